This design comes from an exercise in tuning for a short achievable clock period and few clock cycles on the open sky130 flow, not from production work.
RTL that was checked went through simulation tests only; none was proved equivalent to the original.
The runs stand in the order in which they began. Some may have run side by side, so a run need not build on the results above it, and the first need not be the original design.
Not every run is shown, and edits may drop behaviour that the tests do not exercise.
For run 1, only the layout was checked, not whether the RTL still works.
Power figures rest on the tool's default switching activity, not on a simulated workload.

**flow/config.mk**
```make
export PLATFORM = sky130hd
export DESIGN_NAME = tinyCore
export DESIGN_NICKNAME = tinyCore
export VERILOG_FILES = /design/flow/design.v
export SDC_FILE = /design/flow/constraint.sdc
export NUM_CORES = 4
export LEC_CHECK = 0
export CAP_MARGIN = 20
export CORE_MARGIN = 2
export CORE_UTILIZATION = 30
export SLEW_MARGIN = 20
```
**flow/run.sh**
```bash
#!/bin/bash
# synth_recipe.tcl (not shown) runs the flow's synth.tcl, then flattens the netlist and writes it again
# the make line also repeats each setting of config.mk as NAME=value (left out here)
make -C /OpenROAD-flow-scripts/flow DESIGN_CONFIG=/design/flow/config.mk WORK_HOME=/design/flow/orfs CLKGATE_MAP_FILE= SYNTH_SCRIPT=/design/flow/synth_recipe.tcl finish
```
**flow/constraint.sdc**
```tcl
create_clock -name core_clock -period 16.0 [get_ports {clk}]
set_input_delay 3.2000 -clock core_clock [delete_from_list [all_inputs] [get_ports {clk}]]
set_output_delay 3.2000 -clock core_clock [all_outputs]
set_load 0.01 [all_outputs]
```
**flow/design.v**
```verilog
`timescale 1ns/1ps
package coreTypes;
    typedef logic [31:0] wordT;         
    typedef logic [3:0]  regIndexT;     
    typedef logic [11:0] immT;          
    localparam regIndexT pcIndex = 4'd15;   
    typedef enum logic [3:0] {
        opOr      = 4'd0,
        opAnd     = 4'd1,
        opAdd     = 4'd2,
        opMul     = 4'd3,
        opRsvd4   = 4'd4,
        opShl     = 4'd5,
        opLt      = 4'd6,
        opEq      = 4'd7,
        opGt      = 4'd8,
        opAndNot  = 4'd9,
        opXor     = 4'd10,
        opSub     = 4'd11,
        opXnor    = 4'd12,
        opShr     = 4'd13,
        opNe      = 4'd14,
        opRsvd15  = 4'd15
    } aluOpT;
    typedef enum logic [3:0] {
        stIdle,
        stExec,
        stLatch,
        stMulWait,
        stMem,
        stCommit,
        stFetch,
        stThrow,
        stTrapIn,
        stVecRead,
        stSaveRet,
        stVecJump
    } coreStateT;
endpackage
`timescale 1ns/1ps
module instrDecode (
    input  coreTypes::wordT     insn,
    input  logic                enable,
    output coreTypes::regIndexT dest,
    output coreTypes::regIndexT srcX,
    output coreTypes::regIndexT srcY,
    output coreTypes::immT      imm,
    output coreTypes::aluOpT    op,
    output logic                swap,        
    output logic                storing,
    output logic                derefRhs,
    output logic                branch,
    output logic                throwReq,
    output logic [4:0]          vector
);
    coreTypes::wordT gated;     
    assign gated = enable ? insn : '0;
    assign swap     = gated[30];
    assign storing  = gated[29];
    assign derefRhs = gated[28];
    assign dest     = gated[27:24];
    assign srcX     = gated[23:20];
    assign srcY     = gated[19:16];
    assign op       = coreTypes::aluOpT'(gated[15:12]);
    assign imm      = gated[11:0];
    assign vector   = gated[4:0];    
    assign throwReq = gated[31] & gated[30];
    assign branch = (gated[27:24] == coreTypes::pcIndex) & ~gated[29];
endmodule
`timescale 1ns/1ps
module regFile (
    input  logic                clk,
    input  coreTypes::regIndexT readX,
    input  coreTypes::regIndexT readY,
    input  coreTypes::regIndexT readZ,
    output coreTypes::wordT     valueX,
    output coreTypes::wordT     valueY,
    output coreTypes::wordT     valueZ,
    input  logic                writeEn,
    input  coreTypes::wordT     writeData,
    input  coreTypes::wordT     nextPc
);
    coreTypes::wordT store [1:14];
    logic writeOk;
    assign valueX = (readX == coreTypes::pcIndex) ? nextPc : (readX == '0) ? '0 : store[readX];
    assign valueY = (readY == coreTypes::pcIndex) ? nextPc : (readY == '0) ? '0 : store[readY];
    assign valueZ = (readZ == coreTypes::pcIndex) ? nextPc : (readZ == '0) ? '0 : store[readZ];
    assign writeOk = writeEn && (readZ != '0) && (readZ != coreTypes::pcIndex);    
    always_ff @(posedge clk) begin
        if (writeOk) begin
            store[readZ] <= writeData;   
        end
    end
endmodule
`timescale 1ns/1ps
module aluExec (
    input  logic             clk,
    input  logic             enable,
    input  coreTypes::aluOpT op,
    input  logic             swap,
    input  coreTypes::immT   imm,
    input  coreTypes::wordT  valueX,
    input  coreTypes::wordT  valueY,
    output coreTypes::wordT  result
);
    coreTypes::wordT immExt;
    coreTypes::wordT operand;
    coreTypes::wordT addend;
    coreTypes::wordT base;
    logic lessThan;
    logic greaterThan;
    assign immExt = {{20{imm[11]}}, imm};    
    assign operand = swap ? immExt : valueY;
    assign addend  = swap ? valueY : immExt;
    assign lessThan    = $signed(valueX) < $signed(operand);
    assign greaterThan = $signed(valueX) > $signed(operand);
    always_comb begin
        base = '0;
        case (op)
            coreTypes::opOr:     base = valueX | operand;
            coreTypes::opAnd:    base = valueX & operand;
            coreTypes::opAdd:    base = valueX + operand;
            coreTypes::opMul:    base = valueX * operand;
            coreTypes::opShl:    base = valueX << operand;      
            coreTypes::opLt:     base = {32{lessThan}};         
            coreTypes::opEq:     base = {32{valueX == operand}};
            coreTypes::opGt:     base = {32{greaterThan}};
            coreTypes::opAndNot: base = valueX & ~operand;
            coreTypes::opXor:    base = valueX ^ operand;
            coreTypes::opSub:    base = valueX - operand;
            coreTypes::opXnor:   base = valueX ^~ operand;
            coreTypes::opShr:    base = valueX >> operand;      
            coreTypes::opNe:     base = {32{valueX != operand}};
            default:  base = '0;                     
        endcase
    end
    always_ff @(posedge clk) begin
        if (enable) begin
            result <= base + addend;
        end
    end
endmodule
`timescale 1ns/1ps
module coreSequencer #(
    parameter coreTypes::wordT RESET_VECTOR   = 32'h0000_0000,
    parameter coreTypes::wordT VECTOR_BASE    = 32'h0000_0040,
    parameter coreTypes::wordT TRAMP_BOTTOM   = 32'h0000_00c8,
    parameter coreTypes::wordT TRAP_SAVE_ADDR = 32'h0000_0060
) (
    input  logic            clk,
    input  logic            reset_n,
    input  logic            halt,
    input  logic            trap,
    input  logic            storing,
    input  logic            derefRhs,
    input  logic            branch,
    input  logic            throwReq,
    input  logic [4:0]      vector,
    input  coreTypes::wordT aluResult,
    input  coreTypes::wordT dIn,
    input  coreTypes::wordT valueZ,
    output coreTypes::wordT iAddr,
    output coreTypes::wordT nextPc,
    output logic            decodeEnable,
    output logic            aluEnable,
    output logic            regWrite,
    output coreTypes::wordT writeData,
    output coreTypes::wordT dAddr,
    output coreTypes::wordT dOut,
    output logic            memRw,
    output logic            strobe
);
    coreTypes::coreStateT state;
    coreTypes::coreStateT stateNext;
    coreTypes::wordT      resultQ;      
    coreTypes::wordT      loadQ;
    coreTypes::wordT      vectorQ;      
    logic      loading;
    logic      trapWrite;
    always_comb begin
        stateNext = state;
        case (state)
            coreTypes::stIdle:    stateNext = halt ? coreTypes::stIdle : coreTypes::stFetch;
            coreTypes::stExec: begin
                if (halt) begin
                    stateNext = coreTypes::stIdle;
                end else if (trap) begin
                    stateNext = coreTypes::stTrapIn;
                end else if (throwReq) begin
                    stateNext = coreTypes::stThrow;
                end else begin
                    stateNext = coreTypes::stLatch;
                end
            end
            coreTypes::stLatch:   stateNext = coreTypes::stMulWait;
            coreTypes::stMulWait: stateNext = coreTypes::stMem;        
            coreTypes::stMem:     stateNext = coreTypes::stCommit;
            coreTypes::stCommit:  stateNext = coreTypes::stFetch;
            coreTypes::stFetch:   stateNext = coreTypes::stExec;
            coreTypes::stThrow:   stateNext = coreTypes::stVecRead;
            coreTypes::stVecRead: stateNext = coreTypes::stSaveRet;
            coreTypes::stTrapIn:  stateNext = coreTypes::stSaveRet;
            coreTypes::stSaveRet: stateNext = coreTypes::stVecJump;
            coreTypes::stVecJump: stateNext = coreTypes::stFetch;
            default:   stateNext = coreTypes::stIdle;
        endcase
    end
    always_ff @(posedge clk) begin
        if (!reset_n) begin
            state  <= coreTypes::stIdle;
            iAddr  <= RESET_VECTOR;
            nextPc <= RESET_VECTOR + 32'd1;
        end else begin
            state <= stateNext;
            case (state)
                coreTypes::stIdle:    iAddr  <= RESET_VECTOR;
                coreTypes::stCommit:  iAddr  <= branch ? writeData : nextPc;
                coreTypes::stVecJump: iAddr  <= vectorQ;
                coreTypes::stFetch:   nextPc <= iAddr + 32'd1;
                default: ;
            endcase
        end
    end
    always_ff @(posedge clk) begin
        if (!reset_n) begin
            resultQ <= '0;       
        end else case (state)
            coreTypes::stLatch:   resultQ <= aluResult;
            coreTypes::stMem:     loadQ   <= dIn;
            coreTypes::stThrow:   resultQ <= VECTOR_BASE | {27'd0, vector};
            coreTypes::stVecRead: vectorQ <= dIn;               
            coreTypes::stTrapIn:  vectorQ <= TRAMP_BOTTOM;
            coreTypes::stSaveRet: resultQ <= iAddr;             
            default: ;
        endcase
    end
    assign decodeEnable = (state != coreTypes::stFetch);    
    assign aluEnable    = (state == coreTypes::stExec);
    assign loading      = derefRhs & ~storing;
    assign regWrite  = (state == coreTypes::stCommit) & ~storing;
    assign writeData = derefRhs ? loadQ : resultQ;
    assign trapWrite = (state == coreTypes::stSaveRet) || (state == coreTypes::stVecJump);
    assign dAddr     = trapWrite ? TRAP_SAVE_ADDR : resultQ;
    assign dOut      = trapWrite ? resultQ : valueZ;
    assign strobe = ((state == coreTypes::stMem) & (loading | storing)) | (state == coreTypes::stVecJump);
    assign memRw  = ((state == coreTypes::stMem) & storing) | (state == coreTypes::stVecJump);
endmodule
`timescale 1ns/1ps
module tinyCore #(
    parameter coreTypes::wordT RESET_VECTOR   = 32'h0000_0000,
    parameter coreTypes::wordT VECTOR_BASE    = 32'h0000_0040,
    parameter coreTypes::wordT TRAMP_BOTTOM   = 32'h0000_00c8,
    parameter coreTypes::wordT TRAP_SAVE_ADDR = 32'h0000_0060
) (
    input  logic            clk,
    input  logic            reset_n,
    input  logic            halt,
    input  logic            trap,
    output coreTypes::wordT iAddr,
    input  coreTypes::wordT iData,
    output coreTypes::wordT dAddr,
    input  coreTypes::wordT dIn,
    output coreTypes::wordT dOut,
    output logic            memRw,
    output logic            strobe
);
    coreTypes::wordT valueX;
    coreTypes::wordT valueY;
    coreTypes::wordT valueZ;
    coreTypes::wordT aluResult;
    coreTypes::wordT writeData;
    coreTypes::wordT nextPc;
    logic decodeEnable;
    logic aluEnable;
    logic regWrite;
    coreTypes::regIndexT   decDest;
    coreTypes::regIndexT   decSrcX;
    coreTypes::regIndexT   decSrcY;
    coreTypes::immT        decImm;
    coreTypes::aluOpT      decOp;
    logic       decSwap;
    logic       decStoring;
    logic       decDerefRhs;
    logic       decBranch;
    logic       decThrowReq;
    logic [4:0] decVector;
    instrDecode uDecode (
        .insn     (iData),
        .enable   (decodeEnable),
        .dest     (decDest),
        .srcX     (decSrcX),
        .srcY     (decSrcY),
        .imm      (decImm),
        .op       (decOp),
        .swap     (decSwap),
        .storing  (decStoring),
        .derefRhs (decDerefRhs),
        .branch   (decBranch),
        .throwReq (decThrowReq),
        .vector   (decVector)
    );
    regFile uRegs (
        .clk       (clk),
        .readX     (decSrcX),
        .readY     (decSrcY),
        .readZ     (decDest),
        .valueX    (valueX),
        .valueY    (valueY),
        .valueZ    (valueZ),
        .writeEn   (regWrite),
        .writeData (writeData),
        .nextPc    (nextPc)
    );
    aluExec uAlu (
        .clk    (clk),
        .enable (aluEnable),
        .op     (decOp),
        .swap   (decSwap),
        .imm    (decImm),
        .valueX (valueX),
        .valueY (valueY),
        .result (aluResult)
    );
    coreSequencer #(
        .RESET_VECTOR   (RESET_VECTOR),
        .VECTOR_BASE    (VECTOR_BASE),
        .TRAMP_BOTTOM   (TRAMP_BOTTOM),
        .TRAP_SAVE_ADDR (TRAP_SAVE_ADDR)
    ) uSeq (
        .clk          (clk),
        .reset_n      (reset_n),
        .halt         (halt),
        .trap         (trap),
        .storing      (decStoring),
        .derefRhs     (decDerefRhs),
        .branch       (decBranch),
        .throwReq     (decThrowReq),
        .vector       (decVector),
        .aluResult    (aluResult),
        .dIn          (dIn),
        .valueZ       (valueZ),
        .iAddr        (iAddr),
        .nextPc       (nextPc),
        .decodeEnable (decodeEnable),
        .aluEnable    (aluEnable),
        .regWrite     (regWrite),
        .writeData    (writeData),
        .dAddr        (dAddr),
        .dOut         (dOut),
        .memRw        (memRw),
        .strobe       (strobe)
    );
endmodule
```
==> PnR_summary.wiki, run 1 <==
{| class="wikitable"
! Metric !! Value
|-
| Largest net degree at the start of global routing || approximately 100
|-
| Yosys Warn Count || 3
|-
| Synth-to-layout area growth || 11.7%
|-
| Number of antenna violations at the first check in global routing || 26
|-
| Via count of the first global-routing pass || roughly 56,000
|-
| Synthesized netlist cell count || 6,747
|-
| Arrival time reported for the critical path endpoint || 15,830 ps
|-
| Port Buffer Count || approximately 170
|-
| GRT Total Usage || 0.286
|-
| FFs w/ async S/R, synth || 0
|-
| CTS tree || built
|-
| Avg Inst Size Synth || 9.24 sq um
|-
| Post-Layout Cell Count || 9,517
|-
| Number of endpoints failing setup at the final stage || 0
|-
| Capturing element type of the critical path || flip-flop
|-
| Instance count after placement with tap cells included || 9,381
|-
| Xor-xnor portion of the synthesized cell area || 0.0248
|-
| Number of buffers inserted by post-CTS setup repair || 0
|-
| Global-route wire length before repair || 435,000 microns
|-
| Adder-Cell Fraction of Synth Area || 0.182
|-
| Fraction of the mapped netlist area in simple logic gates || 0.141
|-
| Slowest cell delay on critical path || 950 ps
|-
| Remaining antenna violation count after routing || 0
|-
| Slowest stage cell on the critical path || sky130_fd_sc_hd__a221oi_1
|-
| Routability cong. || 1.05
|-
| Setup Skew || 39.3 ps
|-
| EDFF count, synth || 544
|-
| Final Hold Fails || 0
|-
| Top post-synthesis cells by count || 792 x sky130_fd_sc_hd__nand2_1, 596 x sky130_fd_sc_hd__nor2_1, 575 x sky130_fd_sc_hd__inv_1
|-
| Source-to-sink clock delay at the later pin of the worst-skew pair || 670 ps
|-
| Library cell occupying the most area in the post-synthesis netlist || sky130_fd_sc_hd__edfxtp_1
|-
| Post-layout minimum cycle time || around 15,000 ps
|-
| Net Count, Synth || 7,476
|-
| CP Data Required Time || 16,380 ps
|-
| Die span in x || 460 microns
|-
| Worst setup path class || input pin to flip-flop
|-
| TritonRoute pass-1 iters || 10
|-
| Clock Sinks || 644
|-
| Unrepaired setup endpoints after global routing || false
|-
| Clock buffer count from CTS || 66
|-
| Standard cell core area || just over 200,000 sq um
|-
| Main flop type after synthesis || sky130_fd_sc_hd__edfxtp_1
|-
| Pins Over Slew Limit || 0
|-
| DIE HEIGHT || between 400 and 500 microns
|-
| Number of violations of the max-capacitance limit || 0
|-
| Master cell of the clock root buffer || sky130_fd_sc_hd__clkbuf_16
|-
| Met1 demand-to-capacity share in global routing || 0.360
|-
| Count of unresolved DRC violations after routing || 0
|-
| Fraction of layout instances using a drive strength above 1 || 0.104
|-
| Netlist area before placement || 62,300 sq um
|-
| Maximum achievable frequency || between 60 and 70 MHz
|-
| Worst rel slew slack || 0.151
|-
| Via density || 6.20
|-
| Post-synthesis mux area share || 0.0935
|-
| Number of buffers on the longest clock path || 3
|-
| Remaining global-route overflow || 0
|-
| Synth unique cells || ~120
|-
| Initial Utilization || 0.301
|-
| Nature of the critical path startpoint || input pin
|-
| Number of gates given a new drive strength after cts || 0
|-
| Area share of the largest cell type after synthesis || 0.262
|-
| Area used by multi-input combinational logic || 39,600 sq um
|-
| Busiest layer in global routing || met2
|-
| Met2 Track Usage GR || 0.425
|-
| Post-DP HPWL || 230,000 microns
|-
| Net count of the finished layout || 7,475
|-
| Leading post-synthesis cells by cell area || sky130_fd_sc_hd__edfxtp_1 26%, sky130_fd_sc_hd__fa_1 13%, sky130_fd_sc_hd__mux2i_1 5.0%
|-
| Worst Max-Slew Pin Slew || roughly 1300 ps
|-
| Post-CTS Hold Fix Bufs || 0
|-
| Routed wire per std cell || about 33 microns
|-
| Global routing met3 resource utilization || 0.0790
|-
| Sequential cell area || roughly 18,000 sq um
|-
| Worst hold path type || flip-flop to flip-flop
|-
| Part of the Yosys area used for sequential elements || 0.294
|-
| Share of the synthesized area in compound gates (AO/OA/AOI/OAI) || 0.188
|-
| Clock transition time at the flip-flop clock pins of the worst setup and hold paths || 70 ps
|-
| DRC violation total after the first TritonRoute iteration || between 9,000 and 10,000
|-
| Via count || 59,000
|-
| Total Die Area || 211,000 sq um
|-
| Dominant combinational cell family by area after synthesis || compound AO/OA/AOI/OAI gates
|-
| Final cycle utilization of the critical path || 0.965
|-
| Largest fanout on the critical path || 16
|-
| Std-Cell Rows || between 150 and 200
|-
| H-tree depth || 3
|-
| Post-Route Hold Slack || 539 ps
|-
| Drt total wl || 312,000 microns
|-
| Count leader, synth || sky130_fd_sc_hd__nand2_1
|-
| Number of inserted filler cells in the final layout || between 20,000 and 25,000
|-
| Flop and latch count out of synthesis || 644
|-
| Total Neg Setup Slack || 0 ps
|-
| Number of top-level pins || 166
|-
| Outcome || complete, no violations
|}
## kinds of logic after synthesis
family          Yosys count
simple gates           1998
compound gates         1673
buf+inv                1114
fa+ha+maj               661
flops                   644
mux                     489
xor+xnor                168
## layer usage
layer | vias up | wire length, microns
li1 | 24000 | -
met2 | 4824 | 132000
met3 | 1187 | 39600
met5 | - | 131
met4 | 20 | 26300
met1 | 29000 | 115000
## path summary, 6_finish.rpt
| path | slack, ps | startpoint | depth (start not counted) | end |
|---|---|---|---|---|
| max reg2reg | 2260 | uSeq.state[1] | 41 | uAlu.result[29] |
| max | 550 | iData[19] | 44 | uAlu.result[29] |
| min reg2reg | 540 | uSeq.vectorQ[10] | 2 | uSeq.iAddr[10] |
| min | 540 | uSeq.vectorQ[10] | 2 | uSeq.iAddr[10] |
## layout by cell type, fill, tap and decap left out, types with 102 or more instances in the layout
master / count
sky130_fd_sc_hd__mux2_2: 102
sky130_fd_sc_hd__o211ai_1: 117
sky130_fd_sc_hd__a21oi_1: 327
sky130_fd_sc_hd__nand3_1: 188
sky130_fd_sc_hd__ha_1: 250
sky130_fd_sc_hd__fa_1: 411
sky130_fd_sc_hd__xnor2_1: 120
sky130_fd_sc_hd__buf_4: 285
sky130_fd_sc_hd__edfxtp_1: 544
sky130_fd_sc_hd__a31oi_1: 126
sky130_fd_sc_hd__nand2_1: 790
sky130_fd_sc_hd__inv_1: 575
sky130_fd_sc_hd__nor2_1: 587
sky130_fd_sc_hd__clkdlybuf4s50_1: 155
sky130_fd_sc_hd__mux2i_1: 313
sky130_fd_sc_hd__o21ai_0: 314
## flip-flops by register name (all words and copies together) (netlist names)
signal,cells
uSeq.nextPc,32
uRegs.store,448
uSeq.state,4
uSeq.loadQ,32
uSeq.vectorQ,32
uSeq.resultQ,32
uAlu.result,32
uSeq.iAddr,32
## final cells by class
cell class                      instances  share of cell area
Timing Repair Buffer                  452              0.0563
Clock inverter                         34             0.00440
Tap cell                             2704              0.0486
Sequential cell                       644               0.263
Multi-Input combinational cell       4989               0.569
Clock buffer                           86              0.0259
Antenna cell                           15            0.000539
Inverter                              593              0.0320
## through the flow
step / area (sq um) / setup WS [ps] / utilization
5_1_grt: 69600 / 211 / 0.337
2_1_floorplan: 62300 / 1910 / -
3_3_place_gp: 67400 / 499 / 0.326
3_5_place_dp: 67500 / 408 / 0.326
6_report: 69600 / 553 / 0.337
4_1_cts: 69600 / 991 / 0.336
## critical path: cells and delay by family
kind                       cells  cell delay (ps)
AOI/OAI and AO/OA             14             4710
adders and majority gates     10             3950
buffers and inverters         11             1750
and+or+nand+nor                7             1750
xor gates and xnor gates       2              420
Power of run 1 is left out: the tool's default activity adds up to more than one toggle a clock period on the data nets, which glitch-free logic cannot reach.
==> run 2, diff against run 1 <==
==> flow/design.v (replaced) <==
`timescale 1ns/1ps
package coreTypes;
    typedef logic [31:0] wordT;         
    typedef logic [3:0]  regIndexT;     
    localparam regIndexT pcIndex = 4'd15;   
    localparam logic [3:0] opOr     = 4'd0;
    localparam logic [3:0] opAnd    = 4'd1;
    localparam logic [3:0] opAdd    = 4'd2;
    localparam logic [3:0] opMul    = 4'd3;
    localparam logic [3:0] opShl    = 4'd5;
    localparam logic [3:0] opLt     = 4'd6;
    localparam logic [3:0] opEq     = 4'd7;
    localparam logic [3:0] opGt     = 4'd8;
    localparam logic [3:0] opAndNot = 4'd9;
    localparam logic [3:0] opXor    = 4'd10;
    localparam logic [3:0] opSub    = 4'd11;
    localparam logic [3:0] opXnor   = 4'd12;
    localparam logic [3:0] opShr    = 4'd13;
    localparam logic [3:0] opNe     = 4'd14;
endpackage
`timescale 1ns/1ps
`timescale 1ns/1ps
module regFile (
    input  logic        clk,
    input  logic [3:0]  readX,
    input  logic [3:0]  readY,
    input  logic [3:0]  readZ,
    output logic [31:0] valueX,
    output logic [31:0] valueY,
    output logic [31:0] valueZ,
    input  logic        writeEn,
    input  logic [3:0]  writeIdx,
    input  logic [31:0] writeData
);
    logic [31:0] store [1:14];
    assign valueX = (readX == 4'd0 || readX == 4'd15) ? 32'd0 : store[readX];
    assign valueY = (readY == 4'd0 || readY == 4'd15) ? 32'd0 : store[readY];
    assign valueZ = (readZ == 4'd0 || readZ == 4'd15) ? 32'd0 : store[readZ];
    always_ff @(posedge clk) begin
        if (writeEn && writeIdx != 4'd0 && writeIdx != 4'd15) begin
            store[writeIdx] <= writeData;
        end
    end
endmodule
`timescale 1ns/1ps
module aluExec (
    input  logic [31:0] x,
    input  logic [31:0] b,
    input  logic [31:0] ad,
    input  logic        isAdd,
    input  logic        isSub,
    input  logic        isCmp,
    input  logic [3:0]  op,
    output logic [31:0] result
);
    logic [31:0] logicVal;
    logic [31:0] inA;
    logic [31:0] inB;
    logic [31:0] csaS;
    logic [32:0] csaC;
    logic [31:0] sum;
    logic        lt;
    logic        gt;
    logic        eq;
    logic        flag;
    logic [31:0] cmpVal;
    always_comb begin
        case (op)
            coreTypes::opOr:     logicVal = x | b;
            coreTypes::opAnd:    logicVal = x & b;
            coreTypes::opAndNot: logicVal = x & ~b;
            coreTypes::opXor:    logicVal = x ^ b;
            coreTypes::opXnor:   logicVal = ~(x ^ b);
            default:             logicVal = 32'd0;
        endcase
    end
    assign inA  = (isAdd | isSub) ? x : logicVal;
    assign inB  = isAdd ? b : isSub ? ~b : 32'd0;
    assign csaS = inA ^ inB ^ ad;
    assign csaC = {(inA & inB) | (inA & ad) | (inB & ad), isSub};
    assign sum  = csaS + csaC[31:0];
    assign lt   = $signed(x) < $signed(b);
    assign gt   = $signed(x) > $signed(b);
    assign eq   = (x == b);
    always_comb begin
        case (op)
            coreTypes::opLt: flag = lt;
            coreTypes::opGt: flag = gt;
            coreTypes::opEq: flag = eq;
            default:         flag = ~eq;
        endcase
    end
    assign cmpVal = flag ? ad - 32'd1 : ad;
    assign result = isCmp ? cmpVal : sum;
endmodule
module aluSlow (
    input  logic [31:0] x,
    input  logic [31:0] b,
    input  logic        isMul,
    input  logic        isShl,
    output logic [31:0] partial
);
    logic big;
    assign big = |b[31:5];
    always_comb begin
        if (isMul)      partial = x * b;
        else if (big)   partial = 32'd0;
        else if (isShl) partial = x << b[4:0];
        else            partial = x >> b[4:0];
    end
endmodule
`timescale 1ns/1ps
`timescale 1ns/1ps
module tinyCore (
    input  logic        clk,
    input  logic        reset_n,
    input  logic        halt,
    input  logic        trap,
    output logic [31:0] iAddr,
    input  logic [31:0] iData,
    output logic [31:0] dAddr,
    input  logic [31:0] dIn,
    output logic [31:0] dOut,
    output logic        memRw,
    output logic        strobe
);
    localparam logic [31:0] RESET_VECTOR   = 32'h0000_0000;
    localparam logic [31:0] VECTOR_BASE    = 32'h0000_0040;
    localparam logic [31:0] TRAMP_BOTTOM   = 32'h0000_00c8;
    localparam logic [31:0] TRAP_SAVE_ADDR = 32'h0000_0060;
    logic        running;
    logic [31:0] pcF;
    logic        eValid;
    logic [31:0] eX, eB, eAd, eS;
    logic [31:0] ePc1;
    logic        eFwdX, eFwdB, eFwdAd, eFwdS;
    logic [3:0]  eOp;
    logic        eIsAdd, eIsSub, eIsCmp, eIsMul, eIsShl, eSlow;
    logic        eLoad, eStore, eJump, eThrow, eTrap, eWrites;
    logic [3:0]  eDest;
    logic        mValid;
    logic [31:0] mR, mPart, mAd, mStoreData;
    logic        mSlow, mLoad, mStore, mJump, mThrow, mTrap, mWrites;
    logic [3:0]  mDest;
    logic [31:0] r2;
    logic [31:0] mVal;
    logic        mHold;
    logic        redirectM;
    logic [31:0] targetM;
    assign r2   = mPart + mAd;
    assign mVal = mLoad ? dIn : mSlow ? r2 : mR;
    assign mHold     = mValid & ((mSlow & (mLoad | mStore)) | mThrow);
    assign redirectM = mValid & ((mJump & (mLoad | mSlow) & ~(mSlow & mLoad)) | mThrow);
    assign targetM   = mThrow ? dIn : mVal;
    assign dAddr  = mR;
    assign dOut   = mStoreData;
    assign memRw  = mValid & mStore & ~mSlow;
    assign strobe = mValid & ~mSlow & (mStore | mLoad | mThrow);
    logic [31:0] x, b, ad;
    logic [31:0] fastR;
    logic [31:0] slowPart;
    logic        taken;
    logic        redirectE;
    logic [31:0] targetE;
    assign x  = eFwdX  ? mR : eX;
    assign b  = eFwdB  ? mR : eB;
    assign ad = eFwdAd ? mR : eAd;
    aluExec uAlu (
        .x      (x),
        .b      (b),
        .ad     (ad),
        .isAdd  (eIsAdd),
        .isSub  (eIsSub),
        .isCmp  (eIsCmp),
        .op     (eOp),
        .result (fastR)
    );
    aluSlow uSlow (
        .x       (x),
        .b       (b),
        .isMul   (eIsMul),
        .isShl   (eIsShl),
        .partial (slowPart)
    );
    assign taken     = eJump & ~eLoad & ~eSlow & (fastR != ePc1);
    assign redirectE = eValid & (taken | eTrap);
    assign targetE   = eTrap ? TRAMP_BOTTOM : fastR;
    logic [31:0] ins;
    logic        dT, dK, dS, dD;
    logic [3:0]  dDest, dX, dY, dOp;
    logic [31:0] dImm;
    logic        dThrow;
    logic [31:0] pcF1;
    logic [31:0] rfX, rfY, rfZ;
    logic [31:0] vX, vY, vZ;
    logic        prodX, prodY, prodZ;
    logic        hazard;
    logic        blockIrq;
    logic        haltTake, trapTake;
    logic        dAccept;
    logic        rfWrite;
    assign ins    = iData;
    assign dT     = ins[31];
    assign dK     = ins[30];
    assign dS     = ins[29];
    assign dD     = ins[28];
    assign dDest  = ins[27:24];
    assign dX     = ins[23:20];
    assign dY     = ins[19:16];
    assign dOp    = ins[15:12];
    assign dImm   = {{20{ins[11]}}, ins[11:0]};
    assign dThrow = dT & dK;
    assign pcF1   = pcF + 32'd1;
    assign rfWrite = reset_n & mValid & ~mHold & mWrites;
    regFile uRegs (
        .clk       (clk),
        .readX     (dX),
        .readY     (dY),
        .readZ     (dDest),
        .valueX    (rfX),
        .valueY    (rfY),
        .valueZ    (rfZ),
        .writeEn   (rfWrite),
        .writeIdx  (mDest),
        .writeData (mVal)
    );
    function automatic logic [31:0] readVal(input logic [3:0] r, input logic [31:0] rf,
                                            input logic [31:0] pc1, input logic mV,
                                            input logic mW, input logic [3:0] mD,
                                            input logic [31:0] mv);
        if (r == 4'd15)                     readVal = pc1;
        else if (r == 4'd0)                 readVal = 32'd0;
        else if (mV && mW && mD == r)       readVal = mv;
        else                                readVal = rf;
    endfunction
    assign vX = readVal(dX,    rfX, pcF1, mValid, mWrites, mDest, mVal);
    assign vY = readVal(dY,    rfY, pcF1, mValid, mWrites, mDest, mVal);
    assign vZ = readVal(dDest, rfZ, pcF1, mValid, mWrites, mDest, mVal);
    assign prodX = eValid & eWrites & (eDest == dX);
    assign prodY = eValid & eWrites & (eDest == dY);
    assign prodZ = eValid & eWrites & (eDest == dDest);
    assign hazard = ~dThrow & eValid & (eLoad | eSlow) & (prodX | prodY);
    assign blockIrq = redirectE | redirectM | (eValid & (eJump | eThrow | eTrap)) | (mValid & mTrap);
    assign haltTake = running & halt & ~blockIrq;
    assign trapTake = running & ~halt & trap & ~blockIrq;
    assign dAccept = running & ~mHold & ~redirectE & ~redirectM & ~haltTake & (trapTake | ~hazard);
    assign iAddr = pcF;
    always_ff @(posedge clk) begin
        if (!reset_n) begin
            running <= 1'b1;
            pcF     <= RESET_VECTOR;
            eValid  <= 1'b0;
            mValid  <= 1'b0;
        end else begin
            if (!running || haltTake) begin
                pcF <= RESET_VECTOR;
            end else if (redirectM) begin
                pcF <= targetM;
            end else if (redirectE) begin
                pcF <= targetE;
            end else if (dAccept && !trapTake) begin
                pcF <= pcF1;
            end
            if (haltTake) running <= 1'b0;
            else if (!running && !halt) running <= 1'b1;
            if (!mHold) begin
                mValid <= eValid & ~redirectM;
            end else if (mThrow) begin
                mValid <= 1'b1;
            end
            if (redirectM) begin
                eValid <= 1'b0;
            end else if (!mHold) begin
                eValid <= dAccept;
            end
        end
    end
    always_ff @(posedge clk) begin
        if (!mHold) begin
            mR         <= fastR;
            mPart      <= slowPart;
            mAd        <= ad;
            mStoreData <= eFwdS ? mVal : eS;
            mSlow      <= eSlow;
            mLoad      <= eLoad;
            mStore     <= eStore;
            mJump      <= eJump;
            mThrow     <= eThrow;
            mTrap      <= eTrap;
            mWrites    <= eWrites;
            mDest      <= eDest;
        end else if (mThrow) begin
            mR     <= TRAP_SAVE_ADDR;
            mThrow <= 1'b0;
            mStore <= 1'b1;
        end else begin
            mR    <= r2;
            mSlow <= 1'b0;
        end
    end
    always_ff @(posedge clk) begin
        if (!mHold) begin
            ePc1   <= pcF1;
            eDest  <= dDest;
            eS     <= (trapTake | dThrow) ? pcF : vZ;
            eFwdS  <= ~trapTake & ~dThrow & prodZ;
            if (trapTake) begin
                eX      <= 32'd0;
                eB      <= TRAP_SAVE_ADDR;
                eAd     <= 32'd0;
                eFwdX   <= 1'b0;
                eFwdB   <= 1'b0;
                eFwdAd  <= 1'b0;
                eOp     <= coreTypes::opOr;
                eIsAdd  <= 1'b0;
                eIsSub  <= 1'b0;
                eIsCmp  <= 1'b0;
                eIsMul  <= 1'b0;
                eIsShl  <= 1'b0;
                eSlow   <= 1'b0;
                eLoad   <= 1'b0;
                eStore  <= 1'b1;
                eJump   <= 1'b0;
                eThrow  <= 1'b0;
                eTrap   <= 1'b1;
                eWrites <= 1'b0;
            end else if (dThrow) begin
                eX      <= 32'd0;
                eB      <= VECTOR_BASE | {27'd0, ins[4:0]};
                eAd     <= 32'd0;
                eFwdX   <= 1'b0;
                eFwdB   <= 1'b0;
                eFwdAd  <= 1'b0;
                eOp     <= coreTypes::opOr;
                eIsAdd  <= 1'b0;
                eIsSub  <= 1'b0;
                eIsCmp  <= 1'b0;
                eIsMul  <= 1'b0;
                eIsShl  <= 1'b0;
                eSlow   <= 1'b0;
                eLoad   <= 1'b0;
                eStore  <= 1'b0;
                eJump   <= 1'b0;
                eThrow  <= 1'b1;
                eTrap   <= 1'b0;
                eWrites <= 1'b0;
            end else begin
                eX      <= vX;
                eB      <= dK ? dImm : vY;
                eAd     <= dK ? vY : dImm;
                eFwdX   <= prodX;
                eFwdB   <= ~dK & prodY;
                eFwdAd  <= dK & prodY;
                eOp     <= dOp;
                eIsAdd  <= dOp == coreTypes::opAdd;
                eIsSub  <= dOp == coreTypes::opSub;
                eIsCmp  <= dOp == coreTypes::opLt || dOp == coreTypes::opGt ||
                           dOp == coreTypes::opEq || dOp == coreTypes::opNe;
                eIsMul  <= dOp == coreTypes::opMul;
                eIsShl  <= dOp == coreTypes::opShl;
                eSlow   <= dOp == coreTypes::opMul || dOp == coreTypes::opShl ||
                           dOp == coreTypes::opShr;
                eLoad   <= ~dS & dD;
                eStore  <= dS;
                eJump   <= ~dS & (dDest == 4'd15);
                eThrow  <= 1'b0;
                eTrap   <= 1'b0;
                eWrites <= ~dS & (dDest != 4'd15) & (dDest != 4'd0);
            end
        end
    end
endmodule
==> run 2 against run 1 <==
Against the previous run: highest routed layer unchanged; clock skew increased by 32 ps; hold slack got worse by 75 ps; non-clock buffer count decreased by 85; via count increased by 3.3%; synthesized area increased by 15%; still clean on timing, DRC and antenna; routed wire length decreased by 2.5%.
==> PnR_summary.wiki, run 2 <==
{| class="wikitable"
! Metric !! Value
|-
| Outcome || complete, no violations
|-
| Std-Cell Rows || 179 (+7.2%)
|-
| Count of unresolved DRC violations after routing || 0 (unchanged)
|-
| DIE HEIGHT || 494 microns (+7.3%)
|-
| Die span in x || 494 microns (+7.3%)
|-
| Fraction of the mapped netlist area in simple logic gates || 0.119 (-0.0218)
|-
| Post-DP HPWL || 224,000 microns (-2.6%)
|-
| Remaining antenna violation count after routing || 0 (unchanged)
|-
| Number of stages on the worst hold path || 0 (-2)
|-
| Avg Inst Size Synth || 9.89 sq um (+7.0%)
|-
| R2R cell count || 25 (-39%)
|-
| Capturing element type of the critical path || flip-flop
|-
| Worst rel slew slack || 0.202 (+0.0510)
|-
| Yosys Warn Count || 4 (+1)
|-
| Number of inserted filler cells in the final layout || 24,000 (+13%)
|-
| Number of top-level pins || 166 (unchanged)
|-
| Top post-synthesis cells by count || 804 x sky130_fd_sc_hd__nand2_1, 738 x sky130_fd_sc_hd__edfxtp_1, 713 x sky130_fd_sc_hd__inv_1
|-
| Synthesized netlist cell count || 7,273 (+7.8%)
|-
| Unrepaired setup endpoints after global routing || false
|-
| Synth-to-layout area growth || 11.7% (about the same)
|-
| Number of gates given a new drive strength after cts || 0 (unchanged)
|-
| Met2 Track Usage GR || 0.391 (-0.0349)
|-
| End-of-flow core utilization || 0.337 (+0.000720)
|-
| Via count of the first global-routing pass || 59,300 (+5.4%)
|-
| Initial Utilization || 0.302 (+0.000708)
|-
| Clock buffer count from CTS || 88 (+33%)
|-
| Setup slack, reg-to-reg || 6070 ps (+3810 ps)
|-
| Arrival time reported for the critical path endpoint || 10,330 ps (-5500 ps)
|-
| Largest fanout on the critical path || 70 (+54)
|-
| Smallest setup slack after layout || 6070 ps (+5510 ps)
|-
| Maximum achievable frequency || 101 MHz (+56%)
|-
| Clock Sinks || 806 (+25%)
|-
| RR Endpoint || eB[7]
|-
| Setup Skew || 71.4 ps (+32.1 ps)
|-
| Standard cell core area || 238,000 sq um (+15%)
|-
| Net Switching || around 8 mW
|-
| Adder-Cell Fraction of Synth Area || 0.169 (-0.0128)
|-
| Synth unique cells || 112 (-9.7%)
|-
| Worst reg2reg path startpoint || eFwdB
|-
| Pre-CTS WS || 6190 ps (+5780 ps)
|-
| Final cycle utilization of the critical path || 0.621 (-0.345)
|-
| Post-CTS Hold Fix Bufs || 0 (unchanged)
|-
| Worst hold path type || flip-flop to flip-flop
|-
| Final Hold Fails || 0 (unchanged)
|-
| Source-to-sink clock delay at the later pin of the worst-skew pair || 740 ps (+70 ps)
|-
| Sequential Power Share || 0.182
|-
| Number of antenna violations at the first check in global routing || 9 (-65%)
|-
| Net count of the finished layout || 8,014 (+7.2%)
|-
| Drt total wl || 305,000 microns (-2.5%)
|-
| H-tree depth || 3 (unchanged)
|-
| Dominant combinational cell family by area after synthesis || adder cells
|-
| Worst ir drop on vdd || 665 uV
|-
| Post-layout minimum cycle time || 9930 ps (-5510 ps)
|-
| TritonRoute pass-1 iters || 7 (-3)
|-
| Cell Area, Placed || 77,400 sq um (+15%)
|-
| Worst Max-Slew Pin Slew || 1190 ps (-67.5 ps)
|-
| Routed wire per std cell || 29.1 microns (-11%)
|-
| Number of endpoints failing setup at the final stage || 0 (unchanged)
|-
| Share of the synthesized area in compound gates (AO/OA/AOI/OAI) || 0.135 (-0.0530)
|-
| Netlist area before placement || 71,900 sq um (+15%)
|-
| Global routing met3 resource utilization || 0.0468 (-0.0322)
|-
| Max reg flops || 448 (unchanged)
|-
| Switching part of the total || 0.496
|-
| Worst setup path class || flip-flop to flip-flop
|-
| CTS tree || built
|-
| Xor-xnor portion of the synthesized cell area || 0.0348 (+0.00995)
|-
| Start point of the worst hold path || eLoad
|-
| CP Data Required Time || 16,400 ps (+20 ps)
|-
| Busiest layer in global routing || met2
|-
| Global-route wire length before repair || 434,000 microns (-0.23%)
|-
| Remaining global-route overflow || 0 (unchanged)
|-
| Number of buffers on the longest clock path || 3 (unchanged)
|-
| Commonest cells after routing, fill and taps aside || 803 x sky130_fd_sc_hd__nand2_1, 738 x sky130_fd_sc_hd__edfxtp_1, 711 x sky130_fd_sc_hd__inv_1
|-
| Master cell of the clock root buffer || sky130_fd_sc_hd__clkbuf_16
|-
| Power density of the placed cells || 201 nW/um^2
|-
| Fraction of layout instances using a drive strength above 1 || 0.115 (+0.0105)
|-
| Count leader, synth || sky130_fd_sc_hd__nand2_1
|-
| Sequential cell area || 23,500 sq um (+28%)
|-
| Main flop type after synthesis || sky130_fd_sc_hd__edfxtp_1
|-
| Total Die Area || 244,000 sq um (+15%)
|-
| Hold Crit Endpoint || mLoad
|-
| Register with the most flip-flops || uRegs.store
|-
| Leading post-synthesis cells by cell area || sky130_fd_sc_hd__edfxtp_1 31%, sky130_fd_sc_hd__fa_1 12%, sky130_fd_sc_hd__mux4_2 7.8%
|-
| Library cell occupying the most area in the post-synthesis netlist || sky130_fd_sc_hd__edfxtp_1
|-
| FFs w/ async S/R, synth || 0 (unchanged)
|-
| Clock transition time at the flip-flop clock pins of the worst setup and hold paths || 60 ps (about the same)
|-
| Total Neg Setup Slack || 0 ps (unchanged)
|-
| Flop and latch count out of synthesis || 806 (+25%)
|-
| EDFF count, synth || 738 (+36%)
|-
| Area used by multi-input combinational logic || 43,900 sq um (+11%)
|-
| Number of violations of the max-capacitance limit || 0 (unchanged)
|-
| Largest net degree at the start of global routing || 139 (+36%)
|-
| Net Count, Synth || 8,050 (+7.7%)
|-
| Via count || 61,000 (+3.3%)
|-
| GRT Total Usage || 0.244 (-0.0427)
|-
| Area share of the largest cell type after synthesis || 0.308 (+0.0461)
|-
| Port Buffer Count || 165 (unchanged)
|-
| Routability cong. || 1.03 (-1.6%)
|-
| Summed area of non-filler cells in the final layout || 80,300 sq um (+15%)
|-
| Lkg Pwr || 31.8 nW
|-
| Number of buffers inserted by post-CTS setup repair || 0 (unchanged)
|-
| Crit path launch || eFwdB
|-
| Met1 demand-to-capacity share in global routing || 0.318 (-0.0417)
|-
| Post-synthesis mux area share || 0.148 (+0.0548)
|-
| DRC violation total after the first TritonRoute iteration || 8,423 (-8.4%)
|-
| Pins Over Slew Limit || 0 (unchanged)
|-
| Logic gate share of total power || 0.688
|-
| Most common cell after layout, fill and taps aside || sky130_fd_sc_hd__nand2_1
|-
| Clock network fraction of design power || 0.130
|-
| Nature of the critical path startpoint || flip-flop
|-
| Part of the Yosys area used for sequential elements || 0.327 (+0.0329)
|-
| Internal || between 8 and 9 mW
|-
| Via density || 5.81 (-6.3%)
|}
-- run 2: changes by cell type after synthesis, sizes merged, moves of 90 or more --
cell	previous run	this run
mux4	62	250
edfxtp	544	738
inv	584	723
buf	233	120
a21oi	331	470
a31oi	130	40
-- run 2: worst max path at each step --
stage	end	slack [ps]
CTS	eAd[13]	6180
finish	eB[7]	6070
detailed placement	eB[7]	6190
global placement	mPart[31]	6210
global route	eAd[13]	5500
floorplan	mR[6]	6100
-- run 2: logic make-up after synthesis --
kind of cell               after synthesis
buffers and inverters                 1242
adders and majority gates              709
xor gates and xnor gates               276
and+or+nand+nor                       1954
muxes                                  728
DFF                                    806
AOI/OAI and AO/OA                     1558
-- run 2: worst max-delay path, cell delays in order (launching register included) --
cell and delay, ps:
sky130_fd_sc_hd__edfxtp_1 320, sky130_fd_sc_hd__buf_4 580, sky130_fd_sc_hd__mux2i_4 440, sky130_fd_sc_hd__clkinv_1 680
sky130_fd_sc_hd__buf_4 520, sky130_fd_sc_hd__nor2_1 150, sky130_fd_sc_hd__a21oi_1 70, sky130_fd_sc_hd__fa_1 590
sky130_fd_sc_hd__inv_1 70, sky130_fd_sc_hd__ha_1 290, sky130_fd_sc_hd__a211oi_1 90, sky130_fd_sc_hd__o21a_1 240
sky130_fd_sc_hd__or4b_4 570, sky130_fd_sc_hd__a31oi_2 440, sky130_fd_sc_hd__a31oi_1 240, sky130_fd_sc_hd__xnor2_1 300
sky130_fd_sc_hd__xnor2_1 110, sky130_fd_sc_hd__nor4_1 400, sky130_fd_sc_hd__o22ai_1 160, sky130_fd_sc_hd__a2111o_1 410
sky130_fd_sc_hd__a2111oi_4 490, sky130_fd_sc_hd__and4_1 880, sky130_fd_sc_hd__o211ai_4 230, sky130_fd_sc_hd__buf_4 320
sky130_fd_sc_hd__nand2_4 750, sky130_fd_sc_hd__nor2_1 140
-- run 2: area by class of cell --
type / count / share of cell area
Clock inverter: 44 / 0.00650
Sequential cell: 806 / 0.293
Timing Repair Buffer: 367 / 0.0398
Tap cell: 3167 / 0.0493
Antenna cell: 9 / 0.000280
Inverter: 749 / 0.0351
Clock buffer: 117 / 0.0298
Multi-Input combinational cell: 5225 / 0.546
-- run 2: per-stage QoR --
step | hold WS [ps] | power (mW) | instances
floorplan | 424 | 10.4 | 7273
global placement | 440 | 13.8 | 10300
detailed placement | 451 | 13.8 | 10300
CTS | 455 | 16.0 | 10500
global route | 473 | 17.5 | 10500
finish | 464 | 16.1 | 10500
-- run 2: power by group through the flow --
stage               Clock [mW]  Combinational [mW]  Sequential (mW)
floorplan                    0                7.59             2.82
CTS                       2.12                11.0             2.92
detailed placement           0                10.9             2.96
global route              2.20                12.3             2.93
global placement             0                10.8             2.97
finish                    2.10                11.1             2.93
-- run 2: metal layers --
layer	share of wire	vias up
li1	-	25800
met1	0.39	30700
met2	0.46	3821
met3	0.10	713
met4	0.054	8
met5	0.00020	-
Testbench counts for the RTL of run 2, summed over its fixed seeds: cycles 78,438.
==> run 3, diff against run 2 <==
--- a/flow/config.mk
+++ b/flow/config.mk
@@ -5,7 +5,8 @@
 export SDC_FILE = /design/flow/constraint.sdc
 export NUM_CORES = 4
 export LEC_CHECK = 0
+export ABC_CLOCK_PERIOD_IN_PS = 3000
 export CAP_MARGIN = 20
 export CORE_MARGIN = 2
-export CORE_UTILIZATION = 30
+export CORE_UTILIZATION = 50
 export SLEW_MARGIN = 20
==> run 3 against run 2 <==
Against the previous run: still clean; synthesized cell count is the same; synthesized area stayed put; non-clock buffer count is 7 lower; global-route usage increased by 17 points; hold slack improved by 31 ps; critical path depth increased by 3; sequential cell count unchanged; die area shrank 40%; clock power is essentially flat; register-to-register slack better by 60 ps; first-iteration DRC count fell by 10%; critical path type unchanged; largest power group unchanged; highest routed layer unchanged.
==> PnR_summary.wiki, run 3 <==
{| class="wikitable"
! Metric !! Value
|-
| Area used by multi-input combinational logic || 43,900 sq um (about the same)
|-
| Arrival time reported for the critical path endpoint || 10,300 ps (-30 ps)
|-
| Start point of the worst hold path || eWrites
|-
| Count of unresolved DRC violations after routing || 0 (unchanged)
|-
| Unrepaired setup endpoints after global routing || false
|-
| GRT Total Usage || 0.411 (+0.167)
|-
| Slowest cell delay on critical path || 890 ps (about the same)
|-
| H-tree depth || 3 (unchanged)
|-
| Standard cell core area || 143,000 sq um (-40%)
|-
| End-of-flow core utilization || 0.550 (+0.212)
|-
| EDFF count, synth || 738 (unchanged)
|-
| Leading post-synthesis cells by cell area || sky130_fd_sc_hd__edfxtp_1 31%, sky130_fd_sc_hd__fa_1 12%, sky130_fd_sc_hd__mux4_2 7.8%
|-
| Synth-to-layout area growth || 9.43%
|-
| CP Data Required Time || 16,420 ps (+20 ps)
|-
| Commonest cells after routing, fill and taps aside || 802 x sky130_fd_sc_hd__nand2_1, 738 x sky130_fd_sc_hd__edfxtp_1, 709 x sky130_fd_sc_hd__inv_1
|-
| Initial Utilization || 0.502 (+0.200)
|-
| Count leader, synth || sky130_fd_sc_hd__nand2_1
|-
| Port Buffer Count || 165 (unchanged)
|-
| Part of the Yosys area used for sequential elements || 0.327 (unchanged)
|-
| Register with the most flip-flops || uRegs.store
|-
| Hold Crit Endpoint || mWrites
|-
| Total Neg Setup Slack || 0 ps (unchanged)
|-
| DRC violation total after the first TritonRoute iteration || 7,560 (-10%)
|-
| Number of stages on the worst hold path || 0 (unchanged)
|-
| Via count of the first global-routing pass || 58,900 (-0.71%)
|-
| Number of buffers inserted by post-CTS setup repair || 0 (unchanged)
|-
| Crit path buffers/inverters || 6 (+1)
|-
| Library cell occupying the most area in the post-synthesis netlist || sky130_fd_sc_hd__edfxtp_1
|-
| Sequential cell area || 23,500 sq um (unchanged)
|-
| Max reg flops || 448 (unchanged)
|-
| Clock Sinks || 806 (unchanged)
|-
| Net Count, Synth || 8,050 (unchanged)
|-
| Largest fanout on the critical path || 47 (-33%)
|-
| Master cell of the clock root buffer || sky130_fd_sc_hd__clkbuf_16
|-
| CTS tree || built
|-
| Yosys Warn Count || 4 (unchanged)
|-
| Fraction of layout instances using a drive strength above 1 || 0.114 (-0.000332)
|-
| Worst setup path class || flip-flop to flip-flop
|-
| Drt total wl || 304,000 microns (-0.21%)
|-
| RR Endpoint || eIsCmp
|-
| Slowest stage cell on the critical path || sky130_fd_sc_hd__edfxtp_1
|-
| Number of gates given a new drive strength after cts || 0 (unchanged)
|-
| Routability cong. || 1.07 (+4.1%)
|-
| Flop and latch count out of synthesis || 806 (unchanged)
|-
| Setup slack, reg-to-reg || 6130 ps (+60 ps)
|-
| Global-route wire length before repair || 432,000 microns (-0.48%)
|-
| Worst reg2reg path startpoint || eOp[3]
|-
| Main flop type after synthesis || sky130_fd_sc_hd__edfxtp_1
|-
| Capturing element type of the critical path || flip-flop
|-
| Net count of the finished layout || 8,007 (-0.087%)
|-
| Top post-synthesis cells by count || 804 x sky130_fd_sc_hd__nand2_1, 738 x sky130_fd_sc_hd__edfxtp_1, 713 x sky130_fd_sc_hd__inv_1
|-
| Avg Inst Size Synth || 9.89 sq um (unchanged)
|-
| Area share of the largest cell type after synthesis || 0.308 (unchanged)
|-
| Source-to-sink clock delay at the later pin of the worst-skew pair || 730 ps (about the same)
|-
| Outcome || complete, no violations
|-
| Routed wire per std cell || 33.0 microns (+14%)
|-
| Clock transition time at the flip-flop clock pins of the worst setup and hold paths || 60 ps (about the same)
|-
| Die span in x || 383 microns (-22%)
|-
| Worst ir drop on vdd || 727 uV (+9.3%)
|-
| DIE HEIGHT || 383 microns (-22%)
|-
| Library cell appearing most often on the critical path || sky130_fd_sc_hd__buf_4
|-
| Number of violations of the max-capacitance limit || 0 (unchanged)
|-
| Most common cell after layout, fill and taps aside || sky130_fd_sc_hd__nand2_1
|-
| Power density of the placed cells || 215 nW/um^2 (+6.9%)
|-
| Worst hold path type || flip-flop to flip-flop
|-
| Final Hold Fails || 0 (unchanged)
|-
| Netlist area before placement || 71,900 sq um (unchanged)
|-
| Via density || 6.61 (+14%)
|-
| Post-DP HPWL || 223,000 microns (-0.36%)
|-
| Number of endpoints failing setup at the final stage || 0 (unchanged)
|-
| Number of top-level pins || 166 (unchanged)
|-
| R2R cell count || 28 (+12%)
|-
| Setup Skew || 44.8 ps (-26.7 ps)
|-
| Post-CTS Hold Fix Bufs || 0 (unchanged)
|-
| Largest net degree at the start of global routing || 131 (-5.8%)
|-
| Worst Max-Slew Pin Slew || 1270 ps (+73.4 ps)
|-
| Number of buffers on the longest clock path || 3 (unchanged)
|-
| Number of antenna violations at the first check in global routing || 12 (+3)
|-
| Number of inserted filler cells in the final layout || 12,600 (-48%)
|-
| Remaining global-route overflow || 0 (unchanged)
|-
| Std-Cell Rows || 139 (-22%)
|-
| Lkg Pwr || 31.7 nW (-0.20%)
|-
| Synthesized netlist cell count || 7,273 (unchanged)
|-
| Synth unique cells || 112 (unchanged)
|-
| Pins Over Slew Limit || 0 (unchanged)
|-
| Via count || 60,900 (-0.12%)
|-
| FFs w/ async S/R, synth || 0 (unchanged)
|-
| TritonRoute pass-1 iters || 6 (-1)
|-
| Total Die Area || 147,000 sq um (-40%)
|-
| Final cycle utilization of the critical path || 0.617 (-0.00363)
|-
| Cell family with the largest share of critical-path delay || simple AND/OR/NAND/NOR gates
|-
| Maximum achievable frequency || 101 MHz (+0.59%)
|-
| Clock buffer count from CTS || 88 (unchanged)
|-
| Remaining antenna violation count after routing || 0 (unchanged)
|-
| Worst rel slew slack || 0.150 (-0.0520)
|-
| Post-layout minimum cycle time || 9870 ps (-58.1 ps)
|-
| Nature of the critical path startpoint || flip-flop
|}
## run 3: cell counts after synthesis
Identical to the previous run, type by type.
## run 3: kinds of logic after synthesis
family	synth area share
AND/OR/NAND/NOR	0.119
multiplexers	0.148
flip-flops	0.327
adder cells (fa/ha/maj)	0.169
AO/OA/AOI/OAI	0.135
buffers and inverters	0.0662
XOR/XNOR	0.0348
## run 3: area by class of cell
type,count,share of cell area
multi-input cells,5225,0.558
flip-flops and latches,806,0.299
repair buffers,360,0.0398
inverters,749,0.0358
well taps,1903,0.0303
clock buffers,100,0.0286
clock inverters,63,0.00844
diodes,1,0.0000318
## run 3: worst max-delay path by stage
| stage | start | endpoint | depth (start not counted) |
|---|---|---|---|
| floorplan | mSlow | mR[6] | 9 |
| global placement | eFwdX | eFwdS | 22 |
| detailed placement | eOp[3] | eS[10] | 28 |
| CTS | eOp[3] | eAd[13] | 28 |
| global route | eOp[3] | eIsAdd | 27 |
| finish | eOp[3] | eIsCmp | 28 |
## run 3: through the flow
| step | total power, mW | std cells | hold slack, ps | setup WS, ps | area [sq um] |
|---|---|---|---|---|---|
| finish | 16.9 | 9207 | 495 | 6130 | 78700 |
| global route | 17.9 | 9206 | 500 | 5800 | 78700 |
| CTS | 16.8 | 9206 | 480 | 6310 | 78700 |
| detailed placement | 14.6 | 9043 | 433 | 6330 | 75800 |
| global placement | 14.5 | 9042 | 460 | 6390 | 75800 |
| floorplan | 10.4 | 7273 | 424 | 6100 | 71900 |
## run 3: routing by layer
| layer | GRT usage | part of all wire |
|---|---|---|
| met5 | 0 | 0.00040 |
| met4 | 0.230 | 0.065 |
| met3 | 0.0825 | 0.10 |
| met2 | 0.642 | 0.45 |
| met1 | 0.535 | 0.38 |
## run 3: report_power, final
group          leakage [nW]  switching (mW)  internal (mW)  total (mW)
Clock                  1.40           0.933           1.18        2.11
Combinational          22.4            7.45           4.40        11.9
Sequential             7.92           0.276           2.66        2.94
==> run 4, diff against run 3 <==
--- a/flow/design.v
+++ b/flow/design.v
@@ -51,19 +51,26 @@
     input  logic        isSub,
     input  logic        isCmp,
     input  logic [3:0]  op,
-    output logic [31:0] result
+    input  logic [31:0] pc1,
+    input  logic [31:0] pc2,
+    output logic [31:0] result,
+    output logic        differs
 );
     logic [31:0] logicVal;
     logic [31:0] inA;
     logic [31:0] inB;
     logic [31:0] csaS;
-    logic [32:0] csaC;
+    logic [31:0] csaC;
+    logic [31:0] csaM;
     logic [31:0] sum;
     logic        lt;
     logic        gt;
     logic        eq;
     logic        flag;
     logic [31:0] cmpVal;
+    logic [31:0] need;       
+    logic [31:0] carryOut;   
+    logic        sumIsPc1;
     always_comb begin
         case (op)
             coreTypes::opOr:     logicVal = x | b;
@@ -77,8 +84,9 @@
     assign inA  = (isAdd | isSub) ? x : logicVal;
     assign inB  = isAdd ? b : isSub ? ~b : 32'd0;
     assign csaS = inA ^ inB ^ ad;
-    assign csaC = {(inA & inB) | (inA & ad) | (inB & ad), isSub};
-    assign sum  = csaS + csaC[31:0];
+    assign csaM = (inA & inB) | (inA & ad) | (inB & ad);
+    assign csaC = {csaM[30:0], isSub};
+    assign sum  = csaS + csaC;
     assign lt   = $signed(x) < $signed(b);
     assign gt   = $signed(x) > $signed(b);
     assign eq   = (x == b);
@@ -92,22 +100,91 @@
     end
     assign cmpVal = flag ? ad - 32'd1 : ad;
     assign result = isCmp ? cmpVal : sum;
+    assign need     = csaS ^ csaC ^ pc1;
+    assign carryOut = ((csaS ^ csaC) & ~pc1) | (csaS & csaC);
+    assign sumIsPc1 = (need[0] == 1'b0) && (need[31:1] == carryOut[30:0]);
+    assign differs = isCmp ? (flag ? (ad != pc2) : (ad != pc1)) : ~sumIsPc1;
+endmodule
+module csaLevel #(
+    parameter int N = 3
+) (
+    input  logic [N*32-1:0]                  in,
+    output logic [(2*(N/3)+(N%3))*32-1:0]    out
+);
+    genvar g;
+    generate
+        for (g = 0; g < N / 3; g = g + 1) begin : grp
+            logic [31:0] a;
+            logic [31:0] b;
+            logic [31:0] c;
+            assign a = in[(3*g)*32 +: 32];
+            assign b = in[(3*g+1)*32 +: 32];
+            assign c = in[(3*g+2)*32 +: 32];
+            assign out[(2*g)*32 +: 32]   = a ^ b ^ c;
+            logic [31:0] m;
+            assign m = (a & b) | (a & c) | (b & c);
+            assign out[(2*g+1)*32 +: 32] = {m[30:0], 1'b0};
+        end
+        for (g = 0; g < N % 3; g = g + 1) begin : pass
+            assign out[(2*(N/3)+g)*32 +: 32] = in[(3*(N/3)+g)*32 +: 32];
+        end
+    endgenerate
 endmodule
 module aluSlow (
     input  logic [31:0] x,
     input  logic [31:0] b,
     input  logic        isMul,
     input  logic        isShl,
-    output logic [31:0] partial
+    output logic [31:0] partS,
+    output logic [31:0] partC
 );
-    logic big;
+    logic        big;
+    logic [31:0] shifted;
+    logic [17*32-1:0] rows;
+    logic [12*32-1:0] l1;
+    logic [8*32-1:0]  l2;
+    logic [6*32-1:0]  l3;
+    logic [4*32-1:0]  l4;
+    logic [3*32-1:0]  l5;
+    logic [2*32-1:0]  l6;
+    logic [31:0]      corr;
     assign big = |b[31:5];
     always_comb begin
-        if (isMul)      partial = x * b;
-        else if (big)   partial = 32'd0;
-        else if (isShl) partial = x << b[4:0];
-        else            partial = x >> b[4:0];
+        if (big)        shifted = 32'd0;
+        else if (isShl) shifted = x << b[4:0];
+        else            shifted = x >> b[4:0];
     end
+    genvar i;
+    generate
+        for (i = 0; i < 16; i = i + 1) begin : booth
+            logic        hi, mid, lo;
+            logic        one, two, neg;
+            logic [31:0] v;
+            assign hi  = b[2*i+1];
+            assign mid = b[2*i];
+            if (i == 0) begin : first
+                assign lo = 1'b0;
+            end else begin : rest
+                assign lo = b[2*i-1];
+            end
+            assign one = mid ^ lo;
+            assign two = (hi & ~mid & ~lo) | (~hi & mid & lo);
+            assign neg = hi & ~(mid & lo);
+            assign v   = one ? x : two ? {x[30:0], 1'b0} : 32'd0;
+            assign rows[i*32 +: 32] = (neg ? ~v : v) << (2 * i);
+            assign corr[2*i]   = neg;
+            assign corr[2*i+1] = 1'b0;
+        end
+    endgenerate
+    assign rows[16*32 +: 32] = corr;
+    csaLevel #(.N(17)) uL1 (.in(rows), .out(l1));
+    csaLevel #(.N(12)) uL2 (.in(l1),   .out(l2));
+    csaLevel #(.N(8))  uL3 (.in(l2),   .out(l3));
+    csaLevel #(.N(6))  uL4 (.in(l3),   .out(l4));
+    csaLevel #(.N(4))  uL5 (.in(l4),   .out(l5));
+    csaLevel #(.N(3))  uL6 (.in(l5),   .out(l6));
+    assign partS = isMul ? l6[31:0]  : shifted;
+    assign partC = isMul ? l6[63:32] : 32'd0;
 endmodule
 `timescale 1ns/1ps
 `timescale 1ns/1ps
@@ -132,14 +209,14 @@
     logic [31:0] pcF;
     logic        eValid;
     logic [31:0] eX, eB, eAd, eS;
-    logic [31:0] ePc1;
+    logic [31:0] ePc1, ePc2;
     logic        eFwdX, eFwdB, eFwdAd, eFwdS;
     logic [3:0]  eOp;
     logic        eIsAdd, eIsSub, eIsCmp, eIsMul, eIsShl, eSlow;
     logic        eLoad, eStore, eJump, eThrow, eTrap, eWrites;
     logic [3:0]  eDest;
     logic        mValid;
-    logic [31:0] mR, mPart, mAd, mStoreData;
+    logic [31:0] mR, mPartS, mPartC, mAd, mStoreData;
     logic        mSlow, mLoad, mStore, mJump, mThrow, mTrap, mWrites;
     logic [3:0]  mDest;
     logic [31:0] r2;
@@ -147,7 +224,7 @@
     logic        mHold;
     logic        redirectM;
     logic [31:0] targetM;
-    assign r2   = mPart + mAd;
+    assign r2   = mPartS + mPartC + mAd;
     assign mVal = mLoad ? dIn : mSlow ? r2 : mR;
     assign mHold     = mValid & ((mSlow & (mLoad | mStore)) | mThrow);
     assign redirectM = mValid & ((mJump & (mLoad | mSlow) & ~(mSlow & mLoad)) | mThrow);
@@ -158,7 +235,8 @@
     assign strobe = mValid & ~mSlow & (mStore | mLoad | mThrow);
     logic [31:0] x, b, ad;
     logic [31:0] fastR;
-    logic [31:0] slowPart;
+    logic [31:0] slowS, slowC;
+    logic        differs;
     logic        taken;
     logic        redirectE;
     logic [31:0] targetE;
@@ -173,16 +251,20 @@
         .isSub  (eIsSub),
         .isCmp  (eIsCmp),
         .op     (eOp),
-        .result (fastR)
+        .pc1    (ePc1),
+        .pc2    (ePc2),
+        .result (fastR),
+        .differs(differs)
     );
     aluSlow uSlow (
         .x       (x),
         .b       (b),
         .isMul   (eIsMul),
         .isShl   (eIsShl),
-        .partial (slowPart)
+        .partS   (slowS),
+        .partC   (slowC)
     );
-    assign taken     = eJump & ~eLoad & ~eSlow & (fastR != ePc1);
+    assign taken     = eJump & ~eLoad & ~eSlow & differs;
     assign redirectE = eValid & (taken | eTrap);
     assign targetE   = eTrap ? TRAMP_BOTTOM : fastR;
     logic [31:0] ins;
@@ -240,7 +322,8 @@
     assign prodY = eValid & eWrites & (eDest == dY);
     assign prodZ = eValid & eWrites & (eDest == dDest);
     assign hazard = ~dThrow & eValid & (eLoad | eSlow) & (prodX | prodY);
-    assign blockIrq = redirectE | redirectM | (eValid & (eJump | eThrow | eTrap)) | (mValid & mTrap);
+    assign blockIrq = (eValid & (eJump | eThrow | eTrap)) |
+                      (mValid & ((mJump & (mLoad | mSlow)) | mThrow | mTrap));
     assign haltTake = running & halt & ~blockIrq;
     assign trapTake = running & ~halt & trap & ~blockIrq;
     assign dAccept = running & ~mHold & ~redirectE & ~redirectM & ~haltTake & (trapTake | ~hazard);
@@ -278,7 +361,8 @@
     always_ff @(posedge clk) begin
         if (!mHold) begin
             mR         <= fastR;
-            mPart      <= slowPart;
+            mPartS     <= slowS;
+            mPartC     <= slowC;
             mAd        <= ad;
             mStoreData <= eFwdS ? mVal : eS;
             mSlow      <= eSlow;
@@ -301,6 +385,7 @@
     always_ff @(posedge clk) begin
         if (!mHold) begin
             ePc1   <= pcF1;
+            ePc2   <= pcF + 32'd2;
             eDest  <= dDest;
             eS     <= (trapTake | dThrow) ? pcF : vZ;
             eFwdS  <= ~trapTake & ~dThrow & prodZ;
==> flow/flow/run.sh (new file) <==
#!/bin/bash
# The standard layout, with timing repair aimed below the clock period
# (a setup margin), so that the achieved period shrinks.
set -uo pipefail
bash standard.sh SETUP_SLACK_MARGIN=11 finish > layout.log 2>&1
==> flow/standard.sh (new file) <==
#!/bin/bash
# synth_recipe.tcl (not shown) runs the flow's synth.tcl, then flattens the netlist and writes it again
# the make line also repeats each setting of config.mk as NAME=value (left out here)
make -C /OpenROAD-flow-scripts/flow DESIGN_CONFIG=/design/flow/config.mk WORK_HOME=/design/flow/orfs CLKGATE_MAP_FILE= SYNTH_SCRIPT=/design/flow/synth_recipe.tcl "${@:-finish}"
--- a/flow/config.mk
+++ b/flow/config.mk
@@ -5,8 +5,7 @@
 export SDC_FILE = /design/flow/constraint.sdc
 export NUM_CORES = 4
 export LEC_CHECK = 0
-export ABC_CLOCK_PERIOD_IN_PS = 3000
 export CAP_MARGIN = 20
 export CORE_MARGIN = 2
-export CORE_UTILIZATION = 50
+export CORE_UTILIZATION = 30
 export SLEW_MARGIN = 20
removed: flow/run.sh
==> run 4 against run 3 <==
Against the previous run: still clean on timing, DRC and antenna; hold slack got worse by 48 ps; worst setup slack improved by 3700 ps; synthesized cell count fell by 8.4%; clock skew rose by 15 ps; cell area rose by 13%; sequential share of layout area fell by 1.2 points; clock power rose by 13%; non-clock buffer count rose by 427; clock-buffer cell count rose by 13; sequential cell count rose by 59; largest power group unchanged.
==> PnR_summary.wiki, run 4 <==
{| class="wikitable"
! Metric !! Value
|-
| Smallest setup slack after layout || 9830 ps (+3700 ps)
|-
| Net Count, Synth || 7,252 (-9.9%)
|-
| Logic gate share of total power || 0.698 (-0.003)
|-
| Initial Utilization || 0.302 (-0.201)
|-
| Area share of the largest cell type after synthesis || 0.345 (+0.0368)
|-
| Fraction of the mapped netlist area in simple logic gates || 0.0895 (-0.0300)
|-
| Commonest cells after routing, fill and taps aside || 797 x sky130_fd_sc_hd__edfxtp_1, 469 x sky130_fd_sc_hd__nand2_1, 457 x sky130_fd_sc_hd__nor2_1
|-
| Nature of the critical path startpoint || flip-flop
|-
| Unrepaired setup endpoints after global routing || true
|-
| Register with the most flip-flops || uRegs.store
|-
| Netlist area before placement || 69,400 sq um (-3.5%)
|-
| CP Data Required Time || 16,660 ps (+240 ps)
|-
| Number of antenna violations at the first check in global routing || 29 (+17)
|-
| Standard cell core area || 230,000 sq um (+61%)
|-
| Switching part of the total || 0.461 (-0.0512)
|-
| TritonRoute pass-1 iters || 8 (+2)
|-
| Net Switching || 8.48 mW (-2.1%)
|-
| Lkg Pwr || 33.2 nW (+4.7%)
|-
| Arrival time reported for the critical path endpoint || 6830 ps (-3470 ps)
|-
| Most common cell after layout, fill and taps aside || sky130_fd_sc_hd__edfxtp_1
|-
| Synthesized netlist cell count || 6,659 (-8.4%)
|-
| Post-synthesis mux area share || 0.142 (-0.00627)
|-
| Via count of the first global-routing pass || 59,800 (+1.6%)
|-
| Net count of the finished layout || 7,626 (-4.8%)
|-
| Main flop type after synthesis || sky130_fd_sc_hd__edfxtp_1
|-
| Post-layout minimum cycle time || 6170 ps (-3700 ps)
|-
| Via count || 62,800 (+3.1%)
|-
| GRT Total Usage || 0.276 (-0.135)
|-
| Instance count after placement with tap cells included || 9,506 (+5.1%)
|-
| Xor-xnor portion of the synthesized cell area || 0.0635 (+0.0287)
|-
| Drt total wl || 339,000 microns (+12%)
|-
| Adder-Cell Fraction of Synth Area || 0.126 (-0.0434)
|-
| Clock transition time at the flip-flop clock pins of the worst setup and hold paths || 70 ps (about the same)
|-
| DRC violation total after the first TritonRoute iteration || 9,490 (+26%)
|-
| Worst hold path type || flip-flop to flip-flop
|-
| Yosys Warn Count || 4 (unchanged)
|-
| Pre-CTS WS || 8310 ps (+1980 ps)
|-
| Number of violations of the max-capacitance limit || 0 (unchanged)
|-
| Synth-to-layout area growth || 27.9%
|-
| EDFF count, synth || 797 (+8.0%)
|-
| DIE HEIGHT || 485 microns (+27%)
|-
| Clock buffer count from CTS || 97 (+10%)
|-
| Master cell of the clock root buffer || sky130_fd_sc_hd__clkbuf_16
|-
| Largest net degree at the start of global routing || 124 (-5.3%)
|-
| Worst Max-Slew Pin Slew || 1120 ps (-151 ps)
|-
| Remaining antenna violation count after routing || 0 (unchanged)
|-
| Worst setup path class || flip-flop to flip-flop
|-
| Fraction of layout instances using a drive strength above 1 || 0.270 (+0.156)
|-
| Total Die Area || 235,000 sq um (+60%)
|-
| Port Buffer Count || 165 (unchanged)
|-
| Capturing element type of the critical path || flip-flop
|-
| Flop and latch count out of synthesis || 865 (+7.3%)
|-
| Final cycle utilization of the critical path || 0.386 (-0.231)
|-
| Leading post-synthesis cells by cell area || sky130_fd_sc_hd__edfxtp_1 34%, sky130_fd_sc_hd__fa_1 8.3%, sky130_fd_sc_hd__mux4_2 7.8%
|-
| Die span in x || 485 microns (+27%)
|-
| Worst rel slew slack || 0.256 (+0.106)
|-
| Count of unresolved DRC violations after routing || 0 (unchanged)
|-
| Routability cong. || 1.03 (-3.6%)
|-
| End-of-flow core utilization || 0.386 (-0.164)
|-
| Largest fanout on the critical path || 7 (-85%)
|-
| Setup Skew || 59.9 ps (+15.1 ps)
|-
| Count leader, synth || sky130_fd_sc_hd__edfxtp_1
|-
| Post-Layout Cell Count || 10,200 (+10%)
|-
| Routed wire per std cell || 33.4 microns (+1.2%)
|-
| Share of the synthesized area in compound gates (AO/OA/AOI/OAI) || 0.163 (+0.0287)
|-
| Internal || 9.91 mW (+20%)
|-
| Clock network fraction of design power || 0.130 (+0.005)
|-
| Maximum achievable frequency || 162 MHz (+60%)
|-
| H-tree depth || 3 (unchanged)
|-
| Final Hold Fails || 0 (unchanged)
|-
| Number of endpoints failing setup at the final stage || 0 (unchanged)
|-
| Number of buffers on the longest clock path || 3 (unchanged)
|-
| CTS tree || built
|-
| FFs w/ async S/R, synth || 0 (unchanged)
|-
| Cell Area, Placed || 74,700 sq um (-1.5%)
|-
| Power density of the placed cells || 207 nW/um^2 (-3.5%)
|-
| Remaining global-route overflow || 0 (unchanged)
|-
| Sequential Power Share || 0.172 (-0.002)
|-
| Top post-synthesis cells by count || 797 x sky130_fd_sc_hd__edfxtp_1, 505 x sky130_fd_sc_hd__nor2_1, 480 x sky130_fd_sc_hd__nand2_1
|-
| Post-DP HPWL || 223,000 microns (about the same)
|-
| Library cell occupying the most area in the post-synthesis netlist || sky130_fd_sc_hd__edfxtp_1
|-
| Via density || 6.18 (-6.5%)
|-
| Avg Inst Size Synth || 10.4 sq um (+5.4%)
|-
| Outcome || complete, no violations
|-
| Max reg flops || 448 (unchanged)
|-
| Number of top-level pins || 166 (unchanged)
|-
| Std-Cell Rows || 176 (+27%)
|-
| Clock Sinks || 865 (+7.3%)
|-
| Synth unique cells || 91 (-19%)
|-
| Dominant combinational cell family by area after synthesis || compound AO/OA/AOI/OAI gates
|-
| Worst ir drop on vdd || 550 uV (-24%)
|-
| Total Neg Setup Slack || 0 ps (unchanged)
|-
| Summed area of non-filler cells in the final layout || 88,700 sq um (+13%)
|-
| Pins Over Slew Limit || 0 (unchanged)
|-
| Part of the Yosys area used for sequential elements || 0.365 (+0.0375)
|-
| Post-CTS Hold Fix Bufs || 0 (unchanged)
|-
| Global-route wire length before repair || 466,000 microns (+7.9%)
|-
| Source-to-sink clock delay at the later pin of the worst-skew pair || 780 ps (+50 ps)
|}
-- run 4: critical path, stage by stage (launching register included) --
cell and delay (ps):
sky130_fd_sc_hd__edfxtp_1 450, sky130_fd_sc_hd__buf_12 190, sky130_fd_sc_hd__buf_6 130, sky130_fd_sc_hd__mux2i_4 220, sky130_fd_sc_hd__buf_6 160, sky130_fd_sc_hd__buf_6 100
sky130_fd_sc_hd__buf_4 120, sky130_fd_sc_hd__buf_6 110, sky130_fd_sc_hd__buf_6 120, sky130_fd_sc_hd__ha_4 280, sky130_fd_sc_hd__o22ai_4 70, sky130_fd_sc_hd__a21oi_2 150
sky130_fd_sc_hd__nor2_1 70, sky130_fd_sc_hd__a21oi_2 120, sky130_fd_sc_hd__fa_2 480, sky130_fd_sc_hd__fa_1 510, sky130_fd_sc_hd__a221o_1 410, sky130_fd_sc_hd__a2111oi_4 220
sky130_fd_sc_hd__nand4_1 260, sky130_fd_sc_hd__nor4_4 410, sky130_fd_sc_hd__a21oi_2 130, sky130_fd_sc_hd__buf_4 180, sky130_fd_sc_hd__nand4_1 240, sky130_fd_sc_hd__buf_6 170
sky130_fd_sc_hd__a21o_4 310, sky130_fd_sc_hd__o32ai_2 140, sky130_fd_sc_hd__o221a_4 260
-- run 4: stage by stage --
step                power [mW]  hold WS [ps]
detailed placement        13.3           450
global route              19.9           474
finish                    18.4           447
CTS                       17.5           454
floorplan                 9.99           427
global placement          13.4           443
-- run 4: logic make-up after synthesis --
logic type                 after synthesis
buffers and inverters                  937
xor gates and xnor gates               503
and+or+nand+nor                       1396
DFF                                    865
adders and majority gates              525
AOI/OAI and AO/OA                     1761
muxes                                  672
-- run 4: worst paths after layout --
| check | slack (ps) | from | endpoint | depth (start not counted) |
|---|---|---|---|---|
| max | 9830 | eFwdB | pcF[25] | 26 |
| min | 450 | eWrites | mWrites | 0 |
| max reg2reg | 9830 | eFwdB | pcF[25] | 26 |
| min reg2reg | 450 | eWrites | mWrites | 0 |
-- run 4: what timing repair did --
action                                  4_1_cts  5_1_grt
endpoints found under the setup margin      921      363
gates resized for setup                    1044      342
setup buffers                               311       70
pin swaps                                   220      174
cloned                                       63       10
-- run 4: power by group through the flow --
stage               Sequential (mW)  Clock (mW)  Combinational [mW]
global placement               3.20           0                10.2
global route                   3.16        2.48                14.2
detailed placement             3.19           0                10.1
CTS                            3.15        2.40                11.9
finish                         3.16        2.38                12.8
floorplan                      3.04           0                6.96
-- run 4: area by class of cell --
cell class                 count  area [sq um]
fill                       22100        141000
sequential                   865         25400
tap                         3026          3790
inverter                     413          1640
multi-input combinational   4869         45100
timing repair buffer         787          9430
antenna                       17          42.5
clock buffer                 113          2540
clock inverter                67           792
-- run 4: routing by layer --
layer  track usage  vias up  part of all wire
li1              -    25400                 -
met1         0.334    31300              0.35
met2         0.418     4837              0.44
met3        0.0784     1229              0.12
met4         0.201       18             0.093
met5             0        -           0.00036
Testbench counts for the RTL of run 4, summed over its fixed seeds: cycles 78,438.
==> run 5, diff against run 4 <==
==> flow/flow/run.sh (replaced) <==
#!/bin/bash
# The standard layout, with timing repair aimed below the clock period
# (a setup margin), so that the achieved period shrinks.
set -uo pipefail
bash standard.sh SETUP_SLACK_MARGIN=12 finish > layout.log 2>&1
==> run 5 against run 4 <==
Against the previous run: largest cell class unchanged; clock-buffer cell count rose by 10; global-route usage rose by 3.0 points; clock skew rose by 29 ps; sequential power barely moved; sequential cell count did not move; routed wire length rose by 14%; synthesized area did not move; hold slack improved by 21 ps; final cell count rose by 5.6%; die area did not move.
==> PnR_summary.wiki, run 5 <==
{| class="wikitable"
! Metric !! Value
|-
| Via density || 6.40 (+3.6%)
|-
| Total Die Area || 235,000 sq um (unchanged)
|-
| Max reg flops || 448 (unchanged)
|-
| Avg Inst Size Synth || 10.4 sq um (unchanged)
|-
| Setup slack, reg-to-reg || 9820 ps (about the same)
|-
| Worst rel slew slack || 0.137 (-0.119)
|-
| Pre-CTS WS || 8060 ps (-247 ps)
|-
| Remaining antenna violation count after routing || 0 (unchanged)
|-
| Number of inserted filler cells in the final layout || 20,800 (-5.7%)
|-
| Global-route wire length before repair || 512,000 microns (+10%)
|-
| Clock Sinks || 865 (unchanged)
|-
| Net Count, Synth || 7,252 (unchanged)
|-
| Maximum achievable frequency || 162 MHz (about the same)
|-
| Lkg Pwr || 38.1 nW (+15%)
|-
| Start point of the worst hold path || eThrow
|-
| Fraction of layout instances using a drive strength above 1 || 0.379 (+0.108)
|-
| Final Hold Fails || 0 (unchanged)
|-
| Power density of the placed cells || 194 nW/um^2 (-6.2%)
|-
| Via count of the first global-routing pass || 64,900 (+8.5%)
|-
| Net count of the finished layout || 8,193 (+7.4%)
|-
| Yosys Warn Count || 4 (unchanged)
|-
| Clock transition time at the flip-flop clock pins of the worst setup and hold paths || 70 ps (about the same)
|-
| Worst Max-Slew Pin Slew || 1290 ps (+169 ps)
|-
| Capturing element type of the critical path || flip-flop
|-
| Pins Over Slew Limit || 0 (unchanged)
|-
| Arrival time reported for the critical path endpoint || 6860 ps (+30 ps)
|-
| R2R cell count || 26 (unchanged)
|-
| Synthesized netlist cell count || 6,659 (unchanged)
|-
| Die span in x || 485 microns (unchanged)
|-
| Count of unresolved DRC violations after routing || 0 (unchanged)
|-
| Sequential cell area || 25,500 sq um (+0.44%)
|-
| Number of violations of the max-capacitance limit || 0 (unchanged)
|-
| Post-CTS Hold Fix Bufs || 0 (unchanged)
|-
| Remaining global-route overflow || 0 (unchanged)
|-
| Netlist area before placement || 69,400 sq um (unchanged)
|-
| Worst ir drop on vdd || 528 uV (-4.0%)
|-
| Source-to-sink clock delay at the later pin of the worst-skew pair || 800 ps (+20 ps)
|-
| Port Buffer Count || 165 (unchanged)
|-
| Drt total wl || 388,000 microns (+14%)
|-
| Nature of the critical path startpoint || flip-flop
|-
| Register with the most flip-flops || uRegs.store
|-
| Most common cell after layout, fill and taps aside || sky130_fd_sc_hd__edfxtp_1
|-
| Clock buffer count from CTS || 97 (unchanged)
|-
| Master cell of the clock root buffer || sky130_fd_sc_hd__clkbuf_16
|-
| Number of endpoints failing setup at the final stage || 0 (unchanged)
|-
| Flop and latch count out of synthesis || 865 (unchanged)
|-
| Number of buffers on the longest clock path || 3 (unchanged)
|-
| Outcome || complete, no violations
|-
| Part of the Yosys area used for sequential elements || 0.365 (unchanged)
|-
| Synth unique cells || 91 (unchanged)
|-
| Synth-to-layout area growth || 43.9%
|-
| Total Neg Setup Slack || 0 ps (unchanged)
|-
| End-of-flow core utilization || 0.434 (+0.0482)
|-
| Final cycle utilization of the critical path || 0.386 (about the same)
|-
| Area used by multi-input combinational logic || 47,300 sq um (+5.0%)
|-
| Setup Skew || 89.2 ps (+29.4 ps)
|-
| Number of antenna violations at the first check in global routing || 33 (+14%)
|-
| Main flop type after synthesis || sky130_fd_sc_hd__edfxtp_1
|-
| CP Data Required Time || 16,680 ps (+20 ps)
|-
| Leading post-synthesis cells by cell area || sky130_fd_sc_hd__edfxtp_1 34%, sky130_fd_sc_hd__fa_1 8.3%, sky130_fd_sc_hd__mux4_2 7.8%
|-
| Smallest setup slack after layout || 9820 ps (-4.58 ps)
|-
| Library cell occupying the most area in the post-synthesis netlist || sky130_fd_sc_hd__edfxtp_1
|-
| TritonRoute pass-1 iters || 9 (+1)
|-
| Post-layout minimum cycle time || 6180 ps (+4.58 ps)
|-
| DIE HEIGHT || 485 microns (unchanged)
|-
| Via count || 68,600 (+9.3%)
|-
| GRT Total Usage || 0.306 (+0.0304)
|-
| RR Endpoint || pcF[22]
|-
| Worst hold path type || flip-flop to flip-flop
|-
| Routed wire per std cell || 36.2 microns (+8.4%)
|-
| Top post-synthesis cells by count || 797 x sky130_fd_sc_hd__edfxtp_1, 505 x sky130_fd_sc_hd__nor2_1, 480 x sky130_fd_sc_hd__nand2_1
|-
| Routability cong. || 1.03 (-0.53%)
|-
| Worst reg2reg path startpoint || eFwdB
|-
| Count leader, synth || sky130_fd_sc_hd__edfxtp_1
|-
| Largest fanout on the critical path || 7 (unchanged)
|-
| Number of top-level pins || 166 (unchanged)
|-
| Standard cell core area || 230,000 sq um (unchanged)
|-
| Hold Crit Endpoint || mThrow
|-
| Post-DP HPWL || 220,000 microns (-1.1%)
|-
| EDFF count, synth || 797 (unchanged)
|-
| Area share of the largest cell type after synthesis || 0.345 (unchanged)
|-
| Std-Cell Rows || 176 (unchanged)
|-
| Unrepaired setup endpoints after global routing || true
|-
| H-tree depth || 3 (unchanged)
|-
| Number of stages on the worst hold path || 1 (+1)
|-
| Commonest cells after routing, fill and taps aside || 797 x sky130_fd_sc_hd__edfxtp_1, 571 x sky130_fd_sc_hd__buf_4, 442 x sky130_fd_sc_hd__nor2_1
|-
| Post-Route Hold Slack || 469 ps (+21.5 ps)
|-
| FFs w/ async S/R, synth || 0 (unchanged)
|-
| Largest net degree at the start of global routing || 94 (-24%)
|-
| Initial Utilization || 0.302 (unchanged)
|-
| CTS tree || built
|-
| Worst setup path class || flip-flop to flip-flop
|-
| DRC violation total after the first TritonRoute iteration || 11,300 (+19%)
|}
run 5: cell counts after synthesis:
Identical to the previous run, type by type.
run 5: per-stage QoR:
stage	instances	total power, mW	instance area [sq um]
after floorplan	6659	10.1	71600
after global placement	9503	13.5	75200
after detailed placement	9503	13.6	75200
after CTS	10500	18.0	94400
after global routing	10700	20.6	99800
final	10700	19.4	99800
run 5: worst max-delay path, cell delays in order, from the launching register on:
cell	delay (ps)
sky130_fd_sc_hd__edfxtp_1	490
sky130_fd_sc_hd__buf_6	190
sky130_fd_sc_hd__buf_12	130
sky130_fd_sc_hd__buf_16	140
sky130_fd_sc_hd__mux2i_1	140
sky130_fd_sc_hd__buf_4	170
sky130_fd_sc_hd__buf_4	140
sky130_fd_sc_hd__buf_12	120
sky130_fd_sc_hd__ha_1	350
sky130_fd_sc_hd__nor4_4	210
sky130_fd_sc_hd__nand4_1	230
sky130_fd_sc_hd__or4_4	520
sky130_fd_sc_hd__nand3_4	110
sky130_fd_sc_hd__o221ai_4	120
sky130_fd_sc_hd__a41o_4	330
sky130_fd_sc_hd__buf_12	160
sky130_fd_sc_hd__or4_1	470
sky130_fd_sc_hd__o211ai_1	180
sky130_fd_sc_hd__nand4_1	210
sky130_fd_sc_hd__buf_4	190
sky130_fd_sc_hd__nor4b_4	270
sky130_fd_sc_hd__buf_6	160
sky130_fd_sc_hd__buf_4	120
sky130_fd_sc_hd__a31o_4	290
sky130_fd_sc_hd__buf_4	170
sky130_fd_sc_hd__a221oi_1	70
sky130_fd_sc_hd__nor4_1	330
run 5: kinds of logic after synthesis:
kind of cell             after synthesis  synth area share
AO/OA/AOI/OAI                       1761             0.163
multiplexers                         672             0.142
flip-flops                           865             0.365
buffers and inverters                937            0.0509
XOR/XNOR                             503            0.0635
AND/OR/NAND/NOR                     1396            0.0895
adder cells (fa/ha/maj)              525             0.126
run 5: worst max path at each step:
stage               startpoint          to  slack (ps)  depth (start not counted)
floorplan                eFwdB  mPartS[31]       10030                         28
global placement         mR[3]  mPartS[31]        8050                         22
detailed placement       mR[3]  mPartS[31]        8060                         22
CTS                      eFwdB  mPartS[31]       10030                         22
global route             eFwdB  mPartS[31]        9800                         26
finish                   eFwdB     pcF[22]        9820                         26
run 5: layer usage:
layer | share of wire | global-route usage
met1 | 0.32 | 0.352
met2 | 0.42 | 0.460
met3 | 0.14 | 0.101
met4 | 0.12 | 0.257
met5 | 0.00041 | 0
run 5: final cells by class:
class | instances | share of cell area
Multi-Input combinational cell | 4871 | 0.474
Sequential cell | 865 | 0.256
Inverter | 413 | 0.0181
Timing Repair inverter | 4 | 0.000501
Clock inverter | 54 | 0.00673
Tap cell | 3026 | 0.0379
Timing Repair Buffer | 1348 | 0.180
Antenna cell | 17 | 0.000426
Clock buffer | 123 | 0.0263
run 5: power by group:
| part | internal (mW) | switching (mW) | total, mW | leakage (nW) |
|---|---|---|---|---|
| clock | 1.35 | 1.07 | 2.42 | 1.60 |
| sequential | 2.89 | 0.274 | 3.17 | 8.68 |
| combinational | 6.25 | 7.57 | 13.8 | 27.9 |
run 5: repair_timing:
item                       in CTS  in global routing
gates cloned                  150                 34
pin swaps                     334                302
resized for setup            2104                601
setup buffers                 625                215
setup endpoints to repair    1231               1058
==> run 6, diff against run 5 <==
--- a/flow/design.v
+++ b/flow/design.v
@@ -210,7 +210,7 @@
     logic        eValid;
     logic [31:0] eX, eB, eAd, eS;
     logic [31:0] ePc1, ePc2;
-    logic        eFwdX, eFwdB, eFwdAd, eFwdS;
+    logic        eFwdS;
     logic [3:0]  eOp;
     logic        eIsAdd, eIsSub, eIsCmp, eIsMul, eIsShl, eSlow;
     logic        eLoad, eStore, eJump, eThrow, eTrap, eWrites;
@@ -240,9 +240,9 @@
     logic        taken;
     logic        redirectE;
     logic [31:0] targetE;
-    assign x  = eFwdX  ? mR : eX;
-    assign b  = eFwdB  ? mR : eB;
-    assign ad = eFwdAd ? mR : eAd;
+    assign x  = eX;
+    assign b  = eB;
+    assign ad = eAd;
     aluExec uAlu (
         .x      (x),
         .b      (b),
@@ -278,6 +278,8 @@
     logic        prodX, prodY, prodZ;
     logic        hazard;
     logic        blockIrq;
+    logic        haltQ, trapQ, savedQ;
+    logic        eLate;
     logic        haltTake, trapTake;
     logic        dAccept;
     logic        rfWrite;
@@ -321,14 +323,20 @@
     assign prodX = eValid & eWrites & (eDest == dX);
     assign prodY = eValid & eWrites & (eDest == dY);
     assign prodZ = eValid & eWrites & (eDest == dDest);
+    assign eLate  = eLoad | eSlow;
     assign hazard = ~dThrow & eValid & (eLoad | eSlow) & (prodX | prodY);
-    assign blockIrq = (eValid & (eJump | eThrow | eTrap)) |
+    assign blockIrq = savedQ | (eValid & (eJump | eThrow | eTrap)) |
                       (mValid & ((mJump & (mLoad | mSlow)) | mThrow | mTrap));
-    assign haltTake = running & halt & ~blockIrq;
-    assign trapTake = running & ~halt & trap & ~blockIrq;
+    assign haltTake = running & haltQ & ~blockIrq;
+    assign trapTake = running & ~haltQ & trapQ & ~blockIrq;
     assign dAccept = running & ~mHold & ~redirectE & ~redirectM & ~haltTake & (trapTake | ~hazard);
     assign iAddr = pcF;
     always_ff @(posedge clk) begin
+        haltQ  <= halt;
+        trapQ  <= trap;
+        savedQ <= reset_n & mValid & mTrap;
+    end
+    always_ff @(posedge clk) begin
         if (!reset_n) begin
             running <= 1'b1;
             pcF     <= RESET_VECTOR;
@@ -345,7 +353,7 @@
                 pcF <= pcF1;
             end
             if (haltTake) running <= 1'b0;
-            else if (!running && !halt) running <= 1'b1;
+            else if (!running && !haltQ) running <= 1'b1;
             if (!mHold) begin
                 mValid <= eValid & ~redirectM;
             end else if (mThrow) begin
@@ -387,15 +395,12 @@
             ePc1   <= pcF1;
             ePc2   <= pcF + 32'd2;
             eDest  <= dDest;
-            eS     <= (trapTake | dThrow) ? pcF : vZ;
-            eFwdS  <= ~trapTake & ~dThrow & prodZ;
+            eS     <= (trapTake | dThrow) ? pcF : (prodZ & ~eLate) ? fastR : vZ;
+            eFwdS  <= ~trapTake & ~dThrow & prodZ & eLate;
             if (trapTake) begin
                 eX      <= 32'd0;
                 eB      <= TRAP_SAVE_ADDR;
                 eAd     <= 32'd0;
-                eFwdX   <= 1'b0;
-                eFwdB   <= 1'b0;
-                eFwdAd  <= 1'b0;
                 eOp     <= coreTypes::opOr;
                 eIsAdd  <= 1'b0;
                 eIsSub  <= 1'b0;
@@ -413,9 +418,6 @@
                 eX      <= 32'd0;
                 eB      <= VECTOR_BASE | {27'd0, ins[4:0]};
                 eAd     <= 32'd0;
-                eFwdX   <= 1'b0;
-                eFwdB   <= 1'b0;
-                eFwdAd  <= 1'b0;
                 eOp     <= coreTypes::opOr;
                 eIsAdd  <= 1'b0;
                 eIsSub  <= 1'b0;
@@ -430,12 +432,9 @@
                 eTrap   <= 1'b0;
                 eWrites <= 1'b0;
             end else begin
-                eX      <= vX;
-                eB      <= dK ? dImm : vY;
-                eAd     <= dK ? vY : dImm;
-                eFwdX   <= prodX;
-                eFwdB   <= ~dK & prodY;
-                eFwdAd  <= dK & prodY;
+                eX      <= prodX ? fastR : vX;
+                eB      <= dK ? dImm : prodY ? fastR : vY;
+                eAd     <= dK ? (prodY ? fastR : vY) : dImm;
                 eOp     <= dOp;
                 eIsAdd  <= dOp == coreTypes::opAdd;
                 eIsSub  <= dOp == coreTypes::opSub;
==> flow/flow/run.sh (replaced) <==
#!/bin/bash
# The standard layout, with timing repair aimed below the clock period
# (a setup margin), so that the achieved period shrinks.
set -uo pipefail
bash standard.sh SETUP_SLACK_MARGIN=11 finish > layout.log 2>&1
==> run 6 against run 5 <==
Against the previous run: critical endpoint is now mPartS[27]; non-clock buffer count decreased by 471; final cell count decreased by 3.8%; still clean; synthesized cell count increased by 0.99%; sequential cell count unchanged.
==> PnR_summary.wiki, run 6 <==
{| class="wikitable"
! Metric !! Value
|-
| Number of top-level pins || 166 (unchanged)
|-
| Clock Sinks || 865 (unchanged)
|-
| Smallest setup slack after layout || 10,330 ps (+504 ps)
|-
| CTS tree || built
|-
| Number of inserted filler cells in the final layout || 22,000 (+5.5%)
|-
| DIE HEIGHT || 488 microns (+0.58%)
|-
| Area share of the largest cell type after synthesis || 0.340 (-0.00532)
|-
| TritonRoute pass-1 iters || 9 (unchanged)
|-
| Yosys Warn Count || 4 (unchanged)
|-
| Pins Over Slew Limit || 0 (unchanged)
|-
| Met3 WL post-DR || 39,200 microns (-28%)
|-
| Largest net degree at the start of global routing || 140 (+49%)
|-
| Standard cell core area || 233,000 sq um (+1.1%)
|-
| Port Buffer Count || 165 (unchanged)
|-
| Count of unresolved DRC violations after routing || 0 (unchanged)
|-
| Instance count after placement with tap cells included || 9,552 (+0.52%)
|-
| Top routing layer in use || met5
|-
| Most common cell after layout, fill and taps aside || sky130_fd_sc_hd__edfxtp_1
|-
| H-tree depth || 3 (unchanged)
|-
| Worst setup path class || flip-flop to flip-flop
|-
| Post-Route Hold Slack || 404 ps (-64.5 ps)
|-
| EDFF count, synth || 794 (-0.38%)
|-
| Flop and latch count out of synthesis || 865 (unchanged)
|-
| Die span in x || 488 microns (+0.58%)
|-
| Clock transition time at the flip-flop clock pins of the worst setup and hold paths || 60 ps (about the same)
|-
| Commonest cells after routing, fill and taps aside || 794 x sky130_fd_sc_hd__edfxtp_1, 468 x sky130_fd_sc_hd__nand2_1, 442 x sky130_fd_sc_hd__nor2_1
|-
| Avg Inst Size Synth || 10.4 sq um (+0.19%)
|-
| Dominant combinational cell family by area after synthesis || compound AO/OA/AOI/OAI gates
|-
| Max reg flops || 448 (unchanged)
|-
| Leading post-synthesis cells by cell area || sky130_fd_sc_hd__edfxtp_1 34%, sky130_fd_sc_hd__mux4_2 8.6%, sky130_fd_sc_hd__fa_1 8.2%
|-
| Routed wire per std cell || 33.2 microns (-8.3%)
|-
| CP Data Required Time || 16,470 ps (-210 ps)
|-
| Cell Area, Placed || 75,500 sq um (+0.42%)
|-
| FFs w/ async S/R, synth || 0 (unchanged)
|-
| Xor-xnor portion of the synthesized cell area || 0.0680 (+0.00450)
|-
| Met2 Routed Length || 151,000 microns (-7.9%)
|-
| Register with the most flip-flops || uRegs.store
|-
| Synth unique cells || 97 (+6.6%)
|-
| End-of-flow core utilization || 0.393 (-0.0411)
|-
| Worst ir drop on vdd || 532 uV (+0.68%)
|-
| Via count || 63,800 (-7.0%)
|-
| Synthesized netlist cell count || 6,725 (+0.99%)
|-
| Std-Cell Rows || 177 (+0.57%)
|-
| Fraction of the mapped netlist area in simple logic gates || 0.0962 (+0.00676)
|-
| Netlist area before placement || 70,200 sq um (+1.2%)
|-
| Lkg Pwr || 34.6 nW (-9.4%)
|-
| Via count of the first global-routing pass || 61,300 (-5.5%)
|-
| Arrival time reported for the critical path endpoint || 6140 ps (-720 ps)
|-
| Worst Max-Slew Pin Slew || 1250 ps (-39.8 ps)
|-
| Number of endpoints failing setup at the final stage || 0 (unchanged)
|-
| Fraction of layout instances using a drive strength above 1 || 0.288 (-0.0905)
|-
| Post-layout minimum cycle time || 5670 ps (-504 ps)
|-
| Adder-Cell Fraction of Synth Area || 0.124 (-0.00147)
|-
| Top post-synthesis cells by count || 794 x sky130_fd_sc_hd__edfxtp_1, 504 x sky130_fd_sc_hd__nand2_1, 493 x sky130_fd_sc_hd__nor2_1
|-
| Post-Layout Cell Count || 10,300 (-3.8%)
|-
| Share of the synthesized area in compound gates (AO/OA/AOI/OAI) || 0.152 (-0.0113)
|-
| Master cell of the clock root buffer || sky130_fd_sc_hd__clkbuf_16
|-
| Remaining antenna violation count after routing || 0 (unchanged)
|-
| Unrepaired setup endpoints after global routing || true
|-
| Post-synthesis mux area share || 0.147 (+0.00529)
|-
| Source-to-sink clock delay at the later pin of the worst-skew pair || 780 ps (-20 ps)
|-
| Routed length on met1 || 121,000 microns (-2.7%)
|-
| Nature of the critical path startpoint || flip-flop
|-
| Count leader, synth || sky130_fd_sc_hd__edfxtp_1
|-
| Number of antenna violations at the first check in global routing || 35 (+6.1%)
|-
| Worst hold path type || flip-flop to flip-flop
|-
| Routability cong. || 1.04 (+0.81%)
|-
| Capturing element type of the critical path || flip-flop
|-
| Post-DP HPWL || 214,000 microns (-2.9%)
|-
| Synth-to-layout area growth || 30.2%
|-
| Outcome || complete, no violations
|-
| Final cycle utilization of the critical path || 0.355 (-0.0315)
|-
| Number of buffers on the longest clock path || 3 (unchanged)
|-
| Remaining global-route overflow || 0 (unchanged)
|-
| Largest fanout on the critical path || 5 (-2)
|-
| Clock buffer count from CTS || 98 (+1.0%)
|-
| Number of violations of the max-capacitance limit || 0 (unchanged)
|-
| Setup Skew || 72.6 ps (-16.7 ps)
|-
| Initial Utilization || 0.302 (about the same)
|-
| Total Die Area || 238,000 sq um (+1.2%)
|-
| Summed area of non-filler cells in the final layout || 91,400 sq um (-8.4%)
|-
| Worst rel slew slack || 0.168 (+0.0307)
|-
| Pre-CTS WS || 8460 ps (+395 ps)
|-
| Maximum achievable frequency || 176 MHz (+8.9%)
|-
| Global-route wire length before repair || 468,000 microns (-8.6%)
|-
| Library cell occupying the most area in the post-synthesis netlist || sky130_fd_sc_hd__edfxtp_1
|-
| Via density || 6.19 (-3.3%)
|-
| Power density of the placed cells || 204 nW/um^2 (+4.8%)
|-
| Main flop type after synthesis || sky130_fd_sc_hd__edfxtp_1
|-
| Part of the Yosys area used for sequential elements || 0.360 (-0.00469)
|-
| Post-CTS Hold Fix Bufs || 0 (unchanged)
|-
| Net Count, Synth || 7,318 (+0.91%)
|-
| Total Neg Setup Slack || 0 ps (unchanged)
|-
| DRC violation total after the first TritonRoute iteration || 9,572 (-15%)
|-
| Final Hold Fails || 0 (unchanged)
|-
| Net count of the finished layout || 7,763 (-5.2%)
|-
| GRT Total Usage || 0.274 (-0.0319)
|-
| Total power after layout || 18.6 mW (-4.0%)
|-
| Drt total wl || 343,000 microns (-12%)
|}
[run 6: cell types whose count changed in the layout (fill, tap and decap cells not counted), moves of 38 or more]
cell                              previous run  this run
sky130_fd_sc_hd__mux2_4                     83        14
sky130_fd_sc_hd__buf_12                    187        77
sky130_fd_sc_hd__clkdlybuf4s50_1            42       114
sky130_fd_sc_hd__buf_4                     571       401
sky130_fd_sc_hd__o21ai_0                   232       330
sky130_fd_sc_hd__mux2i_1                   261       345
sky130_fd_sc_hd__xnor2_1                   309       352
sky130_fd_sc_hd__buf_6                     251       113
sky130_fd_sc_hd__buf_16                    110        41
sky130_fd_sc_hd__nand2b_1                   18        56
[run 6: power breakdown]
part | internal (mW) | switching (mW)
Clock | 1.31 | 1.03
Combinational | 5.91 | 7.22
Sequential | 2.88 | 0.283
[run 6: worst paths after layout]
path	slack, ps	from	depth (start not counted)	end
worst min register to register	400	haltQ	1	running
worst max register to register	10330	eB[1]	20	mPartS[27]
worst min-delay path	400	haltQ	1	running
worst max-delay path	10330	eB[1]	20	mPartS[27]
[run 6: cell families (layout without fill, tap and decap cells)]
logic type                 Yosys count  in the layout
DFF                                865            865
muxes                              691            691
AOI/OAI and AO/OA                 1651           1656
xor gates and xnor gates           545            545
and+or+nand+nor                   1488           1490
other                                0             18
buffers and inverters              960           1482
adders and majority gates          525            525
[run 6: layer usage]
layer,vias to the layer above,GRT usage
met1,31700,0.334
met2,5076,0.420
li1,25700,-
met5,-,0
met4,10,0.199
met3,1301,0.0699
[run 6: area by class of cell]
type / instances / area [sq um] / area share
Tap cell: 3043 / 3810 / 0.0417
Clock buffer: 122 / 2590 / 0.0284
Antenna cell: 18 / 45.0 / 0.000493
Sequential cell: 865 / 25400 / 0.278
Timing Repair inverter: 2 / 17.5 / 0.000192
Timing Repair Buffer: 877 / 10700 / 0.117
Inverter: 419 / 1710 / 0.0187
Multi-Input combinational cell: 4907 / 46400 / 0.508
Clock inverter: 62 / 674 / 0.00738
[run 6: what timing repair did]
action	4_1_cts	5_1_grt
setup buffers	329	137
gates resized for setup	1002	454
pin swaps	224	235
gates cloned	81	14
endpoints found under the setup margin	831	375
[run 6: critical path: stages (launching register included)]
cell and delay [ps]:
sky130_fd_sc_hd__edfxtp_1 520, sky130_fd_sc_hd__clkinvlp_4 200, sky130_fd_sc_hd__buf_12 170, sky130_fd_sc_hd__nor3_4 200, sky130_fd_sc_hd__a21oi_4 50, sky130_fd_sc_hd__nor2_4 120
sky130_fd_sc_hd__buf_12 140, sky130_fd_sc_hd__buf_12 120, sky130_fd_sc_hd__buf_16 140, sky130_fd_sc_hd__buf_6 120, sky130_fd_sc_hd__a22oi_2 70, sky130_fd_sc_hd__xnor2_2 160
sky130_fd_sc_hd__fa_2 550, sky130_fd_sc_hd__inv_2 40, sky130_fd_sc_hd__fa_2 530, sky130_fd_sc_hd__fa_2 460, sky130_fd_sc_hd__fa_2 540, sky130_fd_sc_hd__inv_2 40
sky130_fd_sc_hd__fa_2 530, sky130_fd_sc_hd__fa_2 430, sky130_fd_sc_hd__a22o_1 280
Testbench counts for the RTL of run 6, summed over its fixed seeds: cycles 78,438.
==> run 7, diff against run 6 <==
--- a/flow/design.v
+++ b/flow/design.v
@@ -43,67 +43,134 @@
     end
 endmodule
 `timescale 1ns/1ps
+module prefixAdd (
+    input  logic [31:0] a,
+    input  logic [31:0] b,
+    input  logic        cin,
+    output logic [31:0] sum,
+    output logic        cout
+);
+    logic [31:0] p0, g0;
+    logic [31:0] p1, g1, p2, g2, p3, g3, p4, g4, p5, g5;
+    assign p0 = a ^ b;
+    assign g0 = (a & b);
+    genvar i;
+    generate
+        for (i = 0; i < 32; i = i + 1) begin : lv1
+            if (i == 0) begin : z
+                assign g1[i] = g0[0] | (p0[0] & cin);
+                assign p1[i] = 1'b0;
+            end else begin : n
+                assign g1[i] = g0[i] | (p0[i] & ((i == 1) ? (g0[0] | (p0[0] & cin)) : g0[i-1]));
+                assign p1[i] = p0[i] & ((i == 1) ? 1'b0 : p0[i-1]);
+            end
+        end
+        for (i = 0; i < 32; i = i + 1) begin : lv2
+            if (i < 2) begin : z
+                assign g2[i] = g1[i];
+                assign p2[i] = p1[i];
+            end else begin : n
+                assign g2[i] = g1[i] | (p1[i] & g1[i-2]);
+                assign p2[i] = p1[i] & p1[i-2];
+            end
+        end
+        for (i = 0; i < 32; i = i + 1) begin : lv3
+            if (i < 4) begin : z
+                assign g3[i] = g2[i];
+                assign p3[i] = p2[i];
+            end else begin : n
+                assign g3[i] = g2[i] | (p2[i] & g2[i-4]);
+                assign p3[i] = p2[i] & p2[i-4];
+            end
+        end
+        for (i = 0; i < 32; i = i + 1) begin : lv4
+            if (i < 8) begin : z
+                assign g4[i] = g3[i];
+                assign p4[i] = p3[i];
+            end else begin : n
+                assign g4[i] = g3[i] | (p3[i] & g3[i-8]);
+                assign p4[i] = p3[i] & p3[i-8];
+            end
+        end
+        for (i = 0; i < 32; i = i + 1) begin : lv5
+            if (i < 16) begin : z
+                assign g5[i] = g4[i];
+                assign p5[i] = p4[i];
+            end else begin : n
+                assign g5[i] = g4[i] | (p4[i] & g4[i-16]);
+                assign p5[i] = p4[i] & p4[i-16];
+            end
+        end
+    endgenerate
+    assign sum  = p0 ^ {g5[30:0], cin};
+    assign cout = g5[31];
+endmodule
 module aluExec (
     input  logic [31:0] x,
     input  logic [31:0] b,
     input  logic [31:0] ad,
-    input  logic        isAdd,
-    input  logic        isSub,
+    input  logic        selOr,
+    input  logic        selAnd,
+    input  logic        selAndNot,
+    input  logic        selXor,
+    input  logic        selXnor,
+    input  logic        useX,        
+    input  logic        bPlain,      
+    input  logic        bInv,        
     input  logic        isCmp,
-    input  logic [3:0]  op,
-    input  logic [31:0] pc1,
-    input  logic [31:0] pc2,
+    input  logic        selLt,
+    input  logic        selGt,
+    input  logic        selEq,
+    input  logic        selNe,
+    input  logic [31:0] next,
+    input  logic [31:0] next2,
     output logic [31:0] result,
+    output logic        flag,
     output logic        differs
 );
     logic [31:0] logicVal;
     logic [31:0] inA;
     logic [31:0] inB;
     logic [31:0] csaS;
-    logic [31:0] csaC;
     logic [31:0] csaM;
+    logic [31:0] csaC;
     logic [31:0] sum;
+    logic        sumCout;
+    logic [31:0] cmpDiff;
+    logic        noBorrow;
     logic        lt;
     logic        gt;
     logic        eq;
-    logic        flag;
+    logic [31:0] adM1;
+    logic        adCout;
     logic [31:0] cmpVal;
     logic [31:0] need;       
     logic [31:0] carryOut;   
-    logic        sumIsPc1;
-    always_comb begin
-        case (op)
-            coreTypes::opOr:     logicVal = x | b;
-            coreTypes::opAnd:    logicVal = x & b;
-            coreTypes::opAndNot: logicVal = x & ~b;
-            coreTypes::opXor:    logicVal = x ^ b;
-            coreTypes::opXnor:   logicVal = ~(x ^ b);
-            default:             logicVal = 32'd0;
-        endcase
-    end
-    assign inA  = (isAdd | isSub) ? x : logicVal;
-    assign inB  = isAdd ? b : isSub ? ~b : 32'd0;
+    logic        sumIsNext;
+    assign logicVal = ({32{selOr}}     & (x | b)) |
+                      ({32{selAnd}}    & (x & b)) |
+                      ({32{selAndNot}} & (x & ~b)) |
+                      ({32{selXor}}    & (x ^ b)) |
+                      ({32{selXnor}}   & ~(x ^ b));
+    assign inA  = ({32{useX}} & x) | logicVal;
+    assign inB  = ({32{bPlain}} & b) | ({32{bInv}} & ~b);
     assign csaS = inA ^ inB ^ ad;
     assign csaM = (inA & inB) | (inA & ad) | (inB & ad);
-    assign csaC = {csaM[30:0], isSub};
-    assign sum  = csaS + csaC;
-    assign lt   = $signed(x) < $signed(b);
-    assign gt   = $signed(x) > $signed(b);
-    assign eq   = (x == b);
-    always_comb begin
-        case (op)
-            coreTypes::opLt: flag = lt;
-            coreTypes::opGt: flag = gt;
-            coreTypes::opEq: flag = eq;
-            default:         flag = ~eq;
-        endcase
-    end
-    assign cmpVal = flag ? ad - 32'd1 : ad;
+    assign csaC = {csaM[30:0], bInv};
+    prefixAdd uSum (.a(csaS), .b(csaC), .cin(1'b0), .sum(sum), .cout(sumCout));
+    prefixAdd uCmp (.a({~x[31], x[30:0]}), .b({b[31], ~b[30:0]}), .cin(1'b1),
+                    .sum(cmpDiff), .cout(noBorrow));
+    assign eq = (x == b);
+    assign lt = ~noBorrow;
+    assign gt = noBorrow & ~eq;
+    assign flag = (selLt & lt) | (selGt & gt) | (selEq & eq) | (selNe & ~eq);
+    prefixAdd uDec (.a(ad), .b(32'hFFFF_FFFF), .cin(1'b0), .sum(adM1), .cout(adCout));
+    assign cmpVal = flag ? adM1 : ad;
     assign result = isCmp ? cmpVal : sum;
-    assign need     = csaS ^ csaC ^ pc1;
-    assign carryOut = ((csaS ^ csaC) & ~pc1) | (csaS & csaC);
-    assign sumIsPc1 = (need[0] == 1'b0) && (need[31:1] == carryOut[30:0]);
-    assign differs = isCmp ? (flag ? (ad != pc2) : (ad != pc1)) : ~sumIsPc1;
+    assign need      = csaS ^ csaC ^ next;
+    assign carryOut  = ((csaS ^ csaC) & ~next) | (csaS & csaC);
+    assign sumIsNext = (need[0] == 1'b0) && (need[31:1] == carryOut[30:0]);
+    assign differs = isCmp ? (flag ? (ad != next2) : (ad != next)) : ~sumIsNext;
 endmodule
 module csaLevel #(
     parameter int N = 3
@@ -117,12 +184,12 @@
             logic [31:0] a;
             logic [31:0] b;
             logic [31:0] c;
+            logic [31:0] m;
             assign a = in[(3*g)*32 +: 32];
             assign b = in[(3*g+1)*32 +: 32];
             assign c = in[(3*g+2)*32 +: 32];
-            assign out[(2*g)*32 +: 32]   = a ^ b ^ c;
-            logic [31:0] m;
             assign m = (a & b) | (a & c) | (b & c);
+            assign out[(2*g)*32 +: 32]   = a ^ b ^ c;
             assign out[(2*g+1)*32 +: 32] = {m[30:0], 1'b0};
         end
         for (g = 0; g < N % 3; g = g + 1) begin : pass
@@ -135,8 +202,9 @@
     input  logic [31:0] b,
     input  logic        isMul,
     input  logic        isShl,
-    output logic [31:0] partS,
-    output logic [31:0] partC
+    output logic [31:0] part0,
+    output logic [31:0] part1,
+    output logic [31:0] part2
 );
     logic        big;
     logic [31:0] shifted;
@@ -146,7 +214,6 @@
     logic [6*32-1:0]  l3;
     logic [4*32-1:0]  l4;
     logic [3*32-1:0]  l5;
-    logic [2*32-1:0]  l6;
     logic [31:0]      corr;
     assign big = |b[31:5];
     always_comb begin
@@ -182,9 +249,25 @@
     csaLevel #(.N(8))  uL3 (.in(l2),   .out(l3));
     csaLevel #(.N(6))  uL4 (.in(l3),   .out(l4));
     csaLevel #(.N(4))  uL5 (.in(l4),   .out(l5));
-    csaLevel #(.N(3))  uL6 (.in(l5),   .out(l6));
-    assign partS = isMul ? l6[31:0]  : shifted;
-    assign partC = isMul ? l6[63:32] : 32'd0;
+    assign part0 = isMul ? l5[31:0] : shifted;
+    assign part1 = {32{isMul}} & l5[63:32];
+    assign part2 = {32{isMul}} & l5[95:64];
+endmodule
+module slowSum (
+    input  logic [31:0] part0,
+    input  logic [31:0] part1,
+    input  logic [31:0] part2,
+    input  logic [31:0] ad,
+    output logic [31:0] result
+);
+    logic [4*32-1:0] rows;
+    logic [3*32-1:0] l1;
+    logic [2*32-1:0] l2;
+    logic            cout;
+    assign rows = {ad, part2, part1, part0};
+    csaLevel #(.N(4)) uL1 (.in(rows), .out(l1));
+    csaLevel #(.N(3)) uL2 (.in(l1),   .out(l2));
+    prefixAdd uAdd (.a(l2[31:0]), .b(l2[63:32]), .cin(1'b0), .sum(result), .cout(cout));
 endmodule
 `timescale 1ns/1ps
 `timescale 1ns/1ps
@@ -211,12 +294,15 @@
     logic [31:0] eX, eB, eAd, eS;
     logic [31:0] ePc1, ePc2;
     logic        eFwdS;
-    logic [3:0]  eOp;
-    logic        eIsAdd, eIsSub, eIsCmp, eIsMul, eIsShl, eSlow;
+    logic        eSelOr, eSelAnd, eSelAndNot, eSelXor, eSelXnor;
+    logic        eUseX, eBPlain, eBInv;
+    logic        eSelLt, eSelGt, eSelEq, eSelNe;
+    logic        eIsCmp, eIsMul, eIsShl, eSlow, eAdZero;
     logic        eLoad, eStore, eJump, eThrow, eTrap, eWrites;
     logic [3:0]  eDest;
     logic        mValid;
-    logic [31:0] mR, mPartS, mPartC, mAd, mStoreData;
+    logic [31:0] mR, mP0, mP1, mP2, mAd, mStoreData;
+    logic        strobeQ, memRwQ;
     logic        mSlow, mLoad, mStore, mJump, mThrow, mTrap, mWrites;
     logic [3:0]  mDest;
     logic [31:0] r2;
@@ -224,18 +310,19 @@
     logic        mHold;
     logic        redirectM;
     logic [31:0] targetM;
-    assign r2   = mPartS + mPartC + mAd;
+    slowSum uSum2 (.part0(mP0), .part1(mP1), .part2(mP2), .ad(mAd), .result(r2));
     assign mVal = mLoad ? dIn : mSlow ? r2 : mR;
     assign mHold     = mValid & ((mSlow & (mLoad | mStore)) | mThrow);
     assign redirectM = mValid & ((mJump & (mLoad | mSlow) & ~(mSlow & mLoad)) | mThrow);
     assign targetM   = mThrow ? dIn : mVal;
     assign dAddr  = mR;
     assign dOut   = mStoreData;
-    assign memRw  = mValid & mStore & ~mSlow;
-    assign strobe = mValid & ~mSlow & (mStore | mLoad | mThrow);
+    assign memRw  = memRwQ;
+    assign strobe = strobeQ;
     logic [31:0] x, b, ad;
     logic [31:0] fastR;
-    logic [31:0] slowS, slowC;
+    logic [31:0] slow0, slow1, slow2;
+    logic        eFlag;
     logic        differs;
     logic        taken;
     logic        redirectE;
@@ -247,13 +334,23 @@
         .x      (x),
         .b      (b),
         .ad     (ad),
-        .isAdd  (eIsAdd),
-        .isSub  (eIsSub),
-        .isCmp  (eIsCmp),
-        .op     (eOp),
-        .pc1    (ePc1),
-        .pc2    (ePc2),
-        .result (fastR),
+        .selOr     (eSelOr),
+        .selAnd    (eSelAnd),
+        .selAndNot (eSelAndNot),
+        .selXor    (eSelXor),
+        .selXnor   (eSelXnor),
+        .useX      (eUseX),
+        .bPlain    (eBPlain),
+        .bInv      (eBInv),
+        .isCmp     (eIsCmp),
+        .selLt     (eSelLt),
+        .selGt     (eSelGt),
+        .selEq     (eSelEq),
+        .selNe     (eSelNe),
+        .next      (ePc1),
+        .next2     (ePc2),
+        .result    (fastR),
+        .flag      (eFlag),
         .differs(differs)
     );
     aluSlow uSlow (
@@ -261,8 +358,9 @@
         .b       (b),
         .isMul   (eIsMul),
         .isShl   (eIsShl),
-        .partS   (slowS),
-        .partC   (slowC)
+        .part0   (slow0),
+        .part1   (slow1),
+        .part2   (slow2)
     );
     assign taken     = eJump & ~eLoad & ~eSlow & differs;
     assign redirectE = eValid & (taken | eTrap);
@@ -282,6 +380,10 @@
     logic        eLate;
     logic        haltTake, trapTake;
     logic        dAccept;
+    logic        dStall;
+    logic        dCmpJump;
+    logic        steer;
+    logic [31:0] pcImm;
     logic        rfWrite;
     assign ins    = iData;
     assign dT     = ins[31];
@@ -329,7 +431,12 @@
                       (mValid & ((mJump & (mLoad | mSlow)) | mThrow | mTrap));
     assign haltTake = running & haltQ & ~blockIrq;
     assign trapTake = running & ~haltQ & trapQ & ~blockIrq;
-    assign dAccept = running & ~mHold & ~redirectE & ~redirectM & ~haltTake & (trapTake | ~hazard);
+    assign pcImm    = pcF1 + dImm;
+    assign dCmpJump = ~dThrow & ~dS & ~dD & dK & (dDest == 4'd15) & (dY == 4'd15) &
+                      (dOp == coreTypes::opAnd) & (ins[11:0] != 12'd0);
+    assign steer    = dCmpJump & prodX & eIsCmp & ~eLate & eAdZero & eFlag;
+    assign dStall  = mHold | (hazard & ~trapTake);
+    assign dAccept = running & ~dStall & ~haltTake & ~redirectE & ~redirectM;
     assign iAddr = pcF;
     always_ff @(posedge clk) begin
         haltQ  <= halt;
@@ -342,6 +449,8 @@
             pcF     <= RESET_VECTOR;
             eValid  <= 1'b0;
             mValid  <= 1'b0;
+            strobeQ <= 1'b0;
+            memRwQ  <= 1'b0;
         end else begin
             if (!running || haltTake) begin
                 pcF <= RESET_VECTOR;
@@ -349,15 +458,18 @@
                 pcF <= targetM;
             end else if (redirectE) begin
                 pcF <= targetE;
-            end else if (dAccept && !trapTake) begin
-                pcF <= pcF1;
+            end else if (!dStall && !trapTake) begin
+                pcF <= steer ? pcImm : pcF1;
             end
             if (haltTake) running <= 1'b0;
             else if (!running && !haltQ) running <= 1'b1;
             if (!mHold) begin
-                mValid <= eValid & ~redirectM;
-            end else if (mThrow) begin
-                mValid <= 1'b1;
+                mValid  <= eValid & ~redirectM;
+                strobeQ <= eValid & ~redirectM & ~eSlow & (eStore | eLoad | eThrow);
+                memRwQ  <= eValid & ~redirectM & ~eSlow & eStore;
+            end else begin
+                strobeQ <= 1'b1;
+                memRwQ  <= mThrow | mStore;
             end
             if (redirectM) begin
                 eValid <= 1'b0;
@@ -369,8 +481,9 @@
     always_ff @(posedge clk) begin
         if (!mHold) begin
             mR         <= fastR;
-            mPartS     <= slowS;
-            mPartC     <= slowC;
+            mP0        <= slow0;
+            mP1        <= slow1;
+            mP2        <= slow2;
             mAd        <= ad;
             mStoreData <= eFwdS ? mVal : eS;
             mSlow      <= eSlow;
@@ -392,7 +505,7 @@
     end
     always_ff @(posedge clk) begin
         if (!mHold) begin
-            ePc1   <= pcF1;
+            ePc1   <= steer ? pcImm : pcF1;
             ePc2   <= pcF + 32'd2;
             eDest  <= dDest;
             eS     <= (trapTake | dThrow) ? pcF : (prodZ & ~eLate) ? fastR : vZ;
@@ -401,10 +514,20 @@
                 eX      <= 32'd0;
                 eB      <= TRAP_SAVE_ADDR;
                 eAd     <= 32'd0;
-                eOp     <= coreTypes::opOr;
-                eIsAdd  <= 1'b0;
-                eIsSub  <= 1'b0;
+                eSelOr     <= 1'b1;
+                eSelAnd    <= 1'b0;
+                eSelAndNot <= 1'b0;
+                eSelXor    <= 1'b0;
+                eSelXnor   <= 1'b0;
+                eUseX      <= 1'b0;
+                eBPlain    <= 1'b0;
+                eBInv      <= 1'b0;
+                eSelLt     <= 1'b0;
+                eSelGt     <= 1'b0;
+                eSelEq     <= 1'b0;
+                eSelNe     <= 1'b0;
                 eIsCmp  <= 1'b0;
+                eAdZero <= 1'b1;
                 eIsMul  <= 1'b0;
                 eIsShl  <= 1'b0;
                 eSlow   <= 1'b0;
@@ -418,10 +541,20 @@
                 eX      <= 32'd0;
                 eB      <= VECTOR_BASE | {27'd0, ins[4:0]};
                 eAd     <= 32'd0;
-                eOp     <= coreTypes::opOr;
-                eIsAdd  <= 1'b0;
-                eIsSub  <= 1'b0;
+                eSelOr     <= 1'b1;
+                eSelAnd    <= 1'b0;
+                eSelAndNot <= 1'b0;
+                eSelXor    <= 1'b0;
+                eSelXnor   <= 1'b0;
+                eUseX      <= 1'b0;
+                eBPlain    <= 1'b0;
+                eBInv      <= 1'b0;
+                eSelLt     <= 1'b0;
+                eSelGt     <= 1'b0;
+                eSelEq     <= 1'b0;
+                eSelNe     <= 1'b0;
                 eIsCmp  <= 1'b0;
+                eAdZero <= 1'b1;
                 eIsMul  <= 1'b0;
                 eIsShl  <= 1'b0;
                 eSlow   <= 1'b0;
@@ -435,15 +568,25 @@
                 eX      <= prodX ? fastR : vX;
                 eB      <= dK ? dImm : prodY ? fastR : vY;
                 eAd     <= dK ? (prodY ? fastR : vY) : dImm;
-                eOp     <= dOp;
-                eIsAdd  <= dOp == coreTypes::opAdd;
-                eIsSub  <= dOp == coreTypes::opSub;
+                eSelOr     <= dOp == coreTypes::opOr;
+                eSelAnd    <= dOp == coreTypes::opAnd;
+                eSelAndNot <= dOp == coreTypes::opAndNot;
+                eSelXor    <= dOp == coreTypes::opXor;
+                eSelXnor   <= dOp == coreTypes::opXnor;
+                eUseX      <= dOp == coreTypes::opAdd || dOp == coreTypes::opSub;
+                eBPlain    <= dOp == coreTypes::opAdd;
+                eBInv      <= dOp == coreTypes::opSub;
+                eSelLt     <= dOp == coreTypes::opLt;
+                eSelGt     <= dOp == coreTypes::opGt;
+                eSelEq     <= dOp == coreTypes::opEq;
+                eSelNe     <= dOp == coreTypes::opNe;
                 eIsCmp  <= dOp == coreTypes::opLt || dOp == coreTypes::opGt ||
                            dOp == coreTypes::opEq || dOp == coreTypes::opNe;
                 eIsMul  <= dOp == coreTypes::opMul;
                 eIsShl  <= dOp == coreTypes::opShl;
                 eSlow   <= dOp == coreTypes::opMul || dOp == coreTypes::opShl ||
                            dOp == coreTypes::opShr;
+                eAdZero <= dK ? (dY == 4'd0) : (ins[11:0] == 12'd0);
                 eLoad   <= ~dS & dD;
                 eStore  <= dS;
                 eJump   <= ~dS & (dDest == 4'd15);
==> run 7 against run 6 <==
Against the previous run: sequential share of layout area is 0.92 points lower; core utilization is 0.76 points higher; critical endpoint is now pcF[30]; clock power grew 12%; still clean.
==> PnR_summary.wiki, run 7 <==
{| class="wikitable"
! Metric !! Value
|-
| Largest fanout on the critical path || 4 (-1)
|-
| H-tree depth || 3 (unchanged)
|-
| Number of endpoints failing setup at the final stage || 0 (unchanged)
|-
| Count leader, synth || sky130_fd_sc_hd__edfxtp_1
|-
| Worst ir drop on vdd || 374 uV (-30%)
|-
| Synth unique cells || 97 (unchanged)
|-
| Instance count after placement with tap cells included || 10,100 (+6.0%)
|-
| Max reg flops || 448 (unchanged)
|-
| Slowest stage cell on the critical path || sky130_fd_sc_hd__fa_2
|-
| Worst Max-Slew Pin Slew || 1390 ps (+149 ps)
|-
| Main flop type after synthesis || sky130_fd_sc_hd__edfxtp_1
|-
| Number of inserted filler cells in the final layout || 22,900 (+4.0%)
|-
| Pins Over Slew Limit || 0 (unchanged)
|-
| Fraction of layout instances using a drive strength above 1 || 0.294 (+0.00591)
|-
| DIE HEIGHT || 497 microns (+1.9%)
|-
| Library cell occupying the most area in the post-synthesis netlist || sky130_fd_sc_hd__edfxtp_1
|-
| Count of unresolved DRC violations after routing || 0 (unchanged)
|-
| DRC violation total after the first TritonRoute iteration || 9,895 (+3.4%)
|-
| Crit path launch || iData[0]
|-
| Final cycle utilization of the critical path || 0.336 (-0.0187)
|-
| Final Hold Fails || 0 (unchanged)
|-
| Post-DP HPWL || 255,000 microns (+19%)
|-
| Flop and latch count out of synthesis || 883 (+2.1%)
|-
| Critical path, cell by cell || buf_12 -> ha_4 -> fa_2 -> a21o_1 -> a21oi_4 -> o21ai_4 -> a21oi_4 -> buf_6 -> nor3_4 -> o21ai_2 -> o2bb2ai_4 -> o311ai_2 -> xor2_1 -> mux2_4 -> o21ba_4 -> o221a_1
|-
| Arrival time reported for the critical path endpoint || 6040 ps (-100 ps)
|-
| Part of the Yosys area used for sequential elements || 0.354 (-0.00598)
|-
| Post-layout minimum cycle time || 5370 ps (-299 ps)
|-
| Nature of the critical path startpoint || input pin
|-
| Routed wire per std cell || 36.0 microns (+8.4%)
|-
| CTS tree || built
|-
| Library cell appearing most often on the critical path || sky130_fd_sc_hd__a21oi_4
|-
| Outcome || complete, no violations
|-
| Number of antenna violations at the first check in global routing || 25 (-29%)
|-
| Cell Area, Placed || 79,000 sq um (+4.5%)
|-
| Clock transition time at the flip-flop clock pins of the worst setup and hold paths || 60 ps (about the same)
|-
| GRT Total Usage || 0.302 (+0.0283)
|-
| Source-to-sink clock delay at the later pin of the worst-skew pair || 800 ps (+20 ps)
|-
| Via count || 67,800 (+6.3%)
|-
| Standard cell core area || 241,000 sq um (+3.6%)
|-
| Total Neg Setup Slack || 0 ps (unchanged)
|-
| Initial Utilization || 0.302 (+0.000443)
|-
| Capturing element type of the critical path || flip-flop
|-
| Start point of the worst hold path || haltQ
|-
| Slowest cell delay on critical path || 380 ps (-170 ps)
|-
| Top post-synthesis cells by count || 810 x sky130_fd_sc_hd__edfxtp_1, 552 x sky130_fd_sc_hd__nand2_1, 504 x sky130_fd_sc_hd__inv_1
|-
| Worst setup path class || input pin to flip-flop
|-
| Most common cell after layout, fill and taps aside || sky130_fd_sc_hd__edfxtp_1
|-
| Largest net degree at the start of global routing || 149 (+6.4%)
|-
| Avg Inst Size Synth || 10.2 sq um (-1.9%)
|-
| Power density of the placed cells || 176 nW/um^2 (-14%)
|-
| Port Buffer Count || 165 (unchanged)
|-
| Remaining antenna violation count after routing || 0 (unchanged)
|-
| Worst rel slew slack || 0.0661 (-0.102)
|-
| R2R cell count || 18 (-10%)
|-
| Lkg Pwr || 37.1 nW (+7.3%)
|-
| Setup Skew || 79.1 ps (+6.56 ps)
|-
| Post-Layout Cell Count || 11,000 (+6.4%)
|-
| Worst reg2reg path startpoint || eX[19]
|-
| Area share of the largest cell type after synthesis || 0.334 (-0.00579)
|-
| EDFF count, synth || 810 (+2.0%)
|-
| Commonest cells after routing, fill and taps aside || 810 x sky130_fd_sc_hd__edfxtp_1, 529 x sky130_fd_sc_hd__buf_4, 521 x sky130_fd_sc_hd__nand2_1
|-
| TritonRoute pass-1 iters || 7 (-2)
|-
| Routability cong. || 1.08 (+3.8%)
|-
| Remaining global-route overflow || 0 (unchanged)
|-
| Total Die Area || 247,000 sq um (+3.8%)
|-
| Worst hold path type || flip-flop to flip-flop
|-
| Number of top-level pins || 166 (unchanged)
|-
| Number of buffers on the longest clock path || 3 (unchanged)
|-
| Number of violations of the max-capacitance limit || 0 (unchanged)
|-
| Via count of the first global-routing pass || 63,400 (+3.4%)
|-
| Net count of the finished layout || 8,353 (+7.6%)
|-
| Global-route wire length before repair || 523,000 microns (+12%)
|-
| FFs w/ async S/R, synth || 0 (unchanged)
|-
| Register with the most flip-flops || uRegs.store
|-
| Clock buffer count from CTS || 102 (+4.1%)
|-
| Clock Sinks || 883 (+2.1%)
|-
| Leading post-synthesis cells by cell area || sky130_fd_sc_hd__edfxtp_1 33%, sky130_fd_sc_hd__fa_1 8.0%, sky130_fd_sc_hd__mux4_2 7.0%
|-
| Yosys Warn Count || 3 (-1)
|-
| Post-CTS Hold Fix Bufs || 0 (unchanged)
|-
| Summed area of non-filler cells in the final layout || 96,500 sq um (+5.6%)
|-
| CP Data Required Time || 16,670 ps (+200 ps)
|-
| Drt total wl || 395,000 microns (+15%)
|-
| Via density || 6.18 (-0.13%)
|-
| Synth-to-layout area growth || 32.5%
|-
| Unrepaired setup endpoints after global routing || true
|-
| Netlist area before placement || 72,900 sq um (+3.8%)
|-
| Die span in x || 497 microns (+1.9%)
|-
| Synthesized netlist cell count || 7,112 (+5.8%)
|-
| Net Count, Synth || 7,769 (+6.2%)
|-
| Std-Cell Rows || 180 (+1.7%)
|-
| End-of-flow core utilization || 0.401 (+0.00761)
|-
| Master cell of the clock root buffer || sky130_fd_sc_hd__clkbuf_16
|-
| Maximum achievable frequency || 186 MHz (+5.6%)
|-
| Number of stages on the worst hold path || 1 (unchanged)
|}
-- run 7: final timing paths --
check	endpoint	slack (ps)
worst max register to register	pcF[28]	10750
worst max-delay path	pcF[30]	10630
worst min register to register	running	430
worst min-delay path	running	430
-- run 7: area by class of cell --
cell class	count	area, sq um	area share
antenna	15	37.5	0.000389
clock buffer	126	2760	0.0286
clock inverter	60	913	0.00946
inverter	525	2220	0.0230
multi-input combinational	5157	48400	0.501
sequential	883	25900	0.268
tap	3185	3990	0.0413
timing repair buffer	1025	12300	0.127
timing repair inverter	2	12.5	0.000130
-- run 7: critical path: cells and delay by family --
family                     cells  cell delay (ps)
adders and majority gates      2              540
and+or+nand+nor                1               30
AOI/OAI and AO/OA              9             1560
xor gates and xnor gates       1              190
muxes                          1              280
buffers and inverters          2              240
-- run 7: power breakdown --
part | leakage [nW] | switching [mW] | total, mW | internal (mW)
combinational | 26.4 | 6.70 | 11.2 | 4.52
sequential | 8.87 | 0.253 | 3.18 | 2.93
clock | 1.78 | 1.10 | 2.62 | 1.51
-- run 7: cell families (layout without fill, tap and decap cells) --
| kind of cell | Yosys count | in the layout | share of synthesized area |
|---|---|---|---|
| adder cells (fa/ha/maj) | 589 | 589 | 0.131 |
| AND/OR/NAND/NOR | 1465 | 1470 | 0.0898 |
| multiplexers | 693 | 693 | 0.136 |
| other | 0 | 15 | 0 |
| buffers and inverters | 1078 | 1738 | 0.0560 |
| flip-flops | 883 | 883 | 0.354 |
| XOR/XNOR | 551 | 551 | 0.0662 |
| AO/OA/AOI/OAI | 1853 | 1854 | 0.167 |
-- run 7: routing by layer --
metal	share of wire	GRT usage	vias up	wire, microns
li1	-	-	27400	-
met1	0.35	0.365	33800	138000
met2	0.44	0.465	5159	173000
met3	0.11	0.0736	1511	43200
met4	0.10	0.232	16	40900
met5	0.00027	0	-	108
-- run 7: what timing repair did --
action                                  in CTS  in global routing
gates resized for setup                    881                753
hold endpoints to repair                     0                  0
endpoints found under the setup margin     690                441
setup buffers                              284                268
pin swaps                                  138                393
gates cloned                                68                 27
-- run 7: per-stage QoR --
stage	total power [mW]	setup WS (ps)	hold slack, ps
2_1_floorplan	8.13	10210	382
3_3_place_gp	12.0	8320	404
3_5_place_dp	12.0	8370	419
4_1_cts	15.5	10720	433
5_1_grt	17.7	10560	450
6_report	17.0	10630	426
Testbench counts for the RTL of run 7, summed over its fixed seeds: cycles 73,641.
==> run 8, diff against run 7 <==
--- a/flow/design.v
+++ b/flow/design.v
@@ -384,6 +384,8 @@
     logic        dCmpJump;
     logic        steer;
     logic [31:0] pcImm;
+    logic [12:0] pcLo;
+    logic [19:0] pcHiInc, pcHiDec;
     logic        rfWrite;
     assign ins    = iData;
     assign dT     = ins[31];
@@ -431,7 +433,12 @@
                       (mValid & ((mJump & (mLoad | mSlow)) | mThrow | mTrap));
     assign haltTake = running & haltQ & ~blockIrq;
     assign trapTake = running & ~haltQ & trapQ & ~blockIrq;
-    assign pcImm    = pcF1 + dImm;
+    assign pcLo     = {1'b0, pcF1[11:0]} + {1'b0, ins[11:0]};
+    assign pcHiInc  = pcF1[31:12] + 20'd1;
+    assign pcHiDec  = pcF1[31:12] - 20'd1;
+    assign pcImm    = {ins[11] ? (pcLo[12] ? pcF1[31:12] : pcHiDec)
+                               : (pcLo[12] ? pcHiInc : pcF1[31:12]),
+                       pcLo[11:0]};
     assign dCmpJump = ~dThrow & ~dS & ~dD & dK & (dDest == 4'd15) & (dY == 4'd15) &
                       (dOp == coreTypes::opAnd) & (ins[11:0] != 12'd0);
     assign steer    = dCmpJump & prodX & eIsCmp & ~eLate & eAdZero & eFlag;
==> run 8 against run 7 <==
Against the previous run: non-clock buffer count fell by 123; sequential power about the same; core utilization is 1.2 points lower; critical path depth is 2 higher; synthesized area is 0.59% higher; clock-buffer cell count is 6 lower; register-to-register slack worse by 270 ps; sequential cell count is the same; power increased by 4.5%; routed wire length shrank 1.6%.
==> PnR_summary.wiki, run 8 <==
{| class="wikitable"
! Metric !! Value
|-
| Outcome || complete, no violations
|-
| Hold Crit Endpoint || mWrites
|-
| Via density || 6.31 (+2.1%)
|-
| Standard cell core area || 243,000 sq um (+0.84%)
|-
| Die span in x || 498 microns (+0.29%)
|-
| Avg Inst Size Synth || 10.3 sq um (+0.34%)
|-
| Slowest cell delay on critical path || 590 ps (+210 ps)
|-
| Global-route wire length before repair || 527,000 microns (+0.69%)
|-
| Remaining antenna violation count after routing || 0 (unchanged)
|-
| Most common cell after layout, fill and taps aside || sky130_fd_sc_hd__edfxtp_1
|-
| Arrival time reported for the critical path endpoint || 6200 ps (+160 ps)
|-
| Routability cong. || 1.03 (-4.1%)
|-
| Synth-to-layout area growth || 28.9%
|-
| CP Data Required Time || 16,680 ps (about the same)
|-
| Net Count, Synth || 7,770 (+0.013%)
|-
| Number of buffers on the longest clock path || 3 (unchanged)
|-
| Net Switching || 8.51 mW (+5.6%)
|-
| Clock Sinks || 883 (unchanged)
|-
| Lkg Pwr || 35.9 nW (-3.1%)
|-
| Start point of the worst hold path || eWrites
|-
| Total Neg Setup Slack || 0 ps (unchanged)
|-
| Remaining global-route overflow || 0 (unchanged)
|-
| Final cycle utilization of the critical path || 0.345 (+0.00931)
|-
| End-of-flow core utilization || 0.389 (-0.0120)
|-
| Worst Max-Slew Pin Slew || 1180 ps (-209 ps)
|-
| Flop and latch count out of synthesis || 883 (unchanged)
|-
| Worst hold path type || flip-flop to flip-flop
|-
| Synth unique cells || 107 (+10%)
|-
| Largest fanout on the critical path || 4 (unchanged)
|-
| Fraction of layout instances using a drive strength above 1 || 0.266 (-0.0282)
|-
| Worst reg2reg path startpoint || eX[27]
|-
| Post-layout minimum cycle time || 5520 ps (+149 ps)
|-
| Post-DP HPWL || 255,000 microns (about the same)
|-
| Synthesized netlist cell count || 7,130 (+0.25%)
|-
| EDFF count, synth || 810 (unchanged)
|-
| Number of antenna violations at the first check in global routing || 34 (+36%)
|-
| Part of the Yosys area used for sequential elements || 0.352 (-0.00209)
|-
| Post-Route Hold Slack || 484 ps (+57.6 ps)
|-
| Yosys Warn Count || 3 (unchanged)
|-
| Port Buffer Count || 165 (unchanged)
|-
| Number of top-level pins || 166 (unchanged)
|-
| Pins Over Slew Limit || 0 (unchanged)
|-
| FFs w/ async S/R, synth || 0 (unchanged)
|-
| Total Die Area || 248,000 sq um (+0.59%)
|-
| Area share of the largest cell type after synthesis || 0.332 (-0.00197)
|-
| Register with the most flip-flops || uRegs.store
|-
| Routed wire per std cell || 35.6 microns (-1.0%)
|-
| DIE HEIGHT || 498 microns (+0.29%)
|-
| Internal || 9.27 mW (+3.5%)
|-
| Top post-synthesis cells by count || 810 x sky130_fd_sc_hd__edfxtp_1, 495 x sky130_fd_sc_hd__inv_1, 493 x sky130_fd_sc_hd__nand2_1
|-
| Post-CTS Hold Fix Bufs || 0 (unchanged)
|-
| Largest net degree at the start of global routing || 113 (-24%)
|-
| Net count of the finished layout || 8,230 (-1.5%)
|-
| Smallest setup slack after layout || 10,480 ps (-149 ps)
|-
| Number of endpoints failing setup at the final stage || 0 (unchanged)
|-
| Master cell of the clock root buffer || sky130_fd_sc_hd__clkbuf_16
|-
| Nature of the critical path startpoint || flip-flop
|-
| Maximum achievable frequency || 181 MHz (-2.7%)
|-
| Worst ir drop on vdd || 431 uV (+15%)
|-
| DRC violation total after the first TritonRoute iteration || 10,700 (+8.3%)
|-
| Source-to-sink clock delay at the later pin of the worst-skew pair || 810 ps (about the same)
|-
| Switching part of the total || 0.479 (+0.00495)
|-
| Worst rel slew slack || 0.188 (+0.122)
|-
| Count leader, synth || sky130_fd_sc_hd__edfxtp_1
|-
| Setup slack, reg-to-reg || 10,480 ps (-270 ps)
|-
| Leading post-synthesis cells by cell area || sky130_fd_sc_hd__edfxtp_1 33%, sky130_fd_sc_hd__fa_1 7.9%, sky130_fd_sc_hd__mux4_2 6.9%
|-
| Count of unresolved DRC violations after routing || 0 (unchanged)
|-
| Clock transition time at the flip-flop clock pins of the worst setup and hold paths || 70 ps (about the same)
|-
| Setup Skew || 84.0 ps (+4.84 ps)
|-
| R2R cell count || 18 (unchanged)
|-
| Std-Cell Rows || 181 (+0.56%)
|-
| Worst setup path class || flip-flop to flip-flop
|-
| Main flop type after synthesis || sky130_fd_sc_hd__edfxtp_1
|-
| Power density of the placed cells || 188 nW/um^2 (+6.8%)
|-
| Via count || 68,800 (+1.5%)
|-
| Crit path buffers/inverters || 2 (unchanged)
|-
| Netlist area before placement || 73,300 sq um (+0.59%)
|-
| Pre-CTS WS || 8790 ps (+422 ps)
|-
| Number of stages on the worst hold path || 0 (-1)
|-
| GRT Total Usage || 0.299 (-0.00311)
|-
| Final Hold Fails || 0 (unchanged)
|-
| Fraction of the mapped netlist area in simple logic gates || 0.0987 (+0.00889)
|-
| TritonRoute pass-1 iters || 8 (+1)
|-
| Cell family with the largest share of critical-path delay || compound AO/OA/AOI/OAI gates
|-
| H-tree depth || 3 (unchanged)
|-
| Critical path, cell by cell || inv_1 -> ha_1 -> mux2i_1 -> nand2_1 -> a221oi_4 -> fa_1 -> fa_1 -> xnor2_1 -> nor4_1 -> nand4_1 -> nor3_2 -> nand4_1 -> o211ai_1 -> a311o_2 -> nor3_4 -> buf_4 -> o2bb2ai_1 -> o221a_1
|-
| Slowest stage cell on the critical path || sky130_fd_sc_hd__edfxtp_1
|-
| Via count of the first global-routing pass || 64,800 (+2.2%)
|-
| Adder-Cell Fraction of Synth Area || 0.127 (-0.00368)
|-
| Post-synthesis mux area share || 0.135 (-0.000237)
|-
| RR Endpoint || pcF[16]
|-
| Commonest cells after routing, fill and taps aside || 810 x sky130_fd_sc_hd__edfxtp_1, 463 x sky130_fd_sc_hd__nand2_1, 441 x sky130_fd_sc_hd__buf_4
|-
| Share of the synthesized area in compound gates (AO/OA/AOI/OAI) || 0.167 (-0.000938)
|-
| Drt total wl || 389,000 microns (-1.6%)
|-
| Sequential Power Share || 0.179 (-0.008)
|-
| Clock network fraction of design power || 0.148 (-0.006)
|-
| Logic gate share of total power || 0.673 (+0.014)
|-
| Unrepaired setup endpoints after global routing || true
|-
| Library cell occupying the most area in the post-synthesis netlist || sky130_fd_sc_hd__edfxtp_1
|-
| Initial Utilization || 0.302 (-0.000729)
|-
| Dominant combinational cell family by area after synthesis || compound AO/OA/AOI/OAI gates
|-
| Capturing element type of the critical path || flip-flop
|-
| CTS tree || built
|-
| Clock buffer count from CTS || 104 (+2.0%)
|-
| Xor-xnor portion of the synthesized cell area || 0.0639 (-0.00232)
|-
| Number of inserted filler cells in the final layout || 23,100 (+1.0%)
|-
| Max reg flops || 448 (unchanged)
|-
| Number of violations of the max-capacitance limit || 0 (unchanged)
|}
-- run 8: changes by cell type after synthesis, moves of 20 or more --
cell / before / now
sky130_fd_sc_hd__nor2b_1: 18 / 38
sky130_fd_sc_hd__o21ai_0: 472 / 432
sky130_fd_sc_hd__a21oi_1: 361 / 332
sky130_fd_sc_hd__mux2i_1: 403 / 438
sky130_fd_sc_hd__nand2_1: 552 / 493
sky130_fd_sc_hd__nand2b_1: 26 / 62
sky130_fd_sc_hd__nor2_1: 474 / 433
sky130_fd_sc_hd__a211oi_1: 193 / 229
sky130_fd_sc_hd__nand3_1: 97 / 126
-- run 8: logic make-up (layout without fill, tap and decap cells) --
group	Yosys count	after routing
flops	883	883
other cells	0	28
xor+xnor	534	534
fa+ha+maj	572	572
compound gates	1839	1840
simple gates	1523	1527
mux	706	706
buf+inv	1073	1617
-- run 8: worst max-delay path by stage --
stage	end	depth (start not counted)	from	slack [ps]
after floorplan	pcF[27]	13	iData[0]	10290
after global placement	eB[0]	10	iData[16]	8600
after global routing	mP0[31]	20	eB[5]	10410
after detailed placement	eS[26]	10	iData[25]	8790
after CTS	mP0[31]	19	eB[18]	10530
final	pcF[16]	18	eX[27]	10480
-- run 8: routing by layer --
layer  track usage  part of all wire  vias to the layer above
met2         0.449              0.43                     5681
met1         0.358              0.35                    34200
met5             0           0.00036                        -
li1              -                 -                    27400
met3        0.0901              0.12                     1552
met4         0.233             0.099                       18
-- run 8: power groups by stage --
stage	sequential (mW)	clock [mW]	combinational [mW]
after floorplan	3.09	0	5.19
after CTS	3.18	2.64	10.9
final	3.19	2.63	12.0
after global placement	3.24	0	9.46
after global routing	3.18	2.73	12.4
after detailed placement	3.24	0	9.46
-- run 8: metrics by stage --
step	cell area, sq um	total power [mW]	std cells
after floorplan	74700	8.28	7130
after global placement	79200	12.7	10200
after detailed placement	79200	12.7	10200
after CTS	91900	16.7	10800
after global routing	94400	18.4	10900
final	94400	17.8	10900
-- run 8: area by class of cell --
cell class | count | area (sq um) | area share
multi-input cells | 5179 | 47900 | 0.507
flip-flops and latches | 883 | 25900 | 0.274
repair buffers | 902 | 10600 | 0.113
well taps | 3202 | 4010 | 0.0424
clock buffers | 120 | 2710 | 0.0287
inverters | 516 | 2150 | 0.0228
clock inverters | 75 | 1010 | 0.0107
diodes | 28 | 70.1 | 0.000742
repair inverters | 4 | 35.0 | 0.000371
-- run 8: timing repair --
item | 4_1_cts | 5_1_grt
endpoints found under the setup margin | 653 | 554
resized for setup | 1080 | 353
gates cloned | 65 | 11
setup buffers | 353 | 87
pin swaps | 236 | 182
hold endpoints to repair | 0 | 0
-- run 8: worst register-to-register path, delay by kind of cell, from the launching register on --
family / cells / cell delay [ps]
AOI/OAI and AO/OA: 5 / 1620
muxes: 1 / 240
and+or+nand+nor: 6 / 970
DFF: 1 / 590
xor gates and xnor gates: 1 / 300
adders and majority gates: 3 / 1340
buffers and inverters: 2 / 370
Testbench counts for the RTL of run 8, summed over its fixed seeds: cycles 73,641.
==> run 9, diff against run 8 <==
--- a/flow/design.v
+++ b/flow/design.v
@@ -129,13 +129,14 @@
     output logic        differs
 );
     logic [31:0] logicVal;
-    logic [31:0] inA;
-    logic [31:0] inB;
+    logic [31:0] bArith;
     logic [31:0] csaS;
     logic [31:0] csaM;
     logic [31:0] csaC;
-    logic [31:0] sum;
-    logic        sumCout;
+    logic [31:0] arithSum;
+    logic        arithCout;
+    logic [31:0] logicSum;
+    logic        logicCout;
     logic [31:0] cmpDiff;
     logic        noBorrow;
     logic        lt;
@@ -144,20 +145,27 @@
     logic [31:0] adM1;
     logic        adCout;
     logic [31:0] cmpVal;
-    logic [31:0] need;       
-    logic [31:0] carryOut;   
-    logic        sumIsNext;
+    logic        arithIsNext;
+    logic        logicIsNext;
+    function automatic logic sumIs(input logic [31:0] a, input logic [31:0] c,
+                                   input logic [31:0] k);
+        logic [31:0] need;
+        logic [31:0] carryOut;
+        need     = a ^ c ^ k;
+        carryOut = ((a ^ c) & ~k) | (a & c);
+        sumIs    = (need[0] == 1'b0) && (need[31:1] == carryOut[30:0]);
+    endfunction
+    assign bArith = b ^ {32{bInv}};
+    assign csaS   = x ^ bArith ^ ad;
+    assign csaM   = (x & bArith) | (x & ad) | (bArith & ad);
+    assign csaC   = {csaM[30:0], bInv};
+    prefixAdd uArith (.a(csaS), .b(csaC), .cin(1'b0), .sum(arithSum), .cout(arithCout));
     assign logicVal = ({32{selOr}}     & (x | b)) |
                       ({32{selAnd}}    & (x & b)) |
                       ({32{selAndNot}} & (x & ~b)) |
                       ({32{selXor}}    & (x ^ b)) |
                       ({32{selXnor}}   & ~(x ^ b));
-    assign inA  = ({32{useX}} & x) | logicVal;
-    assign inB  = ({32{bPlain}} & b) | ({32{bInv}} & ~b);
-    assign csaS = inA ^ inB ^ ad;
-    assign csaM = (inA & inB) | (inA & ad) | (inB & ad);
-    assign csaC = {csaM[30:0], bInv};
-    prefixAdd uSum (.a(csaS), .b(csaC), .cin(1'b0), .sum(sum), .cout(sumCout));
+    prefixAdd uLogic (.a(logicVal), .b(ad), .cin(1'b0), .sum(logicSum), .cout(logicCout));
     prefixAdd uCmp (.a({~x[31], x[30:0]}), .b({b[31], ~b[30:0]}), .cin(1'b1),
                     .sum(cmpDiff), .cout(noBorrow));
     assign eq = (x == b);
@@ -166,11 +174,11 @@
     assign flag = (selLt & lt) | (selGt & gt) | (selEq & eq) | (selNe & ~eq);
     prefixAdd uDec (.a(ad), .b(32'hFFFF_FFFF), .cin(1'b0), .sum(adM1), .cout(adCout));
     assign cmpVal = flag ? adM1 : ad;
-    assign result = isCmp ? cmpVal : sum;
-    assign need      = csaS ^ csaC ^ next;
-    assign carryOut  = ((csaS ^ csaC) & ~next) | (csaS & csaC);
-    assign sumIsNext = (need[0] == 1'b0) && (need[31:1] == carryOut[30:0]);
-    assign differs = isCmp ? (flag ? (ad != next2) : (ad != next)) : ~sumIsNext;
+    assign result = useX ? arithSum : isCmp ? cmpVal : logicSum;
+    assign arithIsNext = sumIs(csaS, csaC, next);
+    assign logicIsNext = sumIs(logicVal, ad, next);
+    assign differs = useX  ? ~arithIsNext :
+                     isCmp ? (flag ? (ad != next2) : (ad != next)) : ~logicIsNext;
 endmodule
 module csaLevel #(
     parameter int N = 3
@@ -371,6 +379,7 @@
     logic [31:0] dImm;
     logic        dThrow;
     logic [31:0] pcF1;
+    logic        pcF1Cout;
     logic [31:0] rfX, rfY, rfZ;
     logic [31:0] vX, vY, vZ;
     logic        prodX, prodY, prodZ;
@@ -386,6 +395,8 @@
     logic [31:0] pcImm;
     logic [12:0] pcLo;
     logic [19:0] pcHiInc, pcHiDec;
+    logic [31:0] pcLoSum, pcHiIncSum, pcHiDecSum;
+    logic        pcLoCout, pcHiIncCout, pcHiDecCout;
     logic        rfWrite;
     assign ins    = iData;
     assign dT     = ins[31];
@@ -398,7 +409,7 @@
     assign dOp    = ins[15:12];
     assign dImm   = {{20{ins[11]}}, ins[11:0]};
     assign dThrow = dT & dK;
-    assign pcF1   = pcF + 32'd1;
+    prefixAdd uPc1 (.a(pcF), .b(32'd0), .cin(1'b1), .sum(pcF1), .cout(pcF1Cout));
     assign rfWrite = reset_n & mValid & ~mHold & mWrites;
     regFile uRegs (
         .clk       (clk),
@@ -433,11 +444,17 @@
                       (mValid & ((mJump & (mLoad | mSlow)) | mThrow | mTrap));
     assign haltTake = running & haltQ & ~blockIrq;
     assign trapTake = running & ~haltQ & trapQ & ~blockIrq;
-    assign pcLo     = {1'b0, pcF1[11:0]} + {1'b0, ins[11:0]};
-    assign pcHiInc  = pcF1[31:12] + 20'd1;
-    assign pcHiDec  = pcF1[31:12] - 20'd1;
-    assign pcImm    = {ins[11] ? (pcLo[12] ? pcF1[31:12] : pcHiDec)
-                               : (pcLo[12] ? pcHiInc : pcF1[31:12]),
+    prefixAdd uPcLo  (.a({20'd0, pcF[11:0]}), .b({20'd0, ins[11:0]}), .cin(1'b1),
+                      .sum(pcLoSum), .cout(pcLoCout));
+    prefixAdd uPcInc (.a({12'd0, pcF[31:12]}), .b(32'd0), .cin(1'b1),
+                      .sum(pcHiIncSum), .cout(pcHiIncCout));
+    prefixAdd uPcDec (.a({12'd0, pcF[31:12]}), .b({12'd0, 20'hFFFFF}), .cin(1'b0),
+                      .sum(pcHiDecSum), .cout(pcHiDecCout));
+    assign pcLo     = pcLoSum[12:0];
+    assign pcHiInc  = pcHiIncSum[19:0];
+    assign pcHiDec  = pcHiDecSum[19:0];
+    assign pcImm    = {ins[11] ? (pcLo[12] ? pcF[31:12] : pcHiDec)
+                               : (pcLo[12] ? pcHiInc : pcF[31:12]),
                        pcLo[11:0]};
     assign dCmpJump = ~dThrow & ~dS & ~dD & dK & (dDest == 4'd15) & (dY == 4'd15) &
                       (dOp == coreTypes::opAnd) & (ins[11:0] != 12'd0);
==> run 9 against run 8 <==
Against the previous run: still clean; sequential power fell by 1%; combinational power barely moved; routed wire length rose by 4.8%; die area rose by 3.4%; clock power fell by 6%; critical path type is now input pin to flip-flop; largest power group unchanged.
==> PnR_summary.wiki, run 9 <==
{| class="wikitable"
! Metric !! Value
|-
| Smallest setup slack after layout || 10,410 ps (-63.8 ps)
|-
| Yosys Warn Count || 4 (+1)
|-
| Critical path, cell by cell || buf_8 -> nor4b_4 -> nand3_2 -> nor4_4 -> nand4_1 -> or4_4 -> and2_4 -> buf_6 -> nand2_4 -> o311a_4 -> mux2i_1 -> a31oi_1 -> a21oi_1
|-
| Number of antenna violations at the first check in global routing || 24 (-29%)
|-
| Std-Cell Rows || 184 (+1.7%)
|-
| Crit path buffers/inverters || 2 (unchanged)
|-
| Synthesized netlist cell count || 7,414 (+4.0%)
|-
| Slowest cell delay on critical path || 650 ps (+60 ps)
|-
| Final cycle utilization of the critical path || 0.349 (+0.00399)
|-
| Count of unresolved DRC violations after routing || 0 (unchanged)
|-
| EDFF count, synth || 809 (-0.12%)
|-
| Setup Skew || 56.1 ps (-27.8 ps)
|-
| Synth unique cells || 96 (-10%)
|-
| Outcome || complete, no violations
|-
| Unrepaired setup endpoints after global routing || true
|-
| Count leader, synth || sky130_fd_sc_hd__edfxtp_1
|-
| Largest fanout on the critical path || 5 (+1)
|-
| Standard cell core area || 251,000 sq um (+3.4%)
|-
| Pins Over Slew Limit || 0 (unchanged)
|-
| Worst ir drop on vdd || 338 uV (-21%)
|-
| Clock buffer count from CTS || 101 (-2.9%)
|-
| Total Die Area || 257,000 sq um (+3.4%)
|-
| CTS tree || built
|-
| Top post-synthesis cells by count || 809 x sky130_fd_sc_hd__edfxtp_1, 585 x sky130_fd_sc_hd__inv_1, 512 x sky130_fd_sc_hd__nand2_1
|-
| Clock Sinks || 882 (-0.11%)
|-
| Master cell of the clock root buffer || sky130_fd_sc_hd__clkbuf_16
|-
| Netlist area before placement || 75,800 sq um (+3.4%)
|-
| TritonRoute pass-1 iters || 8 (unchanged)
|-
| Routed wire per std cell || 36.0 microns (+1.1%)
|-
| Commonest cells after routing, fill and taps aside || 809 x sky130_fd_sc_hd__edfxtp_1, 512 x sky130_fd_sc_hd__inv_1, 489 x sky130_fd_sc_hd__nand2_1
|-
| Fraction of layout instances using a drive strength above 1 || 0.243 (-0.0228)
|-
| DIE HEIGHT || 507 microns (+1.7%)
|-
| Worst rel slew slack || 0.0958 (-0.0920)
|-
| Maximum achievable frequency || 179 MHz (-1.1%)
|-
| Max reg flops || 448 (unchanged)
|-
| Remaining antenna violation count after routing || 0 (unchanged)
|-
| Initial Utilization || 0.302 (about the same)
|-
| Internal || 8.89 mW (-4.1%)
|-
| Power density of the placed cells || 181 nW/um^2 (-4.1%)
|-
| DRC violation total after the first TritonRoute iteration || 11,400 (+6.4%)
|-
| Flop and latch count out of synthesis || 882 (-0.11%)
|-
| Xor-xnor portion of the synthesized cell area || 0.0740 (+0.0100)
|-
| Net Switching || 8.39 mW (-1.4%)
|-
| Cell family with the largest share of critical-path delay || simple AND/OR/NAND/NOR gates
|-
| Largest net degree at the start of global routing || 91 (-19%)
|-
| Main flop type after synthesis || sky130_fd_sc_hd__edfxtp_1
|-
| Global-route wire length before repair || 549,000 microns (+4.3%)
|-
| Source-to-sink clock delay at the later pin of the worst-skew pair || 770 ps (-40 ps)
|-
| Port Buffer Count || 165 (unchanged)
|-
| Nature of the critical path startpoint || input pin
|-
| H-tree depth || 3 (unchanged)
|-
| Net count of the finished layout || 8,553 (+3.9%)
|-
| Dominant combinational cell family by area after synthesis || compound AO/OA/AOI/OAI gates
|-
| GRT Total Usage || 0.304 (+0.00472)
|-
| Via count || 71,000 (+3.1%)
|-
| Sequential Power Share || 0.182 (+0.003)
|-
| Leading post-synthesis cells by cell area || sky130_fd_sc_hd__edfxtp_1 32%, sky130_fd_sc_hd__fa_1 8.5%, sky130_fd_sc_hd__mux4_2 7.8%
|-
| Capturing element type of the critical path || flip-flop
|-
| Final Hold Fails || 0 (unchanged)
|-
| Number of buffers on the longest clock path || 3 (unchanged)
|-
| Switching part of the total || 0.486 (+0.00709)
|-
| CP Data Required Time || 16,660 ps (-20 ps)
|-
| Fraction of the mapped netlist area in simple logic gates || 0.0942 (-0.00447)
|-
| Via count of the first global-routing pass || 66,700 (+2.9%)
|-
| Worst setup path class || input pin to flip-flop
|-
| Drt total wl || 407,000 microns (+4.8%)
|-
| Library cell occupying the most area in the post-synthesis netlist || sky130_fd_sc_hd__edfxtp_1
|-
| Post-DP HPWL || 275,000 microns (+7.9%)
|-
| Logic gate share of total power || 0.674 (about the same)
|-
| Via density || 6.28 (-0.45%)
|-
| Total Neg Setup Slack || 0 ps (unchanged)
|-
| Lkg Pwr || 36.5 nW (+1.7%)
|-
| Number of inserted filler cells in the final layout || 24,100 (+4.3%)
|-
| Net Count, Synth || 8,117 (+4.5%)
|-
| Arrival time reported for the critical path endpoint || 6240 ps (+40 ps)
|-
| Part of the Yosys area used for sequential elements || 0.340 (-0.0120)
|-
| Worst Max-Slew Pin Slew || 1350 ps (+162 ps)
|-
| Post-CTS Hold Fix Bufs || 0 (unchanged)
|-
| FFs w/ async S/R, synth || 0 (unchanged)
|-
| Most common cell after layout, fill and taps aside || sky130_fd_sc_hd__edfxtp_1
|-
| Synth-to-layout area growth || 26.3%
|-
| Slowest stage cell on the critical path || sky130_fd_sc_hd__nor4b_4
|-
| Number of endpoints failing setup at the final stage || 0 (unchanged)
|-
| Die span in x || 507 microns (+1.7%)
|-
| Routability cong. || 1.06 (+3.0%)
|-
| Post-synthesis mux area share || 0.138 (+0.00251)
|-
| Clock transition time at the flip-flop clock pins of the worst setup and hold paths || 60 ps (about the same)
|-
| End-of-flow core utilization || 0.381 (-0.00769)
|-
| Worst hold path type || flip-flop to flip-flop
|-
| Post-layout minimum cycle time || 5590 ps (+63.8 ps)
|-
| Avg Inst Size Synth || 10.2 sq um (-0.55%)
|-
| Register with the most flip-flops || uRegs.store
|-
| Number of top-level pins || 166 (unchanged)
|-
| Number of violations of the max-capacitance limit || 0 (unchanged)
|-
| Share of the synthesized area in compound gates (AO/OA/AOI/OAI) || 0.160 (-0.00641)
|-
| Area share of the largest cell type after synthesis || 0.321 (-0.0113)
|-
| Remaining global-route overflow || 0 (unchanged)
|-
| Adder-Cell Fraction of Synth Area || 0.137 (+0.00938)
|-
| Clock network fraction of design power || 0.143 (-0.005)
|-
| Pre-CTS WS || 8350 ps (-439 ps)
|}
## run 9: changes by cell type in the layout (fill, tap and decap cells not counted), sizes merged, moves of 25 or more
cell	change
mux2i	-44
mux4	+41
ha	+31
fa	+32
xor2	+25
o21ai	+57
inv	+66
xnor2	+81
a21oi	+50
a211oi	-96
## run 9: power by group through the flow
| stage | clock, mW | combinational, mW | sequential [mW] |
|---|---|---|---|
| 6_report | 2.47 | 11.7 | 3.15 |
| 3_3_place_gp | 0 | 9.55 | 3.21 |
| 4_1_cts | 2.49 | 10.6 | 3.14 |
| 5_1_grt | 2.57 | 12.2 | 3.15 |
| 3_5_place_dp | 0 | 9.58 | 3.21 |
| 2_1_floorplan | 0 | 5.44 | 3.09 |
## run 9: layer usage
layer | wire length, microns | vias to the layer above | part of all wire | GRT usage
li1 | - | 28100 | - | -
met1 | 138000 | 35200 | 0.34 | 0.359
met2 | 175000 | 5929 | 0.43 | 0.460
met3 | 47400 | 1706 | 0.12 | 0.0786
met4 | 45800 | 18 | 0.11 | 0.260
met5 | 213 | - | 0.00052 | 0.00333
## run 9: area by class of cell
| cell class | instances | area (sq um) | share of cell area |
|---|---|---|---|
| repair inverters | 1 | 7.51 | 0.0000785 |
| diodes | 20 | 50.0 | 0.000523 |
| multi-input cells | 5389 | 49600 | 0.518 |
| repair buffers | 877 | 10100 | 0.105 |
| flip-flops and latches | 882 | 25800 | 0.270 |
| clock inverters | 67 | 825 | 0.00862 |
| inverters | 598 | 2500 | 0.0261 |
| well taps | 3348 | 4190 | 0.0438 |
| clock buffers | 117 | 2610 | 0.0273 |
## run 9: kinds of logic (layout without fill, tap and decap cells)
logic type,Yosys count,in the layout
other,0,20
flip-flops,882,882
multiplexers,707,707
adder cells (fa/ha/maj),635,635
XOR/XNOR,640,640
buffers and inverters,1146,1660
AND/OR/NAND/NOR,1541,1543
AO/OA/AOI/OAI,1863,1864
## run 9: repair_timing
item	in CTS	in global routing
pin swaps	177	193
gates resized for setup	813	388
gates cloned	54	12
setup buffers	282	139
endpoints found under the setup margin	756	380
## run 9: worst register-to-register path: cells and delay by family, from the launching register on
family                     cells  cell delay (ps)
xor gates and xnor gates       9             1620
and+or+nand+nor                2              340
AOI/OAI and AO/OA              3              230
adders and majority gates      4             1930
buffers and inverters          4              540
DFF                            1              420
## run 9: worst paths after layout
path,start,end,slack [ps],cells after the start
worst max-delay path,iData[28],pcF[18],10410,13
worst min register to register,haltQ,running,430,1
worst max register to register,eB[4],mP0[31],10650,22
worst min-delay path,haltQ,running,430,1
## run 9: metrics by stage
| stage | cell area, sq um | total power [mW] | hold slack (ps) | std cells |
|---|---|---|---|---|
| final | 95700 | 17.3 | 426 | 11300 |
| after global routing | 95600 | 17.9 | 440 | 11300 |
| after CTS | 92400 | 16.3 | 432 | 11100 |
| after detailed placement | 82000 | 12.8 | 418 | 10600 |
| after global placement | 82000 | 12.8 | 402 | 10600 |
| after floorplan | 77400 | 8.52 | 382 | 7414 |
Testbench counts for the RTL of run 9, summed over its fixed seeds: cycles 73,641.
==> run 10, diff against run 9 <==
==> flow/flow/run.sh (replaced) <==
#!/bin/bash
# The standard layout, with timing repair aimed below the clock period
# (a setup margin), so that the achieved period shrinks, and the port
# buffers made with a plain buffer cell.
set -uo pipefail
bash standard.sh SETUP_SLACK_MARGIN=11 "BUFFER_PORTS_ARGS=-buffer_cell sky130_fd_sc_hd__buf_4" finish > layout.log 2>&1
==> run 10 against run 9 <==
Against the previous run: hold slack got worse by 4.2 ps; sequential cell count unchanged; critical path depth increased by 2; clock-buffer cell count is 6 higher; clock power hardly changed; die area is the same; routed wire length fell by 1.6%; register-to-register slack lost 200 ps; largest cell class unchanged; highest routed layer unchanged.
==> PnR_summary.wiki, run 10 <==
{| class="wikitable"
! Metric !! Value
|-
| Part of the Yosys area used for sequential elements || 0.340 (unchanged)
|-
| Library cell occupying the most area in the post-synthesis netlist || sky130_fd_sc_hd__edfxtp_1
|-
| CP Data Required Time || 16,600 ps (-60 ps)
|-
| TritonRoute pass-1 iters || 9 (+1)
|-
| Capturing element type of the critical path || flip-flop
|-
| Logic gate share of total power || 0.669 (-0.005)
|-
| Number of endpoints failing setup at the final stage || 0 (unchanged)
|-
| Via count || 69,900 (-1.5%)
|-
| Total Die Area || 257,000 sq um (unchanged)
|-
| Post-layout minimum cycle time || 5600 ps (+12.7 ps)
|-
| Netlist area before placement || 75,800 sq um (unchanged)
|-
| Standard cell core area || 251,000 sq um (unchanged)
|-
| Total power after layout || 16.8 mW (-2.5%)
|-
| GRT Total Usage || 0.300 (-0.00441)
|-
| Post-DP HPWL || 278,000 microns (+0.95%)
|-
| Worst ir drop on vdd || 346 uV (+2.3%)
|-
| Setup Skew || 56.7 ps (+0.620 ps)
|-
| Nature of the critical path startpoint || input pin
|-
| Net Switching || 8.17 mW (-2.7%)
|-
| Number of violations of the max-capacitance limit || 0 (unchanged)
|-
| Unrepaired setup endpoints after global routing || true
|-
| FFs w/ async S/R, synth || 0 (unchanged)
|-
| Number of top-level pins || 166 (unchanged)
|-
| Post-Layout Cell Count || 11,300 (-0.071%)
|-
| Synth-to-layout area growth || 25.3%
|-
| Initial Utilization || 0.302 (unchanged)
|-
| Synth unique cells || 96 (unchanged)
|-
| Number of stages on the worst hold path || 1 (unchanged)
|-
| Remaining global-route overflow || 0 (unchanged)
|-
| Worst Max-Slew Pin Slew || 1290 ps (-60.8 ps)
|-
| Outcome || complete, no violations
|-
| Register with the most flip-flops || uRegs.store
|-
| Most common cell after layout, fill and taps aside || sky130_fd_sc_hd__edfxtp_1
|-
| Fraction of layout instances using a drive strength above 1 || 0.260 (+0.0166)
|-
| EDFF count, synth || 809 (unchanged)
|-
| Count of unresolved DRC violations after routing || 0 (unchanged)
|-
| Clock network fraction of design power || 0.145 (+0.002)
|-
| Leading post-synthesis cells by cell area || sky130_fd_sc_hd__edfxtp_1 32%, sky130_fd_sc_hd__fa_1 8.5%, sky130_fd_sc_hd__mux4_2 7.8%
|-
| Maximum achievable frequency || 179 MHz (-0.23%)
|-
| Drt total wl || 401,000 microns (-1.6%)
|-
| Power density of the placed cells || 177 nW/um^2 (-1.8%)
|-
| Area share of the largest cell type after synthesis || 0.321 (unchanged)
|-
| Worst setup path class || input pin to flip-flop
|-
| H-tree depth || 3 (unchanged)
|-
| Worst rel slew slack || 0.137 (+0.0408)
|-
| Final cycle utilization of the critical path || 0.350 (+0.000794)
|-
| Commonest cells after routing, fill and taps aside || 809 x sky130_fd_sc_hd__edfxtp_1, 603 x sky130_fd_sc_hd__buf_4, 509 x sky130_fd_sc_hd__inv_1
|-
| Global-route wire length before repair || 542,000 microns (-1.3%)
|-
| Synthesized netlist cell count || 7,414 (unchanged)
|-
| Die span in x || 507 microns (unchanged)
|-
| DIE HEIGHT || 507 microns (unchanged)
|-
| DRC violation total after the first TritonRoute iteration || 11,200 (-2.0%)
|-
| Std-Cell Rows || 184 (unchanged)
|-
| Master cell of the clock root buffer || sky130_fd_sc_hd__clkbuf_16
|-
| Internal || 8.67 mW (-2.4%)
|-
| Via density || 6.19 (-1.4%)
|-
| Largest net degree at the start of global routing || 96 (+5.5%)
|-
| Worst hold path type || flip-flop to flip-flop
|-
| Max reg flops || 448 (unchanged)
|-
| Instance count after placement with tap cells included || 10,600 (+0.066%)
|-
| Routability cong. || 1.08 (+2.0%)
|-
| Sequential Power Share || 0.186 (+0.004)
|-
| CTS tree || built
|-
| Number of buffers on the longest clock path || 3 (unchanged)
|-
| R2R cell count || 19 (-14%)
|-
| Pins Over Slew Limit || 0 (unchanged)
|-
| Count leader, synth || sky130_fd_sc_hd__edfxtp_1
|-
| Arrival time reported for the critical path endpoint || 6190 ps (-50 ps)
|-
| Final Hold Fails || 0 (unchanged)
|-
| Total Neg Setup Slack || 0 ps (unchanged)
|-
| Flop and latch count out of synthesis || 882 (unchanged)
|-
| Via count of the first global-routing pass || 65,700 (-1.4%)
|-
| Routed wire per std cell || 35.5 microns (-1.5%)
|-
| Clock transition time at the flip-flop clock pins of the worst setup and hold paths || 60 ps (about the same)
|-
| Number of antenna violations at the first check in global routing || 28 (+17%)
|-
| Main flop type after synthesis || sky130_fd_sc_hd__edfxtp_1
|-
| Top post-synthesis cells by count || 809 x sky130_fd_sc_hd__edfxtp_1, 585 x sky130_fd_sc_hd__inv_1, 512 x sky130_fd_sc_hd__nand2_1
|-
| Largest fanout on the critical path || 4 (-1)
|-
| Avg Inst Size Synth || 10.2 sq um (unchanged)
|-
| Net count of the finished layout || 8,541 (-0.14%)
|-
| Yosys Warn Count || 4 (unchanged)
|-
| Clock Sinks || 882 (unchanged)
|-
| Remaining antenna violation count after routing || 0 (unchanged)
|-
| Clock buffer count from CTS || 103 (+2.0%)
|-
| Lkg Pwr || 36.4 nW (-0.39%)
|-
| Net Count, Synth || 8,117 (unchanged)
|-
| Source-to-sink clock delay at the later pin of the worst-skew pair || 790 ps (+20 ps)
|-
| Port Buffer Count || 165 (unchanged)
|-
| Switching part of the total || 0.485 (-0.000623)
|}
run 10: power by group through the flow:
stage                     Clock [mW]  Combinational (mW)  Sequential (mW)
final                           2.45                11.3             3.13
after global routing            2.54                11.9             3.13
after detailed placement           0                9.34             3.22
after floorplan                    0                5.44             3.09
after global placement             0                9.28             3.22
after CTS                       2.46                10.2             3.12
run 10: layer usage:
layer,vias up,share of wire,global-route usage
met1,34700,0.35,0.354
li1,28100,-,-
met5,-,0.00033,0.00111
met4,22,0.10,0.242
met3,1551,0.12,0.0983
met2,5576,0.43,0.445
run 10: cell families (layout without fill, tap and decap cells):
logic type | count (synthesis) | in the layout | share of synthesized area
AOI/OAI and AO/OA | 1863 | 1864 | 0.160
and+or+nand+nor | 1541 | 1546 | 0.0942
buffers and inverters | 1146 | 1651 | 0.0573
DFF | 882 | 882 | 0.340
muxes | 707 | 707 | 0.138
xor gates and xnor gates | 640 | 640 | 0.0740
adders and majority gates | 635 | 635 | 0.137
other | 0 | 18 | 0
run 10: path summary, 6_finish.rpt:
kind	start	endpoint	slack (ps)
worst max-delay path	iData[31]	pcF[2]	10400
worst max register to register	eBInv	pcF[15]	10450
worst min register to register	haltQ	running	420
worst min-delay path	haltQ	running	420
run 10: what timing repair did:
action	in CTS	in global routing
cloned	44	11
endpoints found under the setup margin	403	290
resized for setup	658	434
hold buffers	0	0
setup buffers	264	145
pin swaps	152	240
run 10: layout make-up:
class | count | area (sq um)
fill | 24300 | 156000
multi-input combinational | 5392 | 49800
sequential | 882 | 25800
timing repair buffer | 860 | 9280
tap | 3348 | 4190
clock buffer | 123 | 2690
inverter | 598 | 2480
clock inverter | 69 | 708
antenna | 18 | 45.0
timing repair inverter | 1 | 5.00
run 10: worst max-delay path, cell delays in order:
cell                        delay [ps]
sky130_fd_sc_hd__buf_12            110
sky130_fd_sc_hd__nor4b_4           580
sky130_fd_sc_hd__nand3_2           190
sky130_fd_sc_hd__nor4_4            240
sky130_fd_sc_hd__buf_4             200
sky130_fd_sc_hd__nand4_1            90
sky130_fd_sc_hd__or4_4             580
sky130_fd_sc_hd__and2_4            210
sky130_fd_sc_hd__buf_6             120
sky130_fd_sc_hd__buf_6             130
sky130_fd_sc_hd__a21oi_4           130
sky130_fd_sc_hd__a21oi_4            50
sky130_fd_sc_hd__nor2_1            100
sky130_fd_sc_hd__a2bb2oi_1         180
sky130_fd_sc_hd__a221oi_1           90
run 10: metrics by stage:
stage	cell area, sq um	worst slack [ps]	utilization	hold slack, ps
floorplan	77400	10150	-	382
global placement	81700	8360	0.325	400
detailed placement	81700	8350	0.325	413
CTS	91500	10480	0.364	426
global route	94900	10290	0.378	437
finish	94900	10400	0.378	422
==> run 11, diff against run 10 <==
--- a/flow/design.v
+++ b/flow/design.v
@@ -297,10 +297,14 @@
     localparam logic [31:0] TRAMP_BOTTOM   = 32'h0000_00c8;
     localparam logic [31:0] TRAP_SAVE_ADDR = 32'h0000_0060;
     logic        running;
-    logic [31:0] pcF;
+    logic [31:0] pcF;        
+    logic [31:0] pcSeq;      
+    logic        redirQ;     
+    logic [31:0] tgtQ;
     logic        eValid;
     logic [31:0] eX, eB, eAd, eS;
     logic [31:0] ePc1, ePc2;
+    logic        eSteered;
     logic        eFwdS;
     logic        eSelOr, eSelAnd, eSelAndNot, eSelXor, eSelXnor;
     logic        eUseX, eBPlain, eBInv;
@@ -370,7 +374,7 @@
         .part1   (slow1),
         .part2   (slow2)
     );
-    assign taken     = eJump & ~eLoad & ~eSlow & differs;
+    assign taken     = eJump & ~eLoad & ~eSlow & ~eSteered & differs;
     assign redirectE = eValid & (taken | eTrap);
     assign targetE   = eTrap ? TRAMP_BOTTOM : fastR;
     logic [31:0] ins;
@@ -393,10 +397,9 @@
     logic        dCmpJump;
     logic        steer;
     logic [31:0] pcImm;
-    logic [12:0] pcLo;
-    logic [19:0] pcHiInc, pcHiDec;
-    logic [31:0] pcLoSum, pcHiIncSum, pcHiDecSum;
-    logic        pcLoCout, pcHiIncCout, pcHiDecCout;
+    logic [6:0]  pcLo;
+    logic [5:0]  pcMidInc, pcMidDec;
+    logic        shortJump;
     logic        rfWrite;
     assign ins    = iData;
     assign dT     = ins[31];
@@ -444,23 +447,21 @@
                       (mValid & ((mJump & (mLoad | mSlow)) | mThrow | mTrap));
     assign haltTake = running & haltQ & ~blockIrq;
     assign trapTake = running & ~haltQ & trapQ & ~blockIrq;
-    prefixAdd uPcLo  (.a({20'd0, pcF[11:0]}), .b({20'd0, ins[11:0]}), .cin(1'b1),
-                      .sum(pcLoSum), .cout(pcLoCout));
-    prefixAdd uPcInc (.a({12'd0, pcF[31:12]}), .b(32'd0), .cin(1'b1),
-                      .sum(pcHiIncSum), .cout(pcHiIncCout));
-    prefixAdd uPcDec (.a({12'd0, pcF[31:12]}), .b({12'd0, 20'hFFFFF}), .cin(1'b0),
-                      .sum(pcHiDecSum), .cout(pcHiDecCout));
-    assign pcLo     = pcLoSum[12:0];
-    assign pcHiInc  = pcHiIncSum[19:0];
-    assign pcHiDec  = pcHiDecSum[19:0];
-    assign pcImm    = {ins[11] ? (pcLo[12] ? pcF[31:12] : pcHiDec)
-                               : (pcLo[12] ? pcHiInc : pcF[31:12]),
-                       pcLo[11:0]};
+    assign pcLo     = {1'b0, pcF[5:0]} + {1'b0, ins[5:0]} + 7'd1;
+    assign pcMidInc = pcF[11:6] + 6'd1;
+    assign pcMidDec = pcF[11:6] - 6'd1;
+    assign pcImm    = {pcF[31:12],
+                       ins[11] ? (pcLo[6] ? pcF[11:6] : pcMidDec)
+                               : (pcLo[6] ? pcMidInc : pcF[11:6]),
+                       pcLo[5:0]};
+    assign shortJump = (ins[11:6] == {6{ins[11]}}) &
+                       (ins[11] ? (pcF[11:6] != 6'h00) : (pcF[11:6] != 6'h3F));
     assign dCmpJump = ~dThrow & ~dS & ~dD & dK & (dDest == 4'd15) & (dY == 4'd15) &
                       (dOp == coreTypes::opAnd) & (ins[11:0] != 12'd0);
-    assign steer    = dCmpJump & prodX & eIsCmp & ~eLate & eAdZero & eFlag;
+    assign steer    = dCmpJump & prodX & eIsCmp & ~eLate & eAdZero & eFlag & shortJump;
     assign dStall  = mHold | (hazard & ~trapTake);
     assign dAccept = running & ~dStall & ~haltTake & ~redirectE & ~redirectM;
+    assign pcF   = redirQ ? tgtQ : pcSeq;
     assign iAddr = pcF;
     always_ff @(posedge clk) begin
         haltQ  <= halt;
@@ -470,20 +471,26 @@
     always_ff @(posedge clk) begin
         if (!reset_n) begin
             running <= 1'b1;
-            pcF     <= RESET_VECTOR;
+            pcSeq   <= RESET_VECTOR;
+            redirQ  <= 1'b0;
             eValid  <= 1'b0;
             mValid  <= 1'b0;
             strobeQ <= 1'b0;
             memRwQ  <= 1'b0;
         end else begin
             if (!running || haltTake) begin
-                pcF <= RESET_VECTOR;
-            end else if (redirectM) begin
-                pcF <= targetM;
-            end else if (redirectE) begin
-                pcF <= targetE;
+                redirQ <= 1'b0;
+                pcSeq  <= RESET_VECTOR;
+            end else if (redirectM || redirectE) begin
+                redirQ <= 1'b1;
+                tgtQ   <= redirectM ? targetM : targetE;
             end else if (!dStall && !trapTake) begin
-                pcF <= steer ? pcImm : pcF1;
+                redirQ <= steer;
+                tgtQ   <= pcImm;
+                pcSeq  <= pcF1;
+            end else begin
+                redirQ <= 1'b0;
+                pcSeq  <= pcF;
             end
             if (haltTake) running <= 1'b0;
             else if (!running && !haltQ) running <= 1'b1;
@@ -529,7 +536,8 @@
     end
     always_ff @(posedge clk) begin
         if (!mHold) begin
-            ePc1   <= steer ? pcImm : pcF1;
+            ePc1   <= pcF1;
+            eSteered <= steer & ~trapTake;
             ePc2   <= pcF + 32'd2;
             eDest  <= dDest;
             eS     <= (trapTake | dThrow) ? pcF : (prodZ & ~eLate) ? fastR : vZ;
==> run 11 against run 10 <==
Against the previous run: synthesized cell count is 0.24% higher; clock power increased by 8%; synthesized area up 1.5%; maximum frequency rose by 1.5%; final cell count up 2.0%; die area grew 1.5%; sequential share of layout area about the same; worst setup slack better by 85 ps; critical endpoint is now iAddr[17].
==> PnR_summary.wiki, run 11 <==
{| class="wikitable"
! Metric !! Value
|-
| Final cycle utilization of the critical path || 0.345 (-0.00534)
|-
| Dominant combinational cell family by area after synthesis || compound AO/OA/AOI/OAI gates
|-
| Maximum achievable frequency || 181 MHz (+1.5%)
|-
| DRC violation total after the first TritonRoute iteration || 11,100 (-1.1%)
|-
| Count of unresolved DRC violations after routing || 0 (unchanged)
|-
| Fraction of the mapped netlist area in simple logic gates || 0.0962 (+0.00196)
|-
| Nature of the critical path startpoint || flip-flop
|-
| Clock buffer count from CTS || 108 (+4.9%)
|-
| Unrepaired setup endpoints after global routing || true
|-
| Adder-Cell Fraction of Synth Area || 0.134 (-0.00266)
|-
| End-of-flow core utilization || 0.387 (+0.00918)
|-
| Synthesized netlist cell count || 7,432 (+0.24%)
|-
| Die span in x || 510 microns (+0.74%)
|-
| Number of top-level pins || 166 (unchanged)
|-
| Worst reg2reg path startpoint || eB[19]
|-
| Part of the Yosys area used for sequential elements || 0.348 (+0.00814)
|-
| Remaining global-route overflow || 0 (unchanged)
|-
| Fraction of layout instances using a drive strength above 1 || 0.278 (+0.0184)
|-
| Most common cell after layout, fill and taps aside || sky130_fd_sc_hd__edfxtp_1
|-
| Start point of the worst hold path || pcSeq[15]
|-
| Post-DP HPWL || 284,000 microns (+2.3%)
|-
| Setup Skew || 85.5 ps (+28.7 ps)
|-
| Commonest cells after routing, fill and taps aside || 842 x sky130_fd_sc_hd__edfxtp_1, 709 x sky130_fd_sc_hd__buf_4, 505 x sky130_fd_sc_hd__inv_1
|-
| Net Count, Synth || 8,131 (+0.17%)
|-
| Standard cell core area || 255,000 sq um (+1.4%)
|-
| Global-route wire length before repair || 563,000 microns (+3.8%)
|-
| Xor-xnor portion of the synthesized cell area || 0.0719 (-0.00211)
|-
| Synth unique cells || 101 (+5.2%)
|-
| Via count of the first global-routing pass || 67,000 (+2.0%)
|-
| Master cell of the clock root buffer || sky130_fd_sc_hd__clkbuf_16
|-
| Worst rel slew slack || 0.162 (+0.0255)
|-
| Worst Max-Slew Pin Slew || 1250 ps (-34.5 ps)
|-
| Library cell occupying the most area in the post-synthesis netlist || sky130_fd_sc_hd__edfxtp_1
|-
| Pins Over Slew Limit || 0 (unchanged)
|-
| CTS tree || built
|-
| Final Hold Fails || 0 (unchanged)
|-
| EDFF count, synth || 842 (+4.1%)
|-
| Post-synthesis mux area share || 0.140 (+0.00189)
|-
| Synth-to-layout area growth || 28.2%
|-
| H-tree depth || 3 (unchanged)
|-
| Remaining antenna violation count after routing || 0 (unchanged)
|-
| Number of inserted filler cells in the final layout || 24,500 (+0.98%)
|-
| Avg Inst Size Synth || 10.3 sq um (+1.2%)
|-
| Outcome || complete, no violations
|-
| Total Neg Setup Slack || 0 ps (unchanged)
|-
| Netlist area before placement || 76,900 sq um (+1.5%)
|-
| GRT Total Usage || 0.310 (+0.0105)
|-
| Port Buffer Count || 165 (unchanged)
|-
| Crit path launch || redirQ
|-
| Register with the most flip-flops || uRegs.store
|-
| Post-layout minimum cycle time || 5510 ps (-85.4 ps)
|-
| Share of the synthesized area in compound gates (AO/OA/AOI/OAI) || 0.153 (-0.00761)
|-
| Count leader, synth || sky130_fd_sc_hd__edfxtp_1
|-
| Post-CTS Hold Fix Bufs || 0 (unchanged)
|-
| Std-Cell Rows || 185 (+0.54%)
|-
| Drt total wl || 425,000 microns (+6.0%)
|-
| Power density of the placed cells || 176 nW/um^2 (-0.58%)
|-
| TritonRoute pass-1 iters || 9 (unchanged)
|-
| Area share of the largest cell type after synthesis || 0.329 (+0.00816)
|-
| Smallest setup slack after layout || 10,490 ps (+85.4 ps)
|-
| Clock Sinks || 916 (+3.9%)
|-
| Largest fanout on the critical path || 7 (+3)
|-
| Leading post-synthesis cells by cell area || sky130_fd_sc_hd__edfxtp_1 33%, sky130_fd_sc_hd__fa_1 8.4%, sky130_fd_sc_hd__mux4_2 7.5%
|-
| Largest net degree at the start of global routing || 86 (-10%)
|-
| Number of violations of the max-capacitance limit || 0 (unchanged)
|-
| Worst hold path type || flip-flop to flip-flop
|-
| Number of antenna violations at the first check in global routing || 45 (+61%)
|-
| CP Data Required Time || 12,800 ps (-3800 ps)
|-
| Total Die Area || 260,000 sq um (+1.5%)
|-
| Area used by multi-input combinational logic || 49,900 sq um (+0.16%)
|-
| Routed wire per std cell || 36.9 microns (+4.0%)
|-
| Number of buffers on the longest clock path || 3 (unchanged)
|-
| Lkg Pwr || 38.2 nW (+5.1%)
|-
| Net count of the finished layout || 8,739 (+2.3%)
|-
| Max reg flops || 448 (unchanged)
|-
| Number of endpoints failing setup at the final stage || 0 (unchanged)
|-
| Flop and latch count out of synthesis || 916 (+3.9%)
|-
| Arrival time reported for the critical path endpoint || 2310 ps (-3880 ps)
|-
| Sequential cell area || 26,800 sq um (+3.9%)
|-
| Worst ir drop on vdd || 384 uV (+11%)
|-
| Routability cong. || 1.03 (-5.5%)
|-
| Source-to-sink clock delay at the later pin of the worst-skew pair || 830 ps (+40 ps)
|-
| Yosys Warn Count || 4 (unchanged)
|-
| DIE HEIGHT || 510 microns (+0.74%)
|-
| Main flop type after synthesis || sky130_fd_sc_hd__edfxtp_1
|-
| Via count || 71,800 (+2.7%)
|-
| Pre-CTS WS || 7850 ps (-497 ps)
|-
| Initial Utilization || 0.302 (+0.000361)
|-
| Capturing element type of the critical path || output pin
|-
| Worst setup path class || flip-flop to output pin
|-
| Clock transition time at the flip-flop clock pins of the worst setup and hold paths || 70 ps (about the same)
|-
| Via density || 6.24 (+0.69%)
|-
| FFs w/ async S/R, synth || 0 (unchanged)
|-
| Top post-synthesis cells by count || 842 x sky130_fd_sc_hd__edfxtp_1, 590 x sky130_fd_sc_hd__inv_1, 523 x sky130_fd_sc_hd__nand2_1
|}
-- run 11: final cells by class --
cell class,instances,share of cell area
antenna,16,0.000406
timing repair inverter,3,0.000241
timing repair buffer,1026,0.115
sequential,916,0.272
clock buffer,128,0.0287
tap,3366,0.0427
multi-input combinational,5370,0.506
clock inverter,77,0.00933
inverter,615,0.0266
-- run 11: through the flow --
| step | power, mW | hold WS [ps] | instances | area [sq um] |
|---|---|---|---|---|
| after CTS | 16.2 | 460 | 11300 | 94000 |
| after global routing | 18.0 | 497 | 11500 | 98600 |
| final | 17.4 | 480 | 11500 | 98600 |
| after floorplan | 8.55 | 409 | 7432 | 78500 |
| after global placement | 12.6 | 444 | 10700 | 83100 |
| after detailed placement | 12.6 | 444 | 10700 | 83200 |
-- run 11: kinds of logic after synthesis --
kind of cell / count (synthesis)
AOI/OAI and AO/OA: 1769
and+or+nand+nor: 1581
buffers and inverters: 1158
DFF: 916
muxes: 746
xor gates and xnor gates: 631
adders and majority gates: 631
-- run 11: what timing repair did --
item | 4_1_cts | 5_1_grt
gates resized for setup | 668 | 456
setup endpoints to repair | 387 | 483
setup buffers | 311 | 205
pin swaps | 104 | 201
cloned | 61 | 32
-- run 11: path summary, 6_finish.rpt --
| kind | cells past startpoint | end | slack [ps] |
|---|---|---|---|
| setup / recovery | 6 | iAddr[17] | 10490 |
| setup reg to reg | 18 | mP0[31] | 10570 |
| hold reg to reg | 2 | pcSeq[15] | 480 |
| hold / removal | 2 | pcSeq[15] | 480 |
-- run 11: routing by layer --
metal / global-route usage / routed length, microns / vias to the layer above
li1: - / - / 28600
met1: 0.378 / 150000 / 35800
met2: 0.463 / 181000 / 5870
met3: 0.0869 / 50600 / 1533
met4: 0.241 / 43300 / 36
met5: 0 / 345 / -
-- run 11: critical path, cell delays in order (launching register included) --
cell and delay (ps):
sky130_fd_sc_hd__dfxtp_4 420, sky130_fd_sc_hd__buf_16 170, sky130_fd_sc_hd__buf_12 170, sky130_fd_sc_hd__mux2i_2 230, sky130_fd_sc_hd__buf_6 140, sky130_fd_sc_hd__clkinvlp_4 210, sky130_fd_sc_hd__buf_6 200
-- run 11: report_power, final --
part	leakage, nW	internal, mW	switching, mW
registers	9.15	3.01	0.236
logic	27.3	4.44	7.05
clock network	1.77	1.48	1.17
Testbench counts for the RTL of run 11, summed over its fixed seeds: cycles 73,641.
==> run 12, diff against run 11 <==
--- a/flow/design.v
+++ b/flow/design.v
@@ -216,6 +216,7 @@
 );
     logic        big;
     logic [31:0] shifted;
+    logic [31:0] shiftRow;
     logic [17*32-1:0] rows;
     logic [12*32-1:0] l1;
     logic [8*32-1:0]  l2;
@@ -229,6 +230,7 @@
         else if (isShl) shifted = x << b[4:0];
         else            shifted = x >> b[4:0];
     end
+    assign shiftRow = {32{~isMul}} & shifted;
     genvar i;
     generate
         for (i = 0; i < 16; i = i + 1) begin : booth
@@ -242,9 +244,9 @@
             end else begin : rest
                 assign lo = b[2*i-1];
             end
-            assign one = mid ^ lo;
-            assign two = (hi & ~mid & ~lo) | (~hi & mid & lo);
-            assign neg = hi & ~(mid & lo);
+            assign one = isMul & (mid ^ lo);
+            assign two = isMul & ((hi & ~mid & ~lo) | (~hi & mid & lo));
+            assign neg = isMul & hi & ~(mid & lo);
             assign v   = one ? x : two ? {x[30:0], 1'b0} : 32'd0;
             assign rows[i*32 +: 32] = (neg ? ~v : v) << (2 * i);
             assign corr[2*i]   = neg;
@@ -252,14 +254,14 @@
         end
     endgenerate
     assign rows[16*32 +: 32] = corr;
-    csaLevel #(.N(17)) uL1 (.in(rows), .out(l1));
-    csaLevel #(.N(12)) uL2 (.in(l1),   .out(l2));
-    csaLevel #(.N(8))  uL3 (.in(l2),   .out(l3));
-    csaLevel #(.N(6))  uL4 (.in(l3),   .out(l4));
-    csaLevel #(.N(4))  uL5 (.in(l4),   .out(l5));
-    assign part0 = isMul ? l5[31:0] : shifted;
-    assign part1 = {32{isMul}} & l5[63:32];
-    assign part2 = {32{isMul}} & l5[95:64];
+    csaLevel #(.N(17)) uL1 (.in(rows),           .out(l1));
+    csaLevel #(.N(12)) uL2 (.in(l1),             .out(l2));
+    csaLevel #(.N(9))  uL3 (.in({shiftRow, l2}), .out(l3));
+    csaLevel #(.N(6))  uL4 (.in(l3),             .out(l4));
+    csaLevel #(.N(4))  uL5 (.in(l4),             .out(l5));
+    assign part0 = l5[31:0];
+    assign part1 = l5[63:32];
+    assign part2 = l5[95:64];
 endmodule
 module slowSum (
     input  logic [31:0] part0,
==> run 12 against run 11 <==
Against the previous run: power fell by 31%; final cell count rose by 1.7%; critical path depth fell by 1; still clean on timing, DRC and antenna.
==> PnR_summary.wiki, run 12 <==
{| class="wikitable"
! Metric !! Value
|-
| Area share of the largest cell type after synthesis || 0.332 (+0.00330)
|-
| Global-route wire length before repair || 564,000 microns (+0.20%)
|-
| H-tree depth || 3 (unchanged)
|-
| Count of unresolved DRC violations after routing || 0 (unchanged)
|-
| Library cell occupying the most area in the post-synthesis netlist || sky130_fd_sc_hd__edfxtp_1
|-
| FFs w/ async S/R, synth || 0 (unchanged)
|-
| Max reg flops || 448 (unchanged)
|-
| CP Data Required Time || 12,800 ps (about the same)
|-
| Standard cell core area || 257,000 sq um (+0.91%)
|-
| TritonRoute pass-1 iters || 10 (+1)
|-
| Library cell appearing most often on the critical path || sky130_fd_sc_hd__buf_4
|-
| Slowest stage cell on the critical path || sky130_fd_sc_hd__dfxtp_4
|-
| Capturing element type of the critical path || output pin
|-
| Top post-synthesis cells by count || 858 x sky130_fd_sc_hd__edfxtp_1, 568 x sky130_fd_sc_hd__inv_1, 527 x sky130_fd_sc_hd__nor2_1
|-
| Arrival time reported for the critical path endpoint || 2230 ps (-80 ps)
|-
| Net count of the finished layout || 8,960 (+2.5%)
|-
| Worst setup path class || flip-flop to output pin
|-
| Total Die Area || 263,000 sq um (+0.88%)
|-
| Part of the Yosys area used for sequential elements || 0.351 (+0.00313)
|-
| Power density of the placed cells || 117 nW/um^2 (-34%)
|-
| Synthesized netlist cell count || 7,522 (+1.2%)
|-
| Critical path, cell by cell || buf_4 -> buf_16 -> mux2i_4 -> inv_1 -> buf_4
|-
| Total Neg Setup Slack || 0 ps (unchanged)
|-
| Main flop type after synthesis || sky130_fd_sc_hd__edfxtp_1
|-
| Remaining antenna violation count after routing || 0 (unchanged)
|-
| Std-Cell Rows || 186 (+0.54%)
|-
| Drt total wl || 425,000 microns (+0.15%)
|-
| Largest net degree at the start of global routing || 154 (+79%)
|-
| EDFF count, synth || 858 (+1.9%)
|-
| Fraction of layout instances using a drive strength above 1 || 0.301 (+0.0226)
|-
| Synth unique cells || 98 (-3.0%)
|-
| Via count of the first global-routing pass || 68,200 (+1.8%)
|-
| GRT Total Usage || 0.305 (-0.00522)
|-
| Setup Skew || 88.4 ps (+2.87 ps)
|-
| Unrepaired setup endpoints after global routing || true
|-
| Port Buffer Count || 165 (unchanged)
|-
| Number of top-level pins || 166 (unchanged)
|-
| Final cycle utilization of the critical path || 0.340 (-0.00489)
|-
| CTS tree || built
|-
| Final Hold Fails || 0 (unchanged)
|-
| Die span in x || 513 microns (+0.44%)
|-
| Initial Utilization || 0.302 (about the same)
|-
| Pins Over Slew Limit || 0 (unchanged)
|-
| Maximum achievable frequency || 184 MHz (+1.4%)
|-
| Flop and latch count out of synthesis || 932 (+1.7%)
|-
| Routability cong. || 1.02 (about the same)
|-
| Clock transition time at the flip-flop clock pins of the worst setup and hold paths || 60 ps (about the same)
|-
| Number of stages on the worst hold path || 1 (-1)
|-
| Post-layout minimum cycle time || 5430 ps (-78.3 ps)
|-
| Worst Max-Slew Pin Slew || 1370 ps (+122 ps)
|-
| Number of buffers on the longest clock path || 3 (unchanged)
|-
| Lkg Pwr || 39.1 nW (+2.3%)
|-
| DIE HEIGHT || 513 microns (+0.44%)
|-
| Outcome || complete, no violations
|-
| Post-CTS Hold Fix Bufs || 0 (unchanged)
|-
| Nature of the critical path startpoint || flip-flop
|-
| Post-DP HPWL || 279,000 microns (-1.6%)
|-
| Clock Sinks || 932 (+1.7%)
|-
| Count leader, synth || sky130_fd_sc_hd__edfxtp_1
|-
| Total power after layout || 11.9 mW (-31%)
|-
| Via density || 6.32 (+1.3%)
|-
| Source-to-sink clock delay at the later pin of the worst-skew pair || 810 ps (-20 ps)
|-
| Avg Inst Size Synth || 10.3 sq um (-0.32%)
|-
| Netlist area before placement || 77,600 sq um (+0.89%)
|-
| DRC violation total after the first TritonRoute iteration || 13,000 (+18%)
|-
| Register with the most flip-flops || uRegs.store
|-
| Worst rel slew slack || 0.0798 (-0.0823)
|-
| Worst hold path type || flip-flop to flip-flop
|-
| Leading post-synthesis cells by cell area || sky130_fd_sc_hd__edfxtp_1 33%, sky130_fd_sc_hd__fa_1 9.1%, sky130_fd_sc_hd__mux4_2 6.9%
|-
| Slowest cell delay on critical path || 470 ps (+50 ps)
|-
| Number of antenna violations at the first check in global routing || 35 (-22%)
|-
| Yosys Warn Count || 4 (unchanged)
|-
| Commonest cells after routing, fill and taps aside || 858 x sky130_fd_sc_hd__edfxtp_1, 795 x sky130_fd_sc_hd__buf_4, 478 x sky130_fd_sc_hd__nor2_1
|-
| Master cell of the clock root buffer || sky130_fd_sc_hd__clkbuf_16
|-
| Remaining global-route overflow || 0 (unchanged)
|-
| Largest fanout on the critical path || 6 (-1)
|-
| Clock buffer count from CTS || 104 (-3.7%)
|-
| Synth-to-layout area growth || 31.5%
|-
| Number of violations of the max-capacitance limit || 0 (unchanged)
|-
| Worst ir drop on vdd || 107 uV (-72%)
|-
| Number of endpoints failing setup at the final stage || 0 (unchanged)
|-
| Via count || 74,000 (+3.1%)
|-
| Routed wire per std cell || 36.3 microns (-1.6%)
|-
| R2R cell count || 18 (unchanged)
|-
| Net Count, Synth || 8,257 (+1.5%)
|-
| Most common cell after layout, fill and taps aside || sky130_fd_sc_hd__edfxtp_1
|}
run 12: cell types whose count changed after synthesis, moves of 34 or more:
cell,before,now
sky130_fd_sc_hd__xor2_1,179,86
sky130_fd_sc_hd__o21ai_0,441,355
sky130_fd_sc_hd__clkbuf_1,402,442
sky130_fd_sc_hd__nand2_1,523,478
sky130_fd_sc_hd__a211oi_1,144,195
sky130_fd_sc_hd__mux2i_1,434,383
sky130_fd_sc_hd__xnor2_1,452,522
sky130_fd_sc_hd__nor2_1,438,527
sky130_fd_sc_hd__nor3_1,87,121
sky130_fd_sc_hd__o21ai_1,5,47
sky130_fd_sc_hd__a21oi_1,333,442
sky130_fd_sc_hd__or3_1,15,53
run 12: worst max-delay path, delay by kind of cell (launching register included):
family | cells | cell delay [ps]
buffers and inverters | 4 | 600
multiplexers | 1 | 340
flip-flops | 1 | 470
run 12: timing repair:
action | CTS | global route
setup buffers | 344 | 294
gates resized for setup | 845 | 589
cloned | 68 | 30
setup endpoints to repair | 597 | 370
pin swaps | 127 | 285
run 12: routing by layer:
| layer | part of all wire | track usage | wire (microns) | vias to the layer above |
|---|---|---|---|---|
| met5 | 0.00049 | 0 | 210 | - |
| met4 | 0.10 | 0.227 | 43300 | 20 |
| met2 | 0.42 | 0.448 | 177000 | 6722 |
| li1 | - | - | - | 29000 |
| met1 | 0.34 | 0.374 | 147000 | 36600 |
| met3 | 0.14 | 0.0970 | 58800 | 1747 |
run 12: worst paths after layout:
kind,start,end,slack (ps)
setup / recovery,redirQ,iAddr[5],10570
hold reg to reg,haltQ,running,440
hold / removal,haltQ,running,440
setup reg to reg,mP0[2],eB[16],10740
run 12: metrics by stage:
step	utilization	setup WS [ps]	hold slack, ps	cell area (sq um)	std cells
finish	0.397	10570	444	102000	11700
floorplan	-	10500	394	79200	7522
global route	0.397	10560	479	102000	11700
CTS	0.374	10580	467	96100	11400
detailed placement	0.326	8690	456	83800	10800
global placement	0.326	8590	453	83700	10800
run 12: power breakdown:
group | switching, mW | internal (mW) | total [mW]
sequential | 0.198 | 3.06 | 3.25
clock | 1.13 | 1.44 | 2.57
combinational | 3.89 | 2.21 | 6.10
run 12: logic make-up after synthesis:
logic type                 synth area share
AOI/OAI and AO/OA                     0.156
xor gates and xnor gates             0.0686
adders and majority gates             0.142
buffers and inverters                0.0567
DFF                                   0.351
muxes                                 0.127
other                             0.0000483
and+or+nand+nor                      0.0992
run 12: layout make-up:
type,instances,area (sq um)
Clock inverter,68,763
Clock buffer,126,2790
Sequential cell,932,27200
Timing Repair inverter,1,7.51
Tap cell,3384,4230
Multi-Input combinational cell,5447,51500
Timing Repair Buffer,1150,12900
Fill cell,24400,155000
Antenna cell,21,52.6
Inverter,589,2600
Testbench counts for the RTL of run 12, summed over its fixed seeds: cycles 73,641.
==> run 13, diff against run 12 <==
--- a/flow/design.v
+++ b/flow/design.v
@@ -300,9 +300,6 @@
     localparam logic [31:0] TRAP_SAVE_ADDR = 32'h0000_0060;
     logic        running;
     logic [31:0] pcF;        
-    logic [31:0] pcSeq;      
-    logic        redirQ;     
-    logic [31:0] tgtQ;
     logic        eValid;
     logic [31:0] eX, eB, eAd, eS;
     logic [31:0] ePc1, ePc2;
@@ -463,7 +460,6 @@
     assign steer    = dCmpJump & prodX & eIsCmp & ~eLate & eAdZero & eFlag & shortJump;
     assign dStall  = mHold | (hazard & ~trapTake);
     assign dAccept = running & ~dStall & ~haltTake & ~redirectE & ~redirectM;
-    assign pcF   = redirQ ? tgtQ : pcSeq;
     assign iAddr = pcF;
     always_ff @(posedge clk) begin
         haltQ  <= halt;
@@ -473,26 +469,20 @@
     always_ff @(posedge clk) begin
         if (!reset_n) begin
             running <= 1'b1;
-            pcSeq   <= RESET_VECTOR;
-            redirQ  <= 1'b0;
+            pcF     <= RESET_VECTOR;
             eValid  <= 1'b0;
             mValid  <= 1'b0;
             strobeQ <= 1'b0;
             memRwQ  <= 1'b0;
         end else begin
             if (!running || haltTake) begin
-                redirQ <= 1'b0;
-                pcSeq  <= RESET_VECTOR;
-            end else if (redirectM || redirectE) begin
-                redirQ <= 1'b1;
-                tgtQ   <= redirectM ? targetM : targetE;
+                pcF <= RESET_VECTOR;
+            end else if (redirectM) begin
+                pcF <= targetM;
+            end else if (redirectE) begin
+                pcF <= targetE;
             end else if (!dStall && !trapTake) begin
-                redirQ <= steer;
-                tgtQ   <= pcImm;
-                pcSeq  <= pcF1;
-            end else begin
-                redirQ <= 1'b0;
-                pcSeq  <= pcF;
+                pcF <= steer ? pcImm : pcF1;
             end
             if (haltTake) running <= 1'b0;
             else if (!running && !haltQ) running <= 1'b1;
==> run 13 against run 12 <==
Against the previous run: still clean on timing, DRC and antenna; first-iteration DRC count shrank 24%; combinational power is 5.2% lower; sequential share of layout area up 0.81 points; synthesized cell count down 3.4%; hold slack worse by 10 ps; core utilization is 1.7 points lower; global-route usage is 0.14 points lower; largest cell class unchanged; largest power group unchanged.
==> PnR_summary.wiki, run 13 <==
{| class="wikitable"
! Metric !! Value
|-
| Most common cell after layout, fill and taps aside || sky130_fd_sc_hd__edfxtp_1
|-
| Top post-synthesis cells by count || 826 x sky130_fd_sc_hd__edfxtp_1, 554 x sky130_fd_sc_hd__inv_1, 510 x sky130_fd_sc_hd__nand2_1
|-
| Post-layout minimum cycle time || 5220 ps (-217 ps)
|-
| Yosys Warn Count || 4 (unchanged)
|-
| Synth-to-layout area growth || 26.5%
|-
| Leading post-synthesis cells by cell area || sky130_fd_sc_hd__edfxtp_1 33%, sky130_fd_sc_hd__fa_1 9.4%, sky130_fd_sc_hd__mux4_2 7.6%
|-
| Post-Route Hold Slack || 434 ps (-9.98 ps)
|-
| Clock buffer count from CTS || 105 (+0.96%)
|-
| Total power after layout || 11.5 mW (-3.3%)
|-
| Netlist area before placement || 75,500 sq um (-2.7%)
|-
| Avg Inst Size Synth || 10.4 sq um (+0.77%)
|-
| Drt total wl || 408,000 microns (-4.1%)
|-
| Global-route wire length before repair || 544,000 microns (-3.4%)
|-
| Number of violations of the max-capacitance limit || 0 (unchanged)
|-
| Via count || 69,000 (-6.9%)
|-
| Power density of the placed cells || 121 nW/um^2 (+3.3%)
|-
| Switching part of the total || 0.446 (+0.00798)
|-
| Commonest cells after routing, fill and taps aside || 826 x sky130_fd_sc_hd__edfxtp_1, 667 x sky130_fd_sc_hd__buf_4, 510 x sky130_fd_sc_hd__inv_1
|-
| Number of antenna violations at the first check in global routing || 36 (+2.9%)
|-
| Arrival time reported for the critical path endpoint || 5750 ps (+3520 ps)
|-
| Count of unresolved DRC violations after routing || 0 (unchanged)
|-
| Library cell occupying the most area in the post-synthesis netlist || sky130_fd_sc_hd__edfxtp_1
|-
| Largest fanout on the critical path || 7 (+1)
|-
| CTS tree || built
|-
| Number of top-level pins || 166 (unchanged)
|-
| Worst ir drop on vdd || 128 uV (+20%)
|-
| Die span in x || 506 microns (-1.3%)
|-
| Net count of the finished layout || 8,484 (-5.3%)
|-
| Worst reg2reg path startpoint || eIsMul
|-
| Std-Cell Rows || 184 (-1.1%)
|-
| CP Data Required Time || 16,530 ps (+3730 ps)
|-
| Standard cell core area || 251,000 sq um (-2.3%)
|-
| Area share of the largest cell type after synthesis || 0.328 (-0.00358)
|-
| Net Switching || 5.14 mW (-1.6%)
|-
| Start point of the worst hold path || haltQ
|-
| Unrepaired setup endpoints after global routing || true
|-
| Source-to-sink clock delay at the later pin of the worst-skew pair || 820 ps (about the same)
|-
| Net Count, Synth || 8,001 (-3.1%)
|-
| Setup Skew || 50.8 ps (-37.6 ps)
|-
| Count leader, synth || sky130_fd_sc_hd__edfxtp_1
|-
| Remaining antenna violation count after routing || 0 (unchanged)
|-
| FFs w/ async S/R, synth || 0 (unchanged)
|-
| Master cell of the clock root buffer || sky130_fd_sc_hd__clkbuf_16
|-
| Pins Over Slew Limit || 0 (unchanged)
|-
| Flop and latch count out of synthesis || 899 (-3.5%)
|-
| Lkg Pwr || 36.8 nW (-6.1%)
|-
| Post-CTS Hold Fix Bufs || 0 (unchanged)
|-
| DRC violation total after the first TritonRoute iteration || 9,869 (-24%)
|-
| Worst hold path type || flip-flop to flip-flop
|-
| Via count of the first global-routing pass || 64,400 (-5.6%)
|-
| Clock transition time at the flip-flop clock pins of the worst setup and hold paths || 60 ps (about the same)
|-
| EDFF count, synth || 826 (-3.7%)
|-
| Post-DP HPWL || 282,000 microns (+0.72%)
|-
| Number of buffers on the longest clock path || 3 (unchanged)
|-
| Remaining global-route overflow || 0 (unchanged)
|-
| Via density || 6.15 (-2.7%)
|-
| H-tree depth || 3 (unchanged)
|-
| Final cycle utilization of the critical path || 0.326 (-0.0136)
|-
| Crit path launch || iData[16]
|-
| Outcome || complete, no violations
|-
| GRT Total Usage || 0.303 (-0.00143)
|-
| Internal || 6.39 mW (-4.7%)
|-
| Worst Max-Slew Pin Slew || 1250 ps (-120 ps)
|-
| TritonRoute pass-1 iters || 9 (-1)
|-
| DIE HEIGHT || 506 microns (-1.3%)
|-
| Routed wire per std cell || 36.4 microns (+0.17%)
|-
| Worst setup path class || input pin to flip-flop
|-
| Nature of the critical path startpoint || input pin
|-
| Part of the Yosys area used for sequential elements || 0.348 (-0.00331)
|-
| Synth unique cells || 100 (+2.0%)
|-
| Capturing element type of the critical path || flip-flop
|-
| Logic gate share of total power || 0.501 (-0.011)
|-
| Clock network fraction of design power || 0.223 (+0.007)
|-
| Initial Utilization || 0.301 (-0.00109)
|-
| Total Neg Setup Slack || 0 ps (unchanged)
|-
| Worst rel slew slack || 0.161 (+0.0816)
|-
| Synthesized netlist cell count || 7,264 (-3.4%)
|-
| Port Buffer Count || 165 (unchanged)
|-
| Final Hold Fails || 0 (unchanged)
|-
| Main flop type after synthesis || sky130_fd_sc_hd__edfxtp_1
|-
| Clock Sinks || 899 (-3.5%)
|-
| Number of endpoints failing setup at the final stage || 0 (unchanged)
|-
| Fraction of layout instances using a drive strength above 1 || 0.267 (-0.0337)
|-
| Total Die Area || 256,000 sq um (-2.7%)
|-
| Largest net degree at the start of global routing || 79 (-49%)
|-
| Number of inserted filler cells in the final layout || 24,500 (+0.16%)
|-
| Sequential Power Share || 0.276 (+0.003)
|-
| Max reg flops || 448 (unchanged)
|-
| Register with the most flip-flops || uRegs.store
|-
| Maximum achievable frequency || 192 MHz (+4.2%)
|-
| Routability cong. || 1.08 (+5.0%)
|}
-- run 13: cell types whose count changed after synthesis, moves of 27 or more --
cell	change
sky130_fd_sc_hd__o22ai_1	+27
sky130_fd_sc_hd__o21ai_1	-38
sky130_fd_sc_hd__xnor2_1	-50
sky130_fd_sc_hd__a21oi_1	-83
sky130_fd_sc_hd__nor2_1	-59
sky130_fd_sc_hd__a211oi_1	-31
sky130_fd_sc_hd__nand3_1	-33
sky130_fd_sc_hd__nand2_1	+32
sky130_fd_sc_hd__o21ai_0	+46
sky130_fd_sc_hd__mux2i_1	-58
sky130_fd_sc_hd__edfxtp_1	-32
-- run 13: per-layer routing --
| layer | vias to the layer above | wire (microns) | GRT usage |
|---|---|---|---|
| met4 | 26 | 40100 | 0.222 |
| met2 | 5070 | 179000 | 0.465 |
| met1 | 34700 | 146000 | 0.369 |
| li1 | 27700 | - | - |
| met5 | - | 166 | 0 |
| met3 | 1393 | 43400 | 0.0774 |
-- run 13: cell type report --
cell class              instances  area (sq um)  area share
diodes                         35          87.6    0.000917
clock buffers                 134          2800      0.0293
clock inverters                63           753     0.00789
inverters                     566          2290      0.0240
multi-input cells            5270         49300       0.516
flip-flops and latches        899         26300       0.275
well taps                    3348          4190      0.0439
repair buffers                903          9820       0.103
repair inverters                2          15.0    0.000157
-- run 13: stage by stage --
stage	util	area [sq um]	cells	worst slack (ps)
global route	0.380	95500	11200	10690
global placement	0.325	81600	10500	8310
finish	0.381	95500	11200	10780
CTS	0.361	90700	10900	10800
floorplan	-	76900	7264	10460
detailed placement	0.325	81600	10500	8360
-- run 13: path summary, 6_finish.rpt --
check / end / slack (ps) / depth (start not counted)
worst max-delay path: eB[10] / 10780 / 14
worst min-delay path: running / 430 / 1
worst max register to register: mP0[31] / 10860 / 18
worst min register to register: running / 430 / 1
-- run 13: what timing repair did --
action | 4_1_cts | 5_1_grt
pin swaps | 89 | 230
resized for setup | 548 | 500
cloned | 56 | 22
endpoints found under the setup margin | 353 | 198
setup buffers | 183 | 226
-- run 13: worst max-delay path, stage by stage --
cell                        delay [ps]
sky130_fd_sc_hd__clkbuf_16         170
sky130_fd_sc_hd__buf_12            140
sky130_fd_sc_hd__buf_12            120
sky130_fd_sc_hd__buf_16            140
sky130_fd_sc_hd__buf_12            150
sky130_fd_sc_hd__buf_4             150
sky130_fd_sc_hd__mux2i_1           110
sky130_fd_sc_hd__o21ai_0           150
sky130_fd_sc_hd__mux2i_1           110
sky130_fd_sc_hd__a21oi_1           350
sky130_fd_sc_hd__a222oi_1          190
sky130_fd_sc_hd__mux2i_1           250
sky130_fd_sc_hd__nand2_1           100
sky130_fd_sc_hd__a21oi_2           400
-- run 13: power groups by stage --
stage               Sequential [mW]  Clock (mW)  Combinational, mW
global placement               3.26           0               4.64
detailed placement             3.26           0               4.63
CTS                            3.18        2.59               5.15
global route                   3.19        2.68               5.93
finish                         3.19        2.57               5.78
floorplan                      3.15           0               2.58
-- run 13: kinds of logic after synthesis --
kind of cell,synth area share
compound gates,0.156
simple gates,0.0989
buf+inv,0.0555
flops,0.348
fa+ha+maj,0.146
mux,0.129
xor+xnor,0.0674
other cells,0.0000497
Testbench counts for the RTL of run 13, summed over its fixed seeds: cycles 73,641.
==> run 14, diff against run 13 <==
--- a/flow/design.v
+++ b/flow/design.v
@@ -326,7 +326,7 @@
     assign mHold     = mValid & ((mSlow & (mLoad | mStore)) | mThrow);
     assign redirectM = mValid & ((mJump & (mLoad | mSlow) & ~(mSlow & mLoad)) | mThrow);
     assign targetM   = mThrow ? dIn : mVal;
-    assign dAddr  = mR;
+    assign dAddr  = strobeQ ? mR : eB;
     assign dOut   = mStoreData;
     assign memRw  = memRwQ;
     assign strobe = strobeQ;
@@ -337,6 +337,7 @@
     logic        differs;
     logic        taken;
     logic        redirectE;
+    logic        eVecRead;
     logic [31:0] targetE;
     assign x  = eX;
     assign b  = eB;
@@ -374,8 +375,9 @@
         .part2   (slow2)
     );
     assign taken     = eJump & ~eLoad & ~eSlow & ~eSteered & differs;
-    assign redirectE = eValid & (taken | eTrap);
-    assign targetE   = eTrap ? TRAMP_BOTTOM : fastR;
+    assign eVecRead  = eValid & eThrow & ~strobeQ & ~mHold;
+    assign redirectE = eValid & (taken | eTrap | eVecRead);
+    assign targetE   = eTrap ? TRAMP_BOTTOM : eVecRead ? dIn : fastR;
     logic [31:0] ins;
     logic        dT, dK, dS, dD;
     logic [3:0]  dDest, dX, dY, dOp;
@@ -489,7 +491,7 @@
             if (!mHold) begin
                 mValid  <= eValid & ~redirectM;
                 strobeQ <= eValid & ~redirectM & ~eSlow & (eStore | eLoad | eThrow);
-                memRwQ  <= eValid & ~redirectM & ~eSlow & eStore;
+                memRwQ  <= eValid & ~redirectM & ~eSlow & (eStore | eVecRead);
             end else begin
                 strobeQ <= 1'b1;
                 memRwQ  <= mThrow | mStore;
@@ -503,7 +505,7 @@
     end
     always_ff @(posedge clk) begin
         if (!mHold) begin
-            mR         <= fastR;
+            mR         <= eVecRead ? TRAP_SAVE_ADDR : fastR;
             mP0        <= slow0;
             mP1        <= slow1;
             mP2        <= slow2;
@@ -511,9 +513,9 @@
             mStoreData <= eFwdS ? mVal : eS;
             mSlow      <= eSlow;
             mLoad      <= eLoad;
-            mStore     <= eStore;
+            mStore     <= eStore | eVecRead;
             mJump      <= eJump;
-            mThrow     <= eThrow;
+            mThrow     <= eThrow & ~eVecRead;
             mTrap      <= eTrap;
             mWrites    <= eWrites;
             mDest      <= eDest;
==> run 14 against run 13 <==
Against the previous run: maximum frequency fell by 3.3%; synthesized area rose by 0.85%; core utilization is 0.53 points lower; power decreased by 6.3%; cell area shrank 1.0%; critical path depth increased by 6; largest power group unchanged; final cell count hardly changed; clock power decreased by 3%; sequential cell count stayed put; global-route usage shrank 2.7 points; register-to-register slack got worse by 250 ps; sequential power shrank 1%.
==> PnR_summary.wiki, run 14 <==
{| class="wikitable"
! Metric !! Value
|-
| Pre-CTS WS || 8290 ps (-67.2 ps)
|-
| Post-layout minimum cycle time || 5390 ps (+177 ps)
|-
| Smallest setup slack after layout || 10,610 ps (-177 ps)
|-
| Nature of the critical path startpoint || flip-flop
|-
| DIE HEIGHT || 508 microns (+0.42%)
|-
| Largest fanout on the critical path || 3 (-4)
|-
| Slowest cell delay on critical path || 610 ps (+210 ps)
|-
| Leading post-synthesis cells by cell area || sky130_fd_sc_hd__edfxtp_1 33%, sky130_fd_sc_hd__fa_1 9.3%, sky130_fd_sc_hd__mux4_2 7.6%
|-
| Max reg flops || 448 (unchanged)
|-
| Worst ir drop on vdd || 86.4 uV (-33%)
|-
| Logic gate share of total power || 0.478 (-0.023)
|-
| Cell family with the largest share of critical-path delay || adder cells
|-
| GRT Total Usage || 0.276 (-0.0273)
|-
| Remaining antenna violation count after routing || 0 (unchanged)
|-
| Lkg Pwr || 36.4 nW (-0.95%)
|-
| Maximum achievable frequency || 185 MHz (-3.3%)
|-
| Count of unresolved DRC violations after routing || 0 (unchanged)
|-
| Total Neg Setup Slack || 0 ps (unchanged)
|-
| DRC violation total after the first TritonRoute iteration || 10,200 (+3.5%)
|-
| Commonest cells after routing, fill and taps aside || 826 x sky130_fd_sc_hd__edfxtp_1, 545 x sky130_fd_sc_hd__buf_4, 544 x sky130_fd_sc_hd__nand2_1
|-
| Capturing element type of the critical path || flip-flop
|-
| TritonRoute pass-1 iters || 9 (unchanged)
|-
| Std-Cell Rows || 184 (unchanged)
|-
| H-tree depth || 3 (unchanged)
|-
| Drt total wl || 375,000 microns (-8.2%)
|-
| Netlist area before placement || 76,200 sq um (+0.85%)
|-
| Setup Skew || 49.8 ps (-1.02 ps)
|-
| Worst rel slew slack || 0.133 (-0.0280)
|-
| Via density || 6.09 (-0.87%)
|-
| Area used by multi-input combinational logic || 49,100 sq um (-0.33%)
|-
| Instance count after placement with tap cells included || 10,600 (+0.79%)
|-
| Main flop type after synthesis || sky130_fd_sc_hd__edfxtp_1
|-
| Die span in x || 508 microns (+0.42%)
|-
| Power density of the placed cells || 114 nW/um^2 (-5.4%)
|-
| Critical path, cell by cell || inv_2 -> buf_4 -> nor3_2 -> a21oi_1 -> nor3b_4 -> a32oi_1 -> xnor2_1 -> fa_1 -> fa_1 -> inv_1 -> fa_1 -> fa_2 -> xnor2_2 -> xnor2_1 -> xnor2_1 -> xnor2_1 -> xnor2_1 -> xnor2_1 -> xnor2_1 -> xnor2_1
|-
| Number of buffers on the longest clock path || 3 (unchanged)
|-
| Net Switching || 4.63 mW (-9.9%)
|-
| Net count of the finished layout || 8,525 (+0.48%)
|-
| Clock Sinks || 899 (unchanged)
|-
| Routability cong. || 0.999 (-7.1%)
|-
| Part of the Yosys area used for sequential elements || 0.345 (-0.00291)
|-
| CTS tree || built
|-
| Post-Layout Cell Count || 11,200 (+0.045%)
|-
| CP Data Required Time || 16,540 ps (about the same)
|-
| Via count of the first global-routing pass || 65,200 (+1.4%)
|-
| Arrival time reported for the critical path endpoint || 5930 ps (+180 ps)
|-
| Synthesized netlist cell count || 7,419 (+2.1%)
|-
| Worst setup path class || flip-flop to flip-flop
|-
| FFs w/ async S/R, synth || 0 (unchanged)
|-
| Worst Max-Slew Pin Slew || 1300 ps (+41.5 ps)
|-
| Flop and latch count out of synthesis || 899 (unchanged)
|-
| Sequential Power Share || 0.292 (+0.016)
|-
| Register with the most flip-flops || uRegs.store
|-
| Outcome || complete, no violations
|-
| Worst hold path type || flip-flop to flip-flop
|-
| Source-to-sink clock delay at the later pin of the worst-skew pair || 790 ps (-30 ps)
|-
| Routed wire per std cell || 33.4 microns (-8.2%)
|-
| Total Die Area || 258,000 sq um (+0.84%)
|-
| Via count || 68,400 (-0.83%)
|-
| Net Count, Synth || 8,156 (+1.9%)
|-
| Standard cell core area || 252,000 sq um (+0.37%)
|-
| Number of inserted filler cells in the final layout || 24,600 (+0.44%)
|-
| Initial Utilization || 0.302 (+0.00143)
|-
| Library cell appearing most often on the critical path || sky130_fd_sc_hd__xnor2_1
|-
| Fraction of layout instances using a drive strength above 1 || 0.242 (-0.0250)
|-
| Clock buffer count from CTS || 102 (-2.9%)
|-
| Largest net degree at the start of global routing || 160 (+100%)
|-
| Port Buffer Count || 165 (unchanged)
|-
| Number of endpoints failing setup at the final stage || 0 (unchanged)
|-
| Library cell occupying the most area in the post-synthesis netlist || sky130_fd_sc_hd__edfxtp_1
|-
| Remaining global-route overflow || 0 (unchanged)
|-
| Yosys Warn Count || 4 (unchanged)
|-
| EDFF count, synth || 826 (unchanged)
|-
| Synth unique cells || 106 (+6.0%)
|-
| Number of top-level pins || 166 (unchanged)
|-
| Final cycle utilization of the critical path || 0.337 (+0.0111)
|-
| Synth-to-layout area growth || 24.1%
|-
| Area share of the largest cell type after synthesis || 0.326 (-0.00275)
|-
| Clock network fraction of design power || 0.231 (+0.008)
|-
| Number of violations of the max-capacitance limit || 0 (unchanged)
|-
| Clock transition time at the flip-flop clock pins of the worst setup and hold paths || 70 ps (about the same)
|-
| Unrepaired setup endpoints after global routing || true
|-
| Final Hold Fails || 0 (unchanged)
|-
| Sequential cell area || 26,300 sq um (about the same)
|-
| Count leader, synth || sky130_fd_sc_hd__edfxtp_1
|-
| Master cell of the clock root buffer || sky130_fd_sc_hd__clkbuf_16
|-
| Switching part of the total || 0.429 (-0.0171)
|-
| Internal || 6.17 mW (-3.4%)
|-
| Avg Inst Size Synth || 10.3 sq um (-1.3%)
|-
| Number of antenna violations at the first check in global routing || 13 (-64%)
|-
| Top post-synthesis cells by count || 826 x sky130_fd_sc_hd__edfxtp_1, 587 x sky130_fd_sc_hd__nand2_1, 555 x sky130_fd_sc_hd__inv_1
|-
| Post-DP HPWL || 253,000 microns (-10%)
|-
| Crit path buffers/inverters || 3 (-3)
|-
| Most common cell after layout, fill and taps aside || sky130_fd_sc_hd__edfxtp_1
|-
| Post-CTS Hold Fix Bufs || 0 (unchanged)
|-
| Slowest stage cell on the critical path || sky130_fd_sc_hd__edfxtp_1
|-
| Pins Over Slew Limit || 0 (unchanged)
|-
| Global-route wire length before repair || 508,000 microns (-6.6%)
|}
## run 14: changes by cell type after synthesis, moves of 21 or more
cell,change
sky130_fd_sc_hd__a21oi_1,+44
sky130_fd_sc_hd__nor3_1,-21
sky130_fd_sc_hd__nand2b_1,-43
sky130_fd_sc_hd__xor2_1,+24
sky130_fd_sc_hd__nor2_1,+36
sky130_fd_sc_hd__nand2_1,+77
sky130_fd_sc_hd__o21ai_1,+21
sky130_fd_sc_hd__o21ai_0,+28
## run 14: power groups by stage
stage / logic [mW] / clock network, mW / registers, mW
after floorplan: 2.49 / 0 / 3.11
after global placement: 4.08 / 0 / 3.23
after detailed placement: 4.10 / 0 / 3.23
after CTS: 4.67 / 2.51 / 3.15
after global routing: 5.35 / 2.59 / 3.16
final: 5.16 / 2.49 / 3.15
## run 14: path summary, 6_finish.rpt
kind	to	from	slack (ps)	depth (start not counted)
setup / recovery	mP0[31]	eB[25]	10610	20
hold / removal	running	haltQ	430	1
setup reg to reg	mP0[31]	eB[25]	10610	20
hold reg to reg	running	haltQ	430	1
## run 14: repair_timing
action                     4_1_cts  5_1_grt
setup endpoints to repair      421      227
setup buffers                  227      148
gates cloned                    54       19
gates resized for setup        706      372
pin swaps                       91      197
## run 14: metrics by stage
stage / cell area [sq um] / power (mW) / utilization / hold WS [ps]
after floorplan: 77400 / 5.60 / - / 392
after global placement: 81600 / 7.31 / 0.324 / 404
after detailed placement: 81600 / 7.33 / 0.324 / 420
after CTS: 91400 / 10.3 / 0.363 / 434
after global routing: 94500 / 11.1 / 0.375 / 443
final: 94500 / 10.8 / 0.375 / 429
## run 14: cells by family (layout without fill, tap and decap cells)
kind of cell,Yosys count,in the layout,synth area share
fa+ha+maj,669,669,0.145
xor+xnor,606,606,0.0697
buf+inv,1127,1573,0.0571
other cells,1,5,0.0000492
flops,899,899,0.345
simple gates,1636,1643,0.0984
mux,640,640,0.127
compound gates,1841,1842,0.158
## run 14: area by class of cell
cell class | instances | share of cell area
multi-input combinational | 5401 | 0.519
sequential | 899 | 0.278
timing repair buffer | 814 | 0.0972
tap | 3348 | 0.0443
clock buffer | 128 | 0.0287
inverter | 570 | 0.0243
clock inverter | 61 | 0.00794
antenna | 4 | 0.000106
## run 14: per-layer routing
layer  vias up  GRT usage  share of wire
met5         -          0        0.00014
met4         8      0.163          0.077
met3      1111     0.0574           0.12
met2      5108      0.426           0.44
met1     34300      0.357           0.37
li1      27900          -              -
Testbench counts for the RTL of run 14, summed over its fixed seeds: cycles 72,677.
==> run 15, diff against run 14 <==
==> flow/flow/run.sh (replaced) <==
#!/bin/bash
# The standard layout, with timing repair aimed below the clock period
# (a setup margin), so that the achieved period shrinks, and the port
# buffers made with a plain buffer cell.
set -uo pipefail
bash standard.sh SETUP_SLACK_MARGIN=11 PLACE_DENSITY=0.75 "BUFFER_PORTS_ARGS=-buffer_cell sky130_fd_sc_hd__buf_4" finish > layout.log 2>&1
--- a/flow/config.mk
+++ b/flow/config.mk
@@ -7,5 +7,5 @@
 export LEC_CHECK = 0
 export CAP_MARGIN = 20
 export CORE_MARGIN = 2
-export CORE_UTILIZATION = 30
+export CORE_UTILIZATION = 45
 export SLEW_MARGIN = 20
==> run 15 against run 14 <==
Against the previous run: still clean on timing, DRC and antenna; hold slack improved by 21 ps; critical path depth rose by 4; core utilization rose by 19 points; clock-buffer cell count fell by 6; cell area rose by 0.92%; largest power group unchanged.
==> PnR_summary.wiki, run 15 <==
{| class="wikitable"
! Metric !! Value
|-
| Via count of the first global-routing pass || 66,900 (+2.6%)
|-
| Part of the Yosys area used for sequential elements || 0.345 (unchanged)
|-
| Via density || 7.04 (+16%)
|-
| Remaining global-route overflow || 0 (unchanged)
|-
| Drt total wl || 389,000 microns (+3.8%)
|-
| Leading post-synthesis cells by cell area || sky130_fd_sc_hd__edfxtp_1 33%, sky130_fd_sc_hd__fa_1 9.3%, sky130_fd_sc_hd__mux4_2 7.6%
|-
| Main flop type after synthesis || sky130_fd_sc_hd__edfxtp_1
|-
| Largest net degree at the start of global routing || 125 (-22%)
|-
| Net count of the finished layout || 8,642 (+1.4%)
|-
| CTS tree || built
|-
| Worst rel slew slack || 0.0427 (-0.0907)
|-
| Worst Max-Slew Pin Slew || 1430 ps (+131 ps)
|-
| Capturing element type of the critical path || flip-flop
|-
| Most common cell after layout, fill and taps aside || sky130_fd_sc_hd__edfxtp_1
|-
| Net Count, Synth || 8,156 (unchanged)
|-
| DRC violation total after the first TritonRoute iteration || 13,100 (+28%)
|-
| Number of antenna violations at the first check in global routing || 28 (+15)
|-
| Global-route wire length before repair || 523,000 microns (+2.8%)
|-
| Largest fanout on the critical path || 5 (+2)
|-
| Netlist area before placement || 76,200 sq um (unchanged)
|-
| Routability cong. || 1.07 (+7.4%)
|-
| FFs w/ async S/R, synth || 0 (unchanged)
|-
| Worst setup path class || flip-flop to flip-flop
|-
| Arrival time reported for the critical path endpoint || 6020 ps (+90 ps)
|-
| Remaining antenna violation count after routing || 0 (unchanged)
|-
| Clock transition time at the flip-flop clock pins of the worst setup and hold paths || 70 ps (about the same)
|-
| End-of-flow core utilization || 0.569 (+0.194)
|-
| Crit path launch || eB[15]
|-
| H-tree depth || 3 (unchanged)
|-
| Library cell occupying the most area in the post-synthesis netlist || sky130_fd_sc_hd__edfxtp_1
|-
| Number of stages on the worst hold path || 0 (-1)
|-
| Setup Skew || 115 ps (+65.2 ps)
|-
| Avg Inst Size Synth || 10.3 sq um (unchanged)
|-
| Post-CTS Hold Fix Bufs || 0 (unchanged)
|-
| Die span in x || 415 microns (-18%)
|-
| Top post-synthesis cells by count || 826 x sky130_fd_sc_hd__edfxtp_1, 587 x sky130_fd_sc_hd__nand2_1, 555 x sky130_fd_sc_hd__inv_1
|-
| Source-to-sink clock delay at the later pin of the worst-skew pair || 840 ps (+50 ps)
|-
| Post-layout minimum cycle time || 5550 ps (+154 ps)
|-
| Count of unresolved DRC violations after routing || 0 (unchanged)
|-
| Max reg flops || 448 (unchanged)
|-
| Total Die Area || 173,000 sq um (-33%)
|-
| RR Endpoint || eB[1]
|-
| Top routing layer in use || met5
|-
| Number of top-level pins || 166 (unchanged)
|-
| Register with the most flip-flops || uRegs.store
|-
| Number of violations of the max-capacitance limit || 0 (unchanged)
|-
| Std-Cell Rows || 150 (-18%)
|-
| R2R cell count || 24 (+20%)
|-
| Clock buffer count from CTS || 104 (+2.0%)
|-
| Initial Utilization || 0.454 (+0.152)
|-
| TritonRoute pass-1 iters || 10 (+1)
|-
| EDFF count, synth || 826 (unchanged)
|-
| Total power after layout || 11.3 mW (+4.9%)
|-
| Standard cell core area || 168,000 sq um (-33%)
|-
| Synth-to-layout area growth || 25.3%
|-
| Port Buffer Count || 165 (unchanged)
|-
| Nature of the critical path startpoint || flip-flop
|-
| Worst ir drop on vdd || 104 uV (+21%)
|-
| Maximum achievable frequency || 180 MHz (-2.8%)
|-
| Commonest cells after routing, fill and taps aside || 826 x sky130_fd_sc_hd__edfxtp_1, 594 x sky130_fd_sc_hd__buf_4, 538 x sky130_fd_sc_hd__nand2_1
|-
| Met2 Routed Length || 158,000 microns (-3.5%)
|-
| Synthesized netlist cell count || 7,419 (unchanged)
|-
| Routed wire per std cell || 38.1 microns (+14%)
|-
| Final cycle utilization of the critical path || 0.347 (+0.00963)
|-
| Cell Area, Placed || 80,300 sq um (-1.5%)
|-
| Total Neg Setup Slack || 0 ps (unchanged)
|-
| Via count || 71,900 (+5.1%)
|-
| Setup slack, reg-to-reg || 10,450 ps (-150 ps)
|-
| Pins Over Slew Limit || 0 (unchanged)
|-
| GRT Total Usage || 0.428 (+0.151)
|-
| Yosys Warn Count || 4 (unchanged)
|-
| Power density of the placed cells || 119 nW/um^2 (+3.9%)
|-
| Met3 WL post-DR || 60,600 microns (+40%)
|-
| Post-DP HPWL || 256,000 microns (+0.97%)
|-
| DIE HEIGHT || 415 microns (-18%)
|-
| Flop and latch count out of synthesis || 899 (unchanged)
|-
| Worst reg2reg path startpoint || eB[15]
|-
| Outcome || complete, no violations
|-
| Final Hold Fails || 0 (unchanged)
|-
| Number of endpoints failing setup at the final stage || 0 (unchanged)
|-
| Synth unique cells || 106 (unchanged)
|-
| Area share of the largest cell type after synthesis || 0.326 (unchanged)
|-
| Number of buffers on the longest clock path || 3 (unchanged)
|-
| Fraction of layout instances using a drive strength above 1 || 0.267 (+0.0249)
|-
| CP Data Required Time || 16,470 ps (-70 ps)
|-
| Lkg Pwr || 37.4 nW (+2.8%)
|-
| Count leader, synth || sky130_fd_sc_hd__edfxtp_1
|-
| Routed length on met1 || 126,000 microns (-9.1%)
|-
| Clock Sinks || 899 (unchanged)
|-
| Start point of the worst hold path || eWrites
|-
| Master cell of the clock root buffer || sky130_fd_sc_hd__clkbuf_16
|-
| Worst hold path type || flip-flop to flip-flop
|-
| Unrepaired setup endpoints after global routing || true
|-
| Hold Crit Endpoint || mWrites
|-
| Summed area of non-filler cells in the final layout || 95,400 sq um (+0.92%)
|}
[run 15: cell count changes in the layout (fill, tap and decap cells not counted), sizes merged, moves of 2 or more]
| cell | change |
|---|---|
| bufbuf | -2 |
| clkinv | +5 |
| inv | -12 |
| clkinvlp | +14 |
| buf | +129 |
| clkbuf | -14 |
| diode | +5 |
[run 15: layout make-up]
| cell class | count | area, sq um |
|---|---|---|
| Clock buffer | 122 | 2710 |
| Tap cell | 2204 | 2760 |
| Antenna cell | 9 | 22.5 |
| Timing Repair Buffer | 933 | 10400 |
| Clock inverter | 69 | 868 |
| Inverter | 570 | 2340 |
| Sequential cell | 899 | 26300 |
| Multi-Input combinational cell | 5397 | 50000 |
| Fill cell | 13500 | 72200 |
[run 15: layer usage]
layer / vias up / track usage
met1: 34800 / 0.514
met3: 1984 / 0.155
li1: 28100 / -
met4: 26 / 0.346
met2: 6968 / 0.615
met5: - / 0.00111
[run 15: timing repair]
action | in CTS | in global routing
resized for setup | 699 | 632
setup endpoints to repair | 435 | 305
gates cloned | 47 | 14
setup buffers | 284 | 189
pin swaps | 116 | 322
[run 15: through the flow]
step / setup WS (ps) / instances / hold WS, ps
after floorplan: 10570 / 7419 / 392
after global placement: 8870 / 9466 / 420
final: 10450 / 10200 / 449
after detailed placement: 8830 / 9467 / 432
after CTS: 10620 / 9989 / 444
after global routing: 10350 / 10200 / 461
[run 15: how the worst max path moves through the flow]
| stage | end |
|---|---|
| global route | mP0[31] |
| detailed placement | eX[28] |
| CTS | mP0[31] |
| floorplan | uRegs.store[13][0] |
| global placement | eX[28] |
| finish | eB[1] |
[run 15: logic make-up after synthesis]
| group | after synthesis | share of synthesized area |
|---|---|---|
| AOI/OAI and AO/OA | 1841 | 0.158 |
| other | 1 | 0.0000492 |
| buffers and inverters | 1127 | 0.0571 |
| and+or+nand+nor | 1636 | 0.0984 |
| xor gates and xnor gates | 606 | 0.0697 |
| muxes | 640 | 0.127 |
| adders and majority gates | 669 | 0.145 |
| DFF | 899 | 0.345 |
[run 15: critical path, cell delays in order (launching register included)]
cell                         delay, ps
sky130_fd_sc_hd__edfxtp_1          390
sky130_fd_sc_hd__buf_12            160
sky130_fd_sc_hd__clkinvlp_4        230
sky130_fd_sc_hd__buf_6             190
sky130_fd_sc_hd__buf_6             100
sky130_fd_sc_hd__buf_6             100
sky130_fd_sc_hd__buf_6             100
sky130_fd_sc_hd__buf_6             100
sky130_fd_sc_hd__buf_6             100
sky130_fd_sc_hd__buf_6             120
sky130_fd_sc_hd__ha_4              240
sky130_fd_sc_hd__nor4_4            270
sky130_fd_sc_hd__nand4_1           200
sky130_fd_sc_hd__buf_6             180
sky130_fd_sc_hd__nor4_4            400
sky130_fd_sc_hd__mux2i_2           360
sky130_fd_sc_hd__buf_4             170
sky130_fd_sc_hd__a31o_4            210
sky130_fd_sc_hd__nand2_8           110
sky130_fd_sc_hd__buf_6             140
sky130_fd_sc_hd__o211ai_1          320
sky130_fd_sc_hd__a21oi_4           110
sky130_fd_sc_hd__buf_6             160
sky130_fd_sc_hd__o211ai_1          570
sky130_fd_sc_hd__a21oi_1           150
[run 15: power breakdown]
group | internal, mW | switching [mW] | total (mW)
clock network | 1.42 | 1.12 | 2.54
logic | 2.02 | 3.60 | 5.62
registers | 2.95 | 0.211 | 3.16
total | 6.39 | 4.94 | 11.3
==> run 16, diff against run 15 <==
--- a/flow/design.v
+++ b/flow/design.v
@@ -212,7 +212,8 @@
     input  logic        isShl,
     output logic [31:0] part0,
     output logic [31:0] part1,
-    output logic [31:0] part2
+    output logic [31:0] part2,
+    output logic [2:0]  late31
 );
     logic        big;
     logic [31:0] shifted;
@@ -259,14 +260,17 @@
     csaLevel #(.N(9))  uL3 (.in({shiftRow, l2}), .out(l3));
     csaLevel #(.N(6))  uL4 (.in(l3),             .out(l4));
     csaLevel #(.N(4))  uL5 (.in(l4),             .out(l5));
-    assign part0 = l5[31:0];
-    assign part1 = l5[63:32];
-    assign part2 = l5[95:64];
+    assign part0 = {^{l3[5*32+31], l3[4*32+31], l3[3*32+31], l3[2*32+31], l3[32+31], l3[31]},
+                    l5[30:0]};
+    assign part1 = {1'b0, l5[62:32]};
+    assign part2 = {1'b0, l5[94:64]};
+    assign late31 = {l4[3*32+31], l4[32+31], l5[32+31]};
 endmodule
 module slowSum (
     input  logic [31:0] part0,
     input  logic [31:0] part1,
     input  logic [31:0] part2,
+    input  logic [2:0]  late31,
     input  logic [31:0] ad,
     output logic [31:0] result
 );
@@ -277,7 +281,9 @@
     assign rows = {ad, part2, part1, part0};
     csaLevel #(.N(4)) uL1 (.in(rows), .out(l1));
     csaLevel #(.N(3)) uL2 (.in(l1),   .out(l2));
-    prefixAdd uAdd (.a(l2[31:0]), .b(l2[63:32]), .cin(1'b0), .sum(result), .cout(cout));
+    logic [31:0] sum;
+    prefixAdd uAdd (.a(l2[31:0]), .b(l2[63:32]), .cin(1'b0), .sum(sum), .cout(cout));
+    assign result = {sum[31] ^ (^late31), sum[30:0]};
 endmodule
 `timescale 1ns/1ps
 `timescale 1ns/1ps
@@ -313,6 +319,7 @@
     logic [3:0]  eDest;
     logic        mValid;
     logic [31:0] mR, mP0, mP1, mP2, mAd, mStoreData;
+    logic [2:0]  mLate31;
     logic        strobeQ, memRwQ;
     logic        mSlow, mLoad, mStore, mJump, mThrow, mTrap, mWrites;
     logic [3:0]  mDest;
@@ -321,23 +328,24 @@
     logic        mHold;
     logic        redirectM;
     logic [31:0] targetM;
-    slowSum uSum2 (.part0(mP0), .part1(mP1), .part2(mP2), .ad(mAd), .result(r2));
+    slowSum uSum2 (.part0(mP0), .part1(mP1), .part2(mP2), .late31(mLate31), .ad(mAd),
+                   .result(r2));
     assign mVal = mLoad ? dIn : mSlow ? r2 : mR;
     assign mHold     = mValid & ((mSlow & (mLoad | mStore)) | mThrow);
     assign redirectM = mValid & ((mJump & (mLoad | mSlow) & ~(mSlow & mLoad)) | mThrow);
     assign targetM   = mThrow ? dIn : mVal;
-    assign dAddr  = strobeQ ? mR : eB;
+    assign dAddr  = mR;
     assign dOut   = mStoreData;
     assign memRw  = memRwQ;
     assign strobe = strobeQ;
     logic [31:0] x, b, ad;
     logic [31:0] fastR;
     logic [31:0] slow0, slow1, slow2;
+    logic [2:0]  slowLate31;
     logic        eFlag;
     logic        differs;
     logic        taken;
     logic        redirectE;
-    logic        eVecRead;
     logic [31:0] targetE;
     assign x  = eX;
     assign b  = eB;
@@ -372,12 +380,12 @@
         .isShl   (eIsShl),
         .part0   (slow0),
         .part1   (slow1),
-        .part2   (slow2)
+        .part2   (slow2),
+        .late31  (slowLate31)
     );
     assign taken     = eJump & ~eLoad & ~eSlow & ~eSteered & differs;
-    assign eVecRead  = eValid & eThrow & ~strobeQ & ~mHold;
-    assign redirectE = eValid & (taken | eTrap | eVecRead);
-    assign targetE   = eTrap ? TRAMP_BOTTOM : eVecRead ? dIn : fastR;
+    assign redirectE = eValid & (taken | eTrap);
+    assign targetE   = eTrap ? TRAMP_BOTTOM : fastR;
     logic [31:0] ins;
     logic        dT, dK, dS, dD;
     logic [3:0]  dDest, dX, dY, dOp;
@@ -491,7 +499,7 @@
             if (!mHold) begin
                 mValid  <= eValid & ~redirectM;
                 strobeQ <= eValid & ~redirectM & ~eSlow & (eStore | eLoad | eThrow);
-                memRwQ  <= eValid & ~redirectM & ~eSlow & (eStore | eVecRead);
+                memRwQ  <= eValid & ~redirectM & ~eSlow & eStore;
             end else begin
                 strobeQ <= 1'b1;
                 memRwQ  <= mThrow | mStore;
@@ -505,17 +513,18 @@
     end
     always_ff @(posedge clk) begin
         if (!mHold) begin
-            mR         <= eVecRead ? TRAP_SAVE_ADDR : fastR;
+            mR         <= fastR;
             mP0        <= slow0;
             mP1        <= slow1;
             mP2        <= slow2;
+            mLate31    <= slowLate31;
             mAd        <= ad;
             mStoreData <= eFwdS ? mVal : eS;
             mSlow      <= eSlow;
             mLoad      <= eLoad;
-            mStore     <= eStore | eVecRead;
+            mStore     <= eStore;
             mJump      <= eJump;
-            mThrow     <= eThrow & ~eVecRead;
+            mThrow     <= eThrow;
             mTrap      <= eTrap;
             mWrites    <= eWrites;
             mDest      <= eDest;
==> flow/flow/run.sh (replaced) <==
#!/bin/bash
# The standard layout, with timing repair aimed below the clock period
# (a setup margin), so that the achieved period shrinks, and the port
# buffers made with a plain buffer cell.
set -uo pipefail
bash standard.sh SETUP_SLACK_MARGIN=11 "BUFFER_PORTS_ARGS=-buffer_cell sky130_fd_sc_hd__buf_4" finish > layout.log 2>&1
--- a/flow/config.mk
+++ b/flow/config.mk
@@ -7,5 +7,5 @@
 export LEC_CHECK = 0
 export CAP_MARGIN = 20
 export CORE_MARGIN = 2
-export CORE_UTILIZATION = 45
+export CORE_UTILIZATION = 30
 export SLEW_MARGIN = 20
==> run 16 against run 15 <==
Against the previous run: sequential power increased by 3%; clock skew decreased by 21 ps; worst setup slack better by 500 ps; first-iteration DRC count shrank 20%; synthesized area shrank 0.57%; clock-buffer cell count decreased by 10; global-route usage down 16 points; synthesized cell count shrank 1.3%; final cell count up 8.8%; sequential share of layout area grew 0.72 points; clock power is essentially flat; highest routed layer unchanged.
==> PnR_summary.wiki, run 16 <==
{| class="wikitable"
! Metric !! Value
|-
| Crit path buffers/inverters || 2 (-11)
|-
| Met3 WL post-DR || 42,400 microns (-30%)
|-
| Flop and latch count out of synthesis || 900 (+0.11%)
|-
| Netlist area before placement || 75,700 sq um (-0.57%)
|-
| Net Switching || 4.89 mW (-0.95%)
|-
| Number of buffers on the longest clock path || 3 (unchanged)
|-
| CP Data Required Time || 16,480 ps (about the same)
|-
| Most common cell after layout, fill and taps aside || sky130_fd_sc_hd__edfxtp_1
|-
| Maximum achievable frequency || 198 MHz (+9.9%)
|-
| Routed wire per std cell || 32.6 microns (-15%)
|-
| Met2 Routed Length || 157,000 microns (-0.84%)
|-
| Slowest stage cell on the critical path || sky130_fd_sc_hd__a222oi_1
|-
| Final Hold Fails || 0 (unchanged)
|-
| Nature of the critical path startpoint || input pin
|-
| Worst ir drop on vdd || 107 uV (+2.7%)
|-
| Summed area of non-filler cells in the final layout || 93,100 sq um (-2.4%)
|-
| Total Neg Setup Slack || 0 ps (unchanged)
|-
| Critical path, cell by cell || buf_16 -> buf_16 -> mux4_2 -> mux4_2 -> nand2_2 -> o21ai_1 -> a222oi_1 -> a21oi_2 -> a21o_1
|-
| Fraction of layout instances using a drive strength above 1 || 0.228 (-0.0385)
|-
| Yosys Warn Count || 4 (unchanged)
|-
| Setup Skew || 93.5 ps (-21.5 ps)
|-
| Top post-synthesis cells by count || 827 x sky130_fd_sc_hd__edfxtp_1, 549 x sky130_fd_sc_hd__inv_1, 520 x sky130_fd_sc_hd__nand2_1
|-
| Largest net degree at the start of global routing || 159 (+27%)
|-
| Net count of the finished layout || 8,408 (-2.7%)
|-
| Remaining antenna violation count after routing || 0 (unchanged)
|-
| Master cell of the clock root buffer || sky130_fd_sc_hd__clkbuf_16
|-
| Port Buffer Count || 165 (unchanged)
|-
| Worst rel slew slack || 0.196 (+0.153)
|-
| Post-CTS Hold Fix Bufs || 0 (unchanged)
|-
| Routed length on met1 || 131,000 microns (+4.3%)
|-
| Outcome || complete, no violations
|-
| Drt total wl || 362,000 microns (-7.0%)
|-
| EDFF count, synth || 827 (+0.12%)
|-
| Logic gate share of total power || 0.486 (-0.010)
|-
| DRC violation total after the first TritonRoute iteration || 10,500 (-20%)
|-
| H-tree depth || 3 (unchanged)
|-
| Sequential Power Share || 0.290 (+0.011)
|-
| Pins Over Slew Limit || 0 (unchanged)
|-
| Arrival time reported for the critical path endpoint || 5520 ps (-500 ps)
|-
| Count leader, synth || sky130_fd_sc_hd__edfxtp_1
|-
| Lkg Pwr || 35.9 nW (-4.2%)
|-
| Post-Route Hold Slack || 426 ps (-22.8 ps)
|-
| Synth unique cells || 95 (-10%)
|-
| Initial Utilization || 0.301 (-0.153)
|-
| Std-Cell Rows || 184 (+23%)
|-
| Final cycle utilization of the critical path || 0.315 (-0.0313)
|-
| Number of top-level pins || 166 (unchanged)
|-
| Via density || 6.08 (-14%)
|-
| Register with the most flip-flops || uRegs.store
|-
| DIE HEIGHT || 506 microns (+22%)
|-
| Power density of the placed cells || 121 nW/um^2 (+2.2%)
|-
| Die span in x || 506 microns (+22%)
|-
| Clock buffer count from CTS || 101 (-2.9%)
|-
| Worst Max-Slew Pin Slew || 1200 ps (-229 ps)
|-
| Post-layout minimum cycle time || 5050 ps (-501 ps)
|-
| Worst hold path type || flip-flop to flip-flop
|-
| Remaining global-route overflow || 0 (unchanged)
|-
| Number of inserted filler cells in the final layout || 24,300 (+79%)
|-
| Number of violations of the max-capacitance limit || 0 (unchanged)
|-
| Clock transition time at the flip-flop clock pins of the worst setup and hold paths || 70 ps (about the same)
|-
| CTS tree || built
|-
| Part of the Yosys area used for sequential elements || 0.347 (+0.00236)
|-
| Top routing layer in use || met5
|-
| Cell Area, Placed || 81,200 sq um (+1.0%)
|-
| Largest fanout on the critical path || 16 (+11)
|-
| Via count || 67,600 (-6.0%)
|-
| Capturing element type of the critical path || flip-flop
|-
| Synthesized netlist cell count || 7,322 (-1.3%)
|-
| Clock Sinks || 900 (+0.11%)
|-
| Leading post-synthesis cells by cell area || sky130_fd_sc_hd__edfxtp_1 33%, sky130_fd_sc_hd__fa_1 9.3%, sky130_fd_sc_hd__mux4_2 7.2%
|-
| Source-to-sink clock delay at the later pin of the worst-skew pair || 810 ps (-30 ps)
|-
| Commonest cells after routing, fill and taps aside || 827 x sky130_fd_sc_hd__edfxtp_1, 566 x sky130_fd_sc_hd__buf_4, 498 x sky130_fd_sc_hd__nand2_1, 498 x sky130_fd_sc_hd__inv_1, 481 x sky130_fd_sc_hd__xnor2_1
|-
| Library cell occupying the most area in the post-synthesis netlist || sky130_fd_sc_hd__edfxtp_1
|-
| Unrepaired setup endpoints after global routing || true
|-
| Via count of the first global-routing pass || 64,100 (-4.2%)
|-
| Synth-to-layout area growth || 22.9%
|-
| Clock network fraction of design power || 0.224 (about the same)
|-
| Worst setup path class || input pin to flip-flop
|-
| Area share of the largest cell type after synthesis || 0.328 (+0.00225)
|-
| Switching part of the total || 0.433 (-0.00286)
|-
| Global-route wire length before repair || 489,000 microns (-6.4%)
|-
| Total Die Area || 256,000 sq um (+49%)
|-
| TritonRoute pass-1 iters || 7 (-3)
|-
| Net Count, Synth || 8,059 (-1.2%)
|-
| Avg Inst Size Synth || 10.3 sq um (+0.75%)
|-
| Main flop type after synthesis || sky130_fd_sc_hd__edfxtp_1
|-
| Number of endpoints failing setup at the final stage || 0 (unchanged)
|-
| Count of unresolved DRC violations after routing || 0 (unchanged)
|-
| Max reg flops || 448 (unchanged)
|-
| Number of antenna violations at the first check in global routing || 10 (-64%)
|-
| GRT Total Usage || 0.264 (-0.164)
|-
| Slowest cell delay on critical path || 550 ps (-20 ps)
|-
| Internal || 6.40 mW (+0.21%)
|-
| Post-DP HPWL || 245,000 microns (-4.2%)
|-
| Cell family with the largest share of critical-path delay || compound AO/OA/AOI/OAI gates
|-
| Routability cong. || 1.04 (-3.4%)
|-
| Standard cell core area || 251,000 sq um (+50%)
|-
| FFs w/ async S/R, synth || 0 (unchanged)
|}
run 16: layer usage:
layer / global-route usage / vias to the layer above
met2: 0.403 / 5124
met4: 0.169 / 8
met3: 0.0571 / 1213
met1: 0.338 / 33700
met5: 0 / -
li1: - / 27500
run 16: cell type report:
| cell class | count | area (sq um) | area share |
|---|---|---|---|
| repair inverters | 1 | 7.51 | 0.0000807 |
| flip-flops and latches | 900 | 26300 | 0.283 |
| inverters | 561 | 2250 | 0.0242 |
| clock buffers | 112 | 2580 | 0.0277 |
| multi-input cells | 5326 | 48100 | 0.517 |
| repair buffers | 780 | 8640 | 0.0928 |
| well taps | 3348 | 4190 | 0.0450 |
| diodes | 2 | 5.00 | 0.0000538 |
| clock inverters | 75 | 946 | 0.0102 |
run 16: worst paths after layout:
path	slack (ps)	depth (start not counted)	end	from
setup reg to reg	10960	18	eX[27]	eX[17]
setup / recovery	10950	9	eAd[22]	iData[17]
hold / removal	430	1	running	haltQ
hold reg to reg	430	1	running	haltQ
run 16: what timing repair did:
action | CTS | global route
setup endpoints to repair | 454 | 229
cloned | 43 | 30
pin swaps | 68 | 180
setup buffers | 153 | 187
resized for setup | 421 | 408
run 16: power groups by stage:
stage          clock [mW]  combinational (mW)  sequential [mW]
2_1_floorplan           0                2.62             3.17
3_3_place_gp            0                4.35             3.32
3_5_place_dp            0                4.37             3.33
4_1_cts              2.55                4.92             3.26
5_1_grt              2.64                5.70             3.27
6_report             2.53                5.49             3.27
run 16: cell families (layout without fill, tap and decap cells):
logic type               Yosys count  count (layout)  synth area share
buffers and inverters           1101            1529            0.0553
XOR/XNOR                         622             622            0.0719
flip-flops                       900             900             0.347
multiplexers                     651             652             0.127
adder cells (fa/ha/maj)          669             669             0.146
AO/OA/AOI/OAI                   1792            1793             0.155
other                              1               3         0.0000495
AND/OR/NAND/NOR                 1586            1589            0.0975
run 16: through the flow:
step                worst slack, ps  power [mW]  std cells   util
floorplan                     10580        5.79       7322      -
global placement               8650        7.67      10500  0.323
detailed placement             8630        7.69      10500  0.323
CTS                           10840        10.7      10900  0.355
global route                  10890        11.6      11100  0.371
finish                        10950        11.3      11100  0.371
Testbench counts for the RTL of run 16, summed over its fixed seeds: cycles 73,641.
==> run 17, diff against run 16 <==
--- a/flow/design.v
+++ b/flow/design.v
@@ -334,7 +334,7 @@
     assign mHold     = mValid & ((mSlow & (mLoad | mStore)) | mThrow);
     assign redirectM = mValid & ((mJump & (mLoad | mSlow) & ~(mSlow & mLoad)) | mThrow);
     assign targetM   = mThrow ? dIn : mVal;
-    assign dAddr  = mR;
+    assign dAddr  = strobeQ ? mR : eB;
     assign dOut   = mStoreData;
     assign memRw  = memRwQ;
     assign strobe = strobeQ;
@@ -346,6 +346,7 @@
     logic        differs;
     logic        taken;
     logic        redirectE;
+    logic        eVecRead;
     logic [31:0] targetE;
     assign x  = eX;
     assign b  = eB;
@@ -384,8 +385,9 @@
         .late31  (slowLate31)
     );
     assign taken     = eJump & ~eLoad & ~eSlow & ~eSteered & differs;
-    assign redirectE = eValid & (taken | eTrap);
-    assign targetE   = eTrap ? TRAMP_BOTTOM : fastR;
+    assign eVecRead  = eValid & eThrow & ~strobeQ & ~mHold;
+    assign redirectE = eValid & (taken | eTrap | eVecRead);
+    assign targetE   = eTrap ? TRAMP_BOTTOM : eVecRead ? dIn : fastR;
     logic [31:0] ins;
     logic        dT, dK, dS, dD;
     logic [3:0]  dDest, dX, dY, dOp;
@@ -499,7 +501,7 @@
             if (!mHold) begin
                 mValid  <= eValid & ~redirectM;
                 strobeQ <= eValid & ~redirectM & ~eSlow & (eStore | eLoad | eThrow);
-                memRwQ  <= eValid & ~redirectM & ~eSlow & eStore;
+                memRwQ  <= eValid & ~redirectM & ~eSlow & (eStore | eVecRead);
             end else begin
                 strobeQ <= 1'b1;
                 memRwQ  <= mThrow | mStore;
@@ -513,7 +515,7 @@
     end
     always_ff @(posedge clk) begin
         if (!mHold) begin
-            mR         <= fastR;
+            mR         <= eVecRead ? TRAP_SAVE_ADDR : fastR;
             mP0        <= slow0;
             mP1        <= slow1;
             mP2        <= slow2;
@@ -522,9 +524,9 @@
             mStoreData <= eFwdS ? mVal : eS;
             mSlow      <= eSlow;
             mLoad      <= eLoad;
-            mStore     <= eStore;
+            mStore     <= eStore | eVecRead;
             mJump      <= eJump;
-            mThrow     <= eThrow;
+            mThrow     <= eThrow & ~eVecRead;
             mTrap      <= eTrap;
             mWrites    <= eWrites;
             mDest      <= eDest;
==> run 17 against run 16 <==
Against the previous run: still clean on timing, DRC and antenna; worst setup slack worse by 250 ps; synthesized cell count up 0.61%; sequential share of layout area down 0.81 points; clock-buffer cell count up 23; combinational power up 1%; clock skew down 41 ps; register-to-register slack worse by 120 ps; global-route usage up 2.7 points; routed wire length up 9.4%; first-iteration DRC count up 4.0%; power about the same; core utilization up 1.1 points; critical path type is now flip-flop to output pin; largest power group unchanged.
==> PnR_summary.wiki, run 17 <==
{| class="wikitable"
! Metric !! Value
|-
| Post-layout minimum cycle time || 5300 ps (+250 ps)
|-
| Setup Skew || 53.0 ps (-40.5 ps)
|-
| Total power after layout || 11.3 mW (about the same)
|-
| Clock Sinks || 900 (unchanged)
|-
| Internal || 6.40 mW (about the same)
|-
| Remaining global-route overflow || 0 (unchanged)
|-
| TritonRoute pass-1 iters || 7 (unchanged)
|-
| Net Count, Synth || 8,104 (+0.56%)
|-
| Post-Layout Cell Count || 11,300 (+1.5%)
|-
| Post-Route Hold Slack || 423 ps (-3.91 ps)
|-
| Worst setup path class || flip-flop to output pin
|-
| Met3 WL post-DR || 46,800 microns (+10%)
|-
| Pins Over Slew Limit || 0 (unchanged)
|-
| Arrival time reported for the critical path endpoint || 2100 ps (-3420 ps)
|-
| Lkg Pwr || 37.0 nW (+3.2%)
|-
| Number of buffers on the longest clock path || 3 (unchanged)
|-
| Routability cong. || 1.03 (-0.61%)
|-
| Setup slack, reg-to-reg || 10,840 ps (-120 ps)
|-
| Number of endpoints failing setup at the final stage || 0 (unchanged)
|-
| Summed area of non-filler cells in the final layout || 95,800 sq um (+2.9%)
|-
| Maximum achievable frequency || 189 MHz (-4.7%)
|-
| EDFF count, synth || 827 (unchanged)
|-
| Count of unresolved DRC violations after routing || 0 (unchanged)
|-
| Routed wire per std cell || 35.1 microns (+7.7%)
|-
| Worst Max-Slew Pin Slew || 1390 ps (+190 ps)
|-
| Yosys Warn Count || 4 (unchanged)
|-
| Leading post-synthesis cells by cell area || sky130_fd_sc_hd__edfxtp_1 33%, sky130_fd_sc_hd__fa_1 9.3%, sky130_fd_sc_hd__mux4_2 7.6%
|-
| Avg Inst Size Synth || 10.3 sq um (-0.47%)
|-
| Via count of the first global-routing pass || 65,900 (+2.8%)
|-
| Master cell of the clock root buffer || sky130_fd_sc_hd__clkbuf_16
|-
| CP Data Required Time || 12,800 ps (-3680 ps)
|-
| Remaining antenna violation count after routing || 0 (unchanged)
|-
| Clock buffer count from CTS || 105 (+4.0%)
|-
| Worst rel slew slack || 0.0689 (-0.127)
|-
| Smallest setup slack after layout || 10,700 ps (-250 ps)
|-
| Final Hold Fails || 0 (unchanged)
|-
| Global-route wire length before repair || 528,000 microns (+8.0%)
|-
| Port Buffer Count || 165 (unchanged)
|-
| Drt total wl || 396,000 microns (+9.4%)
|-
| Worst hold path type || flip-flop to flip-flop
|-
| Number of top-level pins || 166 (unchanged)
|-
| Netlist area before placement || 75,800 sq um (+0.14%)
|-
| Register with the most flip-flops || uRegs.store
|-
| Net count of the finished layout || 8,565 (+1.9%)
|-
| Area share of the largest cell type after synthesis || 0.327 (-0.000465)
|-
| Logic gate share of total power || 0.493 (+0.007)
|-
| Via count || 69,300 (+2.5%)
|-
| Commonest cells after routing, fill and taps aside || 827 x sky130_fd_sc_hd__edfxtp_1, 630 x sky130_fd_sc_hd__buf_4, 544 x sky130_fd_sc_hd__nand2_1
|-
| Largest net degree at the start of global routing || 97 (-39%)
|-
| Main flop type after synthesis || sky130_fd_sc_hd__edfxtp_1
|-
| RR Endpoint || eS[30]
|-
| Start point of the worst hold path || haltQ
|-
| Via density || 6.14 (+0.99%)
|-
| Post-CTS Hold Fix Bufs || 0 (unchanged)
|-
| H-tree depth || 3 (unchanged)
|-
| Routed length on met1 || 141,000 microns (+7.0%)
|-
| Number of inserted filler cells in the final layout || 24,500 (+0.84%)
|-
| Largest fanout on the critical path || 8 (-8)
|-
| Library cell occupying the most area in the post-synthesis netlist || sky130_fd_sc_hd__edfxtp_1
|-
| Synth-to-layout area growth || 26.4%
|-
| Power density of the placed cells || 118 nW/um^2 (-2.8%)
|-
| Top routing layer in use || met5
|-
| Capturing element type of the critical path || output pin
|-
| Worst reg2reg path startpoint || mP2[2]
|-
| FFs w/ async S/R, synth || 0 (unchanged)
|-
| Met2 Routed Length || 175,000 microns (+11%)
|-
| Total Die Area || 257,000 sq um (+0.14%)
|-
| GRT Total Usage || 0.290 (+0.0266)
|-
| Standard cell core area || 251,000 sq um (about the same)
|-
| Sequential Power Share || 0.280 (-0.010)
|-
| Crit path launch || strobeQ
|-
| Net Switching || 4.89 mW (+0.11%)
|-
| Number of antenna violations at the first check in global routing || 31 (+21)
|-
| Synth unique cells || 100 (+5.3%)
|-
| End-of-flow core utilization || 0.381 (+0.0105)
|-
| Worst ir drop on vdd || 87.1 uV (-19%)
|-
| Count leader, synth || sky130_fd_sc_hd__edfxtp_1
|-
| Clock transition time at the flip-flop clock pins of the worst setup and hold paths || 60 ps (about the same)
|-
| Instance count after placement with tap cells included || 10,600 (+0.75%)
|-
| Synthesized netlist cell count || 7,367 (+0.61%)
|-
| Total Neg Setup Slack || 0 ps (unchanged)
|-
| Outcome || complete, no violations
|-
| Clock network fraction of design power || 0.227 (+0.003)
|-
| Nature of the critical path startpoint || flip-flop
|-
| Die span in x || 507 microns (about the same)
|-
| R2R cell count || 20 (+2)
|-
| Switching part of the total || 0.433 (about the same)
|-
| Top post-synthesis cells by count || 827 x sky130_fd_sc_hd__edfxtp_1, 577 x sky130_fd_sc_hd__nand2_1, 558 x sky130_fd_sc_hd__inv_1
|-
| Fraction of layout instances using a drive strength above 1 || 0.257 (+0.0287)
|-
| DIE HEIGHT || 507 microns (about the same)
|-
| Max reg flops || 448 (unchanged)
|-
| Part of the Yosys area used for sequential elements || 0.347 (-0.000493)
|-
| Number of violations of the max-capacitance limit || 0 (unchanged)
|-
| Post-DP HPWL || 266,000 microns (+8.7%)
|-
| Flop and latch count out of synthesis || 900 (unchanged)
|-
| Most common cell after layout, fill and taps aside || sky130_fd_sc_hd__edfxtp_1
|-
| Final cycle utilization of the critical path || 0.331 (+0.0156)
|-
| Source-to-sink clock delay at the later pin of the worst-skew pair || 800 ps (about the same)
|-
| DRC violation total after the first TritonRoute iteration || 10,900 (+4.0%)
|-
| CTS tree || built
|-
| End point of the critical path || dAddr[29]
|-
| Pre-CTS WS || 8800 ps (+170 ps)
|-
| Std-Cell Rows || 184 (unchanged)
|-
| Unrepaired setup endpoints after global routing || true
|-
| Initial Utilization || 0.302 (about the same)
|-
| Cell Area, Placed || 81,700 sq um (+0.71%)
|}
## run 17: cell count changes after synthesis, sizes merged, moves of 14 or more
cell,before,now
a21oi,359,420
nand2,520,577
xor2,118,136
a211oi,204,140
xnor2,504,476
mux4,243,257
buf,115,134
o21ai,439,476
a221oi,48,66
nor3,103,87
nor2,506,465
## run 17: critical path, cell delays in order, from the launching register on
cell	delay [ps]
sky130_fd_sc_hd__dfxtp_4	450
sky130_fd_sc_hd__buf_8	180
sky130_fd_sc_hd__buf_16	160
sky130_fd_sc_hd__o21ai_4	350
sky130_fd_sc_hd__buf_6	170
## run 17: logic make-up after synthesis
| logic type | after synthesis | synth area share |
|---|---|---|
| other | 1 | 0.0000495 |
| flip-flops | 900 | 0.347 |
| AND/OR/NAND/NOR | 1574 | 0.0952 |
| adder cells (fa/ha/maj) | 669 | 0.145 |
| buffers and inverters | 1120 | 0.0564 |
| AO/OA/AOI/OAI | 1828 | 0.155 |
| XOR/XNOR | 612 | 0.0707 |
| multiplexers | 663 | 0.131 |
## run 17: area by class of cell
| type | instances | area (sq um) | share of cell area |
|---|---|---|---|
| multi-input cells | 5356 | 49300 | 0.515 |
| flip-flops and latches | 900 | 26300 | 0.275 |
| repair buffers | 894 | 10100 | 0.105 |
| well taps | 3348 | 4190 | 0.0437 |
| clock buffers | 135 | 2860 | 0.0299 |
| inverters | 571 | 2320 | 0.0242 |
| clock inverters | 61 | 727 | 0.00759 |
| diodes | 11 | 27.5 | 0.000287 |
## run 17: power groups by stage
stage	registers, mW	clock network (mW)	logic, mW
2_1_floorplan	3.12	0	2.52
3_3_place_gp	3.23	0	4.29
3_5_place_dp	3.23	0	4.29
4_1_cts	3.15	2.57	4.96
5_1_grt	3.17	2.67	5.75
6_report	3.16	2.56	5.57
## run 17: worst min path at each step
| stage | slack (ps) | cells past startpoint | end |
|---|---|---|---|
| after floorplan | 380 | 1 | running |
| after global placement | 410 | 1 | running |
| after detailed placement | 410 | 1 | running |
| after CTS | 430 | 1 | running |
| after global routing | 440 | 1 | running |
| final | 420 | 1 | running |
## run 17: what timing repair did
item	CTS	global route
setup endpoints to repair	498	262
endpoints found under the hold margin	0	0
setup buffers	222	178
gates resized for setup	668	464
gates cloned	58	29
pin swaps	68	213
## run 17: routing by layer
metal / global-route usage / vias up
li1: - / 27900
met1: 0.357 / 34700
met2: 0.449 / 5319
met3: 0.0746 / 1333
met4: 0.194 / 22
met5: 0 / -
Testbench counts for the RTL of run 17, summed over its fixed seeds: cycles 72,677.
==> run 18, diff against run 17 <==
--- a/flow/design.v
+++ b/flow/design.v
@@ -310,7 +310,6 @@
     logic [31:0] eX, eB, eAd, eS;
     logic [31:0] ePc1, ePc2;
     logic        eSteered;
-    logic        eFwdS;
     logic        eSelOr, eSelAnd, eSelAndNot, eSelXor, eSelXnor;
     logic        eUseX, eBPlain, eBInv;
     logic        eSelLt, eSelGt, eSelEq, eSelNe;
@@ -396,8 +395,9 @@
     logic [31:0] pcF1;
     logic        pcF1Cout;
     logic [31:0] rfX, rfY, rfZ;
-    logic [31:0] vX, vY, vZ;
-    logic        prodX, prodY, prodZ;
+    logic [31:0] vX, vY;
+    logic        prodX, prodY;
+    logic [31:0] storeVal;
     logic        hazard;
     logic        blockIrq;
     logic        haltQ, trapQ, savedQ;
@@ -429,7 +429,7 @@
         .clk       (clk),
         .readX     (dX),
         .readY     (dY),
-        .readZ     (dDest),
+        .readZ     (eDest),
         .valueX    (rfX),
         .valueY    (rfY),
         .valueZ    (rfZ),
@@ -448,10 +448,8 @@
     endfunction
     assign vX = readVal(dX,    rfX, pcF1, mValid, mWrites, mDest, mVal);
     assign vY = readVal(dY,    rfY, pcF1, mValid, mWrites, mDest, mVal);
-    assign vZ = readVal(dDest, rfZ, pcF1, mValid, mWrites, mDest, mVal);
     assign prodX = eValid & eWrites & (eDest == dX);
     assign prodY = eValid & eWrites & (eDest == dY);
-    assign prodZ = eValid & eWrites & (eDest == dDest);
     assign eLate  = eLoad | eSlow;
     assign hazard = ~dThrow & eValid & (eLoad | eSlow) & (prodX | prodY);
     assign blockIrq = savedQ | (eValid & (eJump | eThrow | eTrap)) |
@@ -473,6 +471,7 @@
     assign dStall  = mHold | (hazard & ~trapTake);
     assign dAccept = running & ~dStall & ~haltTake & ~redirectE & ~redirectM;
     assign iAddr = pcF;
+    assign storeVal = readVal(eDest, rfZ, ePc1, mValid, mWrites, mDest, mVal);
     always_ff @(posedge clk) begin
         haltQ  <= halt;
         trapQ  <= trap;
@@ -521,7 +520,7 @@
             mP2        <= slow2;
             mLate31    <= slowLate31;
             mAd        <= ad;
-            mStoreData <= eFwdS ? mVal : eS;
+            mStoreData <= (eThrow | eTrap) ? eS : storeVal;
             mSlow      <= eSlow;
             mLoad      <= eLoad;
             mStore     <= eStore | eVecRead;
@@ -545,8 +544,7 @@
             eSteered <= steer & ~trapTake;
             ePc2   <= pcF + 32'd2;
             eDest  <= dDest;
-            eS     <= (trapTake | dThrow) ? pcF : (prodZ & ~eLate) ? fastR : vZ;
-            eFwdS  <= ~trapTake & ~dThrow & prodZ & eLate;
+            eS     <= pcF;
             if (trapTake) begin
                 eX      <= 32'd0;
                 eB      <= TRAP_SAVE_ADDR;
==> run 18 against run 17 <==
Against the previous run: sequential power hardly changed; combinational power is 5.4% higher; still clean on timing, DRC and antenna; critical path depth stayed put; first-iteration DRC count is 10% higher; worst setup slack worse by 83 ps; power is 3.4% higher; synthesized area is 0.82% higher; die area is 0.81% higher; critical endpoint is now dAddr[30]; core utilization is 0.12 points higher; hold slack better by 59 ps.
==> PnR_summary.wiki, run 18 <==
{| class="wikitable"
! Metric !! Value
|-
| FFs w/ async S/R, synth || 0 (unchanged)
|-
| Number of antenna violations at the first check in global routing || 43 (+39%)
|-
| Setup Skew || 82.1 ps (+29.1 ps)
|-
| Post-CTS Hold Fix Bufs || 0 (unchanged)
|-
| Internal || 6.50 mW (+1.5%)
|-
| Std-Cell Rows || 185 (+0.54%)
|-
| Library cell occupying the most area in the post-synthesis netlist || sky130_fd_sc_hd__edfxtp_1
|-
| Fraction of layout instances using a drive strength above 1 || 0.259 (+0.00173)
|-
| Net Switching || 5.18 mW (+5.8%)
|-
| Count leader, synth || sky130_fd_sc_hd__edfxtp_1
|-
| Total Die Area || 259,000 sq um (+0.81%)
|-
| DRC violation total after the first TritonRoute iteration || 12,000 (+10%)
|-
| Switching part of the total || 0.443 (+0.0101)
|-
| Synth-to-layout area growth || 26.9%
|-
| DIE HEIGHT || 509 microns (+0.41%)
|-
| Synth unique cells || 98 (-2.0%)
|-
| Max reg flops || 448 (unchanged)
|-
| Net count of the finished layout || 8,713 (+1.7%)
|-
| Number of buffers on the longest clock path || 3 (unchanged)
|-
| CP Data Required Time || 12,800 ps (about the same)
|-
| Net Count, Synth || 8,243 (+1.7%)
|-
| Slowest stage cell on the critical path || sky130_fd_sc_hd__dfxtp_4
|-
| Worst setup path class || flip-flop to output pin
|-
| Synthesized netlist cell count || 7,506 (+1.9%)
|-
| Logic gate share of total power || 0.503 (+0.010)
|-
| Pins Over Slew Limit || 0 (unchanged)
|-
| Avg Inst Size Synth || 10.2 sq um (-1.0%)
|-
| Slowest cell delay on critical path || 440 ps (about the same)
|-
| EDFF count, synth || 825 (-0.24%)
|-
| Power density of the placed cells || 120 nW/um^2 (+2.1%)
|-
| Worst Max-Slew Pin Slew || 1300 ps (-91.5 ps)
|-
| Post-Route Hold Slack || 482 ps (+59.3 ps)
|-
| Register with the most flip-flops || uRegs.store
|-
| TritonRoute pass-1 iters || 7 (unchanged)
|-
| Number of endpoints failing setup at the final stage || 0 (unchanged)
|-
| H-tree depth || 3 (unchanged)
|-
| Main flop type after synthesis || sky130_fd_sc_hd__edfxtp_1
|-
| Routed wire per std cell || 37.0 microns (+5.5%)
|-
| Total Neg Setup Slack || 0 ps (unchanged)
|-
| Worst ir drop on vdd || 114 uV (+31%)
|-
| Source-to-sink clock delay at the later pin of the worst-skew pair || 820 ps (+20 ps)
|-
| Post-layout minimum cycle time || 5380 ps (+83.0 ps)
|-
| Clock network fraction of design power || 0.227 (about the same)
|-
| Via count || 72,100 (+4.1%)
|-
| Most common cell after layout, fill and taps aside || sky130_fd_sc_hd__edfxtp_1
|-
| Area share of the largest cell type after synthesis || 0.324 (-0.00345)
|-
| Count of unresolved DRC violations after routing || 0 (unchanged)
|-
| Die span in x || 509 microns (+0.41%)
|-
| Unrepaired setup endpoints after global routing || true
|-
| Final Hold Fails || 0 (unchanged)
|-
| Clock transition time at the flip-flop clock pins of the worst setup and hold paths || 70 ps (about the same)
|-
| CTS tree || built
|-
| Via count of the first global-routing pass || 67,200 (+2.0%)
|-
| Number of violations of the max-capacitance limit || 0 (unchanged)
|-
| Largest fanout on the critical path || 15 (+7)
|-
| Standard cell core area || 254,000 sq um (+0.91%)
|-
| Yosys Warn Count || 4 (unchanged)
|-
| Post-DP HPWL || 289,000 microns (+8.6%)
|-
| Leading post-synthesis cells by cell area || sky130_fd_sc_hd__edfxtp_1 32%, sky130_fd_sc_hd__fa_1 9.2%, sky130_fd_sc_hd__mux4_2 7.5%
|-
| Part of the Yosys area used for sequential elements || 0.344 (-0.00256)
|-
| Routability cong. || 1.05 (+1.6%)
|-
| Worst rel slew slack || 0.130 (+0.0614)
|-
| Nature of the critical path startpoint || flip-flop
|-
| Largest net degree at the start of global routing || 108 (+11%)
|-
| Master cell of the clock root buffer || sky130_fd_sc_hd__clkbuf_16
|-
| Worst hold path type || flip-flop to flip-flop
|-
| Flop and latch count out of synthesis || 902 (+0.22%)
|-
| Arrival time reported for the critical path endpoint || 2180 ps (+80 ps)
|-
| Sequential Power Share || 0.270 (-0.010)
|-
| Clock buffer count from CTS || 105 (unchanged)
|-
| Number of top-level pins || 166 (unchanged)
|-
| Initial Utilization || 0.301 (about the same)
|-
| Via density || 6.29 (+2.4%)
|-
| Clock Sinks || 902 (+0.22%)
|-
| Commonest cells after routing, fill and taps aside || 825 x sky130_fd_sc_hd__edfxtp_1, 632 x sky130_fd_sc_hd__buf_4, 523 x sky130_fd_sc_hd__nand2_1
|-
| Netlist area before placement || 76,500 sq um (+0.82%)
|-
| Remaining global-route overflow || 0 (unchanged)
|-
| Drt total wl || 424,000 microns (+7.3%)
|-
| Outcome || complete, no violations
|-
| Port Buffer Count || 165 (unchanged)
|-
| Maximum achievable frequency || 186 MHz (-1.5%)
|-
| Critical path, cell by cell || clkbuf_16 -> buf_12 -> o21ai_4 -> buf_6
|-
| Capturing element type of the critical path || output pin
|-
| Lkg Pwr || 37.3 nW (+0.84%)
|-
| Top post-synthesis cells by count || 825 x sky130_fd_sc_hd__edfxtp_1, 566 x sky130_fd_sc_hd__inv_1, 566 x sky130_fd_sc_hd__nand2_1
|-
| Number of inserted filler cells in the final layout || 24,700 (+1.1%)
|-
| GRT Total Usage || 0.312 (+0.0213)
|-
| Final cycle utilization of the critical path || 0.336 (+0.00519)
|-
| Remaining antenna violation count after routing || 0 (unchanged)
|-
| Global-route wire length before repair || 561,000 microns (+6.2%)
|}
run 18: worst paths after layout:
path,start,to,slack (ps),depth (start not counted)
worst max-delay path,strobeQ,dAddr[30],10620,4
worst min-delay path,eJump,mJump,480,0
worst max register to register,eB[16],mP0[31],10870,17
worst min register to register,eJump,mJump,480,0
run 18: cells by family (layout without fill, tap and decap cells):
group	after synthesis	count (layout)	share of synthesized area
mux	631	631	0.125
fa+ha+maj	669	669	0.144
simple gates	1730	1733	0.104
flops	902	902	0.344
buf+inv	1143	1702	0.0567
xor+xnor	596	596	0.0683
compound gates	1834	1835	0.157
other cells	1	33	0.0000491
run 18: worst max-delay path: cells and delay by family, from the launching register on:
kind	cells	cell delay, ps
DFF	1	440
AOI/OAI and AO/OA	1	320
buffers and inverters	3	590
run 18: power by group through the flow:
stage	clock (mW)	sequential (mW)	combinational (mW)
2_1_floorplan	0	3.12	2.54
3_3_place_gp	0	3.21	4.56
3_5_place_dp	0	3.22	4.57
4_1_cts	2.66	3.13	5.21
5_1_grt	2.74	3.16	6.00
6_report	2.66	3.15	5.87
run 18: repair_timing:
item,in CTS,in global routing
pin swaps,119,259
setup endpoints to repair,570,298
gates resized for setup,656,483
gates cloned,53,24
setup buffers,215,204
run 18: cell type report:
cell class              count  area (sq um)  area share
clock buffers             125          2720      0.0281
inverters                 577          2370      0.0245
well taps                3366          4210      0.0434
flip-flops and latches    902         26300       0.272
repair inverters            2          20.0    0.000206
clock inverters            75           988      0.0102
repair buffers            923         10200       0.106
diodes                     32          80.1    0.000826
multi-input cells        5465         50000       0.516
run 18: metrics by stage:
stage	power [mW]	area (sq um)	util	setup WS, ps	std cells
final	11.7	97000	0.382	10620	11500
after detailed placement	7.79	82400	0.325	7910	10700
after global routing	11.9	96900	0.382	10650	11400
after CTS	11.0	92400	0.364	10670	11200
after global placement	7.77	82400	0.325	7900	10700
after floorplan	5.66	77600	-	10530	7506
run 18: routing by layer:
metal  vias to the layer above  track usage  wire [microns]
li1                      28500            -               -
met1                     36100        0.381          151000
met2                      5999        0.453          177000
met3                      1553       0.0993           54300
met5                         -            0             209
met4                        26        0.245           42700
Testbench counts for the RTL of run 18, summed over its fixed seeds: cycles 72,677.
==> run 19, diff against run 18 <==
--- a/flow/design.v
+++ b/flow/design.v
@@ -318,6 +318,8 @@
     logic [3:0]  eDest;
     logic        mValid;
     logic [31:0] mR, mP0, mP1, mP2, mAd, mStoreData;
+    logic [31:0] mRNext, eBNext, dAddrQ;
+    logic        strobeNext;
     logic [2:0]  mLate31;
     logic        strobeQ, memRwQ;
     logic        mSlow, mLoad, mStore, mJump, mThrow, mTrap, mWrites;
@@ -333,7 +335,7 @@
     assign mHold     = mValid & ((mSlow & (mLoad | mStore)) | mThrow);
     assign redirectM = mValid & ((mJump & (mLoad | mSlow) & ~(mSlow & mLoad)) | mThrow);
     assign targetM   = mThrow ? dIn : mVal;
-    assign dAddr  = strobeQ ? mR : eB;
+    assign dAddr  = dAddrQ;
     assign dOut   = mStoreData;
     assign memRw  = memRwQ;
     assign strobe = strobeQ;
@@ -472,6 +474,20 @@
     assign dAccept = running & ~dStall & ~haltTake & ~redirectE & ~redirectM;
     assign iAddr = pcF;
     assign storeVal = readVal(eDest, rfZ, ePc1, mValid, mWrites, mDest, mVal);
+    assign mRNext = !mHold  ? (eVecRead ? TRAP_SAVE_ADDR : fastR) :
+                    mThrow  ? TRAP_SAVE_ADDR : r2;
+    assign eBNext = mHold    ? eB :
+                    trapTake ? TRAP_SAVE_ADDR :
+                    dThrow   ? (VECTOR_BASE | {27'd0, ins[4:0]}) :
+                    dK       ? dImm :
+                    prodY    ? fastR : vY;
+    assign strobeNext = !mHold ? (eValid & ~redirectM & ~eSlow & (eStore | eLoad | eThrow))
+                               : 1'b1;
+    always_ff @(posedge clk) begin
+        mR     <= mRNext;
+        eB     <= eBNext;
+        dAddrQ <= strobeNext ? mRNext : eBNext;
+    end
     always_ff @(posedge clk) begin
         haltQ  <= halt;
         trapQ  <= trap;
@@ -499,10 +515,10 @@
             else if (!running && !haltQ) running <= 1'b1;
             if (!mHold) begin
                 mValid  <= eValid & ~redirectM;
-                strobeQ <= eValid & ~redirectM & ~eSlow & (eStore | eLoad | eThrow);
+                strobeQ <= strobeNext;
                 memRwQ  <= eValid & ~redirectM & ~eSlow & (eStore | eVecRead);
             end else begin
-                strobeQ <= 1'b1;
+                strobeQ <= strobeNext;
                 memRwQ  <= mThrow | mStore;
             end
             if (redirectM) begin
@@ -514,7 +530,6 @@
     end
     always_ff @(posedge clk) begin
         if (!mHold) begin
-            mR         <= eVecRead ? TRAP_SAVE_ADDR : fastR;
             mP0        <= slow0;
             mP1        <= slow1;
             mP2        <= slow2;
@@ -530,11 +545,9 @@
             mWrites    <= eWrites;
             mDest      <= eDest;
         end else if (mThrow) begin
-            mR     <= TRAP_SAVE_ADDR;
             mThrow <= 1'b0;
             mStore <= 1'b1;
         end else begin
-            mR    <= r2;
             mSlow <= 1'b0;
         end
     end
@@ -547,7 +560,6 @@
             eS     <= pcF;
             if (trapTake) begin
                 eX      <= 32'd0;
-                eB      <= TRAP_SAVE_ADDR;
                 eAd     <= 32'd0;
                 eSelOr     <= 1'b1;
                 eSelAnd    <= 1'b0;
@@ -574,7 +586,6 @@
                 eWrites <= 1'b0;
             end else if (dThrow) begin
                 eX      <= 32'd0;
-                eB      <= VECTOR_BASE | {27'd0, ins[4:0]};
                 eAd     <= 32'd0;
                 eSelOr     <= 1'b1;
                 eSelAnd    <= 1'b0;
@@ -601,7 +612,6 @@
                 eWrites <= 1'b0;
             end else begin
                 eX      <= prodX ? fastR : vX;
-                eB      <= dK ? dImm : prodY ? fastR : vY;
                 eAd     <= dK ? (prodY ? fastR : vY) : dImm;
                 eSelOr     <= dOp == coreTypes::opOr;
                 eSelAnd    <= dOp == coreTypes::opAnd;
==> run 19 against run 18 <==
Against the previous run: synthesized cell count barely moved; via count fell by 4.6%; maximum frequency increased by 4.3%; largest cell class unchanged; combinational power shrank 8.7%; register-to-register slack gained 100 ps; worst setup slack better by 220 ps; critical path type is now input pin to flip-flop; sequential cell count is 32 higher; die area rose by 0.37%; hold slack got worse by 50 ps; first-iteration DRC count down 16%; largest power group unchanged; routed wire length down 8.8%.
==> PnR_summary.wiki, run 19 <==
{| class="wikitable"
! Metric !! Value
|-
| Post-DP HPWL || 267,000 microns (-7.6%)
|-
| Routability cong. || 1.02 (-2.9%)
|-
| Remaining antenna violation count after routing || 0 (unchanged)
|-
| Remaining global-route overflow || 0 (unchanged)
|-
| EDFF count, synth || 793 (-3.9%)
|-
| Std-Cell Rows || 185 (unchanged)
|-
| Arrival time reported for the critical path endpoint || 5830 ps (+3650 ps)
|-
| Count leader, synth || sky130_fd_sc_hd__edfxtp_1
|-
| Port Buffer Count || 165 (unchanged)
|-
| Maximum achievable frequency || 194 MHz (+4.3%)
|-
| DIE HEIGHT || 510 microns (+0.19%)
|-
| Total Die Area || 260,000 sq um (+0.37%)
|-
| Post-synthesis mux area share || 0.122 (-0.00258)
|-
| Fraction of the mapped netlist area in simple logic gates || 0.102 (-0.00249)
|-
| End-of-flow core utilization || 0.371 (-0.0117)
|-
| Drt total wl || 387,000 microns (-8.8%)
|-
| Largest net degree at the start of global routing || 88 (-19%)
|-
| Pins Over Slew Limit || 0 (unchanged)
|-
| Xor-xnor portion of the synthesized cell area || 0.0697 (+0.00146)
|-
| TritonRoute pass-1 iters || 6 (-1)
|-
| Leading post-synthesis cells by cell area || sky130_fd_sc_hd__edfxtp_1 31%, sky130_fd_sc_hd__fa_1 9.2%, sky130_fd_sc_hd__mux4_2 7.5%
|-
| Standard cell core area || 254,000 sq um (+0.18%)
|-
| Nature of the critical path startpoint || input pin
|-
| Worst setup path class || input pin to flip-flop
|-
| Lkg Pwr || 36.2 nW (-2.9%)
|-
| GRT Total Usage || 0.284 (-0.0272)
|-
| Adder-Cell Fraction of Synth Area || 0.144 (-0.000536)
|-
| Worst hold path type || flip-flop to flip-flop
|-
| FFs w/ async S/R, synth || 0 (unchanged)
|-
| Worst Max-Slew Pin Slew || 1080 ps (-215 ps)
|-
| Via count || 68,800 (-4.6%)
|-
| Library cell occupying the most area in the post-synthesis netlist || sky130_fd_sc_hd__edfxtp_1
|-
| Met2 Track Usage GR || 0.443 (-0.00936)
|-
| Met1 demand-to-capacity share in global routing || 0.347 (-0.0338)
|-
| Total Neg Setup Slack || 0 ps (unchanged)
|-
| Setup slack, reg-to-reg || 10,970 ps (+100 ps)
|-
| Synthesized netlist cell count || 7,500 (-0.080%)
|-
| Master cell of the clock root buffer || sky130_fd_sc_hd__clkbuf_16
|-
| Final Hold Fails || 0 (unchanged)
|-
| Commonest cells after routing, fill and taps aside || 793 x sky130_fd_sc_hd__edfxtp_1, 575 x sky130_fd_sc_hd__buf_4, 548 x sky130_fd_sc_hd__nor2_1
|-
| Number of buffers on the longest clock path || 3 (unchanged)
|-
| R2R cell count || 19 (+2)
|-
| Slowest stage cell on the critical path || sky130_fd_sc_hd__mux4_2
|-
| Number of violations of the max-capacitance limit || 0 (unchanged)
|-
| Power density of the placed cells || 120 nW/um^2 (-0.60%)
|-
| Global routing met3 resource utilization || 0.0648 (-0.0345)
|-
| Flop and latch count out of synthesis || 934 (+3.5%)
|-
| Worst rel slew slack || 0.280 (+0.149)
|-
| Start point of the worst hold path || haltQ
|-
| Global-route wire length before repair || 524,000 microns (-6.6%)
|-
| Number of stages on the worst hold path || 1 (+1)
|-
| DRC violation total after the first TritonRoute iteration || 10,100 (-16%)
|-
| Synth-to-layout area growth || 22.7%
|-
| Netlist area before placement || 76,700 sq um (+0.37%)
|-
| Net Count, Synth || 8,237 (-0.073%)
|-
| Via count of the first global-routing pass || 66,000 (-1.8%)
|-
| Number of top-level pins || 166 (unchanged)
|-
| Worst reg2reg path startpoint || mP2[16]
|-
| Most common cell after layout, fill and taps aside || sky130_fd_sc_hd__edfxtp_1
|-
| Count of unresolved DRC violations after routing || 0 (unchanged)
|-
| Final cycle utilization of the critical path || 0.322 (-0.0138)
|-
| Die span in x || 510 microns (+0.19%)
|-
| H-tree depth || 3 (unchanged)
|-
| Post-layout minimum cycle time || 5160 ps (-221 ps)
|-
| Dominant combinational cell family by area after synthesis || compound AO/OA/AOI/OAI gates
|-
| Worst ir drop on vdd || 98.4 uV (-14%)
|-
| Routed wire per std cell || 34.3 microns (-7.4%)
|-
| Unrepaired setup endpoints after global routing || true
|-
| Outcome || complete, no violations
|-
| Hold Crit Endpoint || running
|-
| Clock transition time at the flip-flop clock pins of the worst setup and hold paths || 60 ps (about the same)
|-
| Number of endpoints failing setup at the final stage || 0 (unchanged)
|-
| CP Data Required Time || 16,670 ps (+3870 ps)
|-
| Slowest cell delay on critical path || 510 ps (+70 ps)
|-
| Critical path, cell by cell || buf_16 -> buf_16 -> mux4_2 -> mux4_2 -> mux2_4 -> a221oi_4 -> buf_6 -> a211oi_2 -> a21oi_2 -> nor2_1 -> mux2_2
|-
| Share of the synthesized area in compound gates (AO/OA/AOI/OAI) || 0.159 (+0.00220)
|-
| Synth unique cells || 106 (+8.2%)
|-
| CTS tree || built
|-
| Main flop type after synthesis || sky130_fd_sc_hd__edfxtp_1
|-
| Yosys Warn Count || 4 (unchanged)
|-
| Part of the Yosys area used for sequential elements || 0.347 (+0.00289)
|-
| Max reg flops || 448 (unchanged)
|-
| Clock Sinks || 934 (+3.5%)
|-
| Avg Inst Size Synth || 10.2 sq um (+0.45%)
|-
| Fraction of layout instances using a drive strength above 1 || 0.233 (-0.0259)
|-
| Source-to-sink clock delay at the later pin of the worst-skew pair || 810 ps (about the same)
|-
| Post-CTS Hold Fix Bufs || 0 (unchanged)
|-
| Capturing element type of the critical path || flip-flop
|-
| Clock buffer count from CTS || 110 (+4.8%)
|-
| Setup Skew || 83.0 ps (+0.893 ps)
|-
| Net count of the finished layout || 8,561 (-1.7%)
|-
| Busiest layer in global routing || met2
|-
| Largest fanout on the critical path || 35 (+20)
|-
| RR Endpoint || mStoreData[21]
|-
| Top post-synthesis cells by count || 793 x sky130_fd_sc_hd__edfxtp_1, 575 x sky130_fd_sc_hd__nor2_1, 559 x sky130_fd_sc_hd__inv_1
|-
| Area share of the largest cell type after synthesis || 0.310 (-0.0137)
|-
| Number of antenna violations at the first check in global routing || 29 (-33%)
|-
| Initial Utilization || 0.302 (+0.000574)
|-
| Register with the most flip-flops || uRegs.store
|-
| Via density || 6.09 (-3.1%)
|}
## run 19: cell types whose count changed in the layout (fill, tap and decap cells not counted), sizes merged, moves of 24 or more
cell    before  now
a21oi      422  464
buf        865  707
dfxtp       77  141
diode       32    8
edfxtp     825  793
nand2      567  534
nand3      131   98
nor2       529  578
o21ai      407  372
o22ai       37   65
o31ai       84   46
## run 19: cell families after synthesis
family | count (synthesis)
AOI/OAI and AO/OA | 1848
and+or+nand+nor | 1694
buffers and inverters | 1125
DFF | 934
adders and majority gates | 669
muxes | 618
xor gates and xnor gates | 611
other | 1
## run 19: layout make-up
type,count,area (sq um)
well taps,3366,4210
repair buffers,755,7950
fillers,24800,160000
clock buffers,132,2890
inverters,576,2330
clock inverters,76,843
diodes,8,20.0
multi-input cells,5447,49200
flip-flops and latches,934,26700
## run 19: worst max-delay path by stage
stage                     slack, ps           endpoint  cells after the start  startpoint
after global routing          10840          dAddrQ[2]                     11   iData[16]
after global placement         8540              eX[6]                      9   iData[20]
after CTS                     10890     mStoreData[27]                     17     mP0[16]
after floorplan               10460  uRegs.store[5][0]                      4     reset_n
after detailed placement       8550              eX[6]                      9   iData[20]
final                         10840          dAddrQ[2]                     11   iData[17]
## run 19: repair_timing
action / in CTS / in global routing
gates resized for setup: 516 / 331
gates cloned: 39 / 19
endpoints found under the setup margin: 463 / 209
pin swaps: 92 / 147
setup buffers: 182 / 125
## run 19: layer usage
metal | vias to the layer above | share of wire
met3 | 1345 | 0.10
met5 | - | 0.00031
met2 | 4828 | 0.44
li1 | 28100 | -
met4 | 22 | 0.093
met1 | 34500 | 0.36
## run 19: per-stage QoR
stage                     instances  area (sq um)  total power [mW]  hold slack (ps)  setup WS (ps)
after floorplan                7500         77900              5.80              392          10460
after global placement        10700         82400              7.65              405           8540
after detailed placement      10700         82400              7.67              424           8550
after CTS                     11100         91100              10.8              449          10890
after global routing          11300         94200              11.6              471          10840
final                         11300         94200              11.3              432          10840
## run 19: report_power, final
part	leakage (nW)	internal [mW]	switching (mW)	total, mW
clock	1.80	1.48	1.18	2.66
sequential	9.26	3.04	0.216	3.26
combinational	25.2	1.88	3.48	5.36
## run 19: worst max-delay path: cells and delay by family
family | cells | cell delay, ps
multiplexers | 4 | 1380
AND/OR/NAND/NOR | 1 | 60
buffers and inverters | 3 | 590
AO/OA/AOI/OAI | 3 | 460
Testbench counts for the RTL of run 19, summed over its fixed seeds: cycles 72,677.
==> run 20, diff against run 19 <==
--- a/flow/design.v
+++ b/flow/design.v
@@ -486,7 +486,7 @@
     always_ff @(posedge clk) begin
         mR     <= mRNext;
         eB     <= eBNext;
-        dAddrQ <= strobeNext ? mRNext : eBNext;
+        dAddrQ <= strobeNext ? mRNext : mHold ? eB : (VECTOR_BASE | {27'd0, ins[4:0]});
     end
     always_ff @(posedge clk) begin
         haltQ  <= halt;
==> run 20 against run 19 <==
Against the previous run: still clean on timing, DRC and antenna; sequential share of layout area down 0.23 points; hold slack better by 29 ps; non-clock buffer count grew 94; final cell count up 0.52%; register-to-register slack worse by 300 ps; synthesized cell count shrank 0.41%; core utilization grew 0.65 points; clock-buffer cell count is 4 higher; clock power decreased by 2%; die area fell by 0.29%.
==> PnR_summary.wiki, run 20 <==
{| class="wikitable"
! Metric !! Value
|-
| Post-Layout Cell Count || 11,400 (+0.52%)
|-
| Arrival time reported for the critical path endpoint || 6060 ps (+230 ps)
|-
| Busiest layer in global routing || met2
|-
| R2R cell count || 23 (+4)
|-
| Remaining global-route overflow || 0 (unchanged)
|-
| Die span in x || 509 microns (-0.14%)
|-
| Number of antenna violations at the first check in global routing || 31 (+6.9%)
|-
| Largest net degree at the start of global routing || 102 (+16%)
|-
| Total Die Area || 259,000 sq um (-0.29%)
|-
| Capturing element type of the critical path || flip-flop
|-
| Count leader, synth || sky130_fd_sc_hd__edfxtp_1
|-
| Final cycle utilization of the critical path || 0.333 (+0.0107)
|-
| Summed area of non-filler cells in the final layout || 95,800 sq um (+1.7%)
|-
| Synth unique cells || 90 (-15%)
|-
| Final Hold Fails || 0 (unchanged)
|-
| Post-layout minimum cycle time || 5330 ps (+172 ps)
|-
| Setup Skew || 66.2 ps (-16.8 ps)
|-
| Drt total wl || 410,000 microns (+5.8%)
|-
| Max reg flops || 448 (unchanged)
|-
| Worst reg2reg path startpoint || eBInv
|-
| Via count of the first global-routing pass || 65,700 (-0.45%)
|-
| Clock Sinks || 934 (unchanged)
|-
| Global routing met3 resource utilization || 0.0857 (+0.0208)
|-
| Worst rel slew slack || 0.152 (-0.127)
|-
| Worst hold path type || flip-flop to flip-flop
|-
| Instance count after placement with tap cells included || 10,700 (+0.037%)
|-
| FFs w/ async S/R, synth || 0 (unchanged)
|-
| Top post-synthesis cells by count || 825 x sky130_fd_sc_hd__edfxtp_1, 574 x sky130_fd_sc_hd__nor2_1, 563 x sky130_fd_sc_hd__inv_1
|-
| Worst ir drop on vdd || 124 uV (+26%)
|-
| Via count || 69,600 (+1.2%)
|-
| H-tree depth || 3 (unchanged)
|-
| Worst Max-Slew Pin Slew || 1270 ps (+187 ps)
|-
| Maximum achievable frequency || 188 MHz (-3.2%)
|-
| DRC violation total after the first TritonRoute iteration || 11,200 (+11%)
|-
| DIE HEIGHT || 509 microns (-0.14%)
|-
| Count of unresolved DRC violations after routing || 0 (unchanged)
|-
| Post-DP HPWL || 281,000 microns (+5.3%)
|-
| Nature of the critical path startpoint || flip-flop
|-
| Met1 demand-to-capacity share in global routing || 0.364 (+0.0167)
|-
| Routability cong. || 1.06 (+4.1%)
|-
| Most common cell after layout, fill and taps aside || sky130_fd_sc_hd__edfxtp_1
|-
| Leading post-synthesis cells by cell area || sky130_fd_sc_hd__edfxtp_1 32%, sky130_fd_sc_hd__fa_1 9.2%, sky130_fd_sc_hd__mux4_2 7.6%
|-
| Clock transition time at the flip-flop clock pins of the worst setup and hold paths || 80 ps (+20 ps)
|-
| Net Count, Synth || 8,206 (-0.38%)
|-
| Commonest cells after routing, fill and taps aside || 825 x sky130_fd_sc_hd__edfxtp_1, 628 x sky130_fd_sc_hd__buf_4, 541 x sky130_fd_sc_hd__nor2_1
|-
| Power density of the placed cells || 123 nW/um^2 (+2.6%)
|-
| Part of the Yosys area used for sequential elements || 0.352 (+0.00520)
|-
| Master cell of the clock root buffer || sky130_fd_sc_hd__clkbuf_16
|-
| Worst setup path class || flip-flop to flip-flop
|-
| Source-to-sink clock delay at the later pin of the worst-skew pair || 830 ps (+20 ps)
|-
| Clock buffer count from CTS || 107 (-2.7%)
|-
| Lkg Pwr || 36.8 nW (+1.6%)
|-
| Crit path launch || eBInv
|-
| CTS tree || built
|-
| Start point of the worst hold path || eWrites
|-
| Netlist area before placement || 76,500 sq um (-0.29%)
|-
| Net count of the finished layout || 8,620 (+0.69%)
|-
| Library cell occupying the most area in the post-synthesis netlist || sky130_fd_sc_hd__edfxtp_1
|-
| Number of top-level pins || 166 (unchanged)
|-
| Area share of the largest cell type after synthesis || 0.324 (+0.0135)
|-
| GRT Total Usage || 0.301 (+0.0162)
|-
| Cell Area, Placed || 82,600 sq um (+0.14%)
|-
| Unrepaired setup endpoints after global routing || true
|-
| Standard cell core area || 254,000 sq um (about the same)
|-
| Yosys Warn Count || 4 (unchanged)
|-
| Remaining antenna violation count after routing || 0 (unchanged)
|-
| Number of stages on the worst hold path || 0 (-1)
|-
| Synthesized netlist cell count || 7,469 (-0.41%)
|-
| Flop and latch count out of synthesis || 934 (unchanged)
|-
| Total Neg Setup Slack || 0 ps (unchanged)
|-
| Std-Cell Rows || 185 (unchanged)
|-
| Number of endpoints failing setup at the final stage || 0 (unchanged)
|-
| Port Buffer Count || 165 (unchanged)
|-
| Pins Over Slew Limit || 0 (unchanged)
|-
| CP Data Required Time || 16,730 ps (+60 ps)
|-
| Register with the most flip-flops || uRegs.store
|-
| Synth-to-layout area growth || 25.1%
|-
| Via density || 6.13 (+0.68%)
|-
| Initial Utilization || 0.301 (-0.000602)
|-
| Main flop type after synthesis || sky130_fd_sc_hd__edfxtp_1
|-
| Routed wire per std cell || 36.1 microns (+5.3%)
|-
| Number of buffers on the longest clock path || 3 (unchanged)
|-
| Largest fanout on the critical path || 4 (-89%)
|-
| TritonRoute pass-1 iters || 9 (+3)
|-
| Fraction of layout instances using a drive strength above 1 || 0.249 (+0.0162)
|-
| Global-route wire length before repair || 544,000 microns (+3.9%)
|-
| Avg Inst Size Synth || 10.2 sq um (+0.12%)
|-
| Outcome || complete, no violations
|-
| Number of inserted filler cells in the final layout || 24,600 (-0.65%)
|-
| Number of violations of the max-capacitance limit || 0 (unchanged)
|-
| EDFF count, synth || 825 (+4.0%)
|-
| Met2 Track Usage GR || 0.456 (+0.0124)
|}
## run 20: cell count changes in the layout (fill, tap and decap cells not counted), sizes merged, moves of 18 or more
cell / before / now
nand4: 64 / 46
a211oi: 146 / 115
dfxtp: 141 / 109
o21ai: 372 / 418
and2: 41 / 64
edfxtp: 793 / 825
buf: 707 / 799
o22ai: 65 / 46
## run 20: cell type report
type | instances | area, sq um | area share
multi-input cells | 5416 | 49500 | 0.517
flip-flops and latches | 934 | 27000 | 0.282
repair buffers | 849 | 9070 | 0.0947
well taps | 3366 | 4210 | 0.0440
clock buffers | 136 | 2860 | 0.0298
inverters | 574 | 2330 | 0.0243
clock inverters | 62 | 757 | 0.00791
diodes | 15 | 37.5 | 0.000392
repair inverters | 1 | 7.51 | 0.0000784
## run 20: per-stage QoR
stage                     hold WS (ps)  utilization  power [mW]  worst slack, ps
after floorplan                    394            -        5.72            10160
after global placement             434        0.325        7.81             8650
after detailed placement           436        0.325        7.81             8650
after CTS                          452        0.360        10.9            10880
after global routing               483        0.377        12.0            10670
final                              461        0.377        11.8            10670
## run 20: logic make-up (layout without fill, tap and decap cells)
kind of cell	after synthesis	in the layout	synth area share
flops	934	934	0.352
buf+inv	1124	1622	0.0555
mux	625	625	0.124
compound gates	1803	1805	0.151
other cells	1	16	0.0000490
fa+ha+maj	669	669	0.144
simple gates	1702	1705	0.102
xor+xnor	611	611	0.0699
## run 20: final timing paths
check,end,slack (ps)
setup / recovery,dAddrQ[28],10670
hold / removal,mWrites,460
setup reg to reg,dAddrQ[28],10670
hold reg to reg,mWrites,460
## run 20: critical path: stages, from the launching register on
cell,delay (ps)
sky130_fd_sc_hd__edfxtp_1,410
sky130_fd_sc_hd__buf_6,160
sky130_fd_sc_hd__buf_12,140
sky130_fd_sc_hd__buf_12,120
sky130_fd_sc_hd__buf_12,130
sky130_fd_sc_hd__xnor2_4,130
sky130_fd_sc_hd__fa_2,590
sky130_fd_sc_hd__inv_2,50
sky130_fd_sc_hd__ha_4,150
sky130_fd_sc_hd__fa_2,380
sky130_fd_sc_hd__a211oi_4,290
sky130_fd_sc_hd__o21ai_2,130
sky130_fd_sc_hd__and4_4,240
sky130_fd_sc_hd__o211a_4,250
sky130_fd_sc_hd__o31ai_4,230
sky130_fd_sc_hd__buf_6,160
sky130_fd_sc_hd__nor2_2,40
sky130_fd_sc_hd__o41a_1,440
sky130_fd_sc_hd__xor2_4,280
sky130_fd_sc_hd__a22oi_2,130
sky130_fd_sc_hd__buf_6,190
sky130_fd_sc_hd__buf_12,140
sky130_fd_sc_hd__o21ai_4,240
sky130_fd_sc_hd__and2_1,170
## run 20: timing repair
| item | CTS | global route |
|---|---|---|
| resized for setup | 550 | 499 |
| pin swaps | 82 | 201 |
| gates cloned | 37 | 26 |
| setup endpoints to repair | 558 | 234 |
| setup buffers | 208 | 152 |
| hold buffers | 0 | 0 |
## run 20: report_power, final
part           internal [mW]  total [mW]  switching [mW]
sequential              3.05        3.24           0.189
clock                   1.48        2.62            1.15
combinational           2.06        5.90            3.83
## run 20: per-layer routing
layer / share of wire / vias up
met1: 0.35 / 34800
li1: - / 28000
met5: 0.00034 / -
met4: 0.096 / 20
met2: 0.43 / 5368
met3: 0.12 / 1439
Testbench counts for the RTL of run 20, summed over its fixed seeds: cycles 72,677.
==> run 21, diff against run 20 <==
==> flow/flow/run.sh (replaced) <==
#!/bin/bash
# The standard layout, with timing repair aimed below the clock period
# (a setup margin), so that the achieved period shrinks, and the port
# buffers made with a plain buffer cell.
set -uo pipefail
bash standard.sh SETUP_SLACK_MARGIN=11 GPL_ROUTABILITY_DRIVEN=0 "BUFFER_PORTS_ARGS=-buffer_cell sky130_fd_sc_hd__buf_4" finish > layout.log 2>&1
==> run 21 against run 20 <==
Against the previous run: still clean on timing, DRC and antenna; core utilization down 0.82 points; register-to-register slack improved by 180 ps; final cell count is 0.42% lower; largest cell class unchanged; largest power group unchanged.
==> PnR_summary.wiki, run 21 <==
{| class="wikitable"
! Metric !! Value
|-
| Outcome || complete, no violations
|-
| Power density of the placed cells || 119 nW/um^2 (-3.4%)
|-
| FFs w/ async S/R, synth || 0 (unchanged)
|-
| Nature of the critical path startpoint || flip-flop
|-
| Standard cell core area || 254,000 sq um (unchanged)
|-
| Post-layout minimum cycle time || 5150 ps (-180 ps)
|-
| Library cell occupying the most area in the post-synthesis netlist || sky130_fd_sc_hd__edfxtp_1
|-
| Synthesized netlist cell count || 7,469 (unchanged)
|-
| Number of top-level pins || 166 (unchanged)
|-
| H-tree depth || 3 (unchanged)
|-
| Final cycle utilization of the critical path || 0.322 (-0.0113)
|-
| Via density || 6.21 (+1.3%)
|-
| Avg Inst Size Synth || 10.2 sq um (unchanged)
|-
| Post-synthesis mux area share || 0.124 (unchanged)
|-
| Xor-xnor portion of the synthesized cell area || 0.0699 (unchanged)
|-
| Commonest cells after routing, fill and taps aside || 825 x sky130_fd_sc_hd__edfxtp_1, 598 x sky130_fd_sc_hd__buf_4, 554 x sky130_fd_sc_hd__nor2_1
|-
| Worst hold path type || flip-flop to flip-flop
|-
| Port Buffer Count || 165 (unchanged)
|-
| Die span in x || 509 microns (unchanged)
|-
| Initial Utilization || 0.301 (unchanged)
|-
| Number of buffers on the longest clock path || 3 (unchanged)
|-
| Worst Max-Slew Pin Slew || 1350 ps (+86.9 ps)
|-
| Summed area of non-filler cells in the final layout || 93,700 sq um (-2.2%)
|-
| Post-Layout Cell Count || 11,300 (-0.42%)
|-
| Top post-synthesis cells by count || 825 x sky130_fd_sc_hd__edfxtp_1, 574 x sky130_fd_sc_hd__nor2_1, 563 x sky130_fd_sc_hd__inv_1
|-
| Slowest cell delay on critical path || 630 ps (+40 ps)
|-
| Count of unresolved DRC violations after routing || 0 (unchanged)
|-
| Fraction of the mapped netlist area in simple logic gates || 0.102 (unchanged)
|-
| Net Count, Synth || 8,206 (unchanged)
|-
| Number of antenna violations at the first check in global routing || 42 (+35%)
|-
| Critical path, cell by cell || fa_1 -> inv_1 -> fa_2 -> inv_1 -> ha_1 -> a211o_1 -> a21oi_4 -> o2111ai_2 -> and2_1 -> o22ai_4 -> buf_4 -> xor2_4 -> a211oi_4 -> a21o_4 -> mux2i_1 -> nor2_1 -> a21oi_1 -> a21oi_1
|-
| Part of the Yosys area used for sequential elements || 0.352 (unchanged)
|-
| Dominant combinational cell family by area after synthesis || compound AO/OA/AOI/OAI gates
|-
| Yosys Warn Count || 4 (unchanged)
|-
| Flop and latch count out of synthesis || 934 (unchanged)
|-
| Capturing element type of the critical path || flip-flop
|-
| Netlist area before placement || 76,500 sq um (unchanged)
|-
| Area share of the largest cell type after synthesis || 0.324 (unchanged)
|-
| Std-Cell Rows || 185 (unchanged)
|-
| Master cell of the clock root buffer || sky130_fd_sc_hd__clkbuf_16
|-
| Drt total wl || 371,000 microns (-9.4%)
|-
| Worst setup path class || flip-flop to flip-flop
|-
| Remaining antenna violation count after routing || 0 (unchanged)
|-
| GRT Total Usage || 0.268 (-0.0326)
|-
| Crit path buffers/inverters || 3 (-5)
|-
| Synth-to-layout area growth || 22.4%
|-
| Post-DP HPWL || 246,000 microns (-12%)
|-
| Post-Route Hold Slack || 455 ps (-5.32 ps)
|-
| Via count of the first global-routing pass || 65,200 (-0.68%)
|-
| EDFF count, synth || 825 (unchanged)
|-
| Largest net degree at the start of global routing || 160 (+57%)
|-
| Instance count after placement with tap cells included || 10,700 (-0.31%)
|-
| Adder-Cell Fraction of Synth Area || 0.144 (unchanged)
|-
| Number of violations of the max-capacitance limit || 0 (unchanged)
|-
| Share of the synthesized area in compound gates (AO/OA/AOI/OAI) || 0.151 (unchanged)
|-
| Clock Sinks || 934 (unchanged)
|-
| Pins Over Slew Limit || 0 (unchanged)
|-
| Max reg flops || 448 (unchanged)
|-
| Via count || 70,300 (+0.87%)
|-
| Unrepaired setup endpoints after global routing || true
|-
| Main flop type after synthesis || sky130_fd_sc_hd__edfxtp_1
|-
| Worst ir drop on vdd || 100 uV (-19%)
|-
| Worst reg2reg path startpoint || mP0[2]
|-
| Final Hold Fails || 0 (unchanged)
|-
| Cell family with the largest share of critical-path delay || compound AO/OA/AOI/OAI gates
|-
| Setup Skew || 112 ps (+45.9 ps)
|-
| TritonRoute pass-1 iters || 13 (+4)
|-
| Clock transition time at the flip-flop clock pins of the worst setup and hold paths || 60 ps (-20 ps)
|-
| DRC violation total after the first TritonRoute iteration || 11,800 (+5.2%)
|-
| Crit path launch || mP0[2]
|-
| Lkg Pwr || 36.2 nW (-1.6%)
|-
| Maximum achievable frequency || 194 MHz (+3.5%)
|-
| Post-CTS Hold Fix Bufs || 0 (unchanged)
|-
| Worst rel slew slack || 0.0972 (-0.0551)
|-
| Number of endpoints failing setup at the final stage || 0 (unchanged)
|-
| Global-route wire length before repair || 497,000 microns (-8.6%)
|-
| Routed wire per std cell || 32.8 microns (-9.0%)
|-
| Slowest stage cell on the critical path || sky130_fd_sc_hd__a211oi_4
|-
| Start point of the worst hold path || eWrites
|-
| Arrival time reported for the critical path endpoint || 5770 ps (-290 ps)
|-
| Register with the most flip-flops || uRegs.store
|-
| Total Neg Setup Slack || 0 ps (unchanged)
|-
| CP Data Required Time || 16,610 ps (-120 ps)
|-
| Total Die Area || 259,000 sq um (unchanged)
|-
| Total power after layout || 11.1 mW (-5.5%)
|-
| Source-to-sink clock delay at the later pin of the worst-skew pair || 830 ps (about the same)
|-
| Fraction of layout instances using a drive strength above 1 || 0.217 (-0.0322)
|-
| Largest fanout on the critical path || 18 (+14)
|-
| CTS tree || built
|-
| Cell Area, Placed || 82,200 sq um (-0.40%)
|-
| Remaining global-route overflow || 0 (unchanged)
|-
| Leading post-synthesis cells by cell area || sky130_fd_sc_hd__edfxtp_1 32%, sky130_fd_sc_hd__fa_1 9.2%, sky130_fd_sc_hd__mux4_2 7.6%
|-
| Count leader, synth || sky130_fd_sc_hd__edfxtp_1
|-
| Clock buffer count from CTS || 105 (-1.9%)
|-
| Most common cell after layout, fill and taps aside || sky130_fd_sc_hd__edfxtp_1
|-
| Synth unique cells || 90 (unchanged)
|-
| DIE HEIGHT || 509 microns (unchanged)
|-
| Net count of the finished layout || 8,556 (-0.74%)
|}
-- run 21: through the flow --
step,utilization,worst slack (ps)
finish,0.369,10850
global route,0.369,10780
CTS,0.353,10970
detailed placement,0.324,8830
global placement,0.324,8870
floorplan,-,10160
-- run 21: cells by family (layout without fill, tap and decap cells) --
kind of cell    after synthesis  in the layout
xor+xnor                    611            611
mux                         625            625
simple gates               1702           1706
other cells                   1             28
compound gates             1803           1804
buf+inv                    1124           1562
flops                       934            934
fa+ha+maj                   669            669
-- run 21: where the power goes --
part	switching, mW	total [mW]	internal, mW	leakage [nW]
Combinational	3.43	5.28	1.85	25.1
Sequential	0.198	3.25	3.05	9.34
Clock	1.11	2.59	1.47	1.76
-- run 21: final timing paths --
check              endpoint  slack [ps]  depth (start not counted)
max          mStoreData[16]       10850                         18
min                 mWrites         460                          0
max reg2reg  mStoreData[16]       10850                         18
min reg2reg         mWrites         460                          0
-- run 21: repair_timing --
item | 4_1_cts | 5_1_grt
resized for setup | 378 | 375
hold endpoints to repair | 0 | 0
gates cloned | 27 | 35
pin swaps | 56 | 128
setup endpoints to repair | 396 | 231
setup buffers | 157 | 176
-- run 21: final cells by class --
type                            count  area (sq um)
Fill cell                       24600        160000
Multi-Input combinational cell   5416         48100
Sequential cell                   934         27000
Timing Repair Buffer              788          8400
Tap cell                         3366          4210
Clock buffer                      142          2850
Inverter                          574          2310
Clock inverter                     58           781
Antenna cell                       27          67.6
-- run 21: worst register-to-register path, stage by stage, from the launching register on --
cell                        delay, ps
sky130_fd_sc_hd__edfxtp_1         390
sky130_fd_sc_hd__fa_1             550
sky130_fd_sc_hd__inv_1             60
sky130_fd_sc_hd__fa_2             580
sky130_fd_sc_hd__inv_1             60
sky130_fd_sc_hd__ha_1             290
sky130_fd_sc_hd__a211o_1          370
sky130_fd_sc_hd__a21oi_4          200
sky130_fd_sc_hd__o2111ai_2        210
sky130_fd_sc_hd__and2_1           230
sky130_fd_sc_hd__o22ai_4          200
sky130_fd_sc_hd__buf_4            180
sky130_fd_sc_hd__xor2_4           100
sky130_fd_sc_hd__a211oi_4         630
sky130_fd_sc_hd__a21o_4           360
sky130_fd_sc_hd__mux2i_1          150
sky130_fd_sc_hd__nor2_1           120
sky130_fd_sc_hd__a21oi_1           90
sky130_fd_sc_hd__a21oi_1          200
-- run 21: metal layers --
metal  GRT usage  vias to the layer above  wire length [microns]
li1            -                    27900                      -
met1       0.312                    34300                 122000
met2       0.391                     6133                 155000
met3       0.109                     1854                  56800
met4       0.209                       26                  37200
met5           0                        -                    536

[port drivers added, routing unchanged]
The flow's constraints put no driver on any port. The routed layouts listed below were extracted and timed again, unchanged, in two steps.
Step 1, drivers: a clkbuf_16 drives clk and a buf_2 each remaining input, both assumed.
Step 2 moves the port delays by t, midway between the first and last clock arrival at a register: inputs arrive t later, outputs are due t later. That takes back most of the time a late clock gives input paths.
Slacks: no drivers / after step 1 / after step 2; pairs: no drivers / after step 1.
| run | shift t [ns] | slack for setup (ns) | worst setup path at the end | clock arrival spread, ns | worst register clock-pin slew, ns |
|---|---|---|---|---|---|
| run 1 | 0.712 | 0.553 / 0.490 / -0.222 | input to register | 0.040 / 0.040 | 0.07 / 0.07 |
| run 2 | 0.790 | 6.068 / 6.068 / 6.068 | register to register | 0.071 / 0.071 | 0.07 / 0.07 |
| run 3 | 0.790 | 6.126 / 6.126 / 6.126 | register to register | 0.046 / 0.045 | 0.08 / 0.08 |
| run 4 | 0.829 | 9.828 / 9.828 / 9.698 | input to register | 0.060 / 0.060 | 0.07 / 0.07 |
| run 5 | 0.840 | 9.824 / 9.824 / 9.559 | input to register | 0.090 / 0.091 | 0.07 / 0.07 |
| run 6 | 0.834 | 10.328 / 10.328 / 9.744 | input to register | 0.073 / 0.072 | 0.07 / 0.07 |
| run 7 | 0.843 | 10.627 / 10.663 / 9.821 | input to register | 0.079 / 0.079 | 0.07 / 0.07 |
| run 8 | 0.855 | 10.478 / 10.478 / 9.719 | input to register | 0.084 / 0.084 | 0.07 / 0.07 |
| run 9 | 0.827 | 10.414 / 10.360 / 9.533 | input to register | 0.059 / 0.059 | 0.07 / 0.07 |
| run 10 | 0.844 | 10.402 / 10.355 / 9.511 | input to register | 0.058 / 0.058 | 0.07 / 0.07 |
| run 11 | 0.879 | 10.487 / 10.400 / 9.807 | input to register | 0.086 / 0.086 | 0.09 / 0.09 |
| run 12 | 0.857 | 10.565 / 10.476 / 9.849 | input to register | 0.088 / 0.089 | 0.09 / 0.09 |
| run 13 | 0.891 | 10.783 / 10.615 / 9.723 | input to register | 0.053 / 0.053 | 0.08 / 0.08 |
| run 14 | 0.853 | 10.606 / 10.578 / 9.971 | input to register | 0.050 / 0.051 | 0.07 / 0.07 |
| run 15 | 0.866 | 10.452 / 10.431 / 9.855 | input to register | 0.115 / 0.115 | 0.08 / 0.08 |
| run 16 | 0.846 | 10.953 / 10.736 / 9.891 | input to register | 0.094 / 0.093 | 0.07 / 0.07 |
| run 17 | 0.863 | 10.703 / 10.610 / 9.898 | input to register | 0.053 / 0.053 | 0.08 / 0.08 |
| run 18 | 0.875 | 10.620 / 10.526 / 9.771 | input to register | 0.082 / 0.083 | 0.07 / 0.07 |
| run 19 | 0.863 | 10.840 / 10.646 / 9.783 | input to register | 0.083 / 0.083 | 0.08 / 0.08 |
| run 20 | 0.873 | 10.668 / 10.668 / 9.865 | input to register | 0.073 / 0.073 | 0.08 / 0.08 |
| run 21 | 0.862 | 10.849 / 10.766 / 9.904 | input to register | 0.112 / 0.112 | 0.07 / 0.07 |
With both steps, setup timing fails in run 1, where it was met with ideal ports. The setup slack of run 16, which loses most, moves by -0.217 ns with the drivers and by -1.062 ns with both steps.
